This is an optimization exercise on Yosys and OpenROAD, whose aim is small area and a short achievable clock period, not a production implementation. Where RTL was checked, it was by simulation tests only, not by an equivalence proof against the original. Order is by start time. A run may have started before the one above it ended, and the first run may already hold edits. Some runs may be left out. An edit can pass the tests and still lose a function that they never use. No functional check of the RTL was part of runs 2 to 5, 7, 8, 12, 15, 16, 21, 24 and 27. Power figures rest on the tool's default switching activity, not on a simulated workload.

File: flow/run.sh
#!/bin/bash
# synth_recipe.tcl (not shown) runs the flow's synth.tcl, then flattens the netlist and writes it again
# the make line also repeats each setting of config.mk as NAME=value (left out here)
make -C /OpenROAD-flow-scripts/flow DESIGN_CONFIG=/design/flow/config.mk WORK_HOME=/design/flow/orfs CLKGATE_MAP_FILE= SYNTH_SCRIPT=/design/flow/synth_recipe.tcl finish
File: flow/config.mk
export PLATFORM = sky130hd
export DESIGN_NAME = pipelined_fpu
export DESIGN_NICKNAME = pipelined_fpu
export VERILOG_FILES = /design/flow/design.v
export SDC_FILE = /design/flow/constraint.sdc
export NUM_CORES = 4
export LEC_CHECK = 0
export CAP_MARGIN = 20
export CORE_MARGIN = 2
export CORE_UTILIZATION = 40
export SLEW_MARGIN = 20
File: flow/constraint.sdc
create_clock -name core_clock -period 10.0 [get_ports {clk}]
set_input_delay 2.0000 -clock core_clock [delete_from_list [all_inputs] [get_ports {clk}]]
set_output_delay 2.0000 -clock core_clock [all_outputs]
set_load 0.01 [all_outputs]
File: flow/design.v
`timescale 1ns/1ps
`default_nettype none
module fp_mul_csa (
    input  wire logic [22:0] x,       
    input  wire logic [22:0] y,       
    output logic [47:23] ps,     
    output logic [47:23] pc,     
    output logic             pcin     
);
    wire neg0 = y[1];
    wire one0 = y[0] ^ 0;
    wire two0 = (y[1] & ~y[0] & ~0) | (~y[1] & y[0] & 0);
    wire pp0_0 = ((one0 & x[0])) ^ neg0;
    wire pp0_1 = ((one0 & x[1]) | (two0 & x[0])) ^ neg0;
    wire pp0_2 = ((one0 & x[2]) | (two0 & x[1])) ^ neg0;
    wire pp0_3 = ((one0 & x[3]) | (two0 & x[2])) ^ neg0;
    wire pp0_4 = ((one0 & x[4]) | (two0 & x[3])) ^ neg0;
    wire pp0_5 = ((one0 & x[5]) | (two0 & x[4])) ^ neg0;
    wire pp0_6 = ((one0 & x[6]) | (two0 & x[5])) ^ neg0;
    wire pp0_7 = ((one0 & x[7]) | (two0 & x[6])) ^ neg0;
    wire pp0_8 = ((one0 & x[8]) | (two0 & x[7])) ^ neg0;
    wire pp0_9 = ((one0 & x[9]) | (two0 & x[8])) ^ neg0;
    wire pp0_10 = ((one0 & x[10]) | (two0 & x[9])) ^ neg0;
    wire pp0_11 = ((one0 & x[11]) | (two0 & x[10])) ^ neg0;
    wire pp0_12 = ((one0 & x[12]) | (two0 & x[11])) ^ neg0;
    wire pp0_13 = ((one0 & x[13]) | (two0 & x[12])) ^ neg0;
    wire pp0_14 = ((one0 & x[14]) | (two0 & x[13])) ^ neg0;
    wire pp0_15 = ((one0 & x[15]) | (two0 & x[14])) ^ neg0;
    wire pp0_16 = ((one0 & x[16]) | (two0 & x[15])) ^ neg0;
    wire pp0_17 = ((one0 & x[17]) | (two0 & x[16])) ^ neg0;
    wire pp0_18 = ((one0 & x[18]) | (two0 & x[17])) ^ neg0;
    wire pp0_19 = ((one0 & x[19]) | (two0 & x[18])) ^ neg0;
    wire pp0_20 = ((one0 & x[20]) | (two0 & x[19])) ^ neg0;
    wire pp0_21 = ((one0 & x[21]) | (two0 & x[20])) ^ neg0;
    wire pp0_22 = ((one0 & x[22]) | (two0 & x[21])) ^ neg0;
    wire pp0_23 = (one0 | (two0 & x[22])) ^ neg0;
    wire pp0_24 = (two0) ^ neg0;
    wire neg1 = y[3];
    wire one1 = y[2] ^ y[1];
    wire two1 = (y[3] & ~y[2] & ~y[1]) | (~y[3] & y[2] & y[1]);
    wire pp1_0 = ((one1 & x[0])) ^ neg1;
    wire pp1_1 = ((one1 & x[1]) | (two1 & x[0])) ^ neg1;
    wire pp1_2 = ((one1 & x[2]) | (two1 & x[1])) ^ neg1;
    wire pp1_3 = ((one1 & x[3]) | (two1 & x[2])) ^ neg1;
    wire pp1_4 = ((one1 & x[4]) | (two1 & x[3])) ^ neg1;
    wire pp1_5 = ((one1 & x[5]) | (two1 & x[4])) ^ neg1;
    wire pp1_6 = ((one1 & x[6]) | (two1 & x[5])) ^ neg1;
    wire pp1_7 = ((one1 & x[7]) | (two1 & x[6])) ^ neg1;
    wire pp1_8 = ((one1 & x[8]) | (two1 & x[7])) ^ neg1;
    wire pp1_9 = ((one1 & x[9]) | (two1 & x[8])) ^ neg1;
    wire pp1_10 = ((one1 & x[10]) | (two1 & x[9])) ^ neg1;
    wire pp1_11 = ((one1 & x[11]) | (two1 & x[10])) ^ neg1;
    wire pp1_12 = ((one1 & x[12]) | (two1 & x[11])) ^ neg1;
    wire pp1_13 = ((one1 & x[13]) | (two1 & x[12])) ^ neg1;
    wire pp1_14 = ((one1 & x[14]) | (two1 & x[13])) ^ neg1;
    wire pp1_15 = ((one1 & x[15]) | (two1 & x[14])) ^ neg1;
    wire pp1_16 = ((one1 & x[16]) | (two1 & x[15])) ^ neg1;
    wire pp1_17 = ((one1 & x[17]) | (two1 & x[16])) ^ neg1;
    wire pp1_18 = ((one1 & x[18]) | (two1 & x[17])) ^ neg1;
    wire pp1_19 = ((one1 & x[19]) | (two1 & x[18])) ^ neg1;
    wire pp1_20 = ((one1 & x[20]) | (two1 & x[19])) ^ neg1;
    wire pp1_21 = ((one1 & x[21]) | (two1 & x[20])) ^ neg1;
    wire pp1_22 = ((one1 & x[22]) | (two1 & x[21])) ^ neg1;
    wire pp1_23 = (one1 | (two1 & x[22])) ^ neg1;
    wire pp1_24 = (two1) ^ neg1;
    wire neg2 = y[5];
    wire one2 = y[4] ^ y[3];
    wire two2 = (y[5] & ~y[4] & ~y[3]) | (~y[5] & y[4] & y[3]);
    wire pp2_0 = ((one2 & x[0])) ^ neg2;
    wire pp2_1 = ((one2 & x[1]) | (two2 & x[0])) ^ neg2;
    wire pp2_2 = ((one2 & x[2]) | (two2 & x[1])) ^ neg2;
    wire pp2_3 = ((one2 & x[3]) | (two2 & x[2])) ^ neg2;
    wire pp2_4 = ((one2 & x[4]) | (two2 & x[3])) ^ neg2;
    wire pp2_5 = ((one2 & x[5]) | (two2 & x[4])) ^ neg2;
    wire pp2_6 = ((one2 & x[6]) | (two2 & x[5])) ^ neg2;
    wire pp2_7 = ((one2 & x[7]) | (two2 & x[6])) ^ neg2;
    wire pp2_8 = ((one2 & x[8]) | (two2 & x[7])) ^ neg2;
    wire pp2_9 = ((one2 & x[9]) | (two2 & x[8])) ^ neg2;
    wire pp2_10 = ((one2 & x[10]) | (two2 & x[9])) ^ neg2;
    wire pp2_11 = ((one2 & x[11]) | (two2 & x[10])) ^ neg2;
    wire pp2_12 = ((one2 & x[12]) | (two2 & x[11])) ^ neg2;
    wire pp2_13 = ((one2 & x[13]) | (two2 & x[12])) ^ neg2;
    wire pp2_14 = ((one2 & x[14]) | (two2 & x[13])) ^ neg2;
    wire pp2_15 = ((one2 & x[15]) | (two2 & x[14])) ^ neg2;
    wire pp2_16 = ((one2 & x[16]) | (two2 & x[15])) ^ neg2;
    wire pp2_17 = ((one2 & x[17]) | (two2 & x[16])) ^ neg2;
    wire pp2_18 = ((one2 & x[18]) | (two2 & x[17])) ^ neg2;
    wire pp2_19 = ((one2 & x[19]) | (two2 & x[18])) ^ neg2;
    wire pp2_20 = ((one2 & x[20]) | (two2 & x[19])) ^ neg2;
    wire pp2_21 = ((one2 & x[21]) | (two2 & x[20])) ^ neg2;
    wire pp2_22 = ((one2 & x[22]) | (two2 & x[21])) ^ neg2;
    wire pp2_23 = (one2 | (two2 & x[22])) ^ neg2;
    wire pp2_24 = (two2) ^ neg2;
    wire neg3 = y[7];
    wire one3 = y[6] ^ y[5];
    wire two3 = (y[7] & ~y[6] & ~y[5]) | (~y[7] & y[6] & y[5]);
    wire pp3_0 = ((one3 & x[0])) ^ neg3;
    wire pp3_1 = ((one3 & x[1]) | (two3 & x[0])) ^ neg3;
    wire pp3_2 = ((one3 & x[2]) | (two3 & x[1])) ^ neg3;
    wire pp3_3 = ((one3 & x[3]) | (two3 & x[2])) ^ neg3;
    wire pp3_4 = ((one3 & x[4]) | (two3 & x[3])) ^ neg3;
    wire pp3_5 = ((one3 & x[5]) | (two3 & x[4])) ^ neg3;
    wire pp3_6 = ((one3 & x[6]) | (two3 & x[5])) ^ neg3;
    wire pp3_7 = ((one3 & x[7]) | (two3 & x[6])) ^ neg3;
    wire pp3_8 = ((one3 & x[8]) | (two3 & x[7])) ^ neg3;
    wire pp3_9 = ((one3 & x[9]) | (two3 & x[8])) ^ neg3;
    wire pp3_10 = ((one3 & x[10]) | (two3 & x[9])) ^ neg3;
    wire pp3_11 = ((one3 & x[11]) | (two3 & x[10])) ^ neg3;
    wire pp3_12 = ((one3 & x[12]) | (two3 & x[11])) ^ neg3;
    wire pp3_13 = ((one3 & x[13]) | (two3 & x[12])) ^ neg3;
    wire pp3_14 = ((one3 & x[14]) | (two3 & x[13])) ^ neg3;
    wire pp3_15 = ((one3 & x[15]) | (two3 & x[14])) ^ neg3;
    wire pp3_16 = ((one3 & x[16]) | (two3 & x[15])) ^ neg3;
    wire pp3_17 = ((one3 & x[17]) | (two3 & x[16])) ^ neg3;
    wire pp3_18 = ((one3 & x[18]) | (two3 & x[17])) ^ neg3;
    wire pp3_19 = ((one3 & x[19]) | (two3 & x[18])) ^ neg3;
    wire pp3_20 = ((one3 & x[20]) | (two3 & x[19])) ^ neg3;
    wire pp3_21 = ((one3 & x[21]) | (two3 & x[20])) ^ neg3;
    wire pp3_22 = ((one3 & x[22]) | (two3 & x[21])) ^ neg3;
    wire pp3_23 = (one3 | (two3 & x[22])) ^ neg3;
    wire pp3_24 = (two3) ^ neg3;
    wire neg4 = y[9];
    wire one4 = y[8] ^ y[7];
    wire two4 = (y[9] & ~y[8] & ~y[7]) | (~y[9] & y[8] & y[7]);
    wire pp4_0 = ((one4 & x[0])) ^ neg4;
    wire pp4_1 = ((one4 & x[1]) | (two4 & x[0])) ^ neg4;
    wire pp4_2 = ((one4 & x[2]) | (two4 & x[1])) ^ neg4;
    wire pp4_3 = ((one4 & x[3]) | (two4 & x[2])) ^ neg4;
    wire pp4_4 = ((one4 & x[4]) | (two4 & x[3])) ^ neg4;
    wire pp4_5 = ((one4 & x[5]) | (two4 & x[4])) ^ neg4;
    wire pp4_6 = ((one4 & x[6]) | (two4 & x[5])) ^ neg4;
    wire pp4_7 = ((one4 & x[7]) | (two4 & x[6])) ^ neg4;
    wire pp4_8 = ((one4 & x[8]) | (two4 & x[7])) ^ neg4;
    wire pp4_9 = ((one4 & x[9]) | (two4 & x[8])) ^ neg4;
    wire pp4_10 = ((one4 & x[10]) | (two4 & x[9])) ^ neg4;
    wire pp4_11 = ((one4 & x[11]) | (two4 & x[10])) ^ neg4;
    wire pp4_12 = ((one4 & x[12]) | (two4 & x[11])) ^ neg4;
    wire pp4_13 = ((one4 & x[13]) | (two4 & x[12])) ^ neg4;
    wire pp4_14 = ((one4 & x[14]) | (two4 & x[13])) ^ neg4;
    wire pp4_15 = ((one4 & x[15]) | (two4 & x[14])) ^ neg4;
    wire pp4_16 = ((one4 & x[16]) | (two4 & x[15])) ^ neg4;
    wire pp4_17 = ((one4 & x[17]) | (two4 & x[16])) ^ neg4;
    wire pp4_18 = ((one4 & x[18]) | (two4 & x[17])) ^ neg4;
    wire pp4_19 = ((one4 & x[19]) | (two4 & x[18])) ^ neg4;
    wire pp4_20 = ((one4 & x[20]) | (two4 & x[19])) ^ neg4;
    wire pp4_21 = ((one4 & x[21]) | (two4 & x[20])) ^ neg4;
    wire pp4_22 = ((one4 & x[22]) | (two4 & x[21])) ^ neg4;
    wire pp4_23 = (one4 | (two4 & x[22])) ^ neg4;
    wire pp4_24 = (two4) ^ neg4;
    wire neg5 = y[11];
    wire one5 = y[10] ^ y[9];
    wire two5 = (y[11] & ~y[10] & ~y[9]) | (~y[11] & y[10] & y[9]);
    wire pp5_0 = ((one5 & x[0])) ^ neg5;
    wire pp5_1 = ((one5 & x[1]) | (two5 & x[0])) ^ neg5;
    wire pp5_2 = ((one5 & x[2]) | (two5 & x[1])) ^ neg5;
    wire pp5_3 = ((one5 & x[3]) | (two5 & x[2])) ^ neg5;
    wire pp5_4 = ((one5 & x[4]) | (two5 & x[3])) ^ neg5;
    wire pp5_5 = ((one5 & x[5]) | (two5 & x[4])) ^ neg5;
    wire pp5_6 = ((one5 & x[6]) | (two5 & x[5])) ^ neg5;
    wire pp5_7 = ((one5 & x[7]) | (two5 & x[6])) ^ neg5;
    wire pp5_8 = ((one5 & x[8]) | (two5 & x[7])) ^ neg5;
    wire pp5_9 = ((one5 & x[9]) | (two5 & x[8])) ^ neg5;
    wire pp5_10 = ((one5 & x[10]) | (two5 & x[9])) ^ neg5;
    wire pp5_11 = ((one5 & x[11]) | (two5 & x[10])) ^ neg5;
    wire pp5_12 = ((one5 & x[12]) | (two5 & x[11])) ^ neg5;
    wire pp5_13 = ((one5 & x[13]) | (two5 & x[12])) ^ neg5;
    wire pp5_14 = ((one5 & x[14]) | (two5 & x[13])) ^ neg5;
    wire pp5_15 = ((one5 & x[15]) | (two5 & x[14])) ^ neg5;
    wire pp5_16 = ((one5 & x[16]) | (two5 & x[15])) ^ neg5;
    wire pp5_17 = ((one5 & x[17]) | (two5 & x[16])) ^ neg5;
    wire pp5_18 = ((one5 & x[18]) | (two5 & x[17])) ^ neg5;
    wire pp5_19 = ((one5 & x[19]) | (two5 & x[18])) ^ neg5;
    wire pp5_20 = ((one5 & x[20]) | (two5 & x[19])) ^ neg5;
    wire pp5_21 = ((one5 & x[21]) | (two5 & x[20])) ^ neg5;
    wire pp5_22 = ((one5 & x[22]) | (two5 & x[21])) ^ neg5;
    wire pp5_23 = (one5 | (two5 & x[22])) ^ neg5;
    wire pp5_24 = (two5) ^ neg5;
    wire neg6 = y[13];
    wire one6 = y[12] ^ y[11];
    wire two6 = (y[13] & ~y[12] & ~y[11]) | (~y[13] & y[12] & y[11]);
    wire pp6_0 = ((one6 & x[0])) ^ neg6;
    wire pp6_1 = ((one6 & x[1]) | (two6 & x[0])) ^ neg6;
    wire pp6_2 = ((one6 & x[2]) | (two6 & x[1])) ^ neg6;
    wire pp6_3 = ((one6 & x[3]) | (two6 & x[2])) ^ neg6;
    wire pp6_4 = ((one6 & x[4]) | (two6 & x[3])) ^ neg6;
    wire pp6_5 = ((one6 & x[5]) | (two6 & x[4])) ^ neg6;
    wire pp6_6 = ((one6 & x[6]) | (two6 & x[5])) ^ neg6;
    wire pp6_7 = ((one6 & x[7]) | (two6 & x[6])) ^ neg6;
    wire pp6_8 = ((one6 & x[8]) | (two6 & x[7])) ^ neg6;
    wire pp6_9 = ((one6 & x[9]) | (two6 & x[8])) ^ neg6;
    wire pp6_10 = ((one6 & x[10]) | (two6 & x[9])) ^ neg6;
    wire pp6_11 = ((one6 & x[11]) | (two6 & x[10])) ^ neg6;
    wire pp6_12 = ((one6 & x[12]) | (two6 & x[11])) ^ neg6;
    wire pp6_13 = ((one6 & x[13]) | (two6 & x[12])) ^ neg6;
    wire pp6_14 = ((one6 & x[14]) | (two6 & x[13])) ^ neg6;
    wire pp6_15 = ((one6 & x[15]) | (two6 & x[14])) ^ neg6;
    wire pp6_16 = ((one6 & x[16]) | (two6 & x[15])) ^ neg6;
    wire pp6_17 = ((one6 & x[17]) | (two6 & x[16])) ^ neg6;
    wire pp6_18 = ((one6 & x[18]) | (two6 & x[17])) ^ neg6;
    wire pp6_19 = ((one6 & x[19]) | (two6 & x[18])) ^ neg6;
    wire pp6_20 = ((one6 & x[20]) | (two6 & x[19])) ^ neg6;
    wire pp6_21 = ((one6 & x[21]) | (two6 & x[20])) ^ neg6;
    wire pp6_22 = ((one6 & x[22]) | (two6 & x[21])) ^ neg6;
    wire pp6_23 = (one6 | (two6 & x[22])) ^ neg6;
    wire pp6_24 = (two6) ^ neg6;
    wire neg7 = y[15];
    wire one7 = y[14] ^ y[13];
    wire two7 = (y[15] & ~y[14] & ~y[13]) | (~y[15] & y[14] & y[13]);
    wire pp7_0 = ((one7 & x[0])) ^ neg7;
    wire pp7_1 = ((one7 & x[1]) | (two7 & x[0])) ^ neg7;
    wire pp7_2 = ((one7 & x[2]) | (two7 & x[1])) ^ neg7;
    wire pp7_3 = ((one7 & x[3]) | (two7 & x[2])) ^ neg7;
    wire pp7_4 = ((one7 & x[4]) | (two7 & x[3])) ^ neg7;
    wire pp7_5 = ((one7 & x[5]) | (two7 & x[4])) ^ neg7;
    wire pp7_6 = ((one7 & x[6]) | (two7 & x[5])) ^ neg7;
    wire pp7_7 = ((one7 & x[7]) | (two7 & x[6])) ^ neg7;
    wire pp7_8 = ((one7 & x[8]) | (two7 & x[7])) ^ neg7;
    wire pp7_9 = ((one7 & x[9]) | (two7 & x[8])) ^ neg7;
    wire pp7_10 = ((one7 & x[10]) | (two7 & x[9])) ^ neg7;
    wire pp7_11 = ((one7 & x[11]) | (two7 & x[10])) ^ neg7;
    wire pp7_12 = ((one7 & x[12]) | (two7 & x[11])) ^ neg7;
    wire pp7_13 = ((one7 & x[13]) | (two7 & x[12])) ^ neg7;
    wire pp7_14 = ((one7 & x[14]) | (two7 & x[13])) ^ neg7;
    wire pp7_15 = ((one7 & x[15]) | (two7 & x[14])) ^ neg7;
    wire pp7_16 = ((one7 & x[16]) | (two7 & x[15])) ^ neg7;
    wire pp7_17 = ((one7 & x[17]) | (two7 & x[16])) ^ neg7;
    wire pp7_18 = ((one7 & x[18]) | (two7 & x[17])) ^ neg7;
    wire pp7_19 = ((one7 & x[19]) | (two7 & x[18])) ^ neg7;
    wire pp7_20 = ((one7 & x[20]) | (two7 & x[19])) ^ neg7;
    wire pp7_21 = ((one7 & x[21]) | (two7 & x[20])) ^ neg7;
    wire pp7_22 = ((one7 & x[22]) | (two7 & x[21])) ^ neg7;
    wire pp7_23 = (one7 | (two7 & x[22])) ^ neg7;
    wire pp7_24 = (two7) ^ neg7;
    wire neg8 = y[17];
    wire one8 = y[16] ^ y[15];
    wire two8 = (y[17] & ~y[16] & ~y[15]) | (~y[17] & y[16] & y[15]);
    wire pp8_0 = ((one8 & x[0])) ^ neg8;
    wire pp8_1 = ((one8 & x[1]) | (two8 & x[0])) ^ neg8;
    wire pp8_2 = ((one8 & x[2]) | (two8 & x[1])) ^ neg8;
    wire pp8_3 = ((one8 & x[3]) | (two8 & x[2])) ^ neg8;
    wire pp8_4 = ((one8 & x[4]) | (two8 & x[3])) ^ neg8;
    wire pp8_5 = ((one8 & x[5]) | (two8 & x[4])) ^ neg8;
    wire pp8_6 = ((one8 & x[6]) | (two8 & x[5])) ^ neg8;
    wire pp8_7 = ((one8 & x[7]) | (two8 & x[6])) ^ neg8;
    wire pp8_8 = ((one8 & x[8]) | (two8 & x[7])) ^ neg8;
    wire pp8_9 = ((one8 & x[9]) | (two8 & x[8])) ^ neg8;
    wire pp8_10 = ((one8 & x[10]) | (two8 & x[9])) ^ neg8;
    wire pp8_11 = ((one8 & x[11]) | (two8 & x[10])) ^ neg8;
    wire pp8_12 = ((one8 & x[12]) | (two8 & x[11])) ^ neg8;
    wire pp8_13 = ((one8 & x[13]) | (two8 & x[12])) ^ neg8;
    wire pp8_14 = ((one8 & x[14]) | (two8 & x[13])) ^ neg8;
    wire pp8_15 = ((one8 & x[15]) | (two8 & x[14])) ^ neg8;
    wire pp8_16 = ((one8 & x[16]) | (two8 & x[15])) ^ neg8;
    wire pp8_17 = ((one8 & x[17]) | (two8 & x[16])) ^ neg8;
    wire pp8_18 = ((one8 & x[18]) | (two8 & x[17])) ^ neg8;
    wire pp8_19 = ((one8 & x[19]) | (two8 & x[18])) ^ neg8;
    wire pp8_20 = ((one8 & x[20]) | (two8 & x[19])) ^ neg8;
    wire pp8_21 = ((one8 & x[21]) | (two8 & x[20])) ^ neg8;
    wire pp8_22 = ((one8 & x[22]) | (two8 & x[21])) ^ neg8;
    wire pp8_23 = (one8 | (two8 & x[22])) ^ neg8;
    wire pp8_24 = (two8) ^ neg8;
    wire neg9 = y[19];
    wire one9 = y[18] ^ y[17];
    wire two9 = (y[19] & ~y[18] & ~y[17]) | (~y[19] & y[18] & y[17]);
    wire pp9_0 = ((one9 & x[0])) ^ neg9;
    wire pp9_1 = ((one9 & x[1]) | (two9 & x[0])) ^ neg9;
    wire pp9_2 = ((one9 & x[2]) | (two9 & x[1])) ^ neg9;
    wire pp9_3 = ((one9 & x[3]) | (two9 & x[2])) ^ neg9;
    wire pp9_4 = ((one9 & x[4]) | (two9 & x[3])) ^ neg9;
    wire pp9_5 = ((one9 & x[5]) | (two9 & x[4])) ^ neg9;
    wire pp9_6 = ((one9 & x[6]) | (two9 & x[5])) ^ neg9;
    wire pp9_7 = ((one9 & x[7]) | (two9 & x[6])) ^ neg9;
    wire pp9_8 = ((one9 & x[8]) | (two9 & x[7])) ^ neg9;
    wire pp9_9 = ((one9 & x[9]) | (two9 & x[8])) ^ neg9;
    wire pp9_10 = ((one9 & x[10]) | (two9 & x[9])) ^ neg9;
    wire pp9_11 = ((one9 & x[11]) | (two9 & x[10])) ^ neg9;
    wire pp9_12 = ((one9 & x[12]) | (two9 & x[11])) ^ neg9;
    wire pp9_13 = ((one9 & x[13]) | (two9 & x[12])) ^ neg9;
    wire pp9_14 = ((one9 & x[14]) | (two9 & x[13])) ^ neg9;
    wire pp9_15 = ((one9 & x[15]) | (two9 & x[14])) ^ neg9;
    wire pp9_16 = ((one9 & x[16]) | (two9 & x[15])) ^ neg9;
    wire pp9_17 = ((one9 & x[17]) | (two9 & x[16])) ^ neg9;
    wire pp9_18 = ((one9 & x[18]) | (two9 & x[17])) ^ neg9;
    wire pp9_19 = ((one9 & x[19]) | (two9 & x[18])) ^ neg9;
    wire pp9_20 = ((one9 & x[20]) | (two9 & x[19])) ^ neg9;
    wire pp9_21 = ((one9 & x[21]) | (two9 & x[20])) ^ neg9;
    wire pp9_22 = ((one9 & x[22]) | (two9 & x[21])) ^ neg9;
    wire pp9_23 = (one9 | (two9 & x[22])) ^ neg9;
    wire pp9_24 = (two9) ^ neg9;
    wire neg10 = y[21];
    wire one10 = y[20] ^ y[19];
    wire two10 = (y[21] & ~y[20] & ~y[19]) | (~y[21] & y[20] & y[19]);
    wire pp10_0 = ((one10 & x[0])) ^ neg10;
    wire pp10_1 = ((one10 & x[1]) | (two10 & x[0])) ^ neg10;
    wire pp10_2 = ((one10 & x[2]) | (two10 & x[1])) ^ neg10;
    wire pp10_3 = ((one10 & x[3]) | (two10 & x[2])) ^ neg10;
    wire pp10_4 = ((one10 & x[4]) | (two10 & x[3])) ^ neg10;
    wire pp10_5 = ((one10 & x[5]) | (two10 & x[4])) ^ neg10;
    wire pp10_6 = ((one10 & x[6]) | (two10 & x[5])) ^ neg10;
    wire pp10_7 = ((one10 & x[7]) | (two10 & x[6])) ^ neg10;
    wire pp10_8 = ((one10 & x[8]) | (two10 & x[7])) ^ neg10;
    wire pp10_9 = ((one10 & x[9]) | (two10 & x[8])) ^ neg10;
    wire pp10_10 = ((one10 & x[10]) | (two10 & x[9])) ^ neg10;
    wire pp10_11 = ((one10 & x[11]) | (two10 & x[10])) ^ neg10;
    wire pp10_12 = ((one10 & x[12]) | (two10 & x[11])) ^ neg10;
    wire pp10_13 = ((one10 & x[13]) | (two10 & x[12])) ^ neg10;
    wire pp10_14 = ((one10 & x[14]) | (two10 & x[13])) ^ neg10;
    wire pp10_15 = ((one10 & x[15]) | (two10 & x[14])) ^ neg10;
    wire pp10_16 = ((one10 & x[16]) | (two10 & x[15])) ^ neg10;
    wire pp10_17 = ((one10 & x[17]) | (two10 & x[16])) ^ neg10;
    wire pp10_18 = ((one10 & x[18]) | (two10 & x[17])) ^ neg10;
    wire pp10_19 = ((one10 & x[19]) | (two10 & x[18])) ^ neg10;
    wire pp10_20 = ((one10 & x[20]) | (two10 & x[19])) ^ neg10;
    wire pp10_21 = ((one10 & x[21]) | (two10 & x[20])) ^ neg10;
    wire pp10_22 = ((one10 & x[22]) | (two10 & x[21])) ^ neg10;
    wire pp10_23 = (one10 | (two10 & x[22])) ^ neg10;
    wire pp10_24 = (two10) ^ neg10;
    wire one11 = y[22] ^ y[21];
    wire two11 = ~y[22] & ~y[21];
    wire pp11_0 = ~((one11 & x[0]));
    wire pp11_1 = ~((one11 & x[1]) | (two11 & x[0]));
    wire pp11_2 = ~((one11 & x[2]) | (two11 & x[1]));
    wire pp11_3 = ~((one11 & x[3]) | (two11 & x[2]));
    wire pp11_4 = ~((one11 & x[4]) | (two11 & x[3]));
    wire pp11_5 = ~((one11 & x[5]) | (two11 & x[4]));
    wire pp11_6 = ~((one11 & x[6]) | (two11 & x[5]));
    wire pp11_7 = ~((one11 & x[7]) | (two11 & x[6]));
    wire pp11_8 = ~((one11 & x[8]) | (two11 & x[7]));
    wire pp11_9 = ~((one11 & x[9]) | (two11 & x[8]));
    wire pp11_10 = ~((one11 & x[10]) | (two11 & x[9]));
    wire pp11_11 = ~((one11 & x[11]) | (two11 & x[10]));
    wire pp11_12 = ~((one11 & x[12]) | (two11 & x[11]));
    wire pp11_13 = ~((one11 & x[13]) | (two11 & x[12]));
    wire pp11_14 = ~((one11 & x[14]) | (two11 & x[13]));
    wire pp11_15 = ~((one11 & x[15]) | (two11 & x[14]));
    wire pp11_16 = ~((one11 & x[16]) | (two11 & x[15]));
    wire pp11_17 = ~((one11 & x[17]) | (two11 & x[16]));
    wire pp11_18 = ~((one11 & x[18]) | (two11 & x[17]));
    wire pp11_19 = ~((one11 & x[19]) | (two11 & x[18]));
    wire pp11_20 = ~((one11 & x[20]) | (two11 & x[19]));
    wire pp11_21 = ~((one11 & x[21]) | (two11 & x[20]));
    wire pp11_22 = ~((one11 & x[22]) | (two11 & x[21]));
    wire pp11_23 = ~(one11 | (two11 & x[22]));
    wire pp11_24 = ~(two11);
    wire s1 = neg8 ^ pp0_16;
    wire c2 = neg8 & pp0_16;
    wire s3 = pp0_17 ^ pp1_15;
    wire c4 = pp0_17 & pp1_15;
    wire s5 = neg9 ^ pp0_18 ^ pp1_16;
    wire c6 = (neg9 & pp0_18) | (pp1_16 & (neg9 ^ pp0_18));
    wire s7 = pp2_14 ^ pp3_12;
    wire c8 = pp2_14 & pp3_12;
    wire s9 = pp0_19 ^ pp1_17 ^ pp2_15;
    wire c10 = (pp0_19 & pp1_17) | (pp2_15 & (pp0_19 ^ pp1_17));
    wire s11 = pp3_13 ^ pp4_11;
    wire c12 = pp3_13 & pp4_11;
    wire s13 = neg10 ^ pp0_20 ^ pp1_18;
    wire c14 = (neg10 & pp0_20) | (pp1_18 & (neg10 ^ pp0_20));
    wire s15 = pp2_16 ^ pp3_14 ^ pp4_12;
    wire c16 = (pp2_16 & pp3_14) | (pp4_12 & (pp2_16 ^ pp3_14));
    wire s17 = pp5_10 ^ pp6_8;
    wire c18 = pp5_10 & pp6_8;
    wire s19 = pp0_21 ^ pp1_19 ^ pp2_17;
    wire c20 = (pp0_21 & pp1_19) | (pp2_17 & (pp0_21 ^ pp1_19));
    wire s21 = pp3_15 ^ pp4_13 ^ pp5_11;
    wire c22 = (pp3_15 & pp4_13) | (pp5_11 & (pp3_15 ^ pp4_13));
    wire s23 = pp6_9 ^ pp7_7;
    wire c24 = pp6_9 & pp7_7;
    wire s25 = 1'b1 ^ pp0_22 ^ pp1_20;
    wire c26 = (1'b1 & pp0_22) | (pp1_20 & (1'b1 ^ pp0_22));
    wire s27 = pp2_18 ^ pp3_16 ^ pp4_14;
    wire c28 = (pp2_18 & pp3_16) | (pp4_14 & (pp2_18 ^ pp3_16));
    wire s29 = pp5_12 ^ pp6_10 ^ pp7_8;
    wire c30 = (pp5_12 & pp6_10) | (pp7_8 & (pp5_12 ^ pp6_10));
    wire s31 = pp8_6 ^ pp9_4;
    wire c32 = pp8_6 & pp9_4;
    wire s33 = pp0_23 ^ pp1_21 ^ pp2_19;
    wire c34 = (pp0_23 & pp1_21) | (pp2_19 & (pp0_23 ^ pp1_21));
    wire s35 = pp3_17 ^ pp4_15 ^ pp5_13;
    wire c36 = (pp3_17 & pp4_15) | (pp5_13 & (pp3_17 ^ pp4_15));
    wire s37 = pp6_11 ^ pp7_9 ^ pp8_7;
    wire c38 = (pp6_11 & pp7_9) | (pp8_7 & (pp6_11 ^ pp7_9));
    wire s39 = pp9_5 ^ pp10_3;
    wire c40 = pp9_5 & pp10_3;
    wire s41 = x[0] ^ pp0_24 ^ pp1_22;
    wire c42 = (x[0] & pp0_24) | (pp1_22 & (x[0] ^ pp0_24));
    wire s43 = pp2_20 ^ pp3_18 ^ pp4_16;
    wire c44 = (pp2_20 & pp3_18) | (pp4_16 & (pp2_20 ^ pp3_18));
    wire s45 = pp5_14 ^ pp6_12 ^ pp7_10;
    wire c46 = (pp5_14 & pp6_12) | (pp7_10 & (pp5_14 ^ pp6_12));
    wire s47 = pp8_8 ^ pp9_6 ^ pp10_4;
    wire c48 = (pp8_8 & pp9_6) | (pp10_4 & (pp8_8 ^ pp9_6));
    wire s49 = neg0 ^ x[1] ^ pp1_23;
    wire c50 = (neg0 & x[1]) | (pp1_23 & (neg0 ^ x[1]));
    wire s51 = pp2_21 ^ pp3_19 ^ pp4_17;
    wire c52 = (pp2_21 & pp3_19) | (pp4_17 & (pp2_21 ^ pp3_19));
    wire s53 = pp5_15 ^ pp6_13 ^ pp7_11;
    wire c54 = (pp5_15 & pp6_13) | (pp7_11 & (pp5_15 ^ pp6_13));
    wire s55 = pp8_9 ^ pp9_7 ^ pp10_5;
    wire c56 = (pp8_9 & pp9_7) | (pp10_5 & (pp8_9 ^ pp9_7));
    wire s57 = neg0 ^ x[2] ^ pp1_24;
    wire c58 = (neg0 & x[2]) | (pp1_24 & (neg0 ^ x[2]));
    wire s59 = pp2_22 ^ pp3_20 ^ pp4_18;
    wire c60 = (pp2_22 & pp3_20) | (pp4_18 & (pp2_22 ^ pp3_20));
    wire s61 = pp5_16 ^ pp6_14 ^ pp7_12;
    wire c62 = (pp5_16 & pp6_14) | (pp7_12 & (pp5_16 ^ pp6_14));
    wire s63 = pp8_10 ^ pp9_8 ^ pp10_6;
    wire c64 = (pp8_10 & pp9_8) | (pp10_6 & (pp8_10 ^ pp9_8));
    wire s65 = x[3] ^ ~neg0 ^ ~neg1;
    wire c66 = (x[3] & ~neg0) | (~neg1 & (x[3] ^ ~neg0));
    wire s67 = pp2_23 ^ pp3_21 ^ pp4_19;
    wire c68 = (pp2_23 & pp3_21) | (pp4_19 & (pp2_23 ^ pp3_21));
    wire s69 = pp5_17 ^ pp6_15 ^ pp7_13;
    wire c70 = (pp5_17 & pp6_15) | (pp7_13 & (pp5_17 ^ pp6_15));
    wire s71 = pp8_11 ^ pp9_9 ^ pp10_7;
    wire c72 = (pp8_11 & pp9_9) | (pp10_7 & (pp8_11 ^ pp9_9));
    wire s73 = 1'b1 ^ x[4] ^ pp2_24;
    wire c74 = (1'b1 & x[4]) | (pp2_24 & (1'b1 ^ x[4]));
    wire s75 = pp3_22 ^ pp4_20 ^ pp5_18;
    wire c76 = (pp3_22 & pp4_20) | (pp5_18 & (pp3_22 ^ pp4_20));
    wire s77 = pp6_16 ^ pp7_14 ^ pp8_12;
    wire c78 = (pp6_16 & pp7_14) | (pp8_12 & (pp6_16 ^ pp7_14));
    wire s79 = pp9_10 ^ pp10_8;
    wire c80 = pp9_10 & pp10_8;
    wire s81 = x[5] ^ ~neg2 ^ pp3_23;
    wire c82 = (x[5] & ~neg2) | (pp3_23 & (x[5] ^ ~neg2));
    wire s83 = pp4_21 ^ pp5_19 ^ pp6_17;
    wire c84 = (pp4_21 & pp5_19) | (pp6_17 & (pp4_21 ^ pp5_19));
    wire s85 = pp7_15 ^ pp8_13 ^ pp9_11;
    wire c86 = (pp7_15 & pp8_13) | (pp9_11 & (pp7_15 ^ pp8_13));
    wire s87 = 1'b1 ^ x[6] ^ pp3_24;
    wire c88 = (1'b1 & x[6]) | (pp3_24 & (1'b1 ^ x[6]));
    wire s89 = pp4_22 ^ pp5_20 ^ pp6_18;
    wire c90 = (pp4_22 & pp5_20) | (pp6_18 & (pp4_22 ^ pp5_20));
    wire s91 = pp7_16 ^ pp8_14;
    wire c92 = pp7_16 & pp8_14;
    wire s93 = x[7] ^ ~neg3 ^ pp4_23;
    wire c94 = (x[7] & ~neg3) | (pp4_23 & (x[7] ^ ~neg3));
    wire s95 = pp5_21 ^ pp6_19 ^ pp7_17;
    wire c96 = (pp5_21 & pp6_19) | (pp7_17 & (pp5_21 ^ pp6_19));
    wire s97 = 1'b1 ^ x[8] ^ pp4_24;
    wire c98 = (1'b1 & x[8]) | (pp4_24 & (1'b1 ^ x[8]));
    wire s99 = pp5_22 ^ pp6_20;
    wire c100 = pp5_22 & pp6_20;
    wire s101 = x[9] ^ ~neg4 ^ pp5_23;
    wire c102 = (x[9] & ~neg4) | (pp5_23 & (x[9] ^ ~neg4));
    wire s103 = 1'b1 ^ x[10];
    wire c104 = 1'b1 & x[10];
    wire s105 = neg5 ^ pp0_10;
    wire c106 = neg5 & pp0_10;
    wire s107 = pp0_11 ^ pp1_9;
    wire c108 = pp0_11 & pp1_9;
    wire s109 = neg6 ^ pp0_12 ^ pp1_10;
    wire c110 = (neg6 & pp0_12) | (pp1_10 & (neg6 ^ pp0_12));
    wire s111 = pp2_8 ^ pp3_6;
    wire c112 = pp2_8 & pp3_6;
    wire s113 = pp0_13 ^ pp1_11 ^ pp2_9;
    wire c114 = (pp0_13 & pp1_11) | (pp2_9 & (pp0_13 ^ pp1_11));
    wire s115 = pp3_7 ^ pp4_5;
    wire c116 = pp3_7 & pp4_5;
    wire s117 = neg7 ^ pp0_14 ^ pp1_12;
    wire c118 = (neg7 & pp0_14) | (pp1_12 & (neg7 ^ pp0_14));
    wire s119 = pp2_10 ^ pp3_8 ^ pp4_6;
    wire c120 = (pp2_10 & pp3_8) | (pp4_6 & (pp2_10 ^ pp3_8));
    wire s121 = pp5_4 ^ pp6_2;
    wire c122 = pp5_4 & pp6_2;
    wire s123 = pp0_15 ^ pp1_13 ^ pp2_11;
    wire c124 = (pp0_15 & pp1_13) | (pp2_11 & (pp0_15 ^ pp1_13));
    wire s125 = pp3_9 ^ pp4_7 ^ pp5_5;
    wire c126 = (pp3_9 & pp4_7) | (pp5_5 & (pp3_9 ^ pp4_7));
    wire s127 = pp6_3 ^ pp7_1;
    wire c128 = pp6_3 & pp7_1;
    wire s129 = pp1_14 ^ pp2_12 ^ pp3_10;
    wire c130 = (pp1_14 & pp2_12) | (pp3_10 & (pp1_14 ^ pp2_12));
    wire s131 = pp4_8 ^ pp5_6 ^ pp6_4;
    wire c132 = (pp4_8 & pp5_6) | (pp6_4 & (pp4_8 ^ pp5_6));
    wire s133 = pp7_2 ^ pp8_0 ^ s1;
    wire c134 = (pp7_2 & pp8_0) | (s1 & (pp7_2 ^ pp8_0));
    wire s135 = pp2_13 ^ pp3_11 ^ pp4_9;
    wire c136 = (pp2_13 & pp3_11) | (pp4_9 & (pp2_13 ^ pp3_11));
    wire s137 = pp5_7 ^ pp6_5 ^ pp7_3;
    wire c138 = (pp5_7 & pp6_5) | (pp7_3 & (pp5_7 ^ pp6_5));
    wire s139 = pp8_1 ^ c2 ^ s3;
    wire c140 = (pp8_1 & c2) | (s3 & (pp8_1 ^ c2));
    wire s141 = pp4_10 ^ pp5_8 ^ pp6_6;
    wire c142 = (pp4_10 & pp5_8) | (pp6_6 & (pp4_10 ^ pp5_8));
    wire s143 = pp7_4 ^ pp8_2 ^ pp9_0;
    wire c144 = (pp7_4 & pp8_2) | (pp9_0 & (pp7_4 ^ pp8_2));
    wire s145 = c4 ^ s7 ^ s5;
    wire c146 = (c4 & s7) | (s5 & (c4 ^ s7));
    wire s147 = pp5_9 ^ pp6_7 ^ pp7_5;
    wire c148 = (pp5_9 & pp6_7) | (pp7_5 & (pp5_9 ^ pp6_7));
    wire s149 = pp8_3 ^ pp9_1 ^ c8;
    wire c150 = (pp8_3 & pp9_1) | (c8 & (pp8_3 ^ pp9_1));
    wire s151 = s11 ^ c6 ^ s9;
    wire c152 = (s11 & c6) | (s9 & (s11 ^ c6));
    wire s153 = pp7_6 ^ pp8_4 ^ pp9_2;
    wire c154 = (pp7_6 & pp8_4) | (pp9_2 & (pp7_6 ^ pp8_4));
    wire s155 = pp10_0 ^ c12 ^ s17;
    wire c156 = (pp10_0 & c12) | (s17 & (pp10_0 ^ c12));
    wire s157 = c10 ^ s13 ^ s15;
    wire c158 = (c10 & s13) | (s15 & (c10 ^ s13));
    wire s159 = pp8_5 ^ pp9_3 ^ pp10_1;
    wire c160 = (pp8_5 & pp9_3) | (pp10_1 & (pp8_5 ^ pp9_3));
    wire s161 = c18 ^ s23 ^ c14;
    wire c162 = (c18 & s23) | (c14 & (c18 ^ s23));
    wire s163 = c16 ^ s19 ^ s21;
    wire c164 = (c16 & s19) | (s21 & (c16 ^ s19));
    wire s165 = pp10_2 ^ pp11_0 ^ c24;
    wire c166 = (pp10_2 & pp11_0) | (c24 & (pp10_2 ^ pp11_0));
    wire s167 = s31 ^ c20 ^ c22;
    wire c168 = (s31 & c20) | (c22 & (s31 ^ c20));
    wire s169 = s25 ^ s27 ^ s29;
    wire c170 = (s25 & s27) | (s29 & (s25 ^ s27));
    wire s171 = pp11_1 ^ c32 ^ s39;
    wire c172 = (pp11_1 & c32) | (s39 & (pp11_1 ^ c32));
    wire s173 = c26 ^ c28 ^ c30;
    wire c174 = (c26 & c28) | (c30 & (c26 ^ c28));
    wire s175 = s33 ^ s35 ^ s37;
    wire c176 = (s33 & s35) | (s37 & (s33 ^ s35));
    wire s177 = pp11_2 ^ c40 ^ c34;
    wire c178 = (pp11_2 & c40) | (c34 & (pp11_2 ^ c40));
    wire s179 = c36 ^ c38 ^ s41;
    wire c180 = (c36 & c38) | (s41 & (c36 ^ c38));
    wire s181 = s43 ^ s45 ^ s47;
    wire c182 = (s43 & s45) | (s47 & (s43 ^ s45));
    wire s183 = pp11_3 ^ c42 ^ c44;
    wire c184 = (pp11_3 & c42) | (c44 & (pp11_3 ^ c42));
    wire s185 = c46 ^ c48 ^ s49;
    wire c186 = (c46 & c48) | (s49 & (c46 ^ c48));
    wire s187 = s51 ^ s53 ^ s55;
    wire c188 = (s51 & s53) | (s55 & (s51 ^ s53));
    wire s189 = pp11_4 ^ c50 ^ c52;
    wire c190 = (pp11_4 & c50) | (c52 & (pp11_4 ^ c50));
    wire s191 = c54 ^ c56 ^ s57;
    wire c192 = (c54 & c56) | (s57 & (c54 ^ c56));
    wire s193 = s59 ^ s61 ^ s63;
    wire c194 = (s59 & s61) | (s63 & (s59 ^ s61));
    wire s195 = s65 ^ pp11_5 ^ c58;
    wire c196 = (s65 & pp11_5) | (c58 & (s65 ^ pp11_5));
    wire s197 = c60 ^ c62 ^ c64;
    wire c198 = (c60 & c62) | (c64 & (c60 ^ c62));
    wire s199 = s67 ^ s69 ^ s71;
    wire c200 = (s67 & s69) | (s71 & (s67 ^ s69));
    wire s201 = c66 ^ pp11_6 ^ s79;
    wire c202 = (c66 & pp11_6) | (s79 & (c66 ^ pp11_6));
    wire s203 = c68 ^ c70 ^ c72;
    wire c204 = (c68 & c70) | (c72 & (c68 ^ c70));
    wire s205 = s73 ^ s75 ^ s77;
    wire c206 = (s73 & s75) | (s77 & (s73 ^ s75));
    wire s207 = pp10_9 ^ pp11_7 ^ c80;
    wire c208 = (pp10_9 & pp11_7) | (c80 & (pp10_9 ^ pp11_7));
    wire s209 = c74 ^ c76 ^ c78;
    wire c210 = (c74 & c76) | (c78 & (c74 ^ c76));
    wire s211 = s81 ^ s83 ^ s85;
    wire c212 = (s81 & s83) | (s85 & (s81 ^ s83));
    wire s213 = pp9_12 ^ pp10_10 ^ pp11_8;
    wire c214 = (pp9_12 & pp10_10) | (pp11_8 & (pp9_12 ^ pp10_10));
    wire s215 = s91 ^ c82 ^ c84;
    wire c216 = (s91 & c82) | (c84 & (s91 ^ c82));
    wire s217 = c86 ^ s87 ^ s89;
    wire c218 = (c86 & s87) | (s89 & (c86 ^ s87));
    wire s219 = pp8_15 ^ pp9_13 ^ pp10_11;
    wire c220 = (pp8_15 & pp9_13) | (pp10_11 & (pp8_15 ^ pp9_13));
    wire s221 = pp11_9 ^ c92 ^ c88;
    wire c222 = (pp11_9 & c92) | (c88 & (pp11_9 ^ c92));
    wire s223 = c90 ^ s93 ^ s95;
    wire c224 = (c90 & s93) | (s95 & (c90 ^ s93));
    wire s225 = pp7_18 ^ pp8_16 ^ pp9_14;
    wire c226 = (pp7_18 & pp8_16) | (pp9_14 & (pp7_18 ^ pp8_16));
    wire s227 = pp10_12 ^ pp11_10 ^ s99;
    wire c228 = (pp10_12 & pp11_10) | (s99 & (pp10_12 ^ pp11_10));
    wire s229 = c94 ^ c96 ^ s97;
    wire c230 = (c94 & c96) | (s97 & (c94 ^ c96));
    wire s231 = pp6_21 ^ pp7_19 ^ pp8_17;
    wire c232 = (pp6_21 & pp7_19) | (pp8_17 & (pp6_21 ^ pp7_19));
    wire s233 = pp9_15 ^ pp10_13 ^ pp11_11;
    wire c234 = (pp9_15 & pp10_13) | (pp11_11 & (pp9_15 ^ pp10_13));
    wire s235 = c100 ^ c98 ^ s101;
    wire c236 = (c100 & c98) | (s101 & (c100 ^ c98));
    wire s237 = s103 ^ pp5_24 ^ pp6_22;
    wire c238 = (s103 & pp5_24) | (pp6_22 & (s103 ^ pp5_24));
    wire s239 = pp7_20 ^ pp8_18 ^ pp9_16;
    wire c240 = (pp7_20 & pp8_18) | (pp9_16 & (pp7_20 ^ pp8_18));
    wire s241 = pp10_14 ^ pp11_12 ^ c102;
    wire c242 = (pp10_14 & pp11_12) | (c102 & (pp10_14 ^ pp11_12));
    wire s243 = x[11] ^ ~neg5 ^ c104;
    wire c244 = (x[11] & ~neg5) | (c104 & (x[11] ^ ~neg5));
    wire s245 = pp6_23 ^ pp7_21 ^ pp8_19;
    wire c246 = (pp6_23 & pp7_21) | (pp8_19 & (pp6_23 ^ pp7_21));
    wire s247 = pp9_17 ^ pp10_15 ^ pp11_13;
    wire c248 = (pp9_17 & pp10_15) | (pp11_13 & (pp9_17 ^ pp10_15));
    wire s249 = 1'b1 ^ x[12] ^ pp6_24;
    wire c250 = (1'b1 & x[12]) | (pp6_24 & (1'b1 ^ x[12]));
    wire s251 = pp7_22 ^ pp8_20 ^ pp9_18;
    wire c252 = (pp7_22 & pp8_20) | (pp9_18 & (pp7_22 ^ pp8_20));
    wire s253 = pp10_16 ^ pp11_14;
    wire c254 = pp10_16 & pp11_14;
    wire s255 = x[13] ^ ~neg6 ^ pp7_23;
    wire c256 = (x[13] & ~neg6) | (pp7_23 & (x[13] ^ ~neg6));
    wire s257 = pp8_21 ^ pp9_19 ^ pp10_17;
    wire c258 = (pp8_21 & pp9_19) | (pp10_17 & (pp8_21 ^ pp9_19));
    wire s259 = 1'b1 ^ x[14] ^ pp7_24;
    wire c260 = (1'b1 & x[14]) | (pp7_24 & (1'b1 ^ x[14]));
    wire s261 = pp8_22 ^ pp9_20;
    wire c262 = pp8_22 & pp9_20;
    wire s263 = x[15] ^ ~neg7 ^ pp8_23;
    wire c264 = (x[15] & ~neg7) | (pp8_23 & (x[15] ^ ~neg7));
    wire s265 = 1'b1 ^ x[16];
    wire c266 = 1'b1 & x[16];
    wire s267 = neg3 ^ pp0_6;
    wire c268 = neg3 & pp0_6;
    wire s269 = pp0_7 ^ pp1_5;
    wire c270 = pp0_7 & pp1_5;
    wire s271 = neg4 ^ pp0_8 ^ pp1_6;
    wire c272 = (neg4 & pp0_8) | (pp1_6 & (neg4 ^ pp0_8));
    wire s273 = pp2_4 ^ pp3_2;
    wire c274 = pp2_4 & pp3_2;
    wire s275 = pp0_9 ^ pp1_7 ^ pp2_5;
    wire c276 = (pp0_9 & pp1_7) | (pp2_5 & (pp0_9 ^ pp1_7));
    wire s277 = pp3_3 ^ pp4_1;
    wire c278 = pp3_3 & pp4_1;
    wire s279 = pp1_8 ^ pp2_6 ^ pp3_4;
    wire c280 = (pp1_8 & pp2_6) | (pp3_4 & (pp1_8 ^ pp2_6));
    wire s281 = pp4_2 ^ pp5_0 ^ s105;
    wire c282 = (pp4_2 & pp5_0) | (s105 & (pp4_2 ^ pp5_0));
    wire s283 = pp2_7 ^ pp3_5 ^ pp4_3;
    wire c284 = (pp2_7 & pp3_5) | (pp4_3 & (pp2_7 ^ pp3_5));
    wire s285 = pp5_1 ^ c106 ^ s107;
    wire c286 = (pp5_1 & c106) | (s107 & (pp5_1 ^ c106));
    wire s287 = pp4_4 ^ pp5_2 ^ pp6_0;
    wire c288 = (pp4_4 & pp5_2) | (pp6_0 & (pp4_4 ^ pp5_2));
    wire s289 = c108 ^ s111 ^ s109;
    wire c290 = (c108 & s111) | (s109 & (c108 ^ s111));
    wire s291 = pp5_3 ^ pp6_1 ^ c112;
    wire c292 = (pp5_3 & pp6_1) | (c112 & (pp5_3 ^ pp6_1));
    wire s293 = s115 ^ c110 ^ s113;
    wire c294 = (s115 & c110) | (s113 & (s115 ^ c110));
    wire s295 = pp7_0 ^ c116 ^ s121;
    wire c296 = (pp7_0 & c116) | (s121 & (pp7_0 ^ c116));
    wire s297 = c114 ^ s117 ^ s119;
    wire c298 = (c114 & s117) | (s119 & (c114 ^ s117));
    wire s299 = c122 ^ s127 ^ c118;
    wire c300 = (c122 & s127) | (c118 & (c122 ^ s127));
    wire s301 = c120 ^ s123 ^ s125;
    wire c302 = (c120 & s123) | (s125 & (c120 ^ s123));
    wire s303 = c128 ^ c124 ^ c126;
    wire c304 = (c128 & c124) | (c126 & (c128 ^ c124));
    wire s305 = s129 ^ s131 ^ s133;
    wire c306 = (s129 & s131) | (s133 & (s129 ^ s131));
    wire s307 = c130 ^ c132 ^ s135;
    wire c308 = (c130 & c132) | (s135 & (c130 ^ c132));
    wire s309 = s137 ^ c134 ^ s139;
    wire c310 = (s137 & c134) | (s139 & (s137 ^ c134));
    wire s311 = c136 ^ c138 ^ s141;
    wire c312 = (c136 & c138) | (s141 & (c136 ^ c138));
    wire s313 = s143 ^ c140 ^ s145;
    wire c314 = (s143 & c140) | (s145 & (s143 ^ c140));
    wire s315 = c142 ^ c144 ^ s147;
    wire c316 = (c142 & c144) | (s147 & (c142 ^ c144));
    wire s317 = s149 ^ c146 ^ s151;
    wire c318 = (s149 & c146) | (s151 & (s149 ^ c146));
    wire s319 = c148 ^ s153 ^ c150;
    wire c320 = (c148 & s153) | (c150 & (c148 ^ s153));
    wire s321 = s155 ^ c152 ^ s157;
    wire c322 = (s155 & c152) | (s157 & (s155 ^ c152));
    wire s323 = c154 ^ s159 ^ c156;
    wire c324 = (c154 & s159) | (c156 & (c154 ^ s159));
    wire s325 = s161 ^ c158 ^ s163;
    wire c326 = (s161 & c158) | (s163 & (s161 ^ c158));
    wire s327 = c160 ^ s165 ^ c162;
    wire c328 = (c160 & s165) | (c162 & (c160 ^ s165));
    wire s329 = s167 ^ c164 ^ s169;
    wire c330 = (s167 & c164) | (s169 & (s167 ^ c164));
    wire s331 = c166 ^ s171 ^ c168;
    wire c332 = (c166 & s171) | (c168 & (c166 ^ s171));
    wire s333 = s173 ^ c170 ^ s175;
    wire c334 = (s173 & c170) | (s175 & (s173 ^ c170));
    wire s335 = c172 ^ c174 ^ s177;
    wire c336 = (c172 & c174) | (s177 & (c172 ^ c174));
    wire s337 = c176 ^ s179 ^ s181;
    wire c338 = (c176 & s179) | (s181 & (c176 ^ s179));
    wire s339 = c178 ^ s183 ^ c180;
    wire c340 = (c178 & s183) | (c180 & (c178 ^ s183));
    wire s341 = c182 ^ s185 ^ s187;
    wire c342 = (c182 & s185) | (s187 & (c182 ^ s185));
    wire s343 = c184 ^ s189 ^ c186;
    wire c344 = (c184 & s189) | (c186 & (c184 ^ s189));
    wire s345 = c188 ^ s191 ^ s193;
    wire c346 = (c188 & s191) | (s193 & (c188 ^ s191));
    wire s347 = c190 ^ s195 ^ s197;
    wire c348 = (c190 & s195) | (s197 & (c190 ^ s195));
    wire s349 = c192 ^ c194 ^ s199;
    wire c350 = (c192 & c194) | (s199 & (c192 ^ c194));
    wire s351 = s201 ^ c196 ^ c198;
    wire c352 = (s201 & c196) | (c198 & (s201 ^ c196));
    wire s353 = s203 ^ c200 ^ s205;
    wire c354 = (s203 & c200) | (s205 & (s203 ^ c200));
    wire s355 = c202 ^ s207 ^ c204;
    wire c356 = (c202 & s207) | (c204 & (c202 ^ s207));
    wire s357 = s209 ^ c206 ^ s211;
    wire c358 = (s209 & c206) | (s211 & (s209 ^ c206));
    wire s359 = s213 ^ c208 ^ c210;
    wire c360 = (s213 & c208) | (c210 & (s213 ^ c208));
    wire s361 = s215 ^ c212 ^ s217;
    wire c362 = (s215 & c212) | (s217 & (s215 ^ c212));
    wire s363 = c214 ^ s219 ^ c216;
    wire c364 = (c214 & s219) | (c216 & (c214 ^ s219));
    wire s365 = s221 ^ c218 ^ s223;
    wire c366 = (s221 & c218) | (s223 & (s221 ^ c218));
    wire s367 = c220 ^ s225 ^ s227;
    wire c368 = (c220 & s225) | (s227 & (c220 ^ s225));
    wire s369 = c222 ^ c224 ^ s229;
    wire c370 = (c222 & c224) | (s229 & (c222 ^ c224));
    wire s371 = c226 ^ s231 ^ s233;
    wire c372 = (c226 & s231) | (s233 & (c226 ^ s231));
    wire s373 = c228 ^ c230 ^ s235;
    wire c374 = (c228 & c230) | (s235 & (c228 ^ c230));
    wire s375 = c232 ^ c234 ^ s237;
    wire c376 = (c232 & c234) | (s237 & (c232 ^ c234));
    wire s377 = s239 ^ s241 ^ c236;
    wire c378 = (s239 & s241) | (c236 & (s239 ^ s241));
    wire s379 = s243 ^ c238 ^ c240;
    wire c380 = (s243 & c238) | (c240 & (s243 ^ c238));
    wire s381 = s245 ^ s247 ^ c242;
    wire c382 = (s245 & s247) | (c242 & (s245 ^ s247));
    wire s383 = c244 ^ s253 ^ c246;
    wire c384 = (c244 & s253) | (c246 & (c244 ^ s253));
    wire s385 = c248 ^ s249 ^ s251;
    wire c386 = (c248 & s249) | (s251 & (c248 ^ s249));
    wire s387 = pp11_15 ^ c254 ^ c250;
    wire c388 = (pp11_15 & c254) | (c250 & (pp11_15 ^ c254));
    wire s389 = c252 ^ s255 ^ s257;
    wire c390 = (c252 & s255) | (s257 & (c252 ^ s255));
    wire s391 = pp10_18 ^ pp11_16 ^ s261;
    wire c392 = (pp10_18 & pp11_16) | (s261 & (pp10_18 ^ pp11_16));
    wire s393 = c256 ^ c258 ^ s259;
    wire c394 = (c256 & c258) | (s259 & (c256 ^ c258));
    wire s395 = pp9_21 ^ pp10_19 ^ pp11_17;
    wire c396 = (pp9_21 & pp10_19) | (pp11_17 & (pp9_21 ^ pp10_19));
    wire s397 = c262 ^ c260 ^ s263;
    wire c398 = (c262 & c260) | (s263 & (c262 ^ c260));
    wire s399 = s265 ^ pp8_24 ^ pp9_22;
    wire c400 = (s265 & pp8_24) | (pp9_22 & (s265 ^ pp8_24));
    wire s401 = pp10_20 ^ pp11_18 ^ c264;
    wire c402 = (pp10_20 & pp11_18) | (c264 & (pp10_20 ^ pp11_18));
    wire s403 = x[17] ^ ~neg8 ^ c266;
    wire c404 = (x[17] & ~neg8) | (c266 & (x[17] ^ ~neg8));
    wire s405 = pp9_23 ^ pp10_21 ^ pp11_19;
    wire c406 = (pp9_23 & pp10_21) | (pp11_19 & (pp9_23 ^ pp10_21));
    wire s407 = 1'b1 ^ x[18] ^ pp9_24;
    wire c408 = (1'b1 & x[18]) | (pp9_24 & (1'b1 ^ x[18]));
    wire s409 = pp10_22 ^ pp11_20;
    wire c410 = pp10_22 & pp11_20;
    wire s411 = x[19] ^ ~neg9 ^ pp10_23;
    wire c412 = (x[19] & ~neg9) | (pp10_23 & (x[19] ^ ~neg9));
    wire s413 = 1'b1 ^ x[20];
    wire c414 = 1'b1 & x[20];
    wire s415 = neg2 ^ pp0_4;
    wire c416 = neg2 & pp0_4;
    wire s417 = pp0_5 ^ pp1_3;
    wire c418 = pp0_5 & pp1_3;
    wire s419 = pp1_4 ^ pp2_2 ^ pp3_0;
    wire c420 = (pp1_4 & pp2_2) | (pp3_0 & (pp1_4 ^ pp2_2));
    wire s421 = pp2_3 ^ pp3_1 ^ c268;
    wire c422 = (pp2_3 & pp3_1) | (c268 & (pp2_3 ^ pp3_1));
    wire s423 = pp4_0 ^ c270 ^ s273;
    wire c424 = (pp4_0 & c270) | (s273 & (pp4_0 ^ c270));
    wire s425 = c274 ^ s277 ^ c272;
    wire c426 = (c274 & s277) | (c272 & (c274 ^ s277));
    wire s427 = c278 ^ c276 ^ s279;
    wire c428 = (c278 & c276) | (s279 & (c278 ^ c276));
    wire s429 = c280 ^ s283 ^ c282;
    wire c430 = (c280 & s283) | (c282 & (c280 ^ s283));
    wire s431 = c284 ^ s287 ^ c286;
    wire c432 = (c284 & s287) | (c286 & (c284 ^ s287));
    wire s433 = c288 ^ s291 ^ c290;
    wire c434 = (c288 & s291) | (c290 & (c288 ^ s291));
    wire s435 = c292 ^ s295 ^ c294;
    wire c436 = (c292 & s295) | (c294 & (c292 ^ s295));
    wire s437 = c296 ^ s299 ^ c298;
    wire c438 = (c296 & s299) | (c298 & (c296 ^ s299));
    wire s439 = c300 ^ s303 ^ c302;
    wire c440 = (c300 & s303) | (c302 & (c300 ^ s303));
    wire s441 = c304 ^ s307 ^ c306;
    wire c442 = (c304 & s307) | (c306 & (c304 ^ s307));
    wire s443 = c308 ^ s311 ^ c310;
    wire c444 = (c308 & s311) | (c310 & (c308 ^ s311));
    wire s445 = c312 ^ s315 ^ c314;
    wire c446 = (c312 & s315) | (c314 & (c312 ^ s315));
    wire s447 = c316 ^ s319 ^ c318;
    wire c448 = (c316 & s319) | (c318 & (c316 ^ s319));
    wire s449 = c320 ^ s323 ^ c322;
    wire c450 = (c320 & s323) | (c322 & (c320 ^ s323));
    wire s451 = c324 ^ s327 ^ c326;
    wire c452 = (c324 & s327) | (c326 & (c324 ^ s327));
    wire s453 = c328 ^ s331 ^ c330;
    wire c454 = (c328 & s331) | (c330 & (c328 ^ s331));
    wire s455 = c332 ^ s335 ^ c334;
    wire c456 = (c332 & s335) | (c334 & (c332 ^ s335));
    wire s457 = c336 ^ s339 ^ c338;
    wire c458 = (c336 & s339) | (c338 & (c336 ^ s339));
    wire s459 = c340 ^ s343 ^ c342;
    wire c460 = (c340 & s343) | (c342 & (c340 ^ s343));
    wire s461 = c344 ^ s347 ^ c346;
    wire c462 = (c344 & s347) | (c346 & (c344 ^ s347));
    wire s463 = s351 ^ c348 ^ c350;
    wire c464 = (s351 & c348) | (c350 & (s351 ^ c348));
    wire s465 = c352 ^ s355 ^ c354;
    wire c466 = (c352 & s355) | (c354 & (c352 ^ s355));
    wire s467 = c356 ^ s359 ^ c358;
    wire c468 = (c356 & s359) | (c358 & (c356 ^ s359));
    wire s469 = c360 ^ s363 ^ c362;
    wire c470 = (c360 & s363) | (c362 & (c360 ^ s363));
    wire s471 = c364 ^ s367 ^ c366;
    wire c472 = (c364 & s367) | (c366 & (c364 ^ s367));
    wire s473 = s371 ^ c368 ^ c370;
    wire c474 = (s371 & c368) | (c370 & (s371 ^ c368));
    wire s475 = c372 ^ s375 ^ s377;
    wire c476 = (c372 & s375) | (s377 & (c372 ^ s375));
    wire s477 = s379 ^ c376 ^ s381;
    wire c478 = (s379 & c376) | (s381 & (s379 ^ c376));
    wire s479 = c380 ^ s383 ^ s385;
    wire c480 = (c380 & s383) | (s385 & (c380 ^ s383));
    wire s481 = c384 ^ s387 ^ c386;
    wire c482 = (c384 & s387) | (c386 & (c384 ^ s387));
    wire s483 = s391 ^ c388 ^ c390;
    wire c484 = (s391 & c388) | (c390 & (s391 ^ c388));
    wire s485 = s395 ^ c392 ^ c394;
    wire c486 = (s395 & c392) | (c394 & (s395 ^ c392));
    wire s487 = c396 ^ s399 ^ s401;
    wire c488 = (c396 & s399) | (s401 & (c396 ^ s399));
    wire s489 = s403 ^ c400 ^ s405;
    wire c490 = (s403 & c400) | (s405 & (s403 ^ c400));
    wire s491 = c404 ^ s409 ^ c406;
    wire c492 = (c404 & s409) | (c406 & (c404 ^ s409));
    wire s493 = pp11_21 ^ c410 ^ c408;
    wire c494 = (pp11_21 & c410) | (c408 & (pp11_21 ^ c410));
    wire s495 = s413 ^ pp10_24 ^ pp11_22;
    wire c496 = (s413 & pp10_24) | (pp11_22 & (s413 ^ pp10_24));
    wire s497 = x[21] ^ ~neg10 ^ c414;
    wire c498 = (x[21] & ~neg10) | (c414 & (x[21] ^ ~neg10));
    wire s499 = 1'b1 ^ x[22];
    wire c500 = 1'b1 & x[22];
    wire s501 = neg1 ^ pp0_2;
    wire c502 = neg1 & pp0_2;
    wire s503 = pp0_3 ^ pp1_1;
    wire c504 = pp0_3 & pp1_1;
    wire s505 = pp1_2 ^ pp2_0 ^ s415;
    wire c506 = (pp1_2 & pp2_0) | (s415 & (pp1_2 ^ pp2_0));
    wire s507 = pp2_1 ^ c416 ^ s417;
    wire c508 = (pp2_1 & c416) | (s417 & (pp2_1 ^ c416));
    wire s509 = c418 ^ s267 ^ s419;
    wire c510 = (c418 & s267) | (s419 & (c418 ^ s267));
    wire s511 = s269 ^ c420 ^ s421;
    wire c512 = (s269 & c420) | (s421 & (s269 ^ c420));
    wire s513 = s271 ^ c422 ^ s423;
    wire c514 = (s271 & c422) | (s423 & (s271 ^ c422));
    wire s515 = s275 ^ c424 ^ s425;
    wire c516 = (s275 & c424) | (s425 & (s275 ^ c424));
    wire s517 = s281 ^ c426 ^ s427;
    wire c518 = (s281 & c426) | (s427 & (s281 ^ c426));
    wire s519 = s285 ^ c428 ^ s429;
    wire c520 = (s285 & c428) | (s429 & (s285 ^ c428));
    wire s521 = s289 ^ c430 ^ s431;
    wire c522 = (s289 & c430) | (s431 & (s289 ^ c430));
    wire s523 = s293 ^ c432 ^ s433;
    wire c524 = (s293 & c432) | (s433 & (s293 ^ c432));
    wire s525 = s297 ^ c434 ^ s435;
    wire c526 = (s297 & c434) | (s435 & (s297 ^ c434));
    wire s527 = s301 ^ c436 ^ s437;
    wire c528 = (s301 & c436) | (s437 & (s301 ^ c436));
    wire s529 = s305 ^ c438 ^ s439;
    wire c530 = (s305 & c438) | (s439 & (s305 ^ c438));
    wire s531 = s309 ^ c440 ^ s441;
    wire c532 = (s309 & c440) | (s441 & (s309 ^ c440));
    wire s533 = s313 ^ c442 ^ s443;
    wire c534 = (s313 & c442) | (s443 & (s313 ^ c442));
    wire s535 = s317 ^ c444 ^ s445;
    wire c536 = (s317 & c444) | (s445 & (s317 ^ c444));
    wire s537 = s321 ^ c446 ^ s447;
    wire c538 = (s321 & c446) | (s447 & (s321 ^ c446));
    wire s539 = s325 ^ c448 ^ s449;
    wire c540 = (s325 & c448) | (s449 & (s325 ^ c448));
    wire s541 = s329 ^ c450 ^ s451;
    wire c542 = (s329 & c450) | (s451 & (s329 ^ c450));
    wire s543 = s333 ^ c452 ^ s453;
    wire c544 = (s333 & c452) | (s453 & (s333 ^ c452));
    wire s545 = s337 ^ c454 ^ s455;
    wire c546 = (s337 & c454) | (s455 & (s337 ^ c454));
    wire s547 = s341 ^ c456 ^ s457;
    wire c548 = (s341 & c456) | (s457 & (s341 ^ c456));
    wire s549 = s345 ^ c458 ^ s459;
    wire c550 = (s345 & c458) | (s459 & (s345 ^ c458));
    wire s551 = s349 ^ c460 ^ s461;
    wire c552 = (s349 & c460) | (s461 & (s349 ^ c460));
    wire s553 = s353 ^ c462 ^ s463;
    wire c554 = (s353 & c462) | (s463 & (s353 ^ c462));
    wire s555 = s357 ^ c464 ^ s465;
    wire c556 = (s357 & c464) | (s465 & (s357 ^ c464));
    wire s557 = s361 ^ c466 ^ s467;
    wire c558 = (s361 & c466) | (s467 & (s361 ^ c466));
    wire s559 = s365 ^ c468 ^ s469;
    wire c560 = (s365 & c468) | (s469 & (s365 ^ c468));
    wire s561 = s369 ^ c470 ^ s471;
    wire c562 = (s369 & c470) | (s471 & (s369 ^ c470));
    wire s563 = s373 ^ c472 ^ s473;
    wire c564 = (s373 & c472) | (s473 & (s373 ^ c472));
    wire s565 = c374 ^ c474 ^ s475;
    wire c566 = (c374 & c474) | (s475 & (c374 ^ c474));
    wire s567 = c378 ^ s477 ^ c476;
    wire c568 = (c378 & s477) | (c476 & (c378 ^ s477));
    wire s569 = c382 ^ s479 ^ c478;
    wire c570 = (c382 & s479) | (c478 & (c382 ^ s479));
    wire s571 = s389 ^ s481 ^ c480;
    wire c572 = (s389 & s481) | (c480 & (s389 ^ s481));
    wire s573 = s393 ^ c482 ^ s483;
    wire c574 = (s393 & c482) | (s483 & (s393 ^ c482));
    wire s575 = s397 ^ c484 ^ s485;
    wire c576 = (s397 & c484) | (s485 & (s397 ^ c484));
    wire s577 = c398 ^ c486 ^ s487;
    wire c578 = (c398 & c486) | (s487 & (c398 ^ c486));
    wire s579 = c402 ^ s489 ^ c488;
    wire c580 = (c402 & s489) | (c488 & (c402 ^ s489));
    wire s581 = s407 ^ s491 ^ c490;
    wire c582 = (s407 & s491) | (c490 & (s407 ^ s491));
    wire s583 = s411 ^ c492 ^ s493;
    wire c584 = (s411 & c492) | (s493 & (s411 ^ c492));
    wire s585 = c412 ^ s495 ^ c494;
    wire c586 = (c412 & s495) | (c494 & (c412 ^ s495));
    wire s587 = pp11_23 ^ s497 ^ c496;
    wire c588 = (pp11_23 & s497) | (c496 & (pp11_23 ^ s497));
    wire s589 = s499 ^ pp11_24 ^ c498;
    wire c590 = (s499 & pp11_24) | (c498 & (s499 ^ pp11_24));
    wire s591 = 1'b1 ^ c500;
    wire c592 = 1'b1 & c500;
    wire [22:0] lo_a = {s541, s539, s537, s535, s533, s531, s529, s527, s525, s523, s521, s519, s517, s515, s513, s511, s509, s507, s505, s503, s501, pp0_1, neg0};
    wire [22:0] lo_b = {c540, c538, c536, c534, c532, c530, c528, c526, c524, c522, c520, c518, c516, c514, c512, c510, c508, c506, c504, c502, pp1_0, 1'b0, pp0_0};
    wire [23:0] lo_sum = {1'b0, lo_a} + {1'b0, lo_b};
    assign pcin = lo_sum[23];
    assign ps = {s591, s589, s587, s585, s583, s581, s579, s577, s575, s573, s571, s569, s567, s565, s563, s561, s559, s557, s555, s553, s551, s549, s547, s545, s543};
    assign pc = {c590, c588, c586, c584, c582, c580, c578, c576, c574, c572, c570, c568, c566, c564, c562, c560, c558, c556, c554, c552, c550, c548, c546, c544, c542};
endmodule
`default_nettype wire
`timescale 1ns/1ps
`default_nettype none
module pipelined_fpu (
    input  wire logic                      clk,
    input  wire logic                      reset,
    input  wire logic                      start,
    input  wire logic [1:0]                op,         
    input  wire logic [31:0]               a,
    input  wire logic [31:0]               b,
    output logic                           done,
    output logic [31:0]                    result
);
    logic        sa, sb, sbe;
    logic [7:0]  ea, eb;
    logic [22:0] fa, fb;
    logic        az, bz, aff, bff, anan, bnan, ainf, binf;
    logic        is_mul, is_add;
    logic        swap;
    logic [8:0]  ediff;
    logic [7:0]  adiff, emax;
    logic [5:0]  d0;
    logic [9:0]  base0;
    logic        sign0, spff0, spzero0, q0, paya0, payb0;
    always_comb begin
        sa  = a[31];
        sb  = b[31];
        ea  = a[30:23];
        eb  = b[30:23];
        fa  = a[22:0];
        fb  = b[22:0];
        az  = (ea == 8'd0);
        bz  = (eb == 8'd0);
        aff = (ea == 8'hff);
        bff = (eb == 8'hff);
        anan = aff & (fa != 23'd0);
        bnan = bff & (fb != 23'd0);
        ainf = aff & (fa == 23'd0);
        binf = bff & (fb == 23'd0);
        is_mul = (op == 2'd2);
        is_add = ~op[1];
        sbe    = sb ^ (op == 2'd1);
        swap  = a[30:0] < b[30:0];
        ediff = {1'b0, ea} - {1'b0, eb};
        adiff = ediff[8] ? (eb - ea) : ediff[7:0];
        emax  = ediff[8] ? eb : ea;
        d0    = (adiff[7:6] != 2'd0) ? 6'd63 : adiff[5:0];
        base0 = is_mul ? ({2'b00, ea} + {2'b00, eb} - 10'd125) : ({2'b00, emax} + 10'd1);
        sign0   = is_mul ? (sa ^ sb) : (swap ? sbe : sa);
        spff0   = 1'b0;
        spzero0 = 1'b0;
        q0      = 1'b0;
        paya0   = 1'b0;
        payb0   = 1'b0;
        if (op == 2'd3) begin
            spzero0 = 1'b1;
            sign0   = 1'b0;
        end else if (anan) begin
            spff0 = 1'b1; sign0 = sa; q0 = 1'b1; paya0 = 1'b1;
        end else if (bnan) begin
            spff0 = 1'b1; sign0 = sb; q0 = 1'b1; payb0 = 1'b1;
        end else if (is_mul) begin
            if ((az & binf) | (ainf & bz)) begin
                spff0 = 1'b1; sign0 = 1'b1; q0 = 1'b1;
            end else if (ainf | binf) begin
                spff0 = 1'b1;
            end else if (az | bz) begin
                spzero0 = 1'b1;
            end
        end else begin
            if (ainf & binf) begin
                spff0 = 1'b1;
                if (sa ^ sbe) begin
                    sign0 = 1'b1; q0 = 1'b1;
                end else begin
                    sign0 = sa;
                end
            end else if (ainf) begin
                spff0 = 1'b1; sign0 = sa;
            end else if (binf) begin
                spff0 = 1'b1; sign0 = sbe;
            end else if (az & bz) begin
                spzero0 = 1'b1; sign0 = sa & sbe;
            end
        end
    end
    logic        v1, mul1, sub1, sign1, spff1, spzero1, q1, paya1, payb1, swap1;
    logic        anz1, bnz1;
    logic [22:0] fa1, fb1;
    logic [5:0]  d1;
    logic [9:0]  base1;
    always_ff @(posedge clk) begin
        if (reset) v1 <= 1'b0;
        else       v1 <= start;
    end
    always_ff @(posedge clk) begin
        mul1    <= is_mul;
        sub1    <= sa ^ sbe;
        sign1   <= sign0;
        spff1   <= spff0;
        spzero1 <= spzero0;
        q1      <= q0;
        paya1   <= paya0;
        payb1   <= payb0;
        swap1   <= swap;
        anz1    <= ~az;
        bnz1    <= ~bz;
        fa1     <= az ? 23'd0 : fa;
        fb1     <= bz ? 23'd0 : fb;
        d1      <= d0;
        base1   <= base0;
    end
    logic [47:23] ps, pc;
    logic         pcin;
    fp_mul_csa u_mul (.x(fa1), .y(fb1), .ps(ps), .pc(pc), .pcin(pcin));
    logic [23:0] bigf, smallf;
    logic [24:0] bwin, awin;
    logic [23:0] smask;
    logic        sticky;
    logic [25:0] addsum;
    logic [25:0] x1;
    always_comb begin
        bigf   = swap1 ? {bnz1, fb1} : {anz1, fa1};
        smallf = swap1 ? {anz1, fa1} : {bnz1, fb1};
        awin   = {bigf, 1'b0};
        bwin   = (d1 >= 6'd25) ? 25'd0 : ({smallf, 1'b0} >> d1);
        for (int i = 0; i < 24; i++)
            smask[i] = ({1'b0, d1} >= 7'(i + 2)) && ({1'b0, d1} <= 7'(i + 24));
        sticky = |(smallf & smask);
        addsum = {1'b0, awin} + {1'b0, bwin ^ {25{sub1}}} + {25'd0, sub1 & ~sticky};
        x1     = {addsum[25] & ~sub1, addsum[24:0]};
        if (spff1)
            x1 = {4'd0, paya1 ? fa1[21:0] : payb1 ? fb1[21:0] : 22'd0};
    end
    logic        v2, mul2, sign2, spff2, spzero2, q2;
    logic [9:0]  base2;
    logic [47:23] ps2, pc2;
    logic        pcin2;
    logic [25:0] x2;
    always_ff @(posedge clk) begin
        if (reset) v2 <= 1'b0;
        else       v2 <= v1;
    end
    always_ff @(posedge clk) begin
        mul2    <= mul1;
        sign2   <= sign1;
        spff2   <= spff1;
        spzero2 <= spzero1;
        q2      <= q1;
        base2   <= base1;
        ps2     <= ps;
        pc2     <= pc;
        pcin2   <= pcin;
        x2      <= x1;
    end
    logic [24:0] prod;
    logic [22:0] mfrac, afrac, frac;
    logic [9:0]  mexp, aexp, fexp;
    logic [4:0]  lz;
    logic [25:0] xn;
    logic        azero;
    logic [31:0] packed_value;
    always_comb begin
        prod  = ps2 + pc2 + {24'd0, pcin2};
        mfrac = prod[24] ? prod[23:1] : prod[22:0];
        mexp  = base2 - (prod[24] ? 10'd1 : 10'd2);
        lz = 5'd0;
        for (int i = 0; i < 26; i++)
            if (x2[i]) lz = 5'(25 - i);
        xn    = x2 << lz;
        afrac = xn[24:2];
        aexp  = base2 - {5'd0, lz};
        azero = (x2 == 26'd0);
        frac = mul2 ? mfrac : afrac;
        fexp = mul2 ? mexp : aexp;
        if (spff2)
            packed_value = {sign2, 8'hff, q2, x2[21:0]};
        else if (spzero2 | (~mul2 & azero))
            packed_value = {sign2 & spzero2, 31'd0};
        else if ($signed(fexp) >= 10'sd255)
            packed_value = {sign2, 8'hff, 23'd0};
        else if ($signed(fexp) <= 10'sd0)
            packed_value = {sign2, 31'd0};
        else
            packed_value = {sign2, fexp[7:0], frac};
    end
    always_ff @(posedge clk) begin
        if (reset) begin
            done   <= 1'b0;
            result <= '0;
        end else begin
            done <= v2;
            if (v2)
                result <= packed_value;
        end
    end
endmodule
`default_nettype wire
==> summary.txt, run 1 <==
Worst hold path
  – Hold crit path type: reg -> reg
  – Hold_sp: base1[9]$_SDFF_PN0_
  – Hold depth: 0
  – Hold Path Sink: base2[9]$_DFF_P_

Die
  – Core ar.: 75600 µm²
  – FP Rows: 101
  – I/O pin total: 102
  – Starting Density: 40.2%
  – Die width: 280 µm
  – Die height: 280 µm
  – Die area: between 70000 and 80000 µm²

Layout
  – Syn-to-layout area delta: 6.73%
  – Cell area after layout: 32500 µm²
  – Register Area: 4050 µm²
  – Leading cell type in the layout, fill and taps excluded: nor2_1
  – Filler cells: 7641
  – Layout cell share with drive strength beyond 1: 6.21%
  – Most frequent cells in the layout: 409 x nor2_1, 355 x a21oi_1, 330 x inv_1
  – Fin nets: 4349
  – Area of the multi-input gates: 23600 µm²

Critical path
  – Most used cell, CP: fa_1
  – Top Family by Delay on Critical Path: compound AO/OA/AOI/OAI gates
  – Worst Path Buf+Inv: 2
  – Cell count of the worst reg-to-reg path: 24
  – CP peak stage delay: 0.67 ns
  – Setup Crit Path Kind: reg -> reg
  – R2r setup slk: 3.74 ns
  – Cells along the critical path: fa_1 > inv_1 > fa_1 > nor2b_1 > o31a_1 > o221ai_2 > a41oi_1 > a211o_1 > o211ai_2 > buf_4 > nand2_1 > a21boi_0 > ha_1 > fa_1 > nand2b_1 > a21oi_1 > xor2_1 > and3_1 > a31o_2 > nor4b_4 > and2_1 > nand2_1 > a211o_1 > o21ai_0
  – Critical Path AT: 6.67 ns
  – Crit path required time: approximately 10 ns
  – RR Endpoint: result[0]$_SDFFE_PP0P_
  – Element type at the critical path start: register
  – Crit path capture type: register
  – Worst r2r src: ps2[23]$_DFF_P_
  – CP max-delay cell: nor4b_4
  – CP Max Fanout: 26

Global route
  – Met1 Use GR: 40.6%
  – Overflow after GRT: 0
  – Global-route wire length before repair: 172000 µm
  – GRT Max-Usage Layer: met2
  – Met2 Use GR: approximately two fifths
  – Initial antenna violation count: 1
  – Vias in the first global route: 27500
  – Met3 usage: 7.00%
  – Largest net degree at the start of global routing: 96
  – GRT Total Usage: 28.5%

Synth
  – Post-Syn Area per Cell: 7.51 µm²
  – Asr flop ratio synth: 0%
  – Seq/Total Area, Yosys: 13.2%
  – Syn Std Cell Area: 30400 µm²
  – Ys Warns: 1
  – Mapped Cells: 4049
  – Ys flop type: dfxtp_1
  – FF+latch count, synth: 200
  – Synth unique cells: 88
  – Post-synth EDFFs: 0
  – Net count after synthesis: 4547

Clocking
  – Clock Tree Root: clkbuf_16
  – Setup bufs post-CTS: 0
  – Sinks on Clock Net: 200
  – Worst skew pair latency: 0.50 ns
  – CTS H-Tree Depth: 4
  – # resized after CTS: 0
  – Clock tree buffer depth: 2
  – Total CTS buffers: 17
  – Worst-path clk slew: 0.09 ns
  – CTS Hold Buffers Added: 0
  – CTS tree: built

Route
  – Post-route ant nets: 0
  – Via count: 30100
  – DR pass1 iterations: 6
  – Post-Route WL: approximately 110000 µm
  – DRT iter0 DRCs: 3819
  – Drc violations: 0
  – WL/cell: 23.5 µm
  – Via-to-Cell Ratio: 6.21

STA
  – Crit path time final: 6.26 ns
  – Worst rel slew slack: ~29%
  – Setup TNS: 0 ns
  – RSZ-0062 raised after global routing: false
  – Final Max Tran Viols: 0
  – Final setup fails: 0
  – Worst Tran Pin Value: 1.06 ns
  – Clk_skew: 0.0220 ns
  – Final Hold Fails: 0
  – Fmax: 160 MHz
  – Crit share post-route: 62.6%

Run status
  – Status: timing/DRC/antenna clean

Placement
  – IO buf count: 101
  – Post-DP Area: between 30000 and 40000 µm²
  – GP Congestion: 0.960
  – DP Wirelength: 80300 µm

Job
  – Max Cap Violations: 0

Power
  – Power Density: around 240 nW/µm²
  – Pleak: 13.5 nW
  – Max rail drop VDD: ~0.13 mV
==> state kept, by name, summed over array words and instances, names as in the netlist, 6 cells and up <==
name	cells
ps2	25
fb1	23
base1	10
fa1	23
x2	26
d1	6
result	32
base2	10
pc2	25
==> cell families after synthesis <==
| group | share of synthesized area (%) |
|---|---|
| mux | 5.20 |
| simple gates | 14.9 |
| buf+inv | 9.46 |
| xor+xnor | 3.11 |
| flops | 13.2 |
| fa+ha+maj | 24.3 |
| compound gates | 29.8 |
==> area by class of cell <==
class | instances | area share, %
clock buffer | 17 | 1.31
tap | 978 | 3.77
inverter | 344 | 3.98
timing repair buffer | 194 | 5.27
multi-input combinational | 3094 | 72.6
sequential | 200 | 12.5
antenna | 1 | 0.00771
clock inverter | 15 | 0.609
==> layer usage <==
| layer | routed length [µm] | share of wire [%] |
|---|---|---|
| met1 | 49700 | 44 |
| met2 | 47400 | 42 |
| met3 | 12600 | 11 |
| met4 | 4230 | 3.7 |
| met5 | 0 | 0 |
==> report_power, final <==
| group | internal (mW) | total (mW) | switching, mW |
|---|---|---|---|
| Clock | 0.343 | 0.740 | 0.397 |
| Combinational | 2.29 | 5.78 | 3.48 |
| Sequential | 1.04 | 1.33 | 0.291 |
| Total | 3.68 | 7.85 | 4.17 |
==> synth_stat cells (all sizes together), types with 27 or more instances <==
cell / count / area share [%]
buf: 84 / 1.2
nand3: 56 / 0.92
a22o: 31 / 0.89
mux2: 39 / 1.4
mux2i: 112 / 3.7
a31oi: 27 / 0.58
nand2: 257 / 3.2
a211oi: 86 / 2.1
xor2: 42 / 1.2
nor2b: 32 / 0.66
nor4: 31 / 0.78
inv: 332 / 4.1
dfxtp: 200 / 13
nor3: 53 / 0.87
a21oi: 356 / 5.9
ha: 166 / 6.8
a221oi: 150 / 4.3
clkbuf: 327 / 4.0
o21ai: 312 / 5.1
fa: 263 / 17
xnor2: 66 / 1.9
a22oi: 131 / 3.2
o22ai: 106 / 2.2
and2: 57 / 1.2
nor2: 417 / 5.1
a21o: 46 / 1.1
==> stage by stage <==
step                instances  hold WS (ns)  worst slack (ns)  power, mW  util (%)
detailed placement       4810         0.312              3.87       7.04      42.1
global route             4842         0.330              3.15       8.59      42.9
floorplan                4049         0.310              4.76       5.25         -
finish                   4843         0.322              3.74       7.85      42.9
CTS                      4842         0.326              3.82       7.82      42.9
global placement         4810         0.311              3.98       6.98      42.1
==> how the worst max path moves through the flow <==
stage | depth (start not counted) | end | slack [ns] | from
5_1_grt | 23 | result[4]$_SDFFE_PP0P_ | 3.15 | ps2[23]$_DFF_P_
6_report | 24 | result[0]$_SDFFE_PP0P_ | 3.74 | ps2[23]$_DFF_P_
3_3_place_gp | 23 | result[12]$_SDFFE_PP0P_ | 3.98 | ps2[23]$_DFF_P_
3_5_place_dp | 24 | result[0]$_SDFFE_PP0P_ | 3.87 | ps2[23]$_DFF_P_
2_1_floorplan | 24 | result[12]$_SDFFE_PP0P_ | 4.76 | ps2[23]$_DFF_P_
4_1_cts | 24 | result[0]$_SDFFE_PP0P_ | 3.82 | ps2[23]$_DFF_P_
==> worst register-to-register path: cells and delay by family (launching register included) <==
family	cells	cell delay (ns)
buffers and inverters	2	0.43
adders and majority gates	4	1.31
xor gates and xnor gates	1	0.12
AOI/OAI and AO/OA	10	2.33
and+or+nand+nor	7	1.67
DFF	1	0.33
==> run 2: changes to the inputs <==
==> flow/design.v (replaced) <==
`timescale 1ns/1ps
`default_nettype none
module fp_booth_enc (
    input  wire logic [22:0] y,
    output logic [10:0]      neg,
    output logic [11:0]      one,
    output logic [11:0]      two
);
    wire [24:0] yy = {1'b1, y, 1'b0};
    always_comb begin
        for (int i = 0; i < 12; i++) begin
            one[i] = yy[2*i+1] ^ yy[2*i];
            two[i] = (yy[2*i+2] & ~yy[2*i+1] & ~yy[2*i]) | (~yy[2*i+2] & yy[2*i+1] & yy[2*i]);
            if (i < 11) neg[i] = yy[2*i+2];
        end
    end
endmodule
module fp_mul_csa (
    input  wire logic [22:0] x,       
    input  wire logic [10:0] neg,     
    input  wire logic [11:0] one,
    input  wire logic [11:0] two,
    output logic [47:11] ps,     
    output logic [47:11] pc,     
    output logic             pcin     
);
    wire pp0_0 = ((one[0] & x[0])) ^ neg[0];
    wire pp0_1 = ((one[0] & x[1]) | (two[0] & x[0])) ^ neg[0];
    wire pp0_2 = ((one[0] & x[2]) | (two[0] & x[1])) ^ neg[0];
    wire pp0_3 = ((one[0] & x[3]) | (two[0] & x[2])) ^ neg[0];
    wire pp0_4 = ((one[0] & x[4]) | (two[0] & x[3])) ^ neg[0];
    wire pp0_5 = ((one[0] & x[5]) | (two[0] & x[4])) ^ neg[0];
    wire pp0_6 = ((one[0] & x[6]) | (two[0] & x[5])) ^ neg[0];
    wire pp0_7 = ((one[0] & x[7]) | (two[0] & x[6])) ^ neg[0];
    wire pp0_8 = ((one[0] & x[8]) | (two[0] & x[7])) ^ neg[0];
    wire pp0_9 = ((one[0] & x[9]) | (two[0] & x[8])) ^ neg[0];
    wire pp0_10 = ((one[0] & x[10]) | (two[0] & x[9])) ^ neg[0];
    wire pp0_11 = ((one[0] & x[11]) | (two[0] & x[10])) ^ neg[0];
    wire pp0_12 = ((one[0] & x[12]) | (two[0] & x[11])) ^ neg[0];
    wire pp0_13 = ((one[0] & x[13]) | (two[0] & x[12])) ^ neg[0];
    wire pp0_14 = ((one[0] & x[14]) | (two[0] & x[13])) ^ neg[0];
    wire pp0_15 = ((one[0] & x[15]) | (two[0] & x[14])) ^ neg[0];
    wire pp0_16 = ((one[0] & x[16]) | (two[0] & x[15])) ^ neg[0];
    wire pp0_17 = ((one[0] & x[17]) | (two[0] & x[16])) ^ neg[0];
    wire pp0_18 = ((one[0] & x[18]) | (two[0] & x[17])) ^ neg[0];
    wire pp0_19 = ((one[0] & x[19]) | (two[0] & x[18])) ^ neg[0];
    wire pp0_20 = ((one[0] & x[20]) | (two[0] & x[19])) ^ neg[0];
    wire pp0_21 = ((one[0] & x[21]) | (two[0] & x[20])) ^ neg[0];
    wire pp0_22 = ((one[0] & x[22]) | (two[0] & x[21])) ^ neg[0];
    wire pp0_23 = (one[0] | (two[0] & x[22])) ^ neg[0];
    wire pp0_24 = (two[0]) ^ neg[0];
    wire pp1_0 = ((one[1] & x[0])) ^ neg[1];
    wire pp1_1 = ((one[1] & x[1]) | (two[1] & x[0])) ^ neg[1];
    wire pp1_2 = ((one[1] & x[2]) | (two[1] & x[1])) ^ neg[1];
    wire pp1_3 = ((one[1] & x[3]) | (two[1] & x[2])) ^ neg[1];
    wire pp1_4 = ((one[1] & x[4]) | (two[1] & x[3])) ^ neg[1];
    wire pp1_5 = ((one[1] & x[5]) | (two[1] & x[4])) ^ neg[1];
    wire pp1_6 = ((one[1] & x[6]) | (two[1] & x[5])) ^ neg[1];
    wire pp1_7 = ((one[1] & x[7]) | (two[1] & x[6])) ^ neg[1];
    wire pp1_8 = ((one[1] & x[8]) | (two[1] & x[7])) ^ neg[1];
    wire pp1_9 = ((one[1] & x[9]) | (two[1] & x[8])) ^ neg[1];
    wire pp1_10 = ((one[1] & x[10]) | (two[1] & x[9])) ^ neg[1];
    wire pp1_11 = ((one[1] & x[11]) | (two[1] & x[10])) ^ neg[1];
    wire pp1_12 = ((one[1] & x[12]) | (two[1] & x[11])) ^ neg[1];
    wire pp1_13 = ((one[1] & x[13]) | (two[1] & x[12])) ^ neg[1];
    wire pp1_14 = ((one[1] & x[14]) | (two[1] & x[13])) ^ neg[1];
    wire pp1_15 = ((one[1] & x[15]) | (two[1] & x[14])) ^ neg[1];
    wire pp1_16 = ((one[1] & x[16]) | (two[1] & x[15])) ^ neg[1];
    wire pp1_17 = ((one[1] & x[17]) | (two[1] & x[16])) ^ neg[1];
    wire pp1_18 = ((one[1] & x[18]) | (two[1] & x[17])) ^ neg[1];
    wire pp1_19 = ((one[1] & x[19]) | (two[1] & x[18])) ^ neg[1];
    wire pp1_20 = ((one[1] & x[20]) | (two[1] & x[19])) ^ neg[1];
    wire pp1_21 = ((one[1] & x[21]) | (two[1] & x[20])) ^ neg[1];
    wire pp1_22 = ((one[1] & x[22]) | (two[1] & x[21])) ^ neg[1];
    wire pp1_23 = (one[1] | (two[1] & x[22])) ^ neg[1];
    wire pp1_24 = (two[1]) ^ neg[1];
    wire pp2_0 = ((one[2] & x[0])) ^ neg[2];
    wire pp2_1 = ((one[2] & x[1]) | (two[2] & x[0])) ^ neg[2];
    wire pp2_2 = ((one[2] & x[2]) | (two[2] & x[1])) ^ neg[2];
    wire pp2_3 = ((one[2] & x[3]) | (two[2] & x[2])) ^ neg[2];
    wire pp2_4 = ((one[2] & x[4]) | (two[2] & x[3])) ^ neg[2];
    wire pp2_5 = ((one[2] & x[5]) | (two[2] & x[4])) ^ neg[2];
    wire pp2_6 = ((one[2] & x[6]) | (two[2] & x[5])) ^ neg[2];
    wire pp2_7 = ((one[2] & x[7]) | (two[2] & x[6])) ^ neg[2];
    wire pp2_8 = ((one[2] & x[8]) | (two[2] & x[7])) ^ neg[2];
    wire pp2_9 = ((one[2] & x[9]) | (two[2] & x[8])) ^ neg[2];
    wire pp2_10 = ((one[2] & x[10]) | (two[2] & x[9])) ^ neg[2];
    wire pp2_11 = ((one[2] & x[11]) | (two[2] & x[10])) ^ neg[2];
    wire pp2_12 = ((one[2] & x[12]) | (two[2] & x[11])) ^ neg[2];
    wire pp2_13 = ((one[2] & x[13]) | (two[2] & x[12])) ^ neg[2];
    wire pp2_14 = ((one[2] & x[14]) | (two[2] & x[13])) ^ neg[2];
    wire pp2_15 = ((one[2] & x[15]) | (two[2] & x[14])) ^ neg[2];
    wire pp2_16 = ((one[2] & x[16]) | (two[2] & x[15])) ^ neg[2];
    wire pp2_17 = ((one[2] & x[17]) | (two[2] & x[16])) ^ neg[2];
    wire pp2_18 = ((one[2] & x[18]) | (two[2] & x[17])) ^ neg[2];
    wire pp2_19 = ((one[2] & x[19]) | (two[2] & x[18])) ^ neg[2];
    wire pp2_20 = ((one[2] & x[20]) | (two[2] & x[19])) ^ neg[2];
    wire pp2_21 = ((one[2] & x[21]) | (two[2] & x[20])) ^ neg[2];
    wire pp2_22 = ((one[2] & x[22]) | (two[2] & x[21])) ^ neg[2];
    wire pp2_23 = (one[2] | (two[2] & x[22])) ^ neg[2];
    wire pp2_24 = (two[2]) ^ neg[2];
    wire pp3_0 = ((one[3] & x[0])) ^ neg[3];
    wire pp3_1 = ((one[3] & x[1]) | (two[3] & x[0])) ^ neg[3];
    wire pp3_2 = ((one[3] & x[2]) | (two[3] & x[1])) ^ neg[3];
    wire pp3_3 = ((one[3] & x[3]) | (two[3] & x[2])) ^ neg[3];
    wire pp3_4 = ((one[3] & x[4]) | (two[3] & x[3])) ^ neg[3];
    wire pp3_5 = ((one[3] & x[5]) | (two[3] & x[4])) ^ neg[3];
    wire pp3_6 = ((one[3] & x[6]) | (two[3] & x[5])) ^ neg[3];
    wire pp3_7 = ((one[3] & x[7]) | (two[3] & x[6])) ^ neg[3];
    wire pp3_8 = ((one[3] & x[8]) | (two[3] & x[7])) ^ neg[3];
    wire pp3_9 = ((one[3] & x[9]) | (two[3] & x[8])) ^ neg[3];
    wire pp3_10 = ((one[3] & x[10]) | (two[3] & x[9])) ^ neg[3];
    wire pp3_11 = ((one[3] & x[11]) | (two[3] & x[10])) ^ neg[3];
    wire pp3_12 = ((one[3] & x[12]) | (two[3] & x[11])) ^ neg[3];
    wire pp3_13 = ((one[3] & x[13]) | (two[3] & x[12])) ^ neg[3];
    wire pp3_14 = ((one[3] & x[14]) | (two[3] & x[13])) ^ neg[3];
    wire pp3_15 = ((one[3] & x[15]) | (two[3] & x[14])) ^ neg[3];
    wire pp3_16 = ((one[3] & x[16]) | (two[3] & x[15])) ^ neg[3];
    wire pp3_17 = ((one[3] & x[17]) | (two[3] & x[16])) ^ neg[3];
    wire pp3_18 = ((one[3] & x[18]) | (two[3] & x[17])) ^ neg[3];
    wire pp3_19 = ((one[3] & x[19]) | (two[3] & x[18])) ^ neg[3];
    wire pp3_20 = ((one[3] & x[20]) | (two[3] & x[19])) ^ neg[3];
    wire pp3_21 = ((one[3] & x[21]) | (two[3] & x[20])) ^ neg[3];
    wire pp3_22 = ((one[3] & x[22]) | (two[3] & x[21])) ^ neg[3];
    wire pp3_23 = (one[3] | (two[3] & x[22])) ^ neg[3];
    wire pp3_24 = (two[3]) ^ neg[3];
    wire pp4_0 = ((one[4] & x[0])) ^ neg[4];
    wire pp4_1 = ((one[4] & x[1]) | (two[4] & x[0])) ^ neg[4];
    wire pp4_2 = ((one[4] & x[2]) | (two[4] & x[1])) ^ neg[4];
    wire pp4_3 = ((one[4] & x[3]) | (two[4] & x[2])) ^ neg[4];
    wire pp4_4 = ((one[4] & x[4]) | (two[4] & x[3])) ^ neg[4];
    wire pp4_5 = ((one[4] & x[5]) | (two[4] & x[4])) ^ neg[4];
    wire pp4_6 = ((one[4] & x[6]) | (two[4] & x[5])) ^ neg[4];
    wire pp4_7 = ((one[4] & x[7]) | (two[4] & x[6])) ^ neg[4];
    wire pp4_8 = ((one[4] & x[8]) | (two[4] & x[7])) ^ neg[4];
    wire pp4_9 = ((one[4] & x[9]) | (two[4] & x[8])) ^ neg[4];
    wire pp4_10 = ((one[4] & x[10]) | (two[4] & x[9])) ^ neg[4];
    wire pp4_11 = ((one[4] & x[11]) | (two[4] & x[10])) ^ neg[4];
    wire pp4_12 = ((one[4] & x[12]) | (two[4] & x[11])) ^ neg[4];
    wire pp4_13 = ((one[4] & x[13]) | (two[4] & x[12])) ^ neg[4];
    wire pp4_14 = ((one[4] & x[14]) | (two[4] & x[13])) ^ neg[4];
    wire pp4_15 = ((one[4] & x[15]) | (two[4] & x[14])) ^ neg[4];
    wire pp4_16 = ((one[4] & x[16]) | (two[4] & x[15])) ^ neg[4];
    wire pp4_17 = ((one[4] & x[17]) | (two[4] & x[16])) ^ neg[4];
    wire pp4_18 = ((one[4] & x[18]) | (two[4] & x[17])) ^ neg[4];
    wire pp4_19 = ((one[4] & x[19]) | (two[4] & x[18])) ^ neg[4];
    wire pp4_20 = ((one[4] & x[20]) | (two[4] & x[19])) ^ neg[4];
    wire pp4_21 = ((one[4] & x[21]) | (two[4] & x[20])) ^ neg[4];
    wire pp4_22 = ((one[4] & x[22]) | (two[4] & x[21])) ^ neg[4];
    wire pp4_23 = (one[4] | (two[4] & x[22])) ^ neg[4];
    wire pp4_24 = (two[4]) ^ neg[4];
    wire pp5_0 = ((one[5] & x[0])) ^ neg[5];
    wire pp5_1 = ((one[5] & x[1]) | (two[5] & x[0])) ^ neg[5];
    wire pp5_2 = ((one[5] & x[2]) | (two[5] & x[1])) ^ neg[5];
    wire pp5_3 = ((one[5] & x[3]) | (two[5] & x[2])) ^ neg[5];
    wire pp5_4 = ((one[5] & x[4]) | (two[5] & x[3])) ^ neg[5];
    wire pp5_5 = ((one[5] & x[5]) | (two[5] & x[4])) ^ neg[5];
    wire pp5_6 = ((one[5] & x[6]) | (two[5] & x[5])) ^ neg[5];
    wire pp5_7 = ((one[5] & x[7]) | (two[5] & x[6])) ^ neg[5];
    wire pp5_8 = ((one[5] & x[8]) | (two[5] & x[7])) ^ neg[5];
    wire pp5_9 = ((one[5] & x[9]) | (two[5] & x[8])) ^ neg[5];
    wire pp5_10 = ((one[5] & x[10]) | (two[5] & x[9])) ^ neg[5];
    wire pp5_11 = ((one[5] & x[11]) | (two[5] & x[10])) ^ neg[5];
    wire pp5_12 = ((one[5] & x[12]) | (two[5] & x[11])) ^ neg[5];
    wire pp5_13 = ((one[5] & x[13]) | (two[5] & x[12])) ^ neg[5];
    wire pp5_14 = ((one[5] & x[14]) | (two[5] & x[13])) ^ neg[5];
    wire pp5_15 = ((one[5] & x[15]) | (two[5] & x[14])) ^ neg[5];
    wire pp5_16 = ((one[5] & x[16]) | (two[5] & x[15])) ^ neg[5];
    wire pp5_17 = ((one[5] & x[17]) | (two[5] & x[16])) ^ neg[5];
    wire pp5_18 = ((one[5] & x[18]) | (two[5] & x[17])) ^ neg[5];
    wire pp5_19 = ((one[5] & x[19]) | (two[5] & x[18])) ^ neg[5];
    wire pp5_20 = ((one[5] & x[20]) | (two[5] & x[19])) ^ neg[5];
    wire pp5_21 = ((one[5] & x[21]) | (two[5] & x[20])) ^ neg[5];
    wire pp5_22 = ((one[5] & x[22]) | (two[5] & x[21])) ^ neg[5];
    wire pp5_23 = (one[5] | (two[5] & x[22])) ^ neg[5];
    wire pp5_24 = (two[5]) ^ neg[5];
    wire pp6_0 = ((one[6] & x[0])) ^ neg[6];
    wire pp6_1 = ((one[6] & x[1]) | (two[6] & x[0])) ^ neg[6];
    wire pp6_2 = ((one[6] & x[2]) | (two[6] & x[1])) ^ neg[6];
    wire pp6_3 = ((one[6] & x[3]) | (two[6] & x[2])) ^ neg[6];
    wire pp6_4 = ((one[6] & x[4]) | (two[6] & x[3])) ^ neg[6];
    wire pp6_5 = ((one[6] & x[5]) | (two[6] & x[4])) ^ neg[6];
    wire pp6_6 = ((one[6] & x[6]) | (two[6] & x[5])) ^ neg[6];
    wire pp6_7 = ((one[6] & x[7]) | (two[6] & x[6])) ^ neg[6];
    wire pp6_8 = ((one[6] & x[8]) | (two[6] & x[7])) ^ neg[6];
    wire pp6_9 = ((one[6] & x[9]) | (two[6] & x[8])) ^ neg[6];
    wire pp6_10 = ((one[6] & x[10]) | (two[6] & x[9])) ^ neg[6];
    wire pp6_11 = ((one[6] & x[11]) | (two[6] & x[10])) ^ neg[6];
    wire pp6_12 = ((one[6] & x[12]) | (two[6] & x[11])) ^ neg[6];
    wire pp6_13 = ((one[6] & x[13]) | (two[6] & x[12])) ^ neg[6];
    wire pp6_14 = ((one[6] & x[14]) | (two[6] & x[13])) ^ neg[6];
    wire pp6_15 = ((one[6] & x[15]) | (two[6] & x[14])) ^ neg[6];
    wire pp6_16 = ((one[6] & x[16]) | (two[6] & x[15])) ^ neg[6];
    wire pp6_17 = ((one[6] & x[17]) | (two[6] & x[16])) ^ neg[6];
    wire pp6_18 = ((one[6] & x[18]) | (two[6] & x[17])) ^ neg[6];
    wire pp6_19 = ((one[6] & x[19]) | (two[6] & x[18])) ^ neg[6];
    wire pp6_20 = ((one[6] & x[20]) | (two[6] & x[19])) ^ neg[6];
    wire pp6_21 = ((one[6] & x[21]) | (two[6] & x[20])) ^ neg[6];
    wire pp6_22 = ((one[6] & x[22]) | (two[6] & x[21])) ^ neg[6];
    wire pp6_23 = (one[6] | (two[6] & x[22])) ^ neg[6];
    wire pp6_24 = (two[6]) ^ neg[6];
    wire pp7_0 = ((one[7] & x[0])) ^ neg[7];
    wire pp7_1 = ((one[7] & x[1]) | (two[7] & x[0])) ^ neg[7];
    wire pp7_2 = ((one[7] & x[2]) | (two[7] & x[1])) ^ neg[7];
    wire pp7_3 = ((one[7] & x[3]) | (two[7] & x[2])) ^ neg[7];
    wire pp7_4 = ((one[7] & x[4]) | (two[7] & x[3])) ^ neg[7];
    wire pp7_5 = ((one[7] & x[5]) | (two[7] & x[4])) ^ neg[7];
    wire pp7_6 = ((one[7] & x[6]) | (two[7] & x[5])) ^ neg[7];
    wire pp7_7 = ((one[7] & x[7]) | (two[7] & x[6])) ^ neg[7];
    wire pp7_8 = ((one[7] & x[8]) | (two[7] & x[7])) ^ neg[7];
    wire pp7_9 = ((one[7] & x[9]) | (two[7] & x[8])) ^ neg[7];
    wire pp7_10 = ((one[7] & x[10]) | (two[7] & x[9])) ^ neg[7];
    wire pp7_11 = ((one[7] & x[11]) | (two[7] & x[10])) ^ neg[7];
    wire pp7_12 = ((one[7] & x[12]) | (two[7] & x[11])) ^ neg[7];
    wire pp7_13 = ((one[7] & x[13]) | (two[7] & x[12])) ^ neg[7];
    wire pp7_14 = ((one[7] & x[14]) | (two[7] & x[13])) ^ neg[7];
    wire pp7_15 = ((one[7] & x[15]) | (two[7] & x[14])) ^ neg[7];
    wire pp7_16 = ((one[7] & x[16]) | (two[7] & x[15])) ^ neg[7];
    wire pp7_17 = ((one[7] & x[17]) | (two[7] & x[16])) ^ neg[7];
    wire pp7_18 = ((one[7] & x[18]) | (two[7] & x[17])) ^ neg[7];
    wire pp7_19 = ((one[7] & x[19]) | (two[7] & x[18])) ^ neg[7];
    wire pp7_20 = ((one[7] & x[20]) | (two[7] & x[19])) ^ neg[7];
    wire pp7_21 = ((one[7] & x[21]) | (two[7] & x[20])) ^ neg[7];
    wire pp7_22 = ((one[7] & x[22]) | (two[7] & x[21])) ^ neg[7];
    wire pp7_23 = (one[7] | (two[7] & x[22])) ^ neg[7];
    wire pp7_24 = (two[7]) ^ neg[7];
    wire pp8_0 = ((one[8] & x[0])) ^ neg[8];
    wire pp8_1 = ((one[8] & x[1]) | (two[8] & x[0])) ^ neg[8];
    wire pp8_2 = ((one[8] & x[2]) | (two[8] & x[1])) ^ neg[8];
    wire pp8_3 = ((one[8] & x[3]) | (two[8] & x[2])) ^ neg[8];
    wire pp8_4 = ((one[8] & x[4]) | (two[8] & x[3])) ^ neg[8];
    wire pp8_5 = ((one[8] & x[5]) | (two[8] & x[4])) ^ neg[8];
    wire pp8_6 = ((one[8] & x[6]) | (two[8] & x[5])) ^ neg[8];
    wire pp8_7 = ((one[8] & x[7]) | (two[8] & x[6])) ^ neg[8];
    wire pp8_8 = ((one[8] & x[8]) | (two[8] & x[7])) ^ neg[8];
    wire pp8_9 = ((one[8] & x[9]) | (two[8] & x[8])) ^ neg[8];
    wire pp8_10 = ((one[8] & x[10]) | (two[8] & x[9])) ^ neg[8];
    wire pp8_11 = ((one[8] & x[11]) | (two[8] & x[10])) ^ neg[8];
    wire pp8_12 = ((one[8] & x[12]) | (two[8] & x[11])) ^ neg[8];
    wire pp8_13 = ((one[8] & x[13]) | (two[8] & x[12])) ^ neg[8];
    wire pp8_14 = ((one[8] & x[14]) | (two[8] & x[13])) ^ neg[8];
    wire pp8_15 = ((one[8] & x[15]) | (two[8] & x[14])) ^ neg[8];
    wire pp8_16 = ((one[8] & x[16]) | (two[8] & x[15])) ^ neg[8];
    wire pp8_17 = ((one[8] & x[17]) | (two[8] & x[16])) ^ neg[8];
    wire pp8_18 = ((one[8] & x[18]) | (two[8] & x[17])) ^ neg[8];
    wire pp8_19 = ((one[8] & x[19]) | (two[8] & x[18])) ^ neg[8];
    wire pp8_20 = ((one[8] & x[20]) | (two[8] & x[19])) ^ neg[8];
    wire pp8_21 = ((one[8] & x[21]) | (two[8] & x[20])) ^ neg[8];
    wire pp8_22 = ((one[8] & x[22]) | (two[8] & x[21])) ^ neg[8];
    wire pp8_23 = (one[8] | (two[8] & x[22])) ^ neg[8];
    wire pp8_24 = (two[8]) ^ neg[8];
    wire pp9_0 = ((one[9] & x[0])) ^ neg[9];
    wire pp9_1 = ((one[9] & x[1]) | (two[9] & x[0])) ^ neg[9];
    wire pp9_2 = ((one[9] & x[2]) | (two[9] & x[1])) ^ neg[9];
    wire pp9_3 = ((one[9] & x[3]) | (two[9] & x[2])) ^ neg[9];
    wire pp9_4 = ((one[9] & x[4]) | (two[9] & x[3])) ^ neg[9];
    wire pp9_5 = ((one[9] & x[5]) | (two[9] & x[4])) ^ neg[9];
    wire pp9_6 = ((one[9] & x[6]) | (two[9] & x[5])) ^ neg[9];
    wire pp9_7 = ((one[9] & x[7]) | (two[9] & x[6])) ^ neg[9];
    wire pp9_8 = ((one[9] & x[8]) | (two[9] & x[7])) ^ neg[9];
    wire pp9_9 = ((one[9] & x[9]) | (two[9] & x[8])) ^ neg[9];
    wire pp9_10 = ((one[9] & x[10]) | (two[9] & x[9])) ^ neg[9];
    wire pp9_11 = ((one[9] & x[11]) | (two[9] & x[10])) ^ neg[9];
    wire pp9_12 = ((one[9] & x[12]) | (two[9] & x[11])) ^ neg[9];
    wire pp9_13 = ((one[9] & x[13]) | (two[9] & x[12])) ^ neg[9];
    wire pp9_14 = ((one[9] & x[14]) | (two[9] & x[13])) ^ neg[9];
    wire pp9_15 = ((one[9] & x[15]) | (two[9] & x[14])) ^ neg[9];
    wire pp9_16 = ((one[9] & x[16]) | (two[9] & x[15])) ^ neg[9];
    wire pp9_17 = ((one[9] & x[17]) | (two[9] & x[16])) ^ neg[9];
    wire pp9_18 = ((one[9] & x[18]) | (two[9] & x[17])) ^ neg[9];
    wire pp9_19 = ((one[9] & x[19]) | (two[9] & x[18])) ^ neg[9];
    wire pp9_20 = ((one[9] & x[20]) | (two[9] & x[19])) ^ neg[9];
    wire pp9_21 = ((one[9] & x[21]) | (two[9] & x[20])) ^ neg[9];
    wire pp9_22 = ((one[9] & x[22]) | (two[9] & x[21])) ^ neg[9];
    wire pp9_23 = (one[9] | (two[9] & x[22])) ^ neg[9];
    wire pp9_24 = (two[9]) ^ neg[9];
    wire pp10_0 = ((one[10] & x[0])) ^ neg[10];
    wire pp10_1 = ((one[10] & x[1]) | (two[10] & x[0])) ^ neg[10];
    wire pp10_2 = ((one[10] & x[2]) | (two[10] & x[1])) ^ neg[10];
    wire pp10_3 = ((one[10] & x[3]) | (two[10] & x[2])) ^ neg[10];
    wire pp10_4 = ((one[10] & x[4]) | (two[10] & x[3])) ^ neg[10];
    wire pp10_5 = ((one[10] & x[5]) | (two[10] & x[4])) ^ neg[10];
    wire pp10_6 = ((one[10] & x[6]) | (two[10] & x[5])) ^ neg[10];
    wire pp10_7 = ((one[10] & x[7]) | (two[10] & x[6])) ^ neg[10];
    wire pp10_8 = ((one[10] & x[8]) | (two[10] & x[7])) ^ neg[10];
    wire pp10_9 = ((one[10] & x[9]) | (two[10] & x[8])) ^ neg[10];
    wire pp10_10 = ((one[10] & x[10]) | (two[10] & x[9])) ^ neg[10];
    wire pp10_11 = ((one[10] & x[11]) | (two[10] & x[10])) ^ neg[10];
    wire pp10_12 = ((one[10] & x[12]) | (two[10] & x[11])) ^ neg[10];
    wire pp10_13 = ((one[10] & x[13]) | (two[10] & x[12])) ^ neg[10];
    wire pp10_14 = ((one[10] & x[14]) | (two[10] & x[13])) ^ neg[10];
    wire pp10_15 = ((one[10] & x[15]) | (two[10] & x[14])) ^ neg[10];
    wire pp10_16 = ((one[10] & x[16]) | (two[10] & x[15])) ^ neg[10];
    wire pp10_17 = ((one[10] & x[17]) | (two[10] & x[16])) ^ neg[10];
    wire pp10_18 = ((one[10] & x[18]) | (two[10] & x[17])) ^ neg[10];
    wire pp10_19 = ((one[10] & x[19]) | (two[10] & x[18])) ^ neg[10];
    wire pp10_20 = ((one[10] & x[20]) | (two[10] & x[19])) ^ neg[10];
    wire pp10_21 = ((one[10] & x[21]) | (two[10] & x[20])) ^ neg[10];
    wire pp10_22 = ((one[10] & x[22]) | (two[10] & x[21])) ^ neg[10];
    wire pp10_23 = (one[10] | (two[10] & x[22])) ^ neg[10];
    wire pp10_24 = (two[10]) ^ neg[10];
    wire pp11_0 = ~((one[11] & x[0]));
    wire pp11_1 = ~((one[11] & x[1]) | (two[11] & x[0]));
    wire pp11_2 = ~((one[11] & x[2]) | (two[11] & x[1]));
    wire pp11_3 = ~((one[11] & x[3]) | (two[11] & x[2]));
    wire pp11_4 = ~((one[11] & x[4]) | (two[11] & x[3]));
    wire pp11_5 = ~((one[11] & x[5]) | (two[11] & x[4]));
    wire pp11_6 = ~((one[11] & x[6]) | (two[11] & x[5]));
    wire pp11_7 = ~((one[11] & x[7]) | (two[11] & x[6]));
    wire pp11_8 = ~((one[11] & x[8]) | (two[11] & x[7]));
    wire pp11_9 = ~((one[11] & x[9]) | (two[11] & x[8]));
    wire pp11_10 = ~((one[11] & x[10]) | (two[11] & x[9]));
    wire pp11_11 = ~((one[11] & x[11]) | (two[11] & x[10]));
    wire pp11_12 = ~((one[11] & x[12]) | (two[11] & x[11]));
    wire pp11_13 = ~((one[11] & x[13]) | (two[11] & x[12]));
    wire pp11_14 = ~((one[11] & x[14]) | (two[11] & x[13]));
    wire pp11_15 = ~((one[11] & x[15]) | (two[11] & x[14]));
    wire pp11_16 = ~((one[11] & x[16]) | (two[11] & x[15]));
    wire pp11_17 = ~((one[11] & x[17]) | (two[11] & x[16]));
    wire pp11_18 = ~((one[11] & x[18]) | (two[11] & x[17]));
    wire pp11_19 = ~((one[11] & x[19]) | (two[11] & x[18]));
    wire pp11_20 = ~((one[11] & x[20]) | (two[11] & x[19]));
    wire pp11_21 = ~((one[11] & x[21]) | (two[11] & x[20]));
    wire pp11_22 = ~((one[11] & x[22]) | (two[11] & x[21]));
    wire pp11_23 = ~(one[11] | (two[11] & x[22]));
    wire pp11_24 = ~(two[11]);
    wire s1 = neg[1] ^ pp0_2;
    wire c2 = neg[1] & pp0_2;
    wire s3 = pp0_3 ^ pp1_1;
    wire c4 = pp0_3 & pp1_1;
    wire s5 = neg[2] ^ pp0_4 ^ pp1_2;
    wire c6 = (neg[2] & pp0_4) | (pp1_2 & (neg[2] ^ pp0_4));
    wire s7 = pp0_5 ^ pp1_3 ^ pp2_1;
    wire c8 = (pp0_5 & pp1_3) | (pp2_1 & (pp0_5 ^ pp1_3));
    wire s9 = neg[3] ^ pp0_6 ^ pp1_4;
    wire c10 = (neg[3] & pp0_6) | (pp1_4 & (neg[3] ^ pp0_6));
    wire s11 = pp2_2 ^ pp3_0;
    wire c12 = pp2_2 & pp3_0;
    wire s13 = pp0_7 ^ pp1_5 ^ pp2_3;
    wire c14 = (pp0_7 & pp1_5) | (pp2_3 & (pp0_7 ^ pp1_5));
    wire s15 = neg[4] ^ pp0_8 ^ pp1_6;
    wire c16 = (neg[4] & pp0_8) | (pp1_6 & (neg[4] ^ pp0_8));
    wire s17 = pp2_4 ^ pp3_2 ^ pp4_0;
    wire c18 = (pp2_4 & pp3_2) | (pp4_0 & (pp2_4 ^ pp3_2));
    wire s19 = pp0_9 ^ pp1_7 ^ pp2_5;
    wire c20 = (pp0_9 & pp1_7) | (pp2_5 & (pp0_9 ^ pp1_7));
    wire s21 = pp3_3 ^ pp4_1;
    wire c22 = pp3_3 & pp4_1;
    wire s23 = neg[5] ^ pp0_10 ^ pp1_8;
    wire c24 = (neg[5] & pp0_10) | (pp1_8 & (neg[5] ^ pp0_10));
    wire s25 = pp2_6 ^ pp3_4 ^ pp4_2;
    wire c26 = (pp2_6 & pp3_4) | (pp4_2 & (pp2_6 ^ pp3_4));
    wire s27 = neg[8] ^ pp0_16;
    wire c28 = neg[8] & pp0_16;
    wire s29 = pp0_17 ^ pp1_15;
    wire c30 = pp0_17 & pp1_15;
    wire s31 = neg[9] ^ pp0_18 ^ pp1_16;
    wire c32 = (neg[9] & pp0_18) | (pp1_16 & (neg[9] ^ pp0_18));
    wire s33 = pp2_14 ^ pp3_12;
    wire c34 = pp2_14 & pp3_12;
    wire s35 = pp0_19 ^ pp1_17 ^ pp2_15;
    wire c36 = (pp0_19 & pp1_17) | (pp2_15 & (pp0_19 ^ pp1_17));
    wire s37 = pp3_13 ^ pp4_11;
    wire c38 = pp3_13 & pp4_11;
    wire s39 = neg[10] ^ pp0_20 ^ pp1_18;
    wire c40 = (neg[10] & pp0_20) | (pp1_18 & (neg[10] ^ pp0_20));
    wire s41 = pp2_16 ^ pp3_14 ^ pp4_12;
    wire c42 = (pp2_16 & pp3_14) | (pp4_12 & (pp2_16 ^ pp3_14));
    wire s43 = pp5_10 ^ pp6_8;
    wire c44 = pp5_10 & pp6_8;
    wire s45 = pp0_21 ^ pp1_19 ^ pp2_17;
    wire c46 = (pp0_21 & pp1_19) | (pp2_17 & (pp0_21 ^ pp1_19));
    wire s47 = pp3_15 ^ pp4_13 ^ pp5_11;
    wire c48 = (pp3_15 & pp4_13) | (pp5_11 & (pp3_15 ^ pp4_13));
    wire s49 = pp6_9 ^ pp7_7;
    wire c50 = pp6_9 & pp7_7;
    wire s51 = 1'b1 ^ pp0_22 ^ pp1_20;
    wire c52 = (1'b1 & pp0_22) | (pp1_20 & (1'b1 ^ pp0_22));
    wire s53 = pp2_18 ^ pp3_16 ^ pp4_14;
    wire c54 = (pp2_18 & pp3_16) | (pp4_14 & (pp2_18 ^ pp3_16));
    wire s55 = pp5_12 ^ pp6_10 ^ pp7_8;
    wire c56 = (pp5_12 & pp6_10) | (pp7_8 & (pp5_12 ^ pp6_10));
    wire s57 = pp8_6 ^ pp9_4;
    wire c58 = pp8_6 & pp9_4;
    wire s59 = pp0_23 ^ pp1_21 ^ pp2_19;
    wire c60 = (pp0_23 & pp1_21) | (pp2_19 & (pp0_23 ^ pp1_21));
    wire s61 = pp3_17 ^ pp4_15 ^ pp5_13;
    wire c62 = (pp3_17 & pp4_15) | (pp5_13 & (pp3_17 ^ pp4_15));
    wire s63 = pp6_11 ^ pp7_9 ^ pp8_7;
    wire c64 = (pp6_11 & pp7_9) | (pp8_7 & (pp6_11 ^ pp7_9));
    wire s65 = pp9_5 ^ pp10_3;
    wire c66 = pp9_5 & pp10_3;
    wire s67 = x[0] ^ pp0_24 ^ pp1_22;
    wire c68 = (x[0] & pp0_24) | (pp1_22 & (x[0] ^ pp0_24));
    wire s69 = pp2_20 ^ pp3_18 ^ pp4_16;
    wire c70 = (pp2_20 & pp3_18) | (pp4_16 & (pp2_20 ^ pp3_18));
    wire s71 = pp5_14 ^ pp6_12 ^ pp7_10;
    wire c72 = (pp5_14 & pp6_12) | (pp7_10 & (pp5_14 ^ pp6_12));
    wire s73 = pp8_8 ^ pp9_6 ^ pp10_4;
    wire c74 = (pp8_8 & pp9_6) | (pp10_4 & (pp8_8 ^ pp9_6));
    wire s75 = neg[0] ^ x[1] ^ pp1_23;
    wire c76 = (neg[0] & x[1]) | (pp1_23 & (neg[0] ^ x[1]));
    wire s77 = pp2_21 ^ pp3_19 ^ pp4_17;
    wire c78 = (pp2_21 & pp3_19) | (pp4_17 & (pp2_21 ^ pp3_19));
    wire s79 = pp5_15 ^ pp6_13 ^ pp7_11;
    wire c80 = (pp5_15 & pp6_13) | (pp7_11 & (pp5_15 ^ pp6_13));
    wire s81 = pp8_9 ^ pp9_7 ^ pp10_5;
    wire c82 = (pp8_9 & pp9_7) | (pp10_5 & (pp8_9 ^ pp9_7));
    wire s83 = neg[0] ^ x[2] ^ pp1_24;
    wire c84 = (neg[0] & x[2]) | (pp1_24 & (neg[0] ^ x[2]));
    wire s85 = pp2_22 ^ pp3_20 ^ pp4_18;
    wire c86 = (pp2_22 & pp3_20) | (pp4_18 & (pp2_22 ^ pp3_20));
    wire s87 = pp5_16 ^ pp6_14 ^ pp7_12;
    wire c88 = (pp5_16 & pp6_14) | (pp7_12 & (pp5_16 ^ pp6_14));
    wire s89 = pp8_10 ^ pp9_8 ^ pp10_6;
    wire c90 = (pp8_10 & pp9_8) | (pp10_6 & (pp8_10 ^ pp9_8));
    wire s91 = x[3] ^ ~neg[0] ^ ~neg[1];
    wire c92 = (x[3] & ~neg[0]) | (~neg[1] & (x[3] ^ ~neg[0]));
    wire s93 = pp2_23 ^ pp3_21 ^ pp4_19;
    wire c94 = (pp2_23 & pp3_21) | (pp4_19 & (pp2_23 ^ pp3_21));
    wire s95 = pp5_17 ^ pp6_15 ^ pp7_13;
    wire c96 = (pp5_17 & pp6_15) | (pp7_13 & (pp5_17 ^ pp6_15));
    wire s97 = pp8_11 ^ pp9_9 ^ pp10_7;
    wire c98 = (pp8_11 & pp9_9) | (pp10_7 & (pp8_11 ^ pp9_9));
    wire s99 = 1'b1 ^ x[4] ^ pp2_24;
    wire c100 = (1'b1 & x[4]) | (pp2_24 & (1'b1 ^ x[4]));
    wire s101 = pp3_22 ^ pp4_20 ^ pp5_18;
    wire c102 = (pp3_22 & pp4_20) | (pp5_18 & (pp3_22 ^ pp4_20));
    wire s103 = pp6_16 ^ pp7_14 ^ pp8_12;
    wire c104 = (pp6_16 & pp7_14) | (pp8_12 & (pp6_16 ^ pp7_14));
    wire s105 = pp9_10 ^ pp10_8;
    wire c106 = pp9_10 & pp10_8;
    wire s107 = x[5] ^ ~neg[2] ^ pp3_23;
    wire c108 = (x[5] & ~neg[2]) | (pp3_23 & (x[5] ^ ~neg[2]));
    wire s109 = pp4_21 ^ pp5_19 ^ pp6_17;
    wire c110 = (pp4_21 & pp5_19) | (pp6_17 & (pp4_21 ^ pp5_19));
    wire s111 = pp7_15 ^ pp8_13 ^ pp9_11;
    wire c112 = (pp7_15 & pp8_13) | (pp9_11 & (pp7_15 ^ pp8_13));
    wire s113 = 1'b1 ^ x[6] ^ pp3_24;
    wire c114 = (1'b1 & x[6]) | (pp3_24 & (1'b1 ^ x[6]));
    wire s115 = pp4_22 ^ pp5_20 ^ pp6_18;
    wire c116 = (pp4_22 & pp5_20) | (pp6_18 & (pp4_22 ^ pp5_20));
    wire s117 = pp7_16 ^ pp8_14;
    wire c118 = pp7_16 & pp8_14;
    wire s119 = x[7] ^ ~neg[3] ^ pp4_23;
    wire c120 = (x[7] & ~neg[3]) | (pp4_23 & (x[7] ^ ~neg[3]));
    wire s121 = pp5_21 ^ pp6_19 ^ pp7_17;
    wire c122 = (pp5_21 & pp6_19) | (pp7_17 & (pp5_21 ^ pp6_19));
    wire s123 = 1'b1 ^ x[8] ^ pp4_24;
    wire c124 = (1'b1 & x[8]) | (pp4_24 & (1'b1 ^ x[8]));
    wire s125 = pp5_22 ^ pp6_20;
    wire c126 = pp5_22 & pp6_20;
    wire s127 = x[9] ^ ~neg[4] ^ pp5_23;
    wire c128 = (x[9] & ~neg[4]) | (pp5_23 & (x[9] ^ ~neg[4]));
    wire s129 = 1'b1 ^ x[10];
    wire c130 = 1'b1 & x[10];
    wire s131 = pp2_0 ^ c4;
    wire c132 = pp2_0 & c4;
    wire s133 = c6 ^ s7;
    wire c134 = c6 & s7;
    wire s135 = s11 ^ c8 ^ s9;
    wire c136 = (s11 & c8) | (s9 & (s11 ^ c8));
    wire s137 = pp3_1 ^ c12 ^ c10;
    wire c138 = (pp3_1 & c12) | (c10 & (pp3_1 ^ c12));
    wire s139 = c14 ^ s15 ^ s17;
    wire c140 = (c14 & s15) | (s17 & (c14 ^ s15));
    wire s141 = s21 ^ c16 ^ c18;
    wire c142 = (s21 & c16) | (c18 & (s21 ^ c16));
    wire s143 = pp5_0 ^ c22 ^ c20;
    wire c144 = (pp5_0 & c22) | (c20 & (pp5_0 ^ c22));
    wire s145 = s23 ^ s25;
    wire c146 = s23 & s25;
    wire s147 = pp0_11 ^ pp1_9 ^ pp2_7;
    wire c148 = (pp0_11 & pp1_9) | (pp2_7 & (pp0_11 ^ pp1_9));
    wire s149 = pp3_5 ^ pp4_3 ^ pp5_1;
    wire c150 = (pp3_5 & pp4_3) | (pp5_1 & (pp3_5 ^ pp4_3));
    wire s151 = neg[6] ^ pp0_12 ^ pp1_10;
    wire c152 = (neg[6] & pp0_12) | (pp1_10 & (neg[6] ^ pp0_12));
    wire s153 = pp2_8 ^ pp3_6 ^ pp4_4;
    wire c154 = (pp2_8 & pp3_6) | (pp4_4 & (pp2_8 ^ pp3_6));
    wire s155 = pp0_13 ^ pp1_11 ^ pp2_9;
    wire c156 = (pp0_13 & pp1_11) | (pp2_9 & (pp0_13 ^ pp1_11));
    wire s157 = pp3_7 ^ pp4_5;
    wire c158 = pp3_7 & pp4_5;
    wire s159 = neg[7] ^ pp0_14 ^ pp1_12;
    wire c160 = (neg[7] & pp0_14) | (pp1_12 & (neg[7] ^ pp0_14));
    wire s161 = pp2_10 ^ pp3_8 ^ pp4_6;
    wire c162 = (pp2_10 & pp3_8) | (pp4_6 & (pp2_10 ^ pp3_8));
    wire s163 = pp5_4 ^ pp6_2;
    wire c164 = pp5_4 & pp6_2;
    wire s165 = pp0_15 ^ pp1_13 ^ pp2_11;
    wire c166 = (pp0_15 & pp1_13) | (pp2_11 & (pp0_15 ^ pp1_13));
    wire s167 = pp3_9 ^ pp4_7 ^ pp5_5;
    wire c168 = (pp3_9 & pp4_7) | (pp5_5 & (pp3_9 ^ pp4_7));
    wire s169 = pp6_3 ^ pp7_1;
    wire c170 = pp6_3 & pp7_1;
    wire s171 = pp1_14 ^ pp2_12 ^ pp3_10;
    wire c172 = (pp1_14 & pp2_12) | (pp3_10 & (pp1_14 ^ pp2_12));
    wire s173 = pp4_8 ^ pp5_6 ^ pp6_4;
    wire c174 = (pp4_8 & pp5_6) | (pp6_4 & (pp4_8 ^ pp5_6));
    wire s175 = pp7_2 ^ pp8_0 ^ s27;
    wire c176 = (pp7_2 & pp8_0) | (s27 & (pp7_2 ^ pp8_0));
    wire s177 = pp2_13 ^ pp3_11 ^ pp4_9;
    wire c178 = (pp2_13 & pp3_11) | (pp4_9 & (pp2_13 ^ pp3_11));
    wire s179 = pp5_7 ^ pp6_5 ^ pp7_3;
    wire c180 = (pp5_7 & pp6_5) | (pp7_3 & (pp5_7 ^ pp6_5));
    wire s181 = pp8_1 ^ c28 ^ s29;
    wire c182 = (pp8_1 & c28) | (s29 & (pp8_1 ^ c28));
    wire s183 = pp4_10 ^ pp5_8 ^ pp6_6;
    wire c184 = (pp4_10 & pp5_8) | (pp6_6 & (pp4_10 ^ pp5_8));
    wire s185 = pp7_4 ^ pp8_2 ^ pp9_0;
    wire c186 = (pp7_4 & pp8_2) | (pp9_0 & (pp7_4 ^ pp8_2));
    wire s187 = c30 ^ s33 ^ s31;
    wire c188 = (c30 & s33) | (s31 & (c30 ^ s33));
    wire s189 = pp5_9 ^ pp6_7 ^ pp7_5;
    wire c190 = (pp5_9 & pp6_7) | (pp7_5 & (pp5_9 ^ pp6_7));
    wire s191 = pp8_3 ^ pp9_1 ^ c34;
    wire c192 = (pp8_3 & pp9_1) | (c34 & (pp8_3 ^ pp9_1));
    wire s193 = s37 ^ c32 ^ s35;
    wire c194 = (s37 & c32) | (s35 & (s37 ^ c32));
    wire s195 = pp7_6 ^ pp8_4 ^ pp9_2;
    wire c196 = (pp7_6 & pp8_4) | (pp9_2 & (pp7_6 ^ pp8_4));
    wire s197 = pp10_0 ^ c38 ^ s43;
    wire c198 = (pp10_0 & c38) | (s43 & (pp10_0 ^ c38));
    wire s199 = c36 ^ s39 ^ s41;
    wire c200 = (c36 & s39) | (s41 & (c36 ^ s39));
    wire s201 = pp8_5 ^ pp9_3 ^ pp10_1;
    wire c202 = (pp8_5 & pp9_3) | (pp10_1 & (pp8_5 ^ pp9_3));
    wire s203 = c44 ^ s49 ^ c40;
    wire c204 = (c44 & s49) | (c40 & (c44 ^ s49));
    wire s205 = c42 ^ s45 ^ s47;
    wire c206 = (c42 & s45) | (s47 & (c42 ^ s45));
    wire s207 = pp10_2 ^ pp11_0 ^ c50;
    wire c208 = (pp10_2 & pp11_0) | (c50 & (pp10_2 ^ pp11_0));
    wire s209 = s57 ^ c46 ^ c48;
    wire c210 = (s57 & c46) | (c48 & (s57 ^ c46));
    wire s211 = s51 ^ s53 ^ s55;
    wire c212 = (s51 & s53) | (s55 & (s51 ^ s53));
    wire s213 = pp11_1 ^ c58 ^ s65;
    wire c214 = (pp11_1 & c58) | (s65 & (pp11_1 ^ c58));
    wire s215 = c52 ^ c54 ^ c56;
    wire c216 = (c52 & c54) | (c56 & (c52 ^ c54));
    wire s217 = s59 ^ s61 ^ s63;
    wire c218 = (s59 & s61) | (s63 & (s59 ^ s61));
    wire s219 = pp11_2 ^ c66 ^ c60;
    wire c220 = (pp11_2 & c66) | (c60 & (pp11_2 ^ c66));
    wire s221 = c62 ^ c64 ^ s67;
    wire c222 = (c62 & c64) | (s67 & (c62 ^ c64));
    wire s223 = s69 ^ s71 ^ s73;
    wire c224 = (s69 & s71) | (s73 & (s69 ^ s71));
    wire s225 = pp11_3 ^ c68 ^ c70;
    wire c226 = (pp11_3 & c68) | (c70 & (pp11_3 ^ c68));
    wire s227 = c72 ^ c74 ^ s75;
    wire c228 = (c72 & c74) | (s75 & (c72 ^ c74));
    wire s229 = s77 ^ s79 ^ s81;
    wire c230 = (s77 & s79) | (s81 & (s77 ^ s79));
    wire s231 = pp11_4 ^ c76 ^ c78;
    wire c232 = (pp11_4 & c76) | (c78 & (pp11_4 ^ c76));
    wire s233 = c80 ^ c82 ^ s83;
    wire c234 = (c80 & c82) | (s83 & (c80 ^ c82));
    wire s235 = s85 ^ s87 ^ s89;
    wire c236 = (s85 & s87) | (s89 & (s85 ^ s87));
    wire s237 = pp11_5 ^ s91 ^ c84;
    wire c238 = (pp11_5 & s91) | (c84 & (pp11_5 ^ s91));
    wire s239 = c86 ^ c88 ^ c90;
    wire c240 = (c86 & c88) | (c90 & (c86 ^ c88));
    wire s241 = s93 ^ s95 ^ s97;
    wire c242 = (s93 & s95) | (s97 & (s93 ^ s95));
    wire s243 = pp11_6 ^ c92 ^ s105;
    wire c244 = (pp11_6 & c92) | (s105 & (pp11_6 ^ c92));
    wire s245 = c94 ^ c96 ^ c98;
    wire c246 = (c94 & c96) | (c98 & (c94 ^ c96));
    wire s247 = s99 ^ s101 ^ s103;
    wire c248 = (s99 & s101) | (s103 & (s99 ^ s101));
    wire s249 = pp10_9 ^ pp11_7 ^ c106;
    wire c250 = (pp10_9 & pp11_7) | (c106 & (pp10_9 ^ pp11_7));
    wire s251 = c100 ^ c102 ^ c104;
    wire c252 = (c100 & c102) | (c104 & (c100 ^ c102));
    wire s253 = s107 ^ s109 ^ s111;
    wire c254 = (s107 & s109) | (s111 & (s107 ^ s109));
    wire s255 = pp9_12 ^ pp10_10 ^ pp11_8;
    wire c256 = (pp9_12 & pp10_10) | (pp11_8 & (pp9_12 ^ pp10_10));
    wire s257 = s117 ^ c108 ^ c110;
    wire c258 = (s117 & c108) | (c110 & (s117 ^ c108));
    wire s259 = c112 ^ s113 ^ s115;
    wire c260 = (c112 & s113) | (s115 & (c112 ^ s113));
    wire s261 = pp8_15 ^ pp9_13 ^ pp10_11;
    wire c262 = (pp8_15 & pp9_13) | (pp10_11 & (pp8_15 ^ pp9_13));
    wire s263 = pp11_9 ^ c118 ^ c114;
    wire c264 = (pp11_9 & c118) | (c114 & (pp11_9 ^ c118));
    wire s265 = c116 ^ s119 ^ s121;
    wire c266 = (c116 & s119) | (s121 & (c116 ^ s119));
    wire s267 = pp7_18 ^ pp8_16 ^ pp9_14;
    wire c268 = (pp7_18 & pp8_16) | (pp9_14 & (pp7_18 ^ pp8_16));
    wire s269 = pp10_12 ^ pp11_10 ^ s125;
    wire c270 = (pp10_12 & pp11_10) | (s125 & (pp10_12 ^ pp11_10));
    wire s271 = c120 ^ c122 ^ s123;
    wire c272 = (c120 & c122) | (s123 & (c120 ^ c122));
    wire s273 = pp6_21 ^ pp7_19 ^ pp8_17;
    wire c274 = (pp6_21 & pp7_19) | (pp8_17 & (pp6_21 ^ pp7_19));
    wire s275 = pp9_15 ^ pp10_13 ^ pp11_11;
    wire c276 = (pp9_15 & pp10_13) | (pp11_11 & (pp9_15 ^ pp10_13));
    wire s277 = c126 ^ c124 ^ s127;
    wire c278 = (c126 & c124) | (s127 & (c126 ^ c124));
    wire s279 = s129 ^ pp5_24 ^ pp6_22;
    wire c280 = (s129 & pp5_24) | (pp6_22 & (s129 ^ pp5_24));
    wire s281 = pp7_20 ^ pp8_18 ^ pp9_16;
    wire c282 = (pp7_20 & pp8_18) | (pp9_16 & (pp7_20 ^ pp8_18));
    wire s283 = pp10_14 ^ pp11_12 ^ c128;
    wire c284 = (pp10_14 & pp11_12) | (c128 & (pp10_14 ^ pp11_12));
    wire s285 = x[11] ^ ~neg[5] ^ c130;
    wire c286 = (x[11] & ~neg[5]) | (c130 & (x[11] ^ ~neg[5]));
    wire s287 = pp6_23 ^ pp7_21 ^ pp8_19;
    wire c288 = (pp6_23 & pp7_21) | (pp8_19 & (pp6_23 ^ pp7_21));
    wire s289 = pp9_17 ^ pp10_15 ^ pp11_13;
    wire c290 = (pp9_17 & pp10_15) | (pp11_13 & (pp9_17 ^ pp10_15));
    wire s291 = 1'b1 ^ x[12] ^ pp6_24;
    wire c292 = (1'b1 & x[12]) | (pp6_24 & (1'b1 ^ x[12]));
    wire s293 = pp7_22 ^ pp8_20 ^ pp9_18;
    wire c294 = (pp7_22 & pp8_20) | (pp9_18 & (pp7_22 ^ pp8_20));
    wire s295 = pp10_16 ^ pp11_14;
    wire c296 = pp10_16 & pp11_14;
    wire s297 = x[13] ^ ~neg[6] ^ pp7_23;
    wire c298 = (x[13] & ~neg[6]) | (pp7_23 & (x[13] ^ ~neg[6]));
    wire s299 = pp8_21 ^ pp9_19 ^ pp10_17;
    wire c300 = (pp8_21 & pp9_19) | (pp10_17 & (pp8_21 ^ pp9_19));
    wire s301 = 1'b1 ^ x[14] ^ pp7_24;
    wire c302 = (1'b1 & x[14]) | (pp7_24 & (1'b1 ^ x[14]));
    wire s303 = pp8_22 ^ pp9_20;
    wire c304 = pp8_22 & pp9_20;
    wire s305 = x[15] ^ ~neg[7] ^ pp8_23;
    wire c306 = (x[15] & ~neg[7]) | (pp8_23 & (x[15] ^ ~neg[7]));
    wire s307 = 1'b1 ^ x[16];
    wire c308 = 1'b1 & x[16];
    wire s309 = s13 ^ s137;
    wire c310 = s13 & s137;
    wire s311 = c138 ^ s139;
    wire c312 = c138 & s139;
    wire s313 = s19 ^ s141 ^ c140;
    wire c314 = (s19 & s141) | (c140 & (s19 ^ s141));
    wire s315 = s145 ^ c142 ^ s143;
    wire c316 = (s145 & c142) | (s143 & (s145 ^ c142));
    wire s317 = c24 ^ c26 ^ s147;
    wire c318 = (c24 & c26) | (s147 & (c24 ^ c26));
    wire s319 = s149 ^ c146;
    wire c320 = s149 & c146;
    wire s321 = pp5_2 ^ pp6_0 ^ c148;
    wire c322 = (pp5_2 & pp6_0) | (c148 & (pp5_2 ^ pp6_0));
    wire s323 = c150 ^ s151 ^ s153;
    wire c324 = (c150 & s151) | (s153 & (c150 ^ s151));
    wire s325 = pp5_3 ^ pp6_1 ^ s157;
    wire c326 = (pp5_3 & pp6_1) | (s157 & (pp5_3 ^ pp6_1));
    wire s327 = c152 ^ c154 ^ s155;
    wire c328 = (c152 & c154) | (s155 & (c152 ^ c154));
    wire s329 = pp7_0 ^ c158 ^ s163;
    wire c330 = (pp7_0 & c158) | (s163 & (pp7_0 ^ c158));
    wire s331 = c156 ^ s159 ^ s161;
    wire c332 = (c156 & s159) | (s161 & (c156 ^ s159));
    wire s333 = c164 ^ s169 ^ c160;
    wire c334 = (c164 & s169) | (c160 & (c164 ^ s169));
    wire s335 = c162 ^ s165 ^ s167;
    wire c336 = (c162 & s165) | (s167 & (c162 ^ s165));
    wire s337 = c170 ^ c166 ^ c168;
    wire c338 = (c170 & c166) | (c168 & (c170 ^ c166));
    wire s339 = s171 ^ s173 ^ s175;
    wire c340 = (s171 & s173) | (s175 & (s171 ^ s173));
    wire s341 = c172 ^ c174 ^ s177;
    wire c342 = (c172 & c174) | (s177 & (c172 ^ c174));
    wire s343 = s179 ^ c176 ^ s181;
    wire c344 = (s179 & c176) | (s181 & (s179 ^ c176));
    wire s345 = c178 ^ c180 ^ s183;
    wire c346 = (c178 & c180) | (s183 & (c178 ^ c180));
    wire s347 = s185 ^ c182 ^ s187;
    wire c348 = (s185 & c182) | (s187 & (s185 ^ c182));
    wire s349 = c184 ^ c186 ^ s189;
    wire c350 = (c184 & c186) | (s189 & (c184 ^ c186));
    wire s351 = s191 ^ c188 ^ s193;
    wire c352 = (s191 & c188) | (s193 & (s191 ^ c188));
    wire s353 = c190 ^ s195 ^ c192;
    wire c354 = (c190 & s195) | (c192 & (c190 ^ s195));
    wire s355 = s197 ^ c194 ^ s199;
    wire c356 = (s197 & c194) | (s199 & (s197 ^ c194));
    wire s357 = c196 ^ s201 ^ c198;
    wire c358 = (c196 & s201) | (c198 & (c196 ^ s201));
    wire s359 = s203 ^ c200 ^ s205;
    wire c360 = (s203 & c200) | (s205 & (s203 ^ c200));
    wire s361 = c202 ^ s207 ^ c204;
    wire c362 = (c202 & s207) | (c204 & (c202 ^ s207));
    wire s363 = s209 ^ c206 ^ s211;
    wire c364 = (s209 & c206) | (s211 & (s209 ^ c206));
    wire s365 = c208 ^ s213 ^ c210;
    wire c366 = (c208 & s213) | (c210 & (c208 ^ s213));
    wire s367 = s215 ^ c212 ^ s217;
    wire c368 = (s215 & c212) | (s217 & (s215 ^ c212));
    wire s369 = c214 ^ c216 ^ s219;
    wire c370 = (c214 & c216) | (s219 & (c214 ^ c216));
    wire s371 = c218 ^ s221 ^ s223;
    wire c372 = (c218 & s221) | (s223 & (c218 ^ s221));
    wire s373 = c220 ^ s225 ^ c222;
    wire c374 = (c220 & s225) | (c222 & (c220 ^ s225));
    wire s375 = c224 ^ s227 ^ s229;
    wire c376 = (c224 & s227) | (s229 & (c224 ^ s227));
    wire s377 = c226 ^ s231 ^ c228;
    wire c378 = (c226 & s231) | (c228 & (c226 ^ s231));
    wire s379 = c230 ^ s233 ^ s235;
    wire c380 = (c230 & s233) | (s235 & (c230 ^ s233));
    wire s381 = c232 ^ s237 ^ s239;
    wire c382 = (c232 & s237) | (s239 & (c232 ^ s237));
    wire s383 = c234 ^ c236 ^ s241;
    wire c384 = (c234 & c236) | (s241 & (c234 ^ c236));
    wire s385 = s243 ^ c238 ^ c240;
    wire c386 = (s243 & c238) | (c240 & (s243 ^ c238));
    wire s387 = s245 ^ c242 ^ s247;
    wire c388 = (s245 & c242) | (s247 & (s245 ^ c242));
    wire s389 = c244 ^ s249 ^ c246;
    wire c390 = (c244 & s249) | (c246 & (c244 ^ s249));
    wire s391 = s251 ^ c248 ^ s253;
    wire c392 = (s251 & c248) | (s253 & (s251 ^ c248));
    wire s393 = s255 ^ c250 ^ c252;
    wire c394 = (s255 & c250) | (c252 & (s255 ^ c250));
    wire s395 = s257 ^ c254 ^ s259;
    wire c396 = (s257 & c254) | (s259 & (s257 ^ c254));
    wire s397 = c256 ^ s261 ^ c258;
    wire c398 = (c256 & s261) | (c258 & (c256 ^ s261));
    wire s399 = s263 ^ c260 ^ s265;
    wire c400 = (s263 & c260) | (s265 & (s263 ^ c260));
    wire s401 = c262 ^ s267 ^ s269;
    wire c402 = (c262 & s267) | (s269 & (c262 ^ s267));
    wire s403 = c264 ^ c266 ^ s271;
    wire c404 = (c264 & c266) | (s271 & (c264 ^ c266));
    wire s405 = c268 ^ s273 ^ s275;
    wire c406 = (c268 & s273) | (s275 & (c268 ^ s273));
    wire s407 = c270 ^ c272 ^ s277;
    wire c408 = (c270 & c272) | (s277 & (c270 ^ c272));
    wire s409 = c274 ^ c276 ^ s279;
    wire c410 = (c274 & c276) | (s279 & (c274 ^ c276));
    wire s411 = s281 ^ s283 ^ c278;
    wire c412 = (s281 & s283) | (c278 & (s281 ^ s283));
    wire s413 = c280 ^ c282 ^ s285;
    wire c414 = (c280 & c282) | (s285 & (c280 ^ c282));
    wire s415 = s287 ^ s289 ^ c284;
    wire c416 = (s287 & s289) | (c284 & (s287 ^ s289));
    wire s417 = s295 ^ c286 ^ c288;
    wire c418 = (s295 & c286) | (c288 & (s295 ^ c286));
    wire s419 = c290 ^ s291 ^ s293;
    wire c420 = (c290 & s291) | (s293 & (c290 ^ s291));
    wire s421 = pp11_15 ^ c296 ^ c292;
    wire c422 = (pp11_15 & c296) | (c292 & (pp11_15 ^ c296));
    wire s423 = c294 ^ s297 ^ s299;
    wire c424 = (c294 & s297) | (s299 & (c294 ^ s297));
    wire s425 = pp10_18 ^ pp11_16 ^ s303;
    wire c426 = (pp10_18 & pp11_16) | (s303 & (pp10_18 ^ pp11_16));
    wire s427 = c298 ^ c300 ^ s301;
    wire c428 = (c298 & c300) | (s301 & (c298 ^ c300));
    wire s429 = pp9_21 ^ pp10_19 ^ pp11_17;
    wire c430 = (pp9_21 & pp10_19) | (pp11_17 & (pp9_21 ^ pp10_19));
    wire s431 = c304 ^ c302 ^ s305;
    wire c432 = (c304 & c302) | (s305 & (c304 ^ c302));
    wire s433 = s307 ^ pp8_24 ^ pp9_22;
    wire c434 = (s307 & pp8_24) | (pp9_22 & (s307 ^ pp8_24));
    wire s435 = pp10_20 ^ pp11_18 ^ c306;
    wire c436 = (pp10_20 & pp11_18) | (c306 & (pp10_20 ^ pp11_18));
    wire s437 = x[17] ^ ~neg[8] ^ c308;
    wire c438 = (x[17] & ~neg[8]) | (c308 & (x[17] ^ ~neg[8]));
    wire s439 = pp9_23 ^ pp10_21 ^ pp11_19;
    wire c440 = (pp9_23 & pp10_21) | (pp11_19 & (pp9_23 ^ pp10_21));
    wire s441 = 1'b1 ^ x[18] ^ pp9_24;
    wire c442 = (1'b1 & x[18]) | (pp9_24 & (1'b1 ^ x[18]));
    wire s443 = pp10_22 ^ pp11_20;
    wire c444 = pp10_22 & pp11_20;
    wire s445 = x[19] ^ ~neg[9] ^ pp10_23;
    wire c446 = (x[19] & ~neg[9]) | (pp10_23 & (x[19] ^ ~neg[9]));
    wire s447 = 1'b1 ^ x[20];
    wire c448 = 1'b1 & x[20];
    wire s449 = c144 ^ s317;
    wire c450 = c144 & s317;
    wire s451 = s321 ^ c318 ^ s323;
    wire c452 = (s321 & c318) | (s323 & (s321 ^ c318));
    wire s453 = s325 ^ c322 ^ c324;
    wire c454 = (s325 & c322) | (c324 & (s325 ^ c322));
    wire s455 = c326 ^ s329 ^ c328;
    wire c456 = (c326 & s329) | (c328 & (c326 ^ s329));
    wire s457 = c330 ^ s333 ^ c332;
    wire c458 = (c330 & s333) | (c332 & (c330 ^ s333));
    wire s459 = c334 ^ s337 ^ c336;
    wire c460 = (c334 & s337) | (c336 & (c334 ^ s337));
    wire s461 = c338 ^ s341 ^ c340;
    wire c462 = (c338 & s341) | (c340 & (c338 ^ s341));
    wire s463 = c342 ^ s345 ^ c344;
    wire c464 = (c342 & s345) | (c344 & (c342 ^ s345));
    wire s465 = c346 ^ s349 ^ c348;
    wire c466 = (c346 & s349) | (c348 & (c346 ^ s349));
    wire s467 = c350 ^ s353 ^ c352;
    wire c468 = (c350 & s353) | (c352 & (c350 ^ s353));
    wire s469 = c354 ^ s357 ^ c356;
    wire c470 = (c354 & s357) | (c356 & (c354 ^ s357));
    wire s471 = c358 ^ s361 ^ c360;
    wire c472 = (c358 & s361) | (c360 & (c358 ^ s361));
    wire s473 = c362 ^ s365 ^ c364;
    wire c474 = (c362 & s365) | (c364 & (c362 ^ s365));
    wire s475 = c366 ^ s369 ^ c368;
    wire c476 = (c366 & s369) | (c368 & (c366 ^ s369));
    wire s477 = c370 ^ s373 ^ c372;
    wire c478 = (c370 & s373) | (c372 & (c370 ^ s373));
    wire s479 = c374 ^ s377 ^ c376;
    wire c480 = (c374 & s377) | (c376 & (c374 ^ s377));
    wire s481 = c378 ^ s381 ^ c380;
    wire c482 = (c378 & s381) | (c380 & (c378 ^ s381));
    wire s483 = s385 ^ c382 ^ c384;
    wire c484 = (s385 & c382) | (c384 & (s385 ^ c382));
    wire s485 = c386 ^ s389 ^ c388;
    wire c486 = (c386 & s389) | (c388 & (c386 ^ s389));
    wire s487 = c390 ^ s393 ^ c392;
    wire c488 = (c390 & s393) | (c392 & (c390 ^ s393));
    wire s489 = c394 ^ s397 ^ c396;
    wire c490 = (c394 & s397) | (c396 & (c394 ^ s397));
    wire s491 = c398 ^ s401 ^ c400;
    wire c492 = (c398 & s401) | (c400 & (c398 ^ s401));
    wire s493 = s405 ^ c402 ^ c404;
    wire c494 = (s405 & c402) | (c404 & (s405 ^ c402));
    wire s495 = c406 ^ s409 ^ s411;
    wire c496 = (c406 & s409) | (s411 & (c406 ^ s409));
    wire s497 = c410 ^ s413 ^ s415;
    wire c498 = (c410 & s413) | (s415 & (c410 ^ s413));
    wire s499 = c414 ^ s417 ^ s419;
    wire c500 = (c414 & s417) | (s419 & (c414 ^ s417));
    wire s501 = c418 ^ s421 ^ c420;
    wire c502 = (c418 & s421) | (c420 & (c418 ^ s421));
    wire s503 = s425 ^ c422 ^ c424;
    wire c504 = (s425 & c422) | (c424 & (s425 ^ c422));
    wire s505 = s429 ^ c426 ^ c428;
    wire c506 = (s429 & c426) | (c428 & (s429 ^ c426));
    wire s507 = c430 ^ s433 ^ s435;
    wire c508 = (c430 & s433) | (s435 & (c430 ^ s433));
    wire s509 = c434 ^ s437 ^ s439;
    wire c510 = (c434 & s437) | (s439 & (c434 ^ s437));
    wire s511 = s443 ^ c438 ^ c440;
    wire c512 = (s443 & c438) | (c440 & (s443 ^ c438));
    wire s513 = pp11_21 ^ c444 ^ c442;
    wire c514 = (pp11_21 & c444) | (c442 & (pp11_21 ^ c444));
    wire s515 = s447 ^ pp10_24 ^ pp11_22;
    wire c516 = (s447 & pp10_24) | (pp11_22 & (s447 ^ pp10_24));
    wire s517 = x[21] ^ ~neg[10] ^ c448;
    wire c518 = (x[21] & ~neg[10]) | (c448 & (x[21] ^ ~neg[10]));
    wire s519 = 1'b1 ^ x[22];
    wire c520 = 1'b1 & x[22];
    wire s521 = s319 ^ s449;
    wire c522 = s319 & s449;
    wire s523 = c320 ^ c450 ^ s451;
    wire c524 = (c320 & c450) | (s451 & (c320 ^ c450));
    wire s525 = s327 ^ s453 ^ c452;
    wire c526 = (s327 & s453) | (c452 & (s327 ^ s453));
    wire s527 = s331 ^ c454 ^ s455;
    wire c528 = (s331 & c454) | (s455 & (s331 ^ c454));
    wire s529 = s335 ^ c456 ^ s457;
    wire c530 = (s335 & c456) | (s457 & (s335 ^ c456));
    wire s531 = s339 ^ c458 ^ s459;
    wire c532 = (s339 & c458) | (s459 & (s339 ^ c458));
    wire s533 = s343 ^ c460 ^ s461;
    wire c534 = (s343 & c460) | (s461 & (s343 ^ c460));
    wire s535 = s347 ^ c462 ^ s463;
    wire c536 = (s347 & c462) | (s463 & (s347 ^ c462));
    wire s537 = s351 ^ c464 ^ s465;
    wire c538 = (s351 & c464) | (s465 & (s351 ^ c464));
    wire s539 = s355 ^ c466 ^ s467;
    wire c540 = (s355 & c466) | (s467 & (s355 ^ c466));
    wire s541 = s359 ^ c468 ^ s469;
    wire c542 = (s359 & c468) | (s469 & (s359 ^ c468));
    wire s543 = s363 ^ c470 ^ s471;
    wire c544 = (s363 & c470) | (s471 & (s363 ^ c470));
    wire s545 = s367 ^ c472 ^ s473;
    wire c546 = (s367 & c472) | (s473 & (s367 ^ c472));
    wire s547 = s371 ^ c474 ^ s475;
    wire c548 = (s371 & c474) | (s475 & (s371 ^ c474));
    wire s549 = s375 ^ c476 ^ s477;
    wire c550 = (s375 & c476) | (s477 & (s375 ^ c476));
    wire s551 = s379 ^ c478 ^ s479;
    wire c552 = (s379 & c478) | (s479 & (s379 ^ c478));
    wire s553 = s383 ^ c480 ^ s481;
    wire c554 = (s383 & c480) | (s481 & (s383 ^ c480));
    wire s555 = s387 ^ c482 ^ s483;
    wire c556 = (s387 & c482) | (s483 & (s387 ^ c482));
    wire s557 = s391 ^ c484 ^ s485;
    wire c558 = (s391 & c484) | (s485 & (s391 ^ c484));
    wire s559 = s395 ^ c486 ^ s487;
    wire c560 = (s395 & c486) | (s487 & (s395 ^ c486));
    wire s561 = s399 ^ c488 ^ s489;
    wire c562 = (s399 & c488) | (s489 & (s399 ^ c488));
    wire s563 = s403 ^ c490 ^ s491;
    wire c564 = (s403 & c490) | (s491 & (s403 ^ c490));
    wire s565 = s407 ^ c492 ^ s493;
    wire c566 = (s407 & c492) | (s493 & (s407 ^ c492));
    wire s567 = c408 ^ c494 ^ s495;
    wire c568 = (c408 & c494) | (s495 & (c408 ^ c494));
    wire s569 = c412 ^ s497 ^ c496;
    wire c570 = (c412 & s497) | (c496 & (c412 ^ s497));
    wire s571 = c416 ^ s499 ^ c498;
    wire c572 = (c416 & s499) | (c498 & (c416 ^ s499));
    wire s573 = s423 ^ s501 ^ c500;
    wire c574 = (s423 & s501) | (c500 & (s423 ^ s501));
    wire s575 = s427 ^ c502 ^ s503;
    wire c576 = (s427 & c502) | (s503 & (s427 ^ c502));
    wire s577 = s431 ^ c504 ^ s505;
    wire c578 = (s431 & c504) | (s505 & (s431 ^ c504));
    wire s579 = c432 ^ c506 ^ s507;
    wire c580 = (c432 & c506) | (s507 & (c432 ^ c506));
    wire s581 = c436 ^ s509 ^ c508;
    wire c582 = (c436 & s509) | (c508 & (c436 ^ s509));
    wire s583 = s441 ^ s511 ^ c510;
    wire c584 = (s441 & s511) | (c510 & (s441 ^ s511));
    wire s585 = s445 ^ c512 ^ s513;
    wire c586 = (s445 & c512) | (s513 & (s445 ^ c512));
    wire s587 = c446 ^ s515 ^ c514;
    wire c588 = (c446 & s515) | (c514 & (c446 ^ s515));
    wire s589 = pp11_23 ^ c516 ^ s517;
    wire c590 = (pp11_23 & c516) | (s517 & (pp11_23 ^ c516));
    wire s591 = s519 ^ pp11_24 ^ c518;
    wire c592 = (s519 & pp11_24) | (c518 & (s519 ^ pp11_24));
    wire s593 = 1'b1 ^ c520;
    wire c594 = 1'b1 & c520;
    wire [10:0] lo_a = {c314, c312, c310, c136, c134, c132, s5, c2, pp1_0, pp0_1, neg[0]};
    wire [10:0] lo_b = {s315, s313, s311, s309, s135, s133, s131, s3, s1, 1'b0, pp0_0};
    wire [11:0] lo_sum = {1'b0, lo_a} + {1'b0, lo_b};
    assign pcin = lo_sum[11];
    assign ps = {s593, s591, s589, s587, s585, s583, s581, s579, s577, s575, s573, s571, s569, s567, s565, s563, s561, s559, s557, s555, s553, s551, s549, s547, s545, s543, s541, s539, s537, s535, s533, s531, s529, s527, s525, s523, s521};
    assign pc = {c592, c590, c588, c586, c584, c582, c580, c578, c576, c574, c572, c570, c568, c566, c564, c562, c560, c558, c556, c554, c552, c550, c548, c546, c544, c542, c540, c538, c536, c534, c532, c530, c528, c526, c524, c522, c316};
endmodule
`default_nettype wire
`timescale 1ns/1ps
`default_nettype none
module pipelined_fpu (
    input  wire logic                      clk,
    input  wire logic                      reset,
    input  wire logic                      start,
    input  wire logic [1:0]                op,         
    input  wire logic [31:0]               a,
    input  wire logic [31:0]               b,
    output logic                           done,
    output logic [31:0]                    result
);
    logic        sa, sb, sbe;
    logic [7:0]  ea, eb;
    logic [22:0] fa, fb;
    logic        az, bz, aff, bff, anan, bnan, ainf, binf;
    logic        is_mul, is_add;
    logic        swap;
    logic [8:0]  dab, dba, dsel;
    logic [7:0]  emax;
    logic [5:0]  d0;
    logic [8:0]  e0;
    logic [22:0] fa0, fb0;
    logic [10:0] neg0;
    logic [11:0] one0, two0;
    logic        sign0, spff0, spzero0, q0, paya0, payb0;
    always_comb begin
        sa  = a[31];
        sb  = b[31];
        ea  = a[30:23];
        eb  = b[30:23];
        fa  = a[22:0];
        fb  = b[22:0];
        az  = (ea == 8'd0);
        bz  = (eb == 8'd0);
        aff = (ea == 8'hff);
        bff = (eb == 8'hff);
        anan = aff & (fa != 23'd0);
        bnan = bff & (fb != 23'd0);
        ainf = aff & (fa == 23'd0);
        binf = bff & (fb == 23'd0);
        is_mul = (op == 2'd2);
        is_add = ~op[1];
        sbe    = sb ^ (op == 2'd1);
        swap  = a[30:0] < b[30:0];
        dab   = {1'b0, ea} - {1'b0, eb};
        dba   = {1'b0, eb} - {1'b0, ea};
        dsel  = swap ? dba : dab;                    
        d0    = (dsel[7:6] != 2'd0) ? 6'd63 : dsel[5:0];
        emax  = swap ? eb : ea;
        e0    = is_mul ? ({1'b0, ea} + {1'b0, eb}) : {1'b0, emax};
        fa0   = az ? 23'd0 : fa;                     
        fb0   = bz ? 23'd0 : fb;
        sign0   = is_mul ? (sa ^ sb) : (swap ? sbe : sa);
        spff0   = 1'b0;
        spzero0 = 1'b0;
        q0      = 1'b0;
        paya0   = 1'b0;
        payb0   = 1'b0;
        if (op == 2'd3) begin
            spzero0 = 1'b1;
            sign0   = 1'b0;
        end else if (anan) begin
            spff0 = 1'b1; sign0 = sa; q0 = 1'b1; paya0 = 1'b1;
        end else if (bnan) begin
            spff0 = 1'b1; sign0 = sb; q0 = 1'b1; payb0 = 1'b1;
        end else if (is_mul) begin
            if ((az & binf) | (ainf & bz)) begin
                spff0 = 1'b1; sign0 = 1'b1; q0 = 1'b1;
            end else if (ainf | binf) begin
                spff0 = 1'b1;
            end else if (az | bz) begin
                spzero0 = 1'b1;
            end
        end else begin
            if (ainf & binf) begin
                spff0 = 1'b1;
                if (sa ^ sbe) begin
                    sign0 = 1'b1; q0 = 1'b1;
                end else begin
                    sign0 = sa;
                end
            end else if (ainf) begin
                spff0 = 1'b1; sign0 = sa;
            end else if (binf) begin
                spff0 = 1'b1; sign0 = sbe;
            end else if (az & bz) begin
                spzero0 = 1'b1; sign0 = sa & sbe;
            end
        end
    end
    fp_booth_enc u_enc (.y(fb0), .neg(neg0), .one(one0), .two(two0));
    logic        v1, mul1, sub1, sign1, spff1, spzero1, q1, paya1, payb1, swap1;
    logic        anz1, bnz1;
    logic [22:0] fa1;
    logic [10:0] neg1;
    logic [11:0] one1, two1;
    logic [5:0]  d1;
    logic [8:0]  e1;
    always_ff @(posedge clk) begin
        if (reset) v1 <= 1'b0;
        else       v1 <= start;
    end
    always_ff @(posedge clk) begin
        mul1    <= is_mul;
        sub1    <= sa ^ sbe;
        sign1   <= sign0;
        spff1   <= spff0;
        spzero1 <= spzero0;
        q1      <= q0;
        paya1   <= paya0;
        payb1   <= payb0;
        swap1   <= swap;
        anz1    <= ~az;
        bnz1    <= ~bz;
        fa1     <= fa0;
        neg1    <= neg0;
        one1    <= one0;
        two1    <= two0;
        d1      <= d0;
        e1      <= e0;
    end
    logic [47:11] ps, pc;
    logic         pcin;
    logic [22:0]  fb1;
    logic [9:0]   e1x;
    fp_mul_csa u_mul (.x(fa1), .neg(neg1), .one(one1), .two(two1), .ps(ps), .pc(pc), .pcin(pcin));
    always_comb begin
        for (int i = 0; i < 12; i++) begin
            fb1[2*i] = one1[i] ^ ((i > 0) ? neg1[(i > 0) ? i - 1 : 0] : 1'b0);
            if (i < 11) fb1[2*i+1] = neg1[i];
        end
        e1x = mul1 ? ({1'b0, e1} - 10'd126) : {2'b00, e1[7:0]};
    end
    logic [23:0] bigf, smallf;
    logic [24:0] bwin, awin;
    logic [23:0] smask;
    logic        sticky;
    logic [26:0] addsum;
    logic [25:0] x1;
    always_comb begin
        bigf   = swap1 ? {bnz1, fb1} : {anz1, fa1};
        smallf = swap1 ? {anz1, fa1} : {bnz1, fb1};
        awin   = {bigf, 1'b0};
        bwin   = (d1 >= 6'd25) ? 25'd0 : ({smallf, 1'b0} >> d1);
        for (int i = 0; i < 24; i++)
            smask[i] = ({1'b0, d1} >= 7'(i + 2)) && ({1'b0, d1} <= 7'(i + 24));
        sticky = |(smallf & smask);
        addsum = {1'b0, awin, 1'b1} + {1'b0, bwin ^ {25{sub1}}, sub1 & ~sticky};
        x1     = {addsum[26] & ~sub1, addsum[25:1]};
        if (spff1)
            x1 = {4'd0, paya1 ? fa1[21:0] : payb1 ? fb1[21:0] : 22'd0};
    end
    logic        v2, mul2, sign2, spff2, spzero2, q2;
    logic [9:0]  e2;
    logic [47:11] ps2, pc2;
    logic        pcin2;
    logic [25:0] x2;
    always_ff @(posedge clk) begin
        if (reset) v2 <= 1'b0;
        else       v2 <= v1;
    end
    always_ff @(posedge clk) begin
        mul2    <= mul1;
        sign2   <= sign1;
        spff2   <= spff1;
        spzero2 <= spzero1;
        q2      <= q1;
        e2      <= e1x;
        ps2     <= ps;
        pc2     <= pc;
        pcin2   <= pcin;
        x2      <= x1;
    end
    logic [37:0] prod;
    logic        phi;
    logic [22:0] mfrac, afrac, frac;
    logic [7:0]  mexp, aexp, fexp;
    logic        movf, munf, aovf, aunf, ovf, unf;
    logic [4:0]  lz;
    logic [25:0] xn;
    logic        azero;
    logic [31:0] packed_value;
    always_comb begin
        prod  = {ps2, 1'b1} + {pc2, pcin2};
        phi   = prod[37];
        mfrac = phi ? prod[36:14] : prod[35:13];
        mexp  = phi ? e2[7:0] : (e2[7:0] - 8'd1);
        movf  = phi ? ($signed(e2) >= 10'sd255) : ($signed(e2) >= 10'sd256);
        munf  = phi ? ($signed(e2) <= 10'sd0) : ($signed(e2) <= 10'sd1);
        lz = 5'd0;
        for (int i = 0; i < 26; i++)
            if (x2[i]) lz = 5'(25 - i);
        xn    = x2 << lz;
        afrac = xn[24:2];
        aexp  = e2[7:0] + 8'd1 - {3'd0, lz};
        aovf  = x2[25] & (e2[7:0] == 8'd254);
        aunf  = (e2[7:5] == 3'd0) & (lz > e2[4:0]);
        azero = (x2 == 26'd0);
        frac = mul2 ? mfrac : afrac;
        fexp = mul2 ? mexp : aexp;
        ovf  = mul2 ? movf : aovf;
        unf  = mul2 ? munf : aunf;
        if (spff2)
            packed_value = {sign2, 8'hff, q2, x2[21:0]};
        else if (spzero2 | (~mul2 & azero))
            packed_value = {sign2 & spzero2, 31'd0};
        else if (ovf)
            packed_value = {sign2, 8'hff, 23'd0};
        else if (unf)
            packed_value = {sign2, 31'd0};
        else
            packed_value = {sign2, fexp, frac};
    end
    always_ff @(posedge clk) begin
        if (reset) begin
            done   <= 1'b0;
            result <= '0;
        end else begin
            done <= v2;
            if (v2)
                result <= packed_value;
        end
    end
endmodule
`default_nettype wire
==> run 2 against run 1 <==
Against the previous run:
- still clean
- worst setup slack lost 0.20 ns
- critical path depth shrank 8
- cell count shrank 11%
- critical endpoint is now d1[4]$_SDFF_PP1_
- wire length shrank 16%
- via count shrank 17%
- sequential share of layout area grew 2.5 points
- critical path type is now in -> reg
- combinational power grew 4.7%
- die area shrank 4.7%
- largest power group unchanged
- utilization grew 0.97 points
- non-clock buffer count shrank 22
- total power grew 9.0%
==> summary.txt, run 2 <==
Run status
  – Status: timing/DRC/antenna clean

Clocking
  – Worst skew pair latency: 0.58 ns
  – Sinks on Clock Net: approximately 240
  – Worst-path clk slew: approximately 0.06 ns
  – CTS H-Tree Depth: 1
  – # resized after CTS: 0
  – Clock tree buffer depth: 3
  – CTS Hold Buffers Added: 0
  – Clock Tree Root: clkbuf_16
  – Total CTS buffers: 27
  – CTS tree: built
  – Setup bufs post-CTS: 0

Layout
  – Final Non-Filler Cells: 4299
  – Cell area after layout: 31400 µm²
  – Filler cells: 7157
  – Layout cell share with drive strength beyond 1: 6.84%
  – Largest regs: pc2 x37, ps2 x37, result x32
  – ANT cells: 0
  – Most frequent cells in the layout: 333 x inv_1, 283 x xnor2_1, 262 x a22oi_1
  – Layout Utilization: around 44%
  – Syn-to-layout area delta: 8.64%
  – Leading cell type in the layout, fill and taps excluded: inv_1
  – Fin nets: 3839

STA
  – Final Max Tran Viols: 0
  – Worst Tran Pin Value: 1.14 ns
  – Clk_skew: about 0.024 ns
  – Fmax: ~150 MHz
  – Crit path time final: 6.46 ns
  – Worst rel slew slack: 24.1%
  – Crit share post-route: between 60% and 70%
  – Setup TNS: 0 ns
  – Final Hold Fails: 0
  – Final setup fails: 0
  – Final WS setup: 3.54 ns
  – RSZ-0062 raised after global routing: false

Route
  – DRT iter0 DRCs: 2922
  – Post-Route WL: 96100 µm
  – Drc violations: 0
  – Via-to-Cell Ratio: between 5 and 6
  – WL/cell: 22.3 µm
  – DR pass1 iterations: 6
  – Post-route ant nets: 0
  – Via count: about 25000

Placement
  – Placed cell count: 4252
  – DP Wirelength: between 60000 and 70000 µm
  – Post-DP Area: 30600 µm²
  – Pre-CTS worst setup slack: between 2 and 3 ns
  – IO buf count: 101
  – GP Congestion: roughly 0.95

Global route
  – GRT Total Usage: 25.4%
  – Overflow after GRT: 0
  – Largest net degree at the start of global routing: 91
  – Vias in the first global route: ~25000
  – Global-route wire length before repair: 148000 µm
  – Initial antenna violation count: 0

Synth
  – Commonest cells post-synth: 333 x inv_1, 283 x xnor2_1, 262 x a22oi_1, 261 x fa_1, 235 x dfxtp_1
  – Area leader, netlist: fa_1
  – Ranking of synthesized cells by area: fa_1 18%, dfxtp_1 16%, xnor2_1 8.6%
  – Asr flop ratio synth: 0%
  – FF+latch count, synth: 235
  – Net count after synthesis: about 4000
  – Post-Syn Area per Cell: 8.50 µm²
  – Yosys top cell area share: 18.1%
  – Syn Std Cell Area: around 29000 µm²
  – Mapped Cells: 3404
  – Top-count cell post-synth: inv_1
  – Ys flop type: dfxtp_1
  – Post-synth EDFFs: 0
  – Seq/Total Area, Yosys: roughly 16%
  – Synth unique cells: 95
  – Ys Warns: 2

Critical path
  – CP Max Fanout: 16
  – Critical Path AT: 6.90 ns
  – Crit path capture type: register
  – Crit path required time: 10.44 ns
  – Element type at the critical path start: input port
  – Setup Crit Path Kind: in -> reg

Die
  – FP Rows: 98
  – Die width: 273 µm
  – I/O pin total: just over 100
  – Core ar.: 71600 µm²
  – Starting Density: 40.4%
  – Die area: 74500 µm²
  – Die height: about 270 µm

Power
  – Pleak: 13.2 nW
  – Max rail drop VDD: 0.159 mV
  – Power Density: 272 nW/µm²

Job
  – Max Cap Violations: 0

Worst hold path
  – Hold crit path type: reg -> reg
[run 2: cell families after synthesis]
family / Yosys count / share of synthesized area, %
compound gates: 873 / 20.8
xor+xnor: 390 / 11.8
fa+ha+maj: 440 / 25.8
buf+inv: 618 / 8.42
flops: 235 / 16.3
mux: 130 / 5.04
simple gates: 718 / 11.9
[run 2: cell type report]
cell class                 instances  area (µm²)  share of cell area (%)
timing repair buffer             172        1540                    4.91
clock inverter                    14         153                   0.485
tap                              950        1190                    3.78
multi-input combinational       2551       21800                    69.4
clock buffer                      33         728                    2.32
sequential                       235        4720                    15.0
inverter                         344        1290                    4.11
[run 2: layer usage]
metal / share of wire (%) / GRT usage, %
met5: 0 / 0
met4: 3.2 / 8.07
met3: 10 / 5.04
met2: 43 / 38.7
met1: 44 / 35.9
[run 2: final timing paths]
| path | start | to | slack, ns | cells past startpoint |
|---|---|---|---|---|
| worst max-delay path | b[1] | d1[4]$_SDFF_PP1_ | 3.54 | 16 |
| worst min-delay path | q1$_SDFF_PP0_ | q2$_DFF_P_ | 0.33 | 0 |
| worst max register to register | neg1[5]$_DFF_P_ | x2[25]$_SDFF_PP0_ | 3.56 | 24 |
| worst min register to register | q1$_SDFF_PP0_ | q2$_DFF_P_ | 0.33 | 0 |
[run 2: per-stage QoR]
step	hold slack, ns	power, mW
4_1_cts	0.332	8.55
5_1_grt	0.342	9.44
3_3_place_gp	0.312	7.44
2_1_floorplan	0.310	5.83
6_report	0.331	8.56
3_5_place_dp	0.317	7.54
[run 2: worst max-delay path: stages]
cell and delay (ns):
clkdlybuf4s50_1 0.52, inv_1 0.12, ha_1 0.29, a21o_1 0.16, a21o_1 0.18, a21o_1 0.17
a21o_1 0.18, a2111oi_0 0.50, o41ai_1 0.28, o311ai_2 0.56, nand2_1 0.49, inv_2 0.31
mux2_2 0.37, or3_1 0.30, o2bb2ai_1 0.37, nand2_1 0.09
[run 2: where the power goes]
group          internal, mW  switching (mW)
Combinational          2.50            3.56
Sequential             1.28           0.253
Clock                 0.572           0.409
Total                  4.35            4.22
==> run 3: changes to the inputs <==
--- a/flow/config.mk
+++ b/flow/config.mk
@@ -8,4 +8,5 @@
 export CAP_MARGIN = 20
 export CORE_MARGIN = 2
 export CORE_UTILIZATION = 40
+export SETUP_SLACK_MARGIN = 5
 export SLEW_MARGIN = 20
==> run 3 against run 2 <==
Against the previous run:
- non-clock buffer count up 86
- count of clock-buffer cells in the layout fell by 1
- first-iteration DRC count up 1.4%
- global-route usage up 0.10 points
- utilization up 3.2 points
- sequential cell count is the same
- synthesized cell count unchanged
- largest cell class unchanged
==> summary.txt, run 3 <==
Run status
  – Status: timing/DRC/antenna clean

STA
  – Clk_skew: 0.0211 ns
  – Final Hold Fails: 0
  – Final WS setup: 4.93 ns
  – Fmax: 197 MHz
  – RSZ-0062 raised after global routing: true
  – Final setup fails: 0
  – Crit path time final: 5.07 ns
  – Final Max Tran Viols: 0
  – Worst rel slew slack: 26.8%
  – Hold slack final: about 0.34 ns
  – Crit share post-route: 50.7%
  – Worst Tran Pin Value: ~1.1 ns
  – Setup TNS: 0 ns

Worst hold path
  – Hold_sp: spzero1$_SDFF_PP1_
  – Hold Path Sink: spzero2$_DFF_P_
  – Hold depth: 0
  – Hold crit path type: reg -> reg

Global route
  – Largest net degree at the start of global routing: 63
  – GRT Total Usage: 25.5%
  – Overflow after GRT: 0
  – Vias in the first global route: about 25000
  – Global-route wire length before repair: 149000 µm
  – Initial antenna violation count: 1

Layout
  – Most frequent cells in the layout: 330 x inv_1, 280 x xnor2_1, 262 x a22oi_1
  – Syn-to-layout area delta: 16.5%
  – Filler cells: approximately 6900
  – Layout cell share with drive strength beyond 1: 11.9%
  – Leading cell type in the layout, fill and taps excluded: inv_1
  – Largest regs: pc2 x37, ps2 x37, result x32
  – Fin nets: 3927
  – ANT cells: 0

Critical path
  – R2r setup slk: 4.93 ns
  – RR Endpoint: x2[25]$_SDFF_PP0_
  – CP Max Fanout: 26
  – Setup Crit Path Kind: reg -> reg
  – Crit path required time: 10.43 ns
  – Crit path capture type: register
  – Worst r2r src: swap1$_DFF_P_
  – Cell count of the worst reg-to-reg path: 21
  – Critical Path AT: roughly 5.5 ns
  – Element type at the critical path start: register

Synth
  – Top-count cell post-synth: inv_1
  – Ranking of synthesized cells by area: fa_1 18%, dfxtp_1 16%, xnor2_1 8.6%
  – FF+latch count, synth: between 200 and 250
  – Synth unique cells: 95
  – Ys flop type: dfxtp_1
  – Syn Std Cell Area: 28900 µm²
  – Post-Syn Area per Cell: 8.50 µm²
  – Mapped Cells: 3404
  – Commonest cells post-synth: 333 x inv_1, 283 x xnor2_1, 262 x a22oi_1, 261 x fa_1, 235 x dfxtp_1
  – Yosys top cell area share: 18.1%
  – Area leader, netlist: fa_1
  – Seq/Total Area, Yosys: 16.3%
  – Asr flop ratio synth: 0%
  – Post-synth EDFFs: 0
  – Ys Warns: 2
  – Net count after synthesis: 3912

Placement
  – Pre-CTS worst setup slack: 3.66 ns
  – GP Congestion: approximately 0.95
  – DP Wirelength: between 60000 and 70000 µm
  – IO buf count: 101

Route
  – DRT iter0 DRCs: 2963
  – WL/cell: 22.5 µm
  – Drc violations: 0
  – Via-to-Cell Ratio: 5.87
  – Post-Route WL: 99000 µm
  – Via count: about 26000
  – DR pass1 iterations: 6
  – Post-route ant nets: 0

Power
  – Max rail drop VDD: 0.147 mV
  – Pleak: 14.3 nW
  – Power Density: 266 nW/µm²

Die
  – FP Rows: 98
  – Starting Density: 40.4%
  – I/O pin total: 102
  – Die area: 74500 µm²
  – Die height: around 270 µm
  – Core ar.: 71600 µm²
  – Die width: roughly 270 µm

Clocking
  – Worst skew pair latency: 0.59 ns
  – Worst-path clk slew: 0.06 ns
  – Total CTS buffers: 28
  – CTS H-Tree Depth: 1
  – Clock Tree Root: clkbuf_16
  – Clock tree buffer depth: 3
  – CTS tree: built
  – Sinks on Clock Net: 235

Job
  – Max Cap Violations: 0
-- run 3: cell counts after synthesis --
Identical to the previous run, type by type.
-- run 3: timing repair --
item	in CTS	in global routing
pin swaps	12	15
setup buffers	32	34
hold buffers	0	0
cloned	9	8
setup endpoints to repair	48	41
gates resized for setup	139	96
-- run 3: through the flow --
step | instances | instance area [µm²] | utilization, % | power, mW
after floorplan | 3404 | 29100 | - | 5.84
after CTS | 4348 | 32900 | 46.0 | 8.84
final | 4390 | 33700 | 47.1 | 8.96
after global routing | 4390 | 33700 | 47.1 | 9.83
after global placement | 4256 | 30700 | 42.9 | 7.44
after detailed placement | 4256 | 30700 | 42.9 | 7.51
-- run 3: area by class of cell --
| cell class | count | area, µm² | area share [%] |
|---|---|---|---|
| multi-input combinational | 2552 | 22500 | 66.7 |
| sequential | 235 | 4750 | 14.1 |
| timing repair buffer | 258 | 2910 | 8.61 |
| inverter | 344 | 1330 | 3.94 |
| tap | 950 | 1190 | 3.52 |
| clock buffer | 32 | 736 | 2.18 |
| clock inverter | 19 | 328 | 0.972 |
-- run 3: worst max-delay path: stages, from the launching register on --
cell	delay, ns
dfxtp_4	0.42
bufbuf_16	0.34
nor4bb_1	0.39
a221oi_2	0.10
mux4_2	0.51
o22ai_2	0.14
a311oi_2	0.08
xnor2_2	0.21
ha_1	0.26
a21o_1	0.17
a21oi_2	0.17
o21bai_1	0.08
a21o_1	0.18
a21oi_2	0.16
o211ai_1	0.13
a31o_2	0.24
or4b_4	0.52
a31o_4	0.24
a21oi_4	0.14
nor2_1	0.07
a2111oi_2	0.25
nor4_2	0.08
-- run 3: how the worst max path moves through the flow --
stage                                start                 to  slack [ns]
after global routing      d1[0]$_SDFF_PP1_  x2[25]$_SDFF_PP0_        4.76
after floorplan                       b[1]   d1[0]$_SDFF_PP1_        4.98
final                        swap1$_DFF_P_  x2[25]$_SDFF_PP0_        4.93
after detailed placement              b[1]   d1[0]$_SDFF_PP1_        3.66
after global placement                b[1]   d1[5]$_SDFF_PP1_        3.69
after CTS                             a[1]   d1[0]$_SDFF_PP1_        5.00
-- run 3: cell families after synthesis --
family	Yosys count	synth area share, %
flops	235	16.3
fa+ha+maj	440	25.8
simple gates	718	11.9
mux	130	5.04
buf+inv	618	8.42
xor+xnor	390	11.8
compound gates	873	20.8
-- run 3: power by group --
group / internal, mW / leakage, nW / switching, mW
combinational: 2.64 / 11.8 / 3.63
sequential: 1.28 / 1.97 / 0.239
clock: 0.738 / 0.520 / 0.432
total: 4.66 / 14.3 / 4.30
-- run 3: layer usage --
layer	share of wire (%)	up-vias	GRT usage, %
li1	-	11700	-
met1	44	12300	36.3
met2	43	1480	38.1
met3	10	228	5.10
met4	3.5	2	8.97
met5	0.011	-	0
==> run 4: changes to the inputs <==
--- a/flow/design.v
+++ b/flow/design.v
@@ -1,5 +1,76 @@
 `timescale 1ns/1ps
 `default_nettype none
+module fp_less #(parameter int W = 31) (
+    input  wire logic [W-1:0] x,
+    input  wire logic [W-1:0] y,
+    output logic              lt
+);
+    localparam int L = $clog2(W);
+    localparam int N = 1 << L;
+    logic [N-1:0] g [0:L];
+    logic [N-1:0] e [0:L];
+    always_comb begin
+        for (int i = 0; i < N; i++) begin
+            if (i < W) begin
+                g[0][i] = ~x[i] & y[i];
+                e[0][i] = ~(x[i] ^ y[i]);
+            end else begin
+                g[0][i] = 1'b0;
+                e[0][i] = 1'b1;
+            end
+        end
+        for (int l = 1; l <= L; l++) begin
+            for (int i = 0; i < N; i++) begin
+                if (i < (N >> l)) begin
+                    g[l][i] = g[l-1][2*i+1] | (e[l-1][2*i+1] & g[l-1][2*i]);
+                    e[l][i] = e[l-1][2*i+1] & e[l-1][2*i];
+                end else begin
+                    g[l][i] = 1'b0;
+                    e[l][i] = 1'b1;
+                end
+            end
+        end
+        lt = g[L][0];
+    end
+endmodule
+module fp_add_ks #(parameter int W = 26) (
+    input  wire logic [W-1:0] x,
+    input  wire logic [W-1:0] y,
+    input  wire logic         cin,
+    output logic [W-1:0]      sum,
+    output logic              cout
+);
+    localparam int L = $clog2(W + 1);
+    logic [W:0] g [0:L];
+    logic [W:0] p [0:L];
+    logic [W-1:0] hp;
+    always_comb begin
+        g[0][0] = cin;
+        p[0][0] = 1'b0;
+        for (int i = 0; i < W; i++) begin
+            g[0][i+1] = x[i] & y[i];
+            p[0][i+1] = x[i] | y[i];
+            hp[i]     = x[i] ^ y[i];
+        end
+        for (int l = 1; l <= L; l++) begin
+            for (int i = 0; i <= W; i++) begin
+                if (i >= (1 << (l - 1))) begin
+                    g[l][i] = g[l-1][i] | (p[l-1][i] & g[l-1][i - (1 << (l - 1))]);
+                    p[l][i] = p[l-1][i] & p[l-1][i - (1 << (l - 1))];
+                end else begin
+                    g[l][i] = g[l-1][i];
+                    p[l][i] = p[l-1][i];
+                end
+            end
+        end
+        for (int i = 0; i < W; i++)
+            sum[i] = hp[i] ^ g[L][i];
+        cout = g[L][W];
+    end
+endmodule
+`default_nettype wire
+`timescale 1ns/1ps
+`default_nettype none
 module fp_booth_enc (
     input  wire logic [22:0] y,
     output logic [10:0]      neg,
@@ -952,6 +1023,7 @@
     logic [10:0] neg0;
     logic [11:0] one0, two0;
     logic        sign0, spff0, spzero0, q0, paya0, payb0;
+    fp_less #(.W(31)) u_cmp (.x(a[30:0]), .y(b[30:0]), .lt(swap));    
     always_comb begin
         sa  = a[31];
         sb  = b[31];
@@ -970,12 +1042,11 @@
         is_mul = (op == 2'd2);
         is_add = ~op[1];
         sbe    = sb ^ (op == 2'd1);
-        swap  = a[30:0] < b[30:0];
         dab   = {1'b0, ea} - {1'b0, eb};
         dba   = {1'b0, eb} - {1'b0, ea};
-        dsel  = swap ? dba : dab;                    
+        dsel  = dab[8] ? dba : dab;                  
         d0    = (dsel[7:6] != 2'd0) ? 6'd63 : dsel[5:0];
-        emax  = swap ? eb : ea;
+        emax  = dab[8] ? eb : ea;
         e0    = is_mul ? ({1'b0, ea} + {1'b0, eb}) : {1'b0, emax};
         fa0   = az ? 23'd0 : fa;                     
         fb0   = bz ? 23'd0 : fb;
@@ -1064,7 +1135,10 @@
     logic [24:0] bwin, awin;
     logic [23:0] smask;
     logic        sticky;
-    logic [26:0] addsum;
+    logic [24:0] addsum;
+    logic        addco;
+    fp_add_ks #(.W(25)) u_add (.x(awin), .y(bwin ^ {25{sub1}}), .cin(sub1 & ~sticky),
+                               .sum(addsum), .cout(addco));
     logic [25:0] x1;
     always_comb begin
         bigf   = swap1 ? {bnz1, fb1} : {anz1, fa1};
@@ -1074,8 +1148,7 @@
         for (int i = 0; i < 24; i++)
             smask[i] = ({1'b0, d1} >= 7'(i + 2)) && ({1'b0, d1} <= 7'(i + 24));
         sticky = |(smallf & smask);
-        addsum = {1'b0, awin, 1'b1} + {1'b0, bwin ^ {25{sub1}}, sub1 & ~sticky};
-        x1     = {addsum[26] & ~sub1, addsum[25:1]};
+        x1     = {addco & ~sub1, addsum};
         if (spff1)
             x1 = {4'd0, paya1 ? fa1[21:0] : payb1 ? fb1[21:0] : 22'd0};
     end
--- a/flow/config.mk
+++ b/flow/config.mk
@@ -5,6 +5,7 @@
 export SDC_FILE = /design/flow/constraint.sdc
 export NUM_CORES = 4
 export LEC_CHECK = 0
+export ABC_AREA = 1
 export CAP_MARGIN = 20
 export CORE_MARGIN = 2
 export CORE_UTILIZATION = 40
==> run 4 against run 3 <==
Against the previous run:
- register-to-register slack improved by 0.29 ns
- synthesized cell count increased by 14%
- highest routed layer is now met4
- largest cell class unchanged
- fmax rose by 6.0%
- clock power is 12% lower
- non-clock buffer count is 87 lower
==> summary.txt, run 4 <==
Synth
  – Area share of fa/ha/maj cells after synthesis: 27.1%
  – Top-count cell post-synth: nand2_1
  – Asr flop ratio synth: 0%
  – Synth unique cells: 58
  – Ys Warns: 8
  – Mapped Cells: 3894
  – Ys flop type: dfxtp_1
  – Post-Syn Area per Cell: 7.38 µm²
  – Simple-gate share of the synthesized area: 16.5%
  – Area leader, netlist: fa_1
  – Post-synth EDFFs: 0
  – Commonest cells post-synth: 599 x nand2_1, 579 x inv_1, 319 x xor2_1, 289 x o22ai_1, 261 x fa_1
  – Seq/Total Area, Yosys: 16.4%
  – Ranking of synthesized cells by area: fa_1 18%, dfxtp_1 16%, xor2_1 9.7%
  – Net count after synthesis: 4428
  – Multiplexer share of the synthesized area: less than 1%
  – Compound-cell area share of the yosys netlist: 17.7%
  – XOR/XNOR share of the synthesized area: 11.1%
  – Combinational family with the most area after synthesis: adder cells
  – FF+latch count, synth: between 200 and 250
  – Syn Std Cell Area: 28700 µm²
  – Yosys top cell area share: 18.2%

STA
  – Crit share post-route: 47.8%
  – Clk_skew: 0.0207 ns
  – Final Hold Fails: 0
  – Crit path time final: about 4.8 ns
  – RSZ-0062 raised after global routing: true
  – Final Max Tran Viols: 0
  – Fmax: ~210 MHz
  – Setup TNS: 0 ns
  – Final setup fails: 0
  – Worst rel slew slack: 22.6%
  – Worst Tran Pin Value: ~1.2 ns

Layout
  – Syn-to-layout area delta: 11.3%
  – Area of the multi-input gates: 21000 µm²
  – Largest regs: pc2 x37, ps2 x37, result x32
  – Layout cell share with drive strength beyond 1: ~6.1%
  – Filler cells: roughly 7400
  – Register Area: roughly 4700 µm²
  – Leading cell type in the layout, fill and taps excluded: nand2_1
  – Most frequent cells in the layout: 593 x nand2_1, 567 x inv_1, 316 x xor2_1
  – Cell area after layout: around 32000 µm²
  – Final Non-Filler Cells: 4850
  – Fin nets: between 4000 and 5000
  – ANT cells: 0

Power
  – Pleak: ~15 nW
  – Power Density: 269 nW/µm²
  – Overall Power: around 8.6 mW
  – Max rail drop VDD: 0.160 mV

Placement
  – Post-DP Area: 30300 µm²
  – IO buf count: ~100
  – Placed cell count: 4763
  – DP Wirelength: 78300 µm
  – GP Congestion: 1.06

Clocking
  – Worst-path clk slew: 0.06 ns
  – Total CTS buffers: 27
  – Clock tree buffer depth: 3
  – CTS tree: built
  – CTS Hold Buffers Added: 0
  – Sinks on Clock Net: approximately 240
  – Worst skew pair latency: 0.60 ns
  – Clock Tree Root: clkbuf_16
  – CTS H-Tree Depth: 1

Die
  – Core ar.: between 70000 and 80000 µm²
  – FP Rows: 98
  – Die width: roughly 270 µm
  – I/O pin total: 102
  – Die area: 74000 µm²
  – Starting Density: 40.3%
  – Die height: around 270 µm

Worst hold path
  – Hold crit path type: reg -> reg
  – Hold_sp: spzero1$_SDFF_PP1_
  – Hold depth: 0
  – Hold Path Sink: spzero2$_DFF_P_

Job
  – Max Cap Violations: 0

Critical path
  – Crit path required time: 10.50 ns
  – R2r setup slk: 5.22 ns
  – RR Endpoint: x2[25]$_SDFF_PP0_
  – Cell count of the worst reg-to-reg path: 27
  – CP Max Fanout: 17
  – Element type at the critical path start: register
  – Worst r2r src: fa1[0]$_SDFF_PP0_
  – Critical Path AT: roughly 5.3 ns
  – Setup Crit Path Kind: reg -> reg
  – Crit path capture type: register

Route
  – Drc violations: 0
  – Via-to-Cell Ratio: 5.62
  – DRT iter0 DRCs: between 3000 and 4000
  – Post-route ant nets: 0
  – Via count: 27200
  – DR pass1 iterations: 8
  – WL/cell: 21.2 µm
  – Post-Route WL: 103000 µm

Global route
  – Overflow after GRT: 0
  – Vias in the first global route: 25600
  – Largest net degree at the start of global routing: 57
  – Global-route wire length before repair: 156000 µm
  – GRT Total Usage: 27.0%
  – Initial antenna violation count: 1

Run status
  – Status: timing/DRC/antenna clean
-- run 4: cell count changes in the layout (fill, tap and decap cells not counted), sizes merged, moves of 40 or more --
cell	change
nand2	+405
o22ai	+268
a22oi	-254
inv	+244
xnor2	-241
xor2	+212
nand3	+163
o21ai	+142
mux2i	-75
buf	-74
a21o	-47
mux2	-44
and2	-41
nor2b	-40
-- run 4: worst max-delay path by stage --
stage	start	slack, ns	to	cells past startpoint
after floorplan	d1[1]$_SDFF_PP1_	5.78	x2[25]$_SDFF_PP0_	34
after global routing	d1[0]$_SDFF_PP1_	4.92	x2[25]$_SDFF_PP0_	35
after detailed placement	neg1[2]$_DFF_P_	4.26	x2[25]$_SDFF_PP0_	30
after CTS	one1[2]$_DFF_P_	5.00	x2[25]$_SDFF_PP0_	36
final	fa1[0]$_SDFF_PP0_	5.22	x2[25]$_SDFF_PP0_	27
after global placement	neg1[2]$_DFF_P_	4.37	x2[25]$_SDFF_PP0_	30
-- run 4: area by class of cell --
type,count,share of cell area [%]
clock buffer,35,2.40
clock inverter,14,0.513
inverter,613,7.48
multi-input combinational,2824,65.7
sequential,235,14.9
tap,950,3.72
timing repair buffer,171,5.22
timing repair inverter,8,0.133
-- run 4: kinds of logic after synthesis --
| family | after synthesis |
|---|---|
| fa+ha+maj | 465 |
| mux | 3 |
| simple gates | 1119 |
| compound gates | 876 |
| flops | 235 |
| buf+inv | 835 |
| xor+xnor | 361 |
-- run 4: worst max-delay path, cell delays in order, from the launching register on --
cell and delay, ns:
dfxtp_1 0.86, inv_1 0.57, o21ai_1 0.56, inv_1 0.11, ha_1 0.22, inv_1 0.07, nand3_1 0.07, and2_1 0.19
o31ai_2 0.28, nand3_1 0.13, nand2_2 0.09, nand3_1 0.08, nand2_2 0.08, nand2_1 0.06, nand2_1 0.10, nand2_1 0.08
nand2_1 0.08, nand2_1 0.07, nand2_1 0.09, nand2_1 0.07, nand2_1 0.07, nand2_1 0.06, nand2_2 0.07, nand3_1 0.07
nand2_1 0.09, nand2_1 0.08, o31a_1 0.24, nor3_1 0.14
-- run 4: what timing repair did --
| action | in CTS | in global routing |
|---|---|---|
| pin swaps | 0 | 6 |
| setup buffers | 6 | 22 |
| gates resized for setup | 40 | 108 |
| endpoints found under the setup margin | 7 | 16 |
| gates cloned | 5 | 5 |
-- run 4: layer usage --
metal | part of all wire [%] | global-route usage [%] | up-vias
met5 | 0 | 0 | -
met4 | 3.9 | 9.49 | 0
met3 | 9.4 | 3.60 | 206
met2 | 43 | 40.9 | 1405
met1 | 44 | 39.4 | 12900
li1 | - | - | 12700
-- run 4: metrics by stage --
| step | utilization [%] | setup slack, ns | hold WS [ns] |
|---|---|---|---|
| floorplan | - | 5.78 | 0.310 |
| global placement | 42.5 | 4.37 | 0.311 |
| detailed placement | 42.5 | 4.26 | 0.312 |
| CTS | 44.0 | 5.00 | 0.327 |
| global route | 44.8 | 4.92 | 0.331 |
| finish | 44.8 | 5.22 | 0.327 |
-- run 4: power by group --
| group | switching [mW] | internal (mW) | total (mW) |
|---|---|---|---|
| Clock | 0.435 | 0.597 | 1.03 |
| Sequential | 0.237 | 1.28 | 1.51 |
| Combinational | 3.80 | 2.26 | 6.06 |
==> run 5: changes to the inputs <==
--- a/flow/config.mk
+++ b/flow/config.mk
@@ -5,7 +5,6 @@
 export SDC_FILE = /design/flow/constraint.sdc
 export NUM_CORES = 4
 export LEC_CHECK = 0
-export ABC_AREA = 1
 export CAP_MARGIN = 20
 export CORE_MARGIN = 2
 export CORE_UTILIZATION = 40
==> run 5 against run 4 <==
Against the previous run:
- still clean
- via count down 3.0%
- clock skew decreased by 0.0049 ns
- area after synthesis increased by 3.7%
- cell count shrank 6.6%
- critical path depth down 9
==> summary.txt, run 5 <==
Synth
  – Post-synth EDFFs: 0
  – Commonest cells post-synth: 394 x inv_1, 292 x xnor2_1, 280 x nor2_1, 272 x a22oi_1, 261 x fa_1
  – Net count after synthesis: 4121
  – Area leader, netlist: fa_1
  – Post-Syn Area per Cell: ~8.3 µm²
  – Mapped Cells: roughly 3600
  – Asr flop ratio synth: 0%
  – Ys flop type: dfxtp_1
  – Seq/Total Area, Yosys: 15.8%
  – FF+latch count, synth: ~240
  – Top-count cell post-synth: inv_1
  – Syn Std Cell Area: between 20000 and 30000 µm²
  – Synth unique cells: between 80 and 90
  – Yosys top cell area share: 17.5%
  – Ranking of synthesized cells by area: fa_1 18%, dfxtp_1 16%, xnor2_1 8.6%
  – Ys Warns: 8

Die
  – I/O pin total: roughly 100
  – Starting Density: 40.2%
  – FP Rows: 100
  – Die width: 277 µm
  – Core ar.: 74100 µm²
  – Die height: between 200 and 300 µm
  – Die area: 76700 µm²

Clocking
  – Clock tree buffer depth: 3
  – Worst-path clk slew: 0.06 ns
  – Total CTS buffers: 28
  – Worst skew pair latency: 0.59 ns
  – CTS H-Tree Depth: 1
  – Sinks on Clock Net: 235
  – CTS tree: built
  – Clock Tree Root: clkbuf_16
  – CTS Hold Buffers Added: 0

Global route
  – Global-route wire length before repair: 156000 µm
  – GRT Max-Usage Layer: met2
  – Overflow after GRT: 0
  – Initial antenna violation count: 0
  – Vias in the first global route: approximately 26000
  – Met3 usage: 3.98%
  – Met1 Use GR: 36.9%
  – Largest net degree at the start of global routing: 59
  – Met2 Use GR: 40.2%
  – GRT Total Usage: 25.8%

STA
  – Final WS setup: a little over 5 ns
  – Worst rel slew slack: 27.1%
  – RSZ-0062 raised after global routing: false
  – Worst Tran Pin Value: 1.09 ns
  – Fmax: ~210 MHz
  – Setup TNS: 0 ns
  – Final Hold Fails: 0
  – Final setup fails: 0
  – Clk_skew: 0.0158 ns
  – Crit share post-route: 48.7%
  – Crit path time final: slightly below 5 ns
  – Final Max Tran Viols: 0

Layout
  – Final Non-Filler Cells: approximately 4500
  – Layout Utilization: a little under half
  – ANT cells: 0
  – Area of the multi-input gates: approximately 23000 µm²
  – Largest regs: pc2 x37, ps2 x37, result x32
  – Filler cells: 7393
  – Leading cell type in the layout, fill and taps excluded: inv_1
  – Syn-to-layout area delta: 12.2%
  – Fin nets: 4071
  – Layout cell share with drive strength beyond 1: 8.32%
  – Most frequent cells in the layout: 391 x inv_1, 290 x xnor2_1, 280 x nor2_1
  – Register Area: between 4000 and 5000 µm²
  – Cell area after layout: ~33000 µm²

Critical path
  – Setup Crit Path Kind: reg -> reg
  – Crit path capture type: register
  – Critical Path AT: 5.34 ns
  – Setup crit start: fa1[5]$_SDFF_PP0_
  – Element type at the critical path start: register
  – Crit path required time: 10.48 ns
  – Worst r2r src: fa1[5]$_SDFF_PP0_
  – CP Max Fanout: 30

Power
  – Pleak: 14.1 nW
  – Max rail drop VDD: ~0.15 mV
  – Power Density: 262 nW/µm²

Route
  – Drc violations: 0
  – Post-Route WL: 102000 µm
  – WL/cell: 22.5 µm
  – DRT iter0 DRCs: 2705
  – Via-to-Cell Ratio: slightly below 6
  – Post-route ant nets: 0
  – DR pass1 iterations: 6
  – Via count: 26400

Placement
  – DP Wirelength: 71400 µm
  – Post-DP Area: 31500 µm²
  – Placed cell count: 4449
  – IO buf count: 101
  – GP Congestion: 0.965
  – Pre-CTS worst setup slack: 3.85 ns

Job
  – Max Cap Violations: 0

Worst hold path
  – Hold_sp: spzero1$_SDFF_PP1_
  – Hold crit path type: reg -> reg

Run status
  – Status: timing/DRC/antenna clean
==> run 5: worst max-delay path, cell delays in order (launching register included) <==
cell      delay [ns]
dfxtp_1         0.31
buf_4           0.44
mux2_1          0.26
a221oi_4        0.09
mux2_2          0.29
a211oi_1        0.26
a21oi_1         0.08
o22a_1          0.22
nor2_1          0.23
xor2_2          0.23
inv_1           0.07
ha_1            0.20
or2_2           0.30
or4_1           0.45
o31ai_4         0.34
a31oi_4         0.18
o41ai_4         0.35
o22ai_1         0.15
mux2_4          0.30
==> run 5: path summary, 6_finish.rpt <==
| path | end | slack [ns] | cells after the start |
|---|---|---|---|
| worst max-delay path | x2[24]$_SDFF_PP0_ | 5.13 | 18 |
| worst min-delay path | spzero2$_DFF_P_ | 0.33 | 0 |
| worst max register to register | x2[24]$_SDFF_PP0_ | 5.13 | 18 |
| worst min register to register | spzero2$_DFF_P_ | 0.33 | 0 |
==> run 5: logic make-up (layout without fill, tap and decap cells) <==
group | after synthesis | in the layout | share of synthesized area, %
AO/OA/AOI/OAI | 925 | 925 | 21.4
buffers and inverters | 687 | 659 | 8.76
multiplexers | 107 | 107 | 4.13
flip-flops | 235 | 235 | 15.8
adder cells (fa/ha/maj) | 465 | 465 | 26.1
XOR/XNOR | 395 | 395 | 11.6
AND/OR/NAND/NOR | 773 | 773 | 12.2
==> run 5: area by class of cell <==
cell class,count,share of cell area (%)
multi-input combinational,2665,68.3
sequential,235,14.2
timing repair buffer,204,6.19
inverter,401,4.52
tap,969,3.63
clock buffer,33,2.24
clock inverter,19,0.875
timing repair inverter,2,0.0374
==> run 5: what timing repair did <==
item                                    CTS  global route
pin swaps                                 0             6
resized for setup                        19           101
gates cloned                              0             5
endpoints found under the setup margin   25            49
setup buffers                             5            17
==> run 5: report_power, final <==
| group | internal (mW) | switching, mW |
|---|---|---|
| registers | 1.28 | 0.271 |
| logic | 2.48 | 3.59 |
| clock network | 0.699 | 0.454 |
==> run 5: metrics by stage <==
stage / hold WS, ns / total power [mW]
after floorplan: 0.310 / 5.68
after global placement: 0.315 / 7.43
after detailed placement: 0.313 / 7.50
after CTS: 0.325 / 8.71
after global routing: 0.343 / 9.70
final: 0.328 / 8.78
==> run 5: metal layers <==
| metal | vias to the layer above | part of all wire, % |
|---|---|---|
| met5 | - | 0 |
| met4 | 0 | 3.1 |
| met3 | 178 | 9.2 |
| met2 | 1328 | 44 |
| met1 | 12800 | 44 |
| li1 | 12200 | - |
==> run 6: changes to the inputs <==
--- a/flow/design.v
+++ b/flow/design.v
@@ -1,11 +1,10 @@
 `timescale 1ns/1ps
 `default_nettype none
-module fp_less #(parameter int W = 31) (
+module fp_less #(parameter int W = 31, parameter int L = 5) (
     input  wire logic [W-1:0] x,
     input  wire logic [W-1:0] y,
     output logic              lt
 );
-    localparam int L = $clog2(W);
     localparam int N = 1 << L;
     logic [N-1:0] g [0:L];
     logic [N-1:0] e [0:L];
@@ -33,14 +32,13 @@
         lt = g[L][0];
     end
 endmodule
-module fp_add_ks #(parameter int W = 26) (
+module fp_add_ks #(parameter int W = 26, parameter int L = 5) (
     input  wire logic [W-1:0] x,
     input  wire logic [W-1:0] y,
     input  wire logic         cin,
     output logic [W-1:0]      sum,
     output logic              cout
 );
-    localparam int L = $clog2(W + 1);
     logic [W:0] g [0:L];
     logic [W:0] p [0:L];
     logic [W-1:0] hp;
--- a/flow/config.mk
+++ b/flow/config.mk
@@ -5,6 +5,7 @@
 export SDC_FILE = /design/flow/constraint.sdc
 export NUM_CORES = 4
 export LEC_CHECK = 0
+export ABC_AREA = 1
 export CAP_MARGIN = 20
 export CORE_MARGIN = 2
 export CORE_UTILIZATION = 40
==> run 6 against run 5 <==
Against the previous run:
- fmax is 1.7% higher
- utilization decreased by 0.35 points
- via count grew 3.1%
- register-to-register slack improved by 0.08 ns
- final area shrank 4.4%
- critical endpoint is now x2[25]$_SDFF_PP0_
- combinational power hardly changed
- synthesized cell count up 8.6%
- worst setup slack better by 0.083 ns
==> summary.txt, run 6 <==
Clocking
  – CTS H-Tree Depth: 1
  – CTS Hold Buffers Added: 0
  – Clock Tree Root: clkbuf_16
  – Sinks on Clock Net: 235
  – Worst skew pair latency: 0.60 ns
  – Total CTS buffers: 27
  – Worst-path clk slew: 0.06 ns
  – CTS tree: built
  – Clock tree buffer depth: 3

STA
  – Final setup fails: 0
  – Crit share post-route: between 40% and 50%
  – Worst Tran Pin Value: 1.15 ns
  – Crit path time final: around 4.8 ns
  – Hold slack final: 0.327 ns
  – RSZ-0062 raised after global routing: true
  – Setup TNS: 0 ns
  – Final Max Tran Viols: 0
  – Fmax: ~210 MHz
  – Final Hold Fails: 0
  – Clk_skew: 0.0207 ns
  – Worst rel slew slack: 22.6%

Synth
  – FF+latch count, synth: 235
  – Area leader, netlist: fa_1
  – Post-Syn Area per Cell: 7.38 µm²
  – Yosys top cell area share: 18.2%
  – Ys flop type: dfxtp_1
  – Commonest cells post-synth: 599 x nand2_1, 579 x inv_1, 319 x xor2_1, 289 x o22ai_1, 261 x fa_1
  – Syn Std Cell Area: 28700 µm²
  – Asr flop ratio synth: 0%
  – Ranking of synthesized cells by area: fa_1 18%, dfxtp_1 16%, xor2_1 9.7%
  – Net count after synthesis: 4428
  – Mapped Cells: 3894
  – Post-synth EDFFs: 0
  – Synth unique cells: 58
  – Seq/Total Area, Yosys: between 15 and 20%
  – Ys Warns: 8
  – Top-count cell post-synth: nand2_1

Critical path
  – Crit path capture type: register
  – CP Max Fanout: 17
  – Cell count of the worst reg-to-reg path: 27
  – RR Endpoint: x2[25]$_SDFF_PP0_
  – Termination of the worst setup path: x2[25]$_SDFF_PP0_
  – Crit path required time: 10.50 ns
  – Worst r2r src: fa1[0]$_SDFF_PP0_
  – Most used cell, CP: nand2_1
  – R2r setup slk: 5.22 ns
  – Setup crit start: fa1[0]$_SDFF_PP0_
  – CP peak stage delay: 0.86 ns
  – Setup Crit Path Kind: reg -> reg
  – Element type at the critical path start: register
  – CP max-delay cell: dfxtp_1
  – Critical Path AT: 5.28 ns

Power
  – Reg power frac: 17.6%
  – Clock power frac: 12.0%
  – NetSw: 4.47 mW
  – Internal: 4.13 mW
  – Switching Share: roughly half
  – Pleak: 14.8 nW
  – Max rail drop VDD: 0.160 mV
  – Comb power frac: around 70%
  – Power Density: 269 nW/µm²

Job
  – Max Cap Violations: 0

Die
  – FP Rows: 98
  – Die area: 74000 µm²
  – Die width: between 200 and 300 µm
  – Starting Density: 40.3%
  – Die height: 272 µm
  – I/O pin total: 102
  – Core ar.: 71400 µm²

Global route
  – Largest net degree at the start of global routing: 57
  – GRT Total Usage: 27.0%
  – Vias in the first global route: between 20000 and 30000
  – Initial antenna violation count: 1
  – Global-route wire length before repair: 156000 µm
  – Overflow after GRT: 0

Placement
  – DP Wirelength: 78300 µm
  – IO buf count: 101
  – GP Congestion: 1.06

Worst hold path
  – Hold crit path type: reg -> reg

Route
  – Via-to-Cell Ratio: 5.62
  – Drc violations: 0
  – Post-Route WL: 103000 µm
  – Via count: around 27000
  – DR pass1 iterations: 8
  – WL/cell: between 20 and 25 µm
  – DRT iter0 DRCs: 3045
  – Post-route ant nets: 0

Layout
  – Syn-to-layout area delta: 11.3%
  – ANT cells: 0
  – Largest regs: pc2 x37, ps2 x37, result x32
  – Most frequent cells in the layout: 593 x nand2_1, 567 x inv_1, 316 x xor2_1
  – Fin nets: 4414
  – Leading cell type in the layout, fill and taps excluded: nand2_1
  – Layout cell share with drive strength beyond 1: 6.13%

Run status
  – Status: timing/DRC/antenna clean
run 6: logic make-up (layout without fill, tap and decap cells):
kind of cell               after synthesis  in the layout  synth area share (%)
buffers and inverters                  835            841                  11.2
muxes                                    3              3                 0.105
DFF                                    235            235                  16.4
adders and majority gates              465            465                  27.1
and+or+nand+nor                       1119           1119                  16.5
xor gates and xnor gates               361            361                  11.1
AOI/OAI and AO/OA                      876            876                  17.7
run 6: final cells by class:
cell class                 count  area [µm²]
timing repair buffer         171        1670
clock inverter                14         164
multi-input combinational   2824       21000
fill                        7374       39400
sequential                   235        4750
clock buffer                  35         766
timing repair inverter         8        42.5
inverter                     613        2390
tap                          950        1190
run 6: metrics by stage:
stage          cell area, µm²  total power, mW  setup slack [ns]  instances  util, %
4_1_cts                 31400             8.53              5.00       4823     44.0
2_1_floorplan           28700             5.63              5.78       3894        -
6_report                32000             8.60              5.22       4850     44.8
3_5_place_dp            30300             7.45              4.26       4763     42.5
5_1_grt                 32000             9.49              4.92       4850     44.8
3_3_place_gp            30300             7.40              4.37       4763     42.5
run 6: timing repair:
action,in CTS,in global routing
pin swaps,0,6
gates resized for setup,40,108
setup buffers,6,22
gates cloned,5,5
endpoints found under the setup margin,7,16
run 6: power by group through the flow:
stage / combinational (mW) / sequential [mW] / clock, mW
4_1_cts: 5.96 / 1.50 / 1.06
3_3_place_gp: 5.88 / 1.52 / 0
6_report: 6.06 / 1.51 / 1.03
3_5_place_dp: 5.93 / 1.52 / 0
2_1_floorplan: 4.23 / 1.41 / 0
5_1_grt: 6.86 / 1.53 / 1.09
run 6: worst min-delay path by stage:
| stage | start | end | slack [ns] | cells after the start |
|---|---|---|---|---|
| 3_3_place_gp | e1[0]$_DFF_P_ | e2[0]$_DFF_P_ | 0.31 | 0 |
| 6_report | spzero1$_SDFF_PP1_ | spzero2$_DFF_P_ | 0.33 | 0 |
| 3_5_place_dp | spzero1$_SDFF_PP1_ | spzero2$_DFF_P_ | 0.31 | 0 |
| 4_1_cts | spzero1$_SDFF_PP1_ | spzero2$_DFF_P_ | 0.33 | 0 |
| 5_1_grt | sign1$_SDFF_PP0_ | sign2$_DFF_P_ | 0.33 | 0 |
| 2_1_floorplan | e1[0]$_DFF_P_ | e2[0]$_DFF_P_ | 0.31 | 0 |
run 6: worst max-delay path, delay by kind of cell, from the launching register on:
family / cells / cell delay (ns)
adders and majority gates: 1 / 0.22
and+or+nand+nor: 20 / 1.77
buffers and inverters: 3 / 0.75
DFF: 1 / 0.86
AOI/OAI and AO/OA: 3 / 1.08
run 6: layer usage:
layer	vias to the layer above	part of all wire (%)	GRT usage, %	wire, µm
met2	1405	43	40.9	44000
met4	0	3.9	9.49	4030
li1	12700	-	-	-
met5	-	0	0	0
met1	12900	44	39.4	45300
met3	206	9.4	3.60	9630
==> run 7: changes to the inputs <==
--- a/flow/design.v
+++ b/flow/design.v
@@ -1007,21 +1007,23 @@
     output logic                           done,
     output logic [31:0]                    result
 );
-    logic        sa, sb, sbe;
+    logic        sa, sb, sbe, sub0;
     logic [7:0]  ea, eb;
-    logic [22:0] fa, fb;
+    logic [22:0] fa, fb, fa0, fb0;
     logic        az, bz, aff, bff, anan, bnan, ainf, binf;
-    logic        is_mul, is_add;
-    logic        swap;
-    logic [8:0]  dab, dba, dsel;
-    logic [7:0]  emax;
-    logic [5:0]  d0;
+    logic        is_mul;
+    logic        swapf, elt, ge, sela, rev0;
+    logic [7:0]  dab, dba, d0;
     logic [8:0]  e0;
-    logic [22:0] fa0, fb0;
+    logic [22:0] big0;
+    logic [23:0] small0;
+    logic [34:0] f0;
     logic [10:0] neg0;
     logic [11:0] one0, two0;
-    logic        sign0, spff0, spzero0, q0, paya0, payb0;
-    fp_less #(.W(31)) u_cmp (.x(a[30:0]), .y(b[30:0]), .lt(swap));    
+    logic        spff0, spzero0, q0, nanp0, spsign0;
+    fp_less #(.W(31)) u_cmp (.x(a[30:0]), .y(b[30:0]), .lt(swapf));   
+    fp_less #(.W(8), .L(3)) u_ecmp (.x(a[30:23]), .y(b[30:23]), .lt(elt));
+    fp_booth_enc u_enc (.y(fb0), .neg(neg0), .one(one0), .two(two0));
     always_comb begin
         sa  = a[31];
         sb  = b[31];
@@ -1038,61 +1040,60 @@
         ainf = aff & (fa == 23'd0);
         binf = bff & (fb == 23'd0);
         is_mul = (op == 2'd2);
-        is_add = ~op[1];
         sbe    = sb ^ (op == 2'd1);
-        dab   = {1'b0, ea} - {1'b0, eb};
-        dba   = {1'b0, eb} - {1'b0, ea};
-        dsel  = dab[8] ? dba : dab;                  
-        d0    = (dsel[7:6] != 2'd0) ? 6'd63 : dsel[5:0];
-        emax  = dab[8] ? eb : ea;
-        e0    = is_mul ? ({1'b0, ea} + {1'b0, eb}) : {1'b0, emax};
-        fa0   = az ? 23'd0 : fa;                     
-        fb0   = bz ? 23'd0 : fb;
-        sign0   = is_mul ? (sa ^ sb) : (swap ? sbe : sa);
+        sub0   = sa ^ sbe;
+        fa0    = az ? 23'd0 : fa;                    
+        fb0    = bz ? 23'd0 : fb;
+        dab  = ea - eb;
+        dba  = eb - ea;
+        ge   = ~elt;
+        d0   = ge ? dab : dba;
+        e0   = is_mul ? ({1'b0, ea} + {1'b0, eb}) : {1'b0, ge ? ea : eb};
+        rev0 = swapf & ge & sub0;
+        sela   = anan | (~bnan & (is_mul | ge));
+        big0   = sela ? fa0 : fb0;
+        small0 = sela ? {~bz, fb0} : {~az, fa0};
+        f0     = is_mul ? {neg0, one0, two0} : {11'd0, small0};
         spff0   = 1'b0;
         spzero0 = 1'b0;
         q0      = 1'b0;
-        paya0   = 1'b0;
-        payb0   = 1'b0;
+        nanp0   = 1'b0;
+        spsign0 = 1'b0;
         if (op == 2'd3) begin
             spzero0 = 1'b1;
-            sign0   = 1'b0;
         end else if (anan) begin
-            spff0 = 1'b1; sign0 = sa; q0 = 1'b1; paya0 = 1'b1;
+            spff0 = 1'b1; spsign0 = sa; q0 = 1'b1; nanp0 = 1'b1;
         end else if (bnan) begin
-            spff0 = 1'b1; sign0 = sb; q0 = 1'b1; payb0 = 1'b1;
+            spff0 = 1'b1; spsign0 = sb; q0 = 1'b1; nanp0 = 1'b1;
         end else if (is_mul) begin
             if ((az & binf) | (ainf & bz)) begin
-                spff0 = 1'b1; sign0 = 1'b1; q0 = 1'b1;
+                spff0 = 1'b1; spsign0 = 1'b1; q0 = 1'b1;
             end else if (ainf | binf) begin
-                spff0 = 1'b1;
+                spff0 = 1'b1; spsign0 = sa ^ sb;
             end else if (az | bz) begin
-                spzero0 = 1'b1;
+                spzero0 = 1'b1; spsign0 = sa ^ sb;
             end
         end else begin
             if (ainf & binf) begin
                 spff0 = 1'b1;
-                if (sa ^ sbe) begin
-                    sign0 = 1'b1; q0 = 1'b1;
+                if (sub0) begin
+                    spsign0 = 1'b1; q0 = 1'b1;
                 end else begin
-                    sign0 = sa;
+                    spsign0 = sa;
                 end
             end else if (ainf) begin
-                spff0 = 1'b1; sign0 = sa;
+                spff0 = 1'b1; spsign0 = sa;
             end else if (binf) begin
-                spff0 = 1'b1; sign0 = sbe;
+                spff0 = 1'b1; spsign0 = sbe;
             end else if (az & bz) begin
-                spzero0 = 1'b1; sign0 = sa & sbe;
+                spzero0 = 1'b1; spsign0 = sa & sbe;
             end
         end
     end
-    fp_booth_enc u_enc (.y(fb0), .neg(neg0), .one(one0), .two(two0));
-    logic        v1, mul1, sub1, sign1, spff1, spzero1, q1, paya1, payb1, swap1;
-    logic        anz1, bnz1;
-    logic [22:0] fa1;
-    logic [10:0] neg1;
-    logic [11:0] one1, two1;
-    logic [5:0]  d1;
+    logic        v1, mul1, sub1, spff1, spzero1, q1, nanp1, spsign1, sa1, sbe1, swapf1, rev1;
+    logic [22:0] big1;
+    logic [34:0] f1;
+    logic [7:0]  d1;
     logic [8:0]  e1;
     always_ff @(posedge clk) begin
         if (reset) v1 <= 1'b0;
@@ -1100,55 +1101,53 @@
     end
     always_ff @(posedge clk) begin
         mul1    <= is_mul;
-        sub1    <= sa ^ sbe;
-        sign1   <= sign0;
+        sub1    <= sub0;
         spff1   <= spff0;
         spzero1 <= spzero0;
         q1      <= q0;
-        paya1   <= paya0;
-        payb1   <= payb0;
-        swap1   <= swap;
-        anz1    <= ~az;
-        bnz1    <= ~bz;
-        fa1     <= fa0;
-        neg1    <= neg0;
-        one1    <= one0;
-        two1    <= two0;
+        nanp1   <= nanp0;
+        spsign1 <= spsign0;
+        sa1     <= sa;
+        sbe1    <= sbe;
+        swapf1  <= swapf;
+        rev1    <= rev0;
+        big1    <= big0;
+        f1      <= f0;
         d1      <= d0;
         e1      <= e0;
     end
     logic [47:11] ps, pc;
     logic         pcin;
-    logic [22:0]  fb1;
+    logic         sign1;
     logic [9:0]   e1x;
-    fp_mul_csa u_mul (.x(fa1), .neg(neg1), .one(one1), .two(two1), .ps(ps), .pc(pc), .pcin(pcin));
-    always_comb begin
-        for (int i = 0; i < 12; i++) begin
-            fb1[2*i] = one1[i] ^ ((i > 0) ? neg1[(i > 0) ? i - 1 : 0] : 1'b0);
-            if (i < 11) fb1[2*i+1] = neg1[i];
-        end
-        e1x = mul1 ? ({1'b0, e1} - 10'd126) : {2'b00, e1[7:0]};
-    end
-    logic [23:0] bigf, smallf;
+    fp_mul_csa u_mul (.x(big1), .neg(f1[34:24]), .one(f1[23:12]), .two(f1[11:0]),
+                      .ps(ps), .pc(pc), .pcin(pcin));
+    logic [23:0] smallf;
     logic [24:0] bwin, awin;
     logic [23:0] smask;
     logic        sticky;
     logic [24:0] addsum;
     logic        addco;
-    fp_add_ks #(.W(25)) u_add (.x(awin), .y(bwin ^ {25{sub1}}), .cin(sub1 & ~sticky),
-                               .sum(addsum), .cout(addco));
     logic [25:0] x1;
+    fp_add_ks #(.W(25)) u_add (.x(awin), .y(bwin ^ {25{sub1}}), .cin(sub1 & ~sticky & ~rev1),
+                               .sum(addsum), .cout(addco));
     always_comb begin
-        bigf   = swap1 ? {bnz1, fb1} : {anz1, fa1};
-        smallf = swap1 ? {anz1, fa1} : {bnz1, fb1};
-        awin   = {bigf, 1'b0};
-        bwin   = (d1 >= 6'd25) ? 25'd0 : ({smallf, 1'b0} >> d1);
+        if (spff1 | spzero1)
+            sign1 = spsign1;
+        else if (mul1)
+            sign1 = sa1 ^ sbe1;
+        else
+            sign1 = swapf1 ? sbe1 : sa1;
+        e1x = mul1 ? ({1'b0, e1} - 10'd126) : {2'b00, e1[7:0]};
+        smallf = f1[23:0];
+        awin   = {1'b1, big1, 1'b0};
+        bwin   = (d1 >= 8'd25) ? 25'd0 : ({smallf, 1'b0} >> d1[4:0]);
         for (int i = 0; i < 24; i++)
-            smask[i] = ({1'b0, d1} >= 7'(i + 2)) && ({1'b0, d1} <= 7'(i + 24));
+            smask[i] = (d1 >= 8'(i + 2)) && (d1 <= 8'(i + 24));
         sticky = |(smallf & smask);
-        x1     = {addco & ~sub1, addsum};
+        x1     = {addco & ~sub1, addsum ^ {25{rev1}}};
         if (spff1)
-            x1 = {4'd0, paya1 ? fa1[21:0] : payb1 ? fb1[21:0] : 22'd0};
+            x1 = {4'd0, big1[21:0] & {22{nanp1}}};
     end
     logic        v2, mul2, sign2, spff2, spzero2, q2;
     logic [9:0]  e2;
==> run 7 against run 6 <==
Against the previous run:
- worst setup slack improved by 0.043 ns
- still clean on timing, DRC and antenna
- via count barely moved
- cell count fell by 0.21%
==> summary.txt, run 7 <==
Die
  – Die height: ~270 µm
  – FP Rows: slightly below 100
  – Core ar.: slightly above 70000 µm²
  – Die area: 74200 µm²
  – Die width: 272 µm
  – I/O pin total: 102
  – Starting Density: 40.4%

Synth
  – Post-Syn Area per Cell: 7.46 µm²
  – Asr flop ratio synth: 0%
  – Synth unique cells: 66
  – Top-count cell post-synth: nand2_1
  – Seq/Total Area, Yosys: roughly 16%
  – Yosys top cell area share: about 18%
  – Area leader, netlist: fa_1
  – Mapped Cells: 3859
  – Syn Std Cell Area: between 20000 and 30000 µm²
  – Commonest cells post-synth: 576 x nand2_1, 543 x inv_1, 343 x xor2_1, 292 x o22ai_1, 261 x fa_1
  – FF+latch count, synth: 237
  – Net count after synthesis: 4390
  – Post-synth EDFFs: 0
  – Ys flop type: dfxtp_1
  – Ranking of synthesized cells by area: fa_1 18%, dfxtp_1 16%, xor2_1 10%
  – Ys Warns: 11

Layout
  – Area of the multi-input gates: 21000 µm²
  – ANT cells: 0
  – Layout cell share with drive strength beyond 1: 7.07%
  – Filler cells: 7385
  – Syn-to-layout area delta: 11.1%
  – Largest regs: pc2 x37, ps2 x37, f1 x35
  – Fin nets: 4400
  – Leading cell type in the layout, fill and taps excluded: nand2_1
  – Layout Utilization: 44.8%
  – Final Non-Filler Cells: 4840
  – Most frequent cells in the layout: 575 x nand2_1, 527 x inv_1, 343 x xor2_1
  – Cell area after layout: 32000 µm²
  – Register Area: 4790 µm²

STA
  – Final WS setup: 5.26 ns
  – Hold slack final: 0.327 ns
  – Crit path time final: 4.74 ns
  – Setup TNS: 0 ns
  – Worst rel slew slack: 24.8%
  – Worst Tran Pin Value: ~1.1 ns
  – Crit share post-route: 47.4%
  – Fmax: 211 MHz
  – Clk_skew: roughly 0.034 ns
  – RSZ-0062 raised after global routing: false
  – Final Max Tran Viols: 0
  – Final setup fails: 0
  – Final Hold Fails: 0

Clocking
  – Clock Tree Root: clkbuf_16
  – Total CTS buffers: 28
  – CTS Hold Buffers Added: 0
  – Clock tree buffer depth: 3
  – CTS H-Tree Depth: 1
  – Worst skew pair latency: 0.62 ns
  – Sinks on Clock Net: 237
  – CTS tree: built
  – Worst-path clk slew: 0.06 ns

Route
  – Via-to-Cell Ratio: between 5 and 6
  – WL/cell: 21.5 µm
  – Post-Route WL: about 100000 µm
  – Via count: 27300
  – Drc violations: 0
  – Post-route ant nets: 0
  – DRT iter0 DRCs: 3043
  – DR pass1 iterations: 5

Placement
  – GP Congestion: between 0.9 and 1
  – Post-DP Area: between 30000 and 40000 µm²
  – Pre-CTS worst setup slack: 3.33 ns
  – Placed cell count: roughly 4700
  – IO buf count: 101
  – DP Wirelength: 75600 µm

Critical path
  – Element type at the critical path start: input port
  – CP Max Fanout: between 50 and 60
  – Setup Crit Path Kind: in -> reg
  – Crit path capture type: register
  – Crit path required time: 10.52 ns
  – Critical Path AT: 5.26 ns

Global route
  – Largest net degree at the start of global routing: 59
  – Initial antenna violation count: 0
  – Overflow after GRT: 0
  – GRT Total Usage: a little over a quarter
  – Vias in the first global route: about 27000
  – Global-route wire length before repair: roughly 160000 µm

Power
  – Power Density: approximately 320 nW/µm²
  – Pleak: 14.6 nW
  – Overall Power: 10.3 mW
  – Max rail drop VDD: approximately 0.18 mV

Worst hold path
  – Hold crit path type: reg -> reg

Run status
  – Status: timing/DRC/antenna clean

Job
  – Max Cap Violations: 0
run 7: report_power, final:
part           internal, mW  total [mW]  switching, mW
Clock                 0.580        1.05          0.468
Sequential             1.36        1.67          0.308
Combinational          2.88        7.59           4.71
run 7: routing by layer:
| layer | track usage (%) | share of wire (%) | wire (µm) | up-vias |
|---|---|---|---|---|
| met5 | 0 | 0 | 0 | - |
| met4 | 10.7 | 4.0 | 4160 | 0 |
| met2 | 43.2 | 44 | 45700 | 1475 |
| met3 | 4.14 | 9.6 | 10000 | 249 |
| li1 | - | - | - | 12700 |
| met1 | 37.9 | 43 | 44300 | 12800 |
run 7: cell type report:
cell class | count | share of cell area, %
repair buffers | 179 | 5.21
well taps | 950 | 3.72
repair inverters | 13 | 0.203
multi-input cells | 2819 | 65.8
inverters | 591 | 7.17
clock inverters | 20 | 0.712
flip-flops and latches | 237 | 15.0
clock buffers | 31 | 2.23
run 7: kinds of logic after synthesis:
group	count (synthesis)	synth area share, %
multiplexers	7	0.243
AND/OR/NAND/NOR	1082	16.2
flip-flops	237	16.5
adder cells (fa/ha/maj)	462	26.9
buffers and inverters	803	10.7
XOR/XNOR	373	11.3
AO/OA/AOI/OAI	895	18.1
run 7: critical path, cell delays in order:
cell and delay [ns]:
clkdlybuf4s50_1 0.58, inv_1 0.07, ha_1 0.41, a21oi_1 0.26, o21ai_0 0.15, nand4_1 0.14, nand2_4 0.16, clkinvlp_4 0.15
o21ai_0 0.08, nand2_1 0.10, buf_8 0.28, clkinvlp_4 0.19, buf_4 0.22, nor2_4 0.20, nand2_1 0.07, a31oi_1 0.14
run 7: worst paths after layout:
kind,from,endpoint,slack (ns),depth (start not counted)
setup / recovery,a[26],f1[21]$_DFF_P_,5.26,16
setup reg to reg,d1[0]$_DFF_P_,x2[23]$_SDFF_PP0_,5.34,35
hold reg to reg,q1$_SDFF_PN0_,q2$_DFF_P_,0.33,0
hold / removal,q1$_SDFF_PN0_,q2$_DFF_P_,0.33,0
run 7: what timing repair did:
action | CTS | global route
cloned | 10 | 5
pin swaps | 0 | 1
resized for setup | 16 | 70
setup endpoints to repair | 34 | 22
setup buffers | 11 | 15
==> run 8: changes to the inputs <==
--- a/flow/config.mk
+++ b/flow/config.mk
@@ -8,6 +8,6 @@
 export ABC_AREA = 1
 export CAP_MARGIN = 20
 export CORE_MARGIN = 2
-export CORE_UTILIZATION = 40
+export CORE_UTILIZATION = 55
 export SETUP_SLACK_MARGIN = 5
 export SLEW_MARGIN = 20
==> run 8 against run 7 <==
Against the previous run:
- count of clock-buffer cells in the layout is the same
- area after synthesis stayed put
- first-iteration DRC count up 25%
- sequential share of layout area rose by 0.13 points
- cell count decreased by 5.6%
- worst setup slack improved by 0.027 ns
- via count rose by 4.6%
- worst hold slack better by 0.0067 ns
- combinational power up 2%
- synthesized cell count stayed put
- total power grew 2.0%
- largest cell class unchanged
- highest routed layer is now met5
==> summary.txt, run 8 <==
STA
  – Worst Tran Pin Value: roughly 1.2 ns
  – Worst rel slew slack: 21.6%
  – Final Hold Fails: 0
  – Fmax: 212 MHz
  – Setup TNS: 0 ns
  – Final Max Tran Viols: 0
  – Final setup fails: 0
  – Hold slack final: 0.334 ns
  – Crit share post-route: 47.1%
  – Crit path time final: between 4 and 5 ns
  – Clk_skew: 0.0552 ns
  – RSZ-0062 raised after global routing: true

Clocking
  – Clock tree buffer depth: 3
  – CTS tree: built
  – Clock Tree Root: clkbuf_16
  – Worst-path clk slew: roughly 0.060 ns
  – Worst skew pair latency: 0.62 ns
  – CTS H-Tree Depth: 1
  – Total CTS buffers: 27
  – Sinks on Clock Net: 237
  – CTS Hold Buffers Added: 0

Route
  – Via-to-Cell Ratio: 6.25
  – Post-Route WL: 107000 µm
  – DR pass1 iterations: 10
  – Post-route ant nets: 0
  – Drc violations: 0
  – DRT iter0 DRCs: 3799
  – WL/cell: between 20 and 25 µm
  – Via count: 28500

Power
  – Reg power frac: between 10% and 20%
  – NetSw: around 5.6 mW
  – Comb power frac: 73.8%
  – Overall Power: 10.5 mW
  – Internal: roughly 5 mW
  – Power Density: 331 nW/µm²
  – Pleak: 14.7 nW
  – Switching Share: a little over half
  – Clock power frac: 10.3%
  – Max rail drop VDD: 0.245 mV

Synth
  – Post-Syn Area per Cell: 7.46 µm²
  – Ys Warns: 11
  – Area leader, netlist: fa_1
  – FF+latch count, synth: between 200 and 250
  – Ranking of synthesized cells by area: fa_1 18%, dfxtp_1 16%, xor2_1 10%
  – Commonest cells post-synth: 576 x nand2_1, 543 x inv_1, 343 x xor2_1, 292 x o22ai_1, 261 x fa_1
  – Synth unique cells: 66
  – Seq/Total Area, Yosys: 16.5%
  – Top-count cell post-synth: nand2_1
  – Ys flop type: dfxtp_1
  – Post-synth EDFFs: 0
  – Yosys top cell area share: 18.1%
  – Asr flop ratio synth: 0%
  – Syn Std Cell Area: between 20000 and 30000 µm²
  – Mapped Cells: just under 4000
  – Net count after synthesis: 4390

Critical path
  – Most used cell, CP: fa_1
  – Crit path required time: roughly 10 ns
  – Critical Path AT: 5.21 ns
  – CP Max Fanout: 26
  – Cells along the critical path: clkinv_1 > o22ai_1 > xor2_1 > fa_1 > fa_1 > inv_1 > fa_1 > inv_1 > fa_1 > inv_1 > fa_1
  – Setup crit start: big1[13]$_DFF_P_
  – Top Family by Delay on Critical Path: adder cells
  – Worst r2r src: big1[13]$_DFF_P_
  – CP peak stage delay: 0.95 ns
  – Setup Crit Path Kind: reg -> reg
  – Worst Path Buf+Inv: 4
  – Crit path capture type: register
  – Element type at the critical path start: register
  – CP max-delay cell: clkinv_1

Layout
  – Filler cells: 4696
  – Syn-to-layout area delta: 10.3%
  – Leading cell type in the layout, fill and taps excluded: nand2_1
  – Largest regs: pc2 x37, ps2 x37, f1 x35
  – Area of the multi-input gates: 21100 µm²
  – Fin nets: around 4400
  – Layout cell share with drive strength beyond 1: 7.03%
  – Layout Utilization: ~60%
  – Cell area after layout: 31800 µm²
  – Most frequent cells in the layout: 574 x nand2_1, 530 x inv_1, 343 x xor2_1
  – Register Area: 4800 µm²

Run status
  – Status: timing/DRC/antenna clean

Die
  – Die area: 54200 µm²
  – Die width: 233 µm
  – I/O pin total: 102
  – Starting Density: 55.9%
  – FP Rows: 83
  – Die height: 233 µm
  – Core ar.: 51500 µm²

Global route
  – Global-route wire length before repair: around 160000 µm
  – Initial antenna violation count: 6
  – Vias in the first global route: 27800
  – GRT Total Usage: 38.7%
  – Overflow after GRT: 0
  – Largest net degree at the start of global routing: 60

Placement
  – IO buf count: 101
  – Post-DP Area: 30200 µm²
  – DP Wirelength: 77700 µm
  – GP Congestion: 1.01

Job
  – Max Cap Violations: 0

Worst hold path
  – Hold_sp: e1[0]$_DFF_P_
  – Hold crit path type: reg -> reg
==> run 8: cell families (layout without fill, tap and decap cells) <==
group,Yosys count,in the layout,share of synthesized area [%]
mux,7,7,0.243
other cells,0,4,0
simple gates,1082,1082,16.2
flops,237,237,16.5
xor+xnor,373,373,11.3
buf+inv,803,827,10.7
fa+ha+maj,462,462,26.9
compound gates,895,895,18.1
==> run 8: what timing repair did <==
| item | 4_1_cts | 5_1_grt |
|---|---|---|
| resized for setup | 18 | 91 |
| gates cloned | 8 | 4 |
| setup endpoints to repair | 36 | 30 |
| setup buffers | 7 | 11 |
| endpoints found under the hold margin | 0 | 0 |
| pin swaps | 0 | 4 |
==> run 8: metrics by stage <==
stage,cells,worst slack (ns)
4_1_cts,4546,5.02
6_report,4567,5.29
2_1_floorplan,3859,5.74
3_5_place_dp,4483,3.39
5_1_grt,4564,4.94
3_3_place_gp,4483,3.45
==> run 8: final cells by class <==
type / count / share of cell area (%)
Multi-Input combinational cell: 2819 / 66.4
Clock inverter: 17 / 0.768
Inverter: 591 / 7.25
Antenna cell: 4 / 0.0315
Tap cell: 680 / 2.68
Timing Repair Buffer: 179 / 5.44
Clock buffer: 31 / 2.24
Timing Repair inverter: 9 / 0.150
Sequential cell: 237 / 15.1
==> run 8: worst paths after layout <==
check                    end  slack (ns)  depth (start not counted)
max reg2reg  ps2[23]$_DFF_P_        5.29                         11
min reg2reg    e2[0]$_DFF_P_        0.33                          0
max          ps2[23]$_DFF_P_        5.29                         11
min            e2[0]$_DFF_P_        0.33                          0
==> run 8: power by group through the flow <==
| stage | Clock, mW | Combinational (mW) | Sequential [mW] |
|---|---|---|---|
| 6_report | 1.09 | 7.76 | 1.67 |
| 5_1_grt | 1.14 | 8.76 | 1.68 |
| 4_1_cts | 1.10 | 7.56 | 1.64 |
| 3_5_place_dp | 0 | 7.50 | 1.65 |
| 3_3_place_gp | 0 | 7.26 | 1.65 |
| 2_1_floorplan | 0 | 5.37 | 1.50 |
==> run 8: routing by layer <==
layer / routed length (µm) / vias up / GRT usage [%]
met3: 13700 / 462 / 10.8
met4: 5690 / 8 / 18.1
met5: 52 / - / 0
met1: 42200 / 13300 / 51.6
li1: - / 12700 / -
met2: 44900 / 2030 / 57.9
==> run 9: changes to the inputs <==
--- a/flow/design.v
+++ b/flow/design.v
@@ -89,8 +89,8 @@
     input  wire logic [10:0] neg,     
     input  wire logic [11:0] one,
     input  wire logic [11:0] two,
-    output logic [47:11] ps,     
-    output logic [47:11] pc,     
+    output logic [47:14] ps,     
+    output logic [47:14] pc,     
     output logic             pcin     
 );
     wire pp0_0 = ((one[0] & x[0])) ^ neg[0];
@@ -419,580 +419,582 @@
     wire c24 = (neg[5] & pp0_10) | (pp1_8 & (neg[5] ^ pp0_10));
     wire s25 = pp2_6 ^ pp3_4 ^ pp4_2;
     wire c26 = (pp2_6 & pp3_4) | (pp4_2 & (pp2_6 ^ pp3_4));
-    wire s27 = neg[8] ^ pp0_16;
-    wire c28 = neg[8] & pp0_16;
-    wire s29 = pp0_17 ^ pp1_15;
-    wire c30 = pp0_17 & pp1_15;
-    wire s31 = neg[9] ^ pp0_18 ^ pp1_16;
-    wire c32 = (neg[9] & pp0_18) | (pp1_16 & (neg[9] ^ pp0_18));
-    wire s33 = pp2_14 ^ pp3_12;
-    wire c34 = pp2_14 & pp3_12;
-    wire s35 = pp0_19 ^ pp1_17 ^ pp2_15;
-    wire c36 = (pp0_19 & pp1_17) | (pp2_15 & (pp0_19 ^ pp1_17));
-    wire s37 = pp3_13 ^ pp4_11;
-    wire c38 = pp3_13 & pp4_11;
-    wire s39 = neg[10] ^ pp0_20 ^ pp1_18;
-    wire c40 = (neg[10] & pp0_20) | (pp1_18 & (neg[10] ^ pp0_20));
-    wire s41 = pp2_16 ^ pp3_14 ^ pp4_12;
-    wire c42 = (pp2_16 & pp3_14) | (pp4_12 & (pp2_16 ^ pp3_14));
-    wire s43 = pp5_10 ^ pp6_8;
-    wire c44 = pp5_10 & pp6_8;
-    wire s45 = pp0_21 ^ pp1_19 ^ pp2_17;
-    wire c46 = (pp0_21 & pp1_19) | (pp2_17 & (pp0_21 ^ pp1_19));
-    wire s47 = pp3_15 ^ pp4_13 ^ pp5_11;
-    wire c48 = (pp3_15 & pp4_13) | (pp5_11 & (pp3_15 ^ pp4_13));
-    wire s49 = pp6_9 ^ pp7_7;
-    wire c50 = pp6_9 & pp7_7;
-    wire s51 = 1'b1 ^ pp0_22 ^ pp1_20;
-    wire c52 = (1'b1 & pp0_22) | (pp1_20 & (1'b1 ^ pp0_22));
-    wire s53 = pp2_18 ^ pp3_16 ^ pp4_14;
-    wire c54 = (pp2_18 & pp3_16) | (pp4_14 & (pp2_18 ^ pp3_16));
-    wire s55 = pp5_12 ^ pp6_10 ^ pp7_8;
-    wire c56 = (pp5_12 & pp6_10) | (pp7_8 & (pp5_12 ^ pp6_10));
-    wire s57 = pp8_6 ^ pp9_4;
-    wire c58 = pp8_6 & pp9_4;
-    wire s59 = pp0_23 ^ pp1_21 ^ pp2_19;
-    wire c60 = (pp0_23 & pp1_21) | (pp2_19 & (pp0_23 ^ pp1_21));
-    wire s61 = pp3_17 ^ pp4_15 ^ pp5_13;
-    wire c62 = (pp3_17 & pp4_15) | (pp5_13 & (pp3_17 ^ pp4_15));
-    wire s63 = pp6_11 ^ pp7_9 ^ pp8_7;
-    wire c64 = (pp6_11 & pp7_9) | (pp8_7 & (pp6_11 ^ pp7_9));
-    wire s65 = pp9_5 ^ pp10_3;
-    wire c66 = pp9_5 & pp10_3;
-    wire s67 = x[0] ^ pp0_24 ^ pp1_22;
-    wire c68 = (x[0] & pp0_24) | (pp1_22 & (x[0] ^ pp0_24));
-    wire s69 = pp2_20 ^ pp3_18 ^ pp4_16;
-    wire c70 = (pp2_20 & pp3_18) | (pp4_16 & (pp2_20 ^ pp3_18));
-    wire s71 = pp5_14 ^ pp6_12 ^ pp7_10;
-    wire c72 = (pp5_14 & pp6_12) | (pp7_10 & (pp5_14 ^ pp6_12));
-    wire s73 = pp8_8 ^ pp9_6 ^ pp10_4;
-    wire c74 = (pp8_8 & pp9_6) | (pp10_4 & (pp8_8 ^ pp9_6));
-    wire s75 = neg[0] ^ x[1] ^ pp1_23;
-    wire c76 = (neg[0] & x[1]) | (pp1_23 & (neg[0] ^ x[1]));
-    wire s77 = pp2_21 ^ pp3_19 ^ pp4_17;
-    wire c78 = (pp2_21 & pp3_19) | (pp4_17 & (pp2_21 ^ pp3_19));
-    wire s79 = pp5_15 ^ pp6_13 ^ pp7_11;
-    wire c80 = (pp5_15 & pp6_13) | (pp7_11 & (pp5_15 ^ pp6_13));
-    wire s81 = pp8_9 ^ pp9_7 ^ pp10_5;
-    wire c82 = (pp8_9 & pp9_7) | (pp10_5 & (pp8_9 ^ pp9_7));
-    wire s83 = neg[0] ^ x[2] ^ pp1_24;
-    wire c84 = (neg[0] & x[2]) | (pp1_24 & (neg[0] ^ x[2]));
-    wire s85 = pp2_22 ^ pp3_20 ^ pp4_18;
-    wire c86 = (pp2_22 & pp3_20) | (pp4_18 & (pp2_22 ^ pp3_20));
-    wire s87 = pp5_16 ^ pp6_14 ^ pp7_12;
-    wire c88 = (pp5_16 & pp6_14) | (pp7_12 & (pp5_16 ^ pp6_14));
-    wire s89 = pp8_10 ^ pp9_8 ^ pp10_6;
-    wire c90 = (pp8_10 & pp9_8) | (pp10_6 & (pp8_10 ^ pp9_8));
-    wire s91 = x[3] ^ ~neg[0] ^ ~neg[1];
-    wire c92 = (x[3] & ~neg[0]) | (~neg[1] & (x[3] ^ ~neg[0]));
-    wire s93 = pp2_23 ^ pp3_21 ^ pp4_19;
-    wire c94 = (pp2_23 & pp3_21) | (pp4_19 & (pp2_23 ^ pp3_21));
-    wire s95 = pp5_17 ^ pp6_15 ^ pp7_13;
-    wire c96 = (pp5_17 & pp6_15) | (pp7_13 & (pp5_17 ^ pp6_15));
-    wire s97 = pp8_11 ^ pp9_9 ^ pp10_7;
-    wire c98 = (pp8_11 & pp9_9) | (pp10_7 & (pp8_11 ^ pp9_9));
-    wire s99 = 1'b1 ^ x[4] ^ pp2_24;
-    wire c100 = (1'b1 & x[4]) | (pp2_24 & (1'b1 ^ x[4]));
-    wire s101 = pp3_22 ^ pp4_20 ^ pp5_18;
-    wire c102 = (pp3_22 & pp4_20) | (pp5_18 & (pp3_22 ^ pp4_20));
-    wire s103 = pp6_16 ^ pp7_14 ^ pp8_12;
-    wire c104 = (pp6_16 & pp7_14) | (pp8_12 & (pp6_16 ^ pp7_14));
-    wire s105 = pp9_10 ^ pp10_8;
-    wire c106 = pp9_10 & pp10_8;
-    wire s107 = x[5] ^ ~neg[2] ^ pp3_23;
-    wire c108 = (x[5] & ~neg[2]) | (pp3_23 & (x[5] ^ ~neg[2]));
-    wire s109 = pp4_21 ^ pp5_19 ^ pp6_17;
-    wire c110 = (pp4_21 & pp5_19) | (pp6_17 & (pp4_21 ^ pp5_19));
-    wire s111 = pp7_15 ^ pp8_13 ^ pp9_11;
-    wire c112 = (pp7_15 & pp8_13) | (pp9_11 & (pp7_15 ^ pp8_13));
-    wire s113 = 1'b1 ^ x[6] ^ pp3_24;
-    wire c114 = (1'b1 & x[6]) | (pp3_24 & (1'b1 ^ x[6]));
-    wire s115 = pp4_22 ^ pp5_20 ^ pp6_18;
-    wire c116 = (pp4_22 & pp5_20) | (pp6_18 & (pp4_22 ^ pp5_20));
-    wire s117 = pp7_16 ^ pp8_14;
-    wire c118 = pp7_16 & pp8_14;
-    wire s119 = x[7] ^ ~neg[3] ^ pp4_23;
-    wire c120 = (x[7] & ~neg[3]) | (pp4_23 & (x[7] ^ ~neg[3]));
-    wire s121 = pp5_21 ^ pp6_19 ^ pp7_17;
-    wire c122 = (pp5_21 & pp6_19) | (pp7_17 & (pp5_21 ^ pp6_19));
-    wire s123 = 1'b1 ^ x[8] ^ pp4_24;
-    wire c124 = (1'b1 & x[8]) | (pp4_24 & (1'b1 ^ x[8]));
-    wire s125 = pp5_22 ^ pp6_20;
-    wire c126 = pp5_22 & pp6_20;
-    wire s127 = x[9] ^ ~neg[4] ^ pp5_23;
-    wire c128 = (x[9] & ~neg[4]) | (pp5_23 & (x[9] ^ ~neg[4]));
-    wire s129 = 1'b1 ^ x[10];
-    wire c130 = 1'b1 & x[10];
-    wire s131 = pp2_0 ^ c4;
-    wire c132 = pp2_0 & c4;
-    wire s133 = c6 ^ s7;
-    wire c134 = c6 & s7;
-    wire s135 = s11 ^ c8 ^ s9;
-    wire c136 = (s11 & c8) | (s9 & (s11 ^ c8));
-    wire s137 = pp3_1 ^ c12 ^ c10;
-    wire c138 = (pp3_1 & c12) | (c10 & (pp3_1 ^ c12));
-    wire s139 = c14 ^ s15 ^ s17;
-    wire c140 = (c14 & s15) | (s17 & (c14 ^ s15));
-    wire s141 = s21 ^ c16 ^ c18;
-    wire c142 = (s21 & c16) | (c18 & (s21 ^ c16));
-    wire s143 = pp5_0 ^ c22 ^ c20;
-    wire c144 = (pp5_0 & c22) | (c20 & (pp5_0 ^ c22));
-    wire s145 = s23 ^ s25;
-    wire c146 = s23 & s25;
-    wire s147 = pp0_11 ^ pp1_9 ^ pp2_7;
-    wire c148 = (pp0_11 & pp1_9) | (pp2_7 & (pp0_11 ^ pp1_9));
-    wire s149 = pp3_5 ^ pp4_3 ^ pp5_1;
-    wire c150 = (pp3_5 & pp4_3) | (pp5_1 & (pp3_5 ^ pp4_3));
-    wire s151 = neg[6] ^ pp0_12 ^ pp1_10;
-    wire c152 = (neg[6] & pp0_12) | (pp1_10 & (neg[6] ^ pp0_12));
-    wire s153 = pp2_8 ^ pp3_6 ^ pp4_4;
-    wire c154 = (pp2_8 & pp3_6) | (pp4_4 & (pp2_8 ^ pp3_6));
-    wire s155 = pp0_13 ^ pp1_11 ^ pp2_9;
-    wire c156 = (pp0_13 & pp1_11) | (pp2_9 & (pp0_13 ^ pp1_11));
-    wire s157 = pp3_7 ^ pp4_5;
-    wire c158 = pp3_7 & pp4_5;
-    wire s159 = neg[7] ^ pp0_14 ^ pp1_12;
-    wire c160 = (neg[7] & pp0_14) | (pp1_12 & (neg[7] ^ pp0_14));
-    wire s161 = pp2_10 ^ pp3_8 ^ pp4_6;
-    wire c162 = (pp2_10 & pp3_8) | (pp4_6 & (pp2_10 ^ pp3_8));
-    wire s163 = pp5_4 ^ pp6_2;
-    wire c164 = pp5_4 & pp6_2;
-    wire s165 = pp0_15 ^ pp1_13 ^ pp2_11;
-    wire c166 = (pp0_15 & pp1_13) | (pp2_11 & (pp0_15 ^ pp1_13));
-    wire s167 = pp3_9 ^ pp4_7 ^ pp5_5;
-    wire c168 = (pp3_9 & pp4_7) | (pp5_5 & (pp3_9 ^ pp4_7));
-    wire s169 = pp6_3 ^ pp7_1;
-    wire c170 = pp6_3 & pp7_1;
-    wire s171 = pp1_14 ^ pp2_12 ^ pp3_10;
-    wire c172 = (pp1_14 & pp2_12) | (pp3_10 & (pp1_14 ^ pp2_12));
-    wire s173 = pp4_8 ^ pp5_6 ^ pp6_4;
-    wire c174 = (pp4_8 & pp5_6) | (pp6_4 & (pp4_8 ^ pp5_6));
-    wire s175 = pp7_2 ^ pp8_0 ^ s27;
-    wire c176 = (pp7_2 & pp8_0) | (s27 & (pp7_2 ^ pp8_0));
-    wire s177 = pp2_13 ^ pp3_11 ^ pp4_9;
-    wire c178 = (pp2_13 & pp3_11) | (pp4_9 & (pp2_13 ^ pp3_11));
-    wire s179 = pp5_7 ^ pp6_5 ^ pp7_3;
-    wire c180 = (pp5_7 & pp6_5) | (pp7_3 & (pp5_7 ^ pp6_5));
-    wire s181 = pp8_1 ^ c28 ^ s29;
-    wire c182 = (pp8_1 & c28) | (s29 & (pp8_1 ^ c28));
-    wire s183 = pp4_10 ^ pp5_8 ^ pp6_6;
-    wire c184 = (pp4_10 & pp5_8) | (pp6_6 & (pp4_10 ^ pp5_8));
-    wire s185 = pp7_4 ^ pp8_2 ^ pp9_0;
-    wire c186 = (pp7_4 & pp8_2) | (pp9_0 & (pp7_4 ^ pp8_2));
-    wire s187 = c30 ^ s33 ^ s31;
-    wire c188 = (c30 & s33) | (s31 & (c30 ^ s33));
-    wire s189 = pp5_9 ^ pp6_7 ^ pp7_5;
-    wire c190 = (pp5_9 & pp6_7) | (pp7_5 & (pp5_9 ^ pp6_7));
-    wire s191 = pp8_3 ^ pp9_1 ^ c34;
-    wire c192 = (pp8_3 & pp9_1) | (c34 & (pp8_3 ^ pp9_1));
-    wire s193 = s37 ^ c32 ^ s35;
-    wire c194 = (s37 & c32) | (s35 & (s37 ^ c32));
-    wire s195 = pp7_6 ^ pp8_4 ^ pp9_2;
-    wire c196 = (pp7_6 & pp8_4) | (pp9_2 & (pp7_6 ^ pp8_4));
-    wire s197 = pp10_0 ^ c38 ^ s43;
-    wire c198 = (pp10_0 & c38) | (s43 & (pp10_0 ^ c38));
-    wire s199 = c36 ^ s39 ^ s41;
-    wire c200 = (c36 & s39) | (s41 & (c36 ^ s39));
-    wire s201 = pp8_5 ^ pp9_3 ^ pp10_1;
-    wire c202 = (pp8_5 & pp9_3) | (pp10_1 & (pp8_5 ^ pp9_3));
-    wire s203 = c44 ^ s49 ^ c40;
-    wire c204 = (c44 & s49) | (c40 & (c44 ^ s49));
-    wire s205 = c42 ^ s45 ^ s47;
-    wire c206 = (c42 & s45) | (s47 & (c42 ^ s45));
-    wire s207 = pp10_2 ^ pp11_0 ^ c50;
-    wire c208 = (pp10_2 & pp11_0) | (c50 & (pp10_2 ^ pp11_0));
-    wire s209 = s57 ^ c46 ^ c48;
-    wire c210 = (s57 & c46) | (c48 & (s57 ^ c46));
-    wire s211 = s51 ^ s53 ^ s55;
-    wire c212 = (s51 & s53) | (s55 & (s51 ^ s53));
-    wire s213 = pp11_1 ^ c58 ^ s65;
-    wire c214 = (pp11_1 & c58) | (s65 & (pp11_1 ^ c58));
-    wire s215 = c52 ^ c54 ^ c56;
-    wire c216 = (c52 & c54) | (c56 & (c52 ^ c54));
-    wire s217 = s59 ^ s61 ^ s63;
-    wire c218 = (s59 & s61) | (s63 & (s59 ^ s61));
-    wire s219 = pp11_2 ^ c66 ^ c60;
-    wire c220 = (pp11_2 & c66) | (c60 & (pp11_2 ^ c66));
-    wire s221 = c62 ^ c64 ^ s67;
-    wire c222 = (c62 & c64) | (s67 & (c62 ^ c64));
-    wire s223 = s69 ^ s71 ^ s73;
-    wire c224 = (s69 & s71) | (s73 & (s69 ^ s71));
-    wire s225 = pp11_3 ^ c68 ^ c70;
-    wire c226 = (pp11_3 & c68) | (c70 & (pp11_3 ^ c68));
-    wire s227 = c72 ^ c74 ^ s75;
-    wire c228 = (c72 & c74) | (s75 & (c72 ^ c74));
-    wire s229 = s77 ^ s79 ^ s81;
-    wire c230 = (s77 & s79) | (s81 & (s77 ^ s79));
-    wire s231 = pp11_4 ^ c76 ^ c78;
-    wire c232 = (pp11_4 & c76) | (c78 & (pp11_4 ^ c76));
-    wire s233 = c80 ^ c82 ^ s83;
-    wire c234 = (c80 & c82) | (s83 & (c80 ^ c82));
-    wire s235 = s85 ^ s87 ^ s89;
-    wire c236 = (s85 & s87) | (s89 & (s85 ^ s87));
-    wire s237 = pp11_5 ^ s91 ^ c84;
-    wire c238 = (pp11_5 & s91) | (c84 & (pp11_5 ^ s91));
-    wire s239 = c86 ^ c88 ^ c90;
-    wire c240 = (c86 & c88) | (c90 & (c86 ^ c88));
-    wire s241 = s93 ^ s95 ^ s97;
-    wire c242 = (s93 & s95) | (s97 & (s93 ^ s95));
-    wire s243 = pp11_6 ^ c92 ^ s105;
-    wire c244 = (pp11_6 & c92) | (s105 & (pp11_6 ^ c92));
-    wire s245 = c94 ^ c96 ^ c98;
-    wire c246 = (c94 & c96) | (c98 & (c94 ^ c96));
-    wire s247 = s99 ^ s101 ^ s103;
-    wire c248 = (s99 & s101) | (s103 & (s99 ^ s101));
-    wire s249 = pp10_9 ^ pp11_7 ^ c106;
-    wire c250 = (pp10_9 & pp11_7) | (c106 & (pp10_9 ^ pp11_7));
-    wire s251 = c100 ^ c102 ^ c104;
-    wire c252 = (c100 & c102) | (c104 & (c100 ^ c102));
-    wire s253 = s107 ^ s109 ^ s111;
-    wire c254 = (s107 & s109) | (s111 & (s107 ^ s109));
-    wire s255 = pp9_12 ^ pp10_10 ^ pp11_8;
-    wire c256 = (pp9_12 & pp10_10) | (pp11_8 & (pp9_12 ^ pp10_10));
-    wire s257 = s117 ^ c108 ^ c110;
-    wire c258 = (s117 & c108) | (c110 & (s117 ^ c108));
-    wire s259 = c112 ^ s113 ^ s115;
-    wire c260 = (c112 & s113) | (s115 & (c112 ^ s113));
-    wire s261 = pp8_15 ^ pp9_13 ^ pp10_11;
-    wire c262 = (pp8_15 & pp9_13) | (pp10_11 & (pp8_15 ^ pp9_13));
-    wire s263 = pp11_9 ^ c118 ^ c114;
-    wire c264 = (pp11_9 & c118) | (c114 & (pp11_9 ^ c118));
-    wire s265 = c116 ^ s119 ^ s121;
-    wire c266 = (c116 & s119) | (s121 & (c116 ^ s119));
-    wire s267 = pp7_18 ^ pp8_16 ^ pp9_14;
-    wire c268 = (pp7_18 & pp8_16) | (pp9_14 & (pp7_18 ^ pp8_16));
-    wire s269 = pp10_12 ^ pp11_10 ^ s125;
-    wire c270 = (pp10_12 & pp11_10) | (s125 & (pp10_12 ^ pp11_10));
-    wire s271 = c120 ^ c122 ^ s123;
-    wire c272 = (c120 & c122) | (s123 & (c120 ^ c122));
-    wire s273 = pp6_21 ^ pp7_19 ^ pp8_17;
-    wire c274 = (pp6_21 & pp7_19) | (pp8_17 & (pp6_21 ^ pp7_19));
-    wire s275 = pp9_15 ^ pp10_13 ^ pp11_11;
-    wire c276 = (pp9_15 & pp10_13) | (pp11_11 & (pp9_15 ^ pp10_13));
-    wire s277 = c126 ^ c124 ^ s127;
-    wire c278 = (c126 & c124) | (s127 & (c126 ^ c124));
-    wire s279 = s129 ^ pp5_24 ^ pp6_22;
-    wire c280 = (s129 & pp5_24) | (pp6_22 & (s129 ^ pp5_24));
-    wire s281 = pp7_20 ^ pp8_18 ^ pp9_16;
-    wire c282 = (pp7_20 & pp8_18) | (pp9_16 & (pp7_20 ^ pp8_18));
-    wire s283 = pp10_14 ^ pp11_12 ^ c128;
-    wire c284 = (pp10_14 & pp11_12) | (c128 & (pp10_14 ^ pp11_12));
-    wire s285 = x[11] ^ ~neg[5] ^ c130;
-    wire c286 = (x[11] & ~neg[5]) | (c130 & (x[11] ^ ~neg[5]));
-    wire s287 = pp6_23 ^ pp7_21 ^ pp8_19;
-    wire c288 = (pp6_23 & pp7_21) | (pp8_19 & (pp6_23 ^ pp7_21));
-    wire s289 = pp9_17 ^ pp10_15 ^ pp11_13;
-    wire c290 = (pp9_17 & pp10_15) | (pp11_13 & (pp9_17 ^ pp10_15));
-    wire s291 = 1'b1 ^ x[12] ^ pp6_24;
-    wire c292 = (1'b1 & x[12]) | (pp6_24 & (1'b1 ^ x[12]));
-    wire s293 = pp7_22 ^ pp8_20 ^ pp9_18;
-    wire c294 = (pp7_22 & pp8_20) | (pp9_18 & (pp7_22 ^ pp8_20));
-    wire s295 = pp10_16 ^ pp11_14;
-    wire c296 = pp10_16 & pp11_14;
-    wire s297 = x[13] ^ ~neg[6] ^ pp7_23;
-    wire c298 = (x[13] & ~neg[6]) | (pp7_23 & (x[13] ^ ~neg[6]));
-    wire s299 = pp8_21 ^ pp9_19 ^ pp10_17;
-    wire c300 = (pp8_21 & pp9_19) | (pp10_17 & (pp8_21 ^ pp9_19));
-    wire s301 = 1'b1 ^ x[14] ^ pp7_24;
-    wire c302 = (1'b1 & x[14]) | (pp7_24 & (1'b1 ^ x[14]));
-    wire s303 = pp8_22 ^ pp9_20;
-    wire c304 = pp8_22 & pp9_20;
-    wire s305 = x[15] ^ ~neg[7] ^ pp8_23;
-    wire c306 = (x[15] & ~neg[7]) | (pp8_23 & (x[15] ^ ~neg[7]));
-    wire s307 = 1'b1 ^ x[16];
-    wire c308 = 1'b1 & x[16];
-    wire s309 = s13 ^ s137;
-    wire c310 = s13 & s137;
-    wire s311 = c138 ^ s139;
-    wire c312 = c138 & s139;
-    wire s313 = s19 ^ s141 ^ c140;
-    wire c314 = (s19 & s141) | (c140 & (s19 ^ s141));
-    wire s315 = s145 ^ c142 ^ s143;
-    wire c316 = (s145 & c142) | (s143 & (s145 ^ c142));
-    wire s317 = c24 ^ c26 ^ s147;
-    wire c318 = (c24 & c26) | (s147 & (c24 ^ c26));
-    wire s319 = s149 ^ c146;
-    wire c320 = s149 & c146;
-    wire s321 = pp5_2 ^ pp6_0 ^ c148;
-    wire c322 = (pp5_2 & pp6_0) | (c148 & (pp5_2 ^ pp6_0));
-    wire s323 = c150 ^ s151 ^ s153;
-    wire c324 = (c150 & s151) | (s153 & (c150 ^ s151));
-    wire s325 = pp5_3 ^ pp6_1 ^ s157;
-    wire c326 = (pp5_3 & pp6_1) | (s157 & (pp5_3 ^ pp6_1));
-    wire s327 = c152 ^ c154 ^ s155;
-    wire c328 = (c152 & c154) | (s155 & (c152 ^ c154));
-    wire s329 = pp7_0 ^ c158 ^ s163;
-    wire c330 = (pp7_0 & c158) | (s163 & (pp7_0 ^ c158));
-    wire s331 = c156 ^ s159 ^ s161;
-    wire c332 = (c156 & s159) | (s161 & (c156 ^ s159));
-    wire s333 = c164 ^ s169 ^ c160;
-    wire c334 = (c164 & s169) | (c160 & (c164 ^ s169));
-    wire s335 = c162 ^ s165 ^ s167;
-    wire c336 = (c162 & s165) | (s167 & (c162 ^ s165));
-    wire s337 = c170 ^ c166 ^ c168;
-    wire c338 = (c170 & c166) | (c168 & (c170 ^ c166));
-    wire s339 = s171 ^ s173 ^ s175;
-    wire c340 = (s171 & s173) | (s175 & (s171 ^ s173));
-    wire s341 = c172 ^ c174 ^ s177;
-    wire c342 = (c172 & c174) | (s177 & (c172 ^ c174));
-    wire s343 = s179 ^ c176 ^ s181;
-    wire c344 = (s179 & c176) | (s181 & (s179 ^ c176));
-    wire s345 = c178 ^ c180 ^ s183;
-    wire c346 = (c178 & c180) | (s183 & (c178 ^ c180));
-    wire s347 = s185 ^ c182 ^ s187;
-    wire c348 = (s185 & c182) | (s187 & (s185 ^ c182));
-    wire s349 = c184 ^ c186 ^ s189;
-    wire c350 = (c184 & c186) | (s189 & (c184 ^ c186));
-    wire s351 = s191 ^ c188 ^ s193;
-    wire c352 = (s191 & c188) | (s193 & (s191 ^ c188));
-    wire s353 = c190 ^ s195 ^ c192;
-    wire c354 = (c190 & s195) | (c192 & (c190 ^ s195));
-    wire s355 = s197 ^ c194 ^ s199;
-    wire c356 = (s197 & c194) | (s199 & (s197 ^ c194));
-    wire s357 = c196 ^ s201 ^ c198;
-    wire c358 = (c196 & s201) | (c198 & (c196 ^ s201));
-    wire s359 = s203 ^ c200 ^ s205;
-    wire c360 = (s203 & c200) | (s205 & (s203 ^ c200));
-    wire s361 = c202 ^ s207 ^ c204;
-    wire c362 = (c202 & s207) | (c204 & (c202 ^ s207));
-    wire s363 = s209 ^ c206 ^ s211;
-    wire c364 = (s209 & c206) | (s211 & (s209 ^ c206));
-    wire s365 = c208 ^ s213 ^ c210;
-    wire c366 = (c208 & s213) | (c210 & (c208 ^ s213));
-    wire s367 = s215 ^ c212 ^ s217;
-    wire c368 = (s215 & c212) | (s217 & (s215 ^ c212));
-    wire s369 = c214 ^ c216 ^ s219;
-    wire c370 = (c214 & c216) | (s219 & (c214 ^ c216));
-    wire s371 = c218 ^ s221 ^ s223;
-    wire c372 = (c218 & s221) | (s223 & (c218 ^ s221));
-    wire s373 = c220 ^ s225 ^ c222;
-    wire c374 = (c220 & s225) | (c222 & (c220 ^ s225));
-    wire s375 = c224 ^ s227 ^ s229;
-    wire c376 = (c224 & s227) | (s229 & (c224 ^ s227));
-    wire s377 = c226 ^ s231 ^ c228;
-    wire c378 = (c226 & s231) | (c228 & (c226 ^ s231));
-    wire s379 = c230 ^ s233 ^ s235;
-    wire c380 = (c230 & s233) | (s235 & (c230 ^ s233));
-    wire s381 = c232 ^ s237 ^ s239;
-    wire c382 = (c232 & s237) | (s239 & (c232 ^ s237));
-    wire s383 = c234 ^ c236 ^ s241;
-    wire c384 = (c234 & c236) | (s241 & (c234 ^ c236));
-    wire s385 = s243 ^ c238 ^ c240;
-    wire c386 = (s243 & c238) | (c240 & (s243 ^ c238));
-    wire s387 = s245 ^ c242 ^ s247;
-    wire c388 = (s245 & c242) | (s247 & (s245 ^ c242));
-    wire s389 = c244 ^ s249 ^ c246;
-    wire c390 = (c244 & s249) | (c246 & (c244 ^ s249));
-    wire s391 = s251 ^ c248 ^ s253;
-    wire c392 = (s251 & c248) | (s253 & (s251 ^ c248));
-    wire s393 = s255 ^ c250 ^ c252;
-    wire c394 = (s255 & c250) | (c252 & (s255 ^ c250));
-    wire s395 = s257 ^ c254 ^ s259;
-    wire c396 = (s257 & c254) | (s259 & (s257 ^ c254));
-    wire s397 = c256 ^ s261 ^ c258;
-    wire c398 = (c256 & s261) | (c258 & (c256 ^ s261));
-    wire s399 = s263 ^ c260 ^ s265;
-    wire c400 = (s263 & c260) | (s265 & (s263 ^ c260));
-    wire s401 = c262 ^ s267 ^ s269;
-    wire c402 = (c262 & s267) | (s269 & (c262 ^ s267));
-    wire s403 = c264 ^ c266 ^ s271;
-    wire c404 = (c264 & c266) | (s271 & (c264 ^ c266));
-    wire s405 = c268 ^ s273 ^ s275;
-    wire c406 = (c268 & s273) | (s275 & (c268 ^ s273));
-    wire s407 = c270 ^ c272 ^ s277;
-    wire c408 = (c270 & c272) | (s277 & (c270 ^ c272));
-    wire s409 = c274 ^ c276 ^ s279;
-    wire c410 = (c274 & c276) | (s279 & (c274 ^ c276));
-    wire s411 = s281 ^ s283 ^ c278;
-    wire c412 = (s281 & s283) | (c278 & (s281 ^ s283));
-    wire s413 = c280 ^ c282 ^ s285;
-    wire c414 = (c280 & c282) | (s285 & (c280 ^ c282));
-    wire s415 = s287 ^ s289 ^ c284;
-    wire c416 = (s287 & s289) | (c284 & (s287 ^ s289));
-    wire s417 = s295 ^ c286 ^ c288;
-    wire c418 = (s295 & c286) | (c288 & (s295 ^ c286));
-    wire s419 = c290 ^ s291 ^ s293;
-    wire c420 = (c290 & s291) | (s293 & (c290 ^ s291));
-    wire s421 = pp11_15 ^ c296 ^ c292;
-    wire c422 = (pp11_15 & c296) | (c292 & (pp11_15 ^ c296));
-    wire s423 = c294 ^ s297 ^ s299;
-    wire c424 = (c294 & s297) | (s299 & (c294 ^ s297));
-    wire s425 = pp10_18 ^ pp11_16 ^ s303;
-    wire c426 = (pp10_18 & pp11_16) | (s303 & (pp10_18 ^ pp11_16));
-    wire s427 = c298 ^ c300 ^ s301;
-    wire c428 = (c298 & c300) | (s301 & (c298 ^ c300));
-    wire s429 = pp9_21 ^ pp10_19 ^ pp11_17;
-    wire c430 = (pp9_21 & pp10_19) | (pp11_17 & (pp9_21 ^ pp10_19));
-    wire s431 = c304 ^ c302 ^ s305;
-    wire c432 = (c304 & c302) | (s305 & (c304 ^ c302));
-    wire s433 = s307 ^ pp8_24 ^ pp9_22;
-    wire c434 = (s307 & pp8_24) | (pp9_22 & (s307 ^ pp8_24));
-    wire s435 = pp10_20 ^ pp11_18 ^ c306;
-    wire c436 = (pp10_20 & pp11_18) | (c306 & (pp10_20 ^ pp11_18));
-    wire s437 = x[17] ^ ~neg[8] ^ c308;
-    wire c438 = (x[17] & ~neg[8]) | (c308 & (x[17] ^ ~neg[8]));
-    wire s439 = pp9_23 ^ pp10_21 ^ pp11_19;
-    wire c440 = (pp9_23 & pp10_21) | (pp11_19 & (pp9_23 ^ pp10_21));
-    wire s441 = 1'b1 ^ x[18] ^ pp9_24;
-    wire c442 = (1'b1 & x[18]) | (pp9_24 & (1'b1 ^ x[18]));
-    wire s443 = pp10_22 ^ pp11_20;
-    wire c444 = pp10_22 & pp11_20;
-    wire s445 = x[19] ^ ~neg[9] ^ pp10_23;
-    wire c446 = (x[19] & ~neg[9]) | (pp10_23 & (x[19] ^ ~neg[9]));
-    wire s447 = 1'b1 ^ x[20];
-    wire c448 = 1'b1 & x[20];
-    wire s449 = c144 ^ s317;
-    wire c450 = c144 & s317;
-    wire s451 = s321 ^ c318 ^ s323;
-    wire c452 = (s321 & c318) | (s323 & (s321 ^ c318));
-    wire s453 = s325 ^ c322 ^ c324;
-    wire c454 = (s325 & c322) | (c324 & (s325 ^ c322));
-    wire s455 = c326 ^ s329 ^ c328;
-    wire c456 = (c326 & s329) | (c328 & (c326 ^ s329));
-    wire s457 = c330 ^ s333 ^ c332;
-    wire c458 = (c330 & s333) | (c332 & (c330 ^ s333));
-    wire s459 = c334 ^ s337 ^ c336;
-    wire c460 = (c334 & s337) | (c336 & (c334 ^ s337));
-    wire s461 = c338 ^ s341 ^ c340;
-    wire c462 = (c338 & s341) | (c340 & (c338 ^ s341));
-    wire s463 = c342 ^ s345 ^ c344;
-    wire c464 = (c342 & s345) | (c344 & (c342 ^ s345));
-    wire s465 = c346 ^ s349 ^ c348;
-    wire c466 = (c346 & s349) | (c348 & (c346 ^ s349));
-    wire s467 = c350 ^ s353 ^ c352;
-    wire c468 = (c350 & s353) | (c352 & (c350 ^ s353));
-    wire s469 = c354 ^ s357 ^ c356;
-    wire c470 = (c354 & s357) | (c356 & (c354 ^ s357));
-    wire s471 = c358 ^ s361 ^ c360;
-    wire c472 = (c358 & s361) | (c360 & (c358 ^ s361));
-    wire s473 = c362 ^ s365 ^ c364;
-    wire c474 = (c362 & s365) | (c364 & (c362 ^ s365));
-    wire s475 = c366 ^ s369 ^ c368;
-    wire c476 = (c366 & s369) | (c368 & (c366 ^ s369));
-    wire s477 = c370 ^ s373 ^ c372;
-    wire c478 = (c370 & s373) | (c372 & (c370 ^ s373));
-    wire s479 = c374 ^ s377 ^ c376;
-    wire c480 = (c374 & s377) | (c376 & (c374 ^ s377));
-    wire s481 = c378 ^ s381 ^ c380;
-    wire c482 = (c378 & s381) | (c380 & (c378 ^ s381));
-    wire s483 = s385 ^ c382 ^ c384;
-    wire c484 = (s385 & c382) | (c384 & (s385 ^ c382));
-    wire s485 = c386 ^ s389 ^ c388;
-    wire c486 = (c386 & s389) | (c388 & (c386 ^ s389));
-    wire s487 = c390 ^ s393 ^ c392;
-    wire c488 = (c390 & s393) | (c392 & (c390 ^ s393));
-    wire s489 = c394 ^ s397 ^ c396;
-    wire c490 = (c394 & s397) | (c396 & (c394 ^ s397));
-    wire s491 = c398 ^ s401 ^ c400;
-    wire c492 = (c398 & s401) | (c400 & (c398 ^ s401));
-    wire s493 = s405 ^ c402 ^ c404;
-    wire c494 = (s405 & c402) | (c404 & (s405 ^ c402));
-    wire s495 = c406 ^ s409 ^ s411;
-    wire c496 = (c406 & s409) | (s411 & (c406 ^ s409));
-    wire s497 = c410 ^ s413 ^ s415;
-    wire c498 = (c410 & s413) | (s415 & (c410 ^ s413));
-    wire s499 = c414 ^ s417 ^ s419;
-    wire c500 = (c414 & s417) | (s419 & (c414 ^ s417));
-    wire s501 = c418 ^ s421 ^ c420;
-    wire c502 = (c418 & s421) | (c420 & (c418 ^ s421));
-    wire s503 = s425 ^ c422 ^ c424;
-    wire c504 = (s425 & c422) | (c424 & (s425 ^ c422));
-    wire s505 = s429 ^ c426 ^ c428;
-    wire c506 = (s429 & c426) | (c428 & (s429 ^ c426));
-    wire s507 = c430 ^ s433 ^ s435;
-    wire c508 = (c430 & s433) | (s435 & (c430 ^ s433));
-    wire s509 = c434 ^ s437 ^ s439;
-    wire c510 = (c434 & s437) | (s439 & (c434 ^ s437));
-    wire s511 = s443 ^ c438 ^ c440;
-    wire c512 = (s443 & c438) | (c440 & (s443 ^ c438));
-    wire s513 = pp11_21 ^ c444 ^ c442;
-    wire c514 = (pp11_21 & c444) | (c442 & (pp11_21 ^ c444));
-    wire s515 = s447 ^ pp10_24 ^ pp11_22;
-    wire c516 = (s447 & pp10_24) | (pp11_22 & (s447 ^ pp10_24));
-    wire s517 = x[21] ^ ~neg[10] ^ c448;
-    wire c518 = (x[21] & ~neg[10]) | (c448 & (x[21] ^ ~neg[10]));
-    wire s519 = 1'b1 ^ x[22];
-    wire c520 = 1'b1 & x[22];
-    wire s521 = s319 ^ s449;
-    wire c522 = s319 & s449;
-    wire s523 = c320 ^ c450 ^ s451;
-    wire c524 = (c320 & c450) | (s451 & (c320 ^ c450));
-    wire s525 = s327 ^ s453 ^ c452;
-    wire c526 = (s327 & s453) | (c452 & (s327 ^ s453));
-    wire s527 = s331 ^ c454 ^ s455;
-    wire c528 = (s331 & c454) | (s455 & (s331 ^ c454));
-    wire s529 = s335 ^ c456 ^ s457;
-    wire c530 = (s335 & c456) | (s457 & (s335 ^ c456));
-    wire s531 = s339 ^ c458 ^ s459;
-    wire c532 = (s339 & c458) | (s459 & (s339 ^ c458));
-    wire s533 = s343 ^ c460 ^ s461;
-    wire c534 = (s343 & c460) | (s461 & (s343 ^ c460));
-    wire s535 = s347 ^ c462 ^ s463;
-    wire c536 = (s347 & c462) | (s463 & (s347 ^ c462));
-    wire s537 = s351 ^ c464 ^ s465;
-    wire c538 = (s351 & c464) | (s465 & (s351 ^ c464));
-    wire s539 = s355 ^ c466 ^ s467;
-    wire c540 = (s355 & c466) | (s467 & (s355 ^ c466));
-    wire s541 = s359 ^ c468 ^ s469;
-    wire c542 = (s359 & c468) | (s469 & (s359 ^ c468));
-    wire s543 = s363 ^ c470 ^ s471;
-    wire c544 = (s363 & c470) | (s471 & (s363 ^ c470));
-    wire s545 = s367 ^ c472 ^ s473;
-    wire c546 = (s367 & c472) | (s473 & (s367 ^ c472));
-    wire s547 = s371 ^ c474 ^ s475;
-    wire c548 = (s371 & c474) | (s475 & (s371 ^ c474));
-    wire s549 = s375 ^ c476 ^ s477;
-    wire c550 = (s375 & c476) | (s477 & (s375 ^ c476));
-    wire s551 = s379 ^ c478 ^ s479;
-    wire c552 = (s379 & c478) | (s479 & (s379 ^ c478));
-    wire s553 = s383 ^ c480 ^ s481;
-    wire c554 = (s383 & c480) | (s481 & (s383 ^ c480));
-    wire s555 = s387 ^ c482 ^ s483;
-    wire c556 = (s387 & c482) | (s483 & (s387 ^ c482));
-    wire s557 = s391 ^ c484 ^ s485;
-    wire c558 = (s391 & c484) | (s485 & (s391 ^ c484));
-    wire s559 = s395 ^ c486 ^ s487;
-    wire c560 = (s395 & c486) | (s487 & (s395 ^ c486));
-    wire s561 = s399 ^ c488 ^ s489;
-    wire c562 = (s399 & c488) | (s489 & (s399 ^ c488));
-    wire s563 = s403 ^ c490 ^ s491;
-    wire c564 = (s403 & c490) | (s491 & (s403 ^ c490));
-    wire s565 = s407 ^ c492 ^ s493;
-    wire c566 = (s407 & c492) | (s493 & (s407 ^ c492));
-    wire s567 = c408 ^ c494 ^ s495;
-    wire c568 = (c408 & c494) | (s495 & (c408 ^ c494));
-    wire s569 = c412 ^ s497 ^ c496;
-    wire c570 = (c412 & s497) | (c496 & (c412 ^ s497));
-    wire s571 = c416 ^ s499 ^ c498;
-    wire c572 = (c416 & s499) | (c498 & (c416 ^ s499));
-    wire s573 = s423 ^ s501 ^ c500;
-    wire c574 = (s423 & s501) | (c500 & (s423 ^ s501));
-    wire s575 = s427 ^ c502 ^ s503;
-    wire c576 = (s427 & c502) | (s503 & (s427 ^ c502));
-    wire s577 = s431 ^ c504 ^ s505;
-    wire c578 = (s431 & c504) | (s505 & (s431 ^ c504));
-    wire s579 = c432 ^ c506 ^ s507;
-    wire c580 = (c432 & c506) | (s507 & (c432 ^ c506));
-    wire s581 = c436 ^ s509 ^ c508;
-    wire c582 = (c436 & s509) | (c508 & (c436 ^ s509));
-    wire s583 = s441 ^ s511 ^ c510;
-    wire c584 = (s441 & s511) | (c510 & (s441 ^ s511));
-    wire s585 = s445 ^ c512 ^ s513;
-    wire c586 = (s445 & c512) | (s513 & (s445 ^ c512));
-    wire s587 = c446 ^ s515 ^ c514;
-    wire c588 = (c446 & s515) | (c514 & (c446 ^ s515));
-    wire s589 = pp11_23 ^ c516 ^ s517;
-    wire c590 = (pp11_23 & c516) | (s517 & (pp11_23 ^ c516));
-    wire s591 = s519 ^ pp11_24 ^ c518;
-    wire c592 = (s519 & pp11_24) | (c518 & (s519 ^ pp11_24));
-    wire s593 = 1'b1 ^ c520;
-    wire c594 = 1'b1 & c520;
-    wire [10:0] lo_a = {c314, c312, c310, c136, c134, c132, s5, c2, pp1_0, pp0_1, neg[0]};
-    wire [10:0] lo_b = {s315, s313, s311, s309, s135, s133, s131, s3, s1, 1'b0, pp0_0};
-    wire [11:0] lo_sum = {1'b0, lo_a} + {1'b0, lo_b};
-    assign pcin = lo_sum[11];
-    assign ps = {s593, s591, s589, s587, s585, s583, s581, s579, s577, s575, s573, s571, s569, s567, s565, s563, s561, s559, s557, s555, s553, s551, s549, s547, s545, s543, s541, s539, s537, s535, s533, s531, s529, s527, s525, s523, s521};
-    assign pc = {c592, c590, c588, c586, c584, c582, c580, c578, c576, c574, c572, c570, c568, c566, c564, c562, c560, c558, c556, c554, c552, c550, c548, c546, c544, c542, c540, c538, c536, c534, c532, c530, c528, c526, c524, c522, c316};
+    wire s27 = pp0_11 ^ pp1_9 ^ pp2_7;
+    wire c28 = (pp0_11 & pp1_9) | (pp2_7 & (pp0_11 ^ pp1_9));
+    wire s29 = pp3_5 ^ pp4_3 ^ pp5_1;
+    wire c30 = (pp3_5 & pp4_3) | (pp5_1 & (pp3_5 ^ pp4_3));
+    wire s31 = neg[6] ^ pp0_12 ^ pp1_10;
+    wire c32 = (neg[6] & pp0_12) | (pp1_10 & (neg[6] ^ pp0_12));
+    wire s33 = pp2_8 ^ pp3_6 ^ pp4_4;
+    wire c34 = (pp2_8 & pp3_6) | (pp4_4 & (pp2_8 ^ pp3_6));
+    wire s35 = pp5_2 ^ pp6_0;
+    wire c36 = pp5_2 & pp6_0;
+    wire s37 = pp0_13 ^ pp1_11 ^ pp2_9;
+    wire c38 = (pp0_13 & pp1_11) | (pp2_9 & (pp0_13 ^ pp1_11));
+    wire s39 = pp3_7 ^ pp4_5 ^ pp5_3;
+    wire c40 = (pp3_7 & pp4_5) | (pp5_3 & (pp3_7 ^ pp4_5));
+    wire s41 = neg[7] ^ pp0_14 ^ pp1_12;
+    wire c42 = (neg[7] & pp0_14) | (pp1_12 & (neg[7] ^ pp0_14));
+    wire s43 = neg[8] ^ pp0_16;
+    wire c44 = neg[8] & pp0_16;
+    wire s45 = pp0_17 ^ pp1_15;
+    wire c46 = pp0_17 & pp1_15;
+    wire s47 = neg[9] ^ pp0_18 ^ pp1_16;
+    wire c48 = (neg[9] & pp0_18) | (pp1_16 & (neg[9] ^ pp0_18));
+    wire s49 = pp2_14 ^ pp3_12;
+    wire c50 = pp2_14 & pp3_12;
+    wire s51 = pp0_19 ^ pp1_17 ^ pp2_15;
+    wire c52 = (pp0_19 & pp1_17) | (pp2_15 & (pp0_19 ^ pp1_17));
+    wire s53 = pp3_13 ^ pp4_11;
+    wire c54 = pp3_13 & pp4_11;
+    wire s55 = neg[10] ^ pp0_20 ^ pp1_18;
+    wire c56 = (neg[10] & pp0_20) | (pp1_18 & (neg[10] ^ pp0_20));
+    wire s57 = pp2_16 ^ pp3_14 ^ pp4_12;
+    wire c58 = (pp2_16 & pp3_14) | (pp4_12 & (pp2_16 ^ pp3_14));
+    wire s59 = pp5_10 ^ pp6_8;
+    wire c60 = pp5_10 & pp6_8;
+    wire s61 = pp0_21 ^ pp1_19 ^ pp2_17;
+    wire c62 = (pp0_21 & pp1_19) | (pp2_17 & (pp0_21 ^ pp1_19));
+    wire s63 = pp3_15 ^ pp4_13 ^ pp5_11;
+    wire c64 = (pp3_15 & pp4_13) | (pp5_11 & (pp3_15 ^ pp4_13));
+    wire s65 = pp6_9 ^ pp7_7;
+    wire c66 = pp6_9 & pp7_7;
+    wire s67 = 1'b1 ^ pp0_22 ^ pp1_20;
+    wire c68 = (1'b1 & pp0_22) | (pp1_20 & (1'b1 ^ pp0_22));
+    wire s69 = pp2_18 ^ pp3_16 ^ pp4_14;
+    wire c70 = (pp2_18 & pp3_16) | (pp4_14 & (pp2_18 ^ pp3_16));
+    wire s71 = pp5_12 ^ pp6_10 ^ pp7_8;
+    wire c72 = (pp5_12 & pp6_10) | (pp7_8 & (pp5_12 ^ pp6_10));
+    wire s73 = pp8_6 ^ pp9_4;
+    wire c74 = pp8_6 & pp9_4;
+    wire s75 = pp0_23 ^ pp1_21 ^ pp2_19;
+    wire c76 = (pp0_23 & pp1_21) | (pp2_19 & (pp0_23 ^ pp1_21));
+    wire s77 = pp3_17 ^ pp4_15 ^ pp5_13;
+    wire c78 = (pp3_17 & pp4_15) | (pp5_13 & (pp3_17 ^ pp4_15));
+    wire s79 = pp6_11 ^ pp7_9 ^ pp8_7;
+    wire c80 = (pp6_11 & pp7_9) | (pp8_7 & (pp6_11 ^ pp7_9));
+    wire s81 = pp9_5 ^ pp10_3;
+    wire c82 = pp9_5 & pp10_3;
+    wire s83 = x[0] ^ pp0_24 ^ pp1_22;
+    wire c84 = (x[0] & pp0_24) | (pp1_22 & (x[0] ^ pp0_24));
+    wire s85 = pp2_20 ^ pp3_18 ^ pp4_16;
+    wire c86 = (pp2_20 & pp3_18) | (pp4_16 & (pp2_20 ^ pp3_18));
+    wire s87 = pp5_14 ^ pp6_12 ^ pp7_10;
+    wire c88 = (pp5_14 & pp6_12) | (pp7_10 & (pp5_14 ^ pp6_12));
+    wire s89 = pp8_8 ^ pp9_6 ^ pp10_4;
+    wire c90 = (pp8_8 & pp9_6) | (pp10_4 & (pp8_8 ^ pp9_6));
+    wire s91 = neg[0] ^ x[1] ^ pp1_23;
+    wire c92 = (neg[0] & x[1]) | (pp1_23 & (neg[0] ^ x[1]));
+    wire s93 = pp2_21 ^ pp3_19 ^ pp4_17;
+    wire c94 = (pp2_21 & pp3_19) | (pp4_17 & (pp2_21 ^ pp3_19));
+    wire s95 = pp5_15 ^ pp6_13 ^ pp7_11;
+    wire c96 = (pp5_15 & pp6_13) | (pp7_11 & (pp5_15 ^ pp6_13));
+    wire s97 = pp8_9 ^ pp9_7 ^ pp10_5;
+    wire c98 = (pp8_9 & pp9_7) | (pp10_5 & (pp8_9 ^ pp9_7));
+    wire s99 = neg[0] ^ x[2] ^ pp1_24;
+    wire c100 = (neg[0] & x[2]) | (pp1_24 & (neg[0] ^ x[2]));
+    wire s101 = pp2_22 ^ pp3_20 ^ pp4_18;
+    wire c102 = (pp2_22 & pp3_20) | (pp4_18 & (pp2_22 ^ pp3_20));
+    wire s103 = pp5_16 ^ pp6_14 ^ pp7_12;
+    wire c104 = (pp5_16 & pp6_14) | (pp7_12 & (pp5_16 ^ pp6_14));
+    wire s105 = pp8_10 ^ pp9_8 ^ pp10_6;
+    wire c106 = (pp8_10 & pp9_8) | (pp10_6 & (pp8_10 ^ pp9_8));
+    wire s107 = x[3] ^ ~neg[0] ^ ~neg[1];
+    wire c108 = (x[3] & ~neg[0]) | (~neg[1] & (x[3] ^ ~neg[0]));
+    wire s109 = pp2_23 ^ pp3_21 ^ pp4_19;
+    wire c110 = (pp2_23 & pp3_21) | (pp4_19 & (pp2_23 ^ pp3_21));
+    wire s111 = pp5_17 ^ pp6_15 ^ pp7_13;
+    wire c112 = (pp5_17 & pp6_15) | (pp7_13 & (pp5_17 ^ pp6_15));
+    wire s113 = pp8_11 ^ pp9_9 ^ pp10_7;
+    wire c114 = (pp8_11 & pp9_9) | (pp10_7 & (pp8_11 ^ pp9_9));
+    wire s115 = 1'b1 ^ x[4] ^ pp2_24;
+    wire c116 = (1'b1 & x[4]) | (pp2_24 & (1'b1 ^ x[4]));
+    wire s117 = pp3_22 ^ pp4_20 ^ pp5_18;
+    wire c118 = (pp3_22 & pp4_20) | (pp5_18 & (pp3_22 ^ pp4_20));
+    wire s119 = pp6_16 ^ pp7_14 ^ pp8_12;
+    wire c120 = (pp6_16 & pp7_14) | (pp8_12 & (pp6_16 ^ pp7_14));
+    wire s121 = pp9_10 ^ pp10_8;
+    wire c122 = pp9_10 & pp10_8;
+    wire s123 = x[5] ^ ~neg[2] ^ pp3_23;
+    wire c124 = (x[5] & ~neg[2]) | (pp3_23 & (x[5] ^ ~neg[2]));
+    wire s125 = pp4_21 ^ pp5_19 ^ pp6_17;
+    wire c126 = (pp4_21 & pp5_19) | (pp6_17 & (pp4_21 ^ pp5_19));
+    wire s127 = pp7_15 ^ pp8_13 ^ pp9_11;
+    wire c128 = (pp7_15 & pp8_13) | (pp9_11 & (pp7_15 ^ pp8_13));
+    wire s129 = 1'b1 ^ x[6] ^ pp3_24;
+    wire c130 = (1'b1 & x[6]) | (pp3_24 & (1'b1 ^ x[6]));
+    wire s131 = pp4_22 ^ pp5_20 ^ pp6_18;
+    wire c132 = (pp4_22 & pp5_20) | (pp6_18 & (pp4_22 ^ pp5_20));
+    wire s133 = pp7_16 ^ pp8_14;
+    wire c134 = pp7_16 & pp8_14;
+    wire s135 = x[7] ^ ~neg[3] ^ pp4_23;
+    wire c136 = (x[7] & ~neg[3]) | (pp4_23 & (x[7] ^ ~neg[3]));
+    wire s137 = pp5_21 ^ pp6_19 ^ pp7_17;
+    wire c138 = (pp5_21 & pp6_19) | (pp7_17 & (pp5_21 ^ pp6_19));
+    wire s139 = 1'b1 ^ x[8] ^ pp4_24;
+    wire c140 = (1'b1 & x[8]) | (pp4_24 & (1'b1 ^ x[8]));
+    wire s141 = pp5_22 ^ pp6_20;
+    wire c142 = pp5_22 & pp6_20;
+    wire s143 = x[9] ^ ~neg[4] ^ pp5_23;
+    wire c144 = (x[9] & ~neg[4]) | (pp5_23 & (x[9] ^ ~neg[4]));
+    wire s145 = 1'b1 ^ x[10];
+    wire c146 = 1'b1 & x[10];
+    wire s147 = pp2_0 ^ c4;
+    wire c148 = pp2_0 & c4;
+    wire s149 = c6 ^ s7;
+    wire c150 = c6 & s7;
+    wire s151 = s11 ^ c8 ^ s9;
+    wire c152 = (s11 & c8) | (s9 & (s11 ^ c8));
+    wire s153 = pp3_1 ^ c12 ^ c10;
+    wire c154 = (pp3_1 & c12) | (c10 & (pp3_1 ^ c12));
+    wire s155 = c14 ^ s15 ^ s17;
+    wire c156 = (c14 & s15) | (s17 & (c14 ^ s15));
+    wire s157 = s21 ^ c16 ^ c18;
+    wire c158 = (s21 & c16) | (c18 & (s21 ^ c16));
+    wire s159 = pp5_0 ^ c22 ^ c20;
+    wire c160 = (pp5_0 & c22) | (c20 & (pp5_0 ^ c22));
+    wire s161 = s23 ^ s25;
+    wire c162 = s23 & s25;
+    wire s163 = c24 ^ c26 ^ s27;
+    wire c164 = (c24 & c26) | (s27 & (c24 ^ c26));
+    wire s165 = s35 ^ c28 ^ c30;
+    wire c166 = (s35 & c28) | (c30 & (s35 ^ c28));
+    wire s167 = s31 ^ s33;
+    wire c168 = s31 & s33;
+    wire s169 = pp6_1 ^ c36 ^ c32;
+    wire c170 = (pp6_1 & c36) | (c32 & (pp6_1 ^ c36));
+    wire s171 = c34 ^ s37 ^ s39;
+    wire c172 = (c34 & s37) | (s39 & (c34 ^ s37));
+    wire s173 = pp2_10 ^ pp3_8 ^ pp4_6;
+    wire c174 = (pp2_10 & pp3_8) | (pp4_6 & (pp2_10 ^ pp3_8));
+    wire s175 = pp5_4 ^ pp6_2 ^ pp7_0;
+    wire c176 = (pp5_4 & pp6_2) | (pp7_0 & (pp5_4 ^ pp6_2));
+    wire s177 = c38 ^ c40;
+    wire c178 = c38 & c40;
+    wire s179 = pp0_15 ^ pp1_13 ^ pp2_11;
+    wire c180 = (pp0_15 & pp1_13) | (pp2_11 & (pp0_15 ^ pp1_13));
+    wire s181 = pp3_9 ^ pp4_7 ^ pp5_5;
+    wire c182 = (pp3_9 & pp4_7) | (pp5_5 & (pp3_9 ^ pp4_7));
+    wire s183 = pp6_3 ^ pp7_1 ^ c42;
+    wire c184 = (pp6_3 & pp7_1) | (c42 & (pp6_3 ^ pp7_1));
+    wire s185 = pp1_14 ^ pp2_12 ^ pp3_10;
+    wire c186 = (pp1_14 & pp2_12) | (pp3_10 & (pp1_14 ^ pp2_12));
+    wire s187 = pp4_8 ^ pp5_6 ^ pp6_4;
+    wire c188 = (pp4_8 & pp5_6) | (pp6_4 & (pp4_8 ^ pp5_6));
+    wire s189 = pp7_2 ^ pp8_0 ^ s43;
+    wire c190 = (pp7_2 & pp8_0) | (s43 & (pp7_2 ^ pp8_0));
+    wire s191 = pp2_13 ^ pp3_11 ^ pp4_9;
+    wire c192 = (pp2_13 & pp3_11) | (pp4_9 & (pp2_13 ^ pp3_11));
+    wire s193 = pp5_7 ^ pp6_5 ^ pp7_3;
+    wire c194 = (pp5_7 & pp6_5) | (pp7_3 & (pp5_7 ^ pp6_5));
+    wire s195 = pp8_1 ^ c44 ^ s45;
+    wire c196 = (pp8_1 & c44) | (s45 & (pp8_1 ^ c44));
+    wire s197 = pp4_10 ^ pp5_8 ^ pp6_6;
+    wire c198 = (pp4_10 & pp5_8) | (pp6_6 & (pp4_10 ^ pp5_8));
+    wire s199 = pp7_4 ^ pp8_2 ^ pp9_0;
+    wire c200 = (pp7_4 & pp8_2) | (pp9_0 & (pp7_4 ^ pp8_2));
+    wire s201 = c46 ^ s49 ^ s47;
+    wire c202 = (c46 & s49) | (s47 & (c46 ^ s49));
+    wire s203 = pp5_9 ^ pp6_7 ^ pp7_5;
+    wire c204 = (pp5_9 & pp6_7) | (pp7_5 & (pp5_9 ^ pp6_7));
+    wire s205 = pp8_3 ^ pp9_1 ^ c50;
+    wire c206 = (pp8_3 & pp9_1) | (c50 & (pp8_3 ^ pp9_1));
+    wire s207 = s53 ^ c48 ^ s51;
+    wire c208 = (s53 & c48) | (s51 & (s53 ^ c48));
+    wire s209 = pp7_6 ^ pp8_4 ^ pp9_2;
+    wire c210 = (pp7_6 & pp8_4) | (pp9_2 & (pp7_6 ^ pp8_4));
+    wire s211 = pp10_0 ^ c54 ^ s59;
+    wire c212 = (pp10_0 & c54) | (s59 & (pp10_0 ^ c54));
+    wire s213 = c52 ^ s55 ^ s57;
+    wire c214 = (c52 & s55) | (s57 & (c52 ^ s55));
+    wire s215 = pp8_5 ^ pp9_3 ^ pp10_1;
+    wire c216 = (pp8_5 & pp9_3) | (pp10_1 & (pp8_5 ^ pp9_3));
+    wire s217 = c60 ^ s65 ^ c56;
+    wire c218 = (c60 & s65) | (c56 & (c60 ^ s65));
+    wire s219 = c58 ^ s61 ^ s63;
+    wire c220 = (c58 & s61) | (s63 & (c58 ^ s61));
+    wire s221 = pp10_2 ^ pp11_0 ^ c66;
+    wire c222 = (pp10_2 & pp11_0) | (c66 & (pp10_2 ^ pp11_0));
+    wire s223 = s73 ^ c62 ^ c64;
+    wire c224 = (s73 & c62) | (c64 & (s73 ^ c62));
+    wire s225 = s67 ^ s69 ^ s71;
+    wire c226 = (s67 & s69) | (s71 & (s67 ^ s69));
+    wire s227 = pp11_1 ^ c74 ^ s81;
+    wire c228 = (pp11_1 & c74) | (s81 & (pp11_1 ^ c74));
+    wire s229 = c68 ^ c70 ^ c72;
+    wire c230 = (c68 & c70) | (c72 & (c68 ^ c70));
+    wire s231 = s75 ^ s77 ^ s79;
+    wire c232 = (s75 & s77) | (s79 & (s75 ^ s77));
+    wire s233 = pp11_2 ^ c82 ^ c76;
+    wire c234 = (pp11_2 & c82) | (c76 & (pp11_2 ^ c82));
+    wire s235 = c78 ^ c80 ^ s83;
+    wire c236 = (c78 & c80) | (s83 & (c78 ^ c80));
+    wire s237 = s85 ^ s87 ^ s89;
+    wire c238 = (s85 & s87) | (s89 & (s85 ^ s87));
+    wire s239 = pp11_3 ^ c84 ^ c86;
+    wire c240 = (pp11_3 & c84) | (c86 & (pp11_3 ^ c84));
+    wire s241 = c88 ^ c90 ^ s91;
+    wire c242 = (c88 & c90) | (s91 & (c88 ^ c90));
+    wire s243 = s93 ^ s95 ^ s97;
+    wire c244 = (s93 & s95) | (s97 & (s93 ^ s95));
+    wire s245 = pp11_4 ^ c92 ^ c94;
+    wire c246 = (pp11_4 & c92) | (c94 & (pp11_4 ^ c92));
+    wire s247 = c96 ^ c98 ^ s99;
+    wire c248 = (c96 & c98) | (s99 & (c96 ^ c98));
+    wire s249 = s101 ^ s103 ^ s105;
+    wire c250 = (s101 & s103) | (s105 & (s101 ^ s103));
+    wire s251 = pp11_5 ^ s107 ^ c100;
+    wire c252 = (pp11_5 & s107) | (c100 & (pp11_5 ^ s107));
+    wire s253 = c102 ^ c104 ^ c106;
+    wire c254 = (c102 & c104) | (c106 & (c102 ^ c104));
+    wire s255 = s109 ^ s111 ^ s113;
+    wire c256 = (s109 & s111) | (s113 & (s109 ^ s111));
+    wire s257 = pp11_6 ^ c108 ^ s121;
+    wire c258 = (pp11_6 & c108) | (s121 & (pp11_6 ^ c108));
+    wire s259 = c110 ^ c112 ^ c114;
+    wire c260 = (c110 & c112) | (c114 & (c110 ^ c112));
+    wire s261 = s115 ^ s117 ^ s119;
+    wire c262 = (s115 & s117) | (s119 & (s115 ^ s117));
+    wire s263 = pp10_9 ^ pp11_7 ^ c122;
+    wire c264 = (pp10_9 & pp11_7) | (c122 & (pp10_9 ^ pp11_7));
+    wire s265 = c116 ^ c118 ^ c120;
+    wire c266 = (c116 & c118) | (c120 & (c116 ^ c118));
+    wire s267 = s123 ^ s125 ^ s127;
+    wire c268 = (s123 & s125) | (s127 & (s123 ^ s125));
+    wire s269 = pp9_12 ^ pp10_10 ^ pp11_8;
+    wire c270 = (pp9_12 & pp10_10) | (pp11_8 & (pp9_12 ^ pp10_10));
+    wire s271 = s133 ^ c124 ^ c126;
+    wire c272 = (s133 & c124) | (c126 & (s133 ^ c124));
+    wire s273 = c128 ^ s129 ^ s131;
+    wire c274 = (c128 & s129) | (s131 & (c128 ^ s129));
+    wire s275 = pp8_15 ^ pp9_13 ^ pp10_11;
+    wire c276 = (pp8_15 & pp9_13) | (pp10_11 & (pp8_15 ^ pp9_13));
+    wire s277 = pp11_9 ^ c134 ^ c130;
+    wire c278 = (pp11_9 & c134) | (c130 & (pp11_9 ^ c134));
+    wire s279 = c132 ^ s135 ^ s137;
+    wire c280 = (c132 & s135) | (s137 & (c132 ^ s135));
+    wire s281 = pp7_18 ^ pp8_16 ^ pp9_14;
+    wire c282 = (pp7_18 & pp8_16) | (pp9_14 & (pp7_18 ^ pp8_16));
+    wire s283 = pp10_12 ^ pp11_10 ^ s141;
+    wire c284 = (pp10_12 & pp11_10) | (s141 & (pp10_12 ^ pp11_10));
+    wire s285 = c136 ^ c138 ^ s139;
+    wire c286 = (c136 & c138) | (s139 & (c136 ^ c138));
+    wire s287 = pp6_21 ^ pp7_19 ^ pp8_17;
+    wire c288 = (pp6_21 & pp7_19) | (pp8_17 & (pp6_21 ^ pp7_19));
+    wire s289 = pp9_15 ^ pp10_13 ^ pp11_11;
+    wire c290 = (pp9_15 & pp10_13) | (pp11_11 & (pp9_15 ^ pp10_13));
+    wire s291 = c142 ^ c140 ^ s143;
+    wire c292 = (c142 & c140) | (s143 & (c142 ^ c140));
+    wire s293 = s145 ^ pp5_24 ^ pp6_22;
+    wire c294 = (s145 & pp5_24) | (pp6_22 & (s145 ^ pp5_24));
+    wire s295 = pp7_20 ^ pp8_18 ^ pp9_16;
+    wire c296 = (pp7_20 & pp8_18) | (pp9_16 & (pp7_20 ^ pp8_18));
+    wire s297 = pp10_14 ^ pp11_12 ^ c144;
+    wire c298 = (pp10_14 & pp11_12) | (c144 & (pp10_14 ^ pp11_12));
+    wire s299 = x[11] ^ ~neg[5] ^ c146;
+    wire c300 = (x[11] & ~neg[5]) | (c146 & (x[11] ^ ~neg[5]));
+    wire s301 = pp6_23 ^ pp7_21 ^ pp8_19;
+    wire c302 = (pp6_23 & pp7_21) | (pp8_19 & (pp6_23 ^ pp7_21));
+    wire s303 = pp9_17 ^ pp10_15 ^ pp11_13;
+    wire c304 = (pp9_17 & pp10_15) | (pp11_13 & (pp9_17 ^ pp10_15));
+    wire s305 = 1'b1 ^ x[12] ^ pp6_24;
+    wire c306 = (1'b1 & x[12]) | (pp6_24 & (1'b1 ^ x[12]));
+    wire s307 = pp7_22 ^ pp8_20 ^ pp9_18;
+    wire c308 = (pp7_22 & pp8_20) | (pp9_18 & (pp7_22 ^ pp8_20));
+    wire s309 = pp10_16 ^ pp11_14;
+    wire c310 = pp10_16 & pp11_14;
+    wire s311 = x[13] ^ ~neg[6] ^ pp7_23;
+    wire c312 = (x[13] & ~neg[6]) | (pp7_23 & (x[13] ^ ~neg[6]));
+    wire s313 = pp8_21 ^ pp9_19 ^ pp10_17;
+    wire c314 = (pp8_21 & pp9_19) | (pp10_17 & (pp8_21 ^ pp9_19));
+    wire s315 = 1'b1 ^ x[14] ^ pp7_24;
+    wire c316 = (1'b1 & x[14]) | (pp7_24 & (1'b1 ^ x[14]));
+    wire s317 = pp8_22 ^ pp9_20;
+    wire c318 = pp8_22 & pp9_20;
+    wire s319 = x[15] ^ ~neg[7] ^ pp8_23;
+    wire c320 = (x[15] & ~neg[7]) | (pp8_23 & (x[15] ^ ~neg[7]));
+    wire s321 = 1'b1 ^ x[16];
+    wire c322 = 1'b1 & x[16];
+    wire s323 = s13 ^ s153;
+    wire c324 = s13 & s153;
+    wire s325 = c154 ^ s155;
+    wire c326 = c154 & s155;
+    wire s327 = s19 ^ s157 ^ c156;
+    wire c328 = (s19 & s157) | (c156 & (s19 ^ s157));
+    wire s329 = s161 ^ c158 ^ s159;
+    wire c330 = (s161 & c158) | (s159 & (s161 ^ c158));
+    wire s331 = s29 ^ c162 ^ c160;
+    wire c332 = (s29 & c162) | (c160 & (s29 ^ c162));
+    wire s333 = s167 ^ s165 ^ c164;
+    wire c334 = (s167 & s165) | (c164 & (s167 ^ s165));
+    wire s335 = c168 ^ c166 ^ s169;
+    wire c336 = (c168 & c166) | (s169 & (c168 ^ c166));
+    wire s337 = s173 ^ s175 ^ s41;
+    wire c338 = (s173 & s175) | (s41 & (s173 ^ s175));
+    wire s339 = s177 ^ c170;
+    wire c340 = s177 & c170;
+    wire s341 = c174 ^ c176 ^ s179;
+    wire c342 = (c174 & c176) | (s179 & (c174 ^ c176));
+    wire s343 = s181 ^ c178 ^ s183;
+    wire c344 = (s181 & c178) | (s183 & (s181 ^ c178));
+    wire s345 = c180 ^ c182 ^ s185;
+    wire c346 = (c180 & c182) | (s185 & (c180 ^ c182));
+    wire s347 = s187 ^ s189 ^ c184;
+    wire c348 = (s187 & s189) | (c184 & (s187 ^ s189));
+    wire s349 = c186 ^ c188 ^ s191;
+    wire c350 = (c186 & c188) | (s191 & (c186 ^ c188));
+    wire s351 = s193 ^ c190 ^ s195;
+    wire c352 = (s193 & c190) | (s195 & (s193 ^ c190));
+    wire s353 = c192 ^ c194 ^ s197;
+    wire c354 = (c192 & c194) | (s197 & (c192 ^ c194));
+    wire s355 = s199 ^ c196 ^ s201;
+    wire c356 = (s199 & c196) | (s201 & (s199 ^ c196));
+    wire s357 = c198 ^ c200 ^ s203;
+    wire c358 = (c198 & c200) | (s203 & (c198 ^ c200));
+    wire s359 = s205 ^ c202 ^ s207;
+    wire c360 = (s205 & c202) | (s207 & (s205 ^ c202));
+    wire s361 = c204 ^ s209 ^ c206;
+    wire c362 = (c204 & s209) | (c206 & (c204 ^ s209));
+    wire s363 = s211 ^ c208 ^ s213;
+    wire c364 = (s211 & c208) | (s213 & (s211 ^ c208));
+    wire s365 = c210 ^ s215 ^ c212;
+    wire c366 = (c210 & s215) | (c212 & (c210 ^ s215));
+    wire s367 = s217 ^ c214 ^ s219;
+    wire c368 = (s217 & c214) | (s219 & (s217 ^ c214));
+    wire s369 = c216 ^ s221 ^ c218;
+    wire c370 = (c216 & s221) | (c218 & (c216 ^ s221));
+    wire s371 = s223 ^ c220 ^ s225;
+    wire c372 = (s223 & c220) | (s225 & (s223 ^ c220));
+    wire s373 = c222 ^ s227 ^ c224;
+    wire c374 = (c222 & s227) | (c224 & (c222 ^ s227));
+    wire s375 = s229 ^ c226 ^ s231;
+    wire c376 = (s229 & c226) | (s231 & (s229 ^ c226));
+    wire s377 = c228 ^ c230 ^ s233;
+    wire c378 = (c228 & c230) | (s233 & (c228 ^ c230));
+    wire s379 = c232 ^ s235 ^ s237;
+    wire c380 = (c232 & s235) | (s237 & (c232 ^ s235));
+    wire s381 = c234 ^ s239 ^ c236;
+    wire c382 = (c234 & s239) | (c236 & (c234 ^ s239));
+    wire s383 = c238 ^ s241 ^ s243;
+    wire c384 = (c238 & s241) | (s243 & (c238 ^ s241));
+    wire s385 = c240 ^ s245 ^ c242;
+    wire c386 = (c240 & s245) | (c242 & (c240 ^ s245));
+    wire s387 = c244 ^ s247 ^ s249;
+    wire c388 = (c244 & s247) | (s249 & (c244 ^ s247));
+    wire s389 = c246 ^ s251 ^ s253;
+    wire c390 = (c246 & s251) | (s253 & (c246 ^ s251));
+    wire s391 = c248 ^ c250 ^ s255;
+    wire c392 = (c248 & c250) | (s255 & (c248 ^ c250));
+    wire s393 = s257 ^ c252 ^ c254;
+    wire c394 = (s257 & c252) | (c254 & (s257 ^ c252));
+    wire s395 = s259 ^ c256 ^ s261;
+    wire c396 = (s259 & c256) | (s261 & (s259 ^ c256));
+    wire s397 = c258 ^ s263 ^ c260;
+    wire c398 = (c258 & s263) | (c260 & (c258 ^ s263));
+    wire s399 = s265 ^ c262 ^ s267;
+    wire c400 = (s265 & c262) | (s267 & (s265 ^ c262));
+    wire s401 = s269 ^ c264 ^ c266;
+    wire c402 = (s269 & c264) | (c266 & (s269 ^ c264));
+    wire s403 = s271 ^ c268 ^ s273;
+    wire c404 = (s271 & c268) | (s273 & (s271 ^ c268));
+    wire s405 = c270 ^ s275 ^ c272;
+    wire c406 = (c270 & s275) | (c272 & (c270 ^ s275));
+    wire s407 = s277 ^ c274 ^ s279;
+    wire c408 = (s277 & c274) | (s279 & (s277 ^ c274));
+    wire s409 = c276 ^ s281 ^ s283;
+    wire c410 = (c276 & s281) | (s283 & (c276 ^ s281));
+    wire s411 = c278 ^ c280 ^ s285;
+    wire c412 = (c278 & c280) | (s285 & (c278 ^ c280));
+    wire s413 = c282 ^ s287 ^ s289;
+    wire c414 = (c282 & s287) | (s289 & (c282 ^ s287));
+    wire s415 = c284 ^ c286 ^ s291;
+    wire c416 = (c284 & c286) | (s291 & (c284 ^ c286));
+    wire s417 = c288 ^ c290 ^ s293;
+    wire c418 = (c288 & c290) | (s293 & (c288 ^ c290));
+    wire s419 = s295 ^ s297 ^ c292;
+    wire c420 = (s295 & s297) | (c292 & (s295 ^ s297));
+    wire s421 = c294 ^ c296 ^ s299;
+    wire c422 = (c294 & c296) | (s299 & (c294 ^ c296));
+    wire s423 = s301 ^ s303 ^ c298;
+    wire c424 = (s301 & s303) | (c298 & (s301 ^ s303));
+    wire s425 = s309 ^ c300 ^ c302;
+    wire c426 = (s309 & c300) | (c302 & (s309 ^ c300));
+    wire s427 = c304 ^ s305 ^ s307;
+    wire c428 = (c304 & s305) | (s307 & (c304 ^ s305));
+    wire s429 = pp11_15 ^ c310 ^ c306;
+    wire c430 = (pp11_15 & c310) | (c306 & (pp11_15 ^ c310));
+    wire s431 = c308 ^ s311 ^ s313;
+    wire c432 = (c308 & s311) | (s313 & (c308 ^ s311));
+    wire s433 = pp10_18 ^ pp11_16 ^ s317;
+    wire c434 = (pp10_18 & pp11_16) | (s317 & (pp10_18 ^ pp11_16));
+    wire s435 = c312 ^ c314 ^ s315;
+    wire c436 = (c312 & c314) | (s315 & (c312 ^ c314));
+    wire s437 = pp9_21 ^ pp10_19 ^ pp11_17;
+    wire c438 = (pp9_21 & pp10_19) | (pp11_17 & (pp9_21 ^ pp10_19));
+    wire s439 = c318 ^ c316 ^ s319;
+    wire c440 = (c318 & c316) | (s319 & (c318 ^ c316));
+    wire s441 = s321 ^ pp8_24 ^ pp9_22;
+    wire c442 = (s321 & pp8_24) | (pp9_22 & (s321 ^ pp8_24));
+    wire s443 = pp10_20 ^ pp11_18 ^ c320;
+    wire c444 = (pp10_20 & pp11_18) | (c320 & (pp10_20 ^ pp11_18));
+    wire s445 = x[17] ^ ~neg[8] ^ c322;
+    wire c446 = (x[17] & ~neg[8]) | (c322 & (x[17] ^ ~neg[8]));
+    wire s447 = pp9_23 ^ pp10_21 ^ pp11_19;
+    wire c448 = (pp9_23 & pp10_21) | (pp11_19 & (pp9_23 ^ pp10_21));
+    wire s449 = 1'b1 ^ x[18] ^ pp9_24;
+    wire c450 = (1'b1 & x[18]) | (pp9_24 & (1'b1 ^ x[18]));
+    wire s451 = pp10_22 ^ pp11_20;
+    wire c452 = pp10_22 & pp11_20;
+    wire s453 = x[19] ^ ~neg[9] ^ pp10_23;
+    wire c454 = (x[19] & ~neg[9]) | (pp10_23 & (x[19] ^ ~neg[9]));
+    wire s455 = 1'b1 ^ x[20];
+    wire c456 = 1'b1 & x[20];
+    wire s457 = s163 ^ s331;
+    wire c458 = s163 & s331;
+    wire s459 = c332 ^ s333;
+    wire c460 = c332 & s333;
+    wire s461 = s171 ^ c334 ^ s335;
+    wire c462 = (s171 & c334) | (s335 & (s171 ^ c334));
+    wire s463 = c172 ^ s337 ^ s339;
+    wire c464 = (c172 & s337) | (s339 & (c172 ^ s337));
+    wire s465 = c338 ^ s341 ^ c340;
+    wire c466 = (c338 & s341) | (c340 & (c338 ^ s341));
+    wire s467 = c342 ^ s345 ^ s347;
+    wire c468 = (c342 & s345) | (s347 & (c342 ^ s345));
+    wire s469 = c346 ^ s349 ^ c348;
+    wire c470 = (c346 & s349) | (c348 & (c346 ^ s349));
+    wire s471 = c350 ^ s353 ^ c352;
+    wire c472 = (c350 & s353) | (c352 & (c350 ^ s353));
+    wire s473 = c354 ^ s357 ^ c356;
+    wire c474 = (c354 & s357) | (c356 & (c354 ^ s357));
+    wire s475 = c358 ^ s361 ^ c360;
+    wire c476 = (c358 & s361) | (c360 & (c358 ^ s361));
+    wire s477 = c362 ^ s365 ^ c364;
+    wire c478 = (c362 & s365) | (c364 & (c362 ^ s365));
+    wire s479 = c366 ^ s369 ^ c368;
+    wire c480 = (c366 & s369) | (c368 & (c366 ^ s369));
+    wire s481 = c370 ^ s373 ^ c372;
+    wire c482 = (c370 & s373) | (c372 & (c370 ^ s373));
+    wire s483 = c374 ^ s377 ^ c376;
+    wire c484 = (c374 & s377) | (c376 & (c374 ^ s377));
+    wire s485 = c378 ^ s381 ^ c380;
+    wire c486 = (c378 & s381) | (c380 & (c378 ^ s381));
+    wire s487 = c382 ^ s385 ^ c384;
+    wire c488 = (c382 & s385) | (c384 & (c382 ^ s385));
+    wire s489 = c386 ^ s389 ^ c388;
+    wire c490 = (c386 & s389) | (c388 & (c386 ^ s389));
+    wire s491 = s393 ^ c390 ^ c392;
+    wire c492 = (s393 & c390) | (c392 & (s393 ^ c390));
+    wire s493 = c394 ^ s397 ^ c396;
+    wire c494 = (c394 & s397) | (c396 & (c394 ^ s397));
+    wire s495 = c398 ^ s401 ^ c400;
+    wire c496 = (c398 & s401) | (c400 & (c398 ^ s401));
+    wire s497 = c402 ^ s405 ^ c404;
+    wire c498 = (c402 & s405) | (c404 & (c402 ^ s405));
+    wire s499 = c406 ^ s409 ^ c408;
+    wire c500 = (c406 & s409) | (c408 & (c406 ^ s409));
+    wire s501 = s413 ^ c410 ^ c412;
+    wire c502 = (s413 & c410) | (c412 & (s413 ^ c410));
+    wire s503 = c414 ^ s417 ^ s419;
+    wire c504 = (c414 & s417) | (s419 & (c414 ^ s417));
+    wire s505 = c418 ^ s421 ^ s423;
+    wire c506 = (c418 & s421) | (s423 & (c418 ^ s421));
+    wire s507 = c422 ^ s425 ^ s427;
+    wire c508 = (c422 & s425) | (s427 & (c422 ^ s425));
+    wire s509 = c426 ^ s429 ^ c428;
+    wire c510 = (c426 & s429) | (c428 & (c426 ^ s429));
+    wire s511 = s433 ^ c430 ^ c432;
+    wire c512 = (s433 & c430) | (c432 & (s433 ^ c430));
+    wire s513 = s437 ^ c434 ^ c436;
+    wire c514 = (s437 & c434) | (c436 & (s437 ^ c434));
+    wire s515 = c438 ^ s441 ^ s443;
+    wire c516 = (c438 & s441) | (s443 & (c438 ^ s441));
+    wire s517 = c442 ^ s445 ^ s447;
+    wire c518 = (c442 & s445) | (s447 & (c442 ^ s445));
+    wire s519 = s451 ^ c446 ^ c448;
+    wire c520 = (s451 & c446) | (c448 & (s451 ^ c446));
+    wire s521 = pp11_21 ^ c452 ^ c450;
+    wire c522 = (pp11_21 & c452) | (c450 & (pp11_21 ^ c452));
+    wire s523 = s455 ^ pp10_24 ^ pp11_22;
+    wire c524 = (s455 & pp10_24) | (pp11_22 & (s455 ^ pp10_24));
+    wire s525 = x[21] ^ ~neg[10] ^ c456;
+    wire c526 = (x[21] & ~neg[10]) | (c456 & (x[21] ^ ~neg[10]));
+    wire s527 = 1'b1 ^ x[22];
+    wire c528 = 1'b1 & x[22];
+    wire s529 = c336 ^ s463;
+    wire c530 = c336 & s463;
+    wire s531 = s343 ^ c464 ^ s465;
+    wire c532 = (s343 & c464) | (s465 & (s343 ^ c464));
+    wire s533 = c344 ^ c466 ^ s467;
+    wire c534 = (c344 & c466) | (s467 & (c344 ^ c466));
+    wire s535 = s351 ^ s469 ^ c468;
+    wire c536 = (s351 & s469) | (c468 & (s351 ^ s469));
+    wire s537 = s355 ^ c470 ^ s471;
+    wire c538 = (s355 & c470) | (s471 & (s355 ^ c470));
+    wire s539 = s359 ^ c472 ^ s473;
+    wire c540 = (s359 & c472) | (s473 & (s359 ^ c472));
+    wire s541 = s363 ^ c474 ^ s475;
+    wire c542 = (s363 & c474) | (s475 & (s363 ^ c474));
+    wire s543 = s367 ^ c476 ^ s477;
+    wire c544 = (s367 & c476) | (s477 & (s367 ^ c476));
+    wire s545 = s371 ^ c478 ^ s479;
+    wire c546 = (s371 & c478) | (s479 & (s371 ^ c478));
+    wire s547 = s375 ^ c480 ^ s481;
+    wire c548 = (s375 & c480) | (s481 & (s375 ^ c480));
+    wire s549 = s379 ^ c482 ^ s483;
+    wire c550 = (s379 & c482) | (s483 & (s379 ^ c482));
+    wire s551 = s383 ^ c484 ^ s485;
+    wire c552 = (s383 & c484) | (s485 & (s383 ^ c484));
+    wire s553 = s387 ^ c486 ^ s487;
+    wire c554 = (s387 & c486) | (s487 & (s387 ^ c486));
+    wire s555 = s391 ^ c488 ^ s489;
+    wire c556 = (s391 & c488) | (s489 & (s391 ^ c488));
+    wire s557 = s395 ^ c490 ^ s491;
+    wire c558 = (s395 & c490) | (s491 & (s395 ^ c490));
+    wire s559 = s399 ^ c492 ^ s493;
+    wire c560 = (s399 & c492) | (s493 & (s399 ^ c492));
+    wire s561 = s403 ^ c494 ^ s495;
+    wire c562 = (s403 & c494) | (s495 & (s403 ^ c494));
+    wire s563 = s407 ^ c496 ^ s497;
+    wire c564 = (s407 & c496) | (s497 & (s407 ^ c496));
+    wire s565 = s411 ^ c498 ^ s499;
+    wire c566 = (s411 & c498) | (s499 & (s411 ^ c498));
+    wire s567 = s415 ^ c500 ^ s501;
+    wire c568 = (s415 & c500) | (s501 & (s415 ^ c500));
+    wire s569 = c416 ^ c502 ^ s503;
+    wire c570 = (c416 & c502) | (s503 & (c416 ^ c502));
+    wire s571 = c420 ^ s505 ^ c504;
+    wire c572 = (c420 & s505) | (c504 & (c420 ^ s505));
+    wire s573 = c424 ^ s507 ^ c506;
+    wire c574 = (c424 & s507) | (c506 & (c424 ^ s507));
+    wire s575 = s431 ^ s509 ^ c508;
+    wire c576 = (s431 & s509) | (c508 & (s431 ^ s509));
+    wire s577 = s435 ^ c510 ^ s511;
+    wire c578 = (s435 & c510) | (s511 & (s435 ^ c510));
+    wire s579 = s439 ^ c512 ^ s513;
+    wire c580 = (s439 & c512) | (s513 & (s439 ^ c512));
+    wire s581 = c440 ^ c514 ^ s515;
+    wire c582 = (c440 & c514) | (s515 & (c440 ^ c514));
+    wire s583 = c444 ^ s517 ^ c516;
+    wire c584 = (c444 & s517) | (c516 & (c444 ^ s517));
+    wire s585 = s449 ^ s519 ^ c518;
+    wire c586 = (s449 & s519) | (c518 & (s449 ^ s519));
+    wire s587 = s453 ^ c520 ^ s521;
+    wire c588 = (s453 & c520) | (s521 & (s453 ^ c520));
+    wire s589 = c454 ^ s523 ^ c522;
+    wire c590 = (c454 & s523) | (c522 & (c454 ^ s523));
+    wire s591 = pp11_23 ^ c524 ^ s525;
+    wire c592 = (pp11_23 & c524) | (s525 & (pp11_23 ^ c524));
+    wire s593 = s527 ^ pp11_24 ^ c526;
+    wire c594 = (s527 & pp11_24) | (c526 & (s527 ^ pp11_24));
+    wire s595 = 1'b1 ^ c528;
+    wire c596 = 1'b1 & c528;
+    wire [13:0] lo_a = {c460, c458, c330, c328, c326, c324, c152, c150, c148, s5, c2, pp1_0, pp0_1, neg[0]};
+    wire [13:0] lo_b = {s461, s459, s457, s329, s327, s325, s323, s151, s149, s147, s3, s1, 1'b0, pp0_0};
+    wire [14:0] lo_sum = {1'b0, lo_a} + {1'b0, lo_b};
+    assign pcin = lo_sum[14];
+    assign ps = {s595, s593, s591, s589, s587, s585, s583, s581, s579, s577, s575, s573, s571, s569, s567, s565, s563, s561, s559, s557, s555, s553, s551, s549, s547, s545, s543, s541, s539, s537, s535, s533, s531, s529};
+    assign pc = {c594, c592, c590, c588, c586, c584, c582, c580, c578, c576, c574, c572, c570, c568, c566, c564, c562, c560, c558, c556, c554, c552, c550, c548, c546, c544, c542, c540, c538, c536, c534, c532, c530, c462};
 endmodule
 `default_nettype wire
 `timescale 1ns/1ps
@@ -1116,7 +1118,7 @@
         d1      <= d0;
         e1      <= e0;
     end
-    logic [47:11] ps, pc;
+    logic [47:14] ps, pc;
     logic         pcin;
     logic         sign1;
     logic [9:0]   e1x;
@@ -1151,7 +1153,7 @@
     end
     logic        v2, mul2, sign2, spff2, spzero2, q2;
     logic [9:0]  e2;
-    logic [47:11] ps2, pc2;
+    logic [47:14] ps2, pc2;
     logic        pcin2;
     logic [25:0] x2;
     always_ff @(posedge clk) begin
@@ -1170,7 +1172,7 @@
         pcin2   <= pcin;
         x2      <= x1;
     end
-    logic [37:0] prod;
+    logic [34:0] prod;
     logic        phi;
     logic [22:0] mfrac, afrac, frac;
     logic [7:0]  mexp, aexp, fexp;
@@ -1181,8 +1183,8 @@
     logic [31:0] packed_value;
     always_comb begin
         prod  = {ps2, 1'b1} + {pc2, pcin2};
-        phi   = prod[37];
-        mfrac = phi ? prod[36:14] : prod[35:13];
+        phi   = prod[34];
+        mfrac = phi ? prod[33:11] : prod[32:10];
         mexp  = phi ? e2[7:0] : (e2[7:0] - 8'd1);
         movf  = phi ? ($signed(e2) >= 10'sd255) : ($signed(e2) >= 10'sd256);
         munf  = phi ? ($signed(e2) <= 10'sd0) : ($signed(e2) <= 10'sd1);
--- a/flow/config.mk
+++ b/flow/config.mk
@@ -8,6 +8,6 @@
 export ABC_AREA = 1
 export CAP_MARGIN = 20
 export CORE_MARGIN = 2
-export CORE_UTILIZATION = 55
+export CORE_UTILIZATION = 40
 export SETUP_SLACK_MARGIN = 5
 export SLEW_MARGIN = 20
==> run 9 against run 8 <==
Against the previous run:
- still clean on timing, DRC and antenna
- count of clock-buffer cells in the layout increased by 1
- clock power decreased by 7%
- sequential power decreased by 4%
- fmax decreased by 1.2%
- utilization decreased by 17 points
- via count decreased by 6.4%
- sequential share of layout area decreased by 0.31 points
- worst setup slack got worse by 0.058 ns
- final area decreased by 1.0%
- cell count increased by 4.0%
- clock skew decreased by 0.042 ns
- register-to-register slack got worse by 0.05 ns
- critical endpoint is now f1[23]$_DFF_P_
- largest cell class unchanged
- largest power group unchanged
==> summary.txt, run 9 <==
Run status
  – Status: timing/DRC/antenna clean

Job
  – Max Cap Violations: 0

STA
  – Clk_skew: 0.0131 ns
  – Final WS setup: between 5 and 6 ns
  – Hold slack final: 0.333 ns
  – Worst rel slew slack: 28.2%
  – Final Max Tran Viols: 0
  – Crit path time final: 4.77 ns
  – Fmax: 210 MHz
  – Crit share post-route: 47.7%
  – Final Hold Fails: 0
  – Worst Tran Pin Value: 1.08 ns
  – Setup TNS: 0 ns
  – Final setup fails: 0
  – RSZ-0062 raised after global routing: true

Critical path
  – Setup Crit Path Kind: in -> reg
  – Crit path required time: 10.46 ns
  – Element type at the critical path start: input port
  – Critical Path AT: 5.24 ns
  – Cell count of the worst reg-to-reg path: 33
  – RR Endpoint: x2[23]$_SDFF_PP0_
  – CP Max Fanout: 58
  – R2r setup slk: approximately 5.2 ns
  – Worst r2r src: d1[2]$_DFF_P_
  – Crit path capture type: register

Synth
  – Post-synth EDFFs: 0
  – Multiplexer share of the synthesized area: less than 1%
  – Ys Warns: 11
  – Simple-gate share of the synthesized area: 15.4%
  – Syn Std Cell Area: around 28000 µm²
  – Ranking of synthesized cells by area: fa_1 18%, dfxtp_1 16%, xor2_1 10%
  – Top-count cell post-synth: nand2_1
  – Ys flop type: dfxtp_1
  – Area leader, netlist: fa_1
  – Yosys top cell area share: a little under a fifth
  – Seq/Total Area, Yosys: 16.3%
  – Compound-cell area share of the yosys netlist: a little under a fifth
  – Combinational family with the most area after synthesis: adder cells
  – Synth unique cells: 65
  – Asr flop ratio synth: 0%
  – Mapped Cells: 3779
  – Area share of fa/ha/maj cells after synthesis: a little over a quarter
  – FF+latch count, synth: 231
  – XOR/XNOR share of the synthesized area: between 10% and 20%
  – Post-Syn Area per Cell: 7.49 µm²
  – Commonest cells post-synth: 534 x nand2_1, 525 x inv_1, 339 x xor2_1, 300 x o22ai_1, 261 x fa_1
  – Net count after synthesis: 4311

Layout
  – Biggest register: f1
  – ANT cells: 0
  – Layout cell share with drive strength beyond 1: 6.48%
  – Leading cell type in the layout, fill and taps excluded: nand2_1
  – Layout Utilization: between 40% and 50%
  – Most frequent cells in the layout: 532 x nand2_1, 505 x inv_1, 339 x xor2_1
  – Max reg flops: 35
  – Largest regs: f1 x35, pc2 x34, ps2 x34
  – Fin nets: 4324
  – Syn-to-layout area delta: 11.1%

Worst hold path
  – Hold crit path type: reg -> reg
  – Hold_sp: e1[0]$_DFF_P_
  – Hold Path Sink: e2[0]$_DFF_P_
  – Hold depth: 0

Route
  – DR pass1 iterations: 8
  – WL/cell: 21.6 µm
  – Drc violations: 0
  – Via count: 26700
  – Post-Route WL: around 100000 µm
  – Post-route ant nets: 0
  – DRT iter0 DRCs: around 2800
  – Via-to-Cell Ratio: between 5 and 6

Placement
  – GP Congestion: 0.990
  – Pre-CTS worst setup slack: 3.68 ns
  – IO buf count: 101
  – DP Wirelength: 75000 µm

Global route
  – Vias in the first global route: 25800
  – GRT Total Usage: 27.2%
  – GRT Max-Usage Layer: met2
  – Largest net degree at the start of global routing: around 60
  – Met2 Use GR: 43.0%
  – Initial antenna violation count: 0
  – Overflow after GRT: 0
  – Met3 usage: under 10%
  – Met1 Use GR: approximately 38%
  – Global-route wire length before repair: 156000 µm

Clocking
  – Total CTS buffers: 26
  – Sinks on Clock Net: 231
  – Worst skew pair latency: between 0.5 and 0.6 ns
  – CTS tree: built
  – CTS Hold Buffers Added: 0
  – Clock Tree Root: clkbuf_16
  – Worst-path clk slew: 0.06 ns
  – Clock tree buffer depth: 3
  – CTS H-Tree Depth: 1

Power
  – Overall Power: 10.2 mW
  – Max rail drop VDD: 0.218 mV
  – Power Density: 324 nW/µm²
  – Pleak: 14.3 nW

Die
  – Die width: 270 µm
  – Core ar.: roughly 70000 µm²
  – I/O pin total: 102
  – Starting Density: 40.4%
  – Die height: 270 µm
  – FP Rows: 97
  – Die area: 72900 µm²
[run 9: changes by cell type in the layout (fill, tap and decap cells not counted), moves of 9 or more]
| cell | delta |
|---|---|
| o21ai_0 | +10 |
| nor2_1 | +15 |
| o21ai_1 | -9 |
| o21bai_1 | -9 |
| inv_1 | -25 |
| nand2_1 | -42 |
| nor3_2 | -11 |
| o211ai_1 | +10 |
| buf_4 | +12 |
[run 9: cell families after synthesis]
| family | count (synthesis) |
|---|---|
| simple gates | 1028 |
| mux | 10 |
| flops | 231 |
| buf+inv | 790 |
| compound gates | 888 |
| fa+ha+maj | 463 |
| xor+xnor | 369 |
[run 9: worst max-delay path by stage]
stage,from,endpoint,cells after the start
floorplan,a[25],big1[10]$_DFF_P_,15
global placement,a[24],f1[11]$_DFF_P_,16
detailed placement,a[26],f1[11]$_DFF_P_,16
CTS,f1[21]$_DFF_P_,x2[23]$_SDFF_PP0_,37
global route,d1[6]$_DFF_P_,x2[23]$_SDFF_PP0_,33
finish,a[24],f1[23]$_DFF_P_,15
[run 9: final cells by class]
class | count | area (µm²)
Clock buffer | 32 | 713
Clock inverter | 15 | 190
Fill cell | 7160 | 38600
Inverter | 573 | 2240
Multi-Input combinational cell | 2758 | 20700
Sequential cell | 231 | 4650
Tap cell | 940 | 1180
Timing Repair Buffer | 186 | 1710
Timing Repair inverter | 16 | 80.1
[run 9: layer usage]
metal | wire length, µm | share of wire, % | vias up
met5 | 0 | 0 | -
met4 | 4620 | 4.5 | 0
met1 | 44200 | 43 | 12500
met2 | 44500 | 43 | 1428
met3 | 9550 | 9.3 | 281
li1 | - | - | 12500
[run 9: power breakdown]
group          internal, mW  switching (mW)
Clock                 0.588           0.424
Sequential             1.32           0.284
Combinational          2.90            4.69
Total                  4.80            5.40
[run 9: worst max-delay path: stages]
cell and delay, ns:
clkdlybuf4s50_1 0.61, inv_1 0.18, ha_1 0.40, a21oi_1 0.09
o21ai_0 0.20, nand4_1 0.17, nand2_4 0.24, clkinvlp_4 0.15
o21ai_0 0.16, nand2_1 0.08, clkbuf_8 0.26, inv_1 0.14
buf_6 0.24, nor2_4 0.10, o22a_1 0.19
[run 9: what timing repair did]
item / in CTS / in global routing
hold endpoints to repair: 0 / 0
endpoints found under the setup margin: 54 / 40
resized for setup: 14 / 58
pin swaps: 0 / 3
setup buffers: 7 / 26
gates cloned: 8 / 8
[run 9: metrics by stage]
step	std cells	cell area, µm²
2_1_floorplan	3779	28300
3_5_place_dp	4653	30000
6_report	4751	31400
4_1_cts	4715	31000
5_1_grt	4751	31400
3_3_place_gp	4653	30000
==> run 10: changes to the inputs <==
--- a/flow/config.mk
+++ b/flow/config.mk
@@ -11,3 +11,4 @@
 export CORE_UTILIZATION = 40
 export SETUP_SLACK_MARGIN = 5
 export SLEW_MARGIN = 20
+export TNS_END_PERCENT = 0
==> run 10 against run 9 <==
Against the previous run:
- critical path depth up 18
- synthesized cell count unchanged
- combinational power about the same
- sequential power about the same
- cell count about the same
- total power about the same
- critical endpoint is now x2[23]$_SDFF_PP0_
==> summary.txt, run 10 <==
Run status
  – Status: timing/DRC/antenna clean

Synth
  – Ranking of synthesized cells by area: fa_1 18%, dfxtp_1 16%, xor2_1 10%
  – Net count after synthesis: 4311
  – Commonest cells post-synth: 534 x nand2_1, 525 x inv_1, 339 x xor2_1, 300 x o22ai_1, 261 x fa_1
  – Yosys top cell area share: 18.5%
  – Mapped Cells: 3779
  – Syn Std Cell Area: 28300 µm²
  – FF+latch count, synth: 231
  – Asr flop ratio synth: 0%
  – Post-Syn Area per Cell: 7.49 µm²
  – Seq/Total Area, Yosys: 16.3%
  – Ys flop type: dfxtp_1
  – Top-count cell post-synth: nand2_1
  – Area leader, netlist: fa_1
  – Post-synth EDFFs: 0
  – Ys Warns: 11
  – Synth unique cells: 65

Clocking
  – Worst skew pair latency: 0.59 ns
  – CTS tree: built
  – CTS Hold Buffers Added: 0
  – CTS H-Tree Depth: 1
  – Sinks on Clock Net: roughly 230
  – Clock Tree Root: clkbuf_16
  – Worst-path clk slew: 0.06 ns
  – Total CTS buffers: 26
  – Clock tree buffer depth: 3

Layout
  – Biggest register: f1
  – ANT cells: 0
  – Leading cell type in the layout, fill and taps excluded: nand2_1
  – Fin nets: about 4300
  – Largest regs: f1 x35, pc2 x34, ps2 x34
  – Most frequent cells in the layout: 532 x nand2_1, 505 x inv_1, 339 x xor2_1
  – Layout cell share with drive strength beyond 1: 6.58%
  – Max reg flops: 35
  – Filler cells: 7142
  – Syn-to-layout area delta: 11.1%

Critical path
  – R2r setup slk: 5.24 ns
  – Crit path capture type: register
  – Crit path required time: 10.51 ns
  – Most used cell, CP: nand2_1
  – CP peak stage delay: 0.32 ns
  – Element type at the critical path start: register
  – CP max-delay cell: dfxtp_1
  – CP Max Fanout: 23
  – Setup Crit Path Kind: reg -> reg
  – Critical Path AT: around 5.3 ns

Die
  – Starting Density: 40.4%
  – Die width: between 200 and 300 µm
  – Core ar.: 70000 µm²
  – Die height: around 270 µm
  – I/O pin total: between 100 and 150
  – Die area: 72900 µm²
  – FP Rows: 97

Placement
  – IO buf count: 101
  – DP Wirelength: 75000 µm
  – GP Congestion: slightly below 1

Power
  – Overall Power: 10.2 mW
  – Pleak: 14.3 nW
  – Power Density: roughly 320 nW/µm²
  – Max rail drop VDD: between 0.2 and 0.25 mV

STA
  – RSZ-0062 raised after global routing: true
  – Crit share post-route: 47.6%
  – Final setup fails: 0
  – Crit path time final: 4.76 ns
  – Final Hold Fails: 0
  – Worst Tran Pin Value: 1.08 ns
  – Hold slack final: 0.332 ns
  – Setup TNS: 0 ns
  – Final Max Tran Viols: 0
  – Clk_skew: around 0.016 ns
  – Worst rel slew slack: 28.1%
  – Fmax: about 210 MHz

Route
  – WL/cell: 21.7 µm
  – Drc violations: 0
  – Via count: 26700
  – DR pass1 iterations: 8
  – Post-route ant nets: 0
  – Post-Route WL: around 100000 µm
  – Via-to-Cell Ratio: roughly 5.6
  – DRT iter0 DRCs: 2772

Worst hold path
  – Hold crit path type: reg -> reg

Global route
  – Vias in the first global route: approximately 26000
  – Initial antenna violation count: 0
  – Overflow after GRT: 0
  – Global-route wire length before repair: 154000 µm
  – GRT Total Usage: 26.8%
  – Largest net degree at the start of global routing: slightly below 60

Job
  – Max Cap Violations: 0
[run 10: final timing paths]
kind	cells past startpoint	end	from
min	0	e2[0]$_DFF_P_	e1[0]$_DFF_P_
max	33	x2[23]$_SDFF_PP0_	d1[2]$_DFF_P_
max reg2reg	33	x2[23]$_SDFF_PP0_	d1[2]$_DFF_P_
min reg2reg	0	e2[0]$_DFF_P_	e1[0]$_DFF_P_
[run 10: area by class of cell]
class	count	area [µm²]	area share, %
clock buffer	32	713	2.27
clock inverter	15	190	0.605
inverter	573	2240	7.11
multi-input combinational	2758	20700	65.8
sequential	231	4650	14.8
tap	940	1180	3.74
timing repair buffer	188	1700	5.41
timing repair inverter	17	85.1	0.271
[run 10: timing repair]
action	in CTS	in global routing
gates resized for setup	4	68
hold endpoints to repair	0	0
pin swaps	0	4
setup buffers	0	36
setup endpoints to repair	54	56
cloned	0	17
[run 10: metal layers]
| layer | track usage [%] | vias to the layer above | wire, µm |
|---|---|---|---|
| met5 | 0 | - | 0 |
| met4 | 9.62 | 0 | 4690 |
| met3 | 3.65 | 309 | 9660 |
| met2 | 42.3 | 1455 | 44700 |
| met1 | 37.5 | 12400 | 44200 |
| li1 | - | 12500 | - |
[run 10: cell families after synthesis]
logic type | Yosys count | synth area share (%)
AOI/OAI and AO/OA | 888 | 18.4
xor gates and xnor gates | 369 | 11.4
adders and majority gates | 463 | 27.4
buffers and inverters | 790 | 10.7
DFF | 231 | 16.3
muxes | 10 | 0.358
and+or+nand+nor | 1028 | 15.4
[run 10: stage by stage]
| step | cell area, µm² | worst slack, ns | util (%) | std cells |
|---|---|---|---|---|
| 2_1_floorplan | 28300 | 5.73 | - | 3779 |
| 3_3_place_gp | 30000 | 3.78 | 42.8 | 4653 |
| 3_5_place_dp | 30000 | 3.68 | 42.8 | 4653 |
| 4_1_cts | 30900 | 4.76 | 44.1 | 4700 |
| 5_1_grt | 31400 | 4.95 | 44.9 | 4754 |
| 6_report | 31400 | 5.24 | 44.9 | 4754 |
[run 10: power by group]
part           switching (mW)  total, mW  internal, mW
combinational            4.70       7.59          2.89
clock                   0.427       1.01         0.588
sequential              0.283       1.60          1.32
total                    5.41       10.2          4.80
[run 10: critical path, delay by kind of cell (launching register included)]
family | cells | cell delay [ns]
buffers and inverters | 4 | 0.57
AO/OA/AOI/OAI | 11 | 1.42
flip-flops | 1 | 0.32
AND/OR/NAND/NOR | 17 | 2.09
adder cells (fa/ha/maj) | 1 | 0.24
==> run 11: changes to the inputs <==
==> flow/flow/run.sh (new file) <==
#!/bin/bash
# The standard layout (standard.sh, unchanged synthesis), except that
# the port buffers are plain buf_1 cells, which the flow's repair steps may
# resize, instead of the delay cell buffer_ports picks by default.
export BUFFER_PORTS_ARGS="-buffer_cell sky130_fd_sc_hd__buf_1"
bash standard.sh > standard.log 2>&1
==> flow/standard.sh (new file) <==
#!/bin/bash
# synth_recipe.tcl (not shown) runs the flow's synth.tcl, then flattens the netlist and writes it again
# the make line also repeats each setting of config.mk as NAME=value (left out here)
make -C /OpenROAD-flow-scripts/flow DESIGN_CONFIG=/design/flow/config.mk WORK_HOME=/design/flow/orfs CLKGATE_MAP_FILE= SYNTH_SCRIPT=/design/flow/synth_recipe.tcl "${@:-finish}"
--- a/flow/config.mk
+++ b/flow/config.mk
@@ -11,4 +11,3 @@
 export CORE_UTILIZATION = 40
 export SETUP_SLACK_MARGIN = 5
 export SLEW_MARGIN = 20
-export TNS_END_PERCENT = 0
removed: flow/run.sh
==> run 11 against run 10 <==
Against the previous run:
- wire length is 0.53% higher
- count of clock-buffer cells in the layout is 4 higher
- sequential share of layout area is 0.35 points higher
- combinational power hardly changed
- total power is 0.53% lower
- area after synthesis stayed put
- first-iteration DRC count is 17% higher
- non-clock buffer count is 1 lower
- global-route usage is 0.74 points higher
- largest cell class unchanged
- sequential power hardly changed
==> summary.txt, run 11 <==
Run status
  – Status: timing/DRC/antenna clean

Power
  – Pleak: 14.1 nW
  – Switching Share: ~53%
  – Reg power frac: 15.9%
  – Overall Power: slightly above 10 mW
  – Internal: 4.72 mW
  – Max rail drop VDD: 0.174 mV
  – Power Density: 329 nW/µm²
  – Comb power frac: 74.8%
  – NetSw: 5.43 mW
  – Clock power frac: 9.3%

Placement
  – Pre-CTS worst setup slack: 3.85 ns
  – Post-DP Area: 29400 µm²
  – GP Congestion: roughly 0.99
  – Placed cell count: between 4000 and 5000
  – IO buf count: approximately 100
  – DP Wirelength: 75800 µm

Die
  – Die width: 270 µm
  – I/O pin total: 102
  – Starting Density: 40.4%
  – Die area: 72900 µm²
  – Core ar.: 70000 µm²
  – FP Rows: 97
  – Die height: 270 µm

Synth
  – Post-Syn Area per Cell: 7.49 µm²
  – Ys Warns: 11
  – Ranking of synthesized cells by area: fa_1 18%, dfxtp_1 16%, xor2_1 10%
  – Asr flop ratio synth: 0%
  – Mapped Cells: 3779
  – Syn Std Cell Area: 28300 µm²
  – Commonest cells post-synth: 534 x nand2_1, 525 x inv_1, 339 x xor2_1, 300 x o22ai_1, 261 x fa_1
  – Area leader, netlist: fa_1
  – FF+latch count, synth: 231
  – Net count after synthesis: between 4000 and 5000
  – Top-count cell post-synth: nand2_1
  – Seq/Total Area, Yosys: 16.3%
  – Synth unique cells: 65
  – Ys flop type: dfxtp_1
  – Post-synth EDFFs: 0
  – Yosys top cell area share: 18.5%

Route
  – DRT iter0 DRCs: between 3000 and 4000
  – Post-Route WL: between 100000 and 150000 µm
  – Drc violations: 0
  – Via count: 27000
  – Via-to-Cell Ratio: between 5 and 6
  – Post-route ant nets: 0
  – DR pass1 iterations: 6
  – WL/cell: 21.8 µm

Critical path
  – Setup Crit Path Kind: reg -> reg
  – Cell count of the worst reg-to-reg path: 11
  – Critical Path AT: 5.15 ns
  – Crit path capture type: register
  – Crit path required time: 10.44 ns
  – R2r setup slk: 5.29 ns
  – CP Max Fanout: 12
  – Element type at the critical path start: register

STA
  – Final setup fails: 0
  – Final Hold Fails: 0
  – Final Max Tran Viols: 0
  – Crit path time final: 4.71 ns
  – Clk_skew: 0.0163 ns
  – Crit share post-route: 47.1%
  – Worst Tran Pin Value: 1.04 ns
  – Worst rel slew slack: 30.8%
  – Setup TNS: 0 ns
  – Final WS setup: 5.29 ns
  – Hold slack final: 0.329 ns
  – Fmax: 213 MHz
  – RSZ-0062 raised after global routing: false

Worst hold path
  – Hold depth: 0
  – Hold crit path type: reg -> reg

Layout
  – Most frequent cells in the layout: 532 x nand2_1, 503 x inv_1, 339 x xor2_1
  – Final Non-Filler Cells: 4754
  – Fin nets: 4326
  – Max reg flops: 35
  – Syn-to-layout area delta: 8.99%
  – Layout Utilization: 44.0%
  – Cell area after layout: between 30000 and 40000 µm²
  – ANT cells: 0
  – Layout cell share with drive strength beyond 1: 6.82%
  – Biggest register: f1
  – Leading cell type in the layout, fill and taps excluded: nand2_1
  – Filler cells: 7197
  – Largest regs: f1 x35, pc2 x34, ps2 x34

Clocking
  – Sinks on Clock Net: 231
  – Clock tree buffer depth: 3
  – Worst skew pair latency: just under 0.6 ns
  – CTS Hold Buffers Added: 0
  – CTS tree: built
  – Total CTS buffers: 26
  – CTS H-Tree Depth: 1
  – Clock Tree Root: clkbuf_16
  – Worst-path clk slew: 0.06 ns

Global route
  – Overflow after GRT: 0
  – Largest net degree at the start of global routing: 59
  – GRT Total Usage: 27.6%
  – Global-route wire length before repair: 158000 µm
  – Initial antenna violation count: 0
  – Vias in the first global route: 26100

Job
  – Max Cap Violations: 0
-- run 11: cell count changes in the layout (fill, tap and decap cells not counted), moves of 3 or more --
cell	delta
buf_1	+101
clkbuf_1	+3
clkdlybuf4s50_1	-101
clkinv_2	-3
dfxtp_1	-6
dfxtp_4	+4
o21ai_0	-10
o21ai_1	+5
o21ai_2	+5
-- run 11: logic make-up after synthesis --
logic type	share of synthesized area [%]
buffers and inverters	10.7
AND/OR/NAND/NOR	15.4
multiplexers	0.358
adder cells (fa/ha/maj)	27.4
XOR/XNOR	11.4
flip-flops	16.3
AO/OA/AOI/OAI	18.4
-- run 11: repair_timing --
item / 4_1_cts / 5_1_grt
resized for setup: 18 / 83
pin swaps: 0 / 6
setup endpoints to repair: 18 / 52
gates cloned: 9 / 9
setup buffers: 7 / 26
-- run 11: final cells by class --
cell class	count	area (µm²)	area share, %
Inverter	573	2260	7.33
Clock inverter	12	106	0.345
Sequential cell	231	4670	15.1
Tap cell	940	1180	3.81
Multi-Input combinational cell	2758	20700	67.2
Clock buffer	36	738	2.39
Timing Repair inverter	17	88.8	0.288
Timing Repair Buffer	187	1080	3.49
-- run 11: final timing paths --
| check | startpoint | endpoint |
|---|---|---|
| max | f1[5]$_DFF_P_ | ps2[22]$_DFF_P_ |
| min | e1[0]$_DFF_P_ | e2[0]$_DFF_P_ |
| max reg2reg | f1[5]$_DFF_P_ | ps2[22]$_DFF_P_ |
| min reg2reg | e1[0]$_DFF_P_ | e2[0]$_DFF_P_ |
-- run 11: critical path: stages, from the launching register on --
cell	delay [ns]
dfxtp_1	0.66
clkinvlp_2	0.88
o22ai_1	0.40
xor2_1	0.22
fa_1	0.45
fa_1	0.49
inv_1	0.05
fa_1	0.36
inv_1	0.11
fa_1	0.42
inv_1	0.08
fa_1	0.45
-- run 11: power by group through the flow --
stage	registers (mW)	clock network (mW)	logic, mW
3_3_place_gp	1.60	0	7.32
6_report	1.61	0.945	7.59
5_1_grt	1.64	1.00	8.72
4_1_cts	1.59	0.972	7.49
2_1_floorplan	1.45	0	5.34
3_5_place_dp	1.60	0	7.45
-- run 11: per-layer routing --
layer,vias up,part of all wire (%),wire [µm],global-route usage [%]
met1,12600,43,44300,38.3
met5,-,0,0,0
met4,0,4.6,4800,11.0
li1,12500,-,-,-
met3,313,9.9,10300,4.90
met2,1549,43,44400,42.4
==> run 12: changes to the inputs <==
--- a/flow/design.v
+++ b/flow/design.v
@@ -1131,8 +1131,7 @@
     logic [24:0] addsum;
     logic        addco;
     logic [25:0] x1;
-    fp_add_ks #(.W(25)) u_add (.x(awin), .y(bwin ^ {25{sub1}}), .cin(sub1 & ~sticky & ~rev1),
-                               .sum(addsum), .cout(addco));
+    logic [26:0] addfull;
     always_comb begin
         if (spff1 | spzero1)
             sign1 = spsign1;
@@ -1147,6 +1146,8 @@
         for (int i = 0; i < 24; i++)
             smask[i] = (d1 >= 8'(i + 2)) && (d1 <= 8'(i + 24));
         sticky = |(smallf & smask);
+        addfull = {1'b0, awin, 1'b1} + {1'b0, bwin ^ {25{sub1}}, sub1 & ~sticky & ~rev1};
+        {addco, addsum} = addfull[26:1];
         x1     = {addco & ~sub1, addsum ^ {25{rev1}}};
         if (spff1)
             x1 = {4'd0, big1[21:0] & {22{nanp1}}};
@@ -1156,6 +1157,7 @@
     logic [47:14] ps2, pc2;
     logic        pcin2;
     logic [25:0] x2;
+    always_comb x2 = ps2[39:14];
     always_ff @(posedge clk) begin
         if (reset) v2 <= 1'b0;
         else       v2 <= v1;
@@ -1167,10 +1169,9 @@
         spzero2 <= spzero1;
         q2      <= q1;
         e2      <= e1x;
-        ps2     <= ps;
+        ps2     <= (mul1 & ~spff1) ? ps : {8'd0, x1};
         pc2     <= pc;
         pcin2   <= pcin;
-        x2      <= x1;
     end
     logic [34:0] prod;
     logic        phi;
==> run 12 against run 11 <==
Against the previous run:
- utilization shrank 0.34 points
- critical path type unchanged
- highest routed layer is now met5
- fmax is 3.9% lower
- largest power group unchanged
- global-route usage grew 2.0 points
- non-clock buffer count is 16 lower
- total power grew 9.9%
- final area down 2.5%
- still clean on timing, DRC and antenna
- worst hold slack improved by 0.0026 ns
==> summary.txt, run 12 <==
STA
  – Final setup fails: 0
  – Setup TNS: 0 ns
  – Final WS setup: 5.10 ns
  – Crit path time final: 4.90 ns
  – Crit share post-route: 49.0%
  – RSZ-0062 raised after global routing: true
  – Final Max Tran Viols: 0
  – Worst Tran Pin Value: 1.19 ns
  – Worst rel slew slack: about a fifth
  – Clk_skew: 0.0241 ns
  – Final Hold Fails: 0
  – Fmax: just over 200 MHz

Synth
  – Ranking of synthesized cells by area: fa_1 19%, dfxtp_1 15%, xor2_1 11%
  – Ys Warns: 8
  – Net count after synthesis: ~4300
  – Yosys top cell area share: 18.7%
  – Syn Std Cell Area: approximately 28000 µm²
  – Synth unique cells: 68
  – Mapped Cells: 3795
  – Top-count cell post-synth: inv_1
  – Commonest cells post-synth: 536 x inv_1, 525 x nand2_1, 344 x xor2_1, 287 x o22ai_1, 261 x fa_1
  – Post-synth EDFFs: 0
  – Seq/Total Area, Yosys: between 10% and 20%
  – Area leader, netlist: fa_1
  – FF+latch count, synth: 205
  – Post-Syn Area per Cell: 7.34 µm²
  – Asr flop ratio synth: 0%
  – Ys flop type: dfxtp_1

Layout
  – Most frequent cells in the layout: 530 x inv_1, 524 x nand2_1, 344 x xor2_1
  – Cell area after layout: ~30000 µm²
  – Biggest register: f1
  – Leading cell type in the layout, fill and taps excluded: inv_1
  – Fin nets: 4283
  – Max reg flops: 35
  – Syn-to-layout area delta: 7.90%
  – ANT cells: 0
  – Layout Utilization: a little over two fifths
  – Largest regs: f1 x35, pc2 x34, ps2 x34
  – Layout cell share with drive strength beyond 1: 5.75%

Critical path
  – RR Endpoint: ps2[19]$_DFF_P_
  – Worst r2r src: big1[2]$_DFF_P_
  – Crit path capture type: register
  – Critical Path AT: around 5.3 ns
  – Setup Crit Path Kind: reg -> reg
  – R2r setup slk: 5.10 ns
  – Element type at the critical path start: register
  – CP peak stage delay: between 0.9 and 1 ns
  – CP Max Fanout: 25
  – Most used cell, CP: fa_1
  – Top Family by Delay on Critical Path: adder cells
  – Cells along the critical path: clkinv_1 > o22ai_1 > xor2_1 > fa_1 > fa_1 > fa_1 > inv_1 > fa_1 > o221ai_1
  – Cell count of the worst reg-to-reg path: 9
  – Worst Path Buf+Inv: 2
  – CP max-delay cell: clkinv_1
  – Crit path required time: 10.41 ns

Route
  – WL/cell: 22.7 µm
  – Post-Route WL: 107000 µm
  – DRT iter0 DRCs: 3137
  – Via count: 27200
  – DR pass1 iterations: 5
  – Drc violations: 0
  – Via-to-Cell Ratio: 5.76
  – Post-route ant nets: 0

Worst hold path
  – Hold depth: 0
  – Hold_sp: e1[0]$_DFF_P_
  – Hold Path Sink: e2[0]$_DFF_P_
  – Hold crit path type: reg -> reg

Job
  – Max Cap Violations: 0

Clocking
  – Clock Tree Root: clkbuf_16
  – Worst-path clk slew: approximately 0.060 ns
  – CTS H-Tree Depth: 1
  – CTS Hold Buffers Added: 0
  – Clock tree buffer depth: 3
  – CTS tree: built
  – Sinks on Clock Net: roughly 210
  – Total CTS buffers: 25
  – Worst skew pair latency: 0.58 ns

Placement
  – Pre-CTS worst setup slack: 4.30 ns
  – GP Congestion: around 1.0
  – IO buf count: about 100
  – Post-DP Area: just under 30000 µm²
  – DP Wirelength: 78500 µm

Power
  – Pleak: 14.4 nW
  – Max rail drop VDD: 0.290 mV
  – Overall Power: 11.2 mW
  – Power Density: 371 nW/µm²

Global route
  – Vias in the first global route: 26300
  – GRT Total Usage: 29.6%
  – Largest net degree at the start of global routing: 67
  – Global-route wire length before repair: 162000 µm
  – Initial antenna violation count: 2
  – Overflow after GRT: 0

Die
  – Core ar.: 68800 µm²
  – I/O pin total: slightly above 100
  – Die height: 268 µm
  – Die area: 71800 µm²
  – Starting Density: around 40%
  – Die width: 268 µm
  – FP Rows: 96

Run status
  – Status: timing/DRC/antenna clean
-- run 12: cell types whose count changed after synthesis, sizes merged, moves of 13 or more --
cell and change:
inv +17, o21ai +25, ha -23, o22ai -13, a21oi +21, or2 -13, nand3 +15, dfxtp -26
-- run 12: worst max path at each step --
stage / slack [ns] / startpoint / end / depth (start not counted)
6_report: 5.10 / big1[2]$_DFF_P_ / ps2[19]$_DFF_P_ / 9
3_3_place_gp: 4.25 / a[25] / f1[1]$_DFF_P_ / 14
4_1_cts: 5.04 / f1[22]$_DFF_P_ / ps2[39]$_DFF_P_ / 30
2_1_floorplan: 5.82 / d1[0]$_DFF_P_ / ps2[39]$_DFF_P_ / 30
3_5_place_dp: 4.30 / a[24] / f1[6]$_DFF_P_ / 14
5_1_grt: 4.93 / f1[5]$_DFF_P_ / ps2[37]$_DFF_P_ / 29
-- run 12: layout make-up --
cell class,count,area [µm²]
fillers,7143,38700
clock inverters,15,176
clock buffers,30,694
flip-flops and latches,205,4120
multi-input cells,2788,20800
well taps,931,1160
repair inverters,5,27.5
inverters,578,2210
repair buffers,171,933
-- run 12: cell families (layout without fill, tap and decap cells) --
group                    after synthesis  count (layout)  share of synthesized area [%]
XOR/XNOR                             377             377                           11.8
AO/OA/AOI/OAI                        944             944                           19.9
flip-flops                           205             205                           14.7
multiplexers                           3               3                          0.108
AND/OR/NAND/NOR                     1023            1024                           15.6
buffers and inverters                803             799                           11.1
adder cells (fa/ha/maj)              440             440                           26.8
-- run 12: metrics by stage --
stage | hold slack (ns) | instances
after floorplan | 0.310 | 3795
after global placement | 0.312 | 4658
after detailed placement | 0.320 | 4658
after CTS | 0.334 | 4707
after global routing | 0.334 | 4723
final | 0.332 | 4723
-- run 12: where the power goes --
| group | total [mW] | switching (mW) | internal [mW] |
|---|---|---|---|
| Combinational | 8.80 | 5.51 | 3.28 |
| Sequential | 1.41 | 0.335 | 1.08 |
| Clock | 0.954 | 0.399 | 0.555 |
-- run 12: layer usage --
metal	routed length (µm)	track usage, %
met1	45400	40.6
met2	45300	44.6
met4	4940	11.8
met5	23	0.338
met3	11700	7.40
-- run 12: timing repair --
| action | CTS | global route |
|---|---|---|
| pin swaps | 1 | 1 |
| setup buffers | 1 | 13 |
| hold endpoints to repair | 0 | 0 |
| resized for setup | 4 | 52 |
| cloned | 3 | 3 |
| setup endpoints to repair | 12 | 13 |
==> run 13: changes to the inputs <==
--- a/flow/design.v
+++ b/flow/design.v
@@ -1131,7 +1131,8 @@
     logic [24:0] addsum;
     logic        addco;
     logic [25:0] x1;
-    logic [26:0] addfull;
+    fp_add_ks #(.W(25)) u_add (.x(awin), .y(bwin ^ {25{sub1}}), .cin(sub1 & ~sticky & ~rev1),
+                               .sum(addsum), .cout(addco));
     always_comb begin
         if (spff1 | spzero1)
             sign1 = spsign1;
@@ -1146,8 +1147,6 @@
         for (int i = 0; i < 24; i++)
             smask[i] = (d1 >= 8'(i + 2)) && (d1 <= 8'(i + 24));
         sticky = |(smallf & smask);
-        addfull = {1'b0, awin, 1'b1} + {1'b0, bwin ^ {25{sub1}}, sub1 & ~sticky & ~rev1};
-        {addco, addsum} = addfull[26:1];
         x1     = {addco & ~sub1, addsum ^ {25{rev1}}};
         if (spff1)
             x1 = {4'd0, big1[21:0] & {22{nanp1}}};
@@ -1157,7 +1156,6 @@
     logic [47:14] ps2, pc2;
     logic        pcin2;
     logic [25:0] x2;
-    always_comb x2 = ps2[39:14];
     always_ff @(posedge clk) begin
         if (reset) v2 <= 1'b0;
         else       v2 <= v1;
@@ -1169,9 +1167,10 @@
         spzero2 <= spzero1;
         q2      <= q1;
         e2      <= e1x;
-        ps2     <= (mul1 & ~spff1) ? ps : {8'd0, x1};
+        ps2     <= ps;
         pc2     <= pc;
         pcin2   <= pcin;
+        x2      <= x1;
     end
     logic [34:0] prod;
     logic        phi;
--- a/flow/config.mk
+++ b/flow/config.mk
@@ -9,5 +9,6 @@
 export CAP_MARGIN = 20
 export CORE_MARGIN = 2
 export CORE_UTILIZATION = 40
+export CTS_BUF_LIST = sky130_fd_sc_hd__clkbuf_4 sky130_fd_sc_hd__clkbuf_8
 export SETUP_SLACK_MARGIN = 5
 export SLEW_MARGIN = 20
==> run 13 against run 12 <==
Against the previous run:
- critical path depth up 2
- clock power up 3.9%
- sequential share of layout area rose by 1.4 points
- global-route usage decreased by 2.0 points
- area after synthesis is 1.5% higher
- critical path type unchanged
- highest routed layer is now met4
==> summary.txt, run 13 <==
Run status
  – Status: timing/DRC/antenna clean

Global route
  – Initial antenna violation count: 1
  – Vias in the first global route: 26300
  – Overflow after GRT: 0
  – Global-route wire length before repair: approximately 160000 µm
  – GRT Total Usage: 27.7%
  – Largest net degree at the start of global routing: 59

Layout
  – Layout cell share with drive strength beyond 1: 7.36%
  – Syn-to-layout area delta: 9.06%
  – Largest regs: f1 x35, pc2 x34, ps2 x34
  – Max reg flops: 35
  – Most frequent cells in the layout: 532 x nand2_1, 505 x inv_1, 339 x xor2_1
  – Biggest register: f1
  – Leading cell type in the layout, fill and taps excluded: nand2_1
  – Cell area after layout: 30900 µm²
  – Layout Utilization: between 40% and 50%
  – Fin nets: 4337
  – Filler cells: between 7000 and 8000

Synth
  – FF+latch count, synth: 231
  – Post-synth EDFFs: 0
  – Synth unique cells: 65
  – Ranking of synthesized cells by area: fa_1 18%, dfxtp_1 16%, xor2_1 10%
  – Commonest cells post-synth: 534 x nand2_1, 525 x inv_1, 339 x xor2_1, 300 x o22ai_1, 261 x fa_1
  – Syn Std Cell Area: 28300 µm²
  – Top-count cell post-synth: nand2_1
  – Ys Warns: 11
  – Area leader, netlist: fa_1
  – Net count after synthesis: 4311
  – Yosys top cell area share: 18.5%
  – Post-Syn Area per Cell: 7.49 µm²
  – Asr flop ratio synth: 0%
  – Ys flop type: dfxtp_1
  – Mapped Cells: between 3000 and 4000
  – Seq/Total Area, Yosys: 16.3%

Clocking
  – CTS H-Tree Depth: 2
  – CTS tree: built
  – Clock tree buffer depth: 3
  – Worst-path clk slew: 0.06 ns
  – Total CTS buffers: 40
  – Sinks on Clock Net: 231
  – Clock Tree Root: clkbuf_8
  – Worst skew pair latency: 0.64 ns

Die
  – Die width: 270 µm
  – FP Rows: 97
  – Die area: 72900 µm²
  – I/O pin total: between 100 and 150
  – Die height: 270 µm
  – Core ar.: 70000 µm²
  – Starting Density: approximately 40%

STA
  – Final Hold Fails: 0
  – Setup TNS: 0 ns
  – Final Max Tran Viols: 0
  – Hold slack final: 0.328 ns
  – RSZ-0062 raised after global routing: true
  – Crit share post-route: 47.0%
  – Worst Tran Pin Value: 1.12 ns
  – Worst rel slew slack: 24.9%
  – Fmax: 213 MHz
  – Clk_skew: 0.0423 ns
  – Final setup fails: 0
  – Crit path time final: 4.70 ns

Route
  – WL/cell: 21.8 µm
  – Post-route ant nets: 0
  – DRT iter0 DRCs: 2839
  – Post-Route WL: 104000 µm
  – Drc violations: 0
  – Via count: 27100
  – Via-to-Cell Ratio: about 5.7
  – DR pass1 iterations: 5

Critical path
  – CP Max Fanout: 12
  – Crit path required time: roughly 10 ns
  – Crit path capture type: register
  – Cells along the critical path: clkinvlp_2 > o22ai_1 > xor2_1 > fa_1 > fa_1 > inv_1 > fa_1 > inv_1 > fa_1 > inv_1 > fa_1
  – CP max-delay cell: clkinvlp_2
  – Cell count of the worst reg-to-reg path: 11
  – Element type at the critical path start: register
  – R2r setup slk: ~5.3 ns
  – Critical Path AT: 5.19 ns
  – Worst r2r src: f1[5]$_DFF_P_
  – Setup Crit Path Kind: reg -> reg
  – CP peak stage delay: a little under 0.9 ns
  – Most used cell, CP: fa_1
  – Setup crit start: f1[5]$_DFF_P_

Placement
  – Post-DP Area: 29400 µm²
  – GP Congestion: 0.991
  – DP Wirelength: ~76000 µm
  – IO buf count: 101

Power
  – Power Density: 330 nW/µm²
  – Pleak: 14.1 nW
  – Max rail drop VDD: 0.171 mV
  – Overall Power: 10.2 mW

Worst hold path
  – Hold depth: 0
  – Hold crit path type: reg -> reg
  – Hold_sp: e1[0]$_DFF_P_

Job
  – Max Cap Violations: 0
-- run 13: cell count changes in the layout (fill, tap and decap cells not counted), moves of 17 or more --
cell,change
clkbuf_8,+44
inv_1,-25
clkbuf_16,-24
ha_1,+23
o21ai_0,-19
a21oi_1,-18
dfxtp_1,+17
-- run 13: cell families after synthesis --
| logic type | after synthesis | synth area share (%) |
|---|---|---|
| AND/OR/NAND/NOR | 1028 | 15.4 |
| AO/OA/AOI/OAI | 888 | 18.4 |
| buffers and inverters | 790 | 10.7 |
| adder cells (fa/ha/maj) | 463 | 27.4 |
| XOR/XNOR | 369 | 11.4 |
| flip-flops | 231 | 16.3 |
| multiplexers | 10 | 0.358 |
-- run 13: what timing repair did --
item	4_1_cts	5_1_grt
gates cloned	7	11
gates resized for setup	15	78
endpoints found under the hold margin	0	0
endpoints found under the setup margin	15	51
setup buffers	6	24
hold buffers	0	0
pin swaps	0	4
-- run 13: worst paths after layout --
kind | to
min | e2[0]$_DFF_P_
min reg2reg | e2[0]$_DFF_P_
max | ps2[22]$_DFF_P_
max reg2reg | ps2[22]$_DFF_P_
-- run 13: critical path, delay by kind of cell, from the launching register on --
family,cells,cell delay (ns)
adder cells (fa/ha/maj),5,2.16
buffers and inverters,4,1.14
flip-flops,1,0.64
AO/OA/AOI/OAI,1,0.41
XOR/XNOR,1,0.22
-- run 13: layer usage --
metal / wire (µm) / global-route usage (%) / vias to the layer above
li1: - / - / 12500
met1: 44400 / 38.0 / 12700
met3: 10500 / 5.51 / 298
met2: 44500 / 42.2 / 1539
met4: 4760 / 11.7 / 0
met5: 0 / 0 / -
-- run 13: power breakdown --
group          switching (mW)  internal (mW)
Sequential              0.292           1.32
Combinational            4.71           2.87
Clock                   0.412          0.580
-- run 13: final cells by class --
type	count	area [µm²]	area share (%)
multi-input cells	2758	20700	67.1
flip-flops and latches	231	4670	15.1
inverters	573	2230	7.24
well taps	940	1180	3.81
repair buffers	184	1050	3.41
clock buffers	57	728	2.36
clock inverters	14	196	0.637
repair inverters	17	85.1	0.276
diodes	1	2.50	0.00811
-- run 13: metrics by stage --
stage                     cells  worst slack [ns]
after floorplan            3779              5.73
after global placement     4655              3.90
after detailed placement   4655              3.85
after CTS                  4739              5.03
after global routing       4775              4.97
final                      4775              5.30
==> run 14: changes to the inputs <==
==> flow/flow/run.sh (replaced) <==
#!/bin/bash
# The standard layout (standard.sh) with two changes that do not touch
# the registers or the constraints:
#  - the port buffers are plain buf_1 cells (which the flow's repair steps may
#    resize) instead of the delay cell that buffer_ports picks by default;
#  - Yosys's final ABC mapping (ABC_AREA=1) uses an area-oriented script,
#    without ABC's own buffering and sizing, which the flow's repair steps
#    redo on the placed design.
set -e
cp -r "$FLOW_HOME/scripts" ./orfs_scripts
cp flow/abc_area.script ./orfs_scripts/abc_area.script
export SCRIPTS_DIR="$PWD/orfs_scripts"
export BUFFER_PORTS_ARGS="-buffer_cell sky130_fd_sc_hd__buf_1"
bash standard.sh > standard.log 2>&1
==> flow/flow/abc_area.script (new file) <==
strash
dc2
dch -f
map -a
topo
--- a/flow/config.mk
+++ b/flow/config.mk
@@ -9,6 +9,5 @@
 export CAP_MARGIN = 20
 export CORE_MARGIN = 2
 export CORE_UTILIZATION = 40
-export CTS_BUF_LIST = sky130_fd_sc_hd__clkbuf_4 sky130_fd_sc_hd__clkbuf_8
 export SETUP_SLACK_MARGIN = 5
 export SLEW_MARGIN = 20
==> run 14 against run 13 <==
Against the previous run:
- still clean
- sequential share of layout area shrank 0.79 points
- wire length down 1.4%
- register-to-register slack worse by 3.1 ns
- first-iteration DRC count up 6.8%
- sequential power decreased by 2%
- non-clock buffer count increased by 209
- critical path depth rose by 50
- critical endpoint is now result[0]$_SDFFE_PP0P_
==> summary.txt, run 14 <==
Critical path
  – Worst Path Buf+Inv: 47
  – Setup crit start: pc2[14]$_DFF_P_
  – Crit path required time: 10.53 ns
  – Most used cell, CP: buf_4
  – Top Family by Delay on Critical Path: buffers and inverters
  – Worst r2r src: pc2[14]$_DFF_P_
  – Crit path capture type: register
  – CP peak stage delay: 0.30 ns
  – Setup Crit Path Kind: reg -> reg
  – CP Max Fanout: 2
  – Element type at the critical path start: register
  – Critical Path AT: about 8.3 ns
  – CP max-delay cell: dfxtp_1

Layout
  – Fin nets: 4238
  – Register Area: 4670 µm²
  – Biggest register: f1
  – ANT cells: 0
  – Leading cell type in the layout, fill and taps excluded: clkinv_1
  – Largest regs: f1 x35, pc2 x34, ps2 x34
  – Max reg flops: 35
  – Layout Utilization: 49.7%
  – Layout cell share with drive strength beyond 1: ~15%
  – Most frequent cells in the layout: 497 x clkinv_1, 365 x nand2_1, 336 x xor2_1
  – Area of the multi-input gates: 20700 µm²
  – Cell area after layout: 32600 µm²
  – Filler cells: slightly above 6000
  – Syn-to-layout area delta: 23.6%

Synth
  – Compound-cell area share of the yosys netlist: between 20% and 30%
  – Area share of fa/ha/maj cells after synthesis: 29.4%
  – Post-synth EDFFs: 0
  – Combinational family with the most area after synthesis: adder cells
  – Synth unique cells: between 40 and 50
  – Net count after synthesis: 3811
  – FF+latch count, synth: approximately 230
  – XOR/XNOR share of the synthesized area: 12.7%
  – Syn Std Cell Area: around 26000 µm²
  – Area leader, netlist: fa_1
  – Ys Warns: 11
  – Top-count cell post-synth: clkinv_1
  – Commonest cells post-synth: 542 x clkinv_1, 383 x nand2_1, 344 x xor2_1, 295 x o22ai_1, 261 x fa_1
  – Seq/Total Area, Yosys: 17.5%
  – Ranking of synthesized cells by area: fa_1 20%, dfxtp_1 18%, xor2_1 11%
  – Asr flop ratio synth: 0%
  – Post-Syn Area per Cell: between 8 and 9 µm²
  – Yosys top cell area share: 19.8%
  – Mapped Cells: roughly 3300
  – Ys flop type: dfxtp_1
  – Multiplexer share of the synthesized area: 0.0380%
  – Simple-gate share of the synthesized area: 11.4%

Placement
  – Pre-CTS worst setup slack: 1.58 ns
  – IO buf count: about 100
  – DP Wirelength: 70100 µm
  – Post-DP Area: 28600 µm²
  – GP Congestion: 0.972

STA
  – Worst Tran Pin Value: 1.16 ns
  – Crit path time final: 7.77 ns
  – RSZ-0062 raised after global routing: true
  – Clk_skew: 0.0182 ns
  – Final WS setup: about 2.2 ns
  – Worst rel slew slack: 22.5%
  – Crit share post-route: 77.7%
  – Final Max Tran Viols: 0
  – Setup TNS: 0 ns
  – Final Hold Fails: 0
  – Final setup fails: 0
  – Fmax: 129 MHz

Die
  – Die height: ~260 µm
  – FP Rows: 94
  – I/O pin total: 102
  – Starting Density: 40.2%
  – Die area: 67900 µm²
  – Die width: 261 µm
  – Core ar.: 65500 µm²

Clocking
  – Total CTS buffers: 27
  – CTS H-Tree Depth: 1
  – CTS Hold Buffers Added: 0
  – Clock tree buffer depth: 3
  – Worst skew pair latency: between 0.6 and 0.7 ns
  – Worst-path clk slew: 0.06 ns
  – CTS tree: built
  – Clock Tree Root: clkbuf_16
  – Sinks on Clock Net: ~230

Route
  – WL/cell: 22.4 µm
  – DR pass1 iterations: 6
  – Drc violations: 0
  – Post-Route WL: 103000 µm
  – DRT iter0 DRCs: 3033
  – Via count: 26800
  – Post-route ant nets: 0
  – Via-to-Cell Ratio: 5.83

Global route
  – Met2 Use GR: 45.3%
  – Vias in the first global route: 25500
  – GRT Max-Usage Layer: met2
  – GRT Total Usage: 29.2%
  – Met3 usage: between 5 and 6%
  – Initial antenna violation count: 4
  – Met1 Use GR: 40.8%
  – Largest net degree at the start of global routing: 68
  – Global-route wire length before repair: about 150000 µm
  – Overflow after GRT: 0

Power
  – Power Density: ~340 nW/µm²
  – Max rail drop VDD: 0.174 mV
  – Pleak: 13.0 nW

Job
  – Max Cap Violations: 0

Run status
  – Status: timing/DRC/antenna clean

Worst hold path
  – Hold_sp: q1$_SDFF_PN0_
  – Hold crit path type: reg -> reg
==> run 14: area by class of cell <==
type | count | share of cell area (%)
multi-input cells | 2508 | 63.5
flip-flops and latches | 231 | 14.3
repair buffers | 393 | 9.06
inverters | 542 | 6.78
well taps | 864 | 3.32
clock buffers | 31 | 2.21
clock inverters | 19 | 0.761
repair inverters | 3 | 0.0807
==> run 14: worst reg2reg max path, delay by kind of cell, from the launching register on <==
kind / cells / cell delay, ns
adders and majority gates: 1 / 0.29
AOI/OAI and AO/OA: 11 / 1.38
DFF: 1 / 0.30
and+or+nand+nor: 2 / 0.19
buffers and inverters: 47 / 5.55
==> run 14: cells by family after synthesis <==
group / after synthesis
compound gates: 931
simple gates: 728
buf+inv: 542
fa+ha+maj: 463
xor+xnor: 383
flops: 231
mux: 1
==> run 14: final timing paths <==
check	to	slack (ns)	cells after the start
min reg2reg	q2$_DFF_P_	0.33	0
max reg2reg	result[0]$_SDFFE_PP0P_	2.23	61
max	result[0]$_SDFFE_PP0P_	2.23	61
min	q2$_DFF_P_	0.33	0
==> run 14: stage by stage <==
step           instances  hold WS, ns  total power [mW]
6_report            4591        0.327              11.2
2_1_floorplan       3279        0.310              6.46
5_1_grt             4591        0.333              12.4
4_1_cts             4543        0.329              10.6
3_3_place_gp        4312        0.314              8.43
3_5_place_dp        4312        0.312              8.49
==> run 14: what timing repair did <==
action                                  CTS  global route
endpoints found under the setup margin   69            50
gates resized for setup                 124           207
setup buffers                           175            46
cloned                                    6             2
pin swaps                                54           100
==> run 14: where the power goes <==
group          switching [mW]  total, mW  internal, mW
logic                    4.80       8.52          3.72
registers               0.255       1.57          1.32
clock network           0.458       1.09         0.630
==> run 14: metal layers <==
metal	part of all wire, %	wire, µm
met1	41	42000
met2	44	44800
met5	0.053	54
met3	11	11300
met4	4.4	4510
==> run 15: changes to the inputs <==
--- a/flow/design.v
+++ b/flow/design.v
@@ -1018,11 +1018,11 @@
     logic [7:0]  dab, dba, d0;
     logic [8:0]  e0;
     logic [22:0] big0;
-    logic [23:0] small0;
+    logic [21:0] pay0;
     logic [34:0] f0;
     logic [10:0] neg0;
     logic [11:0] one0, two0;
-    logic        spff0, spzero0, q0, nanp0, spsign0;
+    logic        spff0, spzero0, q0, spsign0;
     fp_less #(.W(31)) u_cmp (.x(a[30:0]), .y(b[30:0]), .lt(swapf));   
     fp_less #(.W(8), .L(3)) u_ecmp (.x(a[30:23]), .y(b[30:23]), .lt(elt));
     fp_booth_enc u_enc (.y(fb0), .neg(neg0), .one(one0), .two(two0));
@@ -1052,21 +1052,16 @@
         d0   = ge ? dab : dba;
         e0   = is_mul ? ({1'b0, ea} + {1'b0, eb}) : {1'b0, ge ? ea : eb};
         rev0 = swapf & ge & sub0;
-        sela   = anan | (~bnan & (is_mul | ge));
-        big0   = sela ? fa0 : fb0;
-        small0 = sela ? {~bz, fb0} : {~az, fa0};
-        f0     = is_mul ? {neg0, one0, two0} : {11'd0, small0};
         spff0   = 1'b0;
         spzero0 = 1'b0;
         q0      = 1'b0;
-        nanp0   = 1'b0;
         spsign0 = 1'b0;
         if (op == 2'd3) begin
             spzero0 = 1'b1;
         end else if (anan) begin
-            spff0 = 1'b1; spsign0 = sa; q0 = 1'b1; nanp0 = 1'b1;
+            spff0 = 1'b1; spsign0 = sa; q0 = 1'b1;
         end else if (bnan) begin
-            spff0 = 1'b1; spsign0 = sb; q0 = 1'b1; nanp0 = 1'b1;
+            spff0 = 1'b1; spsign0 = sb; q0 = 1'b1;
         end else if (is_mul) begin
             if ((az & binf) | (ainf & bz)) begin
                 spff0 = 1'b1; spsign0 = 1'b1; q0 = 1'b1;
@@ -1091,8 +1086,13 @@
                 spzero0 = 1'b1; spsign0 = sa & sbe;
             end
         end
+        sela   = is_mul | ge;
+        big0   = sela ? fa0 : fb0;
+        pay0   = anan ? fa[21:0] : bnan ? fb[21:0] : 22'd0;
+        f0     = spff0 ? {13'd0, pay0} : is_mul ? {neg0, one0, two0}
+                                     : {11'd0, ge ? {~bz, fb0} : {~az, fa0}};
     end
-    logic        v1, mul1, sub1, spff1, spzero1, q1, nanp1, spsign1, sa1, sbe1, swapf1, rev1;
+    logic        v1, mul1, sub1, spff1, spzero1, q1, spsign1, sa1, sbe1, swapf1, rev1;
     logic [22:0] big1;
     logic [34:0] f1;
     logic [7:0]  d1;
@@ -1107,7 +1107,6 @@
         spff1   <= spff0;
         spzero1 <= spzero0;
         q1      <= q0;
-        nanp1   <= nanp0;
         spsign1 <= spsign0;
         sa1     <= sa;
         sbe1    <= sbe;
@@ -1148,8 +1147,6 @@
             smask[i] = (d1 >= 8'(i + 2)) && (d1 <= 8'(i + 24));
         sticky = |(smallf & smask);
         x1     = {addco & ~sub1, addsum ^ {25{rev1}}};
-        if (spff1)
-            x1 = {4'd0, big1[21:0] & {22{nanp1}}};
     end
     logic        v2, mul2, sign2, spff2, spzero2, q2;
     logic [9:0]  e2;
@@ -1168,7 +1165,7 @@
         q2      <= q1;
         e2      <= e1x;
         ps2     <= ps;
-        pc2     <= pc;
+        pc2     <= spff1 ? {12'd0, f1[21:0]} : pc;      
         pcin2   <= pcin;
         x2      <= x1;
     end
@@ -1178,7 +1175,7 @@
     logic [7:0]  mexp, aexp, fexp;
     logic        movf, munf, aovf, aunf, ovf, unf;
     logic [4:0]  lz;
-    logic [25:0] xn;
+    logic [25:0] xn, t16, t8, t4, t2, umask;
     logic        azero;
     logic [31:0] packed_value;
     always_comb begin
@@ -1188,21 +1185,29 @@
         mexp  = phi ? e2[7:0] : (e2[7:0] - 8'd1);
         movf  = phi ? ($signed(e2) >= 10'sd255) : ($signed(e2) >= 10'sd256);
         munf  = phi ? ($signed(e2) <= 10'sd0) : ($signed(e2) <= 10'sd1);
-        lz = 5'd0;
-        for (int i = 0; i < 26; i++)
-            if (x2[i]) lz = 5'(25 - i);
-        xn    = x2 << lz;
+        lz[4] = ~|x2[25:10];
+        t16   = lz[4] ? {x2[9:0], 16'd0} : x2;
+        lz[3] = ~|t16[25:18];
+        t8    = lz[3] ? {t16[17:0], 8'd0} : t16;
+        lz[2] = ~|t8[25:22];
+        t4    = lz[2] ? {t8[21:0], 4'd0} : t8;
+        lz[1] = ~|t4[25:24];
+        t2    = lz[1] ? {t4[23:0], 2'd0} : t4;
+        lz[0] = ~t2[25];
+        xn    = lz[0] ? {t2[24:0], 1'b0} : t2;
         afrac = xn[24:2];
         aexp  = e2[7:0] + 8'd1 - {3'd0, lz};
         aovf  = x2[25] & (e2[7:0] == 8'd254);
-        aunf  = (e2[7:5] == 3'd0) & (lz > e2[4:0]);
+        for (int i = 0; i < 26; i++)
+            umask[i] = ({2'b00, e2[7:0]} >= 10'(25 - i));
+        aunf  = ~|(x2 & umask);
         azero = (x2 == 26'd0);
         frac = mul2 ? mfrac : afrac;
         fexp = mul2 ? mexp : aexp;
         ovf  = mul2 ? movf : aovf;
         unf  = mul2 ? munf : aunf;
         if (spff2)
-            packed_value = {sign2, 8'hff, q2, x2[21:0]};
+            packed_value = {sign2, 8'hff, q2, pc2[35:14]};
         else if (spzero2 | (~mul2 & azero))
             packed_value = {sign2 & spzero2, 31'd0};
         else if (ovf)
==> flow/flow/run.sh (replaced) <==
#!/bin/bash
# The standard layout (standard.sh, unchanged synthesis), except that
# the port buffers are plain buf_1 cells, which the flow's repair steps may
# resize, instead of the delay cell buffer_ports picks by default.
export BUFFER_PORTS_ARGS="-buffer_cell sky130_fd_sc_hd__buf_1"
bash standard.sh > standard.log 2>&1
removed: flow/flow/abc_area.script
==> run 15 against run 14 <==
Against the previous run:
- still clean
- combinational power is essentially flat
- register-to-register slack gained 3.0 ns
- area after synthesis grew 12%
- sequential cell count shrank 1
- worst setup slack gained 3.0 ns
- die area grew 11%
- total power shrank 0.29%
- critical path depth shrank 28
- synthesized cell count grew 23%
- cell count grew 8.6%
- critical path type unchanged
- largest cell class unchanged
==> summary.txt, run 15 <==
Global route
  – Vias in the first global route: 27800
  – GRT Total Usage: 29.1%
  – Largest net degree at the start of global routing: just under 60
  – Overflow after GRT: 0
  – Initial antenna violation count: 0
  – Global-route wire length before repair: 169000 µm

Layout
  – Leading cell type in the layout, fill and taps excluded: nand2_1
  – Most frequent cells in the layout: 576 x nand2_1, 562 x inv_1, 341 x xor2_1
  – Register Area: 4610 µm²
  – Layout cell share with drive strength beyond 1: 4.90%
  – Max reg flops: 35
  – Biggest register: f1
  – Filler cells: between 7000 and 8000
  – Fin nets: 4532
  – Layout Utilization: 43.3%
  – Largest regs: f1 x35, pc2 x34, ps2 x34
  – Syn-to-layout area delta: 7.17%
  – Cell area after layout: ~32000 µm²
  – Area of the multi-input gates: between 20000 and 25000 µm²

Critical path
  – Termination of the worst setup path: result[30]$_SDFFE_PP0P_
  – Critical Path AT: 5.25 ns
  – Crit path capture type: register
  – CP peak stage delay: approximately 0.39 ns
  – Worst r2r src: x2[13]$_DFF_P_
  – Cell count of the worst reg-to-reg path: 33
  – Setup crit start: x2[13]$_DFF_P_
  – R2r setup slk: 5.25 ns
  – Setup Crit Path Kind: reg -> reg
  – Most used cell, CP: nand2_1
  – Crit path required time: 10.51 ns
  – CP max-delay cell: fa_1
  – Element type at the critical path start: register
  – RR Endpoint: result[30]$_SDFFE_PP0P_
  – CP Max Fanout: 27

Synth
  – Area leader, netlist: fa_1
  – Combinational family with the most area after synthesis: adder cells
  – Multiplexer share of the synthesized area: 0.174%
  – XOR/XNOR share of the synthesized area: 11.4%
  – Post-Syn Area per Cell: 7.27 µm²
  – Ys flop type: dfxtp_1
  – Commonest cells post-synth: 582 x nand2_1, 566 x inv_1, 341 x xor2_1, 307 x o22ai_1, 291 x o21ai_0
  – Seq/Total Area, Yosys: 15.6%
  – Compound-cell area share of the yosys netlist: 19.3%
  – Ranking of synthesized cells by area: fa_1 18%, dfxtp_1 16%, xor2_1 10%
  – Mapped Cells: 4045
  – Ys Warns: 11
  – Post-synth EDFFs: 0
  – Top-count cell post-synth: nand2_1
  – Net count after synthesis: between 4000 and 5000
  – Area share of fa/ha/maj cells after synthesis: 26.1%
  – Syn Std Cell Area: 29400 µm²
  – Asr flop ratio synth: 0%
  – FF+latch count, synth: 230
  – Simple-gate share of the synthesized area: 16.4%
  – Synth unique cells: 58
  – Yosys top cell area share: 17.7%

Route
  – DR pass1 iterations: 6
  – Via count: 28500
  – DRT iter0 DRCs: 3186
  – Post-route ant nets: 0
  – Post-Route WL: 112000 µm
  – Drc violations: 0
  – Via-to-Cell Ratio: 5.72
  – WL/cell: roughly 22 µm

Placement
  – DP Wirelength: about 83000 µm
  – Post-DP Area: 30500 µm²
  – IO buf count: 101
  – GP Congestion: 0.981

STA
  – RSZ-0062 raised after global routing: true
  – Worst rel slew slack: between 30% and 40%
  – Fmax: roughly 210 MHz
  – Worst Tran Pin Value: roughly 1.0 ns
  – Clk_skew: approximately 0.015 ns
  – Final setup fails: 0
  – Final Hold Fails: 0
  – Final Max Tran Viols: 0
  – Setup TNS: 0 ns
  – Crit path time final: 4.75 ns
  – Crit share post-route: 47.5%

Clocking
  – Total CTS buffers: 27
  – Clock tree buffer depth: 3
  – Clock Tree Root: clkbuf_16
  – Worst skew pair latency: 0.58 ns
  – CTS tree: built
  – Worst-path clk slew: 0.06 ns
  – Sinks on Clock Net: 230
  – CTS H-Tree Depth: 1

Die
  – Core ar.: about 73000 µm²
  – Die width: 275 µm
  – FP Rows: slightly below 100
  – Die height: 275 µm
  – Starting Density: 40.4%
  – I/O pin total: around 100
  – Die area: 75700 µm²

Power
  – Max rail drop VDD: 0.231 mV
  – Overall Power: ~11 mW
  – Comb power frac: between 70% and 80%
  – Pleak: 15.2 nW
  – Internal: 5.07 mW
  – NetSw: 6.08 mW
  – Clock power frac: 9.0%
  – Switching Share: 54.6%
  – Power Density: 354 nW/µm²
  – Reg power frac: 14.3%

Job
  – Max Cap Violations: 0

Worst hold path
  – Hold crit path type: reg -> reg

Run status
  – Status: timing/DRC/antenna clean
-- run 15: changes by cell type after synthesis, moves of 22 or more --
| cell | delta |
|---|---|
| buf_1 | +52 |
| o21ai_0 | +57 |
| inv_2 | +30 |
| nor2_1 | +85 |
| nand2_1 | +199 |
| clkinv_1 | -531 |
| clkbuf_1 | +161 |
| a21oi_1 | +30 |
| nor3_1 | +22 |
| nand3_1 | +84 |
| inv_1 | +566 |
-- run 15: critical path, delay by kind of cell, from the launching register on --
kind / cells / cell delay [ns]
simple gates: 24 / 2.80
fa+ha+maj: 3 / 0.85
flops: 1 / 0.38
compound gates: 3 / 0.30
xor+xnor: 1 / 0.16
buf+inv: 2 / 0.15
-- run 15: area by class of cell --
cell class / count / area share, %
multi-input combinational: 2971 / 68.5
timing repair buffer: 166 / 2.79
sequential: 230 / 14.6
clock buffer: 39 / 2.60
inverter: 608 / 7.32
antenna: 1 / 0.00794
tap: 959 / 3.81
clock inverter: 8 / 0.266
timing repair inverter: 2 / 0.0317
-- run 15: per-stage QoR --
step,instances,hold WS (ns),worst slack [ns]
floorplan,4045,0.310,5.92
global placement,4929,0.402,4.44
detailed placement,4929,0.399,4.45
CTS,4977,0.413,5.10
global route,4983,0.443,4.74
finish,4984,0.410,5.25
-- run 15: metal layers --
layer | vias up | GRT usage [%] | share of wire (%)
li1 | 13200 | - | -
met1 | 13500 | 39.8 | 43
met2 | 1468 | 45.0 | 43
met3 | 332 | 5.60 | 9.3
met4 | 2 | 11.6 | 4.7
met5 | - | 0.877 | 0.081
-- run 15: repair_timing --
action / in CTS / in global routing
cloned: 1 / 1
hold buffers: 0 / 0
setup buffers: 0 / 5
gates resized for setup: 9 / 23
endpoints found under the setup margin: 7 / 36
-- run 15: power by group through the flow --
stage / combinational (mW) / clock (mW) / sequential [mW]
6_report: 8.55 / 1.01 / 1.60
5_1_grt: 9.63 / 1.06 / 1.62
4_1_cts: 8.32 / 1.03 / 1.59
3_5_place_dp: 8.27 / 0 / 1.60
3_3_place_gp: 8.23 / 0 / 1.61
2_1_floorplan: 5.83 / 0 / 1.44
-- run 15: logic make-up (layout without fill, tap and decap cells) --
kind of cell    after synthesis  in the layout
compound gates              982            982
xor+xnor                    382            382
fa+ha+maj                   457            457
buf+inv                     844            823
flops                       230            230
mux                           5              5
other cells                   0              1
simple gates               1145           1145
-- run 15: worst min path at each step --
stage	from	cells after the start	slack (ns)	to
6_report	v1$_SDFF_PP0_	2	0.41	v2$_SDFF_PP0_
5_1_grt	v1$_SDFF_PP0_	2	0.44	v2$_SDFF_PP0_
4_1_cts	v1$_SDFF_PP0_	2	0.41	v2$_SDFF_PP0_
3_5_place_dp	v1$_SDFF_PP0_	2	0.40	v2$_SDFF_PP0_
3_3_place_gp	v1$_SDFF_PP0_	2	0.40	v2$_SDFF_PP0_
2_1_floorplan	e1[0]$_DFF_P_	0	0.31	e2[0]$_DFF_P_
==> run 16: changes to the inputs <==
--- a/flow/design.v
+++ b/flow/design.v
@@ -1185,22 +1185,14 @@
         mexp  = phi ? e2[7:0] : (e2[7:0] - 8'd1);
         movf  = phi ? ($signed(e2) >= 10'sd255) : ($signed(e2) >= 10'sd256);
         munf  = phi ? ($signed(e2) <= 10'sd0) : ($signed(e2) <= 10'sd1);
-        lz[4] = ~|x2[25:10];
-        t16   = lz[4] ? {x2[9:0], 16'd0} : x2;
-        lz[3] = ~|t16[25:18];
-        t8    = lz[3] ? {t16[17:0], 8'd0} : t16;
-        lz[2] = ~|t8[25:22];
-        t4    = lz[2] ? {t8[21:0], 4'd0} : t8;
-        lz[1] = ~|t4[25:24];
-        t2    = lz[1] ? {t4[23:0], 2'd0} : t4;
-        lz[0] = ~t2[25];
-        xn    = lz[0] ? {t2[24:0], 1'b0} : t2;
+        lz = 5'd0;
+        for (int i = 0; i < 26; i++)
+            if (x2[i]) lz = 5'(25 - i);
+        xn    = x2 << lz;
         afrac = xn[24:2];
         aexp  = e2[7:0] + 8'd1 - {3'd0, lz};
         aovf  = x2[25] & (e2[7:0] == 8'd254);
-        for (int i = 0; i < 26; i++)
-            umask[i] = ({2'b00, e2[7:0]} >= 10'(25 - i));
-        aunf  = ~|(x2 & umask);
+        aunf  = (e2[7:5] == 3'd0) & (lz > e2[4:0]);
         azero = (x2 == 26'd0);
         frac = mul2 ? mfrac : afrac;
         fexp = mul2 ? mexp : aexp;
==> run 16 against run 15 <==
Against the previous run:
- critical endpoint is now f1[23]$_SDFF_PP0_
- largest power group unchanged
- still clean
- sequential power hardly changed
- global-route usage is 0.72 points lower
- fmax is 0.46% higher
==> summary.txt, run 16 <==
Synth
  – Syn Std Cell Area: 28800 µm²
  – Net count after synthesis: 4360
  – Ys flop type: dfxtp_1
  – Ranking of synthesized cells by area: fa_1 18%, dfxtp_1 16%, xor2_1 10%
  – Post-Syn Area per Cell: ~7.5 µm²
  – Yosys top cell area share: a little under a fifth
  – Synth unique cells: just under 70
  – Ys Warns: 11
  – Top-count cell post-synth: inv_1
  – Mapped Cells: 3828
  – Seq/Total Area, Yosys: between 10% and 20%
  – FF+latch count, synth: between 200 and 250
  – Asr flop ratio synth: 0%
  – Post-synth EDFFs: 0
  – Area leader, netlist: fa_1
  – Commonest cells post-synth: 517 x inv_1, 516 x nand2_1, 344 x xor2_1, 305 x o22ai_1, 261 x fa_1

Power
  – Power Density: around 360 nW/µm²
  – Clock power frac: 9.7%
  – Pleak: between 10 and 15 nW
  – NetSw: 6.00 mW
  – Reg power frac: 14.7%
  – Max rail drop VDD: approximately 0.24 mV
  – Comb power frac: 75.6%
  – Internal: ~5 mW
  – Switching Share: 54.4%
  – Overall Power: 11.0 mW

Layout
  – Area of the multi-input gates: 21200 µm²
  – Most frequent cells in the layout: 515 x nand2_1, 512 x inv_1, 344 x xor2_1
  – Layout cell share with drive strength beyond 1: 6.53%
  – Cell area after layout: 31000 µm²
  – Leading cell type in the layout, fill and taps excluded: nand2_1
  – Largest regs: f1 x35, pc2 x34, ps2 x34
  – Final Non-Filler Cells: 4766
  – Fin nets: 4327
  – Syn-to-layout area delta: 7.74%
  – Filler cells: 7394
  – Register Area: 4630 µm²
  – Biggest register: f1
  – Max reg flops: 35

Route
  – Post-route ant nets: 0
  – DRT iter0 DRCs: 2767
  – Post-Route WL: 108000 µm
  – Drc violations: 0
  – DR pass1 iterations: 6
  – Via count: 27400
  – WL/cell: 22.6 µm
  – Via-to-Cell Ratio: 5.74

Critical path
  – Worst Path Buf+Inv: 3
  – CP max-delay cell: or4_1
  – Top Family by Delay on Critical Path: simple AND/OR/NAND/NOR gates
  – Cell depth of the worst setup path: 11
  – Setup Crit Path Kind: in -> reg
  – Crit path required time: 10.44 ns
  – RR Endpoint: x2[23]$_DFF_P_
  – Crit path capture type: register
  – Cells along the critical path: buf_1 > or4_1 > nor4_1 > nand3_1 > nand2_1 > nand2_1 > inv_1 > a21oi_2 > inv_1 > o21ai_0 > a31oi_1
  – Element type at the critical path start: input port
  – Critical Path AT: approximately 5.2 ns
  – Worst r2r src: f1[0]$_DFF_P_
  – CP Max Fanout: 22
  – CP peak stage delay: 0.54 ns
  – Cell count of the worst reg-to-reg path: 32
  – R2r setup slk: 5.38 ns

STA
  – Final Hold Fails: 0
  – Worst rel slew slack: 31.5%
  – Crit share post-route: around 47%
  – Setup TNS: 0 ns
  – Final setup fails: 0
  – Final Max Tran Viols: 0
  – Crit path time final: 4.72 ns
  – Fmax: 212 MHz
  – Hold slack final: 0.328 ns
  – RSZ-0062 raised after global routing: false
  – Worst Tran Pin Value: ~1 ns
  – Clk_skew: 0.0434 ns

Placement
  – IO buf count: 101
  – DP Wirelength: between 70000 and 80000 µm
  – GP Congestion: 0.964
  – Placed cell count: 4700
  – Post-DP Area: ~30000 µm²

Clocking
  – CTS Hold Buffers Added: 0
  – Sinks on Clock Net: 230
  – CTS H-Tree Depth: 1
  – Total CTS buffers: 28
  – Worst-path clk slew: ~0.070 ns
  – Worst skew pair latency: 0.62 ns
  – Clock Tree Root: clkbuf_16
  – Clock tree buffer depth: 3
  – CTS tree: built

Job
  – Max Cap Violations: 0

Die
  – FP Rows: 98
  – Die height: around 270 µm
  – Die width: about 270 µm
  – I/O pin total: 102
  – Starting Density: about two fifths
  – Die area: 74200 µm²
  – Core ar.: 71400 µm²

Global route
  – Overflow after GRT: 0
  – Global-route wire length before repair: 163000 µm
  – GRT Total Usage: between 20% and 30%
  – Initial antenna violation count: 1
  – Largest net degree at the start of global routing: 50
  – Vias in the first global route: roughly 26000

Worst hold path
  – Hold Path Sink: e2[0]$_DFF_P_
  – Hold_sp: e1[0]$_DFF_P_
  – Hold depth: 0
  – Hold crit path type: reg -> reg

Run status
  – Status: timing/DRC/antenna clean
-- run 16: metal layers --
metal / wire, µm / up-vias / GRT usage (%)
li1: - / 12600 / -
met1: 46100 / 13000 / 39.5
met2: 46900 / 1518 / 43.7
met3: 10200 / 259 / 5.23
met4: 4260 / 2 / 10.2
met5: 13 / - / 0
-- run 16: final cells by class --
type                            instances  share of cell area [%]
Inverter                              571                    7.09
Tap cell                              950                    3.83
Clock inverter                         18                   0.673
Sequential cell                       230                    14.9
Timing Repair inverter                  4                  0.0645
Timing Repair Buffer                  159                    2.73
Multi-Input combinational cell       2801                    68.2
Clock buffer                           32                    2.44
Antenna cell                            1                 0.00807
-- run 16: kinds of logic after synthesis --
family                     share of synthesized area, %
and+or+nand+nor                                    14.8
AOI/OAI and AO/OA                                  19.7
buffers and inverters                              10.7
adders and majority gates                          26.9
xor gates and xnor gates                           11.8
DFF                                                16.0
muxes                                             0.174
-- run 16: worst max path at each step --
stage / startpoint / end / slack (ns)
6_report: b[12] / f1[23]$_SDFF_PP0_ / 5.28
3_5_place_dp: b[12] / f1[23]$_SDFF_PP0_ / 4.70
5_1_grt: d1[6]$_DFF_P_ / x2[23]$_DFF_P_ / 5.02
2_1_floorplan: d1[0]$_DFF_P_ / x2[23]$_DFF_P_ / 5.80
4_1_cts: f1[12]$_DFF_P_ / x2[23]$_DFF_P_ / 5.03
3_3_place_gp: b[12] / f1[23]$_SDFF_PP0_ / 4.70
-- run 16: stage by stage --
step	setup slack (ns)	utilization (%)
2_1_floorplan	5.80	-
3_3_place_gp	4.70	41.7
3_5_place_dp	4.70	41.7
4_1_cts	5.03	43.1
5_1_grt	5.02	43.5
6_report	5.28	43.5
-- run 16: power groups by stage --
stage	Clock, mW	Combinational [mW]	Sequential, mW
floorplan	0	5.72	1.45
global placement	0	8.07	1.63
detailed placement	0	8.14	1.63
CTS	1.09	8.18	1.61
global route	1.12	9.36	1.64
finish	1.07	8.33	1.62
-- run 16: what timing repair did --
item / CTS / global route
pin swaps: 1 / 1
setup endpoints to repair: 4 / 5
gates cloned: 1 / 3
gates resized for setup: 5 / 53
setup buffers: 2 / 8
==> run 17: changes to the inputs <==
==> flow/design.v: back to that of run 9 <==
==> flow/flow/run.sh (replaced) <==
#!/bin/bash
# The standard layout (standard.sh) with two changes that do not touch
# the registers or the constraints:
#  - the port buffers are plain buf_1 cells (which the flow's repair steps may
#    resize) instead of the delay cell that buffer_ports picks by default;
#  - Yosys's final ABC mapping uses the standard speed script without ABC's own
#    buffering and sizing, which the flow's repair steps redo on the placed
#    design.
set -e
cp -r "$FLOW_HOME/scripts" ./orfs_scripts
cp flow/abc_speed.script ./orfs_scripts/abc_speed.script
export SCRIPTS_DIR="$PWD/orfs_scripts"
export BUFFER_PORTS_ARGS="-buffer_cell sky130_fd_sc_hd__buf_1"
bash standard.sh > standard.log 2>&1
==> flow/flow/abc_speed.script (new file) <==
&get -n
&st
&dch
&nf
&st
&syn2
&if -g -K 6
&synch2
&nf
&st
&syn2
&if -g -K 6
&synch2
&nf
&st
&syn2
&if -g -K 6
&synch2
&nf
&st
&syn2
&if -g -K 6
&synch2
&nf
&st
&syn2
&if -g -K 6
&synch2
&nf
&put
topo
--- a/flow/config.mk
+++ b/flow/config.mk
@@ -5,7 +5,6 @@
 export SDC_FILE = /design/flow/constraint.sdc
 export NUM_CORES = 4
 export LEC_CHECK = 0
-export ABC_AREA = 1
 export CAP_MARGIN = 20
 export CORE_MARGIN = 2
 export CORE_UTILIZATION = 40
==> run 17 against run 16 <==
Against the previous run:
- final area is 1.1% higher
- critical path depth rose by 11
- cell count fell by 9.4%
- first-iteration DRC count fell by 1.4%
- sequential share of layout area shrank 0.092 points
- via count shrank 8.1%
- wire length is 12% lower
- largest power group unchanged
- area after synthesis shrank 3.8%
- sequential power down 4%
- critical endpoint is now x2[25]$_SDFF_PP0_
- clock skew is 0.015 ns lower
==> summary.txt, run 17 <==
Synth
  – Syn Std Cell Area: 27700 µm²
  – Commonest cells post-synth: 359 x clkinv_1, 308 x xnor2_1, 262 x a22oi_1, 261 x fa_1, 231 x dfxtp_1
  – Post-Syn Area per Cell: 8.82 µm²
  – Net count after synthesis: 3674
  – Area leader, netlist: fa_1
  – Mapped Cells: 3142
  – Seq/Total Area, Yosys: 16.7%
  – FF+latch count, synth: around 230
  – Post-synth EDFFs: 0
  – Ranking of synthesized cells by area: fa_1 19%, dfxtp_1 17%, xnor2_1 9.7%
  – Top-count cell post-synth: clkinv_1
  – Asr flop ratio synth: 0%
  – Ys flop type: dfxtp_1
  – Yosys top cell area share: 18.9%
  – Synth unique cells: 70
  – Ys Warns: 11

STA
  – Worst rel slew slack: between 30% and 40%
  – Worst Tran Pin Value: 1.01 ns
  – Crit path time final: 5.00 ns
  – Final setup fails: 0
  – RSZ-0062 raised after global routing: true
  – Final Max Tran Viols: 0
  – Clk_skew: 0.0280 ns
  – Fmax: 200 MHz
  – Final Hold Fails: 0
  – Crit share post-route: 50.0%
  – Setup TNS: 0 ns

Layout
  – Fin nets: 3895
  – Leading cell type in the layout, fill and taps excluded: clkinv_1
  – Cell area after layout: 31400 µm²
  – Biggest register: f1
  – Most frequent cells in the layout: 354 x clkinv_1, 308 x xnor2_1, 262 x a22oi_1
  – Filler cells: 6789
  – Layout Utilization: 45.7%
  – Layout cell share with drive strength beyond 1: 5.73%
  – Area of the multi-input gates: between 20000 and 25000 µm²
  – Largest regs: f1 x35, pc2 x34, ps2 x34
  – Syn-to-layout area delta: 13.2%
  – Register Area: 4650 µm²
  – Max reg flops: 35
  – ANT cells: 0

Placement
  – IO buf count: 101
  – Post-DP Area: between 20000 and 30000 µm²
  – DP Wirelength: 65100 µm
  – GP Congestion: between 0.9 and 1

Global route
  – Largest net degree at the start of global routing: between 60 and 70
  – Vias in the first global route: 24800
  – Initial antenna violation count: 0
  – GRT Total Usage: a little over a quarter
  – Overflow after GRT: 0
  – Global-route wire length before repair: 146000 µm

Power
  – Pleak: 11.9 nW
  – Clock power frac: 11.5%
  – Internal: 5.00 mW
  – Reg power frac: 15.5%
  – NetSw: 5.00 mW
  – Comb power frac: 72.9%
  – Power Density: 319 nW/µm²
  – Switching Share: between 40% and 50%
  – Max rail drop VDD: 0.196 mV

Die
  – Die area: ~71000 µm²
  – Core ar.: 68600 µm²
  – Die height: about 270 µm
  – Die width: 267 µm
  – Starting Density: 40.4%
  – I/O pin total: ~100
  – FP Rows: 96

Route
  – Via-to-Cell Ratio: a little under 6
  – DRT iter0 DRCs: 2728
  – Post-route ant nets: 0
  – WL/cell: 21.8 µm
  – Via count: 25200
  – DR pass1 iterations: 7
  – Drc violations: 0
  – Post-Route WL: 94300 µm

Critical path
  – Element type at the critical path start: register
  – Setup crit start: d1[0]$_DFF_P_
  – Crit path required time: ~10 ns
  – Crit path capture type: register
  – Critical Path AT: approximately 5.5 ns
  – Setup Crit Path Kind: reg -> reg
  – CP Max Fanout: 23
  – Worst r2r src: d1[0]$_DFF_P_

Job
  – Max Cap Violations: 0

Clocking
  – CTS H-Tree Depth: 1
  – Clock Tree Root: clkbuf_16
  – Total CTS buffers: 28
  – Clock tree buffer depth: 3
  – CTS Hold Buffers Added: 0
  – Sinks on Clock Net: 231
  – CTS tree: built
  – Worst-path clk slew: approximately 0.06 ns
  – Worst skew pair latency: 0.60 ns

Worst hold path
  – Hold crit path type: reg -> reg
  – Hold_sp: q1$_SDFF_PN0_

Run status
  – Status: timing/DRC/antenna clean
-- run 17: stage by stage --
stage | total power [mW] | setup slack (ns) | instances | hold WS [ns]
2_1_floorplan | 6.70 | 5.06 | 3142 | 0.310
3_3_place_gp | 8.69 | 4.15 | 4250 | 0.313
3_5_place_dp | 8.75 | 4.10 | 4250 | 0.315
4_1_cts | 9.99 | 4.93 | 4307 | 0.294
5_1_grt | 11.1 | 4.81 | 4316 | 0.308
6_report | 10.0 | 5.00 | 4316 | 0.304
-- run 17: layout make-up --
class | instances | area share [%]
multi-input cells | 2553 | 70.0
flip-flops and latches | 231 | 14.8
inverters | 359 | 4.35
repair buffers | 190 | 3.73
well taps | 931 | 3.72
clock buffers | 37 | 2.53
clock inverters | 15 | 0.842
-- run 17: worst paths after layout --
kind / cells past startpoint / end / slack (ns)
max: 22 / x2[25]$_SDFF_PP0_ / 5.00
min reg2reg: 0 / q2$_DFF_P_ / 0.30
min: 0 / q2$_DFF_P_ / 0.30
max reg2reg: 22 / x2[25]$_SDFF_PP0_ / 5.00
-- run 17: power groups by stage --
stage          combinational [mW]  sequential, mW  clock [mW]
6_report                     7.30            1.55        1.15
5_1_grt                      8.35            1.58        1.21
4_1_cts                      7.27            1.55        1.18
3_5_place_dp                 7.17            1.58           0
3_3_place_gp                 7.11            1.58           0
2_1_floorplan                5.06            1.64           0
-- run 17: per-layer routing --
layer  vias to the layer above  part of all wire, %  track usage, %
met4                         0                  3.3            8.56
li1                      11700                    -               -
met1                     12200                   46            37.4
met3                       214                  8.0            4.64
met2                      1126                   43            39.8
met5                         -                    0               0
-- run 17: critical path, stage by stage (launching register included) --
cell       delay (ns)
dfxtp_4          0.46
buf_12           0.14
buf_16           0.17
mux2i_1          0.12
mux4_2           0.55
and3_1           0.20
or4_1            0.49
nand2_1          0.11
clkinv_1         0.08
ha_1             0.22
nand2b_1         0.08
a21oi_1          0.08
o211ai_1         0.26
a211oi_2         0.14
o31ai_2          0.29
a21oi_2          0.11
o31ai_2          0.37
a2111oi_4        0.14
nor3_2           0.28
o31ai_1          0.12
a21oi_1          0.23
a21bo_1          0.15
a211oi_1         0.07
-- run 17: kinds of logic (layout without fill, tap and decap cells) --
group | Yosys count | after routing | share of synthesized area [%]
XOR/XNOR | 405 | 405 | 12.8
multiplexers | 116 | 116 | 4.72
buffers and inverters | 359 | 601 | 4.86
AND/OR/NAND/NOR | 696 | 696 | 11.8
flip-flops | 231 | 231 | 16.7
AO/OA/AOI/OAI | 870 | 871 | 21.1
adder cells (fa/ha/maj) | 465 | 465 | 28.1
-- run 17: what timing repair did --
| action | CTS | global route |
|---|---|---|
| setup buffers | 5 | 7 |
| gates resized for setup | 15 | 39 |
| gates cloned | 0 | 1 |
| endpoints found under the setup margin | 59 | 78 |
| pin swaps | 1 | 6 |
==> run 18: changes to the inputs <==
==> flow/flow/run.sh (replaced) <==
#!/bin/bash
# The standard layout (standard.sh, unchanged synthesis), except that
# the port buffers are plain buf_1 cells, which the flow's repair steps may
# resize, instead of the delay cell buffer_ports picks by default.
export BUFFER_PORTS_ARGS="-buffer_cell sky130_fd_sc_hd__buf_1"
bash standard.sh > standard.log 2>&1
removed: flow/flow/abc_speed.script
==> run 18 against run 17 <==
Against the previous run:
- worst setup slack better by 0.24 ns
- total power shrank 1.2%
- final area is 0.31% higher
- non-clock buffer count is 6 higher
- sequential cell count did not move
- wire length grew 1.1%
- global-route usage is 1.2 points lower
- via count up 0.83%
- highest routed layer is now met5
==> summary.txt, run 18 <==
Placement
  – IO buf count: 101
  – GP Congestion: 0.952
  – Post-DP Area: 30000 µm²
  – Placed cell count: 4272
  – Pre-CTS worst setup slack: 4.16 ns
  – DP Wirelength: 65600 µm

Power
  – NetSw: 4.97 mW
  – Reg power frac: 15.8%
  – Overall Power: a little under 10 mW
  – Clock power frac: approximately 11%
  – Power Density: between 300 and 400 nW/µm²
  – Max rail drop VDD: 0.191 mV
  – Comb power frac: 73.0%
  – Internal: about 5 mW
  – Switching Share: 50.3%
  – Pleak: 13.2 nW

Critical path
  – Crit path required time: 10.48 ns
  – Element type at the critical path start: register
  – Most used cell, CP: a21oi_2
  – Worst Path Buf+Inv: 0
  – Top Family by Delay on Critical Path: compound AO/OA/AOI/OAI gates
  – CP max-delay cell: o21ai_0
  – Critical Path AT: between 5 and 6 ns
  – Cells along the critical path: o21ai_0 > a211oi_1 > o2bb2ai_1 > a311oi_1 > nand3_1 > nor3_2 > ha_1 > nand2b_1 > a21oi_2 > o211ai_1 > a211oi_2 > o31ai_2 > a21oi_2 > o31ai_4 > a2111oi_4 > nor3_2 > o31ai_2 > a21oi_2 > a21bo_2 > a211oi_2
  – Cell count of the worst reg-to-reg path: 20
  – Cell depth of the worst setup path: 20
  – CP Max Fanout: 26
  – Crit path capture type: register
  – CP peak stage delay: about 0.50 ns
  – Setup Crit Path Kind: reg -> reg

Route
  – DRT iter0 DRCs: 2721
  – Drc violations: 0
  – Via-to-Cell Ratio: 5.84
  – DR pass1 iterations: 9
  – WL/cell: between 20 and 25 µm
  – Post-Route WL: 95300 µm
  – Post-route ant nets: 0
  – Via count: 25400

Die
  – FP Rows: 98
  – Die height: 273 µm
  – Core ar.: 71600 µm²
  – Die width: 273 µm
  – Die area: 74700 µm²
  – Starting Density: 40.5%
  – I/O pin total: 102

STA
  – Setup TNS: 0 ns
  – Fmax: 210 MHz
  – RSZ-0062 raised after global routing: false
  – Final Hold Fails: 0
  – Crit path time final: 4.76 ns
  – Final WS setup: ~5.2 ns
  – Worst rel slew slack: 28.8%
  – Clk_skew: 0.0168 ns
  – Worst Tran Pin Value: roughly 1.1 ns
  – Crit share post-route: a little under half
  – Final Max Tran Viols: 0
  – Final setup fails: 0

Layout
  – Max reg flops: 35
  – Syn-to-layout area delta: 8.44%
  – Biggest register: f1
  – Most frequent cells in the layout: 352 x inv_1, 308 x xnor2_1, 262 x a22oi_1
  – Cell area after layout: around 31000 µm²
  – Filler cells: about 7200
  – Layout cell share with drive strength beyond 1: roughly 7%
  – Leading cell type in the layout, fill and taps excluded: inv_1
  – Register Area: 4650 µm²
  – ANT cells: 0
  – Fin nets: 3901
  – Area of the multi-input gates: 22000 µm²
  – Final Non-Filler Cells: 4341
  – Largest regs: f1 x35, pc2 x34, ps2 x34

Clocking
  – Total CTS buffers: 28
  – Clock Tree Root: clkbuf_16
  – Worst skew pair latency: 0.58 ns
  – Worst-path clk slew: 0.07 ns
  – CTS tree: built
  – Sinks on Clock Net: approximately 230
  – Clock tree buffer depth: 3
  – CTS Hold Buffers Added: 0
  – CTS H-Tree Depth: 1

Worst hold path
  – Hold crit path type: reg -> reg
  – Hold depth: 0

Synth
  – Yosys top cell area share: 18.0%
  – Asr flop ratio synth: 0%
  – Post-Syn Area per Cell: 8.39 µm²
  – Area leader, netlist: fa_1
  – Net count after synthesis: 3987
  – Syn Std Cell Area: around 29000 µm²
  – Ranking of synthesized cells by area: fa_1 18%, dfxtp_1 16%, xnor2_1 9.3%
  – Top-count cell post-synth: inv_1
  – Ys Warns: 11
  – Seq/Total Area, Yosys: between 10% and 20%
  – Ys flop type: dfxtp_1
  – Post-synth EDFFs: 0
  – Mapped Cells: approximately 3500
  – Commonest cells post-synth: 353 x inv_1, 308 x xnor2_1, 262 x a22oi_1, 261 x fa_1, 242 x clkbuf_1
  – Synth unique cells: 89
  – FF+latch count, synth: 231

Job
  – Max Cap Violations: 0

Global route
  – Global-route wire length before repair: 147000 µm
  – Met1 Use GR: about 36%
  – Largest net degree at the start of global routing: 63
  – Vias in the first global route: between 20000 and 25000
  – GRT Max-Usage Layer: met2
  – Met2 Use GR: a little under two fifths
  – Met3 usage: 4.40%
  – Overflow after GRT: 0
  – GRT Total Usage: 25.0%
  – Initial antenna violation count: 1

Run status
  – Status: timing/DRC/antenna clean
run 18: cell types whose count changed in the layout (fill, tap and decap cells not counted), moves of 7 or more:
cell and change:
and2_0 -16, and2_1 +16, clkinv_1 -352, inv_1 +352, mux2_1 -8, mux2_2 +8, o21ai_0 -8, o21ai_1 +7
run 18: timing repair:
action                                 in CTS  in global routing
pin swaps                                   1                 12
setup endpoints to repair                   7                  5
endpoints found under the hold margin       0                  0
setup buffers                               4                  9
resized for setup                          22                 37
cloned                                      2                  2
run 18: logic make-up after synthesis:
group           Yosys count  share of synthesized area [%]
flops                   231                           15.9
compound gates          870                           20.4
fa+ha+maj               465                           26.8
xor+xnor                405                           12.2
buf+inv                 672                           8.84
simple gates            696                           11.3
mux                     116                           4.51
run 18: area by class of cell:
class,count,share of cell area [%]
well taps,950,3.78
clock buffers,31,2.40
inverters,359,4.30
repair buffers,196,3.98
multi-input cells,2552,69.9
clock inverters,21,0.820
flip-flops and latches,231,14.8
repair inverters,1,0.0239
run 18: worst paths after layout:
check             slack, ns                 to           from
hold reg to reg        0.32         q2$_DFF_P_  q1$_SDFF_PN0_
setup / recovery       5.24  x2[25]$_SDFF_PP0_  d1[1]$_DFF_P_
hold / removal         0.32         q2$_DFF_P_  q1$_SDFF_PN0_
setup reg to reg       5.24  x2[25]$_SDFF_PP0_  d1[1]$_DFF_P_
run 18: metrics by stage:
| stage | hold slack, ns | utilization, % |
|---|---|---|
| after floorplan | 0.310 | - |
| after global placement | 0.317 | 41.9 |
| after detailed placement | 0.313 | 41.9 |
| after CTS | 0.323 | 43.5 |
| after global routing | 0.330 | 43.9 |
| final | 0.325 | 43.9 |
run 18: layer usage:
metal  wire, µm  vias to the layer above
met5         13                        -
met4       3260                        2
met3       8860                      201
met2      41000                     1308
met1      42200                    12200
li1           -                    11700
run 18: power by group through the flow:
stage / combinational [mW] / sequential [mW] / clock, mW
2_1_floorplan: 5.24 / 1.44 / 0
3_5_place_dp: 7.13 / 1.57 / 0
5_1_grt: 8.23 / 1.59 / 1.17
3_3_place_gp: 7.04 / 1.57 / 0
4_1_cts: 7.21 / 1.55 / 1.13
6_report: 7.21 / 1.56 / 1.10
==> run 19: changes to the inputs <==
--- a/flow/config.mk
+++ b/flow/config.mk
@@ -5,8 +5,10 @@
 export SDC_FILE = /design/flow/constraint.sdc
 export NUM_CORES = 4
 export LEC_CHECK = 0
+export ABC_AREA = 1
 export CAP_MARGIN = 20
 export CORE_MARGIN = 2
 export CORE_UTILIZATION = 40
+export PLACE_DENSITY = 0.75
 export SETUP_SLACK_MARGIN = 5
 export SLEW_MARGIN = 20
==> run 19 against run 18 <==
Against the previous run:
- register-to-register slack is essentially flat
- final area down 2.2%
- largest cell class unchanged
- via count rose by 8.3%
- total power grew 4.4%
- global-route usage up 1.2 points
- utilization hardly changed
- sequential power increased by 3%
- critical path type unchanged
- count of clock-buffer cells in the layout increased by 5
==> summary.txt, run 19 <==
STA
  – Final Max Tran Viols: 0
  – RSZ-0062 raised after global routing: true
  – Worst rel slew slack: between 20% and 30%
  – Fmax: roughly 210 MHz
  – Clk_skew: 0.0291 ns
  – Crit path time final: 4.76 ns
  – Worst Tran Pin Value: roughly 1.1 ns
  – Final Hold Fails: 0
  – Crit share post-route: 47.6%
  – Setup TNS: 0 ns
  – Final setup fails: 0
  – Final WS setup: 5.24 ns

Global route
  – Vias in the first global route: 26600
  – Initial antenna violation count: 0
  – GRT Total Usage: roughly a quarter
  – Global-route wire length before repair: 152000 µm
  – Largest net degree at the start of global routing: 60
  – Overflow after GRT: 0

Critical path
  – Element type at the critical path start: register
  – CP max-delay cell: clkinv_1
  – Cells along the critical path: clkinv_1 > o22ai_1 > xor2_1 > fa_1 > fa_1 > inv_1 > fa_1 > inv_1 > fa_1 > inv_1 > fa_1
  – CP Max Fanout: 26
  – Setup crit start: big1[9]$_DFF_P_
  – Most used cell, CP: fa_1
  – Worst r2r src: big1[9]$_DFF_P_
  – Crit path required time: between 10 and 15 ns
  – CP peak stage delay: roughly 0.96 ns
  – Setup Crit Path Kind: reg -> reg
  – Crit path capture type: register
  – Critical Path AT: approximately 5.3 ns

Die
  – Die height: 270 µm
  – FP Rows: 97
  – I/O pin total: about 100
  – Starting Density: between 40% and 50%
  – Die area: 72900 µm²
  – Die width: 270 µm
  – Core ar.: 70000 µm²

Power
  – Max rail drop VDD: 0.175 mV
  – Pleak: 14.0 nW
  – Overall Power: a little over 10 mW
  – Power Density: 335 nW/µm²

Layout
  – Leading cell type in the layout, fill and taps excluded: nand2_1
  – Largest regs: f1 x35, pc2 x34, ps2 x34
  – Syn-to-layout area delta: 8.69%
  – Max reg flops: 35
  – Most frequent cells in the layout: 531 x nand2_1, 505 x inv_1, 339 x xor2_1
  – Layout Utilization: between 40 and 50%
  – Biggest register: f1
  – Fin nets: between 4000 and 5000
  – Layout cell share with drive strength beyond 1: between 6 and 7%

Synth
  – Post-synth EDFFs: 0
  – Net count after synthesis: 4311
  – Post-Syn Area per Cell: 7.49 µm²
  – Syn Std Cell Area: 28300 µm²
  – Commonest cells post-synth: 534 x nand2_1, 525 x inv_1, 339 x xor2_1, 300 x o22ai_1, 261 x fa_1
  – FF+latch count, synth: 231
  – Seq/Total Area, Yosys: between 15 and 20%
  – Mapped Cells: between 3000 and 4000
  – Asr flop ratio synth: 0%
  – Yosys top cell area share: 18.5%
  – Area leader, netlist: fa_1
  – Synth unique cells: 65
  – Ranking of synthesized cells by area: fa_1 18%, dfxtp_1 16%, xor2_1 10%
  – Ys Warns: 11
  – Top-count cell post-synth: nand2_1
  – Ys flop type: dfxtp_1

Route
  – DRT iter0 DRCs: 3225
  – Post-route ant nets: 0
  – Via-to-Cell Ratio: 5.79
  – WL/cell: 20.9 µm
  – Post-Route WL: 99400 µm
  – DR pass1 iterations: 9
  – Drc violations: 0
  – Via count: 27500

Placement
  – GP Congestion: 1.00
  – IO buf count: slightly above 100
  – Pre-CTS worst setup slack: 3.83 ns
  – DP Wirelength: 72200 µm

Clocking
  – Worst-path clk slew: 0.07 ns
  – Worst skew pair latency: 0.63 ns
  – CTS Hold Buffers Added: 0
  – Sinks on Clock Net: 231
  – Total CTS buffers: 27
  – Clock Tree Root: clkbuf_16
  – CTS H-Tree Depth: 1
  – CTS tree: built
  – Clock tree buffer depth: 3

Run status
  – Status: timing/DRC/antenna clean

Job
  – Max Cap Violations: 0

Worst hold path
  – Hold_sp: q1$_SDFF_PN0_
  – Hold crit path type: reg -> reg
==> run 19: what timing repair did <==
item	in CTS	in global routing
gates resized for setup	16	53
setup endpoints to repair	37	46
setup buffers	6	26
cloned	5	13
pin swaps	0	3
==> run 19: worst max-delay path: cells and delay by family (launching register included) <==
family	cells	cell delay [ns]
flip-flops	1	0.52
AO/OA/AOI/OAI	1	0.47
buffers and inverters	4	1.18
adder cells (fa/ha/maj)	5	2.20
XOR/XNOR	1	0.23
==> run 19: report_power, final <==
part	total, mW	switching, mW	internal (mW)
Sequential	1.61	0.288	1.32
Clock	1.06	0.443	0.617
Combinational	7.65	4.74	2.91
==> run 19: cells by family (layout without fill, tap and decap cells) <==
family	count (synthesis)	count (layout)	share of synthesized area, %
muxes	10	10	0.358
xor gates and xnor gates	369	369	11.4
AOI/OAI and AO/OA	888	888	18.4
adders and majority gates	463	463	27.4
and+or+nand+nor	1028	1029	15.4
other	0	1	0
DFF	231	231	16.3
buffers and inverters	790	815	10.7
==> run 19: layer usage <==
| layer | routed length [µm] | vias to the layer above | global-route usage, % |
|---|---|---|---|
| met2 | 42300 | 1883 | 40.1 |
| li1 | - | 12500 | - |
| met3 | 12300 | 431 | 6.80 |
| met5 | 27 | - | 0 |
| met4 | 5800 | 2 | 13.0 |
| met1 | 39000 | 12700 | 34.2 |
==> run 19: final timing paths <==
path / end / slack [ns] / cells after the start
max reg2reg: ps2[23]$_DFF_P_ / 5.24 / 11
min reg2reg: q2$_DFF_P_ / 0.34 / 0
min: q2$_DFF_P_ / 0.34 / 0
max: ps2[23]$_DFF_P_ / 5.24 / 11
==> run 19: cell type report <==
cell class                      instances  area (µm²)
Multi-Input combinational cell       2759       20700
Inverter                              573        2230
Antenna cell                            1        2.50
Sequential cell                       231        4650
Timing Repair Buffer                  175         963
Clock buffer                           36         759
Clock inverter                         14         185
Tap cell                              940        1180
Timing Repair inverter                 17        87.6
Fill cell                            6987       39300
==> run 19: metrics by stage <==
| stage | std cells | instance area [µm²] | hold slack (ns) |
|---|---|---|---|
| finish | 4746 | 30800 | 0.337 |
| global route | 4745 | 30800 | 0.341 |
| CTS | 4706 | 30300 | 0.335 |
| detailed placement | 4645 | 29300 | 0.321 |
| global placement | 4645 | 29300 | 0.310 |
| floorplan | 3779 | 28300 | 0.310 |
==> run 20: changes to the inputs <==
--- a/flow/config.mk
+++ b/flow/config.mk
@@ -9,6 +9,7 @@
 export CAP_MARGIN = 20
 export CORE_MARGIN = 2
 export CORE_UTILIZATION = 40
-export PLACE_DENSITY = 0.75
+export CTS_CLUSTER_DIAMETER = 110
+export CTS_CLUSTER_SIZE = 24
 export SETUP_SLACK_MARGIN = 5
 export SLEW_MARGIN = 20
==> run 20 against run 19 <==
Against the previous run:
- worst setup slack better by 0.10 ns
- critical path depth up 21
- die area unchanged
- largest cell class unchanged
- largest power group unchanged
==> summary.txt, run 20 <==
Layout
  – Most frequent cells in the layout: 532 x nand2_1, 505 x inv_1, 339 x xor2_1
  – Layout cell share with drive strength beyond 1: 6.10%
  – Area of the multi-input gates: 20700 µm²
  – Max reg flops: 35
  – Fin nets: 4313
  – Leading cell type in the layout, fill and taps excluded: nand2_1
  – Syn-to-layout area delta: 7.53%
  – Biggest register: f1
  – Largest regs: f1 x35, pc2 x34, ps2 x34
  – ANT cells: 0
  – Register Area: approximately 4700 µm²
  – Filler cells: 7232

Synth
  – Ranking of synthesized cells by area: fa_1 18%, dfxtp_1 16%, xor2_1 10%
  – Top-count cell post-synth: nand2_1
  – Mapped Cells: between 3000 and 4000
  – Asr flop ratio synth: 0%
  – Syn Std Cell Area: 28300 µm²
  – Ys flop type: dfxtp_1
  – Synth unique cells: 65
  – Ys Warns: 11
  – Net count after synthesis: approximately 4300
  – FF+latch count, synth: approximately 230
  – Area leader, netlist: fa_1
  – Seq/Total Area, Yosys: 16.3%
  – Post-Syn Area per Cell: 7.49 µm²
  – Post-synth EDFFs: 0
  – Yosys top cell area share: 18.5%
  – Commonest cells post-synth: 534 x nand2_1, 525 x inv_1, 339 x xor2_1, 300 x o22ai_1, 261 x fa_1

Global route
  – Global-route wire length before repair: about 160000 µm
  – Met2 Use GR: 42.2%
  – Vias in the first global route: between 20000 and 30000
  – Overflow after GRT: 0
  – Met1 Use GR: 38.2%
  – Met3 usage: about 4.6%
  – Initial antenna violation count: 0
  – GRT Max-Usage Layer: met2
  – Largest net degree at the start of global routing: 59
  – GRT Total Usage: a little over a quarter

STA
  – Hold slack final: 0.339 ns
  – Fmax: 215 MHz
  – RSZ-0062 raised after global routing: true
  – Worst rel slew slack: 30.1%
  – Final Hold Fails: 0
  – Crit path time final: 4.65 ns
  – Final setup fails: 0
  – Clk_skew: about 0.022 ns
  – Setup TNS: 0 ns
  – Final Max Tran Viols: 0
  – Worst Tran Pin Value: approximately 1.0 ns
  – Crit share post-route: approximately 47%

Die
  – Starting Density: 40.4%
  – Die width: 270 µm
  – Die area: 72900 µm²
  – FP Rows: 97
  – Core ar.: about 70000 µm²
  – I/O pin total: between 100 and 150
  – Die height: 270 µm

Critical path
  – Crit path capture type: register
  – CP max-delay cell: dfxtp_1
  – CP peak stage delay: 0.30 ns
  – Most used cell, CP: nand2_1
  – Crit path required time: between 10 and 15 ns
  – Setup Crit Path Kind: reg -> reg
  – Cell count of the worst reg-to-reg path: 32
  – Critical Path AT: 5.13 ns
  – Element type at the critical path start: register
  – CP Max Fanout: 12

Clocking
  – Worst skew pair latency: ~0.54 ns
  – CTS H-Tree Depth: 1
  – Worst-path clk slew: 0.09 ns
  – CTS tree: built
  – Sinks on Clock Net: 231
  – Clock tree buffer depth: 3
  – Total CTS buffers: 15
  – Clock Tree Root: clkbuf_16
  – CTS Hold Buffers Added: 0

Power
  – Pleak: 13.9 nW
  – Max rail drop VDD: 0.169 mV
  – Power Density: 323 nW/µm²

Route
  – DR pass1 iterations: 6
  – DRT iter0 DRCs: about 2900
  – WL/cell: between 20 and 25 µm
  – Drc violations: 0
  – Via count: 26900
  – Post-Route WL: 103000 µm
  – Via-to-Cell Ratio: 5.68
  – Post-route ant nets: 0

Placement
  – IO buf count: 101
  – DP Wirelength: approximately 76000 µm
  – GP Congestion: approximately 0.99

Worst hold path
  – Hold depth: 0
  – Hold crit path type: reg -> reg

Run status
  – Status: timing/DRC/antenna clean

Job
  – Max Cap Violations: 0
run 20: changes by cell type in the layout (fill, tap and decap cells not counted), sizes merged:
cell,delta
buf,+9
clkinvlp,-3
inv,+2
bufinv,-2
diode,-1
clkbuf,-19
clkinv,-5
nand2,-1
run 20: stage by stage:
step	setup WS, ns	cells	cell area, µm²	total power, mW	utilization, %
after floorplan	5.73	3779	28300	6.79	-
after global placement	3.90	4655	29400	8.91	41.9
after detailed placement	3.85	4655	29400	9.05	41.9
after CTS	5.00	4689	29900	9.74	42.8
after global routing	4.89	4726	30400	11.0	43.5
final	5.35	4726	30400	9.84	43.5
run 20: kinds of logic after synthesis:
kind of cell	after synthesis	synth area share [%]
AO/OA/AOI/OAI	888	18.4
XOR/XNOR	369	11.4
adder cells (fa/ha/maj)	463	27.4
buffers and inverters	790	10.7
flip-flops	231	16.3
multiplexers	10	0.358
AND/OR/NAND/NOR	1028	15.4
run 20: worst paths after layout:
check                      end          start  slack, ns
max          x2[23]$_SDFF_PP0_  d1[5]$_DFF_P_       5.35
min              e2[0]$_DFF_P_  e1[0]$_DFF_P_       0.34
max reg2reg  x2[23]$_SDFF_PP0_  d1[5]$_DFF_P_       5.35
min reg2reg      e2[0]$_DFF_P_  e1[0]$_DFF_P_       0.34
run 20: area by class of cell:
cell class                      count  area share [%]
Timing Repair Buffer              186            3.58
Multi-Input combinational cell   2758            68.1
Inverter                          573            7.40
Clock inverter                      7           0.255
Clock buffer                       15            1.23
Timing Repair inverter             16           0.276
Tap cell                          940            3.87
Sequential cell                   231            15.3
run 20: power by group:
part           internal [mW]  switching [mW]  leakage [nW]
clock network          0.287           0.362         0.219
registers               1.32           0.290          1.94
logic                   2.88            4.71          11.7
run 20: worst max-delay path, delay by kind of cell, from the launching register on:
family / cells / cell delay [ns]
and+or+nand+nor: 17 / 2.04
AOI/OAI and AO/OA: 11 / 1.51
buffers and inverters: 3 / 0.52
DFF: 1 / 0.30
adders and majority gates: 1 / 0.24
run 20: layer usage:
metal / vias up / part of all wire (%)
li1: 12400 / -
met4: 0 / 4.5
met3: 280 / 9.8
met1: 12600 / 43
met2: 1516 / 43
met5: - / 0
run 20: what timing repair did:
action / in CTS / in global routing
setup buffers: 6 / 25
endpoints found under the setup margin: 19 / 51
resized for setup: 15 / 74
pin swaps: 0 / 4
cloned: 6 / 11
==> run 21: changes to the inputs <==
--- a/flow/design.v
+++ b/flow/design.v
@@ -1156,6 +1156,7 @@
     logic [47:14] ps2, pc2;
     logic        pcin2;
     logic [25:0] x2;
+    always_comb x2 = {ps2[47:40], ps2[22:14], pc2[22:14]};
     always_ff @(posedge clk) begin
         if (reset) v2 <= 1'b0;
         else       v2 <= v1;
@@ -1167,10 +1168,14 @@
         spzero2 <= spzero1;
         q2      <= q1;
         e2      <= e1x;
-        ps2     <= ps;
-        pc2     <= pc;
+        if (mul1 & ~spff1) begin
+            ps2 <= ps;
+            pc2 <= pc;
+        end else begin
+            ps2 <= {x1[25:18], ps[39:23], x1[17:9]};
+            pc2 <= {pc[47:23], x1[8:0]};
+        end
         pcin2   <= pcin;
-        x2      <= x1;
     end
     logic [34:0] prod;
     logic        phi;
==> run 21 against run 20 <==
Against the previous run:
- still clean
- final area is 0.81% lower
- first-iteration DRC count is 4.0% higher
- worst setup slack got worse by 0.31 ns
- area after synthesis down 0.25%
- count of clock-buffer cells in the layout rose by 2
- critical endpoint is now ps2[16]$_DFF_P_
- highest routed layer is now met5
==> summary.txt, run 21 <==
Critical path
  – Element type at the critical path start: register
  – RR Endpoint: ps2[16]$_DFF_P_
  – CP Max Fanout: 11
  – Crit path capture type: register
  – Setup Crit Path Kind: reg -> reg
  – Most used cell, CP: fa_1
  – CP peak stage delay: 0.91 ns
  – R2r setup slk: 5.04 ns
  – Cell count of the worst reg-to-reg path: 11
  – CP max-delay cell: clkinvlp_2
  – Worst Path Buf+Inv: 3
  – Crit path required time: 10.35 ns
  – Critical Path AT: roughly 5.3 ns
  – Worst r2r src: f1[5]$_DFF_P_
  – Top Family by Delay on Critical Path: adder cells
  – Setup crit start: f1[5]$_DFF_P_
  – Cells along the critical path: clkinvlp_2 > o22ai_1 > xor2_1 > fa_1 > inv_1 > fa_1 > inv_1 > fa_1 > fa_1 > nor2_1 > a31oi_1

Layout
  – Max reg flops: 35
  – Area of the multi-input gates: 21100 µm²
  – Syn-to-layout area delta: 6.93%
  – Largest regs: f1 x35, pc2 x34, ps2 x34
  – Layout Utilization: between 40% and 50%
  – ANT cells: 0
  – Filler cells: 7335
  – Leading cell type in the layout, fill and taps excluded: nand2_1
  – Most frequent cells in the layout: 587 x nand2_1, 524 x inv_1, 339 x xor2_1
  – Biggest register: f1
  – Layout cell share with drive strength beyond 1: roughly 6%
  – Fin nets: about 4400
  – Register Area: between 4000 and 5000 µm²

Synth
  – Ys Warns: 11
  – Yosys top cell area share: 18.5%
  – Combinational family with the most area after synthesis: adder cells
  – XOR/XNOR share of the synthesized area: 11.4%
  – Area leader, netlist: fa_1
  – Post-Syn Area per Cell: 7.34 µm²
  – Post-synth EDFFs: 0
  – Area share of fa/ha/maj cells after synthesis: 27.5%
  – Mapped Cells: 3847
  – Syn Std Cell Area: 28200 µm²
  – Synth unique cells: 69
  – Ranking of synthesized cells by area: fa_1 19%, dfxtp_1 15%, xor2_1 11%
  – Seq/Total Area, Yosys: about 15%
  – Commonest cells post-synth: 590 x nand2_1, 536 x inv_1, 339 x xor2_1, 288 x o22ai_1, 261 x fa_1
  – Ys flop type: dfxtp_1
  – FF+latch count, synth: 205
  – Top-count cell post-synth: nand2_1
  – Simple-gate share of the synthesized area: 16.2%
  – Asr flop ratio synth: 0%
  – Net count after synthesis: 4379
  – Compound-cell area share of the yosys netlist: 19.2%
  – Multiplexer share of the synthesized area: 0.248%

Die
  – Core ar.: 69900 µm²
  – Die area: 72700 µm²
  – FP Rows: 97
  – Die height: 270 µm
  – Die width: 270 µm
  – Starting Density: 40.4%
  – I/O pin total: 102

Global route
  – Largest net degree at the start of global routing: 60
  – Initial antenna violation count: 2
  – Vias in the first global route: approximately 26000
  – Global-route wire length before repair: 161000 µm
  – GRT Total Usage: 28.3%
  – Overflow after GRT: 0

Worst hold path
  – Hold depth: 0
  – Hold crit path type: reg -> reg
  – Hold_sp: q1$_SDFF_PN0_
  – Hold Path Sink: q2$_DFF_P_

STA
  – RSZ-0062 raised after global routing: true
  – Crit path time final: 4.96 ns
  – Clk_skew: 0.0251 ns
  – Final Hold Fails: 0
  – Worst Tran Pin Value: between 1 and 1.5 ns
  – Worst rel slew slack: 29.1%
  – Crit share post-route: 49.6%
  – Final Max Tran Viols: 0
  – Fmax: just over 200 MHz
  – Final setup fails: 0
  – Setup TNS: 0 ns

Job
  – Max Cap Violations: 0

Route
  – Drc violations: 0
  – Via-to-Cell Ratio: about 5.7
  – Post-route ant nets: 0
  – Via count: 27300
  – Post-Route WL: 106000 µm
  – DRT iter0 DRCs: 2990
  – DR pass1 iterations: 6
  – WL/cell: 22.2 µm

Clocking
  – Worst skew pair latency: roughly 0.52 ns
  – Total CTS buffers: 15
  – Clock Tree Root: clkbuf_16
  – Sinks on Clock Net: 205
  – Clock tree buffer depth: 3
  – Worst-path clk slew: 0.09 ns
  – CTS tree: built
  – CTS H-Tree Depth: 1

Run status
  – Status: timing/DRC/antenna clean

Power
  – Pleak: between 10 and 15 nW
  – Power Density: 338 nW/µm²
  – Max rail drop VDD: 0.244 mV

Placement
  – IO buf count: 101
  – DP Wirelength: 78000 µm
  – GP Congestion: 1.01
[run 21: changes by cell type in the layout (fill, tap and decap cells not counted), sizes merged, moves of 15 or more]
cell and delta:
inv +26, a21oi +15, dfxtp -26, nand3 -18, nor3 +16, nand2 +57
o21ai +28, clkinvlp -15
[run 21: cell families (layout without fill, tap and decap cells)]
group,after synthesis,in the layout
DFF,205,205
AOI/OAI and AO/OA,926,926
adders and majority gates,463,463
xor gates and xnor gates,368,368
buffers and inverters,800,790
muxes,7,7
and+or+nand+nor,1078,1078
[run 21: worst max path at each step]
stage / end / slack [ns] / depth (start not counted)
floorplan: ps2[43]$_DFF_P_ / 5.57 / 37
global placement: f1[23]$_DFF_P_ / 3.82 / 15
global route: ps2[43]$_DFF_P_ / 4.85 / 37
detailed placement: f1[23]$_DFF_P_ / 3.83 / 15
finish: ps2[16]$_DFF_P_ / 5.04 / 11
CTS: ps2[43]$_DFF_P_ / 4.90 / 36
[run 21: what timing repair did]
| action | in CTS | in global routing |
|---|---|---|
| pin swaps | 0 | 3 |
| resized for setup | 17 | 39 |
| hold buffers | 0 | 0 |
| setup buffers | 4 | 15 |
| cloned | 3 | 5 |
| endpoints found under the setup margin | 42 | 44 |
[run 21: where the power goes]
group	switching [mW]	internal (mW)	total, mW
clock network	0.340	0.296	0.635
registers	0.296	1.13	1.42
logic	5.10	3.05	8.14
total	5.73	4.47	10.2
[run 21: through the flow]
stage	std cells	power [mW]	hold slack, ns	setup WS (ns)	area (µm²)
6_report	4777	10.2	0.333	5.04	30200
5_1_grt	4777	11.3	0.337	4.85	30200
4_1_cts	4757	10.1	0.335	4.90	29900
3_5_place_dp	4727	9.41	0.321	3.83	29300
3_3_place_gp	4727	9.33	0.314	3.82	29300
2_1_floorplan	3847	6.83	0.310	5.57	28200
[run 21: layer usage]
layer  GRT usage [%]  part of all wire (%)  up-vias
met5               0                 0.012        -
met4            8.73                   3.6        2
met3            5.68                    10      236
met2            44.2                    44     1462
met1            39.2                    43    13000
li1                -                     -    12600
[run 21: layout make-up]
type | instances | area share (%)
repair buffers | 179 | 3.25
multi-input cells | 2842 | 70.0
clock buffers | 17 | 1.27
clock inverters | 6 | 0.348
flip-flops and latches | 205 | 13.7
inverters | 580 | 7.39
repair inverters | 8 | 0.141
well taps | 940 | 3.90
==> run 22: changes to the inputs <==
--- a/flow/design.v
+++ b/flow/design.v
@@ -47,7 +47,7 @@
         p[0][0] = 1'b0;
         for (int i = 0; i < W; i++) begin
             g[0][i+1] = x[i] & y[i];
-            p[0][i+1] = x[i] | y[i];
+            p[0][i+1] = x[i] ^ y[i];
             hp[i]     = x[i] ^ y[i];
         end
         for (int l = 1; l <= L; l++) begin
@@ -1156,7 +1156,6 @@
     logic [47:14] ps2, pc2;
     logic        pcin2;
     logic [25:0] x2;
-    always_comb x2 = {ps2[47:40], ps2[22:14], pc2[22:14]};
     always_ff @(posedge clk) begin
         if (reset) v2 <= 1'b0;
         else       v2 <= v1;
@@ -1168,14 +1167,10 @@
         spzero2 <= spzero1;
         q2      <= q1;
         e2      <= e1x;
-        if (mul1 & ~spff1) begin
-            ps2 <= ps;
-            pc2 <= pc;
-        end else begin
-            ps2 <= {x1[25:18], ps[39:23], x1[17:9]};
-            pc2 <= {pc[47:23], x1[8:0]};
-        end
+        ps2     <= ps;
+        pc2     <= pc;
         pcin2   <= pcin;
+        x2      <= x1;
     end
     logic [34:0] prod;
     logic        phi;
==> run 22 against run 21 <==
Against the previous run:
- clock power increased by 3.9%
- critical path type unchanged
- first-iteration DRC count shrank 6.2%
- via count shrank 4.3%
==> summary.txt, run 22 <==
Clocking
  – CTS H-Tree Depth: 1
  – Sinks on Clock Net: 231
  – CTS Hold Buffers Added: 0
  – Worst skew pair latency: 0.56 ns
  – Clock tree buffer depth: 3
  – CTS tree: built
  – Worst-path clk slew: 0.10 ns
  – Clock Tree Root: clkbuf_16
  – Total CTS buffers: 15

Synth
  – Post-Syn Area per Cell: ~7.5 µm²
  – Asr flop ratio synth: 0%
  – Synth unique cells: 72
  – Seq/Total Area, Yosys: 16.6%
  – Ys Warns: 11
  – Commonest cells post-synth: 521 x nand2_1, 469 x inv_1, 345 x xor2_1, 304 x o22ai_1, 261 x fa_1
  – Post-synth EDFFs: 0
  – Ys flop type: dfxtp_1
  – Ranking of synthesized cells by area: fa_1 19%, dfxtp_1 17%, xor2_1 11%
  – Syn Std Cell Area: approximately 28000 µm²
  – FF+latch count, synth: roughly 230
  – Net count after synthesis: roughly 4200
  – Area leader, netlist: fa_1
  – Yosys top cell area share: 18.8%
  – Mapped Cells: 3688
  – Top-count cell post-synth: nand2_1

Die
  – I/O pin total: 102
  – Core ar.: 68700 µm²
  – Starting Density: between 40% and 50%
  – FP Rows: 96
  – Die width: 268 µm
  – Die area: ~72000 µm²
  – Die height: 268 µm

Global route
  – Overflow after GRT: 0
  – Global-route wire length before repair: 153000 µm
  – Vias in the first global route: 25300
  – Largest net degree at the start of global routing: 59
  – Initial antenna violation count: 0
  – GRT Total Usage: 27.5%

STA
  – Crit path time final: 4.72 ns
  – Clk_skew: 0.0357 ns
  – Setup TNS: 0 ns
  – Final Hold Fails: 0
  – Fmax: 212 MHz
  – Worst Tran Pin Value: 1.04 ns
  – RSZ-0062 raised after global routing: false
  – Final WS setup: 5.28 ns
  – Worst rel slew slack: 30.4%
  – Crit share post-route: 47.2%
  – Final Max Tran Viols: 0
  – Hold slack final: 0.345 ns
  – Final setup fails: 0

Placement
  – Post-DP Area: 28900 µm²
  – Placed cell count: 4554
  – DP Wirelength: 73500 µm
  – Pre-CTS worst setup slack: between 3 and 4 ns
  – GP Congestion: between 0.9 and 1
  – IO buf count: roughly 100

Layout
  – Leading cell type in the layout, fill and taps excluded: nand2_1
  – Layout cell share with drive strength beyond 1: approximately 5.8%
  – Cell area after layout: 29700 µm²
  – Max reg flops: 35
  – Filler cells: 7204
  – Final Non-Filler Cells: ~4600
  – Largest regs: f1 x35, pc2 x34, ps2 x34
  – Layout Utilization: a little over two fifths
  – Biggest register: f1
  – Fin nets: approximately 4200
  – Syn-to-layout area delta: 6.78%
  – Most frequent cells in the layout: 519 x nand2_1, 452 x inv_1, 345 x xor2_1
  – ANT cells: 0

Critical path
  – Crit path required time: 10.42 ns
  – CP max-delay cell: dfxtp_2
  – Element type at the critical path start: register
  – RR Endpoint: x2[25]$_SDFF_PP0_
  – Most used cell, CP: nand2_1
  – Crit path capture type: register
  – Worst r2r src: f1[21]$_DFF_P_
  – Critical Path AT: 5.14 ns
  – CP Max Fanout: 26
  – Cell count of the worst reg-to-reg path: 30
  – R2r setup slk: 5.28 ns
  – Setup Crit Path Kind: reg -> reg
  – CP peak stage delay: 0.50 ns

Route
  – Via count: between 20000 and 30000
  – DRT iter0 DRCs: 2806
  – DR pass1 iterations: 7
  – Post-Route WL: between 90000 and 100000 µm
  – Via-to-Cell Ratio: 5.68
  – Post-route ant nets: 0
  – Drc violations: 0
  – WL/cell: between 20 and 25 µm

Power
  – Power Density: 328 nW/µm²
  – Comb power frac: 77.0%
  – Switching Share: 54.4%
  – Internal: 4.45 mW
  – Overall Power: roughly 9.8 mW
  – Pleak: 13.3 nW
  – Clock power frac: 6.8%
  – Max rail drop VDD: 0.163 mV
  – NetSw: 5.31 mW
  – Reg power frac: 16.3%

Worst hold path
  – Hold_sp: q1$_SDFF_PN0_
  – Hold depth: 0
  – Hold Path Sink: q2$_DFF_P_
  – Hold crit path type: reg -> reg

Run status
  – Status: timing/DRC/antenna clean

Job
  – Max Cap Violations: 0
-- run 22: cell types whose count changed in the layout (fill, tap and decap cells not counted), moves of 8 or more --
cell / previous run / this run
inv_1: 524 / 452
nand2_1: 587 / 519
o21ai_0: 253 / 212
dfxtp_1: 195 / 218
ha_1: 202 / 179
nand3_1: 141 / 158
o21ai_1: 19 / 36
o22ai_1: 288 / 304
nor3_1: 34 / 19
a21oi_2: 13 / 2
a31oi_1: 34 / 25
buf_4: 74 / 66
nor2_1: 222 / 214
-- run 22: cells by family after synthesis --
kind of cell | Yosys count | synth area share (%)
multiplexers | 4 | 0.144
AND/OR/NAND/NOR | 994 | 15.2
flip-flops | 231 | 16.6
adder cells (fa/ha/maj) | 440 | 26.8
buffers and inverters | 735 | 10.2
AO/OA/AOI/OAI | 909 | 19.3
XOR/XNOR | 375 | 11.8
-- run 22: worst max path at each step --
stage,from,to
floorplan,d1[0]$_DFF_P_,x2[25]$_SDFF_PP0_
global placement,a[24],f1[22]$_DFF_P_
detailed placement,a[24],f1[22]$_DFF_P_
CTS,a[24],f1[22]$_DFF_P_
global route,f1[16]$_DFF_P_,x2[25]$_SDFF_PP0_
finish,f1[21]$_DFF_P_,x2[25]$_SDFF_PP0_
-- run 22: routing by layer --
| layer | wire length (µm) | vias to the layer above | global-route usage, % |
|---|---|---|---|
| met1 | 43800 | 12300 | 39.1 |
| met3 | 9280 | 243 | 3.85 |
| met4 | 4260 | 0 | 10.4 |
| met5 | 0 | - | 0 |
| met2 | 42600 | 1415 | 42.3 |
| li1 | - | 12200 | - |
-- run 22: what timing repair did --
action / 4_1_cts / 5_1_grt
hold endpoints to repair: 0 / 0
setup endpoints to repair: 27 / 43
cloned: 9 / 3
gates resized for setup: 16 / 52
pin swaps: 0 / 3
setup buffers: 10 / 8
-- run 22: cell type report --
cell class                 count  area, µm²  area share (%)
multi-input combinational   2722      20400            68.7
clock buffer                  15        375            1.26
inverter                     518       2020            6.79
clock inverter                 6       75.1           0.253
timing repair buffer         171        955            3.21
timing repair inverter        11       55.1           0.185
tap                          931       1160            3.92
sequential                   231       4650            15.6
-- run 22: power by group through the flow --
stage               combinational [mW]  sequential (mW)  clock [mW]
floorplan                         5.34             1.45           0
global placement                  7.32             1.58           0
detailed placement                7.41             1.58           0
CTS                               7.46             1.57       0.678
global route                      8.65             1.60       0.709
finish                            7.51             1.59       0.660
-- run 22: worst max-delay path: cells and delay by family, from the launching register on --
kind	cells	cell delay [ns]
AO/OA/AOI/OAI	12	1.89
XOR/XNOR	1	0.18
adder cells (fa/ha/maj)	1	0.37
buffers and inverters	2	0.34
flip-flops	1	0.50
AND/OR/NAND/NOR	14	1.30
==> run 23: changes to the inputs <==
--- a/flow/config.mk
+++ b/flow/config.mk
@@ -6,10 +6,10 @@
 export NUM_CORES = 4
 export LEC_CHECK = 0
 export ABC_AREA = 1
-export CAP_MARGIN = 20
+export CAP_MARGIN = 5
 export CORE_MARGIN = 2
 export CORE_UTILIZATION = 40
 export CTS_CLUSTER_DIAMETER = 110
 export CTS_CLUSTER_SIZE = 24
 export SETUP_SLACK_MARGIN = 5
-export SLEW_MARGIN = 20
+export SLEW_MARGIN = 5
==> run 23 against run 22 <==
Against the previous run:
- still clean on timing, DRC and antenna
- non-clock buffer count did not move
- wire length did not move
- sequential share of layout area did not move
- first-iteration DRC count did not move
- cell count did not move
- global-route usage did not move
- die area did not move
- clock power barely moved
- sequential cell count did not move
- via count did not move
- area after synthesis did not move
- sequential power barely moved
- critical endpoint unchanged
==> summary.txt, run 23 <==
Synth
  – Ys Warns: 11
  – Area leader, netlist: fa_1
  – Asr flop ratio synth: 0%
  – Top-count cell post-synth: nand2_1
  – FF+latch count, synth: 231
  – Mapped Cells: approximately 3700
  – Synth unique cells: 72
  – Ys flop type: dfxtp_1
  – Yosys top cell area share: 18.8%
  – Ranking of synthesized cells by area: fa_1 19%, dfxtp_1 17%, xor2_1 11%
  – Post-synth EDFFs: 0
  – Seq/Total Area, Yosys: 16.6%
  – Post-Syn Area per Cell: 7.54 µm²
  – Commonest cells post-synth: 521 x nand2_1, 469 x inv_1, 345 x xor2_1, 304 x o22ai_1, 261 x fa_1
  – Net count after synthesis: approximately 4200
  – Syn Std Cell Area: 27800 µm²

Placement
  – Pre-CTS worst setup slack: around 3.9 ns
  – GP Congestion: 0.987
  – DP Wirelength: 73500 µm
  – IO buf count: approximately 100

Critical path
  – Crit path required time: 10.42 ns
  – CP max-delay cell: dfxtp_2
  – Critical Path AT: 5.14 ns
  – CP Max Fanout: 26
  – Worst r2r src: f1[21]$_DFF_P_
  – R2r setup slk: around 5.3 ns
  – Cell count of the worst reg-to-reg path: 30
  – Setup Crit Path Kind: reg -> reg
  – Most used cell, CP: nand2_1
  – Element type at the critical path start: register
  – Crit path capture type: register
  – RR Endpoint: x2[25]$_SDFF_PP0_
  – CP peak stage delay: 0.50 ns

Route
  – Via count: 26100
  – Drc violations: 0
  – WL/cell: 21.7 µm
  – DRT iter0 DRCs: 2806
  – Via-to-Cell Ratio: 5.68
  – DR pass1 iterations: 7
  – Post-Route WL: 100000 µm
  – Post-route ant nets: 0

Clocking
  – CTS tree: built
  – Worst skew pair latency: 0.56 ns
  – Sinks on Clock Net: 231
  – Clock Tree Root: clkbuf_16
  – Total CTS buffers: 15
  – Worst-path clk slew: 0.10 ns
  – CTS Hold Buffers Added: 0
  – Clock tree buffer depth: 3
  – CTS H-Tree Depth: 1

Die
  – Die height: around 270 µm
  – Die area: 71700 µm²
  – Core ar.: 68700 µm²
  – Starting Density: 40.5%
  – Die width: approximately 270 µm
  – I/O pin total: 102
  – FP Rows: 96

STA
  – Clk_skew: 0.0357 ns
  – Final WS setup: between 5 and 6 ns
  – Worst Tran Pin Value: 1.04 ns
  – Final Hold Fails: 0
  – Fmax: around 210 MHz
  – Worst rel slew slack: a little under a third
  – Final Max Tran Viols: 0
  – Final setup fails: 0
  – Setup TNS: 0 ns
  – Crit share post-route: 47.2%
  – RSZ-0062 raised after global routing: false
  – Crit path time final: 4.72 ns

Layout
  – Filler cells: approximately 7200
  – Layout cell share with drive strength beyond 1: 5.77%
  – Biggest register: f1
  – Max reg flops: 35
  – Register Area: 4650 µm²
  – Area of the multi-input gates: 20400 µm²
  – Most frequent cells in the layout: 519 x nand2_1, 452 x inv_1, 345 x xor2_1
  – Syn-to-layout area delta: 6.78%
  – Fin nets: 4179
  – ANT cells: 0
  – Leading cell type in the layout, fill and taps excluded: nand2_1
  – Largest regs: f1 x35, pc2 x34, ps2 x34

Power
  – Max rail drop VDD: 0.163 mV
  – Pleak: 13.3 nW
  – Power Density: 328 nW/µm²

Worst hold path
  – Hold crit path type: reg -> reg
  – Hold Path Sink: q2$_DFF_P_
  – Hold_sp: q1$_SDFF_PN0_
  – Hold depth: 0

Global route
  – GRT Max-Usage Layer: met2
  – GRT Total Usage: 27.5%
  – Vias in the first global route: about 25000
  – Initial antenna violation count: 0
  – Met2 Use GR: 42.3%
  – Met1 Use GR: 39.1%
  – Met3 usage: 3.85%
  – Global-route wire length before repair: 153000 µm
  – Largest net degree at the start of global routing: 59
  – Overflow after GRT: 0

Job
  – Max Cap Violations: 0

Run status
  – Status: timing/DRC/antenna clean
## run 23: timing repair
item                                    4_1_cts  5_1_grt
endpoints found under the setup margin       27       43
gates cloned                                  9        3
setup buffers                                10        8
pin swaps                                     0        3
resized for setup                            16       52
## run 23: cell families (layout without fill, tap and decap cells)
kind of cell             count (synthesis)  after routing  synth area share (%)
adder cells (fa/ha/maj)                440            440                  26.8
XOR/XNOR                               375            375                  11.8
AND/OR/NAND/NOR                        994            994                  15.2
buffers and inverters                  735            721                  10.2
AO/OA/AOI/OAI                          909            909                  19.3
multiplexers                             4              4                 0.144
flip-flops                             231            231                  16.6
## run 23: per-stage QoR
stage	util [%]	instance area, µm²	hold WS, ns	power, mW	cells
after detailed placement	42.0	28900	0.324	8.99	4554
after global routing	43.2	29700	0.354	11.0	4605
after floorplan	-	27800	0.310	6.80	3688
final	43.2	29700	0.345	9.76	4605
after CTS	42.9	29500	0.346	9.71	4594
after global placement	42.0	28900	0.313	8.91	4554
## run 23: worst max-delay path by stage
stage / endpoint / depth (start not counted) / slack, ns / startpoint
6_report: x2[25]$_SDFF_PP0_ / 30 / 5.28 / f1[21]$_DFF_P_
5_1_grt: x2[25]$_SDFF_PP0_ / 28 / 4.98 / f1[16]$_DFF_P_
4_1_cts: f1[22]$_DFF_P_ / 16 / 5.01 / a[24]
3_5_place_dp: f1[22]$_DFF_P_ / 16 / 3.86 / a[24]
3_3_place_gp: f1[22]$_DFF_P_ / 16 / 3.88 / a[24]
2_1_floorplan: x2[25]$_SDFF_PP0_ / 31 / 5.71 / d1[0]$_DFF_P_
## run 23: where the power goes
group / switching, mW / internal [mW]
combinational: 4.67 / 2.84
sequential: 0.271 / 1.32
clock: 0.371 / 0.289
## run 23: per-layer routing
metal	vias up	share of wire (%)
met2	1415	43
li1	12200	-
met3	243	9.3
met1	12300	44
met5	-	0
met4	0	4.3
## run 23: area by class of cell
cell class                      count  share of cell area [%]
Clock inverter                      6                   0.253
Inverter                          518                    6.79
Tap cell                          931                    3.92
Timing Repair inverter             11                   0.185
Timing Repair Buffer              171                    3.21
Multi-Input combinational cell   2722                    68.7
Sequential cell                   231                    15.6
Clock buffer                       15                    1.26
## run 23: worst max-delay path: cells and delay by family (launching register included)
| family | cells | cell delay [ns] |
|---|---|---|
| buffers and inverters | 2 | 0.34 |
| adders and majority gates | 1 | 0.37 |
| AOI/OAI and AO/OA | 12 | 1.89 |
| DFF | 1 | 0.50 |
| xor gates and xnor gates | 1 | 0.18 |
| and+or+nand+nor | 14 | 1.30 |
==> run 24: changes to the inputs <==
--- a/flow/design.v
+++ b/flow/design.v
@@ -1126,7 +1126,7 @@
                       .ps(ps), .pc(pc), .pcin(pcin));
     logic [23:0] smallf;
     logic [24:0] bwin, awin;
-    logic [23:0] smask;
+    logic [22:0] smask;
     logic        sticky;
     logic [24:0] addsum;
     logic        addco;
@@ -1144,9 +1144,12 @@
         smallf = f1[23:0];
         awin   = {1'b1, big1, 1'b0};
         bwin   = (d1 >= 8'd25) ? 25'd0 : ({smallf, 1'b0} >> d1[4:0]);
-        for (int i = 0; i < 24; i++)
-            smask[i] = (d1 >= 8'(i + 2)) && (d1 <= 8'(i + 24));
-        sticky = |(smallf & smask);
+        for (int i = 0; i < 23; i++)
+            smask[i] = (d1 >= 8'(i + 2));
+        if (d1 > 8'd24)
+            sticky = smallf[23] & (d1 <= 8'd47);
+        else
+            sticky = |(smallf[22:0] & smask[22:0]);
         x1     = {addco & ~sub1, addsum ^ {25{rev1}}};
         if (spff1)
             x1 = {4'd0, big1[21:0] & {22{nanp1}}};
--- a/flow/config.mk
+++ b/flow/config.mk
@@ -6,10 +6,10 @@
 export NUM_CORES = 4
 export LEC_CHECK = 0
 export ABC_AREA = 1
-export CAP_MARGIN = 5
+export CAP_MARGIN = 20
 export CORE_MARGIN = 2
 export CORE_UTILIZATION = 40
 export CTS_CLUSTER_DIAMETER = 110
 export CTS_CLUSTER_SIZE = 24
 export SETUP_SLACK_MARGIN = 5
-export SLEW_MARGIN = 5
+export SLEW_MARGIN = 20
==> run 24 against run 23 <==
Against the previous run:
- still clean
- sequential cell count unchanged
- count of clock-buffer cells in the layout is the same
- utilization is 0.41 points lower
- sequential share of layout area up 0.15 points
- sequential power about the same
- register-to-register slack lost 0.04 ns
- global-route usage down 0.95 points
- largest cell class unchanged
- largest power group unchanged
==> summary.txt, run 24 <==
Clocking
  – CTS Hold Buffers Added: 0
  – CTS H-Tree Depth: 1
  – Worst-path clk slew: 0.10 ns
  – Sinks on Clock Net: ~230
  – CTS tree: built
  – Clock Tree Root: clkbuf_16
  – Total CTS buffers: 14
  – Worst skew pair latency: 0.54 ns
  – Clock tree buffer depth: 3

Synth
  – FF+latch count, synth: 231
  – Post-synth EDFFs: 0
  – Seq/Total Area, Yosys: 16.7%
  – Area leader, netlist: fa_1
  – Ranking of synthesized cells by area: fa_1 19%, dfxtp_1 17%, xor2_1 11%
  – Top-count cell post-synth: nand2_1
  – Synth unique cells: 69
  – Mapped Cells: 3661
  – Yosys top cell area share: 18.8%
  – Net count after synthesis: about 4200
  – Ys flop type: dfxtp_1
  – Commonest cells post-synth: 527 x nand2_1, 476 x inv_1, 341 x xor2_1, 301 x o22ai_1, 261 x fa_1
  – Ys Warns: 11
  – Asr flop ratio synth: 0%
  – Syn Std Cell Area: 27700 µm²
  – Post-Syn Area per Cell: approximately 7.6 µm²

Critical path
  – Crit path capture type: register
  – Cell count of the worst reg-to-reg path: 11
  – R2r setup slk: 5.24 ns
  – Setup crit start: big1[19]$_DFF_P_
  – Termination of the worst setup path: ps2[30]$_DFF_P_
  – Worst r2r src: big1[19]$_DFF_P_
  – Critical Path AT: between 5 and 6 ns
  – RR Endpoint: ps2[30]$_DFF_P_
  – Element type at the critical path start: register
  – Crit path required time: approximately 10 ns
  – CP Max Fanout: 25
  – Setup Crit Path Kind: reg -> reg

Placement
  – IO buf count: ~100
  – GP Congestion: just under 1
  – DP Wirelength: 71900 µm
  – Pre-CTS worst setup slack: just under 4 ns
  – Placed cell count: 4522

STA
  – Hold slack final: ~0.33 ns
  – Clk_skew: 0.0299 ns
  – Final Max Tran Viols: 0
  – Setup TNS: 0 ns
  – RSZ-0062 raised after global routing: true
  – Worst Tran Pin Value: ~1.1 ns
  – Crit path time final: 4.76 ns
  – Final setup fails: 0
  – Fmax: approximately 210 MHz
  – Final WS setup: 5.24 ns
  – Final Hold Fails: 0
  – Worst rel slew slack: 25.3%
  – Crit share post-route: a little under half

Die
  – Starting Density: 40.4%
  – Die height: 267 µm
  – Core ar.: a little under 70000 µm²
  – Die width: 267 µm
  – Die area: 71500 µm²
  – FP Rows: between 90 and 100
  – I/O pin total: around 100

Route
  – Via count: 25600
  – Via-to-Cell Ratio: 5.60
  – DRT iter0 DRCs: approximately 2500
  – Post-route ant nets: 0
  – WL/cell: roughly 21 µm
  – Drc violations: 0
  – Post-Route WL: 96900 µm
  – DR pass1 iterations: 7

Power
  – NetSw: 5.26 mW
  – Reg power frac: 16.3%
  – Switching Share: between 50% and 60%
  – Max rail drop VDD: 0.193 mV
  – Overall Power: 9.70 mW
  – Comb power frac: 77.4%
  – Pleak: 13.4 nW
  – Power Density: 330 nW/µm²
  – Clock power frac: 6.3%
  – Internal: approximately 4.4 mW

Global route
  – GRT Total Usage: about a quarter
  – Initial antenna violation count: 0
  – Vias in the first global route: roughly 25000
  – Largest net degree at the start of global routing: 59
  – Global-route wire length before repair: 147000 µm
  – Overflow after GRT: 0

Layout
  – Layout cell share with drive strength beyond 1: 5.17%
  – Final Non-Filler Cells: 4565
  – Leading cell type in the layout, fill and taps excluded: nand2_1
  – Fin nets: 4140
  – Biggest register: f1
  – Largest regs: f1 x35, pc2 x34, ps2 x34
  – Filler cells: 7131
  – Max reg flops: 35
  – Most frequent cells in the layout: 526 x nand2_1, 465 x inv_1, 341 x xor2_1
  – Syn-to-layout area delta: 5.90%

Run status
  – Status: timing/DRC/antenna clean

Job
  – Max Cap Violations: 0

Worst hold path
  – Hold_sp: e1[0]$_DFF_P_
  – Hold crit path type: reg -> reg
==> run 24: critical path, stage by stage (launching register included) <==
cell and delay [ns]:
dfxtp_1 0.55, clkinv_1 0.89, o22ai_1 0.45, xor2_1 0.24, fa_1 0.48, fa_1 0.59, inv_1 0.08, fa_1 0.37
inv_1 0.08, fa_1 0.41, inv_1 0.08, fa_1 0.40
==> run 24: kinds of logic (layout without fill, tap and decap cells) <==
kind of cell | count (synthesis) | after routing | synth area share, %
XOR/XNOR | 383 | 383 | 12.1
AO/OA/AOI/OAI | 871 | 871 | 18.5
AND/OR/NAND/NOR | 994 | 994 | 15.4
multiplexers | 5 | 5 | 0.180
other | 0 | 1 | 0
adder cells (fa/ha/maj) | 440 | 440 | 26.9
flip-flops | 231 | 231 | 16.7
buffers and inverters | 737 | 709 | 10.3
==> run 24: per-stage QoR <==
stage,instance area (µm²),util (%)
after floorplan,27700,-
after CTS,29200,42.5
after global routing,29400,42.8
after detailed placement,28700,41.9
final,29400,42.8
after global placement,28700,41.9
==> run 24: worst min path at each step <==
stage,end,depth (start not counted)
after global routing,e2[0]$_DFF_P_,0
after floorplan,e2[0]$_DFF_P_,0
after detailed placement,e2[0]$_DFF_P_,0
after global placement,q2$_DFF_P_,0
final,e2[0]$_DFF_P_,0
after CTS,e2[0]$_DFF_P_,0
==> run 24: cell type report <==
cell class / count / area [µm²] / area share [%]
timing repair buffer: 159 / 818 / 2.79
clock inverter: 3 / 43.8 / 0.149
antenna: 1 / 2.50 / 0.00852
clock buffer: 15 / 375 / 1.28
inverter: 522 / 2010 / 6.83
tap: 931 / 1160 / 3.97
multi-input combinational: 2693 / 20300 / 69.0
timing repair inverter: 10 / 50.0 / 0.170
sequential: 231 / 4640 / 15.8
==> run 24: routing by layer <==
layer	vias to the layer above	track usage [%]	wire length, µm
li1	12000	-	-
met1	12000	37.0	42400
met2	1273	40.7	42200
met3	216	4.60	8650
met4	0	10.4	3740
met5	-	0	0
==> run 24: repair_timing <==
item,in CTS,in global routing
gates cloned,1,9
gates resized for setup,5,26
setup endpoints to repair,23,25
setup buffers,1,13
==> run 24: power by group through the flow <==
stage / Combinational [mW] / Clock (mW) / Sequential (mW)
after floorplan: 5.38 / 0 / 1.45
after detailed placement: 7.44 / 0 / 1.58
final: 7.50 / 0.615 / 1.58
after global routing: 8.61 / 0.665 / 1.60
after global placement: 7.32 / 0 / 1.58
after CTS: 7.48 / 0.638 / 1.56
==> run 25: changes to the inputs <==
--- a/flow/design.v
+++ b/flow/design.v
@@ -1014,7 +1014,7 @@
     logic [22:0] fa, fb, fa0, fb0;
     logic        az, bz, aff, bff, anan, bnan, ainf, binf;
     logic        is_mul;
-    logic        swapf, elt, ge, sela, rev0;
+    logic        swapf, elt, ge, sela;
     logic [7:0]  dab, dba, d0;
     logic [8:0]  e0;
     logic [22:0] big0;
@@ -1051,8 +1051,7 @@
         ge   = ~elt;
         d0   = ge ? dab : dba;
         e0   = is_mul ? ({1'b0, ea} + {1'b0, eb}) : {1'b0, ge ? ea : eb};
-        rev0 = swapf & ge & sub0;
-        sela   = anan | (~bnan & (is_mul | ge));
+        sela   = anan | (~bnan & (is_mul | ~swapf));
         big0   = sela ? fa0 : fb0;
         small0 = sela ? {~bz, fb0} : {~az, fa0};
         f0     = is_mul ? {neg0, one0, two0} : {11'd0, small0};
@@ -1092,7 +1091,7 @@
             end
         end
     end
-    logic        v1, mul1, sub1, spff1, spzero1, q1, nanp1, spsign1, sa1, sbe1, swapf1, rev1;
+    logic        v1, mul1, sub1, spff1, spzero1, q1, nanp1, spsign1, sa1, sbe1, swapf1;
     logic [22:0] big1;
     logic [34:0] f1;
     logic [7:0]  d1;
@@ -1112,7 +1111,6 @@
         sa1     <= sa;
         sbe1    <= sbe;
         swapf1  <= swapf;
-        rev1    <= rev0;
         big1    <= big0;
         f1      <= f0;
         d1      <= d0;
@@ -1131,7 +1129,7 @@
     logic [24:0] addsum;
     logic        addco;
     logic [25:0] x1;
-    fp_add_ks #(.W(25)) u_add (.x(awin), .y(bwin ^ {25{sub1}}), .cin(sub1 & ~sticky & ~rev1),
+    fp_add_ks #(.W(25)) u_add (.x(awin), .y(bwin ^ {25{sub1}}), .cin(sub1 & ~sticky),
                                .sum(addsum), .cout(addco));
     always_comb begin
         if (spff1 | spzero1)
@@ -1150,7 +1148,7 @@
             sticky = smallf[23] & (d1 <= 8'd47);
         else
             sticky = |(smallf[22:0] & smask[22:0]);
-        x1     = {addco & ~sub1, addsum ^ {25{rev1}}};
+        x1     = {addco & ~sub1, addsum};
         if (spff1)
             x1 = {4'd0, big1[21:0] & {22{nanp1}}};
     end
==> run 25 against run 24 <==
Against the previous run:
- still clean
- worst hold slack improved by 0.0079 ns
- sequential power about the same
- first-iteration DRC count down 5.8%
- area after synthesis down 1.4%
- fmax rose by 1.2%
- largest cell class unchanged
- largest power group unchanged
==> summary.txt, run 25 <==
Run status
  – Status: timing/DRC/antenna clean

STA
  – RSZ-0062 raised after global routing: true
  – Final setup fails: 0
  – Crit path time final: 4.71 ns
  – Worst rel slew slack: 27.1%
  – Hold slack final: 0.333 ns
  – Final Hold Fails: 0
  – Final WS setup: about 5.3 ns
  – Crit share post-route: 47.1%
  – Fmax: 213 MHz
  – Clk_skew: 0.0251 ns
  – Worst Tran Pin Value: approximately 1.1 ns
  – Final Max Tran Viols: 0
  – Setup TNS: 0 ns

Layout
  – Leading cell type in the layout, fill and taps excluded: nand2_1
  – Largest regs: f1 x35, pc2 x34, ps2 x34
  – Layout cell share with drive strength beyond 1: roughly 4.7%
  – Most frequent cells in the layout: 498 x nand2_1, 477 x inv_1, 315 x xor2_1
  – Filler cells: approximately 7000
  – ANT cells: 0
  – Syn-to-layout area delta: 6.45%
  – Biggest register: f1
  – Max reg flops: 35
  – Final Non-Filler Cells: between 4000 and 5000
  – Fin nets: 4122

Global route
  – Largest net degree at the start of global routing: around 50
  – Overflow after GRT: 0
  – Initial antenna violation count: 0
  – GRT Total Usage: 27.0%
  – Global-route wire length before repair: ~150000 µm
  – Vias in the first global route: 24600

Synth
  – Post-synth EDFFs: 0
  – Top-count cell post-synth: nand2_1
  – Yosys top cell area share: a little under a fifth
  – Synth unique cells: 66
  – Area leader, netlist: fa_1
  – Commonest cells post-synth: 499 x nand2_1, 486 x inv_1, 315 x xor2_1, 305 x o22ai_1, 261 x fa_1
  – Net count after synthesis: 4142
  – Ranking of synthesized cells by area: fa_1 19%, dfxtp_1 17%, xor2_1 10%
  – Mapped Cells: ~3600
  – Ys flop type: dfxtp_1
  – Ys Warns: 11
  – Seq/Total Area, Yosys: 16.8%
  – Syn Std Cell Area: between 20000 and 30000 µm²
  – Post-Syn Area per Cell: 7.53 µm²
  – Asr flop ratio synth: 0%
  – FF+latch count, synth: 230

Placement
  – IO buf count: 101
  – Pre-CTS worst setup slack: roughly 4.6 ns
  – DP Wirelength: 72100 µm
  – Placed cell count: between 4000 and 5000
  – GP Congestion: 0.973

Power
  – NetSw: between 5 and 6 mW
  – Reg power frac: between 10% and 20%
  – Max rail drop VDD: ~0.15 mV
  – Comb power frac: 76.2%
  – Switching Share: 54.1%
  – Pleak: 13.2 nW
  – Power Density: 329 nW/µm²
  – Clock power frac: 7.4%
  – Overall Power: around 9.6 mW
  – Internal: 4.39 mW

Route
  – DRT iter0 DRCs: ~2300
  – Met2 routed WL: between 40000 and 50000 µm
  – Drc violations: 0
  – Metal3 WL: 9180 µm
  – M1 WL: 42100 µm
  – WL/cell: approximately 22 µm
  – DR pass1 iterations: 6
  – Top layer in use: met4
  – Post-Route WL: 97100 µm
  – Via count: 25600
  – Via-to-Cell Ratio: 5.69
  – Post-route ant nets: 0

Die
  – Die height: 265 µm
  – Starting Density: 40.6%
  – Die area: roughly 70000 µm²
  – Core ar.: 67400 µm²
  – FP Rows: 95
  – Die width: 265 µm
  – I/O pin total: 102

Critical path
  – Critical Path AT: slightly above 5 ns
  – Crit path required time: 10.46 ns
  – Cell count of the worst reg-to-reg path: 30
  – CP peak stage delay: approximately 0.48 ns
  – Most used cell, CP: nand2_1
  – Setup Crit Path Kind: reg -> reg
  – Element type at the critical path start: register
  – CP Max Fanout: 24
  – Crit path capture type: register
  – CP max-delay cell: dfxtp_2

Clocking
  – CTS H-Tree Depth: 1
  – Sinks on Clock Net: 230
  – CTS tree: built
  – Worst skew pair latency: 0.55 ns
  – Total CTS buffers: 15
  – Worst-path clk slew: between 0.1 and 0.15 ns
  – Clock Tree Root: clkbuf_16
  – Clock tree buffer depth: 3
  – CTS Hold Buffers Added: 0

Worst hold path
  – Hold depth: 0
  – Hold crit path type: reg -> reg

Job
  – Max Cap Violations: 0
==> run 25: cell count changes after synthesis, moves of 18 or more <==
cell and delta:
nor2_1 +31, nand2_1 -28, xor2_1 -26, o21ai_0 +22, a21oi_1 +18
==> run 25: worst paths after layout <==
| path | from | endpoint | slack [ns] |
|---|---|---|---|
| hold reg to reg | e1[0]$_DFF_P_ | e2[0]$_DFF_P_ | 0.33 |
| setup / recovery | f1[11]$_DFF_P_ | x2[25]$_SDFF_PP0_ | 5.29 |
| hold / removal | e1[0]$_DFF_P_ | e2[0]$_DFF_P_ | 0.33 |
| setup reg to reg | f1[11]$_DFF_P_ | x2[25]$_SDFF_PP0_ | 5.29 |
==> run 25: final cells by class <==
class	instances	area, µm²	share of cell area, %
multi-input combinational	2661	19900	68.5
sequential	230	4620	15.9
inverter	531	2040	7.01
tap	873	1090	3.75
timing repair buffer	166	886	3.04
clock buffer	15	375	1.29
clock inverter	7	126	0.434
timing repair inverter	8	42.5	0.146
==> run 25: power by group through the flow <==
stage,combinational [mW],sequential [mW],clock [mW]
CTS,7.25,1.55,0.728
global route,8.38,1.59,0.760
global placement,7.10,1.57,0
detailed placement,7.21,1.57,0
floorplan,5.17,1.44,0
finish,7.29,1.57,0.710
==> run 25: kinds of logic (layout without fill, tap and decap cells) <==
| group | count (synthesis) | count (layout) | share of synthesized area [%] |
|---|---|---|---|
| and+or+nand+nor | 959 | 959 | 14.7 |
| AOI/OAI and AO/OA | 911 | 911 | 19.5 |
| buffers and inverters | 742 | 727 | 10.4 |
| adders and majority gates | 440 | 440 | 27.3 |
| xor gates and xnor gates | 346 | 346 | 11.1 |
| DFF | 230 | 230 | 16.8 |
| muxes | 5 | 5 | 0.183 |
==> run 25: stage by stage <==
step,area (µm²),util (%)
final,29100,43.2
after global routing,29100,43.2
after CTS,28900,42.8
after detailed placement,28300,42.0
after global placement,28300,42.0
after floorplan,27300,-
==> run 25: per-layer routing <==
layer	GRT usage, %	up-vias
li1	-	12000
met1	38.6	11900
met2	41.3	1418
met3	3.43	281
met4	10.4	0
met5	0	-
==> run 25: critical path: cells and delay by family (launching register included) <==
kind | cells | cell delay (ns)
buf+inv | 5 | 0.50
xor+xnor | 1 | 0.12
compound gates | 9 | 1.90
simple gates | 14 | 1.19
fa+ha+maj | 1 | 0.40
flops | 1 | 0.48
==> run 25: repair_timing <==
| action | CTS | global route |
|---|---|---|
| setup buffers | 2 | 14 |
| pin swaps | 0 | 1 |
| setup endpoints to repair | 2 | 45 |
| resized for setup | 4 | 45 |
| cloned | 2 | 6 |
==> run 26: changes to the inputs <==
--- a/flow/config.mk
+++ b/flow/config.mk
@@ -9,7 +9,5 @@
 export CAP_MARGIN = 20
 export CORE_MARGIN = 2
 export CORE_UTILIZATION = 40
-export CTS_CLUSTER_DIAMETER = 110
-export CTS_CLUSTER_SIZE = 24
 export SETUP_SLACK_MARGIN = 5
 export SLEW_MARGIN = 20
==> run 26 against run 25 <==
Against the previous run:
- fmax barely moved
- total power rose by 4.0%
- cell count rose by 0.58%
- register-to-register slack barely moved
- utilization rose by 0.71 points
- worst setup slack got worse by 0.0029 ns
- count of clock-buffer cells in the layout rose by 19
- sequential power barely moved
- via count rose by 0.52%
- synthesized cell count did not move
- wire length rose by 0.42%
- critical path type unchanged
==> summary.txt, run 26 <==
Worst hold path
  – Hold depth: 0
  – Hold crit path type: reg -> reg
  – Hold Path Sink: q2$_DFF_P_
  – Hold_sp: q1$_SDFF_PN0_

Synth
  – Ys flop type: dfxtp_1
  – Top-count cell post-synth: nand2_1
  – Post-Syn Area per Cell: 7.53 µm²
  – FF+latch count, synth: 230
  – Commonest cells post-synth: 499 x nand2_1, 486 x inv_1, 315 x xor2_1, 305 x o22ai_1, 261 x fa_1
  – Asr flop ratio synth: 0%
  – Ys Warns: 11
  – Seq/Total Area, Yosys: 16.8%
  – Mapped Cells: 3633
  – Area leader, netlist: fa_1
  – Syn Std Cell Area: 27300 µm²
  – Net count after synthesis: 4142
  – Ranking of synthesized cells by area: fa_1 19%, dfxtp_1 17%, xor2_1 10%
  – Yosys top cell area share: 19.1%
  – Post-synth EDFFs: 0
  – Synth unique cells: 66

Route
  – DR pass1 iterations: 7
  – DRT iter0 DRCs: about 2500
  – Via-to-Cell Ratio: between 5 and 6
  – Drc violations: 0
  – WL/cell: 21.6 µm
  – Via count: 25700
  – Post-Route WL: roughly 100000 µm
  – Post-route ant nets: 0

Run status
  – Status: timing/DRC/antenna clean

Critical path
  – RR Endpoint: x2[25]$_SDFF_PP0_
  – Element type at the critical path start: register
  – Critical Path AT: about 5.2 ns
  – R2r setup slk: 5.29 ns
  – Setup Crit Path Kind: reg -> reg
  – Worst r2r src: f1[11]$_DFF_P_
  – CP max-delay cell: dfxtp_2
  – CP peak stage delay: 0.47 ns
  – Worst Path Buf+Inv: 5
  – CP Max Fanout: 24
  – Crit path capture type: register
  – Top Family by Delay on Critical Path: compound AO/OA/AOI/OAI gates
  – Crit path required time: 10.51 ns
  – Most used cell, CP: nand2_1
  – Cell count of the worst reg-to-reg path: 30

Global route
  – Overflow after GRT: 0
  – Initial antenna violation count: 0
  – Largest net degree at the start of global routing: 51
  – GRT Total Usage: 27.1%
  – Vias in the first global route: 24700
  – Global-route wire length before repair: 149000 µm

Layout
  – Syn-to-layout area delta: 8.20%
  – Biggest register: f1
  – Filler cells: slightly below 7000
  – Cell area after layout: 29600 µm²
  – Max reg flops: 35
  – Leading cell type in the layout, fill and taps excluded: nand2_1
  – Most frequent cells in the layout: 498 x nand2_1, 477 x inv_1, 315 x xor2_1
  – ANT cells: 0
  – Layout cell share with drive strength beyond 1: 5.38%
  – Largest regs: f1 x35, pc2 x34, ps2 x34
  – Fin nets: approximately 4100

Clocking
  – CTS H-Tree Depth: 1
  – CTS tree: built
  – Sinks on Clock Net: 230
  – Clock Tree Root: clkbuf_16
  – Clock tree buffer depth: 3
  – Total CTS buffers: 27
  – Worst skew pair latency: 0.60 ns
  – CTS Hold Buffers Added: 0
  – Worst-path clk slew: 0.06 ns

Die
  – Starting Density: between 40 and 50%
  – FP Rows: 95
  – Die area: 70500 µm²
  – Die width: 265 µm
  – I/O pin total: 102
  – Core ar.: 67400 µm²
  – Die height: 265 µm

Placement
  – GP Congestion: 0.973
  – IO buf count: 101
  – DP Wirelength: 72100 µm
  – Post-DP Area: 28300 µm²

STA
  – Hold slack final: 0.326 ns
  – Worst Tran Pin Value: 1.12 ns
  – Crit share post-route: 47.1%
  – Fmax: 212 MHz
  – Worst rel slew slack: around a quarter
  – Setup TNS: 0 ns
  – Final setup fails: 0
  – Crit path time final: 4.71 ns
  – Final Hold Fails: 0
  – RSZ-0062 raised after global routing: true
  – Final Max Tran Viols: 0
  – Clk_skew: about 0.024 ns

Power
  – Max rail drop VDD: 0.161 mV
  – Pleak: 13.4 nW
  – Power Density: 336 nW/µm²
  – Overall Power: between 9 and 10 mW

Job
  – Max Cap Violations: 0
==> run 26: cell counts after synthesis <==
No cell type changed its count.
==> run 26: worst max path at each step <==
stage,from,endpoint,slack [ns],cells past startpoint
floorplan,a[27],f1[11]$_DFF_P_,5.75,16
global route,d1[0]$_DFF_P_,x2[25]$_SDFF_PP0_,4.94,32
detailed placement,a[1],f1[21]$_DFF_P_,4.61,19
CTS,f1[14]$_DFF_P_,x2[25]$_SDFF_PP0_,5.00,29
finish,f1[11]$_DFF_P_,x2[25]$_SDFF_PP0_,5.29,30
global placement,a[1],f1[11]$_DFF_P_,4.58,18
==> run 26: where the power goes <==
group / total, mW / switching [mW] / internal [mW] / leakage, nW
logic: 7.28 / 4.54 / 2.74 / 11.0
clock network: 1.09 / 0.432 / 0.663 / 0.469
registers: 1.57 / 0.259 / 1.31 / 1.93
==> run 26: per-stage QoR <==
step	setup WS, ns	cells	utilization [%]
floorplan	5.75	3633	-
global placement	4.58	4444	42.0
detailed placement	4.61	4444	42.0
CTS	5.00	4494	43.5
global route	4.94	4517	43.9
finish	5.29	4517	43.9
==> run 26: kinds of logic (layout without fill, tap and decap cells) <==
| family | Yosys count | count (layout) | synth area share, % |
|---|---|---|---|
| simple gates | 959 | 959 | 14.7 |
| compound gates | 911 | 911 | 19.5 |
| buf+inv | 742 | 753 | 10.4 |
| fa+ha+maj | 440 | 440 | 27.3 |
| xor+xnor | 346 | 346 | 11.1 |
| flops | 230 | 230 | 16.8 |
| mux | 5 | 5 | 0.183 |
==> run 26: layout make-up <==
class | instances | area [µm²] | share of cell area (%)
Multi-Input combinational cell | 2661 | 19900 | 67.4
Clock inverter | 14 | 228 | 0.770
Timing Repair Buffer | 166 | 882 | 2.98
Sequential cell | 230 | 4620 | 15.6
Clock buffer | 34 | 752 | 2.54
Inverter | 531 | 2040 | 6.89
Timing Repair inverter | 8 | 42.5 | 0.144
Tap cell | 873 | 1090 | 3.69
==> run 26: per-layer routing <==
metal | vias to the layer above | wire length [µm] | track usage [%]
met4 | 0 | 4310 | 10.7
met2 | 1376 | 41900 | 41.6
met3 | 266 | 8960 | 3.51
met5 | - | 0 | 0
met1 | 12000 | 42400 | 38.6
li1 | 12000 | - | -
==> run 26: timing repair <==
item / 4_1_cts / 5_1_grt
cloned: 1 / 7
setup buffers: 1 / 15
resized for setup: 2 / 44
setup endpoints to repair: 2 / 45
pin swaps: 0 / 1
==> run 27: changes to the inputs <==
--- a/flow/design.v
+++ b/flow/design.v
@@ -1014,7 +1014,7 @@
     logic [22:0] fa, fb, fa0, fb0;
     logic        az, bz, aff, bff, anan, bnan, ainf, binf;
     logic        is_mul;
-    logic        swapf, elt, ge, sela;
+    logic        swapf, ge, sela;
     logic [7:0]  dab, dba, d0;
     logic [8:0]  e0;
     logic [22:0] big0;
@@ -1024,7 +1024,6 @@
     logic [11:0] one0, two0;
     logic        spff0, spzero0, q0, nanp0, spsign0;
     fp_less #(.W(31)) u_cmp (.x(a[30:0]), .y(b[30:0]), .lt(swapf));   
-    fp_less #(.W(8), .L(3)) u_ecmp (.x(a[30:23]), .y(b[30:23]), .lt(elt));
     fp_booth_enc u_enc (.y(fb0), .neg(neg0), .one(one0), .two(two0));
     always_comb begin
         sa  = a[31];
@@ -1048,7 +1047,7 @@
         fb0    = bz ? 23'd0 : fb;
         dab  = ea - eb;
         dba  = eb - ea;
-        ge   = ~elt;
+        ge   = ~swapf;                               
         d0   = ge ? dab : dba;
         e0   = is_mul ? ({1'b0, ea} + {1'b0, eb}) : {1'b0, ge ? ea : eb};
         sela   = anan | (~bnan & (is_mul | ~swapf));
--- a/flow/config.mk
+++ b/flow/config.mk
@@ -9,5 +9,7 @@
 export CAP_MARGIN = 20
 export CORE_MARGIN = 2
 export CORE_UTILIZATION = 40
+export CTS_CLUSTER_DIAMETER = 110
+export CTS_CLUSTER_SIZE = 24
 export SETUP_SLACK_MARGIN = 5
 export SLEW_MARGIN = 20
==> run 27 against run 26 <==
Against the previous run:
- clock power is 41% lower
- synthesized cell count down 0.14%
- fmax down 1.4%
- sequential share of layout area rose by 0.28 points
- utilization fell by 0.73 points
- worst setup slack got worse by 0.067 ns
- final area fell by 1.7%
- global-route usage up 0.22 points
- register-to-register slack worse by 0.07 ns
- via count grew 0.23%
- critical path type unchanged
- largest power group unchanged
==> summary.txt, run 27 <==
Clocking
  – CTS Hold Buffers Added: 0
  – Worst-path clk slew: 0.09 ns
  – Worst skew pair latency: roughly 0.55 ns
  – CTS H-Tree Depth: 1
  – CTS tree: built
  – Clock tree buffer depth: 3
  – Sinks on Clock Net: 230
  – Total CTS buffers: 15
  – Clock Tree Root: clkbuf_16

Route
  – Post-route ant nets: 0
  – DR pass1 iterations: 5
  – Post-Route WL: 98000 µm
  – Met2 routed WL: 42200 µm
  – Via-to-Cell Ratio: 5.74
  – Top layer in use: met5
  – M1 WL: 41800 µm
  – WL/cell: roughly 22 µm
  – DRT iter0 DRCs: 2424
  – Drc violations: 0
  – Via count: between 20000 and 30000
  – Metal3 WL: 8990 µm

Critical path
  – Crit path required time: 10.46 ns
  – Worst r2r src: f1[5]$_DFF_P_
  – CP Max Fanout: 5
  – Most used cell, CP: nand2_1
  – RR Endpoint: x2[25]$_SDFF_PP0_
  – Crit path capture type: register
  – Element type at the critical path start: register
  – Setup Crit Path Kind: reg -> reg
  – CP peak stage delay: 0.71 ns
  – Cell count of the worst reg-to-reg path: 31
  – Critical Path AT: between 5 and 6 ns
  – R2r setup slk: 5.22 ns
  – CP max-delay cell: dfxtp_1

Layout
  – Layout cell share with drive strength beyond 1: under 10%
  – Most frequent cells in the layout: 497 x nand2_1, 461 x inv_1, 316 x xor2_1
  – Fin nets: between 4000 and 5000
  – Largest regs: f1 x35, pc2 x34, ps2 x34
  – Biggest register: f1
  – Max reg flops: 35
  – Syn-to-layout area delta: 6.50%
  – Leading cell type in the layout, fill and taps excluded: nand2_1
  – ANT cells: 0

Placement
  – GP Congestion: 0.994
  – Pre-CTS worst setup slack: 3.86 ns
  – IO buf count: about 100
  – DP Wirelength: 71600 µm

STA
  – Final setup fails: 0
  – Worst Tran Pin Value: 1.06 ns
  – Clk_skew: 0.0355 ns
  – Fmax: 209 MHz
  – Worst rel slew slack: around 30%
  – Final Max Tran Viols: 0
  – Final Hold Fails: 0
  – Crit share post-route: 47.8%
  – Final WS setup: about 5.2 ns
  – RSZ-0062 raised after global routing: true
  – Crit path time final: 4.78 ns
  – Setup TNS: 0 ns

Die
  – Starting Density: 40.5%
  – Die width: 265 µm
  – FP Rows: 95
  – I/O pin total: 102
  – Core ar.: 67400 µm²
  – Die height: 265 µm
  – Die area: 70400 µm²

Synth
  – Mapped Cells: 3628
  – Seq/Total Area, Yosys: 16.9%
  – Area leader, netlist: fa_1
  – Asr flop ratio synth: 0%
  – Net count after synthesis: 4137
  – Top-count cell post-synth: nand2_1
  – Combinational family with the most area after synthesis: adder cells
  – Simple-gate share of the synthesized area: 14.4%
  – XOR/XNOR share of the synthesized area: about 11%
  – Ys flop type: dfxtp_1
  – Syn Std Cell Area: about 27000 µm²
  – Area share of fa/ha/maj cells after synthesis: between 20% and 30%
  – Post-synth EDFFs: 0
  – Commonest cells post-synth: 498 x nand2_1, 478 x inv_1, 316 x xor2_1, 312 x o22ai_1, 261 x fa_1
  – Post-Syn Area per Cell: 7.53 µm²
  – Multiplexer share of the synthesized area: less than 1%
  – Ranking of synthesized cells by area: fa_1 19%, dfxtp_1 17%, xor2_1 10%
  – Compound-cell area share of the yosys netlist: 19.9%
  – Ys Warns: 8
  – Yosys top cell area share: about a fifth
  – FF+latch count, synth: 230
  – Synth unique cells: 60

Global route
  – Largest net degree at the start of global routing: 51
  – Global-route wire length before repair: ~150000 µm
  – Initial antenna violation count: 1
  – Vias in the first global route: 25100
  – Overflow after GRT: 0
  – GRT Total Usage: 27.3%

Worst hold path
  – Hold Path Sink: e2[0]$_DFF_P_
  – Hold depth: 0
  – Hold crit path type: reg -> reg
  – Hold_sp: e1[0]$_DFF_P_

Power
  – Power Density: 329 nW/µm²
  – Pleak: 13.1 nW
  – Max rail drop VDD: ~0.14 mV
  – Overall Power: 9.57 mW

Job
  – Max Cap Violations: 0

Run status
  – Status: timing/DRC/antenna clean
-- run 27: cell count changes in the layout (fill, tap and decap cells not counted), moves of 6 or more --
cell	previous run	this run
a21oi_1	227	236
inv_1	477	461
o211ai_1	14	21
o21ai_0	225	244
clkbuf_16	27	15
nor2_1	218	192
inv_2	20	26
o32ai_1	11	4
o22ai_1	305	312
-- run 27: repair_timing --
item                                   CTS  global route
setup endpoints to repair               36            60
gates cloned                             8             4
endpoints found under the hold margin    0             0
resized for setup                       21            32
pin swaps                                0             3
setup buffers                           10            11
-- run 27: worst max path at each step --
stage              startpoint                end  slack, ns  depth (start not counted)
5_1_grt        f1[18]$_DFF_P_  x2[25]$_SDFF_PP0_       4.87                         36
3_3_place_gp             a[1]     f1[11]$_DFF_P_       3.86                         18
4_1_cts         d1[7]$_DFF_P_  x2[25]$_SDFF_PP0_       5.00                         34
3_5_place_dp             a[1]     f1[11]$_DFF_P_       3.86                         18
2_1_floorplan           a[27]     f1[11]$_DFF_P_       5.64                         16
6_report        f1[5]$_DFF_P_  x2[25]$_SDFF_PP0_       5.22                         31
-- run 27: logic make-up after synthesis --
| group | Yosys count |
|---|---|
| fa+ha+maj | 440 |
| mux | 6 |
| buf+inv | 737 |
| flops | 230 |
| xor+xnor | 346 |
| compound gates | 936 |
| simple gates | 933 |
-- run 27: report_power, final --
| group | leakage, nW | total [mW] | switching, mW | internal [mW] |
|---|---|---|---|---|
| logic | 11.0 | 7.34 | 4.56 | 2.78 |
| clock network | 0.221 | 0.648 | 0.359 | 0.289 |
| registers | 1.93 | 1.59 | 0.278 | 1.31 |
| total | 13.1 | 9.57 | 5.20 | 4.38 |
-- run 27: area by class of cell --
| class | instances | area, µm² |
|---|---|---|
| fill | 6953 | 38300 |
| timing repair inverter | 12 | 62.6 |
| sequential | 230 | 4620 |
| clock inverter | 5 | 73.8 |
| inverter | 526 | 2040 |
| clock buffer | 15 | 375 |
| multi-input combinational | 2661 | 20000 |
| tap | 873 | 1090 |
| timing repair buffer | 164 | 866 |
-- run 27: stage by stage --
step / utilization (%) / instances / hold slack [ns] / cell area (µm²)
after floorplan: - / 3628 / 0.310 / 27300
after global placement: 42.0 / 4433 / 0.331 / 28300
after detailed placement: 42.0 / 4433 / 0.325 / 28300
after CTS: 42.9 / 4471 / 0.347 / 28900
after global routing: 43.2 / 4486 / 0.354 / 29100
final: 43.2 / 4486 / 0.344 / 29100
-- run 27: layer usage --
metal / vias up / GRT usage, %
met1: 12100 / 37.6
met4: 2 / 12.2
met5: - / 0
met3: 306 / 4.16
met2: 1341 / 42.4
li1: 12000 / -
-- run 27: worst max-delay path: cells and delay by family, from the launching register on --
family	cells	cell delay, ns
AO/OA/AOI/OAI	12	2.04
XOR/XNOR	1	0.17
adder cells (fa/ha/maj)	1	0.33
buffers and inverters	4	0.39
flip-flops	1	0.71
AND/OR/NAND/NOR	13	1.05

[afterwards: timing with drivers on the ports]
The flow's constraints put no driver on any port. The routed layouts listed below were extracted and timed again, unchanged, in two steps.
Step 1 (the two cells are an assumption about what drives the block):
set clk [get_ports {clk}]
set_driving_cell -lib_cell sky130_fd_sc_hd__clkbuf_16 $clk
set_driving_cell -lib_cell sky130_fd_sc_hd__buf_2 [delete_from_list [all_inputs] $clk]
Step 2 also shifts input and output timing later by t, the mid clock arrival at the registers, as if the neighbouring blocks saw the same clock.
Slacks: ideal ports / drivers / drivers and shift; pairs: ideal ports / drivers.
run | t, ns | slack for setup (ns) | latest minus earliest clock arrival (ns) | slew at the worst register clock pin (ns) | cell pins on the clock port's net
run 1 | 0.562 | 3.744 / 3.744 / 3.744 | 0.023 / 0.023 | 0.10 / 0.10 | 1
run 2 | 0.620 | 3.541 / 3.533 / 2.913 | 0.024 / 0.024 | 0.07 / 0.07 | 1
run 3 | 0.641 | 4.930 / 4.930 / 4.547 | 0.021 / 0.021 | 0.07 / 0.07 | 1
run 4 | 0.645 | 5.216 / 5.216 / 4.641 | 0.021 / 0.021 | 0.07 / 0.07 | 1
run 5 | 0.645 | 5.134 / 5.134 / 4.696 | 0.018 / 0.018 | 0.07 / 0.07 | 1
run 6 | 0.645 | 5.216 / 5.216 / 4.641 | 0.021 / 0.021 | 0.07 / 0.07 | 1
run 7 | 0.668 | 5.259 / 5.299 / 4.631 | 0.033 / 0.034 | 0.08 / 0.08 | 1
run 8 | 0.657 | 5.286 / 5.286 / 4.731 | 0.058 / 0.059 | 0.07 / 0.07 | 1
run 9 | 0.647 | 5.228 / 5.240 / 4.620 | 0.014 / 0.013 | 0.07 / 0.07 | 1
run 10 | 0.645 | 5.239 / 5.239 / 4.766 | 0.017 / 0.017 | 0.07 / 0.07 | 1
run 11 | 0.648 | 5.294 / 5.294 / 4.787 | 0.016 / 0.016 | 0.07 / 0.07 | 1
run 12 | 0.629 | 5.102 / 5.102 / 4.911 | 0.025 / 0.025 | 0.07 / 0.07 | 1
run 13 | 0.671 | 5.300 / 5.300 / 4.670 | 0.042 / 0.043 | 0.07 / 0.07 | 1
run 14 | 0.663 | 2.226 / 2.226 / 2.226 | 0.021 / 0.021 | 0.08 / 0.08 | 1
run 15 | 0.633 | 5.254 / 5.254 / 4.771 | 0.015 / 0.015 | 0.07 / 0.07 | 1
run 16 | 0.665 | 5.276 / 5.318 / 4.652 | 0.045 / 0.045 | 0.07 / 0.07 | 1
run 17 | 0.658 | 5.003 / 5.003 / 4.665 | 0.029 / 0.028 | 0.07 / 0.07 | 1
run 18 | 0.631 | 5.243 / 5.243 / 4.851 | 0.017 / 0.017 | 0.07 / 0.07 | 1
run 19 | 0.677 | 5.245 / 5.245 / 4.828 | 0.029 / 0.029 | 0.07 / 0.07 | 1
run 20 | 0.601 | 5.345 / 5.345 / 4.793 | 0.022 / 0.021 | 0.10 / 0.10 | 1
run 21 | 0.566 | 5.037 / 5.037 / 4.793 | 0.025 / 0.025 | 0.10 / 0.10 | 1
run 22 | 0.603 | 5.279 / 5.279 / 4.771 | 0.037 / 0.037 | 0.10 / 0.10 | 1
run 23 | 0.603 | 5.279 / 5.279 / 4.771 | 0.037 / 0.037 | 0.10 / 0.10 | 1
run 24 | 0.581 | 5.240 / 5.240 / 4.745 | 0.030 / 0.029 | 0.10 / 0.10 | 1
run 25 | 0.601 | 5.294 / 5.294 / 4.736 | 0.025 / 0.025 | 0.11 / 0.11 | 1
run 26 | 0.653 | 5.291 / 5.291 / 4.710 | 0.024 / 0.024 | 0.07 / 0.07 | 1
run 27 | 0.591 | 5.224 / 5.224 / 4.841 | 0.036 / 0.036 | 0.10 / 0.10 | 1
After both steps every run listed still meets setup and hold. The setup slack of run 13, which loses most, moves by 0.000 ns with the drivers and by -0.630 ns with both steps.
